What follows belongs to an exercise in optimizing a design on an open flow for small area and a short achievable clock period; a production flow would make more cautious choices. Where RTL was checked, it was by simulation tests only, not by an equivalence proof against the original. Runs are listed by start time; runs that overlapped did not see each other's results, and the first one shown may already differ from the original design. Some runs may be left out. An edit can pass the tests and still lose a function that they never use. The RTL of runs 3 to 17, 22 to 24, 33, 35, 41 to 43, 46 and 47 was laid out without a check of its function.

## flow/run.sh

```bash
#!/bin/bash
# synth_recipe.tcl (not shown) runs the flow's synth.tcl, then flattens the netlist and writes it again
# the make line also repeats each setting of config.mk as NAME=value (left out here)
make -C /OpenROAD-flow-scripts/flow DESIGN_CONFIG=/design/flow/config.mk WORK_HOME=/design/flow/orfs CLKGATE_MAP_FILE= SYNTH_SCRIPT=/design/flow/synth_recipe.tcl finish
```

## flow/config.mk

```make
export PLATFORM = sky130hd
export DESIGN_NAME = tdisto_accum
export DESIGN_NICKNAME = tdisto_accum
export VERILOG_FILES = /design/flow/design.v
export SDC_FILE = /design/flow/constraint.sdc
export NUM_CORES = 4
export LEC_CHECK = 0
export CAP_MARGIN = 20
export CORE_MARGIN = 2
export CORE_UTILIZATION = 40
export SETUP_SLACK_MARGIN = 2.0
export SLEW_MARGIN = 20
```

## flow/constraint.sdc

```tcl
create_clock -name core_clock -period 7.0 [get_ports {clk}]
set_input_delay 1.4000 -clock core_clock [delete_from_list [all_inputs] [get_ports {clk}]]
set_output_delay 1.4000 -clock core_clock [all_outputs]
set_load 0.01 [all_outputs]
```

## flow/design.v

```verilog
module tdisto_accum #(
  parameter int BLOCK_NUM = 16,
  parameter int ACC_WIDTH = 32
) (
  input  logic               clk,
  input  logic               rst_n,
  input  logic               start,
  input  logic [15:0]        tlambda,
  input  logic signed [31:0] sum_a,
  input  logic               done_a,
  input  logic signed [31:0] sum_b,
  input  logic               done_b,
  output logic               busy,
  output logic [31:0]        disto,
  output logic               disto_valid,
  output logic               err
);
  localparam int PROD_W = ACC_WIDTH + 16;
  localparam logic [6:0] CNT_LAST = BLOCK_NUM - 1;
  localparam logic [1:0] S_IDLE = 2'd0;
  localparam logic [1:0] S_ACC  = 2'd1;
  localparam logic [1:0] S_MUL  = 2'd2;
  localparam logic [1:0] S_OUT  = 2'd3;
  function automatic logic [31:0] abs_shift5(input logic signed [31:0] a,
                                             input logic signed [31:0] b);
    logic signed [32:0] diff;
    logic [32:0]        mag;
    diff = $signed({a[31], a}) - $signed({b[31], b});
    if (diff[32]) begin
      mag = -diff;
    end else begin
      mag = diff;
    end
    abs_shift5 = {4'd0, mag[32:5]};
  endfunction
  function automatic logic [ACC_WIDTH-1:0] sat_add(input logic [ACC_WIDTH-1:0] acc,
                                                   input logic [31:0]          inc);
    logic [ACC_WIDTH:0] sum;
    logic [ACC_WIDTH:0] inc_x;
    inc_x = inc;
    sum = {1'b0, acc} + inc_x;
    if (sum[ACC_WIDTH]) begin
      sat_add = {ACC_WIDTH{1'b1}};
    end else begin
      sat_add = sum[ACC_WIDTH-1:0];
    end
  endfunction
  logic [1:0]           state_q, state_d;
  logic [15:0]          tlambda_q, tlambda_d;
  logic signed [31:0]   sum_a_q, sum_a_d;
  logic signed [31:0]   sum_b_q, sum_b_d;
  logic                 pend_a_q, pend_a_d;
  logic                 pend_b_q, pend_b_d;
  logic [31:0]          abs_q, abs_d;
  logic                 abs_vld_q, abs_vld_d;
  logic [ACC_WIDTH-1:0] acc_q, acc_d;
  logic [6:0]           cnt_q, cnt_d;
  logic [PROD_W-1:0]    prod_q, prod_d;
  logic [31:0]          disto_q, disto_d;
  logic                 disto_valid_q, disto_valid_d;
  logic                 err_q, err_d;
  logic                 busy_q, busy_d;
  logic                 consume_s;
  logic [PROD_W:0]      rnd_s;
  logic [PROD_W-8:0]    scaled_s;
  logic [31:0]          disto_sat_s;
  always_comb begin
    rnd_s    = {1'b0, prod_q} + 9'd128;
    scaled_s = rnd_s[PROD_W:8];
    if (|scaled_s[PROD_W-8:32]) begin
      disto_sat_s = 32'hFFFF_FFFF;
    end else begin
      disto_sat_s = scaled_s[31:0];
    end
  end
  always_comb begin
    state_d       = state_q;
    tlambda_d     = tlambda_q;
    sum_a_d       = sum_a_q;
    sum_b_d       = sum_b_q;
    pend_a_d      = pend_a_q;
    pend_b_d      = pend_b_q;
    abs_d         = abs_q;
    abs_vld_d     = 1'b0;
    acc_d         = acc_q;
    cnt_d         = cnt_q;
    prod_d        = prod_q;
    disto_d       = disto_q;
    disto_valid_d = 1'b0;
    err_d         = err_q;
    consume_s     = 1'b0;
    if (start) begin
      state_d   = S_ACC;
      tlambda_d = tlambda;
      pend_a_d  = 1'b0;
      pend_b_d  = 1'b0;
      abs_d     = 32'd0;
      acc_d     = {ACC_WIDTH{1'b0}};
      cnt_d     = 7'd0;
      err_d     = 1'b0;
    end else begin
      case (state_q)
        S_IDLE: begin
          state_d = S_IDLE;
        end
        S_ACC: begin
          consume_s = pend_a_q & pend_b_q;
          if (consume_s) begin
            abs_d     = abs_shift5(sum_a_q, sum_b_q);
            abs_vld_d = 1'b1;
          end else begin
            abs_d = abs_q;
          end
          if (done_a) begin
            if (pend_a_q && !consume_s) begin
              err_d    = 1'b1;
              pend_a_d = 1'b1;
            end else begin
              sum_a_d  = sum_a;
              pend_a_d = 1'b1;
            end
          end else begin
            pend_a_d = pend_a_q & ~consume_s;
          end
          if (done_b) begin
            if (pend_b_q && !consume_s) begin
              err_d    = 1'b1;
              pend_b_d = 1'b1;
            end else begin
              sum_b_d  = sum_b;
              pend_b_d = 1'b1;
            end
          end else begin
            pend_b_d = pend_b_q & ~consume_s;
          end
          if (abs_vld_q) begin
            acc_d = sat_add(acc_q, abs_q);
            cnt_d = cnt_q + 7'd1;
            if (cnt_q == CNT_LAST) begin
              state_d = S_MUL;
            end else begin
              state_d = S_ACC;
            end
          end else begin
            state_d = S_ACC;
          end
        end
        S_MUL: begin
          prod_d  = acc_q * tlambda_q;
          state_d = S_OUT;
        end
        S_OUT: begin
          disto_d       = disto_sat_s;
          disto_valid_d = 1'b1;
          state_d       = S_IDLE;
        end
        default: begin
          state_d = S_IDLE;
        end
      endcase
    end
    busy_d = (state_d != S_IDLE) || (state_q == S_OUT);
  end
  always_ff @(posedge clk) begin
    if (!rst_n) begin
      state_q       <= S_IDLE;
      tlambda_q     <= 16'd0;
      sum_a_q       <= 32'sd0;
      sum_b_q       <= 32'sd0;
      pend_a_q      <= 1'b0;
      pend_b_q      <= 1'b0;
      abs_q         <= 32'd0;
      abs_vld_q     <= 1'b0;
      acc_q         <= {ACC_WIDTH{1'b0}};
      cnt_q         <= 7'd0;
      prod_q        <= {PROD_W{1'b0}};
      disto_q       <= 32'd0;
      disto_valid_q <= 1'b0;
      err_q         <= 1'b0;
      busy_q        <= 1'b0;
    end else begin
      state_q       <= state_d;
      tlambda_q     <= tlambda_d;
      sum_a_q       <= sum_a_d;
      sum_b_q       <= sum_b_d;
      pend_a_q      <= pend_a_d;
      pend_b_q      <= pend_b_d;
      abs_q         <= abs_d;
      abs_vld_q     <= abs_vld_d;
      acc_q         <= acc_d;
      cnt_q         <= cnt_d;
      prod_q        <= prod_d;
      disto_q       <= disto_d;
      disto_valid_q <= disto_valid_d;
      err_q         <= err_d;
      busy_q        <= busy_d;
    end
  end
  assign busy        = busy_q;
  assign disto       = disto_q;
  assign disto_valid = disto_valid_q;
  assign err         = err_q;
endmodule
```

==> summary.txt, run 1 <==
Synth
  – Most common flop cell mapped by yosys: dfxtp_1
  – Count leader, synth: nand2_1
  – Post-synth ARST share: 0
  – Post-synth EDFFs: 0
  – Syn. warnings: 1
  – Post-synth top area share: 0.2975
  – Largest area contributor in the netlist: fa_1
  – Post-Synthesis Cells: 3418
  – Mapped cell area: 28200 sq um
  – Yosys reg bits: 228
  – Library cells used by synthesis: 77
  – Synth top area cells: fa_1 30%, dfxtp_1 16%, nand2_1 8.2%, ha_1 7.9%, inv_1 7.0%
  – Syn_area_per_cell: 8.250 sq um
  – Post-synth top cells: 614 x nand2_1, 527 x inv_1, 419 x fa_1, 249 x a21oi_1, 228 x dfxtp_1
  – Sequential element share of the synthesized area: 0.1619

Setup path
  – Largest stage delay, worst path: 0.60 ns
  – FF-to-FF setup slack: 0.60 ns
  – R2R cell count: 27
  – RR Endpoint: prod_q[41]
  – CP startpoint kind: register
  – CP Class: reg -> reg
  – WP data required: 7.51 ns
  – Reg-to-reg critical path startpoint: tlambda_q[7]
  – Worst-path fanout max: 5
  – Crit-path slowest cell: fa_2
  – Critical Path AT: 6.90 ns
  – CP most frequent cell: fa_1
  – Crit path capture type: register

Timing
  – Setup tns final: 0 ns
  – Worst Skew: 0.04364 ns
  – Worst slew pin tran: 0.9611 ns
  – Relative slew slack: 0.3511
  – Fmax: 156.3 MHz
  – Final hold viol count: 0
  – Max Transition Viols Final: 0
  – Final setup viols: 0
  – Period utilization: 0.9138
  – Crit path time final: 6.397 ns
  – Unrepaired setup endpoints after global routing: yes

Place
  – GPL Wtd Cong: 0.8558
  – HPWL after DPL: 56050 microns
  – Placed cell areas: 30750 sq um
  – Number of buffers added on ports: 119

Floorplan
  – Chip Height: 269.5 microns
  – Die Wd: 269.5 microns
  – Core area: 69910 sq um
  – Top Ports: 120
  – Die ar.: 72630 sq um
  – Std-Cell Rows: 97
  – Initial Utilization: 0.4034

Routing
  – Via Count: 23590
  – WL final: 80020 microns
  – Routed wire per std cell: 17.66 microns
  – # DRC: 0
  – TritonRoute pass-1 iters: 5
  – Vias/cell: 5.208
  – 1st-iter DRT viols: 1480
  – DRT antenna net count: 0

Layout
  – Area grow syn2layout: 19.61%
  – Share of cells above drive strength 1: 0.1151
  – Filler cells: 6805
  – Post-Layout Inst Area: 33730 sq um
  – Fin nets: 4250

Hold path
  – Hold path cells: 2
  – Min-Delay Endpoint: sum_b_q[10]
  – Worst hold path type: reg -> reg
  – Hold path startpoint: sum_b_q[10]

CTS
  – CTS tree: done
  – Cts bufs inserted: 30
  – Worst skew pair latency: 0.62 ns
  – CTS H-tree lvls: 1
  – Root Driver: clkbuf_16
  – Sink Count: 228
  – CTS Buffer Depth: 3
  – Clock slew at reported path FFs: 0.06 ns

Global route
  – Initial antenna violation count: 2
  – Tot GR Track Use: 0.2167
  – Grt ovf: 0
  – Vias in the first global route: 23990
  – First-pass GRT wire length: 128100 microns
  – Largest net degree at the start of global routing: 70

Run status
  – Run status: timing/DRC/antenna clean

Flow run
  – Max-cap violations: 0
==> repair_timing <==
action / 4_1_cts / 5_1_grt
pin swaps: 44 / 79
setup endpoints to repair: 41 / 40
setup buffers: 52 / 44
gates resized for setup: 128 / 90
gates cloned: 4 / 6
hold buffers: 0 / 0
==> layout by cell type, fill, tap and decap left out, types with 106 or more instances in the layout <==
master,netlist,final
nand2_1,614,604
inv_1,527,516
fa_1,419,403
a21oi_1,249,233
and2_1,219,207
dfxtp_1,228,191
ha_1,179,154
clkdlybuf4s50_1,0,118
nor2_1,116,113
buf_4,1,108
o21ai_0,115,106
==> flip-flops by register name, indices dropped and copies added, names as in the netlist <==
register,flops
err_q,1
sum_a_q,32
abs_vld_q,1
busy_q,1
prod_q,41
sum_b_q,32
cnt_q,7
acc_q,32
pend_b_q,1
disto_valid_q,1
abs_q,28
tlambda_q,16
disto_q,32
state_q,2
pend_a_q,1
==> area by class of cell <==
type / instances / area (sq um) / area share
Tap cell: 940 / 1176 / 0.03487
Inverter: 527 / 1981 / 0.05873
Clock inverter: 16 / 181.4 / 0.005379
Antenna cell: 2 / 5.005 / 0.0001484
Clock buffer: 37 / 817.0 / 0.02422
Multi-Input combinational cell: 2491 / 21800 / 0.6464
Timing Repair Buffer: 289 / 3085 / 0.09148
Sequential cell: 228 / 4681 / 0.1388
==> metrics by stage <==
| stage | std cells | setup WS (ns) | hold WS, ns | util |
|---|---|---|---|---|
| floorplan | 3418 | 1.077 | 0.4319 | - |
| global placement | 4369 | 0.4227 | 0.4427 | 0.4398 |
| detailed placement | 4369 | 0.3019 | 0.4465 | 0.4398 |
| CTS | 4478 | 0.6476 | 0.4544 | 0.4707 |
| global route | 4528 | 0.3921 | 0.4751 | 0.4824 |
| finish | 4530 | 0.6032 | 0.4523 | 0.4825 |
==> cells by family (layout without fill, tap and decap cells) <==
| logic type | count (synthesis) | count (layout) | synth area share |
|---|---|---|---|
| simple gates | 1156 | 1156 | 0.1925 |
| buf+inv | 699 | 869 | 0.09381 |
| fa+ha+maj | 598 | 598 | 0.3769 |
| compound gates | 579 | 579 | 0.1250 |
| flops | 228 | 228 | 0.1619 |
| xor+xnor | 139 | 139 | 0.04318 |
| mux | 19 | 19 | 0.006745 |
| other cells | 0 | 2 | 0 |
==> layer usage <==
metal	vias up	part of all wire	global-route usage
met5	-	0	0
met4	0	0.036	0.07442
met3	170	0.062	0.02494
met2	620	0.46	0.3664
met1	11670	0.44	0.2876
li1	11130	-	-
==> worst max-delay path by stage <==
| stage | startpoint | end | slack (ns) | cells past startpoint |
|---|---|---|---|---|
| after floorplan | acc_q[28] | prod_q[46] | 1.08 | 24 |
| after global placement | tlambda_q[4] | prod_q[46] | 0.42 | 22 |
| after global routing | tlambda_q[7] | prod_q[41] | 0.39 | 27 |
| final | tlambda_q[7] | prod_q[41] | 0.60 | 27 |
| after detailed placement | tlambda_q[4] | prod_q[46] | 0.30 | 22 |
| after CTS | tlambda_q[10] | prod_q[46] | 0.65 | 21 |
==> critical path: cells and delay by family (launching register included) <==
family                     cells  cell delay (ns)
AOI/OAI and AO/OA              7             1.12
xor gates and xnor gates       1             0.15
adders and majority gates      7             3.32
buffers and inverters          8             0.71
DFF                            1             0.43
and+or+nand+nor                4             0.54
Power of run 1 is not shown: the default activity estimate is doubtful for this run.
==> run 2: changes to the inputs <==
==> flow/design.v (replaced) <==
module tdisto_accum (
  input  logic        clk,
  input  logic        rst_n,
  input  logic        start,
  input  logic [15:0] tlambda,
  input  logic [31:0] sum_a,
  input  logic        done_a,
  input  logic [31:0] sum_b,
  input  logic        done_b,
  output logic        busy,
  output logic [31:0] disto,
  output logic        disto_valid,
  output logic        err
);
  localparam logic [1:0] S_IDLE = 2'd0;
  localparam logic [1:0] S_ACC  = 2'd1;
  localparam logic [1:0] S_MUL  = 2'd2;
  localparam logic [1:0] S_OUT  = 2'd3;
  logic [1:0]  state_q;
  logic        pend_a_q, pend_b_q;
  logic        vld_q;
  logic [4:0]  cnt_q;
  logic        busy_q, disto_valid_q, err_q;
  logic [31:0] disto_q;
  logic [15:0] tl_q;
  logic [31:0] sa_q, sb_q;
  logic [30:0] acc_q;
  logic [30:0] r_q;
  logic [1:0]  l_q;
  logic in_acc, in_mul, in_out;
  assign in_acc = (state_q == S_ACC);
  assign in_mul = (state_q == S_MUL);
  assign in_out = (state_q == S_OUT);
  logic consume;
  assign consume = in_acc & pend_a_q & pend_b_q;
  logic [32:0] diff;
  logic        neg;
  logic [27:0] mag_x;
  logic        mag_c;
  assign diff  = {sa_q[31], sa_q} - {sb_q[31], sb_q};
  assign neg   = diff[32];
  assign mag_x = diff[32:5] ^ {28{neg}};
  assign mag_c = neg & ~|diff[4:0];
  logic [30:0] acc_sum;
  assign acc_sum = acc_q + {3'd0, mag_x} + {30'd0, mag_c};
  logic [5:0]  dig;
  logic [30:0] addend;
  logic [36:0] x;
  always_comb begin
    if (in_acc) dig = {1'b0, tl_q[4:0]};
    else if (in_mul) dig = {1'b0, tl_q[9:5]};
    else dig = tl_q[15:10];
  end
  assign addend = in_acc ? 31'd128 : r_q;
  assign x = {6'd0, addend} + acc_q * dig;
  logic [31:0] disto_res;
  assign disto_res = (|x[36:30]) ? 32'hFFFF_FFFF : {x[29:0], l_q};
  logic acc_done;
  assign acc_done = in_acc & vld_q & cnt_q[4];
  always_ff @(posedge clk) begin
    if (!rst_n) begin
      state_q       <= S_IDLE;
      pend_a_q      <= 1'b0;
      pend_b_q      <= 1'b0;
      vld_q         <= 1'b0;
      busy_q        <= 1'b0;
      disto_valid_q <= 1'b0;
      err_q         <= 1'b0;
      disto_q       <= 32'd0;
    end else begin
      busy_q        <= start | (state_q != S_IDLE);
      disto_valid_q <= ~start & in_out;
      vld_q         <= ~start & consume;
      if (start) begin
        state_q  <= S_ACC;
        pend_a_q <= 1'b0;
        pend_b_q <= 1'b0;
        err_q    <= 1'b0;
      end else begin
        case (state_q)
          S_ACC: begin
            if (acc_done) state_q <= S_MUL;
            pend_a_q <= done_a | (pend_a_q & ~consume);
            pend_b_q <= done_b | (pend_b_q & ~consume);
            if ((done_a & pend_a_q & ~consume) | (done_b & pend_b_q & ~consume))
              err_q <= 1'b1;
          end
          S_MUL: state_q <= S_OUT;
          S_OUT: begin
            state_q <= S_IDLE;
            disto_q <= disto_res;
          end
          default: ;
        endcase
      end
    end
  end
  always_ff @(posedge clk) begin
    if (start) tl_q <= tlambda;
    if (done_a & (~pend_a_q | pend_b_q)) sa_q <= sum_a;
    if (done_b & (~pend_b_q | pend_a_q)) sb_q <= sum_b;
    if (start) begin
      acc_q <= 31'd0;
      cnt_q <= 5'd0;
    end else if (consume & ~cnt_q[4]) begin
      acc_q <= acc_sum;
      cnt_q <= cnt_q + 5'd1;
    end
    r_q <= x[35:5];
    l_q <= x[4:3];
  end
  assign busy        = busy_q;
  assign disto       = disto_q;
  assign disto_valid = disto_valid_q;
  assign err         = err_q;
endmodule
==> summary.txt, run 2 <==
Run status
  – Run status: timing/DRC/antenna clean

Routing
  – TritonRoute pass-1 iters: 5 (unchanged)
  – Vias/cell: 5.146 (-1.2%)
  – Via Count: 12550 (-47%)
  – WL final: 40550 microns (-49%)
  – # DRC: 0 (unchanged)
  – DRT antenna net count: 0 (unchanged)
  – 1st-iter DRT viols: 578 (-61%)
  – Routed wire per std cell: 16.63 microns (-5.8%)

Floorplan
  – Chip Height: 205.0 microns (-24%)
  – Die ar.: 42020 sq um (-42%)
  – Die Wd: 205.0 microns (-24%)
  – Initial Utilization: 0.4058 (+0.002424)
  – Std-Cell Rows: 73 (-25%)
  – Core area: 39820 sq um (-43%)
  – Top Ports: 120 (unchanged)

Place
  – HPWL after DPL: 28790 microns (-49%)
  – Placed cell count: 2330 (-47%)
  – GPL Wtd Cong: 0.8737 (+2.1%)
  – Number of buffers added on ports: 119 (unchanged)

Timing
  – Relative slew slack: 0.3978 (+0.04664)
  – Final setup viols: 0 (unchanged)
  – Crit path time final: 6.166 ns (-0.2305 ns)
  – Worst slew pin tran: 0.9000 ns (-0.06109 ns)
  – Final hold viol count: 0 (unchanged)
  – Unrepaired setup endpoints after global routing: yes
  – Period utilization: 0.8809 (-0.03292)
  – Max Transition Viols Final: 0 (unchanged)
  – Setup tns final: 0 ns (unchanged)
  – Worst Skew: 0.02235 ns (-0.02129 ns)
  – Fmax: 162.2 MHz (+3.7%)

Global route
  – Largest net degree at the start of global routing: 64 (-8.6%)
  – Met3 Use GR: 0.02864 (+0.003700)
  – Initial antenna violation count: 0 (-2)
  – GR Util met2: 0.2967 (-0.06969)
  – Grt ovf: 0 (unchanged)
  – Tot GR Track Use: 0.1851 (-0.03162)
  – First-pass GRT wire length: 62420 microns (-51%)
  – Most used routing layer: met2
  – Vias in the first global route: 12380 (-48%)
  – GR Layer Usage met1: 0.2605 (-0.02711)

Layout
  – Commonest non-fill, non-tap cell in the layout: inv_1
  – Ant. Diodes: 0 (-2)
  – Largest regs: disto_q x32, sa_q x32, sb_q x32
  – Most frequent cells in the layout: 213 x inv_1, 167 x and2_1, 143 x fa_1
  – Area grow syn2layout: 25.18%
  – Fin nets: 2247 (-47%)
  – Share of cells above drive strength 1: 0.1537 (+0.03858)
  – Filler cells: 3682 (-46%)
  – Finished Layout Cells: 2438 (-46%)
  – Post-layout util: 0.5079 (+0.02549)

CTS
  – Clock slew at reported path FFs: 0.07 ns (about the same)
  – CTS tree: done
  – CTS Buffer Depth: 2 (-1)
  – Worst skew pair latency: 0.47 ns (-0.15 ns)
  – Sink Count: 189 (-17%)
  – CTS H-tree lvls: 4 (+3)
  – Root Driver: clkbuf_16
  – Cts bufs inserted: 17 (-43%)

Hold path
  – Worst hold path type: reg -> reg
  – Min-Delay Endpoint: disto_q[0]
  – Hold path startpoint: l_q[0]
  – Hold path cells: 2 (unchanged)

Setup path
  – Crit path capture type: register
  – CP startpoint kind: register
  – WP data required: 7.33 ns (-0.18 ns)
  – CP Launch Point: state_q[1]
  – R2R cell count: 23 (-15%)
  – Critical Path AT: 6.50 ns (-0.40 ns)
  – Worst-path fanout max: 31 (+26)
  – CP Class: reg -> reg
  – RR Endpoint: disto_q[27]
  – FF-to-FF setup slack: 0.83 ns (+0.23 ns)
  – Reg-to-reg critical path startpoint: state_q[1]

Synth
  – Largest area contributor in the netlist: fa_1
  – Synth top area cells: fa_1 18%, edfxtp_1 15%, dfxtp_1 14%, ha_1 8.8%, and2_1 6.7%
  – Most common flop cell mapped by yosys: dfxtp_1
  – Count leader, synth: inv_1
  – Library cells used by synthesis: 67 (-13%)
  – Yosys reg bits: 189 (-17%)
  – Post-synth top area share: 0.1834 (-0.1141)
  – Syn_area_per_cell: 9.324 sq um (+13%)
  – Post-synth top cells: 219 x inv_1, 173 x and2_1, 167 x a21oi_1, 148 x fa_1, 135 x nand2_1
  – Post-synth ARST share: 0 (unchanged)
  – Post-Synthesis Cells: 1733 (-49%)
  – Sequential element share of the synthesized area: 0.2837 (+0.1218)
  – Syn. warnings: 1 (unchanged)
  – Post-synth EDFFs: 80 (+80)
  – Mapped cell area: 16160 sq um (-43%)

Flow run
  – Max-cap violations: 0 (unchanged)
-- run 2: cell types whose count changed after synthesis, moves of 46 or more --
cell	previous run	this run
nor2_1	116	69
edfxtp_1	0	80
fa_1	419	148
o21ai_0	115	50
ha_1	179	114
inv_1	527	219
and2_1	219	173
nand2_1	614	135
dfxtp_1	228	109
a21oi_1	249	167
clkbuf_1	162	49
-- run 2: metal layers --
metal | vias up | share of wire
met3 | 43 | 0.040
li1 | 6157 | -
met2 | 272 | 0.46
met5 | - | 0
met1 | 6075 | 0.48
met4 | 0 | 0.019
-- run 2: cells by family after synthesis --
group | count (synthesis) | synth area share
simple gates | 492 | 0.1590
compound gates | 401 | 0.1563
buf+inv | 279 | 0.06767
fa+ha+maj | 262 | 0.2716
flops | 189 | 0.2837
xor+xnor | 98 | 0.05405
mux | 12 | 0.007666
-- run 2: per-stage QoR --
| stage | setup WS, ns | instance area (sq um) | hold slack [ns] |
|---|---|---|---|
| finish | 0.8336 | 20230 | 0.4305 |
| global route | 0.6440 | 20230 | 0.4653 |
| CTS | 0.9409 | 18830 | 0.4352 |
| detailed placement | 0.01138 | 18170 | 0.4251 |
| global placement | 0.1606 | 18170 | 0.4228 |
| floorplan | 1.459 | 16540 | 0.4092 |
-- run 2: critical path, cell delays in order (launching register included) --
cell,delay [ns]
dfxtp_4,0.42
buf_4,0.16
nor2b_1,0.05
a211oi_2,0.20
a21oi_2,0.07
buf_12,0.17
and2_4,0.17
fa_1,0.57
fa_1,0.44
fa_1,0.51
inv_1,0.06
fa_1,0.52
inv_2,0.05
ha_4,0.30
o211ai_1,0.18
a211oi_4,0.37
nand2_1,0.13
and3_4,0.22
a2111oi_4,0.40
o31a_1,0.21
o221ai_1,0.13
and4bb_4,0.43
clkbuf_16,0.19
a21oi_1,0.06
-- run 2: layout make-up --
cell class / instances / area, sq um / share of cell area
clock buffer: 19 / 432.9 / 0.02140
clock inverter: 13 / 130.1 / 0.006433
inverter: 219 / 822.0 / 0.04064
multi-input combinational: 1268 / 11560 / 0.5716
sequential: 189 / 4592 / 0.2270
tap: 525 / 656.9 / 0.03247
timing repair buffer: 205 / 2032 / 0.1005
-- run 2: worst max path at each step --
stage | slack, ns | depth (start not counted) | endpoint
after floorplan | 1.46 | 23 | disto_q[19]
after global placement | 0.16 | 20 | disto_q[11]
after detailed placement | 0.01 | 20 | disto_q[9]
after CTS | 0.94 | 21 | disto_q[9]
after global routing | 0.64 | 23 | disto_q[25]
final | 0.83 | 23 | disto_q[27]
-- run 2: timing repair --
action                     CTS  global route
hold buffers                 0             0
cloned                       0             9
setup endpoints to repair   86            83
resized for setup           19           160
pin swaps                    3            85
setup buffers                2            63
Power of run 2 is not shown: the default activity estimate is doubtful for this run.
==> run 3: changes to the inputs <==
--- a/flow/design.v
+++ b/flow/design.v
@@ -23,5 +23,6 @@
   logic        busy_q, disto_valid_q, err_q;
   logic [31:0] disto_q;
-  logic [15:0] tl_q;
+  logic [15:5] tl_q;
+  logic [5:0]  dig_q;
   logic [31:0] sa_q, sb_q;
   logic [30:0] acc_q;
@@ -44,14 +45,8 @@
   logic [30:0] acc_sum;
   assign acc_sum = acc_q + {3'd0, mag_x} + {30'd0, mag_c};
-  logic [5:0]  dig;
   logic [30:0] addend;
   logic [36:0] x;
-  always_comb begin
-    if (in_acc) dig = {1'b0, tl_q[4:0]};
-    else if (in_mul) dig = {1'b0, tl_q[9:5]};
-    else dig = tl_q[15:10];
-  end
   assign addend = in_acc ? 31'd128 : r_q;
-  assign x = {6'd0, addend} + acc_q * dig;
+  assign x = {6'd0, addend} + acc_q * dig_q;
   logic [31:0] disto_res;
   assign disto_res = (|x[36:30]) ? 32'hFFFF_FFFF : {x[29:0], l_q};
@@ -97,5 +92,8 @@
   end
   always_ff @(posedge clk) begin
-    if (start) tl_q <= tlambda;
+    if (start) tl_q <= tlambda[15:5];
+    if (start) dig_q <= {1'b0, tlambda[4:0]};
+    else if (acc_done) dig_q <= {1'b0, tl_q[9:5]};
+    else if (in_mul) dig_q <= tl_q[15:10];
     if (done_a & (~pend_a_q | pend_b_q)) sa_q <= sum_a;
     if (done_b & (~pend_b_q | pend_a_q)) sb_q <= sum_b;
--- a/flow/config.mk
+++ b/flow/config.mk
@@ -8,5 +8,5 @@
 export CAP_MARGIN = 20
 export CORE_MARGIN = 2
-export CORE_UTILIZATION = 40
-export SETUP_SLACK_MARGIN = 2.0
+export CORE_UTILIZATION = 60
+export SETUP_SLACK_MARGIN = 1.0
 export SLEW_MARGIN = 20
==> summary.txt, run 3 <==
Flow run
  – Max-cap violations: 0 (unchanged)

CTS
  – Clock slew at reported path FFs: 0.07 ns (about the same)
  – Sink Count: 190 (+0.53%)
  – CTS tree: done
  – Root Driver: clkbuf_16
  – Worst skew pair latency: 0.45 ns (-0.02 ns)
  – Cts bufs inserted: 17 (unchanged)
  – # hold bufs at CTS: 0 (unchanged)
  – CTS H-tree lvls: 4 (unchanged)
  – CTS Buffer Depth: 2 (unchanged)

Setup path
  – Crit-path slowest cell: fa_1
  – CP delay by family, top: adder cells
  – Crit path capture type: register
  – Largest stage delay, worst path: 0.55 ns (-0.02 ns)
  – CP startpoint kind: register
  – WP data required: 7.33 ns (about the same)
  – CP Class: reg -> reg
  – CP most frequent cell: fa_1
  – CP cell instances: buf_12 > buf_6 > and2_1 > fa_1 > fa_1 > fa_1 > inv_1 > fa_1 > inv_1 > ha_4 > nand2_1 > o22ai_2 > nor2_2 > a2111oi_4 > or4_1 > nand4_1 > or4b_4 > a2111oi_4 > buf_6 > clkbuf_16 > a21oi_2
  – Critical Path AT: 6.38 ns (-0.12 ns)
  – Worst-path fanout max: 15 (-52%)
  – Critical path buffers and inverters: 6 (+1)

Floorplan
  – Std-Cell Rows: 61 (-16%)
  – Initial Utilization: 0.6053 (+0.1996)
  – Die ar.: 29150 sq um (-31%)
  – Die Wd: 170.7 microns (-17%)
  – Top Ports: 120 (unchanged)
  – Chip Height: 170.7 microns (-17%)
  – Core area: 27550 sq um (-31%)

Timing
  – Worst slew pin tran: 1.002 ns (+0.1019 ns)
  – Crit path time final: 6.048 ns (-0.1183 ns)
  – Final setup viols: 0 (unchanged)
  – Fmax: 165.3 MHz (+2.0%)
  – Period utilization: 0.8640 (-0.01689)
  – Unrepaired setup endpoints after global routing: yes
  – Relative slew slack: 0.3320 (-0.06574)
  – Final hold viol count: 0 (unchanged)
  – Max Transition Viols Final: 0 (unchanged)
  – Setup tns final: 0 ns (unchanged)
  – Final Worst Setup Slack: 0.9519 ns (+0.1183 ns)
  – Worst Skew: 0.01653 ns (-0.005823 ns)

Synth
  – Post-synth top area share: 0.1776 (-0.005708)
  – Post-Synthesis Cells: 1790 (+3.3%)
  – Yosys reg bits: 190 (+0.53%)
  – Synth top area cells: fa_1 18%, edfxtp_1 14%, dfxtp_1 13%, ha_1 8.6%, and2_1 6.6%
  – Sequential element share of the synthesized area: 0.2761 (-0.007632)
  – Syn_area_per_cell: 9.318 sq um (about the same)
  – Library cells used by synthesis: 84 (+25%)
  – Post-synth ARST share: 0 (unchanged)
  – Most common flop cell mapped by yosys: dfxtp_1
  – Mapped cell area: 16680 sq um (+3.2%)
  – Post-synth EDFFs: 80 (unchanged)
  – Count leader, synth: inv_1
  – Syn. warnings: 1 (unchanged)
  – Post-synth top cells: 218 x inv_1, 175 x and2_1, 160 x nand2_1, 148 x fa_1, 139 x a21oi_1
  – Largest area contributor in the netlist: fa_1

Layout
  – Largest regs: disto_q x32, sa_q x32, sb_q x32
  – Most frequent cells in the layout: 212 x inv_1, 171 x and2_1, 156 x nand2_1
  – Commonest non-fill, non-tap cell in the layout: inv_1
  – Fin nets: 2263 (+0.71%)
  – Ant. Diodes: 0 (unchanged)
  – Filler cells: 2103 (-43%)
  – Share of cells above drive strength 1: 0.1109 (-0.04275)
  – Area grow syn2layout: 16.96%

Run status
  – Run status: timing/DRC/antenna clean

Routing
  – Routed wire per std cell: 16.93 microns (+1.8%)
  – Via Count: 12940 (+3.1%)
  – 1st-iter DRT viols: 826 (+43%)
  – WL final: 39050 microns (-3.7%)
  – # DRC: 0 (unchanged)
  – TritonRoute pass-1 iters: 7 (+2)
  – DRT antenna net count: 0 (unchanged)
  – Vias/cell: 5.608 (+9.0%)

Global route
  – Grt ovf: 0 (unchanged)
  – Tot GR Track Use: 0.2733 (+0.08821)
  – Vias in the first global route: 12720 (+2.7%)
  – Largest net degree at the start of global routing: 64 (unchanged)
  – Initial antenna violation count: 0 (unchanged)
  – First-pass GRT wire length: 63140 microns (+1.2%)

Place
  – HPWL after DPL: 28660 microns (-0.44%)
  – GPL Wtd Cong: 0.9325 (+6.7%)
  – Pre-CTS setup slack: 0.2786 ns (+0.2672 ns)
  – Number of buffers added on ports: 119 (unchanged)

Hold path
  – Worst hold path type: reg -> reg
run 3: cell count changes after synthesis, moves of 7 or more:
cell | previous run | this run
a21oi_1 | 167 | 139
a21oi_2 | 0 | 30
a31oi_1 | 13 | 5
clkbuf_1 | 49 | 42
nand2_1 | 135 | 160
nand3_1 | 15 | 26
nor3_1 | 11 | 23
o211ai_1 | 13 | 6
o21a_1 | 24 | 14
o31a_1 | 10 | 3
o31ai_1 | 3 | 11
run 3: repair_timing:
item | 4_1_cts | 5_1_grt
setup endpoints to repair | 43 | 37
cloned | 3 | 1
pin swaps | 16 | 57
resized for setup | 45 | 67
setup buffers | 21 | 11
hold endpoints to repair | 0 | 0
run 3: kinds of logic (layout without fill, tap and decap cells):
family / after synthesis / after routing / share of synthesized area
adders and majority gates: 262 / 262 / 0.2632
muxes: 8 / 8 / 0.004801
DFF: 190 / 190 / 0.2761
xor gates and xnor gates: 102 / 102 / 0.05401
AOI/OAI and AO/OA: 395 / 395 / 0.1596
and+or+nand+nor: 549 / 549 / 0.1704
buffers and inverters: 284 / 423 / 0.07187
run 3: worst paths after layout:
| kind | start | to | slack (ns) | depth (start not counted) |
|---|---|---|---|---|
| hold / removal | l_q[1] | disto_q[1] | 0.47 | 2 |
| setup reg to reg | dig_q[2] | disto_q[22] | 0.95 | 21 |
| hold reg to reg | l_q[1] | disto_q[1] | 0.47 | 2 |
| setup / recovery | dig_q[2] | disto_q[22] | 0.95 | 21 |
run 3: cell type report:
| class | instances | area (sq um) | area share |
|---|---|---|---|
| multi-input cells | 1316 | 11330 | 0.5808 |
| clock buffers | 19 | 432.9 | 0.02219 |
| clock inverters | 13 | 88.84 | 0.004554 |
| repair buffers | 173 | 1755 | 0.08999 |
| well taps | 378 | 473.0 | 0.02424 |
| flip-flops and latches | 190 | 4608 | 0.2362 |
| inverters | 218 | 818.3 | 0.04195 |
run 3: per-stage QoR:
step / instances / hold WS (ns) / utilization / area (sq um)
2_1_floorplan: 1790 / 0.4103 / - / 16680
3_3_place_gp: 2237 / 0.4238 / 0.6581 / 18130
3_5_place_dp: 2237 / 0.4486 / 0.6581 / 18130
4_1_cts: 2293 / 0.4561 / 0.6931 / 19100
5_1_grt: 2307 / 0.4793 / 0.7080 / 19510
6_report: 2307 / 0.4679 / 0.7080 / 19510
run 3: layer usage:
metal	vias to the layer above	part of all wire	track usage
li1	6262	-	-
met1	6177	0.45	0.3665
met2	413	0.47	0.4540
met3	86	0.047	0.03470
met4	0	0.031	0.1041
met5	-	0	0
Power of run 3 is not shown: the default activity estimate is doubtful for this run.
==> run 4: changes to the inputs <==
--- a/flow/config.mk
+++ b/flow/config.mk
@@ -9,4 +9,4 @@
 export CORE_MARGIN = 2
 export CORE_UTILIZATION = 60
-export SETUP_SLACK_MARGIN = 1.0
+export SETUP_SLACK_MARGIN = 0
 export SLEW_MARGIN = 20
==> summary.txt, run 4 <==
Synth
  – Library cells used by synthesis: 84 (unchanged)
  – Post-Synthesis Cells: 1790 (unchanged)
  – Largest area contributor in the netlist: fa_1
  – Post-synth EDFFs: 80 (unchanged)
  – Post-synth top cells: 218 x inv_1, 175 x and2_1, 160 x nand2_1, 148 x fa_1, 139 x a21oi_1
  – Synth top area cells: fa_1 18%, edfxtp_1 14%, dfxtp_1 13%, ha_1 8.6%, and2_1 6.6%
  – Sequential element share of the synthesized area: 0.2761 (unchanged)
  – Post-synth ARST share: 0 (unchanged)
  – Syn. warnings: 1 (unchanged)
  – Most common flop cell mapped by yosys: dfxtp_1
  – Mapped cell area: 16680 sq um (unchanged)
  – Yosys reg bits: 190 (unchanged)
  – Count leader, synth: inv_1
  – Syn_area_per_cell: 9.318 sq um (unchanged)
  – Post-synth top area share: 0.1776 (unchanged)

Hold path
  – Hold path cells: 2 (unchanged)
  – Worst hold path type: reg -> reg
  – Hold path startpoint: l_q[1]
  – Min-Delay Endpoint: disto_q[1]

Global route
  – Largest net degree at the start of global routing: 64 (unchanged)
  – Grt ovf: 0 (unchanged)
  – First-pass GRT wire length: 60640 microns (-4.0%)
  – Initial antenna violation count: 1 (+1)
  – Tot GR Track Use: 0.2608 (-0.01252)
  – Vias in the first global route: 12490 (-1.8%)

Layout
  – Largest regs: disto_q x32, sa_q x32, sb_q x32
  – Most frequent cells in the layout: 218 x inv_1, 175 x and2_1, 160 x nand2_1
  – Fin nets: 2230 (-1.5%)
  – Commonest non-fill, non-tap cell in the layout: inv_1
  – Share of cells above drive strength 1: 0.05907 (-0.05187)
  – Finished Layout Cells: 2275 (-1.4%)
  – Filler cells: 2204 (+4.8%)
  – Area grow syn2layout: 12.27%

Floorplan
  – Die Wd: 170.7 microns (unchanged)
  – Die ar.: 29150 sq um (unchanged)
  – Chip Height: 170.7 microns (unchanged)
  – Initial Utilization: 0.6053 (unchanged)
  – Core area: 27550 sq um (unchanged)
  – Top Ports: 120 (unchanged)
  – Std-Cell Rows: 61 (unchanged)

Setup path
  – RR Endpoint: disto_q[11]
  – Critical Path AT: 6.94 ns (+0.56 ns)
  – CP cell instances: and2_1 > fa_1 > fa_1 > fa_1 > inv_1 > fa_1 > inv_1 > ha_1 > and2_1 > a311o_1 > nor3_1 > a211oi_2 > nor4_2 > a311oi_1 > or4b_4 > a2111oi_4 > buf_12 > a21oi_2
  – CP Class: reg -> reg
  – CP delay by family, top: adder cells
  – R2R cell count: 18 (-14%)
  – Crit-path slowest cell: edfxtp_1
  – CP startpoint kind: register
  – CP Depth: 18 (-14%)
  – Reg-to-reg critical path startpoint: dig_q[4]
  – Largest stage delay, worst path: 0.80 ns (+0.25 ns)
  – Worst-path fanout max: 32 (+17)
  – Crit path capture type: register
  – FF-to-FF setup slack: 0.38 ns (-0.57 ns)
  – CP most frequent cell: fa_1
  – Critical path buffers and inverters: 3 (-3)
  – WP data required: 7.32 ns (about the same)

CTS
  – Cts bufs inserted: 17 (unchanged)
  – Root Driver: clkbuf_16
  – CTS Buffer Depth: 2 (unchanged)
  – Clock slew at reported path FFs: 0.07 ns (about the same)
  – Sink Count: 190 (unchanged)
  – CTS tree: done
  – Worst skew pair latency: 0.45 ns (about the same)
  – CTS H-tree lvls: 4 (unchanged)
  – # hold bufs at CTS: 0 (unchanged)

Routing
  – TritonRoute pass-1 iters: 7 (unchanged)
  – DRT antenna net count: 0 (unchanged)
  – Via Count: 12570 (-2.8%)
  – # DRC: 0 (unchanged)
  – Routed wire per std cell: 16.27 microns (-3.9%)
  – 1st-iter DRT viols: 756 (-8.5%)
  – Vias/cell: 5.527 (-1.5%)
  – WL final: 37010 microns (-5.2%)

Place
  – GPL Wtd Cong: 0.9325 (unchanged)
  – Number of buffers added on ports: 119 (unchanged)
  – HPWL after DPL: 28660 microns (unchanged)
  – Placed cell count: 2237 (unchanged)

Timing
  – Crit path time final: 6.618 ns (+0.5701 ns)
  – Final setup viols: 0 (unchanged)
  – Final hold viol count: 0 (unchanged)
  – Relative slew slack: 0.3289 (-0.003137)
  – Worst slew pin tran: 1.007 ns (+0.004705 ns)
  – Min Hold Slack: 0.4495 ns (-0.01838 ns)
  – Max Transition Viols Final: 0 (unchanged)
  – Fmax: 151.1 MHz (-8.6%)
  – Unrepaired setup endpoints after global routing: no
  – Worst Skew: 0.01563 ns (-0.0008988 ns)
  – Setup tns final: 0 ns (unchanged)
  – Period utilization: 0.9455 (+0.08145)

Flow run
  – Max-cap violations: 0 (unchanged)

Run status
  – Run status: timing/DRC/antenna clean
==> run 4: metrics by stage <==
| stage | instance area, sq um | utilization | setup slack, ns |
|---|---|---|---|
| after floorplan | 16680 | - | 1.065 |
| after global placement | 18130 | 0.6581 | 0.3982 |
| after detailed placement | 18130 | 0.6581 | 0.2786 |
| after CTS | 18650 | 0.6770 | 0.2464 |
| after global routing | 18720 | 0.6796 | 0.08090 |
| final | 18720 | 0.6796 | 0.3818 |
==> run 4: worst max path at each step <==
stage / slack (ns) / to / from
2_1_floorplan: 1.06 / disto_q[18] / dig_q[4]
3_3_place_gp: 0.40 / acc_q[30] / sa_q[0]
3_5_place_dp: 0.28 / disto_q[11] / dig_q[2]
4_1_cts: 0.25 / disto_q[11] / dig_q[1]
5_1_grt: 0.08 / disto_q[11] / dig_q[4]
6_report: 0.38 / disto_q[11] / dig_q[4]
==> run 4: logic make-up after synthesis <==
kind of cell             after synthesis  share of synthesized area
AO/OA/AOI/OAI                        395                     0.1596
XOR/XNOR                             102                    0.05401
adder cells (fa/ha/maj)              262                     0.2632
buffers and inverters                284                    0.07187
flip-flops                           190                     0.2761
multiplexers                           8                   0.004801
AND/OR/NAND/NOR                      549                     0.1704
==> run 4: final cells by class <==
type	count	area [sq um]	share of cell area
inverters	218	818.3	0.04370
flip-flops and latches	190	4604	0.2459
repair buffers	140	1383	0.07384
clock inverters	13	88.84	0.004744
diodes	1	2.502	0.0001336
multi-input cells	1316	10920	0.5833
clock buffers	19	432.9	0.02312
well taps	378	473.0	0.02526
==> run 4: metal layers <==
layer / track usage / share of wire
met1: 0.3544 / 0.47
met2: 0.4255 / 0.46
met3: 0.03886 / 0.043
met4: 0.09476 / 0.031
met5: 0 / 0
==> run 4: worst min-delay path: cells and delay by family, from the launching register on <==
| family | cells | cell delay, ns |
|---|---|---|
| AO/OA/AOI/OAI | 1 | 0.05 |
| buffers and inverters | 1 | 0.05 |
| flip-flops | 1 | 0.31 |
==> run 4: timing repair <==
action	CTS	global route
gates resized for setup	0	1
hold endpoints to repair	0	0
setup endpoints to repair	0	31
setup buffers	0	3
Power of run 4 is not shown: the default activity estimate is doubtful for this run.
==> run 5: changes to the inputs <==
--- a/flow/design.v
+++ b/flow/design.v
@@ -17,4 +17,9 @@
   localparam logic [1:0] S_MUL  = 2'd2;
   localparam logic [1:0] S_OUT  = 2'd3;
+  function automatic logic [2:0] booth(input logic [2:0] b);
+    booth[0] = b[1] ^ b[0];
+    booth[1] = (b[2] & ~b[1] & ~b[0]) | (~b[2] & b[1] & b[0]);
+    booth[2] = b[2] & ~(b[1] & b[0]);
+  endfunction
   logic [1:0]  state_q;
   logic        pend_a_q, pend_b_q;
@@ -24,9 +29,9 @@
   logic [31:0] disto_q;
   logic [15:5] tl_q;
-  logic [5:0]  dig_q;
+  logic [2:0]  neg_q, two_q, one_q;
   logic [31:0] sa_q, sb_q;
   logic [30:0] acc_q;
-  logic [30:0] r_q;
-  logic [1:0]  l_q;
+  logic [32:0] r_q;
+  logic [3:0]  l_q;
   logic in_acc, in_mul, in_out;
   assign in_acc = (state_q == S_ACC);
@@ -36,19 +41,242 @@
   assign consume = in_acc & pend_a_q & pend_b_q;
   logic [32:0] diff;
-  logic        neg;
+  logic        dneg;
   logic [27:0] mag_x;
   logic        mag_c;
   assign diff  = {sa_q[31], sa_q} - {sb_q[31], sb_q};
-  assign neg   = diff[32];
-  assign mag_x = diff[32:5] ^ {28{neg}};
-  assign mag_c = neg & ~|diff[4:0];
+  assign dneg  = diff[32];
+  assign mag_x = diff[32:5] ^ {28{dneg}};
+  assign mag_c = dneg & ~|diff[4:0];
+  logic [31:0] acc_sum2;
   logic [30:0] acc_sum;
-  assign acc_sum = acc_q + {3'd0, mag_x} + {30'd0, mag_c};
-  logic [30:0] addend;
-  logic [36:0] x;
-  assign addend = in_acc ? 31'd128 : r_q;
-  assign x = {6'd0, addend} + acc_q * dig_q;
+  assign acc_sum2 = {acc_q, mag_c} + {3'd0, mag_x, mag_c};
+  assign acc_sum  = acc_sum2[31:1];
+  logic [2:0] d0_s1, d1_s1, d2_s1, d0_s2, d1_s2, d2_s2, d0_s3, d1_s3, d2_s3;
+  assign d0_s1 = booth({tlambda[1:0], 1'b0});
+  assign d1_s1 = booth(tlambda[3:1]);
+  assign d2_s1 = booth(tlambda[5:3]);
+  assign d0_s2 = booth(tl_q[7:5]);
+  assign d1_s2 = booth(tl_q[9:7]);
+  assign d2_s2 = booth(tl_q[11:9]);
+  assign d0_s3 = booth(tl_q[13:11]);
+  assign d1_s3 = booth(tl_q[15:13]);
+  assign d2_s3 = booth({2'b00, tl_q[15]});
+  logic [14:0] k_add;
+  assign k_add = {d1_s3[2], 1'b0, d0_s3[2], 1'b0, d2_s2[2], 1'b0, d1_s2[2], 1'b1,
+                  d0_s2[2], 1'b0, neg_q[2], 1'b0, neg_q[1], 1'b0, neg_q[0]};
+  logic [32:0] addend;
+  assign addend = in_acc ? {18'd0, k_add} : r_q;
+  logic [31:0] ax, pp0, pp1, pp2;
+  assign ax  = {1'b0, acc_q};
+  assign pp0 = (({32{one_q[0]}} & ax) | ({32{two_q[0]}} & {ax[30:0], 1'b0})) ^ {32{neg_q[0]}};
+  assign pp1 = (({32{one_q[1]}} & ax) | ({32{two_q[1]}} & {ax[30:0], 1'b0})) ^ {32{neg_q[1]}};
+  assign pp2 = (({32{one_q[2]}} & ax) | ({32{two_q[2]}} & {ax[30:0], 1'b0})) ^ {32{neg_q[2]}};
+  logic fs0, fc0;
+  logic fs1, fc1;
+  logic fs2, fc2;
+  logic fs3, fc3;
+  logic fs4, fc4;
+  logic fs5, fc5;
+  logic fs6, fc6;
+  logic fs7, fc7;
+  logic fs8, fc8;
+  logic fs9, fc9;
+  logic fs10, fc10;
+  logic fs11, fc11;
+  logic fs12, fc12;
+  logic fs13, fc13;
+  logic fs14, fc14;
+  logic fs15, fc15;
+  logic fs16, fc16;
+  logic fs17, fc17;
+  logic fs18, fc18;
+  logic fs19, fc19;
+  logic fs20, fc20;
+  logic fs21, fc21;
+  logic fs22, fc22;
+  logic fs23, fc23;
+  logic fs24, fc24;
+  logic fs25, fc25;
+  logic fs26, fc26;
+  logic fs27, fc27;
+  logic fs28, fc28;
+  logic fs29, fc29;
+  logic fs30, fc30;
+  logic fs31, fc31;
+  logic fs32, fc32;
+  logic fs33, fc33;
+  logic fs34, fc34;
+  logic fs35, fc35;
+  logic fs36, fc36;
+  logic fs37, fc37;
+  logic fs38, fc38;
+  logic fs39, fc39;
+  logic fs40, fc40;
+  logic fs41, fc41;
+  logic fs42, fc42;
+  logic fs43, fc43;
+  logic fs44, fc44;
+  logic fs45, fc45;
+  logic fs46, fc46;
+  logic fs47, fc47;
+  logic fs48, fc48;
+  logic fs49, fc49;
+  logic fs50, fc50;
+  logic fs51, fc51;
+  logic fs52, fc52;
+  logic fs53, fc53;
+  logic fs54, fc54;
+  logic fs55, fc55;
+  logic fs56, fc56;
+  logic fs57, fc57;
+  logic fs58, fc58;
+  logic fs59, fc59;
+  logic fs60, fc60;
+  logic fs61, fc61;
+  logic fs62, fc62;
+  logic fs63, fc63;
+  assign fs0 = addend[2] ^ pp0[2] ^ pp1[0];
+  assign fc0 = (addend[2] & pp0[2]) | (addend[2] & pp1[0]) | (pp0[2] & pp1[0]);
+  assign fs1 = addend[3] ^ pp0[3] ^ pp1[1];
+  assign fc1 = (addend[3] & pp0[3]) | (addend[3] & pp1[1]) | (pp0[3] & pp1[1]);
+  assign fs2 = addend[4] ^ pp0[4] ^ pp1[2];
+  assign fc2 = (addend[4] & pp0[4]) | (addend[4] & pp1[2]) | (pp0[4] & pp1[2]);
+  assign fs3 = pp2[0] ^ fc1 ^ fs2;
+  assign fc3 = (pp2[0] & fc1) | (pp2[0] & fs2) | (fc1 & fs2);
+  assign fs4 = addend[5] ^ pp0[5] ^ pp1[3];
+  assign fc4 = (addend[5] & pp0[5]) | (addend[5] & pp1[3]) | (pp0[5] & pp1[3]);
+  assign fs5 = pp2[1] ^ fc2 ^ fs4;
+  assign fc5 = (pp2[1] & fc2) | (pp2[1] & fs4) | (fc2 & fs4);
+  assign fs6 = addend[6] ^ pp0[6] ^ pp1[4];
+  assign fc6 = (addend[6] & pp0[6]) | (addend[6] & pp1[4]) | (pp0[6] & pp1[4]);
+  assign fs7 = pp2[2] ^ fc4 ^ fs6;
+  assign fc7 = (pp2[2] & fc4) | (pp2[2] & fs6) | (fc4 & fs6);
+  assign fs8 = addend[7] ^ pp0[7] ^ pp1[5];
+  assign fc8 = (addend[7] & pp0[7]) | (addend[7] & pp1[5]) | (pp0[7] & pp1[5]);
+  assign fs9 = pp2[3] ^ fc6 ^ fs8;
+  assign fc9 = (pp2[3] & fc6) | (pp2[3] & fs8) | (fc6 & fs8);
+  assign fs10 = addend[8] ^ pp0[8] ^ pp1[6];
+  assign fc10 = (addend[8] & pp0[8]) | (addend[8] & pp1[6]) | (pp0[8] & pp1[6]);
+  assign fs11 = pp2[4] ^ fc8 ^ fs10;
+  assign fc11 = (pp2[4] & fc8) | (pp2[4] & fs10) | (fc8 & fs10);
+  assign fs12 = addend[9] ^ pp0[9] ^ pp1[7];
+  assign fc12 = (addend[9] & pp0[9]) | (addend[9] & pp1[7]) | (pp0[9] & pp1[7]);
+  assign fs13 = pp2[5] ^ fc10 ^ fs12;
+  assign fc13 = (pp2[5] & fc10) | (pp2[5] & fs12) | (fc10 & fs12);
+  assign fs14 = addend[10] ^ pp0[10] ^ pp1[8];
+  assign fc14 = (addend[10] & pp0[10]) | (addend[10] & pp1[8]) | (pp0[10] & pp1[8]);
+  assign fs15 = pp2[6] ^ fc12 ^ fs14;
+  assign fc15 = (pp2[6] & fc12) | (pp2[6] & fs14) | (fc12 & fs14);
+  assign fs16 = addend[11] ^ pp0[11] ^ pp1[9];
+  assign fc16 = (addend[11] & pp0[11]) | (addend[11] & pp1[9]) | (pp0[11] & pp1[9]);
+  assign fs17 = pp2[7] ^ fc14 ^ fs16;
+  assign fc17 = (pp2[7] & fc14) | (pp2[7] & fs16) | (fc14 & fs16);
+  assign fs18 = addend[12] ^ pp0[12] ^ pp1[10];
+  assign fc18 = (addend[12] & pp0[12]) | (addend[12] & pp1[10]) | (pp0[12] & pp1[10]);
+  assign fs19 = pp2[8] ^ fc16 ^ fs18;
+  assign fc19 = (pp2[8] & fc16) | (pp2[8] & fs18) | (fc16 & fs18);
+  assign fs20 = addend[13] ^ pp0[13] ^ pp1[11];
+  assign fc20 = (addend[13] & pp0[13]) | (addend[13] & pp1[11]) | (pp0[13] & pp1[11]);
+  assign fs21 = pp2[9] ^ fc18 ^ fs20;
+  assign fc21 = (pp2[9] & fc18) | (pp2[9] & fs20) | (fc18 & fs20);
+  assign fs22 = addend[14] ^ pp0[14] ^ pp1[12];
+  assign fc22 = (addend[14] & pp0[14]) | (addend[14] & pp1[12]) | (pp0[14] & pp1[12]);
+  assign fs23 = pp2[10] ^ fc20 ^ fs22;
+  assign fc23 = (pp2[10] & fc20) | (pp2[10] & fs22) | (fc20 & fs22);
+  assign fs24 = addend[15] ^ pp0[15] ^ pp1[13];
+  assign fc24 = (addend[15] & pp0[15]) | (addend[15] & pp1[13]) | (pp0[15] & pp1[13]);
+  assign fs25 = pp2[11] ^ fc22 ^ fs24;
+  assign fc25 = (pp2[11] & fc22) | (pp2[11] & fs24) | (fc22 & fs24);
+  assign fs26 = addend[16] ^ pp0[16] ^ pp1[14];
+  assign fc26 = (addend[16] & pp0[16]) | (addend[16] & pp1[14]) | (pp0[16] & pp1[14]);
+  assign fs27 = pp2[12] ^ fc24 ^ fs26;
+  assign fc27 = (pp2[12] & fc24) | (pp2[12] & fs26) | (fc24 & fs26);
+  assign fs28 = addend[17] ^ pp0[17] ^ pp1[15];
+  assign fc28 = (addend[17] & pp0[17]) | (addend[17] & pp1[15]) | (pp0[17] & pp1[15]);
+  assign fs29 = pp2[13] ^ fc26 ^ fs28;
+  assign fc29 = (pp2[13] & fc26) | (pp2[13] & fs28) | (fc26 & fs28);
+  assign fs30 = addend[18] ^ pp0[18] ^ pp1[16];
+  assign fc30 = (addend[18] & pp0[18]) | (addend[18] & pp1[16]) | (pp0[18] & pp1[16]);
+  assign fs31 = pp2[14] ^ fc28 ^ fs30;
+  assign fc31 = (pp2[14] & fc28) | (pp2[14] & fs30) | (fc28 & fs30);
+  assign fs32 = addend[19] ^ pp0[19] ^ pp1[17];
+  assign fc32 = (addend[19] & pp0[19]) | (addend[19] & pp1[17]) | (pp0[19] & pp1[17]);
+  assign fs33 = pp2[15] ^ fc30 ^ fs32;
+  assign fc33 = (pp2[15] & fc30) | (pp2[15] & fs32) | (fc30 & fs32);
+  assign fs34 = addend[20] ^ pp0[20] ^ pp1[18];
+  assign fc34 = (addend[20] & pp0[20]) | (addend[20] & pp1[18]) | (pp0[20] & pp1[18]);
+  assign fs35 = pp2[16] ^ fc32 ^ fs34;
+  assign fc35 = (pp2[16] & fc32) | (pp2[16] & fs34) | (fc32 & fs34);
+  assign fs36 = addend[21] ^ pp0[21] ^ pp1[19];
+  assign fc36 = (addend[21] & pp0[21]) | (addend[21] & pp1[19]) | (pp0[21] & pp1[19]);
+  assign fs37 = pp2[17] ^ fc34 ^ fs36;
+  assign fc37 = (pp2[17] & fc34) | (pp2[17] & fs36) | (fc34 & fs36);
+  assign fs38 = addend[22] ^ pp0[22] ^ pp1[20];
+  assign fc38 = (addend[22] & pp0[22]) | (addend[22] & pp1[20]) | (pp0[22] & pp1[20]);
+  assign fs39 = pp2[18] ^ fc36 ^ fs38;
+  assign fc39 = (pp2[18] & fc36) | (pp2[18] & fs38) | (fc36 & fs38);
+  assign fs40 = addend[23] ^ pp0[23] ^ pp1[21];
+  assign fc40 = (addend[23] & pp0[23]) | (addend[23] & pp1[21]) | (pp0[23] & pp1[21]);
+  assign fs41 = pp2[19] ^ fc38 ^ fs40;
+  assign fc41 = (pp2[19] & fc38) | (pp2[19] & fs40) | (fc38 & fs40);
+  assign fs42 = addend[24] ^ pp0[24] ^ pp1[22];
+  assign fc42 = (addend[24] & pp0[24]) | (addend[24] & pp1[22]) | (pp0[24] & pp1[22]);
+  assign fs43 = pp2[20] ^ fc40 ^ fs42;
+  assign fc43 = (pp2[20] & fc40) | (pp2[20] & fs42) | (fc40 & fs42);
+  assign fs44 = addend[25] ^ pp0[25] ^ pp1[23];
+  assign fc44 = (addend[25] & pp0[25]) | (addend[25] & pp1[23]) | (pp0[25] & pp1[23]);
+  assign fs45 = pp2[21] ^ fc42 ^ fs44;
+  assign fc45 = (pp2[21] & fc42) | (pp2[21] & fs44) | (fc42 & fs44);
+  assign fs46 = addend[26] ^ pp0[26] ^ pp1[24];
+  assign fc46 = (addend[26] & pp0[26]) | (addend[26] & pp1[24]) | (pp0[26] & pp1[24]);
+  assign fs47 = pp2[22] ^ fc44 ^ fs46;
+  assign fc47 = (pp2[22] & fc44) | (pp2[22] & fs46) | (fc44 & fs46);
+  assign fs48 = addend[27] ^ pp0[27] ^ pp1[25];
+  assign fc48 = (addend[27] & pp0[27]) | (addend[27] & pp1[25]) | (pp0[27] & pp1[25]);
+  assign fs49 = pp2[23] ^ fc46 ^ fs48;
+  assign fc49 = (pp2[23] & fc46) | (pp2[23] & fs48) | (fc46 & fs48);
+  assign fs50 = addend[28] ^ pp0[28] ^ pp1[26];
+  assign fc50 = (addend[28] & pp0[28]) | (addend[28] & pp1[26]) | (pp0[28] & pp1[26]);
+  assign fs51 = pp2[24] ^ fc48 ^ fs50;
+  assign fc51 = (pp2[24] & fc48) | (pp2[24] & fs50) | (fc48 & fs50);
+  assign fs52 = addend[29] ^ pp0[29] ^ pp1[27];
+  assign fc52 = (addend[29] & pp0[29]) | (addend[29] & pp1[27]) | (pp0[29] & pp1[27]);
+  assign fs53 = pp2[25] ^ fc50 ^ fs52;
+  assign fc53 = (pp2[25] & fc50) | (pp2[25] & fs52) | (fc50 & fs52);
+  assign fs54 = addend[30] ^ pp0[30] ^ pp1[28];
+  assign fc54 = (addend[30] & pp0[30]) | (addend[30] & pp1[28]) | (pp0[30] & pp1[28]);
+  assign fs55 = pp2[26] ^ fc52 ^ fs54;
+  assign fc55 = (pp2[26] & fc52) | (pp2[26] & fs54) | (fc52 & fs54);
+  assign fs56 = addend[31] ^ pp0[31] ^ pp1[29];
+  assign fc56 = (addend[31] & pp0[31]) | (addend[31] & pp1[29]) | (pp0[31] & pp1[29]);
+  assign fs57 = pp2[27] ^ fc54 ^ fs56;
+  assign fc57 = (pp2[27] & fc54) | (pp2[27] & fs56) | (fc54 & fs56);
+  assign fs58 = ~neg_q[0] ^ ~addend[32] ^ pp1[30];
+  assign fc58 = (~neg_q[0] & ~addend[32]) | (~neg_q[0] & pp1[30]) | (~addend[32] & pp1[30]);
+  assign fs59 = pp2[28] ^ fc56 ^ fs58;
+  assign fc59 = (pp2[28] & fc56) | (pp2[28] & fs58) | (fc56 & fs58);
+  assign fs60 = 1'b1 ^ pp1[31] ^ pp2[29];
+  assign fc60 = (1'b1 & pp1[31]) | (1'b1 & pp2[29]) | (pp1[31] & pp2[29]);
+  assign fs61 = fc58 ^ fs60 ^ fc59;
+  assign fc61 = (fc58 & fs60) | (fc58 & fc59) | (fs60 & fc59);
+  assign fs62 = ~neg_q[1] ^ pp2[30] ^ fc60;
+  assign fc62 = (~neg_q[1] & pp2[30]) | (~neg_q[1] & fc60) | (pp2[30] & fc60);
+  assign fs63 = 1'b1 ^ pp2[31] ^ fc62;
+  assign fc63 = (1'b1 & pp2[31]) | (1'b1 & fc62) | (pp2[31] & fc62);
+  logic [38:0] row_s, row_c, x;
+  assign row_s = {1'b1, 1'b1, ~neg_q[2], fs63, fc61, fs61, fc57, fc55, fc53, fc51, fc49, fc47, fc45, fc43, fc41, fc39, fc37, fc35, fc33, fc31, fc29, fc27, fc25, fc23, fc21, fc19, fc17, fc15, fc13, fc11, fc9, fc7, fc5, fc3, fs3, fc0, fs0, addend[1], addend[0]};
+  assign row_c = {1'b0, 1'b0, fc63, 1'b0, fs62, 1'b0, fs59, fs57, fs55, fs53, fs51, fs49, fs47, fs45, fs43, fs41, fs39, fs37, fs35, fs33, fs31, fs29, fs27, fs25, fs23, fs21, fs19, fs17, fs15, fs13, fs11, fs9, fs7, fs5, 1'b0, fs1, 1'b0, pp0[1], pp0[0]};
+  assign x = row_s + row_c;
+  logic [10:0] hs, hc, hx;
+  logic        c28, hz0, hz1, sat;
+  assign hs  = row_s[38:28];
+  assign hc  = row_c[38:28];
+  assign hx  = hs ^ hc;
+  assign c28 = x[28] ^ row_s[28] ^ row_c[28];
+  assign hz0 = (hx == {hs[9:0] | hc[9:0], 1'b0});
+  assign hz1 = &hx;
+  assign sat = c28 ? ~hz1 : ~hz0;
   logic [31:0] disto_res;
-  assign disto_res = (|x[36:30]) ? 32'hFFFF_FFFF : {x[29:0], l_q};
+  assign disto_res = sat ? 32'hFFFF_FFFF : {x[27:0], l_q};
   logic acc_done;
   assign acc_done = in_acc & vld_q & cnt_q[4];
@@ -93,7 +321,17 @@
   always_ff @(posedge clk) begin
     if (start) tl_q <= tlambda[15:5];
-    if (start) dig_q <= {1'b0, tlambda[4:0]};
-    else if (acc_done) dig_q <= {1'b0, tl_q[9:5]};
-    else if (in_mul) dig_q <= tl_q[15:10];
+    if (start) begin
+      {neg_q[0], two_q[0], one_q[0]} <= d0_s1;
+      {neg_q[1], two_q[1], one_q[1]} <= d1_s1;
+      {neg_q[2], two_q[2], one_q[2]} <= d2_s1;
+    end else if (acc_done) begin
+      {neg_q[0], two_q[0], one_q[0]} <= d0_s2;
+      {neg_q[1], two_q[1], one_q[1]} <= d1_s2;
+      {neg_q[2], two_q[2], one_q[2]} <= d2_s2;
+    end else if (in_mul) begin
+      {neg_q[0], two_q[0], one_q[0]} <= d0_s3;
+      {neg_q[1], two_q[1], one_q[1]} <= d1_s3;
+      {neg_q[2], two_q[2], one_q[2]} <= d2_s3;
+    end
     if (done_a & (~pend_a_q | pend_b_q)) sa_q <= sum_a;
     if (done_b & (~pend_b_q | pend_a_q)) sb_q <= sum_b;
@@ -105,6 +343,6 @@
       cnt_q <= cnt_q + 5'd1;
     end
-    r_q <= x[35:5];
-    l_q <= x[4:3];
+    r_q <= x[38:6];
+    l_q <= x[5:2];
   end
   assign busy        = busy_q;
--- a/flow/config.mk
+++ b/flow/config.mk
@@ -9,4 +9,4 @@
 export CORE_MARGIN = 2
 export CORE_UTILIZATION = 60
-export SETUP_SLACK_MARGIN = 0
+export SETUP_SLACK_MARGIN = 2.0
 export SLEW_MARGIN = 20
==> summary.txt, run 5 <==
Run status
  – Run status: timing/DRC/antenna clean

Timing
  – Crit path time final: 4.969 ns (-1.649 ns)
  – Final Worst Setup Slack: 2.031 ns (+1.649 ns)
  – Setup tns final: 0 ns (unchanged)
  – Final setup viols: 0 (unchanged)
  – Min Hold Slack: 0.4342 ns (-0.01527 ns)
  – Fmax: 201.2 MHz (+33%)
  – Worst Skew: 0.03171 ns (+0.01608 ns)
  – Period utilization: 0.7099 (-0.2355)
  – Final hold viol count: 0 (unchanged)
  – Unrepaired setup endpoints after global routing: yes
  – Relative slew slack: 0.4156 (+0.08669)
  – Max Transition Viols Final: 0 (unchanged)
  – Worst slew pin tran: 0.8767 ns (-0.1300 ns)

Global route
  – Initial antenna violation count: 0 (-1)
  – Tot GR Track Use: 0.2638 (+0.003057)
  – Vias in the first global route: 11600 (-7.1%)
  – GR Layer Usage met1: 0.3722 (+0.01784)
  – GR Util met2: 0.4275 (+0.002050)
  – Grt ovf: 0 (unchanged)
  – Largest net degree at the start of global routing: 38 (-41%)
  – Most used routing layer: met2
  – Met3 Use GR: 0.03403 (-0.004834)
  – First-pass GRT wire length: 57080 microns (-5.9%)

CTS
  – Root Driver: clkbuf_16
  – Cts bufs inserted: 17 (unchanged)
  – CTS H-tree lvls: 4 (unchanged)
  – CTS Buffer Depth: 2 (unchanged)
  – CTS tree: done
  – Worst skew pair latency: 0.46 ns (about the same)
  – Clock slew at reported path FFs: 0.08 ns (about the same)
  – Sink Count: 197 (+3.7%)
  – # hold bufs at CTS: 0 (unchanged)

Synth
  – Post-synth top area share: 0.1652 (-0.01249)
  – Syn_area_per_cell: 9.279 sq um (-0.41%)
  – Post-synth EDFFs: 84 (+5.0%)
  – Mapped cell area: 15270 sq um (-8.4%)
  – Yosys reg bits: 197 (+3.7%)
  – Synth top area cells: edfxtp_1 17%, dfxtp_1 15%, ha_1 9.1%, xnor2_1 8.9%, fa_1 8.5%
  – Post-synth ARST share: 0 (unchanged)
  – Most common flop cell mapped by yosys: dfxtp_1
  – Syn. warnings: 1 (unchanged)
  – Post-synth top cells: 155 x xnor2_1, 138 x a21oi_1, 128 x nand2_1, 127 x inv_1, 113 x dfxtp_1
  – Post-Synthesis Cells: 1646 (-8.0%)
  – Library cells used by synthesis: 75 (-11%)
  – Largest area contributor in the netlist: edfxtp_1
  – Count leader, synth: xnor2_1
  – Sequential element share of the synthesized area: 0.3133 (+0.03719)

Routing
  – WL final: 35750 microns (-3.4%)
  – Vias/cell: 5.861 (+6.0%)
  – Via Count: 12370 (-1.6%)
  – # DRC: 0 (unchanged)
  – Routed wire per std cell: 16.94 microns (+4.1%)
  – TritonRoute pass-1 iters: 5 (-2)
  – 1st-iter DRT viols: 939 (+24%)
  – DRT antenna net count: 0 (unchanged)

Place
  – HPWL after DPL: 25850 microns (-9.8%)
  – Number of buffers added on ports: 119 (unchanged)
  – Pre-CTS setup slack: 1.416 ns (+1.137 ns)
  – GPL Wtd Cong: 0.8737 (-6.3%)

Layout
  – Register area: 4787 sq um (+4.0%)
  – Reg with most FFs: r_q
  – Largest register FFs: 33
  – Filler cells: 1989 (-9.8%)
  – Ant. Diodes: 0 (-1)
  – Commonest non-fill, non-tap cell in the layout: xnor2_1
  – Multi-input gate area: 9950 sq um (-8.9%)
  – Post-layout util: 0.7157 (+0.03609)
  – Fin nets: 2029 (-9.0%)
  – Area grow syn2layout: 17.65%
  – Most frequent cells in the layout: 153 x xnor2_1, 132 x a21oi_1, 128 x nand2_1
  – Share of cells above drive strength 1: 0.09208 (+0.03301)

Setup path
  – CP delay by family, top: compound AO/OA/AOI/OAI gates
  – Critical Path AT: 5.31 ns (-1.63 ns)
  – CP startpoint kind: register
  – CP Class: reg -> reg
  – Worst-path fanout max: 9 (-72%)
  – Reg-to-reg critical path startpoint: sa_q[0]
  – WP data required: 7.34 ns (+0.02 ns)
  – CP Launch Point: sa_q[0]
  – Largest stage delay, worst path: 0.53 ns (-0.27 ns)
  – Critical path buffers and inverters: 3 (unchanged)
  – Crit-path slowest cell: or4b_4
  – CP cell instances: inv_1 > ha_2 > inv_1 > fa_2 > a211oi_2 > o211ai_1 > a31oi_2 > a211o_1 > nand3_2 > buf_12 > xnor2_2 > fa_2 > a21o_1 > a21o_1 > a221oi_2 > o31a_1 > o31a_1 > o21ai_2 > or4b_4 > nand4_1 > mux2_1
  – Crit path capture type: register

Floorplan
  – Initial Utilization: 0.6083 (+0.002951)
  – Die ar.: 26750 sq um (-8.2%)
  – Die Wd: 163.6 microns (-4.2%)
  – Core area: 25110 sq um (-8.9%)
  – Std-Cell Rows: 58 (-4.9%)
  – Top Ports: 120 (unchanged)
  – Chip Height: 163.6 microns (-4.2%)

Flow run
  – Max-cap violations: 0 (unchanged)

Hold path
  – Worst hold path type: reg -> reg
  – Hold path startpoint: l_q[1]
[run 5: kinds of logic (layout without fill, tap and decap cells)]
kind of cell / Yosys count / count (layout) / share of synthesized area
AOI/OAI and AO/OA: 488 / 488 / 0.2170
and+or+nand+nor: 362 / 364 / 0.1163
buffers and inverters: 209 / 342 / 0.05357
xor gates and xnor gates: 205 / 205 / 0.1176
DFF: 197 / 197 / 0.3133
adders and majority gates: 176 / 176 / 0.1761
muxes: 9 / 9 / 0.006144
[run 5: timing repair]
item                                    in CTS  in global routing
gates resized for setup                     17                 47
setup buffers                               19                 27
pin swaps                                    8                 20
endpoints found under the setup margin      48                 50
gates cloned                                 0                  2
endpoints found under the hold margin        0                  0
[run 5: layout make-up]
cell class,count,area share
multi-input combinational,1242,0.5537
sequential,197,0.2664
timing repair buffer,181,0.09699
inverter,129,0.02722
clock buffer,18,0.02388
tap,330,0.02298
clock inverter,14,0.008843
[run 5: worst paths after layout]
kind / cells past startpoint / to / slack [ns]
worst min register to register: 2 / disto_q[1] / 0.43
worst min-delay path: 2 / disto_q[1] / 0.43
worst max-delay path: 21 / acc_q[29] / 2.03
worst max register to register: 21 / acc_q[29] / 2.03
[run 5: routing by layer]
metal | vias to the layer above | share of wire
li1 | 6103 | -
met3 | 49 | 0.052
met1 | 5819 | 0.46
met5 | - | 0
met2 | 401 | 0.47
met4 | 0 | 0.018
[run 5: through the flow]
| stage | instance area, sq um | std cells |
|---|---|---|
| final | 17970 | 2111 |
| after global routing | 17970 | 2111 |
| after CTS | 17510 | 2080 |
| after detailed placement | 16680 | 2029 |
| after global placement | 16680 | 2029 |
| after floorplan | 15290 | 1646 |
[run 5: worst register-to-register path: stages (launching register included)]
cell      delay [ns]
edfxtp_1        0.37
inv_1           0.07
ha_2            0.17
inv_1           0.05
fa_2            0.35
a211oi_2        0.26
o211ai_1        0.19
a31oi_2         0.24
a211o_1         0.23
nand3_2         0.11
buf_12          0.17
xnor2_2         0.15
fa_2            0.36
a21o_1          0.17
a21o_1          0.19
a221oi_2        0.29
o31a_1          0.23
o31a_1          0.20
o21ai_2         0.10
or4b_4          0.53
nand4_1         0.12
mux2_1          0.31
Power of run 5 is not shown: the default activity estimate is doubtful for this run.
==> run 6: changes to the inputs <==
--- a/flow/config.mk
+++ b/flow/config.mk
@@ -9,4 +9,4 @@
 export CORE_MARGIN = 2
 export CORE_UTILIZATION = 60
-export SETUP_SLACK_MARGIN = 2.0
+export SETUP_SLACK_MARGIN = 3.0
 export SLEW_MARGIN = 20
==> summary.txt, run 6 <==
Floorplan
  – Std-Cell Rows: 58 (unchanged)
  – Initial Utilization: 0.6083 (unchanged)
  – Die Wd: 163.6 microns (unchanged)
  – Core area: 25110 sq um (unchanged)
  – Chip Height: 163.6 microns (unchanged)
  – Die ar.: 26750 sq um (unchanged)
  – Top Ports: 120 (unchanged)

CTS
  – Worst skew pair latency: 0.46 ns (about the same)
  – CTS tree: done
  – CTS Buffer Depth: 2 (unchanged)
  – Cts bufs inserted: 17 (unchanged)
  – Root Driver: clkbuf_16
  – CTS H-tree lvls: 4 (unchanged)
  – Clock slew at reported path FFs: 0.09 ns (about the same)
  – # hold bufs at CTS: 0 (unchanged)
  – Sink Count: 197 (unchanged)

Synth
  – Sequential element share of the synthesized area: 0.3133 (unchanged)
  – Post-synth EDFFs: 84 (unchanged)
  – Largest area contributor in the netlist: edfxtp_1
  – Mapped cell area: 15270 sq um (unchanged)
  – Post-synth top cells: 155 x xnor2_1, 138 x a21oi_1, 128 x nand2_1, 127 x inv_1, 113 x dfxtp_1
  – Post-synth ARST share: 0 (unchanged)
  – Yosys reg bits: 197 (unchanged)
  – Library cells used by synthesis: 75 (unchanged)
  – Post-Synthesis Cells: 1646 (unchanged)
  – Syn. warnings: 1 (unchanged)
  – Count leader, synth: xnor2_1
  – Most common flop cell mapped by yosys: dfxtp_1
  – Synth top area cells: edfxtp_1 17%, dfxtp_1 15%, ha_1 9.1%, xnor2_1 8.9%, fa_1 8.5%
  – Syn_area_per_cell: 9.279 sq um (unchanged)
  – Post-synth top area share: 0.1652 (unchanged)

Timing
  – Unrepaired setup endpoints after global routing: yes
  – Setup tns final: 0 ns (unchanged)
  – Final Worst Setup Slack: 2.022 ns (-0.008790 ns)
  – Final hold viol count: 0 (unchanged)
  – Crit path time final: 4.978 ns (+0.008790 ns)
  – Fmax: 200.9 MHz (-0.18%)
  – Worst slew pin tran: 0.7612 ns (-0.1155 ns)
  – Worst Skew: 0.01485 ns (-0.01686 ns)
  – Relative slew slack: 0.4926 (+0.07699)
  – Period utilization: 0.7112 (+0.001256)
  – Max Transition Viols Final: 0 (unchanged)
  – Final setup viols: 0 (unchanged)

Setup path
  – Critical Path AT: 5.31 ns (about the same)
  – WP data required: 7.33 ns (about the same)
  – Crit path capture type: register
  – Crit path capture: acc_q[20]
  – Worst-path fanout max: 6 (-3)
  – R2R cell count: 25 (+19%)
  – RR Endpoint: acc_q[20]
  – FF-to-FF setup slack: 2.02 ns (about the same)
  – CP Launch Point: sa_q[0]
  – CP Class: reg -> reg
  – Reg-to-reg critical path startpoint: sa_q[0]
  – CP startpoint kind: register

Flow run
  – Max-cap violations: 0 (unchanged)

Hold path
  – Worst hold path type: reg -> reg

Global route
  – Largest net degree at the start of global routing: 37 (-2.6%)
  – Tot GR Track Use: 0.3173 (+0.05350)
  – Grt ovf: 0 (unchanged)
  – Initial antenna violation count: 0 (unchanged)
  – First-pass GRT wire length: 66910 microns (+17%)
  – Vias in the first global route: 13100 (+13%)

Routing
  – Via Count: 13720 (+11%)
  – TritonRoute pass-1 iters: 6 (+1)
  – WL final: 45670 microns (+28%)
  – DRT antenna net count: 0 (unchanged)
  – Vias/cell: 6.230 (+6.3%)
  – Routed wire per std cell: 20.73 microns (+22%)
  – 1st-iter DRT viols: 1319 (+40%)
  – # DRC: 0 (unchanged)

Place
  – Number of buffers added on ports: 119 (unchanged)
  – Pre-CTS setup slack: 1.169 ns (-0.2463 ns)
  – GPL Wtd Cong: 0.9695 (+11%)
  – HPWL after DPL: 28210 microns (+9.1%)
  – Placed cell count: 2034 (+0.25%)
  – Placed cell areas: 16990 sq um (+1.8%)

Layout
  – Finished Layout Cells: 2203 (+4.4%)
  – Ant. Diodes: 0 (unchanged)
  – Largest register FFs: 33 (unchanged)
  – Reg with most FFs: r_q
  – Share of cells above drive strength 1: 0.2205 (+0.1284)
  – Commonest non-fill, non-tap cell in the layout: xnor2_1
  – Fin nets: 2121 (+4.5%)
  – Most frequent cells in the layout: 131 x xnor2_1, 127 x nand2_1, 125 x inv_1
  – Area grow syn2layout: 32.01%
  – Post-Layout Inst Area: 20160 sq um (+12%)

Run status
  – Run status: timing/DRC/antenna clean
run 6: metal layers:
metal,global-route usage,vias up,routed length (microns)
met5,0,-,0
met2,0.5376,702,22080
met4,0.1818,0,2694
met1,0.3871,6540,17510
met3,0.04622,184,3391
li1,-,6298,-
run 6: worst min-delay path by stage:
stage           start          to  slack (ns)  depth (start not counted)
2_1_floorplan  l_q[0]  disto_q[0]        0.41                          2
3_3_place_gp   l_q[3]  disto_q[3]        0.42                          2
3_5_place_dp   l_q[3]  disto_q[3]        0.42                          2
4_1_cts        l_q[0]  disto_q[0]        0.44                          2
5_1_grt        l_q[0]  disto_q[0]        0.45                          2
6_report       l_q[0]  disto_q[0]        0.43                          2
run 6: layout make-up:
cell class              instances  area, sq um
repair buffers                272         2629
well taps                     330        412.9
fillers                      1570         4947
clock buffers                  17        425.4
flip-flops and latches        197         4790
clock inverters                15        220.2
multi-input cells            1243        11190
inverters                     129        491.7
run 6: cells by family after synthesis:
| family | Yosys count | share of synthesized area |
|---|---|---|
| buffers and inverters | 209 | 0.05357 |
| flip-flops | 197 | 0.3133 |
| XOR/XNOR | 205 | 0.1176 |
| multiplexers | 9 | 0.006144 |
| AO/OA/AOI/OAI | 488 | 0.2170 |
| AND/OR/NAND/NOR | 362 | 0.1163 |
| adder cells (fa/ha/maj) | 176 | 0.1761 |
run 6: what timing repair did:
item                                    4_1_cts  5_1_grt
gates cloned                                  7        0
resized for setup                           154      109
pin swaps                                    94       73
endpoints found under the setup margin       89       87
setup buffers                                91       37
run 6: through the flow:
stage	util	hold WS (ns)
2_1_floorplan	-	0.4149
3_3_place_gp	0.6766	0.4153
3_5_place_dp	0.6766	0.4235
4_1_cts	0.7660	0.4374
5_1_grt	0.8030	0.4496
6_report	0.8030	0.4334
run 6: worst max-delay path, cell delays in order, from the launching register on:
cell      delay (ns)
edfxtp_1        0.37
inv_1           0.07
ha_2            0.18
inv_2           0.04
fa_2            0.36
a211oi_4        0.27
o211ai_1        0.16
a31oi_2         0.19
a211o_1         0.27
nand3_4         0.12
buf_12          0.17
buf_6           0.14
buf_4           0.14
xnor2_2         0.14
ha_1            0.33
buf_6           0.14
a21o_1          0.21
a211oi_4        0.33
nor2_1          0.09
o211ai_1        0.19
buf_4           0.16
buf_4           0.10
a21oi_2         0.04
o211a_1         0.24
o31ai_1         0.29
o21ai_1         0.11
Power of run 6 is not shown: the default activity estimate is doubtful for this run.
==> run 7: changes to the inputs <==
--- a/flow/config.mk
+++ b/flow/config.mk
@@ -6,7 +6,8 @@
 export NUM_CORES = 4
 export LEC_CHECK = 0
+export ABC_AREA = 1
 export CAP_MARGIN = 20
 export CORE_MARGIN = 2
 export CORE_UTILIZATION = 60
-export SETUP_SLACK_MARGIN = 3.0
+export SETUP_SLACK_MARGIN = 2.5
 export SLEW_MARGIN = 20
==> summary.txt, run 7 <==
Layout
  – Multi-input gate area: 10610 sq um (-5.2%)
  – Ant. Diodes: 0 (unchanged)
  – Fin nets: 2458 (+16%)
  – Commonest non-fill, non-tap cell in the layout: inv_1
  – Largest register FFs: 33 (unchanged)
  – Reg with most FFs: r_q
  – Area grow syn2layout: 21.93%
  – Most frequent cells in the layout: 351 x inv_1, 277 x nand2_1, 159 x xor2_1
  – Register area: 4786 sq um (about the same)
  – Filler cells: 2056 (+31%)
  – Share of cells above drive strength 1: 0.1462 (-0.07435)

Synth
  – Yosys reg bits: 197 (unchanged)
  – Syn. warnings: 1 (unchanged)
  – Post-synth ARST share: 0 (unchanged)
  – Synth top area cells: edfxtp_1 16%, dfxtp_1 14%, xor2_1 8.9%, ha_1 8.5%, inv_1 8.3%
  – Most common flop cell mapped by yosys: dfxtp_1
  – Post-synth EDFFs: 84 (unchanged)
  – Library cells used by synthesis: 59 (-21%)
  – Largest area contributor in the netlist: edfxtp_1
  – Syn_area_per_cell: 7.982 sq um (-14%)
  – Count leader, synth: inv_1
  – Post-synth top area share: 0.1552 (-0.009943)
  – Mapped cell area: 16250 sq um (+6.4%)
  – Sequential element share of the synthesized area: 0.2944 (-0.01886)
  – Post-synth top cells: 361 x inv_1, 282 x nand2_1, 171 x a21oi_1, 166 x xor2_1, 156 x nor2_1
  – Post-Synthesis Cells: 2036 (+24%)

Timing
  – Final hold viol count: 0 (unchanged)
  – Max Transition Viols Final: 0 (unchanged)
  – Crit path time final: 4.503 ns (-0.4756 ns)
  – Unrepaired setup endpoints after global routing: no
  – Final setup viols: 0 (unchanged)
  – Fmax: 222.1 MHz (+11%)
  – Worst Skew: 0.02137 ns (+0.006528 ns)
  – Relative slew slack: 0.3314 (-0.1611)
  – Final Worst Setup Slack: 2.497 ns (+0.4756 ns)
  – Worst slew pin tran: 0.9967 ns (+0.2355 ns)
  – Period utilization: 0.6432 (-0.06795)
  – Setup tns final: 0 ns (unchanged)

Setup path
  – WP data required: 7.35 ns (+0.02 ns)
  – R2R cell count: 25 (unchanged)
  – CP startpoint kind: register
  – Worst-path fanout max: 8 (+2)
  – Crit path capture type: register
  – RR Endpoint: disto_q[13]
  – CP Class: reg -> reg
  – Critical Path AT: 4.86 ns (-0.45 ns)
  – FF-to-FF setup slack: 2.50 ns (+0.48 ns)
  – Reg-to-reg critical path startpoint: two_q[0]

CTS
  – Cts bufs inserted: 17 (unchanged)
  – Sink Count: 197 (unchanged)
  – CTS H-tree lvls: 4 (unchanged)
  – Root Driver: clkbuf_16
  – Worst skew pair latency: 0.46 ns (about the same)
  – CTS Buffer Depth: 2 (unchanged)
  – # hold bufs at CTS: 0 (unchanged)
  – Clock slew at reported path FFs: 0.08 ns (about the same)
  – CTS tree: done

Floorplan
  – Core area: 26800 sq um (+6.7%)
  – Chip Height: 168.6 microns (+3.1%)
  – Std-Cell Rows: 60 (+3.4%)
  – Die Wd: 168.6 microns (+3.1%)
  – Top Ports: 120 (unchanged)
  – Die ar.: 28420 sq um (+6.2%)
  – Initial Utilization: 0.6064 (-0.001886)

Place
  – Pre-CTS setup slack: 1.883 ns (+0.7134 ns)
  – HPWL after DPL: 34110 microns (+21%)
  – Number of buffers added on ports: 119 (unchanged)
  – GPL Wtd Cong: 0.9856 (+1.7%)

Hold path
  – Hold path startpoint: cnt_q[3]
  – Worst hold path type: reg -> reg
  – Hold path cells: 1 (-1)
  – Min-Delay Endpoint: cnt_q[3]

Routing
  – Via Count: 14710 (+7.2%)
  – DRT antenna net count: 0 (unchanged)
  – Routed wire per std cell: 18.32 microns (-12%)
  – # DRC: 0 (unchanged)
  – Vias/cell: 5.765 (-7.5%)
  – WL final: 46730 microns (+2.3%)
  – 1st-iter DRT viols: 1540 (+17%)
  – TritonRoute pass-1 iters: 6 (unchanged)

Global route
  – Grt ovf: 0 (unchanged)
  – Vias in the first global route: 13730 (+4.7%)
  – Largest net degree at the start of global routing: 66 (+78%)
  – Initial antenna violation count: 0 (unchanged)
  – Tot GR Track Use: 0.3167 (-0.0005782)
  – First-pass GRT wire length: 70800 microns (+5.8%)

Run status
  – Run status: timing/DRC/antenna clean

Flow run
  – Max-cap violations: 0 (unchanged)
==> run 7: changes by cell type after synthesis, moves of 45 or more <==
cell,delta
a21o_1,-48
o21ai_0,+45
inv_1,+234
o22ai_1,+90
nor2_1,+81
xor2_1,+116
a22oi_1,-89
nand2_1,+154
xnor2_1,-111
==> run 7: what timing repair did <==
action,CTS,global route
setup buffers,19,43
setup endpoints to repair,47,55
pin swaps,6,29
cloned,10,3
resized for setup,45,136
==> run 7: final cells by class <==
type | instances | share of cell area
multi-input cells | 1411 | 0.5355
inverters | 372 | 0.07236
clock buffers | 17 | 0.02147
clock inverters | 15 | 0.008587
well taps | 341 | 0.02153
flip-flops and latches | 197 | 0.2415
repair buffers | 191 | 0.09641
repair inverters | 7 | 0.002652
==> run 7: worst max path at each step <==
stage	startpoint	to	slack (ns)
2_1_floorplan	neg_q[1]	disto_q[15]	2.67
4_1_cts	tl_q[13]	disto_q[24]	2.50
3_3_place_gp	state_q[1]	disto_q[13]	1.99
5_1_grt	sa_q[0]	acc_q[29]	2.39
6_report	two_q[0]	disto_q[13]	2.50
3_5_place_dp	state_q[1]	disto_q[13]	1.88
==> run 7: metrics by stage <==
step	area (sq um)	hold slack, ns	utilization	cells
2_1_floorplan	16250	0.4224	-	2036
3_3_place_gp	17630	0.4401	0.6578	2442
3_5_place_dp	17630	0.4422	0.6578	2442
4_1_cts	18710	0.4535	0.6982	2503
5_1_grt	19820	0.4957	0.7394	2551
6_report	19820	0.4519	0.7394	2551
==> run 7: cells by family after synthesis <==
family	count (synthesis)	share of synthesized area
buffers and inverters	432	0.1046
XOR/XNOR	210	0.1132
flip-flops	197	0.2944
adder cells (fa/ha/maj)	176	0.1655
AND/OR/NAND/NOR	580	0.1652
AO/OA/AOI/OAI	441	0.1571
==> run 7: routing by layer <==
metal / share of wire / up-vias / GRT usage
li1: - / 6963 / -
met1: 0.39 / 6902 / 0.3835
met2: 0.49 / 679 / 0.5575
met3: 0.058 / 163 / 0.03577
met4: 0.059 / 0 / 0.1653
met5: 0 / - / 0
==> run 7: worst max-delay path, stage by stage (launching register included) <==
cell        delay [ns]
edfxtp_1          0.47
buf_12            0.15
clkinvlp_4        0.17
buf_4             0.20
o22ai_1           0.25
xor2_1            0.15
fa_1              0.43
fa_1              0.51
inv_1             0.06
ha_4              0.29
nand2_1           0.08
inv_2             0.08
a21oi_4           0.07
o21ai_4           0.20
a21oi_4           0.10
o21ai_4           0.19
inv_2             0.07
o21bai_4          0.15
nand2_4           0.09
nand2_4           0.09
nand2_8           0.08
nand3_4           0.13
buf_12            0.15
nand3_1           0.10
nand2_1           0.09
inv_1             0.04
Power of run 7 is not shown: the default activity estimate is doubtful for this run.
==> run 8: changes to the inputs <==
--- a/flow/design.v
+++ b/flow/design.v
@@ -40,16 +40,19 @@
   logic consume;
   assign consume = in_acc & pend_a_q & pend_b_q;
-  logic [32:0] diff;
-  logic        dneg;
-  logic [27:0] mag_x;
-  logic        mag_c;
-  assign diff  = {sa_q[31], sa_q} - {sb_q[31], sb_q};
-  assign dneg  = diff[32];
-  assign mag_x = diff[32:5] ^ {28{dneg}};
-  assign mag_c = dneg & ~|diff[4:0];
-  logic [31:0] acc_sum2;
-  logic [30:0] acc_sum;
-  assign acc_sum2 = {acc_q, mag_c} + {3'd0, mag_x, mag_c};
-  assign acc_sum  = acc_sum2[31:1];
+  logic [30:0] ah, bh;
+  logic        ge_lo, le_lo, lt;
+  assign ah    = {{4{sa_q[31]}}, sa_q[31:5]};
+  assign bh    = {{4{sb_q[31]}}, sb_q[31:5]};
+  assign ge_lo = (sa_q[4:0] >= sb_q[4:0]);
+  assign le_lo = (sa_q[4:0] <= sb_q[4:0]);
+  assign lt    = ($signed(sa_q) < $signed(sb_q));
+  logic [30:0] p_s, p_c, m_s, m_c, acc_p, acc_m, acc_sum;
+  assign p_s   = acc_q ^ ah ^ ~bh;
+  assign p_c   = (acc_q & ah) | (acc_q & ~bh) | (ah & ~bh);
+  assign m_s   = acc_q ^ bh ^ ~ah;
+  assign m_c   = (acc_q & bh) | (acc_q & ~ah) | (bh & ~ah);
+  assign acc_p = p_s + {p_c[29:0], ge_lo};
+  assign acc_m = m_s + {m_c[29:0], le_lo};
+  assign acc_sum = lt ? acc_m : acc_p;
   logic [2:0] d0_s1, d1_s1, d2_s1, d0_s2, d1_s2, d2_s2, d0_s3, d1_s3, d2_s3;
   assign d0_s1 = booth({tlambda[1:0], 1'b0});
@@ -269,14 +272,14 @@
   assign x = row_s + row_c;
   logic [10:0] hs, hc, hx;
-  logic        c28, hz0, hz1, sat;
+  logic        c28, nz0, nz1, sat;
   assign hs  = row_s[38:28];
   assign hc  = row_c[38:28];
   assign hx  = hs ^ hc;
   assign c28 = x[28] ^ row_s[28] ^ row_c[28];
-  assign hz0 = (hx == {hs[9:0] | hc[9:0], 1'b0});
-  assign hz1 = &hx;
-  assign sat = c28 ? ~hz1 : ~hz0;
+  assign nz0 = (hx != {hs[9:0] | hc[9:0], 1'b0});
+  assign nz1 = ~&hx;
+  assign sat = c28 ? nz1 : nz0;
   logic [31:0] disto_res;
-  assign disto_res = sat ? 32'hFFFF_FFFF : {x[27:0], l_q};
+  assign disto_res = {x[27:0], l_q} | {32{sat}};
   logic acc_done;
   assign acc_done = in_acc & vld_q & cnt_q[4];
--- a/flow/config.mk
+++ b/flow/config.mk
@@ -6,5 +6,4 @@
 export NUM_CORES = 4
 export LEC_CHECK = 0
-export ABC_AREA = 1
 export CAP_MARGIN = 20
 export CORE_MARGIN = 2
==> summary.txt, run 8 <==
Run status
  – Run status: timing/DRC/antenna clean

Timing
  – Final Worst Setup Slack: 2.501 ns (+0.003590 ns)
  – Fmax: 222.3 MHz (about the same)
  – Worst Skew: 0.01245 ns (-0.008920 ns)
  – Max Transition Viols Final: 0 (unchanged)
  – Period utilization: 0.6427 (about the same)
  – Unrepaired setup endpoints after global routing: yes
  – Crit path time final: 4.499 ns (-0.003590 ns)
  – Final hold viol count: 0 (unchanged)
  – Worst slew pin tran: 0.9180 ns (-0.07873 ns)
  – Final setup viols: 0 (unchanged)
  – Relative slew slack: 0.3815 (+0.05013)
  – Setup tns final: 0 ns (unchanged)

CTS
  – Sink Count: 197 (unchanged)
  – Worst skew pair latency: 0.47 ns (about the same)
  – Clock slew at reported path FFs: 0.07 ns (about the same)
  – # hold bufs at CTS: 0 (unchanged)
  – CTS tree: done
  – CTS H-tree lvls: 4 (unchanged)
  – Root Driver: clkbuf_16
  – CTS Buffer Depth: 2 (unchanged)
  – Cts bufs inserted: 17 (unchanged)

Routing
  – TritonRoute pass-1 iters: 9 (+3)
  – 1st-iter DRT viols: 1215 (-21%)
  – WL final: 46090 microns (-1.4%)
  – Via Count: 14670 (-0.22%)
  – Met1 WL: 20510 microns (+12%)
  – Vias/cell: 5.898 (+2.3%)
  – Max Used Layer: met4
  – # DRC: 0 (unchanged)
  – Met3 wire len: 2810 microns (+2.9%)
  – Met2 WL post-DR: 21430 microns (-6.5%)
  – DRT antenna net count: 0 (unchanged)
  – Routed wire per std cell: 18.52 microns (+1.1%)

Hold path
  – Worst hold path type: reg -> reg
  – Hold path cells: 2 (+1)
  – Hold path startpoint: l_q[0]

Global route
  – Largest net degree at the start of global routing: 69 (+4.5%)
  – Initial antenna violation count: 0 (unchanged)
  – Tot GR Track Use: 0.2903 (-0.02648)
  – Vias in the first global route: 13940 (+1.6%)
  – Grt ovf: 0 (unchanged)
  – First-pass GRT wire length: 71700 microns (+1.3%)

Layout
  – Reg with most FFs: r_q
  – Ant. Diodes: 0 (unchanged)
  – Area grow syn2layout: 18.79%
  – Post-Layout Inst Area: 21290 sq um (+7.5%)
  – Largest register FFs: 33 (unchanged)
  – Fin nets: 2463 (+0.20%)
  – Share of cells above drive strength 1: 0.1125 (-0.03367)
  – Commonest non-fill, non-tap cell in the layout: inv_1
  – Most frequent cells in the layout: 257 x inv_1, 146 x ha_1, 143 x nand2_1

Place
  – Placed cell areas: 19410 sq um (+10%)
  – Pre-CTS setup slack: 1.745 ns (-0.1376 ns)
  – GPL Wtd Cong: 0.9158 (-7.1%)
  – HPWL after DPL: 33560 microns (-1.6%)
  – Number of buffers added on ports: 119 (unchanged)

Synth
  – Syn. warnings: 1 (unchanged)
  – Yosys reg bits: 197 (unchanged)
  – Synth top area cells: edfxtp_1 14%, fa_1 14%, dfxtp_1 13%, ha_1 12%, xnor2_1 5.6%
  – Post-synth EDFFs: 84 (unchanged)
  – Library cells used by synthesis: 71 (+20%)
  – Post-Synthesis Cells: 1981 (-2.7%)
  – Sequential element share of the synthesized area: 0.2669 (-0.02749)
  – Mapped cell area: 17930 sq um (+10%)
  – Post-synth top cells: 260 x inv_1, 168 x ha_1, 144 x nand2_1, 125 x fa_1, 114 x xnor2_1
  – Post-synth ARST share: 0 (unchanged)
  – Most common flop cell mapped by yosys: dfxtp_1
  – Largest area contributor in the netlist: edfxtp_1
  – Syn_area_per_cell: 9.049 sq um (+13%)
  – Count leader, synth: inv_1
  – Post-synth top area share: 0.1407 (-0.01449)

Floorplan
  – Chip Height: 176.9 microns (+4.9%)
  – Std-Cell Rows: 63 (+5.0%)
  – Die Wd: 176.9 microns (+4.9%)
  – Core area: 29560 sq um (+10%)
  – Initial Utilization: 0.6064 (about the same)
  – Die ar.: 31280 sq um (+10%)
  – Top Ports: 120 (unchanged)

Setup path
  – CP Launch Point: one_q[0]
  – CP Class: reg -> reg
  – WP data required: 7.36 ns (about the same)
  – Reg-to-reg critical path startpoint: one_q[0]
  – FF-to-FF setup slack: 2.50 ns (about the same)
  – R2R cell count: 17 (-32%)
  – Worst-path fanout max: 9 (+1)
  – Crit path capture type: register
  – Critical Path AT: 4.86 ns (about the same)
  – CP startpoint kind: register

Flow run
  – Max-cap violations: 0 (unchanged)
==> run 8: cell count changes after synthesis, sizes merged, moves of 57 or more <==
cell   before  now
fa         65  125
o22ai      93    3
xor2      166   62
ha        111  168
inv       369  261
xnor2      44  115
a22oi       1   94
a21oi     176  102
nand2     307  144
==> run 8: cell families after synthesis <==
| group | after synthesis | share of synthesized area |
|---|---|---|
| flops | 197 | 0.2669 |
| fa+ha+maj | 293 | 0.2569 |
| simple gates | 446 | 0.1179 |
| compound gates | 502 | 0.1905 |
| xor+xnor | 177 | 0.08690 |
| mux | 11 | 0.006282 |
| buf+inv | 355 | 0.07468 |
==> run 8: worst max-delay path, cell delays in order, from the launching register on <==
cell,delay [ns]
edfxtp_1,0.42
buf_6,0.17
buf_4,0.13
clkbuf_16,0.15
a22oi_1,0.26
xnor2_1,0.13
fa_1,0.51
inv_1,0.05
fa_1,0.49
ha_2,0.32
and4_2,0.28
and4_1,0.21
a22o_1,0.23
o21ai_4,0.22
o21ai_2,0.12
a221o_1,0.38
a21o_1,0.20
xnor2_1,0.12
==> run 8: layout make-up <==
cell class | instances | area [sq um]
Clock buffer | 19 | 454.2
Sequential cell | 197 | 4788
Multi-Input combinational cell | 1431 | 12610
Inverter | 261 | 987.2
Tap cell | 390 | 488.0
Timing Repair Buffer | 177 | 1821
Clock inverter | 13 | 142.6
Fill cell | 2254 | 8265
==> run 8: path summary, 6_finish.rpt <==
path / endpoint
setup / recovery: r_q[29]
hold / removal: disto_q[0]
setup reg to reg: r_q[29]
hold reg to reg: disto_q[0]
==> run 8: routing by layer <==
layer / vias up / GRT usage
met5: - / 0
met2: 564 / 0.4652
met3: 87 / 0.04489
met4: 0 / 0.08747
li1: 6995 / -
met1: 7028 / 0.4068
==> run 8: timing repair <==
item / 4_1_cts / 5_1_grt
pin swaps: 17 / 52
resized for setup: 52 / 112
endpoints found under the setup margin: 50 / 41
cloned: 3 / 6
setup buffers: 18 / 15
==> run 8: through the flow <==
step	util	cells	hold slack [ns]
floorplan	-	1981	0.4240
global placement	0.6565	2414	0.4318
detailed placement	0.6565	2414	0.4392
CTS	0.6913	2467	0.4553
global route	0.7204	2488	0.4801
finish	0.7204	2488	0.4490
Power of run 8 is not shown: the default activity estimate is doubtful for this run.
==> run 9: changes to the inputs <==
--- a/flow/design.v
+++ b/flow/design.v
@@ -40,19 +40,24 @@
   logic consume;
   assign consume = in_acc & pend_a_q & pend_b_q;
-  logic [30:0] ah, bh;
-  logic        ge_lo, le_lo, lt;
-  assign ah    = {{4{sa_q[31]}}, sa_q[31:5]};
-  assign bh    = {{4{sb_q[31]}}, sb_q[31:5]};
-  assign ge_lo = (sa_q[4:0] >= sb_q[4:0]);
-  assign le_lo = (sa_q[4:0] <= sb_q[4:0]);
-  assign lt    = ($signed(sa_q) < $signed(sb_q));
-  logic [30:0] p_s, p_c, m_s, m_c, acc_p, acc_m, acc_sum;
-  assign p_s   = acc_q ^ ah ^ ~bh;
-  assign p_c   = (acc_q & ah) | (acc_q & ~bh) | (ah & ~bh);
-  assign m_s   = acc_q ^ bh ^ ~ah;
-  assign m_c   = (acc_q & bh) | (acc_q & ~ah) | (bh & ~ah);
-  assign acc_p = p_s + {p_c[29:0], ge_lo};
-  assign acc_m = m_s + {m_c[29:0], le_lo};
-  assign acc_sum = lt ? acc_m : acc_p;
+  logic        cap_a, cap_b;
+  logic [31:0] sa_d, sb_d;
+  logic [32:0] diff;
+  logic [27:0] dq;
+  logic        zq;
+  assign cap_a = done_a & (~pend_a_q | pend_b_q);
+  assign cap_b = done_b & (~pend_b_q | pend_a_q);
+  assign sa_d  = cap_a ? sum_a : sa_q;
+  assign sb_d  = cap_b ? sum_b : sb_q;
+  assign diff  = {sa_d[31], sa_d} - {sb_d[31], sb_d};
+  logic        dneg;
+  logic [27:0] mag_x;
+  logic        mag_c;
+  assign dneg  = dq[27];
+  assign mag_x = dq ^ {28{dneg}};
+  assign mag_c = dneg & zq;
+  logic [31:0] acc_sum2;
+  logic [30:0] acc_sum;
+  assign acc_sum2 = {acc_q, mag_c} + {3'd0, mag_x, mag_c};
+  assign acc_sum  = acc_sum2[31:1];
   logic [2:0] d0_s1, d1_s1, d2_s1, d0_s2, d1_s2, d2_s2, d0_s3, d1_s3, d2_s3;
   assign d0_s1 = booth({tlambda[1:0], 1'b0});
@@ -337,6 +342,8 @@
       {neg_q[2], two_q[2], one_q[2]} <= d2_s3;
     end
-    if (done_a & (~pend_a_q | pend_b_q)) sa_q <= sum_a;
-    if (done_b & (~pend_b_q | pend_a_q)) sb_q <= sum_b;
+    sa_q <= sa_d;
+    sb_q <= sb_d;
+    dq   <= diff[32:5];
+    zq   <= ~|diff[4:0];
     if (start) begin
       acc_q <= 31'd0;
==> summary.txt, run 9 <==
Run status
  – Run status: timing/DRC/antenna clean

Place
  – Placed cell areas: 17160 sq um (-12%)
  – GPL Wtd Cong: 0.8805 (-3.9%)
  – Number of buffers added on ports: 119 (unchanged)
  – HPWL after DPL: 26030 microns (-22%)

Flow run
  – Max-cap violations: 0 (unchanged)

CTS
  – CTS Buffer Depth: 3 (+1)
  – Root Driver: clkbuf_16
  – Worst skew pair latency: 0.55 ns (+0.08 ns)
  – CTS tree: done
  – Sink Count: 226 (+15%)
  – # hold bufs at CTS: 0 (unchanged)
  – Cts bufs inserted: 27 (+10)
  – CTS H-tree lvls: 1 (-3)
  – Clock slew at reported path FFs: 0.06 ns (about the same)

Synth
  – Synth top area cells: dfxtp_1 26%, ha_1 8.6%, fa_1 8.3%, xnor2_1 7.0%, xor2_1 5.0%
  – Post-Synthesis Cells: 1748 (-12%)
  – Library cells used by synthesis: 82 (+15%)
  – Largest area contributor in the netlist: dfxtp_1
  – Count leader, synth: dfxtp_1
  – Yosys reg bits: 226 (+15%)
  – Post-synth top cells: 206 x dfxtp_1, 155 x inv_1, 151 x a21oi_1, 151 x nand2_1, 126 x xnor2_1
  – Mapped cell area: 15710 sq um (-12%)
  – Post-synth ARST share: 0 (unchanged)
  – Syn. warnings: 1 (unchanged)
  – Syn_area_per_cell: 8.990 sq um (-0.66%)
  – Sequential element share of the synthesized area: 0.3007 (+0.03375)
  – Most common flop cell mapped by yosys: dfxtp_1
  – Post-synth EDFFs: 20 (-76%)
  – Post-synth top area share: 0.2624 (+0.1217)

Global route
  – Initial antenna violation count: 0 (unchanged)
  – Vias in the first global route: 12360 (-11%)
  – Tot GR Track Use: 0.2589 (-0.03134)
  – First-pass GRT wire length: 60550 microns (-16%)
  – Largest net degree at the start of global routing: 69 (unchanged)
  – Grt ovf: 0 (unchanged)

Layout
  – Largest register FFs: 33 (unchanged)
  – Post-Layout Inst Area: 19090 sq um (-10%)
  – Commonest non-fill, non-tap cell in the layout: dfxtp_1
  – Most frequent cells in the layout: 204 x dfxtp_1, 155 x inv_1, 151 x nand2_1
  – Ant. Diodes: 0 (unchanged)
  – Fin nets: 2135 (-13%)
  – Share of cells above drive strength 1: 0.1270 (+0.01449)
  – Reg with most FFs: r_q
  – Area grow syn2layout: 21.47%

Floorplan
  – Top Ports: 120 (unchanged)
  – Core area: 25910 sq um (-12%)
  – Chip Height: 165.8 microns (-6.2%)
  – Die ar.: 27500 sq um (-12%)
  – Die Wd: 165.8 microns (-6.2%)
  – Initial Utilization: 0.6065 (about the same)
  – Std-Cell Rows: 59 (-6.3%)

Routing
  – DRT antenna net count: 0 (unchanged)
  – Via Count: 12800 (-13%)
  – Routed wire per std cell: 16.58 microns (-11%)
  – WL final: 37010 microns (-20%)
  – TritonRoute pass-1 iters: 6 (-3)
  – Vias/cell: 5.730 (-2.8%)
  – # DRC: 0 (unchanged)
  – 1st-iter DRT viols: 888 (-27%)

Setup path
  – CP Class: reg -> reg
  – Worst-path fanout max: 18 (+9)
  – Critical Path AT: 4.81 ns (-0.05 ns)
  – CP startpoint kind: register
  – WP data required: 7.43 ns (+0.07 ns)
  – Crit path capture type: register

Timing
  – Final setup viols: 0 (unchanged)
  – Max Transition Viols Final: 0 (unchanged)
  – Crit path time final: 4.381 ns (-0.1177 ns)
  – Setup tns final: 0 ns (unchanged)
  – Fmax: 228.2 MHz (+2.7%)
  – Period utilization: 0.6259 (-0.01681)
  – Final hold viol count: 0 (unchanged)
  – Unrepaired setup endpoints after global routing: yes
  – Relative slew slack: 0.4277 (+0.04619)
  – Worst slew pin tran: 0.8583 ns (-0.05970 ns)
  – Worst Skew: 0.01331 ns (+0.0008509 ns)

Hold path
  – Worst hold path type: reg -> reg
==> run 9: changes by cell type after synthesis, sizes merged, moves of 51 or more <==
cell | before | now
nor2 | 113 | 59
edfxtp | 84 | 20
a21oi | 102 | 153
ha | 168 | 108
dfxtp | 113 | 206
fa | 125 | 65
inv | 261 | 156
==> run 9: kinds of logic (layout without fill, tap and decap cells) <==
logic type      after synthesis  in the layout  share of synthesized area
fa+ha+maj                   173            173                     0.1688
mux                          69             69                    0.04642
simple gates                331            331                    0.09969
flops                       226            226                     0.3007
compound gates              498            500                     0.2070
buf+inv                     235            383                    0.05701
xor+xnor                    216            216                     0.1204
==> run 9: critical path: stages (launching register included) <==
cell and delay (ns):
edfxtp_1 0.40, buf_4 0.19, buf_4 0.20, a22oi_1 0.24, xor2_1 0.25, fa_1 0.46
inv_1 0.08, fa_1 0.46, ha_4 0.32, a21oi_1 0.07, o21ai_0 0.31, a21oi_1 0.11
inv_1 0.10, o2111ai_2 0.15, a21oi_2 0.22, nor3_2 0.09, nor3b_4 0.25, buf_6 0.15
buf_16 0.14, a21oi_1 0.08
==> run 9: worst paths after layout <==
check | from | endpoint | slack, ns | cells after the start
max | two_q[1] | disto_q[14] | 2.62 | 19
min | l_q[3] | disto_q[3] | 0.42 | 2
max reg2reg | two_q[1] | disto_q[14] | 2.62 | 19
min reg2reg | l_q[3] | disto_q[3] | 0.42 | 2
==> run 9: what timing repair did <==
item                       in CTS  in global routing
setup buffers                  27                 13
setup endpoints to repair      52                 47
gates resized for setup        29                 71
cloned                          3                  1
pin swaps                       7                 21
==> run 9: routing by layer <==
layer,share of wire,global-route usage,vias up
met3,0.046,0.02788,72
met2,0.46,0.4211,364
met1,0.46,0.3667,6001
met5,0,0,-
met4,0.031,0.07561,0
li1,-,-,6358
==> run 9: stage by stage <==
stage	cells	hold WS [ns]	setup slack, ns	utilization
after global routing	2233	0.4409	2.464	0.7366
final	2233	0.4228	2.619	0.7366
after detailed placement	2139	0.4168	1.574	0.6624
after CTS	2219	0.4248	2.505	0.7176
after floorplan	1748	0.4084	2.506	-
after global placement	2139	0.4104	1.732	0.6624
==> run 9: layout make-up <==
cell class | count | area [sq um]
fill | 1916 | 6824
timing repair buffer | 177 | 1732
clock buffer | 28 | 689.4
inverter | 156 | 588.1
sequential | 226 | 4727
clock inverter | 22 | 330.3
tap | 335 | 419.2
multi-input combinational | 1289 | 10600
Power of run 9 is not shown: the default activity estimate is doubtful for this run.
==> run 10: changes to the inputs <==
--- a/flow/config.mk
+++ b/flow/config.mk
@@ -6,4 +6,5 @@
 export NUM_CORES = 4
 export LEC_CHECK = 0
+export ABC_AREA = 1
 export CAP_MARGIN = 20
 export CORE_MARGIN = 2
==> summary.txt, run 10 <==
Run status
  – Run status: timing/DRC/antenna clean

Setup path
  – Worst-path fanout max: 6 (-12)
  – Largest stage delay, worst path: 0.53 ns (+0.07 ns)
  – Critical path buffers and inverters: 6 (unchanged)
  – CP delay by family, top: adder cells
  – CP startpoint kind: register
  – Crit-path slowest cell: edfxtp_1
  – CP cell instances: clkinvlp_4 > buf_4 > o22ai_1 > xor2_1 > fa_1 > fa_1 > inv_1 > ha_1 > nand2_1 > inv_1 > a21oi_1 > inv_1 > nand2_1 > nand2_1 > nand3_1 > nand3_1 > xnor2_1 > nand3_1 > nand2_1 > inv_1
  – CP Depth: 20 (+1)
  – R2R cell count: 20 (+1)
  – WP data required: 7.46 ns (+0.03 ns)
  – Critical Path AT: 4.86 ns (+0.05 ns)
  – CP Class: reg -> reg
  – Crit path capture type: register

CTS
  – Sink Count: 226 (unchanged)
  – Cts bufs inserted: 26 (-3.7%)
  – Worst skew pair latency: 0.56 ns (about the same)
  – CTS H-tree lvls: 1 (unchanged)
  – # hold bufs at CTS: 0 (unchanged)
  – Root Driver: clkbuf_16
  – CTS Buffer Depth: 3 (unchanged)
  – CTS tree: done
  – Clock slew at reported path FFs: 0.07 ns (about the same)

Place
  – HPWL after DPL: 34380 microns (+32%)
  – Number of buffers added on ports: 119 (unchanged)
  – GPL Wtd Cong: 1.020 (+16%)
  – Placed cell count: 2681 (+25%)

Layout
  – Reg with most FFs: r_q
  – Share of cells above drive strength 1: 0.07611 (-0.05086)
  – Finished Layout Cells: 2756 (+23%)
  – Filler cells: 2349 (+23%)
  – Fin nets: 2617 (+23%)
  – Area grow syn2layout: 16.39%
  – Most frequent cells in the layout: 345 x nand2_1, 340 x inv_1, 206 x dfxtp_1
  – Largest register FFs: 33 (unchanged)
  – Commonest non-fill, non-tap cell in the layout: nand2_1
  – Ant. Diodes: 0 (unchanged)
  – Post-layout util: 0.7077 (-0.02896)

Synth
  – Syn. warnings: 1 (unchanged)
  – Post-Synthesis Cells: 2241 (+28%)
  – Synth top area cells: dfxtp_1 24%, xor2_1 8.7%, ha_1 8.0%, fa_1 7.7%, inv_1 7.7%
  – Post-synth top area share: 0.2448 (-0.01762)
  – Mapped cell area: 16840 sq um (+7.2%)
  – Most common flop cell mapped by yosys: dfxtp_1
  – Library cells used by synthesis: 51 (-38%)
  – Post-synth top cells: 346 x inv_1, 345 x nand2_1, 206 x dfxtp_1, 194 x nor2_1, 168 x xor2_1
  – Largest area contributor in the netlist: dfxtp_1
  – Post-synth ARST share: 0 (unchanged)
  – Count leader, synth: inv_1
  – Yosys reg bits: 226 (unchanged)
  – Post-synth EDFFs: 20 (unchanged)
  – Syn_area_per_cell: 7.517 sq um (-16%)
  – Sequential element share of the synthesized area: 0.2805 (-0.02019)

Flow run
  – Max-cap violations: 0 (unchanged)

Routing
  – Routed wire per std cell: 16.64 microns (+0.41%)
  – Met2 WL post-DR: 22260 microns (+31%)
  – Max Used Layer: met4
  – 1st-iter DRT viols: 1042 (+17%)
  – # DRC: 0 (unchanged)
  – WL final: 45870 microns (+24%)
  – Via Count: 15390 (+20%)
  – Met1 WL: 18800 microns (+9.8%)
  – TritonRoute pass-1 iters: 5 (-1)
  – DRT antenna net count: 0 (unchanged)
  – Vias/cell: 5.585 (-2.5%)
  – Met3 wire len: 2327 microns (+36%)

Timing
  – Relative slew slack: 0.4681 (+0.04039)
  – Worst slew pin tran: 0.7969 ns (-0.06135 ns)
  – Worst Skew: 0.01000 ns (-0.003304 ns)
  – Final hold viol count: 0 (unchanged)
  – Final setup viols: 0 (unchanged)
  – Unrepaired setup endpoints after global routing: no
  – Fmax: 227.6 MHz (-0.29%)
  – Max Transition Viols Final: 0 (unchanged)
  – Period utilization: 0.6277 (+0.001823)
  – Setup tns final: 0 ns (unchanged)
  – Crit path time final: 4.394 ns (+0.01276 ns)

Global route
  – Largest net degree at the start of global routing: 63 (-8.7%)
  – Grt ovf: 0 (unchanged)
  – Initial antenna violation count: 0 (unchanged)
  – Tot GR Track Use: 0.2979 (+0.03895)
  – Vias in the first global route: 14670 (+19%)
  – First-pass GRT wire length: 70410 microns (+16%)

Floorplan
  – Top Ports: 120 (unchanged)
  – Die ar.: 29430 sq um (+7.0%)
  – Chip Height: 171.6 microns (+3.5%)
  – Initial Utilization: 0.6080 (+0.001551)
  – Std-Cell Rows: 61 (+3.4%)
  – Core area: 27710 sq um (+6.9%)
  – Die Wd: 171.6 microns (+3.5%)

Hold path
  – Worst hold path type: reg -> reg
  – Hold path cells: 1 (-1)
[run 10: cell types whose count changed after synthesis, moves of 38 or more]
| cell | previous run | this run |
|---|---|---|
| o21ai_0 | 92 | 158 |
| inv_1 | 155 | 346 |
| nor2_1 | 59 | 194 |
| a22oi_1 | 90 | 1 |
| mux2i_1 | 38 | 0 |
| nand2_1 | 151 | 345 |
| xor2_1 | 90 | 168 |
| o22ai_1 | 3 | 95 |
| nand3_1 | 15 | 72 |
| xnor2_1 | 126 | 31 |
[run 10: final timing paths]
| kind | to | start | slack [ns] |
|---|---|---|---|
| setup / recovery | disto_q[30] | two_q[0] | 2.61 |
| hold / removal | sb_q[0] | sb_q[0] | 0.48 |
| setup reg to reg | disto_q[30] | two_q[0] | 2.61 |
| hold reg to reg | sb_q[0] | sb_q[0] | 0.48 |
[run 10: timing repair]
item | CTS | global route
setup endpoints to repair | 34 | 48
setup buffers | 6 | 16
resized for setup | 10 | 33
gates cloned | 4 | 2
pin swaps | 0 | 3
[run 10: per-stage QoR]
| stage | cell area [sq um] | hold WS (ns) | worst slack, ns |
|---|---|---|---|
| 2_1_floorplan | 16840 | 0.4523 | 2.971 |
| 3_3_place_gp | 18330 | 0.4588 | 2.157 |
| 3_5_place_dp | 18330 | 0.4635 | 2.177 |
| 4_1_cts | 19300 | 0.4765 | 2.509 |
| 5_1_grt | 19610 | 0.4887 | 2.440 |
| 6_report | 19610 | 0.4751 | 2.606 |
[run 10: worst register-to-register path: stages, from the launching register on]
cell and delay, ns:
edfxtp_1 0.53, clkinvlp_4 0.26, buf_4 0.22, o22ai_1 0.18, xor2_1 0.22, fa_1 0.47, fa_1 0.49, inv_1 0.04
ha_1 0.32, nand2_1 0.11, inv_1 0.06, a21oi_1 0.34, inv_1 0.11, nand2_1 0.08, nand2_1 0.11, nand3_1 0.13
nand3_1 0.13, xnor2_1 0.27, nand3_1 0.11, nand2_1 0.07, inv_1 0.03
[run 10: layer usage]
metal,track usage,vias up
li1,-,7571
met1,0.3583,7115
met2,0.5315,568
met4,0.1408,0
met5,0,-
met3,0.03221,137
[run 10: layout make-up]
cell class | instances | area (sq um) | area share
clock buffer | 35 | 704.4 | 0.03593
sequential | 226 | 4725 | 0.2410
timing repair inverter | 5 | 37.54 | 0.001914
clock inverter | 12 | 163.9 | 0.008360
tap | 378 | 473.0 | 0.02412
multi-input combinational | 1594 | 10650 | 0.5433
timing repair buffer | 153 | 1499 | 0.07645
inverter | 353 | 1353 | 0.06899
[run 10: cells by family after synthesis]
kind of cell	Yosys count	share of synthesized area
simple gates	680	0.1679
compound gates	510	0.1734
buf+inv	422	0.09649
flops	226	0.2805
xor+xnor	199	0.1035
fa+ha+maj	173	0.1575
mux	31	0.02072
Power of run 10 is not shown: the default activity estimate is doubtful for this run.
==> run 11: changes to the inputs <==
--- a/flow/config.mk
+++ b/flow/config.mk
@@ -6,8 +6,7 @@
 export NUM_CORES = 4
 export LEC_CHECK = 0
-export ABC_AREA = 1
 export CAP_MARGIN = 20
 export CORE_MARGIN = 2
 export CORE_UTILIZATION = 60
-export SETUP_SLACK_MARGIN = 2.5
+export SETUP_SLACK_MARGIN = 3.0
 export SLEW_MARGIN = 20
==> summary.txt, run 11 <==
Run status
  – Run status: timing/DRC/antenna clean

Place
  – HPWL after DPL: 26050 microns (-24%)
  – Number of buffers added on ports: 119 (unchanged)
  – GPL Wtd Cong: 0.8995 (-12%)

Routing
  – WL final: 40590 microns (-12%)
  – Via Count: 13450 (-13%)
  – Routed wire per std cell: 17.77 microns (+6.8%)
  – Vias/cell: 5.890 (+5.5%)
  – DRT antenna net count: 0 (unchanged)
  – # DRC: 0 (unchanged)
  – TritonRoute pass-1 iters: 5 (unchanged)
  – 1st-iter DRT viols: 1261 (+21%)

Floorplan
  – Initial Utilization: 0.6065 (-0.001551)
  – Std-Cell Rows: 59 (-3.3%)
  – Core area: 25910 sq um (-6.5%)
  – Die ar.: 27500 sq um (-6.6%)
  – Top Ports: 120 (unchanged)
  – Chip Height: 165.8 microns (-3.3%)
  – Die Wd: 165.8 microns (-3.3%)

CTS
  – CTS H-tree lvls: 1 (unchanged)
  – CTS tree: done
  – Cts bufs inserted: 27 (+3.8%)
  – Sink Count: 226 (unchanged)
  – # hold bufs at CTS: 0 (unchanged)
  – Worst skew pair latency: 0.56 ns (about the same)
  – CTS Buffer Depth: 3 (unchanged)
  – Clock slew at reported path FFs: 0.06 ns (about the same)
  – Root Driver: clkbuf_16

Synth
  – Post-synth EDFFs: 20 (unchanged)
  – Post-synth ARST share: 0 (unchanged)
  – Sequential element share of the synthesized area: 0.3007 (+0.02019)
  – Synth top area cells: dfxtp_1 26%, ha_1 8.6%, fa_1 8.3%, xnor2_1 7.0%, xor2_1 5.0%
  – Mapped cell area: 15710 sq um (-6.7%)
  – Post-synth top area share: 0.2624 (+0.01762)
  – Most common flop cell mapped by yosys: dfxtp_1
  – Syn. warnings: 1 (unchanged)
  – Yosys reg bits: 226 (unchanged)
  – Post-Synthesis Cells: 1748 (-22%)
  – Largest area contributor in the netlist: dfxtp_1
  – Syn_area_per_cell: 8.990 sq um (+20%)
  – Library cells used by synthesis: 82 (+61%)
  – Post-synth top cells: 206 x dfxtp_1, 155 x inv_1, 151 x a21oi_1, 151 x nand2_1, 126 x xnor2_1
  – Count leader, synth: dfxtp_1

Layout
  – Share of cells above drive strength 1: 0.2032 (+0.1271)
  – Reg with most FFs: r_q
  – Most frequent cells in the layout: 204 x dfxtp_1, 152 x inv_1, 148 x nand2_1
  – Fin nets: 2187 (-16%)
  – Post-layout util: 0.7838 (+0.07609)
  – Filler cells: 1687 (-28%)
  – Commonest non-fill, non-tap cell in the layout: dfxtp_1
  – Area grow syn2layout: 29.24%
  – Ant. Diodes: 0 (unchanged)
  – Largest register FFs: 33 (unchanged)

Global route
  – Vias in the first global route: 12780 (-13%)
  – Grt ovf: 0 (unchanged)
  – Tot GR Track Use: 0.2706 (-0.02725)
  – Initial antenna violation count: 0 (unchanged)
  – First-pass GRT wire length: 63000 microns (-11%)
  – Largest net degree at the start of global routing: 69 (+9.5%)

Setup path
  – CP Depth: 19 (-5.0%)
  – Largest stage delay, worst path: 0.47 ns (-0.06 ns)
  – Crit-path slowest cell: fa_1
  – CP delay by family, top: compound AO/OA/AOI/OAI gates
  – Critical Path AT: 4.81 ns (-0.05 ns)
  – Crit path capture type: register
  – R2R cell count: 19 (-5.0%)
  – CP startpoint kind: register
  – CP Class: reg -> reg
  – WP data required: 7.44 ns (-0.02 ns)
  – Worst-path fanout max: 8 (+2)
  – FF-to-FF setup slack: 2.63 ns (+0.02 ns)
  – CP cell instances: buf_6 > buf_4 > a22oi_1 > xor2_1 > fa_1 > inv_1 > fa_1 > ha_4 > a21oi_1 > o21ai_1 > nand3_1 > o21ai_2 > o2111ai_2 > a21oi_2 > o21ai_1 > nor3b_4 > buf_6 > clkbuf_16 > a21oi_1
  – Critical path buffers and inverters: 5 (-1)

Timing
  – Final setup viols: 0 (unchanged)
  – Worst slew pin tran: 1.049 ns (+0.2519 ns)
  – Crit path time final: 4.373 ns (-0.02121 ns)
  – Max Transition Viols Final: 0 (unchanged)
  – Fmax: 228.7 MHz (+0.49%)
  – Relative slew slack: 0.2986 (-0.1696)
  – Period utilization: 0.6247 (-0.003030)
  – Final hold viol count: 0 (unchanged)
  – Unrepaired setup endpoints after global routing: yes
  – Worst Skew: 0.01306 ns (+0.003062 ns)
  – Setup tns final: 0 ns (unchanged)

Hold path
  – Hold path cells: 2 (+1)
  – Worst hold path type: reg -> reg

Flow run
  – Max-cap violations: 0 (unchanged)
## run 11: cell count changes after synthesis, moves of 25 or more
cell	previous run	this run
xnor2_1	31	126
inv_1	346	155
nand2_1	345	151
xor2_1	168	90
nand3_1	72	15
nor2_1	194	59
o21ai_0	158	92
a22oi_1	1	90
o22ai_1	95	3
a21o_1	17	42
mux2i_1	0	38
## run 11: cells by family (layout without fill, tap and decap cells)
kind of cell | Yosys count | in the layout | share of synthesized area
muxes | 69 | 69 | 0.04642
xor gates and xnor gates | 216 | 216 | 0.1204
AOI/OAI and AO/OA | 498 | 498 | 0.2070
DFF | 226 | 226 | 0.3007
buffers and inverters | 235 | 435 | 0.05701
adders and majority gates | 173 | 173 | 0.1688
and+or+nand+nor | 331 | 332 | 0.09969
## run 11: path summary, 6_finish.rpt
check / startpoint / end
setup / recovery: two_q[1] / disto_q[19]
hold reg to reg: l_q[1] / disto_q[1]
hold / removal: l_q[1] / disto_q[1]
setup reg to reg: two_q[1] / disto_q[19]
## run 11: what timing repair did
action / 4_1_cts / 5_1_grt
setup buffers: 68 / 23
resized for setup: 104 / 125
setup endpoints to repair: 80 / 66
pin swaps: 65 / 83
gates cloned: 5 / 3
## run 11: layer usage
layer	vias to the layer above	wire length, microns	global-route usage
met5	-	0	0
met4	0	1362	0.07940
met3	105	2263	0.03122
met1	6379	17670	0.3697
met2	497	19300	0.4546
li1	6471	-	-
## run 11: final cells by class
| cell class | count | area (sq um) | share of cell area |
|---|---|---|---|
| clock buffers | 37 | 784.5 | 0.03863 |
| clock inverters | 12 | 92.59 | 0.004559 |
| inverters | 156 | 593.1 | 0.02920 |
| multi-input cells | 1288 | 11330 | 0.5579 |
| flip-flops and latches | 226 | 4727 | 0.2328 |
| well taps | 335 | 419.2 | 0.02064 |
| repair buffers | 230 | 2362 | 0.1163 |
## run 11: tightest hold or removal path, stage by stage (launching register included)
cell and delay [ns]:
dfxtp_1 0.29, inv_1 0.04, a21oi_1 0.05
## run 11: through the flow
| stage | hold slack, ns | cell area (sq um) | setup slack (ns) | cells |
|---|---|---|---|---|
| finish | 0.4268 | 20310 | 2.627 | 2284 |
| floorplan | 0.4084 | 16080 | 2.980 | 1748 |
| CTS | 0.4316 | 19450 | 2.727 | 2258 |
| global placement | 0.4121 | 17370 | 1.662 | 2135 |
| global route | 0.4513 | 20310 | 2.479 | 2284 |
| detailed placement | 0.4246 | 17390 | 1.627 | 2136 |
Power of run 11 is not shown: the default activity estimate is doubtful for this run.
==> run 12: changes to the inputs <==
--- a/flow/config.mk
+++ b/flow/config.mk
@@ -9,4 +9,4 @@
 export CORE_MARGIN = 2
 export CORE_UTILIZATION = 60
-export SETUP_SLACK_MARGIN = 3.0
+export SETUP_SLACK_MARGIN = 3.5
 export SLEW_MARGIN = 20
==> summary.txt, run 12 <==
Run status
  – Run status: timing/DRC/antenna clean

Timing
  – Min Hold Slack: 0.4409 ns (+0.01409 ns)
  – Unrepaired setup endpoints after global routing: yes
  – Relative slew slack: 0.4591 (+0.1605)
  – Period utilization: 0.6149 (-0.009799)
  – Setup tns final: 0 ns (unchanged)
  – Crit path time final: 4.304 ns (-0.06859 ns)
  – Final setup viols: 0 (unchanged)
  – Fmax: 232.3 MHz (+1.6%)
  – Worst slew pin tran: 0.7910 ns (-0.2579 ns)
  – Final hold viol count: 0 (unchanged)
  – Max Transition Viols Final: 0 (unchanged)
  – Worst Skew: 0.01723 ns (+0.004169 ns)

Floorplan
  – Die ar.: 27500 sq um (unchanged)
  – Std-Cell Rows: 59 (unchanged)
  – Chip Height: 165.8 microns (unchanged)
  – Initial Utilization: 0.6065 (unchanged)
  – Core area: 25910 sq um (unchanged)
  – Top Ports: 120 (unchanged)
  – Die Wd: 165.8 microns (unchanged)

Routing
  – Via Count: 13660 (+1.6%)
  – TritonRoute pass-1 iters: 5 (unchanged)
  – Routed wire per std cell: 18.50 microns (+4.1%)
  – WL final: 42600 microns (+4.9%)
  – # DRC: 0 (unchanged)
  – DRT antenna net count: 0 (unchanged)
  – 1st-iter DRT viols: 1102 (-13%)
  – Vias/cell: 5.932 (+0.72%)

Setup path
  – CP Class: reg -> reg
  – Worst-path fanout max: 12 (+4)
  – CP delay by family, top: compound AO/OA/AOI/OAI gates
  – Largest stage delay, worst path: 0.45 ns (-0.02 ns)
  – CP startpoint kind: register
  – Critical Path AT: 4.79 ns (-0.02 ns)
  – CP most frequent cell: a21o_1
  – Crit path capture type: register
  – Critical path buffers and inverters: 3 (-2)
  – Crit-path slowest cell: fa_1
  – WP data required: 7.49 ns (+0.05 ns)
  – CP cell instances: buf_12 > buf_4 > a22oi_1 > xor2_1 > fa_1 > inv_1 > fa_1 > ha_4 > a21o_1 > a21o_1 > a21oi_2 > o22ai_1 > a41oi_2 > o21ai_2 > a31o_2 > a21o_1 > a21oi_2

Synth
  – Sequential element share of the synthesized area: 0.3007 (unchanged)
  – Post-synthesis simple-gate area fraction: 0.09969 (unchanged)
  – Most common flop cell mapped by yosys: dfxtp_1
  – Post-synth EDFFs: 20 (unchanged)
  – Post-synth top cells: 206 x dfxtp_1, 155 x inv_1, 151 x a21oi_1, 151 x nand2_1, 126 x xnor2_1
  – Synth top area cells: dfxtp_1 26%, ha_1 8.6%, fa_1 8.3%, xnor2_1 7.0%, xor2_1 5.0%
  – Library cells used by synthesis: 82 (unchanged)
  – Syn. warnings: 1 (unchanged)
  – Mapped cell area: 15710 sq um (unchanged)
  – Post-synthesis mux area share: 0.04642 (unchanged)
  – Post-synthesis compound-gate area fraction: 0.2070 (unchanged)
  – Largest area contributor in the netlist: dfxtp_1
  – Xor-xnor portion of the synthesized cell area: 0.1204 (unchanged)
  – Count leader, synth: dfxtp_1
  – Post-Synthesis Cells: 1748 (unchanged)
  – Post-synth top area share: 0.2624 (unchanged)
  – Largest family of logic cells by synthesized area: compound AO/OA/AOI/OAI gates
  – Post-synth ARST share: 0 (unchanged)
  – Syn_area_per_cell: 8.990 sq um (unchanged)
  – Yosys reg bits: 226 (unchanged)
  – Post-synthesis adder-cell area fraction: 0.1688 (unchanged)

Layout
  – Share of cells above drive strength 1: 0.2398 (+0.03666)
  – Post-layout util: 0.8103 (+0.02651)
  – Fin nets: 2205 (+0.82%)
  – Largest register FFs: 33 (unchanged)
  – Commonest non-fill, non-tap cell in the layout: dfxtp_1
  – Reg with most FFs: r_q
  – Area grow syn2layout: 33.61%
  – Post-Layout Inst Area: 21000 sq um (+3.4%)
  – Most frequent cells in the layout: 202 x dfxtp_1, 155 x inv_1, 150 x nand2_1
  – Ant. Diodes: 0 (unchanged)

Place
  – Placed cell areas: 17890 sq um (+2.9%)
  – Number of buffers added on ports: 119 (unchanged)
  – HPWL after DPL: 25990 microns (-0.21%)
  – GPL Wtd Cong: 0.8356 (-7.1%)

Global route
  – First-pass GRT wire length: 66470 microns (+5.5%)
  – Largest net degree at the start of global routing: 69 (unchanged)
  – Initial antenna violation count: 0 (unchanged)
  – Tot GR Track Use: 0.2867 (+0.01608)
  – Grt ovf: 0 (unchanged)
  – Vias in the first global route: 13380 (+4.7%)

CTS
  – CTS tree: done
  – Cts bufs inserted: 27 (unchanged)
  – CTS H-tree lvls: 1 (unchanged)
  – Sink Count: 226 (unchanged)
  – Clock slew at reported path FFs: 0.07 ns (about the same)
  – Worst skew pair latency: 0.56 ns (about the same)
  – CTS Buffer Depth: 3 (unchanged)
  – Root Driver: clkbuf_16

Hold path
  – Worst hold path type: reg -> reg

Flow run
  – Max-cap violations: 0 (unchanged)
[run 12: worst min-delay path: stages, from the launching register on]
cell	delay (ns)
dfxtp_1	0.29
inv_1	0.06
a21oi_2	0.05
[run 12: what timing repair did]
| item | 4_1_cts | 5_1_grt |
|---|---|---|
| endpoints found under the setup margin | 98 | 84 |
| hold endpoints to repair | 0 | 0 |
| gates resized for setup | 130 | 95 |
| pin swaps | 49 | 67 |
| hold buffers | 0 | 0 |
| cloned | 6 | 3 |
| setup buffers | 79 | 30 |
[run 12: worst paths after layout]
check | start | end | slack (ns) | cells after the start
setup / recovery | two_q[1] | r_q[31] | 2.70 | 17
hold reg to reg | l_q[2] | disto_q[2] | 0.44 | 2
hold / removal | l_q[2] | disto_q[2] | 0.44 | 2
setup reg to reg | two_q[1] | r_q[31] | 2.70 | 17
[run 12: area by class of cell]
cell class / count / area [sq um]
multi-input combinational: 1287 / 11730
fill: 1630 / 4916
sequential: 226 / 4732
timing repair buffer: 249 / 2625
clock buffer: 38 / 788.3
inverter: 156 / 593.1
tap: 335 / 419.2
clock inverter: 12 / 110.1
[run 12: per-layer routing]
layer | vias to the layer above | track usage | share of wire | wire length, microns
met5 | - | 0 | 0 | 0
met4 | 0 | 0.09565 | 0.035 | 1473
met3 | 92 | 0.03480 | 0.048 | 2056
met2 | 437 | 0.4840 | 0.49 | 20800
met1 | 6643 | 0.3838 | 0.43 | 18270
li1 | 6490 | - | - | -
[run 12: kinds of logic (layout without fill, tap and decap cells)]
kind of cell               after synthesis  after routing
DFF                                    226            226
muxes                                   69             69
adders and majority gates              173            173
xor gates and xnor gates               216            216
AOI/OAI and AO/OA                      498            498
and+or+nand+nor                        331            331
buffers and inverters                  235            455
[run 12: metrics by stage]
stage,setup WS [ns],instances
2_1_floorplan,2.980,1748
3_3_place_gp,1.897,2135
3_5_place_dp,1.799,2135
4_1_cts,2.768,2270
5_1_grt,2.549,2303
6_report,2.696,2303
Power of run 12 is not shown: the default activity estimate is doubtful for this run.
==> run 13: changes to the inputs <==
==> flow/flow/run.sh (new file) <==
#!/bin/bash
# The standard layout, with plain buffers on the ports instead of the
# delay-cell buffers that buffer_ports picks by default.
set -euo pipefail
export BUFFER_PORTS_ARGS="-buffer_cell sky130_fd_sc_hd__buf_1"
bash standard.sh finish > standard_flow.log 2>&1
==> flow/standard.sh (new file) <==
#!/bin/bash
# synth_recipe.tcl (not shown) runs the flow's synth.tcl, then flattens the netlist and writes it again
# the make line also repeats each setting of config.mk as NAME=value (left out here)
make -C /OpenROAD-flow-scripts/flow DESIGN_CONFIG=/design/flow/config.mk WORK_HOME=/design/flow/orfs CLKGATE_MAP_FILE= SYNTH_SCRIPT=/design/flow/synth_recipe.tcl "${@:-finish}"
--- a/flow/config.mk
+++ b/flow/config.mk
@@ -9,4 +9,4 @@
 export CORE_MARGIN = 2
 export CORE_UTILIZATION = 60
-export SETUP_SLACK_MARGIN = 3.5
+export SETUP_SLACK_MARGIN = 2.5
 export SLEW_MARGIN = 20
removed: flow/run.sh
==> summary.txt, run 13 <==
Global route
  – Grt ovf: 0 (unchanged)
  – First-pass GRT wire length: 56580 microns (-15%)
  – Initial antenna violation count: 0 (unchanged)
  – Tot GR Track Use: 0.2404 (-0.04630)
  – Largest net degree at the start of global routing: 69 (unchanged)
  – Vias in the first global route: 11630 (-13%)

Setup path
  – CP delay by family, top: compound AO/OA/AOI/OAI gates
  – CP Depth: 15 (-2)
  – Critical path buffers and inverters: 2 (-1)
  – WP data required: 7.45 ns (-0.04 ns)
  – CP cell instances: buf_4 > xor2_1 > fa_1 > inv_1 > fa_1 > ha_2 > a211oi_1 > o211ai_1 > a41oi_2 > o21ai_2 > a41oi_2 > o21ai_2 > a31o_2 > a21o_1 > a21oi_1
  – RR Endpoint: r_q[31]
  – Largest stage delay, worst path: 0.51 ns (+0.06 ns)
  – CP Class: reg -> reg
  – Crit path capture type: register
  – Critical Path AT: 4.98 ns (+0.19 ns)
  – FF-to-FF setup slack: 2.47 ns (-0.23 ns)
  – Crit-path slowest cell: edfxtp_1
  – Worst-path fanout max: 14 (+2)
  – Reg-to-reg critical path startpoint: neg_q[1]
  – R2R cell count: 15 (-2)
  – CP startpoint kind: register

Synth
  – Library cells used by synthesis: 82 (unchanged)
  – Synth top area cells: dfxtp_1 26%, ha_1 8.6%, fa_1 8.3%, xnor2_1 7.0%, xor2_1 5.0%
  – Syn_area_per_cell: 8.990 sq um (unchanged)
  – Count leader, synth: dfxtp_1
  – Mapped cell area: 15710 sq um (unchanged)
  – Post-Synthesis Cells: 1748 (unchanged)
  – Syn. warnings: 1 (unchanged)
  – Post-synth top area share: 0.2624 (unchanged)
  – Largest area contributor in the netlist: dfxtp_1
  – Post-synth top cells: 206 x dfxtp_1, 155 x inv_1, 151 x a21oi_1, 151 x nand2_1, 126 x xnor2_1
  – Most common flop cell mapped by yosys: dfxtp_1
  – Sequential element share of the synthesized area: 0.3007 (unchanged)
  – Post-synth ARST share: 0 (unchanged)
  – Yosys reg bits: 226 (unchanged)
  – Post-synth EDFFs: 20 (unchanged)

Layout
  – Share of cells above drive strength 1: 0.1088 (-0.1310)
  – Commonest non-fill, non-tap cell in the layout: dfxtp_1
  – Register area: 4730 sq um (about the same)
  – Area grow syn2layout: 13.83%
  – Most frequent cells in the layout: 202 x dfxtp_1, 154 x inv_1, 150 x nand2_1
  – Multi-input gate area: 10340 sq um (-12%)
  – Largest register FFs: 33 (unchanged)
  – Filler cells: 2110 (+29%)
  – Reg with most FFs: r_q
  – Fin nets: 2122 (-3.8%)
  – Ant. Diodes: 0 (unchanged)

Timing
  – Crit path time final: 4.532 ns (+0.2282 ns)
  – Final setup viols: 0 (unchanged)
  – Unrepaired setup endpoints after global routing: yes
  – Period utilization: 0.6475 (+0.03260)
  – Worst slew pin tran: 0.8241 ns (+0.03317 ns)
  – Final hold viol count: 0 (unchanged)
  – Fmax: 220.6 MHz (-5.0%)
  – Setup tns final: 0 ns (unchanged)
  – Relative slew slack: 0.4364 (-0.02269)
  – Final Worst Setup Slack: 2.468 ns (-0.2282 ns)
  – Worst Skew: 0.01680 ns (-0.0004304 ns)
  – Max Transition Viols Final: 0 (unchanged)

CTS
  – CTS H-tree lvls: 1 (unchanged)
  – Root Driver: clkbuf_16
  – CTS tree: done
  – Cts bufs inserted: 26 (-3.7%)
  – CTS Buffer Depth: 3 (unchanged)
  – Sink Count: 226 (unchanged)
  – Clock slew at reported path FFs: 0.06 ns (about the same)
  – Worst skew pair latency: 0.54 ns (-0.02 ns)

Hold path
  – Worst hold path type: reg -> reg
  – Hold path cells: 2 (unchanged)
  – Min-Delay Endpoint: disto_q[3]
  – Hold path startpoint: l_q[3]

Routing
  – TritonRoute pass-1 iters: 5 (unchanged)
  – 1st-iter DRT viols: 835 (-24%)
  – Via Count: 12480 (-8.7%)
  – DRT antenna net count: 0 (unchanged)
  – Vias/cell: 5.622 (-5.2%)
  – WL final: 34700 microns (-19%)
  – Routed wire per std cell: 15.64 microns (-15%)
  – # DRC: 0 (unchanged)

Floorplan
  – Std-Cell Rows: 59 (unchanged)
  – Core area: 25910 sq um (unchanged)
  – Die ar.: 27500 sq um (unchanged)
  – Initial Utilization: 0.6065 (unchanged)
  – Top Ports: 120 (unchanged)
  – Chip Height: 165.8 microns (unchanged)
  – Die Wd: 165.8 microns (unchanged)

Run status
  – Run status: timing/DRC/antenna clean

Flow run
  – Max-cap violations: 0 (unchanged)

Place
  – Pre-CTS setup slack: 1.860 ns (+0.06039 ns)
  – Number of buffers added on ports: 119 (unchanged)
  – GPL Wtd Cong: 0.8485 (+1.5%)
  – HPWL after DPL: 25610 microns (-1.5%)
==> run 13: worst max path at each step <==
stage                from     endpoint
2_1_floorplan      done_b       dq[21]
3_3_place_gp       done_b       dq[21]
3_5_place_dp     neg_q[0]  disto_q[15]
4_1_cts        state_q[1]      r_q[29]
5_1_grt          two_q[1]      r_q[29]
6_report         neg_q[1]      r_q[31]
==> run 13: cell families (layout without fill, tap and decap cells) <==
group / after synthesis / count (layout) / synth area share
muxes: 69 / 69 / 0.04642
xor gates and xnor gates: 216 / 216 / 0.1204
and+or+nand+nor: 331 / 331 / 0.09969
buffers and inverters: 235 / 371 / 0.05701
adders and majority gates: 173 / 173 / 0.1688
DFF: 226 / 226 / 0.3007
AOI/OAI and AO/OA: 498 / 498 / 0.2070
==> run 13: repair_timing <==
item | CTS | global route
setup buffers | 10 | 20
cloned | 0 | 2
endpoints found under the setup margin | 46 | 46
hold buffers | 0 | 0
pin swaps | 1 | 22
endpoints found under the hold margin | 0 | 0
gates resized for setup | 16 | 51
==> run 13: layout make-up <==
type	instances	share of cell area
flip-flops and latches	226	0.2644
repair buffers	167	0.05078
multi-input cells	1287	0.5780
inverters	156	0.03288
clock inverters	13	0.008324
well taps	335	0.02343
clock buffers	35	0.04218
==> run 13: worst reg2reg max path: stages, from the launching register on <==
cell and delay [ns]:
edfxtp_1 0.51, buf_4 0.31, xor2_1 0.29, fa_1 0.46, inv_1 0.08, fa_1 0.42
ha_2 0.34, a211oi_1 0.33, o211ai_1 0.19, a41oi_2 0.31, o21ai_2 0.16, a41oi_2 0.32
o21ai_2 0.09, a31o_2 0.28, a21o_1 0.21, a21oi_1 0.17
==> run 13: routing by layer <==
layer | global-route usage | routed length (microns)
met1 | 0.3551 | 16930
met2 | 0.3765 | 15530
met3 | 0.03170 | 1658
met4 | 0.05482 | 588
met5 | 0 | 0
==> run 13: stage by stage <==
step                cells  utilization  hold WS, ns  cell area (sq um)
finish               2219       0.6903       0.4262              17890
global route         2219       0.6903       0.4361              17890
CTS                  2197       0.6746       0.4272              17480
detailed placement   2139       0.6339       0.4200              16420
global placement     2139       0.6339       0.4094              16420
floorplan            1748            -       0.4084              15720
Power of run 13 is not shown: the default activity estimate is doubtful for this run.
==> run 14: changes to the inputs <==
--- a/flow/design.v
+++ b/flow/design.v
@@ -49,5 +49,5 @@
   assign sa_d  = cap_a ? sum_a : sa_q;
   assign sb_d  = cap_b ? sum_b : sb_q;
-  assign diff  = {sa_d[31], sa_d} - {sb_d[31], sb_d};
+  tdisto_accum_sub u_sub (.a(sa_d), .b(sb_d), .d(diff));
   logic        dneg;
   logic [27:0] mag_x;
@@ -56,8 +56,6 @@
   assign mag_x = dq ^ {28{dneg}};
   assign mag_c = dneg & zq;
-  logic [31:0] acc_sum2;
   logic [30:0] acc_sum;
-  assign acc_sum2 = {acc_q, mag_c} + {3'd0, mag_x, mag_c};
-  assign acc_sum  = acc_sum2[31:1];
+  tdisto_accum_acc u_acc (.acc(acc_q), .mag_x(mag_x), .mag_c(mag_c), .sum(acc_sum));
   logic [2:0] d0_s1, d1_s1, d2_s1, d0_s2, d1_s2, d2_s2, d0_s3, d1_s3, d2_s3;
   assign d0_s1 = booth({tlambda[1:0], 1'b0});
@@ -273,18 +271,8 @@
   assign fc63 = (1'b1 & pp2[31]) | (1'b1 & fc62) | (pp2[31] & fc62);
   logic [38:0] row_s, row_c, x;
+  logic [31:0] disto_res;
   assign row_s = {1'b1, 1'b1, ~neg_q[2], fs63, fc61, fs61, fc57, fc55, fc53, fc51, fc49, fc47, fc45, fc43, fc41, fc39, fc37, fc35, fc33, fc31, fc29, fc27, fc25, fc23, fc21, fc19, fc17, fc15, fc13, fc11, fc9, fc7, fc5, fc3, fs3, fc0, fs0, addend[1], addend[0]};
   assign row_c = {1'b0, 1'b0, fc63, 1'b0, fs62, 1'b0, fs59, fs57, fs55, fs53, fs51, fs49, fs47, fs45, fs43, fs41, fs39, fs37, fs35, fs33, fs31, fs29, fs27, fs25, fs23, fs21, fs19, fs17, fs15, fs13, fs11, fs9, fs7, fs5, 1'b0, fs1, 1'b0, pp0[1], pp0[0]};
-  assign x = row_s + row_c;
-  logic [10:0] hs, hc, hx;
-  logic        c28, nz0, nz1, sat;
-  assign hs  = row_s[38:28];
-  assign hc  = row_c[38:28];
-  assign hx  = hs ^ hc;
-  assign c28 = x[28] ^ row_s[28] ^ row_c[28];
-  assign nz0 = (hx != {hs[9:0] | hc[9:0], 1'b0});
-  assign nz1 = ~&hx;
-  assign sat = c28 ? nz1 : nz0;
-  logic [31:0] disto_res;
-  assign disto_res = {x[27:0], l_q} | {32{sat}};
+  tdisto_accum_cpa u_cpa (.row_s(row_s), .row_c(row_c), .l(l_q), .x(x), .disto_res(disto_res));
   logic acc_done;
   assign acc_done = in_acc & vld_q & cnt_q[4];
@@ -361,2 +349,38 @@
   assign err         = err_q;
 endmodule
+module tdisto_accum_sub (
+  input  logic [31:0] a,
+  input  logic [31:0] b,
+  output logic [32:0] d
+);
+  assign d = {a[31], a} - {b[31], b};
+endmodule
+module tdisto_accum_acc (
+  input  logic [30:0] acc,
+  input  logic [27:0] mag_x,
+  input  logic        mag_c,
+  output logic [30:0] sum
+);
+  logic [31:0] sum2;
+  assign sum2 = {acc, mag_c} + {3'd0, mag_x, mag_c};
+  assign sum  = sum2[31:1];
+endmodule
+module tdisto_accum_cpa (
+  input  logic [38:0] row_s,
+  input  logic [38:0] row_c,
+  input  logic [3:0]  l,
+  output logic [38:0] x,
+  output logic [31:0] disto_res
+);
+  logic [10:0] hs, hc, hx;
+  logic        c28, nz0, nz1, sat;
+  assign x   = row_s + row_c;
+  assign hs  = row_s[38:28];
+  assign hc  = row_c[38:28];
+  assign hx  = hs ^ hc;
+  assign c28 = x[28] ^ row_s[28] ^ row_c[28];
+  assign nz0 = (hx != {hs[9:0] | hc[9:0], 1'b0});
+  assign nz1 = ~&hx;
+  assign sat = c28 ? nz1 : nz0;
+  assign disto_res = {x[27:0], l} | {32{sat}};
+endmodule
==> flow/run.sh (new file) <==
#!/bin/bash
# synth_recipe.tcl (not shown) runs the flow's synth.tcl, then flattens the netlist and writes it again
# the make line also repeats each setting of config.mk as NAME=value (left out here)
make -C /OpenROAD-flow-scripts/flow DESIGN_CONFIG=/design/flow/config.mk WORK_HOME=/design/flow/orfs CLKGATE_MAP_FILE= SYNTH_SCRIPT=/design/flow/synth_recipe.tcl finish
--- a/flow/config.mk
+++ b/flow/config.mk
@@ -11,2 +11,3 @@
 export SETUP_SLACK_MARGIN = 2.5
 export SLEW_MARGIN = 20
+export SYNTH_HIERARCHICAL = 1
removed: flow/flow/run.sh
removed: flow/standard.sh
==> summary.txt, run 14 <==
Layout
  – Largest register FFs: 33 (unchanged)
  – Area grow syn2layout: 18.92%
  – Finished Layout Cells: 2424 (+9.2%)
  – Commonest non-fill, non-tap cell in the layout: dfxtp_1
  – Post-layout util: 0.7200 (+0.02963)
  – Fin nets: 2289 (+7.9%)
  – Share of cells above drive strength 1: 0.1583 (+0.04952)
  – Reg with most FFs: r_q
  – Ant. Diodes: 0 (unchanged)
  – Most frequent cells in the layout: 203 x dfxtp_1, 165 x nand2_1, 143 x xnor2_1

Floorplan
  – Core area: 28470 sq um (+9.9%)
  – Top Ports: 120 (unchanged)
  – Std-Cell Rows: 62 (+5.1%)
  – Die ar.: 30100 sq um (+9.5%)
  – Chip Height: 173.5 microns (+4.6%)
  – Die Wd: 173.5 microns (+4.6%)
  – Initial Utilization: 0.6054 (-0.001019)

CTS
  – # hold bufs at CTS: 0 (unchanged)
  – CTS tree: done
  – CTS Buffer Depth: 3 (unchanged)
  – Clock slew at reported path FFs: 0.06 ns (about the same)
  – Sink Count: 226 (unchanged)
  – Worst skew pair latency: 0.55 ns (about the same)
  – CTS H-tree lvls: 1 (unchanged)
  – Cts bufs inserted: 26 (unchanged)
  – Root Driver: clkbuf_16

Run status
  – Run status: timing/DRC/antenna clean

Global route
  – Vias in the first global route: 13990 (+20%)
  – Tot GR Track Use: 0.2735 (+0.03313)
  – Largest net degree at the start of global routing: 72 (+4.3%)
  – First-pass GRT wire length: 69030 microns (+22%)
  – Grt ovf: 0 (unchanged)
  – Initial antenna violation count: 0 (unchanged)

Timing
  – Final Worst Setup Slack: 2.482 ns (+0.01455 ns)
  – Period utilization: 0.6454 (-0.002079)
  – Final setup viols: 0 (unchanged)
  – Relative slew slack: 0.4993 (+0.06292)
  – Unrepaired setup endpoints after global routing: yes
  – Worst slew pin tran: 0.7432 ns (-0.08092 ns)
  – Max Transition Viols Final: 0 (unchanged)
  – Fmax: 221.3 MHz (+0.32%)
  – Crit path time final: 4.518 ns (-0.01455 ns)
  – Worst Skew: 0.02298 ns (+0.006176 ns)
  – Setup tns final: 0 ns (unchanged)
  – Final hold viol count: 0 (unchanged)

Setup path
  – Crit path capture type: register
  – RR Endpoint: disto_q[27]
  – CP Class: reg -> reg
  – Crit-path slowest cell: fa_2
  – CP Launch Point: one_q[1]
  – R2R cell count: 20 (+5)
  – Critical Path AT: 4.94 ns (-0.04 ns)
  – FF-to-FF setup slack: 2.48 ns (about the same)
  – Reg-to-reg critical path startpoint: one_q[1]
  – CP cell instances: buf_6 > a22oi_2 > xnor2_2 > fa_1 > fa_2 > fa_2 > inv_2 > ha_4 > xor2_1 > nand4_1 > or4_4 > o221ai_2 > o21ai_2 > nor3b_4 > buf_6 > buf_12 > buf_16 > nand2b_4 > nand2_1 > a21boi_1
  – WP data required: 7.42 ns (-0.03 ns)
  – Largest stage delay, worst path: 0.57 ns (+0.06 ns)
  – Worst-path fanout max: 8 (-6)
  – CP startpoint kind: register

Routing
  – DRT antenna net count: 0 (unchanged)
  – WL final: 43260 microns (+25%)
  – Via Count: 14170 (+14%)
  – Routed wire per std cell: 17.85 microns (+14%)
  – # DRC: 0 (unchanged)
  – Met3 wire len: 1949 microns (+18%)
  – Vias/cell: 5.847 (+4.0%)
  – Max Used Layer: met4
  – 1st-iter DRT viols: 1035 (+24%)
  – TritonRoute pass-1 iters: 6 (+1)
  – Met2 WL post-DR: 20990 microns (+35%)
  – Met1 WL: 18930 microns (+12%)

Synth
  – Post-synth ARST share: 0 (unchanged)
  – Post-synth EDFFs: 20 (unchanged)
  – Largest area contributor in the netlist: dfxtp_1
  – Post-synth top cells: 206 x dfxtp_1, 166 x nand2_1, 149 x xnor2_1, 135 x a21oi_1, 118 x ha_1
  – Yosys reg bits: 226 (unchanged)
  – Syn_area_per_cell: 9.062 sq um (+0.81%)
  – Syn. warnings: 7 (+6)
  – Synth top area cells: dfxtp_1 24%, ha_1 8.6%, xnor2_1 7.6%, fa_1 7.5%, mux2_2 4.4%
  – Most common flop cell mapped by yosys: dfxtp_1
  – Sequential element share of the synthesized area: 0.2741 (-0.02656)
  – Library cells used by synthesis: 98 (+20%)
  – Post-synth top area share: 0.2393 (-0.02318)
  – Mapped cell area: 17240 sq um (+9.7%)
  – Post-Synthesis Cells: 1902 (+8.8%)
  – Count leader, synth: dfxtp_1

Place
  – Pre-CTS setup slack: 1.717 ns (-0.1428 ns)
  – Number of buffers added on ports: 119 (unchanged)
  – GPL Wtd Cong: 0.9278 (+9.3%)
  – HPWL after DPL: 30780 microns (+20%)
  – Placed cell count: 2327 (+8.8%)

Flow run
  – Max-cap violations: 0 (unchanged)

Hold path
  – Min-Delay Endpoint: disto_q[8]
  – Hold path cells: 2 (unchanged)
  – Worst hold path type: reg -> reg
  – Hold path startpoint: disto_q[8]
-- run 14: changes by cell type after synthesis, sizes merged, moves of 15 or more --
| cell | change |
|---|---|
| buf | +34 |
| mux2i | -32 |
| inv | -70 |
| nand3 | +41 |
| xor2 | -16 |
| nand2 | +15 |
| xnor2 | +23 |
| mux2 | +37 |
| a21boi | +31 |
| and2 | +17 |
| nand2b | +42 |
-- run 14: worst max-delay path by stage --
stage                       end  slack, ns
detailed placement  disto_q[16]       1.72
CTS                 disto_q[30]       2.50
floorplan            disto_q[9]       2.53
global placement    disto_q[17]       1.89
global route        disto_q[26]       2.32
finish              disto_q[27]       2.48
-- run 14: what timing repair did --
item                                   CTS  global route
pin swaps                                5            25
resized for setup                       53            83
endpoints found under the hold margin    0             0
cloned                                   2             2
setup endpoints to repair               51            47
setup buffers                           36            10
-- run 14: metrics by stage --
stage	area, sq um	hold slack, ns
2_1_floorplan	17280	0.4476
5_1_grt	20500	0.4665
3_3_place_gp	18560	0.4539
6_report	20500	0.4466
4_1_cts	20020	0.4677
3_5_place_dp	18570	0.4600
-- run 14: cell type report --
type,instances,area (sq um)
multi-input combinational,1497,12270
fill,2237,7973
sequential,226,4728
timing repair buffer,184,1807
clock buffer,39,729.5
tap,384,480.5
inverter,86,326.6
clock inverter,8,153.9
-- run 14: kinds of logic (layout without fill, tap and decap cells) --
group | after synthesis | count (layout) | synth area share
buffers and inverters | 192 | 317 | 0.04943
flip-flops | 226 | 226 | 0.2741
multiplexers | 74 | 74 | 0.04791
AND/OR/NAND/NOR | 464 | 464 | 0.1380
adder cells (fa/ha/maj) | 183 | 183 | 0.1612
XOR/XNOR | 223 | 223 | 0.1142
other | 2 | 13 | 0.0004357
AO/OA/AOI/OAI | 538 | 540 | 0.2148
-- run 14: critical path, delay by kind of cell, from the launching register on --
family                   cells  cell delay, ns
AO/OA/AOI/OAI                4            0.55
XOR/XNOR                     2            0.27
flip-flops                   1            0.39
adder cells (fa/ha/maj)      4            1.66
buffers and inverters        5            0.63
AND/OR/NAND/NOR              5            0.88
-- run 14: modules after synthesis (local to each module, per instance) --
module	flops+latches	times used
tdisto_accum_acc	0	1
tdisto_accum	226	1
tdisto_accum_cpa	0	1
tdisto_accum_sub	0	1
-- run 14: layer usage --
metal | vias up | global-route usage
met5 | - | 0
li1 | 6952 | -
met2 | 417 | 0.4762
met4 | 0 | 0.08651
met1 | 6709 | 0.3588
met3 | 96 | 0.02654
Power of run 14 is not shown: the default activity estimate is doubtful for this run.
==> run 15: changes to the inputs <==
==> flow/flow/run.sh (new file) <==
#!/bin/bash
# The standard layout, with plain buffers on the ports instead of the
# delay-cell buffers that buffer_ports picks by default.
set -euo pipefail
export BUFFER_PORTS_ARGS="-buffer_cell sky130_fd_sc_hd__buf_1"
bash standard.sh finish > standard_flow.log 2>&1
==> flow/standard.sh (new file) <==
#!/bin/bash
# synth_recipe.tcl (not shown) runs the flow's synth.tcl, then flattens the netlist and writes it again
# the make line also repeats each setting of config.mk as NAME=value (left out here)
make -C /OpenROAD-flow-scripts/flow DESIGN_CONFIG=/design/flow/config.mk WORK_HOME=/design/flow/orfs CLKGATE_MAP_FILE= SYNTH_SCRIPT=/design/flow/synth_recipe.tcl "${@:-finish}"
removed: flow/run.sh
==> summary.txt, run 15 <==
Setup path
  – Crit path capture: disto_q[31]
  – FF-to-FF setup slack: 2.47 ns (about the same)
  – Worst-path fanout max: 15 (+7)
  – Critical Path AT: 4.96 ns (+0.02 ns)
  – CP Class: reg -> reg
  – CP cell instances: buf_4 > bufbuf_16 > a22oi_2 > xnor2_1 > fa_1 > fa_1 > ha_2 > and3_1 > nand2_1 > a21oi_4 > o211ai_4 > o2111ai_4 > a21oi_2 > nor3b_4 > buf_12 > clkbuf_16 > nand2b_1 > nand2_1 > a21boi_1
  – Crit-path slowest cell: fa_1
  – CP startpoint kind: register
  – CP Launch Point: one_q[1]
  – Crit path capture type: register
  – R2R cell count: 19 (-5.0%)
  – RR Endpoint: disto_q[31]
  – WP data required: 7.43 ns (about the same)
  – Reg-to-reg critical path startpoint: one_q[1]
  – Largest stage delay, worst path: 0.47 ns (-0.10 ns)

CTS
  – Worst skew pair latency: 0.56 ns (about the same)
  – Clock slew at reported path FFs: 0.06 ns (about the same)
  – CTS tree: done
  – Root Driver: clkbuf_16
  – CTS H-tree lvls: 1 (unchanged)
  – Cts bufs inserted: 27 (+3.8%)
  – CTS Buffer Depth: 3 (unchanged)
  – Sink Count: 226 (unchanged)
  – # hold bufs at CTS: 0 (unchanged)

Synth
  – Mapped cell area: 17240 sq um (unchanged)
  – Post-Synthesis Cells: 1902 (unchanged)
  – Synth top area cells: dfxtp_1 24%, ha_1 8.6%, xnor2_1 7.6%, fa_1 7.5%, mux2_2 4.4%
  – Largest area contributor in the netlist: dfxtp_1
  – Post-synth EDFFs: 20 (unchanged)
  – Post-synth ARST share: 0 (unchanged)
  – Library cells used by synthesis: 98 (unchanged)
  – Post-synth top area share: 0.2393 (unchanged)
  – Post-synth top cells: 206 x dfxtp_1, 166 x nand2_1, 149 x xnor2_1, 135 x a21oi_1, 118 x ha_1
  – Yosys reg bits: 226 (unchanged)
  – Most common flop cell mapped by yosys: dfxtp_1
  – Syn. warnings: 7 (unchanged)
  – Count leader, synth: dfxtp_1
  – Sequential element share of the synthesized area: 0.2741 (unchanged)
  – Syn_area_per_cell: 9.062 sq um (unchanged)

Floorplan
  – Chip Height: 173.5 microns (unchanged)
  – Top Ports: 120 (unchanged)
  – Die Wd: 173.5 microns (unchanged)
  – Std-Cell Rows: 62 (unchanged)
  – Die ar.: 30100 sq um (unchanged)
  – Initial Utilization: 0.6054 (unchanged)
  – Core area: 28470 sq um (unchanged)

Timing
  – Period utilization: 0.6470 (+0.001561)
  – Min Hold Slack: 0.4499 ns (+0.003380 ns)
  – Relative slew slack: 0.4943 (-0.004980)
  – Unrepaired setup endpoints after global routing: yes
  – Worst slew pin tran: 0.7506 ns (+0.007392 ns)
  – Final Worst Setup Slack: 2.471 ns (-0.01093 ns)
  – Max Transition Viols Final: 0 (unchanged)
  – Crit path time final: 4.529 ns (+0.01093 ns)
  – Setup tns final: 0 ns (unchanged)
  – Final setup viols: 0 (unchanged)
  – Fmax: 220.8 MHz (-0.24%)
  – Final hold viol count: 0 (unchanged)
  – Worst Skew: 0.02596 ns (+0.002982 ns)

Layout
  – Commonest non-fill, non-tap cell in the layout: dfxtp_1
  – Most frequent cells in the layout: 202 x dfxtp_1, 166 x nand2_1, 147 x xnor2_1
  – Reg with most FFs: r_q
  – Share of cells above drive strength 1: 0.1427 (-0.01562)
  – Fin nets: 2272 (-0.74%)
  – Largest register FFs: 33 (unchanged)
  – Filler cells: 2338 (+4.5%)
  – Ant. Diodes: 0 (unchanged)
  – Area grow syn2layout: 14.11%

Global route
  – Vias in the first global route: 13380 (-4.3%)
  – First-pass GRT wire length: 67070 microns (-2.8%)
  – Grt ovf: 0 (unchanged)
  – Largest net degree at the start of global routing: 72 (unchanged)
  – Tot GR Track Use: 0.2676 (-0.005912)
  – Initial antenna violation count: 1 (+1)

Place
  – GPL Wtd Cong: 0.9214 (-0.69%)
  – Number of buffers added on ports: 119 (unchanged)
  – HPWL after DPL: 30480 microns (-0.98%)
  – Pre-CTS setup slack: 1.811 ns (+0.09423 ns)

Flow run
  – Max-cap violations: 0 (unchanged)

Routing
  – # DRC: 0 (unchanged)
  – Vias/cell: 5.756 (-1.6%)
  – Via Count: 13870 (-2.2%)
  – TritonRoute pass-1 iters: 5 (-1)
  – WL final: 41660 microns (-3.7%)
  – 1st-iter DRT viols: 1014 (-2.0%)
  – Routed wire per std cell: 17.29 microns (-3.1%)
  – DRT antenna net count: 0 (unchanged)

Hold path
  – Worst hold path type: reg -> reg
  – Hold path startpoint: disto_q[27]

Run status
  – Run status: timing/DRC/antenna clean
## run 15: worst max-delay path: cells and delay by family, from the launching register on
kind | cells | cell delay (ns)
simple gates | 5 | 0.63
compound gates | 6 | 1.03
fa+ha+maj | 3 | 1.34
xor+xnor | 1 | 0.18
buf+inv | 4 | 0.80
flops | 1 | 0.42
## run 15: metrics by stage
stage | utilization | instance area [sq um] | std cells
after floorplan | - | 17280 | 1913
after global routing | 0.6909 | 19670 | 2409
final | 0.6909 | 19670 | 2409
after CTS | 0.6740 | 19190 | 2396
after detailed placement | 0.6263 | 17830 | 2327
after global placement | 0.6263 | 17830 | 2327
## run 15: what timing repair did
item                       CTS  global route
setup endpoints to repair   47            42
pin swaps                    6            25
cloned                       3             2
gates resized for setup     35            93
setup buffers               16             9
## run 15: logic make-up after synthesis
kind of cell    count (synthesis)  synth area share
compound gates                538            0.2148
buf+inv                       192           0.04943
flops                         226            0.2741
simple gates                  464            0.1380
xor+xnor                      223            0.1142
fa+ha+maj                     183            0.1612
mux                            74           0.04791
other cells                     2         0.0004357
## run 15: layer usage
layer,wire [microns],part of all wire,vias up,GRT usage
met2,20030,0.48,332,0.4637
met3,1736,0.042,66,0.03070
met4,847,0.020,2,0.06038
met5,14,0.00034,-,0
li1,-,-,6920,-
met1,19020,0.46,6545,0.3595
## run 15: cell type report
| class | instances | area [sq um] | area share |
|---|---|---|---|
| clock buffer | 34 | 732.0 | 0.03721 |
| clock inverter | 16 | 237.7 | 0.01209 |
| inverter | 86 | 326.6 | 0.01660 |
| timing repair buffer | 168 | 1062 | 0.05401 |
| sequential | 226 | 4730 | 0.2405 |
| multi-input combinational | 1495 | 12100 | 0.6152 |
| tap | 384 | 480.5 | 0.02443 |
## run 15: worst min path at each step
stage	end	cells after the start	slack [ns]
after CTS	disto_q[27]	2	0.46
after global routing	disto_q[22]	2	0.47
after global placement	disto_q[0]	2	0.45
after floorplan	cnt_q[3]	2	0.45
after detailed placement	disto_q[27]	2	0.46
final	disto_q[27]	2	0.45
## run 15: per-module statistics from Yosys (local to each module, per instance)
module,times used,flops+latches
tdisto_accum,1,226
tdisto_accum_sub,1,0
tdisto_accum_acc,1,0
tdisto_accum_cpa,1,0
Power of run 15 is not shown: the default activity estimate is doubtful for this run.
==> run 16: changes to the inputs <==
==> flow/design.v: back to that of run 9 <==
--- a/flow/config.mk
+++ b/flow/config.mk
@@ -9,5 +9,5 @@
 export CORE_MARGIN = 2
 export CORE_UTILIZATION = 60
+export CTS_BUF_LIST = sky130_fd_sc_hd__clkbuf_4
 export SETUP_SLACK_MARGIN = 2.5
 export SLEW_MARGIN = 20
-export SYNTH_HIERARCHICAL = 1
==> summary.txt, run 16 <==
Setup path
  – CP Class: reg -> reg
  – WP data required: 7.53 ns (+0.10 ns)
  – Crit-path slowest cell: fa_1
  – CP startpoint kind: register
  – Worst-path fanout max: 7 (-8)
  – Crit path capture type: register
  – Largest stage delay, worst path: 0.53 ns (+0.06 ns)
  – Critical Path AT: 5.02 ns (+0.06 ns)
  – CP cell instances: buf_6 > buf_6 > a22oi_2 > xor2_2 > fa_1 > fa_1 > inv_2 > ha_4 > nand4_1 > o211ai_1 > a41oi_2 > o21ai_2 > a41oi_2 > buf_4 > o221ai_4 > a21o_1 > a21oi_2 > xnor2_1

Routing
  – WL final: 35430 microns (-15%)
  – # DRC: 0 (unchanged)
  – TritonRoute pass-1 iters: 5 (unchanged)
  – DRT antenna net count: 0 (unchanged)
  – Routed wire per std cell: 15.54 microns (-10%)
  – Vias/cell: 5.568 (-3.3%)
  – 1st-iter DRT viols: 771 (-24%)
  – Via Count: 12700 (-8.4%)

Timing
  – Crit path time final: 4.491 ns (-0.03752 ns)
  – Fmax: 222.7 MHz (+0.84%)
  – Setup tns final: 0 ns (unchanged)
  – Worst slew pin tran: 0.8202 ns (+0.06962 ns)
  – Final hold viol count: 0 (unchanged)
  – Period utilization: 0.6416 (-0.005360)
  – Max Transition Viols Final: 0 (unchanged)
  – Unrepaired setup endpoints after global routing: yes
  – Worst Skew: 0.07115 ns (+0.04519 ns)
  – Relative slew slack: 0.4390 (-0.05527)
  – Final setup viols: 0 (unchanged)

Floorplan
  – Chip Height: 165.8 microns (-4.4%)
  – Std-Cell Rows: 59 (-4.8%)
  – Die Wd: 165.8 microns (-4.4%)
  – Top Ports: 120 (unchanged)
  – Initial Utilization: 0.6065 (+0.001019)
  – Die ar.: 27500 sq um (-8.6%)
  – Core area: 25910 sq um (-9.0%)

Layout
  – Fin nets: 2163 (-4.8%)
  – Largest register FFs: 33 (unchanged)
  – Commonest non-fill, non-tap cell in the layout: dfxtp_1
  – Share of cells above drive strength 1: 0.1462 (+0.003450)
  – Reg with most FFs: r_q
  – Most frequent cells in the layout: 202 x dfxtp_1, 153 x inv_1, 150 x nand2_1
  – Area grow syn2layout: 14.40%

Place
  – Number of buffers added on ports: 119 (unchanged)
  – GPL Wtd Cong: 0.8485 (-7.9%)
  – HPWL after DPL: 25610 microns (-16%)

Run status
  – Run status: timing/DRC/antenna clean

CTS
  – CTS H-tree lvls: 2 (+1)
  – CTS Buffer Depth: 3 (unchanged)
  – Worst skew pair latency: 0.70 ns (+0.14 ns)
  – CTS tree: done
  – Root Driver: clkbuf_4
  – Sink Count: 226 (unchanged)
  – Clock slew at reported path FFs: 0.07 ns (about the same)
  – Cts bufs inserted: 59 (+120%)
  – # hold bufs at CTS: 0 (unchanged)

Synth
  – Syn_area_per_cell: 8.990 sq um (-0.80%)
  – Library cells used by synthesis: 82 (-16%)
  – Post-Synthesis Cells: 1748 (-8.1%)
  – Count leader, synth: dfxtp_1
  – Post-synth ARST share: 0 (unchanged)
  – Post-synth top area share: 0.2624 (+0.02318)
  – Largest area contributor in the netlist: dfxtp_1
  – Syn. warnings: 1 (-6)
  – Most common flop cell mapped by yosys: dfxtp_1
  – Synth top area cells: dfxtp_1 26%, ha_1 8.6%, fa_1 8.3%, xnor2_1 7.0%, xor2_1 5.0%
  – Mapped cell area: 15710 sq um (-8.8%)
  – Post-synth EDFFs: 20 (unchanged)
  – Yosys reg bits: 226 (unchanged)
  – Post-synth top cells: 206 x dfxtp_1, 155 x inv_1, 151 x a21oi_1, 151 x nand2_1, 126 x xnor2_1
  – Sequential element share of the synthesized area: 0.3007 (+0.02656)

Global route
  – First-pass GRT wire length: 58040 microns (-13%)
  – Vias in the first global route: 12050 (-9.9%)
  – Grt ovf: 0 (unchanged)
  – Tot GR Track Use: 0.2482 (-0.01943)
  – Initial antenna violation count: 1 (unchanged)
  – Largest net degree at the start of global routing: 69 (-4.2%)

Flow run
  – Max-cap violations: 0 (unchanged)

Hold path
  – Worst hold path type: reg -> reg
[run 16: changes by cell type in the layout (fill, tap and decap cells not counted), moves of 18 or more]
cell / delta
xnor2_1: -22
clkbuf_4: +80
nand2b_4: -18
inv_1: +69
mux2_2: -37
nand3_1: -39
a21boi_1: -29
clkbuf_16: -28
mux2i_1: +32
[run 16: cell type report]
| class | count | area [sq um] |
|---|---|---|
| sequential | 226 | 4730 |
| timing repair buffer | 175 | 974.7 |
| antenna | 2 | 5.005 |
| clock inverter | 19 | 131.4 |
| fill | 2102 | 7935 |
| multi-input combinational | 1287 | 10530 |
| inverter | 156 | 588.1 |
| tap | 335 | 419.2 |
| clock buffer | 80 | 600.6 |
[run 16: through the flow]
step	std cells	util	cell area, sq um	hold slack (ns)	setup WS [ns]
final	2280	0.6938	17980	0.4205	2.509
after global routing	2280	0.6938	17980	0.4305	2.324
after CTS	2256	0.6735	17450	0.4221	2.504
after detailed placement	2139	0.6339	16420	0.4200	1.860
after global placement	2139	0.6339	16420	0.4094	1.943
after floorplan	1748	-	15720	0.4084	2.506
[run 16: cell families (layout without fill, tap and decap cells)]
family	count (synthesis)	count (layout)	synth area share
AOI/OAI and AO/OA	498	498	0.2070
buffers and inverters	235	430	0.05701
muxes	69	69	0.04642
other	0	2	0
xor gates and xnor gates	216	216	0.1204
adders and majority gates	173	173	0.1688
DFF	226	226	0.3007
and+or+nand+nor	331	331	0.09969
[run 16: per-layer routing]
layer | wire [microns] | track usage
met1 | 17100 | 0.3566
met5 | 0 | 0
met2 | 15700 | 0.3881
met3 | 1785 | 0.03813
met4 | 850 | 0.07410
[run 16: timing repair]
action	in CTS	in global routing
endpoints found under the setup margin	45	43
setup buffers	17	21
cloned	1	1
pin swaps	5	34
gates resized for setup	29	79
[run 16: worst paths after layout]
| path | cells past startpoint | slack [ns] | end | from |
|---|---|---|---|---|
| setup / recovery | 18 | 2.51 | r_q[25] | one_q[1] |
| hold / removal | 2 | 0.42 | disto_q[3] | l_q[3] |
| setup reg to reg | 18 | 2.51 | r_q[25] | one_q[1] |
| hold reg to reg | 2 | 0.42 | disto_q[3] | l_q[3] |
[run 16: worst max-delay path: cells and delay by family (launching register included)]
| family | cells | cell delay, ns |
|---|---|---|
| buf+inv | 4 | 0.54 |
| compound gates | 8 | 1.63 |
| xor+xnor | 2 | 0.32 |
| flops | 1 | 0.42 |
| simple gates | 1 | 0.14 |
| fa+ha+maj | 3 | 1.25 |
Power of run 16 is not shown: the default activity estimate is doubtful for this run.
==> run 17: changes to the inputs <==
--- a/flow/config.mk
+++ b/flow/config.mk
@@ -9,5 +9,5 @@
 export CORE_MARGIN = 2
 export CORE_UTILIZATION = 60
-export CTS_BUF_LIST = sky130_fd_sc_hd__clkbuf_4
+export CTS_BUF_LIST = sky130_fd_sc_hd__clkbuf_8
 export SETUP_SLACK_MARGIN = 2.5
 export SLEW_MARGIN = 20
==> summary.txt, run 17 <==
Run status
  – Run status: timing/DRC/antenna clean

Layout
  – Commonest non-fill, non-tap cell in the layout: dfxtp_1
  – Reg with most FFs: r_q
  – Largest register FFs: 33 (unchanged)
  – Area grow syn2layout: 13.73%
  – Most frequent cells in the layout: 203 x dfxtp_1, 163 x inv_1, 151 x nand2_1
  – Filler cells: 2115 (+0.62%)
  – Share of cells above drive strength 1: 0.1182 (-0.02793)
  – Fin nets: 2133 (-1.4%)
  – Ant. Diodes: 0 (-2)

Routing
  – Via Count: 12610 (-0.67%)
  – Routed wire per std cell: 15.60 microns (+0.38%)
  – DRT antenna net count: 0 (unchanged)
  – WL final: 34910 microns (-1.5%)
  – # DRC: 0 (unchanged)
  – 1st-iter DRT viols: 844 (+9.5%)
  – TritonRoute pass-1 iters: 5 (unchanged)
  – Vias/cell: 5.635 (+1.2%)

Synth
  – Post-Synthesis Cells: 1748 (unchanged)
  – Syn. warnings: 1 (unchanged)
  – Post-synthesis mux area share: 0.04642 (unchanged)
  – Synth top area cells: dfxtp_1 26%, ha_1 8.6%, fa_1 8.3%, xnor2_1 7.0%, xor2_1 5.0%
  – Most common flop cell mapped by yosys: dfxtp_1
  – Yosys reg bits: 226 (unchanged)
  – Post-synth EDFFs: 20 (unchanged)
  – Post-synth top cells: 206 x dfxtp_1, 155 x inv_1, 151 x a21oi_1, 151 x nand2_1, 126 x xnor2_1
  – Post-synthesis adder-cell area fraction: 0.1688 (unchanged)
  – Sequential element share of the synthesized area: 0.3007 (unchanged)
  – Count leader, synth: dfxtp_1
  – Post-synthesis compound-gate area fraction: 0.2070 (unchanged)
  – Xor-xnor portion of the synthesized cell area: 0.1204 (unchanged)
  – Post-synthesis simple-gate area fraction: 0.09969 (unchanged)
  – Syn_area_per_cell: 8.990 sq um (unchanged)
  – Largest area contributor in the netlist: dfxtp_1
  – Post-synth ARST share: 0 (unchanged)
  – Mapped cell area: 15710 sq um (unchanged)
  – Largest family of logic cells by synthesized area: compound AO/OA/AOI/OAI gates
  – Post-synth top area share: 0.2624 (unchanged)
  – Library cells used by synthesis: 82 (unchanged)

Setup path
  – Worst-path fanout max: 7 (unchanged)
  – CP Class: reg -> reg
  – WP data required: 7.43 ns (-0.10 ns)
  – Reg-to-reg critical path startpoint: state_q[1]
  – R2R cell count: 17 (-1)
  – Crit path capture type: register
  – RR Endpoint: r_q[29]
  – Critical Path AT: 4.93 ns (-0.09 ns)
  – FF-to-FF setup slack: 2.50 ns (about the same)
  – CP startpoint kind: register

CTS
  – Worst skew pair latency: 0.55 ns (-0.15 ns)
  – Root Driver: clkbuf_8
  – CTS tree: done
  – # hold bufs at CTS: 0 (unchanged)
  – Sink Count: 226 (unchanged)
  – CTS Buffer Depth: 3 (unchanged)
  – Clock slew at reported path FFs: 0.06 ns (about the same)
  – Cts bufs inserted: 39 (-34%)
  – CTS H-tree lvls: 2 (unchanged)

Floorplan
  – Die Wd: 165.8 microns (unchanged)
  – Die ar.: 27500 sq um (unchanged)
  – Std-Cell Rows: 59 (unchanged)
  – Chip Height: 165.8 microns (unchanged)
  – Top Ports: 120 (unchanged)
  – Initial Utilization: 0.6065 (unchanged)
  – Core area: 25910 sq um (unchanged)

Place
  – GPL Wtd Cong: 0.8485 (unchanged)
  – Pre-CTS setup slack: 1.860 ns (unchanged)
  – HPWL after DPL: 25610 microns (unchanged)
  – Number of buffers added on ports: 119 (unchanged)

Timing
  – Period utilization: 0.6427 (+0.001127)
  – Final hold viol count: 0 (unchanged)
  – Max Transition Viols Final: 0 (unchanged)
  – Worst Skew: 0.02567 ns (-0.04548 ns)
  – Setup tns final: 0 ns (unchanged)
  – Fmax: 222.3 MHz (-0.18%)
  – Unrepaired setup endpoints after global routing: yes
  – Final Worst Setup Slack: 2.501 ns (-0.007890 ns)
  – Final setup viols: 0 (unchanged)
  – Relative slew slack: 0.4318 (-0.007213)
  – Crit path time final: 4.499 ns (+0.007890 ns)
  – Worst slew pin tran: 0.8308 ns (+0.01055 ns)

Global route
  – Tot GR Track Use: 0.2464 (-0.001833)
  – First-pass GRT wire length: 57590 microns (-0.78%)
  – Initial antenna violation count: 0 (-1)
  – Largest net degree at the start of global routing: 69 (unchanged)
  – Grt ovf: 0 (unchanged)
  – Vias in the first global route: 11830 (-1.8%)

Hold path
  – Hold path cells: 2 (unchanged)
  – Min-Delay Endpoint: disto_q[1]
  – Worst hold path type: reg -> reg
  – Hold path startpoint: l_q[1]

Flow run
  – Max-cap violations: 0 (unchanged)
run 17: cell types whose count changed in the layout (fill, tap and decap cells not counted), moves of 4 or more:
cell | before | now
clkbuf_8 | 1 | 50
ha_1 | 90 | 98
inv_1 | 153 | 163
a22oi_1 | 78 | 84
clkinv_1 | 14 | 0
buf_6 | 10 | 6
buf_4 | 41 | 35
ha_2 | 11 | 6
a22oi_2 | 12 | 6
clkbuf_4 | 80 | 0
run 17: worst max path at each step:
stage	startpoint	slack [ns]	end
6_report	state_q[1]	2.50	r_q[29]
5_1_grt	state_q[1]	2.32	r_q[29]
4_1_cts	two_q[1]	2.50	disto_q[26]
3_5_place_dp	neg_q[0]	1.86	disto_q[15]
3_3_place_gp	done_b	1.94	dq[21]
2_1_floorplan	done_b	2.51	dq[21]
run 17: metrics by stage:
step,area [sq um],hold slack [ns],std cells,util
floorplan,15720,0.4084,1748,-
detailed placement,16420,0.4200,2139,0.6339
CTS,17470,0.4284,2221,0.6742
global placement,16420,0.4094,2139,0.6339
finish,17870,0.4253,2238,0.6897
global route,17870,0.4359,2238,0.6897
run 17: worst max-delay path, cell delays in order, from the launching register on:
cell and delay, ns:
dfxtp_1 0.36, nand2b_4 0.20, buf_4 0.17, nor3b_1 0.19, a21oi_1 0.09, fa_1 0.53
inv_1 0.05, fa_1 0.48, ha_2 0.32, a211oi_1 0.33, o211ai_1 0.19, a41oi_2 0.31
o21ai_2 0.15, a41oi_2 0.31, o21ai_2 0.08, a31o_2 0.27, a21o_1 0.20, xnor2_1 0.12
run 17: logic make-up (layout without fill, tap and decap cells):
| kind of cell | after synthesis | count (layout) |
|---|---|---|
| AOI/OAI and AO/OA | 498 | 498 |
| xor gates and xnor gates | 216 | 216 |
| adders and majority gates | 173 | 173 |
| buffers and inverters | 235 | 390 |
| DFF | 226 | 226 |
| muxes | 69 | 69 |
| and+or+nand+nor | 331 | 331 |
run 17: cell type report:
cell class,count,area (sq um),share of cell area
inverters,156,588.1,0.03290
flip-flops and latches,226,4728,0.2646
multi-input cells,1287,10380,0.5809
repair buffers,165,868.3,0.04859
clock inverters,19,197.7,0.01106
clock buffers,50,688.2,0.03850
well taps,335,419.2,0.02345
run 17: routing by layer:
layer  GRT usage  up-vias  share of wire
met2      0.3857      339           0.44
met3     0.03599       65          0.051
li1            -     6350              -
met4     0.06919        0          0.025
met1      0.3565     5857           0.48
met5           0        -              0
run 17: timing repair:
item | 4_1_cts | 5_1_grt
resized for setup | 16 | 60
cloned | 0 | 2
pin swaps | 1 | 19
setup buffers | 13 | 15
endpoints found under the setup margin | 45 | 45
Power of run 17 is not shown: the default activity estimate is doubtful for this run.
==> run 18: changes to the inputs <==
--- a/flow/design.v
+++ b/flow/design.v
@@ -30,5 +30,5 @@
   logic [15:5] tl_q;
   logic [2:0]  neg_q, two_q, one_q;
-  logic [31:0] sa_q, sb_q;
+  logic [31:0] hold_q;
   logic [30:0] acc_q;
   logic [32:0] r_q;
@@ -41,5 +41,5 @@
   assign consume = in_acc & pend_a_q & pend_b_q;
   logic        cap_a, cap_b;
-  logic [31:0] sa_d, sb_d;
+  logic [31:0] a_d, b_d;
   logic [32:0] diff;
   logic [27:0] dq;
@@ -47,7 +47,7 @@
   assign cap_a = done_a & (~pend_a_q | pend_b_q);
   assign cap_b = done_b & (~pend_b_q | pend_a_q);
-  assign sa_d  = cap_a ? sum_a : sa_q;
-  assign sb_d  = cap_b ? sum_b : sb_q;
-  assign diff  = {sa_d[31], sa_d} - {sb_d[31], sb_d};
+  assign a_d   = cap_a ? sum_a : hold_q;
+  assign b_d   = cap_b ? sum_b : hold_q;
+  assign diff  = {a_d[31], a_d} - {b_d[31], b_d};
   logic        dneg;
   logic [27:0] mag_x;
@@ -342,6 +342,5 @@
       {neg_q[2], two_q[2], one_q[2]} <= d2_s3;
     end
-    sa_q <= sa_d;
-    sb_q <= sb_d;
+    hold_q <= cap_a ? sum_a : b_d;
     dq   <= diff[32:5];
     zq   <= ~|diff[4:0];
==> flow/run.sh (new file) <==
#!/bin/bash
# synth_recipe.tcl (not shown) runs the flow's synth.tcl, then flattens the netlist and writes it again
# the make line also repeats each setting of config.mk as NAME=value (left out here)
make -C /OpenROAD-flow-scripts/flow DESIGN_CONFIG=/design/flow/config.mk WORK_HOME=/design/flow/orfs CLKGATE_MAP_FILE= SYNTH_SCRIPT=/design/flow/synth_recipe.tcl finish
--- a/flow/config.mk
+++ b/flow/config.mk
@@ -9,5 +9,4 @@
 export CORE_MARGIN = 2
 export CORE_UTILIZATION = 60
-export CTS_BUF_LIST = sky130_fd_sc_hd__clkbuf_8
 export SETUP_SLACK_MARGIN = 2.5
 export SLEW_MARGIN = 20
removed: flow/flow/run.sh
removed: flow/standard.sh
==> summary.txt, run 18 <==
Layout
  – Fin nets: 2173 (+1.9%)
  – Share of cells above drive strength 1: 0.1390 (+0.02077)
  – Most frequent cells in the layout: 172 x dfxtp_1, 127 x nand2_1, 124 x xnor2_1
  – Commonest non-fill, non-tap cell in the layout: dfxtp_1
  – Largest regs: r_q x33, disto_q x32, hold_q x32
  – Largest register FFs: 33 (unchanged)
  – Area grow syn2layout: 21.00%
  – Reg with most FFs: r_q
  – Finished Layout Cells: 2263 (+1.1%)
  – Ant. Diodes: 0 (unchanged)

Routing
  – Vias/cell: 5.981 (+6.1%)
  – DRT antenna net count: 0 (unchanged)
  – WL final: 39520 microns (+13%)
  – Via Count: 13530 (+7.3%)
  – Routed wire per std cell: 17.46 microns (+12%)
  – TritonRoute pass-1 iters: 6 (+1)
  – # DRC: 0 (unchanged)
  – 1st-iter DRT viols: 1066 (+26%)

CTS
  – Cts bufs inserted: 17 (-56%)
  – # hold bufs at CTS: 0 (unchanged)
  – CTS H-tree lvls: 4 (+2)
  – Clock slew at reported path FFs: 0.08 ns (+0.02 ns)
  – Sink Count: 194 (-14%)
  – CTS Buffer Depth: 2 (-1)
  – Worst skew pair latency: 0.46 ns (-0.09 ns)
  – Root Driver: clkbuf_16
  – CTS tree: done

Synth
  – Post-synth ARST share: 0 (unchanged)
  – Mapped cell area: 15640 sq um (-0.45%)
  – Post-synth top cells: 174 x dfxtp_1, 130 x a21oi_1, 127 x nand2_1, 124 x xnor2_1, 110 x nor2_1
  – Library cells used by synthesis: 76 (-7.3%)
  – Largest family of logic cells by synthesized area: compound AO/OA/AOI/OAI gates
  – Post-Synthesis Cells: 1812 (+3.7%)
  – Yosys reg bits: 194 (-14%)
  – Post-synth top area share: 0.2227 (-0.03976)
  – Count leader, synth: dfxtp_1
  – Synth top area cells: dfxtp_1 22%, ha_1 8.6%, fa_1 8.3%, xnor2_1 6.9%, xor2_1 4.6%
  – Largest area contributor in the netlist: dfxtp_1
  – Post-synth EDFFs: 20 (unchanged)
  – Xor-xnor portion of the synthesized cell area: 0.1159 (-0.004490)
  – Post-synthesis simple-gate area fraction: 0.1295 (+0.02981)
  – Most common flop cell mapped by yosys: dfxtp_1
  – Syn_area_per_cell: 8.633 sq um (-4.0%)
  – Post-synthesis mux area share: 0.05191 (+0.005491)
  – Post-synthesis compound-gate area fraction: 0.2240 (+0.01702)
  – Post-synthesis adder-cell area fraction: 0.1696 (+0.0007696)
  – Syn. warnings: 1 (unchanged)
  – Sequential element share of the synthesized area: 0.2611 (-0.03958)

Timing
  – Setup tns final: 0 ns (unchanged)
  – Max Transition Viols Final: 0 (unchanged)
  – Unrepaired setup endpoints after global routing: yes
  – Final hold viol count: 0 (unchanged)
  – Min Hold Slack: 0.4837 ns (+0.05847 ns)
  – Relative slew slack: 0.4718 (+0.03995)
  – Worst Skew: 0.02120 ns (-0.004470 ns)
  – Fmax: 219.4 MHz (-1.3%)
  – Crit path time final: 4.558 ns (+0.05893 ns)
  – Worst slew pin tran: 0.7923 ns (-0.03845 ns)
  – Final setup viols: 0 (unchanged)
  – Period utilization: 0.6512 (+0.008419)
  – Final Worst Setup Slack: 2.442 ns (-0.05893 ns)

Run status
  – Run status: timing/DRC/antenna clean

Place
  – HPWL after DPL: 26370 microns (+3.0%)
  – Pre-CTS setup slack: 1.385 ns (-0.4751 ns)
  – GPL Wtd Cong: 0.9330 (+10%)
  – Placed cell count: 2182 (+2.0%)
  – Number of buffers added on ports: 119 (unchanged)

Floorplan
  – Top Ports: 120 (unchanged)
  – Initial Utilization: 0.6054 (-0.001028)
  – Core area: 25840 sq um (-0.28%)
  – Die ar.: 27380 sq um (-0.44%)
  – Std-Cell Rows: 59 (unchanged)
  – Die Wd: 165.5 microns (-0.22%)
  – Chip Height: 165.5 microns (-0.22%)

Global route
  – Grt ovf: 0 (unchanged)
  – First-pass GRT wire length: 60400 microns (+4.9%)
  – Initial antenna violation count: 0 (unchanged)
  – Met3 Use GR: 0.02822 (-0.007765)
  – Vias in the first global route: 12270 (+3.7%)
  – Largest net degree at the start of global routing: 75 (+8.7%)
  – Tot GR Track Use: 0.2707 (+0.02433)
  – GR Layer Usage met1: 0.3858 (+0.02930)
  – Most used routing layer: met2
  – GR Util met2: 0.4383 (+0.05261)

Hold path
  – Worst hold path type: reg -> reg

Setup path
  – CP Class: reg -> reg
  – Worst-path fanout max: 8 (+1)
  – Critical Path AT: 4.94 ns (about the same)
  – Crit path capture type: register
  – CP startpoint kind: register
  – FF-to-FF setup slack: 2.44 ns (-0.06 ns)
  – WP data required: 7.38 ns (-0.05 ns)

Flow run
  – Max-cap violations: 0 (unchanged)
-- run 18: cell count changes after synthesis, moves of 21 or more --
cell | before | now
a21oi_1 | 151 | 130
clkbuf_1 | 55 | 76
dfxtp_1 | 206 | 174
inv_1 | 155 | 93
nand2_1 | 151 | 127
nand3_1 | 15 | 49
nor2_1 | 59 | 110
o21a_1 | 6 | 43
o21ai_1 | 6 | 32
-- run 18: area by class of cell --
class                   instances  area [sq um]
repair inverters                1         8.758
repair buffers                182          1913
well taps                     335         419.2
flip-flops and latches        194          4089
clock buffers                  20         446.7
multi-input cells            1425         11540
inverters                      94         365.4
clock inverters                12         140.1
fillers                      2048          6910
-- run 18: final timing paths --
kind / to / depth (start not counted) / from
max: disto_q[25] / 16 / two_q[1]
min: cnt_q[1] / 2 / cnt_q[1]
max reg2reg: disto_q[25] / 16 / two_q[1]
min reg2reg: cnt_q[1] / 2 / cnt_q[1]
-- run 18: metal layers --
layer  vias up  part of all wire
met3        53             0.054
met2       428              0.47
met1      6396              0.46
met4         0             0.021
li1       6657                 -
met5         -                 0
-- run 18: critical path, cell delays in order, from the launching register on --
cell and delay, ns:
edfxtp_1 0.51, buf_12 0.20, a22oi_1 0.20, xor2_1 0.20
fa_1 0.43, inv_1 0.08, fa_1 0.46, ha_4 0.28
a21oi_4 0.19, o32ai_4 0.15, a2111oi_4 0.46, o31ai_4 0.14
a21o_1 0.23, or2_4 0.32, mux2_4 0.37, buf_4 0.15
o21ai_2 0.11
-- run 18: repair_timing --
action | in CTS | in global routing
gates resized for setup | 40 | 133
endpoints found under the setup margin | 69 | 54
pin swaps | 7 | 41
setup buffers | 12 | 27
gates cloned | 5 | 5
-- run 18: kinds of logic after synthesis --
group	count (synthesis)
AOI/OAI and AO/OA	541
and+or+nand+nor	425
xor gates and xnor gates	207
buffers and inverters	196
DFF	194
adders and majority gates	173
muxes	76
-- run 18: per-stage QoR --
step	area, sq um	utilization
floorplan	15650	-
global placement	17020	0.6586
detailed placement	17020	0.6586
CTS	17990	0.6962
global route	18930	0.7325
finish	18930	0.7325
Power of run 18 is not shown: the default activity estimate is doubtful for this run.
==> run 19: changes to the inputs <==
==> flow/flow/run.sh (new file) <==
#!/bin/bash
# The standard layout, with plain buffers on the ports instead of the
# delay-cell buffers that buffer_ports picks by default.
set -euo pipefail
export BUFFER_PORTS_ARGS="-buffer_cell sky130_fd_sc_hd__buf_1"
bash standard.sh finish > standard_flow.log 2>&1
==> flow/standard.sh (new file) <==
#!/bin/bash
# synth_recipe.tcl (not shown) runs the flow's synth.tcl, then flattens the netlist and writes it again
# the make line also repeats each setting of config.mk as NAME=value (left out here)
make -C /OpenROAD-flow-scripts/flow DESIGN_CONFIG=/design/flow/config.mk WORK_HOME=/design/flow/orfs CLKGATE_MAP_FILE= SYNTH_SCRIPT=/design/flow/synth_recipe.tcl "${@:-finish}"
removed: flow/run.sh
==> summary.txt, run 19 <==
Routing
  – 1st-iter DRT viols: 783 (-27%)
  – WL final: 37620 microns (-4.8%)
  – Vias/cell: 5.886 (-1.6%)
  – DRT antenna net count: 0 (unchanged)
  – Via Count: 13280 (-1.9%)
  – TritonRoute pass-1 iters: 5 (-1)
  – # DRC: 0 (unchanged)
  – Routed wire per std cell: 16.68 microns (-4.5%)

Timing
  – Setup tns final: 0 ns (unchanged)
  – Worst Skew: 0.02058 ns (-0.0006148 ns)
  – Crit path time final: 4.549 ns (-0.009120 ns)
  – Period utilization: 0.6499 (-0.001303)
  – Relative slew slack: 0.3366 (-0.1352)
  – Final hold viol count: 0 (unchanged)
  – Min Hold Slack: 0.4817 ns (-0.002034 ns)
  – Max Transition Viols Final: 0 (unchanged)
  – Final Worst Setup Slack: 2.451 ns (+0.009120 ns)
  – Final setup viols: 0 (unchanged)
  – Fmax: 219.8 MHz (+0.20%)
  – Worst slew pin tran: 0.9941 ns (+0.2017 ns)
  – Unrepaired setup endpoints after global routing: yes

Layout
  – Fin nets: 2166 (-0.32%)
  – Filler cells: 2190 (+6.9%)
  – Commonest non-fill, non-tap cell in the layout: dfxtp_1
  – Ant. Diodes: 0 (unchanged)
  – Largest register FFs: 33 (unchanged)
  – Largest regs: r_q x33, disto_q x32, hold_q x32
  – Most frequent cells in the layout: 173 x dfxtp_1, 127 x nand2_1, 122 x xnor2_1, 122 x a21oi_1, 118 x buf_1
  – Area grow syn2layout: 13.20%
  – Reg with most FFs: r_q
  – Share of cells above drive strength 1: 0.1119 (-0.02708)

Setup path
  – CP Class: reg -> reg
  – R2R cell count: 16 (unchanged)
  – CP startpoint kind: register
  – RR Endpoint: r_q[28]
  – WP data required: 7.39 ns (about the same)
  – Crit-path slowest cell: fa_1
  – Worst-path fanout max: 7 (-1)
  – CP cell instances: buf_2 > a22oi_1 > xor2_1 > fa_1 > fa_1 > inv_1 > ha_1 > nand3_2 > o32ai_4 > buf_4 > a21oi_1 > o211ai_1 > and4bb_2 > o41ai_4 > o21ai_0 > xor2_1
  – CP Launch Point: two_q[1]
  – Critical Path AT: 4.94 ns (about the same)
  – Largest stage delay, worst path: 0.51 ns (about the same)
  – FF-to-FF setup slack: 2.45 ns (about the same)
  – Crit path capture type: register
  – Reg-to-reg critical path startpoint: two_q[1]

Global route
  – Initial antenna violation count: 0 (unchanged)
  – Vias in the first global route: 12390 (+0.95%)
  – Largest net degree at the start of global routing: 77 (+2.7%)
  – Grt ovf: 0 (unchanged)
  – Most used routing layer: met2
  – GR Layer Usage met1: 0.3834 (-0.002374)
  – GR Util met2: 0.4396 (+0.001320)
  – Tot GR Track Use: 0.2733 (+0.002610)
  – Met3 Use GR: 0.03571 (+0.007493)
  – First-pass GRT wire length: 60760 microns (+0.61%)

CTS
  – Sink Count: 194 (unchanged)
  – CTS tree: done
  – # hold bufs at CTS: 0 (unchanged)
  – Clock slew at reported path FFs: 0.09 ns (about the same)
  – Cts bufs inserted: 17 (unchanged)
  – Worst skew pair latency: 0.45 ns (about the same)
  – CTS H-tree lvls: 4 (unchanged)
  – Root Driver: clkbuf_16
  – CTS Buffer Depth: 2 (unchanged)

Place
  – HPWL after DPL: 26350 microns (about the same)
  – GPL Wtd Cong: 0.9053 (-3.0%)
  – Pre-CTS setup slack: 1.663 ns (+0.2783 ns)
  – Number of buffers added on ports: 119 (unchanged)

Synth
  – Largest area contributor in the netlist: dfxtp_1
  – Mapped cell area: 15640 sq um (unchanged)
  – Post-synth top cells: 174 x dfxtp_1, 130 x a21oi_1, 127 x nand2_1, 124 x xnor2_1, 110 x nor2_1
  – Most common flop cell mapped by yosys: dfxtp_1
  – Post-synth EDFFs: 20 (unchanged)
  – Yosys reg bits: 194 (unchanged)
  – Synth top area cells: dfxtp_1 22%, ha_1 8.6%, fa_1 8.3%, xnor2_1 6.9%, xor2_1 4.6%
  – Post-synth ARST share: 0 (unchanged)
  – Sequential element share of the synthesized area: 0.2611 (unchanged)
  – Post-Synthesis Cells: 1812 (unchanged)
  – Syn. warnings: 1 (unchanged)
  – Syn_area_per_cell: 8.633 sq um (unchanged)
  – Post-synth top area share: 0.2227 (unchanged)
  – Count leader, synth: dfxtp_1
  – Library cells used by synthesis: 76 (unchanged)

Floorplan
  – Die Wd: 165.5 microns (unchanged)
  – Chip Height: 165.5 microns (unchanged)
  – Std-Cell Rows: 59 (unchanged)
  – Top Ports: 120 (unchanged)
  – Core area: 25840 sq um (unchanged)
  – Initial Utilization: 0.6054 (unchanged)
  – Die ar.: 27380 sq um (unchanged)

Hold path
  – Hold path startpoint: cnt_q[1]
  – Min-Delay Endpoint: cnt_q[1]
  – Hold path cells: 2 (unchanged)
  – Worst hold path type: reg -> reg

Flow run
  – Max-cap violations: 0 (unchanged)

Run status
  – Run status: timing/DRC/antenna clean
## run 19: cell counts after synthesis
No cell type changed its count.
## run 19: area by class of cell
type | count | area (sq um) | area share
Clock buffer | 19 | 432.9 | 0.02445
Sequential cell | 194 | 4085 | 0.2307
Timing Repair Buffer | 176 | 962.2 | 0.05434
Tap cell | 335 | 419.2 | 0.02367
Clock inverter | 13 | 142.6 | 0.008055
Multi-Input combinational cell | 1425 | 11310 | 0.6386
Inverter | 94 | 357.8 | 0.02021
## run 19: what timing repair did
item / CTS / global route
setup buffers: 27 / 13
setup endpoints to repair: 59 / 49
resized for setup: 38 / 66
pin swaps: 6 / 28
cloned: 3 / 2
## run 19: metrics by stage
| stage | util | instance area, sq um | instances |
|---|---|---|---|
| CTS | 0.6698 | 17310 | 2241 |
| finish | 0.6853 | 17710 | 2256 |
| global route | 0.6853 | 17710 | 2256 |
| detailed placement | 0.6292 | 16260 | 2179 |
| floorplan | - | 15650 | 1812 |
| global placement | 0.6292 | 16260 | 2179 |
## run 19: how the worst max path moves through the flow
stage	to	slack (ns)	cells after the start
after floorplan	disto_q[23]	2.51	18
after global placement	disto_q[31]	1.72	15
after detailed placement	disto_q[23]	1.66	14
after CTS	disto_q[31]	2.49	16
after global routing	r_q[28]	2.29	16
final	r_q[28]	2.45	16
## run 19: kinds of logic (layout without fill, tap and decap cells)
family	count (synthesis)	in the layout	share of synthesized area
AO/OA/AOI/OAI	541	541	0.2240
XOR/XNOR	207	207	0.1159
adder cells (fa/ha/maj)	173	173	0.1696
buffers and inverters	196	302	0.04799
flip-flops	194	194	0.2611
multiplexers	76	79	0.05191
AND/OR/NAND/NOR	425	425	0.1295
## run 19: per-layer routing
layer	wire, microns	share of wire
met5	0	0
met4	929	0.025
met3	1543	0.041
met2	17320	0.46
met1	17820	0.47
## run 19: critical path: cells and delay by family, from the launching register on
| kind | cells | cell delay [ns] |
|---|---|---|
| flops | 1 | 0.43 |
| compound gates | 6 | 1.39 |
| fa+ha+maj | 3 | 1.35 |
| buf+inv | 3 | 0.46 |
| xor+xnor | 2 | 0.39 |
| simple gates | 2 | 0.47 |
Power of run 19 is not shown: the default activity estimate is doubtful for this run.
==> run 20: changes to the inputs <==
--- a/flow/config.mk
+++ b/flow/config.mk
@@ -8,5 +8,5 @@
 export CAP_MARGIN = 20
 export CORE_MARGIN = 2
-export CORE_UTILIZATION = 60
+export CORE_UTILIZATION = 75
 export SETUP_SLACK_MARGIN = 2.5
 export SLEW_MARGIN = 20
==> summary.txt, run 20 <==
Synth
  – Post-synth top cells: 174 x dfxtp_1, 130 x a21oi_1, 127 x nand2_1, 124 x xnor2_1, 110 x nor2_1
  – Synth top area cells: dfxtp_1 22%, ha_1 8.6%, fa_1 8.3%, xnor2_1 6.9%, xor2_1 4.6%
  – Largest family of logic cells by synthesized area: compound AO/OA/AOI/OAI gates
  – Library cells used by synthesis: 76 (unchanged)
  – Post-synthesis simple-gate area fraction: 0.1295 (unchanged)
  – Post-Synthesis Cells: 1812 (unchanged)
  – Mapped cell area: 15640 sq um (unchanged)
  – Post-synthesis mux area share: 0.05191 (unchanged)
  – Syn_area_per_cell: 8.633 sq um (unchanged)
  – Sequential element share of the synthesized area: 0.2611 (unchanged)
  – Post-synthesis adder-cell area fraction: 0.1696 (unchanged)
  – Post-synth ARST share: 0 (unchanged)
  – Post-synthesis compound-gate area fraction: 0.2240 (unchanged)
  – Count leader, synth: dfxtp_1
  – Post-synth EDFFs: 20 (unchanged)
  – Xor-xnor portion of the synthesized cell area: 0.1159 (unchanged)
  – Syn. warnings: 1 (unchanged)
  – Largest area contributor in the netlist: dfxtp_1
  – Most common flop cell mapped by yosys: dfxtp_1
  – Yosys reg bits: 194 (unchanged)
  – Post-synth top area share: 0.2227 (unchanged)

Setup path
  – WP data required: 7.34 ns (-0.05 ns)
  – CP Launch Point: tl_q[9]
  – CP Class: reg -> reg
  – Crit path capture: disto_q[31]
  – Reg-to-reg critical path startpoint: tl_q[9]
  – R2R cell count: 16 (unchanged)
  – FF-to-FF setup slack: 2.04 ns (-0.41 ns)
  – RR Endpoint: disto_q[31]
  – Crit path capture type: register
  – CP startpoint kind: register
  – Critical Path AT: 5.31 ns (+0.37 ns)
  – Worst-path fanout max: 8 (+1)

Global route
  – First-pass GRT wire length: 64500 microns (+6.2%)
  – Initial antenna violation count: 2 (+2)
  – Tot GR Track Use: 0.3565 (+0.08319)
  – Largest net degree at the start of global routing: 77 (unchanged)
  – Grt ovf: 0 (unchanged)
  – Vias in the first global route: 13550 (+9.3%)

Layout
  – Ant. Diodes: 0 (unchanged)
  – Area grow syn2layout: 15.85%
  – Commonest non-fill, non-tap cell in the layout: dfxtp_1
  – Largest regs: r_q x33, disto_q x32, hold_q x32
  – Share of cells above drive strength 1: 0.1437 (+0.03182)
  – Fin nets: 2186 (+0.92%)
  – Most frequent cells in the layout: 172 x dfxtp_1, 126 x nand2_1, 124 x a21oi_1
  – Largest register FFs: 33 (unchanged)
  – Post-Layout Inst Area: 18120 sq um (+2.3%)
  – Reg with most FFs: r_q
  – Filler cells: 1034 (-53%)

Timing
  – Final Worst Setup Slack: 2.039 ns (-0.4121 ns)
  – Max Transition Viols Final: 0 (unchanged)
  – Relative slew slack: 0.4245 (+0.08797)
  – Min Hold Slack: 0.4892 ns (+0.007466 ns)
  – Unrepaired setup endpoints after global routing: yes
  – Worst slew pin tran: 0.8561 ns (-0.1380 ns)
  – Final setup viols: 0 (unchanged)
  – Period utilization: 0.7087 (+0.05887)
  – Final hold viol count: 0 (unchanged)
  – Fmax: 201.6 MHz (-8.3%)
  – Setup tns final: 0 ns (unchanged)
  – Worst Skew: 0.02869 ns (+0.008107 ns)
  – Crit path time final: 4.961 ns (+0.4121 ns)

Floorplan
  – Die ar.: 22030 sq um (-20%)
  – Chip Height: 148.4 microns (-10%)
  – Top Ports: 120 (unchanged)
  – Die Wd: 148.4 microns (-10%)
  – Core area: 20360 sq um (-21%)
  – Std-Cell Rows: 52 (-12%)
  – Initial Utilization: 0.7681 (+0.1627)

Place
  – HPWL after DPL: 26740 microns (+1.5%)
  – GPL Wtd Cong: 0.8901 (-1.7%)
  – Number of buffers added on ports: 119 (unchanged)
  – Placed cell areas: 16170 sq um (-0.53%)
  – Pre-CTS setup slack: 1.299 ns (-0.3641 ns)

CTS
  – Root Driver: clkbuf_16
  – Cts bufs inserted: 17 (unchanged)
  – Worst skew pair latency: 0.47 ns (+0.02 ns)
  – # hold bufs at CTS: 0 (unchanged)
  – Sink Count: 194 (unchanged)
  – CTS tree: done
  – Clock slew at reported path FFs: 0.09 ns (about the same)
  – CTS Buffer Depth: 2 (unchanged)
  – CTS H-tree lvls: 4 (unchanged)

Routing
  – TritonRoute pass-1 iters: 9 (+4)
  – DRT antenna net count: 0 (unchanged)
  – WL final: 47470 microns (+26%)
  – Via Count: 15170 (+14%)
  – 1st-iter DRT viols: 1723 (+120%)
  – Vias/cell: 6.863 (+17%)
  – Routed wire per std cell: 21.47 microns (+29%)
  – # DRC: 0 (unchanged)

Flow run
  – Max-cap violations: 0 (unchanged)

Hold path
  – Worst hold path type: reg -> reg
  – Hold path startpoint: cnt_q[1]

Run status
  – Run status: timing/DRC/antenna clean
[run 20: worst min path at each step]
| stage | cells after the start | slack (ns) | endpoint |
|---|---|---|---|
| 2_1_floorplan | 2 | 0.44 | disto_q[0] |
| 3_3_place_gp | 2 | 0.44 | disto_q[1] |
| 3_5_place_dp | 2 | 0.46 | disto_q[0] |
| 4_1_cts | 2 | 0.48 | disto_q[0] |
| 5_1_grt | 2 | 0.52 | cnt_q[1] |
| 6_report | 2 | 0.49 | cnt_q[1] |
[run 20: metal layers]
layer	vias to the layer above	global-route usage	wire length, microns
met5	-	0	33
met4	4	0.1571	2916
met3	320	0.05307	5201
met2	1066	0.5991	22010
met1	7106	0.4584	17300
li1	6677	-	-
[run 20: timing repair]
| action | in CTS | in global routing |
|---|---|---|
| setup buffers | 28 | 33 |
| endpoints found under the setup margin | 61 | 50 |
| gates resized for setup | 51 | 111 |
| gates cloned | 5 | 1 |
| pin swaps | 15 | 81 |
[run 20: critical path: stages (launching register included)]
cell       delay, ns
edfxtp_1        0.44
ha_1            0.22
nand2b_1        0.28
nor2_1          0.20
a21oi_1         0.08
fa_1            0.57
inv_1           0.08
fa_2            0.36
ha_4            0.28
a21oi_1         0.27
o21ai_1         0.20
a2111oi_4       0.42
o31ai_2         0.15
a21o_2          0.29
or2_4           0.31
mux2_4          0.40
o31ai_1         0.29
[run 20: logic make-up (layout without fill, tap and decap cells)]
family / count (synthesis) / after routing
and+or+nand+nor: 425 / 427
adders and majority gates: 173 / 173
muxes: 76 / 79
buffers and inverters: 196 / 319
xor gates and xnor gates: 207 / 207
DFF: 194 / 194
AOI/OAI and AO/OA: 541 / 542
[run 20: final cells by class]
cell class,instances,area (sq um),share of cell area
clock buffer,18,439.2,0.02423
timing repair buffer,193,1157,0.06386
inverter,94,360.3,0.01988
sequential,194,4089,0.2256
multi-input combinational,1428,11600,0.6399
tap,270,337.8,0.01864
clock inverter,14,142.6,0.007871
[run 20: through the flow]
step / utilization / instances
final: 0.8899 / 2211
after CTS: 0.8481 / 2177
after global routing: 0.8899 / 2211
after detailed placement: 0.7940 / 2112
after global placement: 0.7935 / 2112
after floorplan: - / 1812
Power of run 20 is not shown: the default activity estimate is doubtful for this run.
==> run 21: changes to the inputs <==
--- a/flow/config.mk
+++ b/flow/config.mk
@@ -8,5 +8,5 @@
 export CAP_MARGIN = 20
 export CORE_MARGIN = 2
-export CORE_UTILIZATION = 75
+export CORE_UTILIZATION = 85
 export SETUP_SLACK_MARGIN = 2.5
 export SLEW_MARGIN = 20
==> summary.txt, run 21 <==
Synth
  – Post-synth ARST share: 0 (unchanged)
  – Mapped cell area: 15640 sq um (unchanged)
  – Post-synth top area share: 0.2227 (unchanged)
  – Syn_area_per_cell: 8.633 sq um (unchanged)
  – Yosys reg bits: 194 (unchanged)
  – Sequential element share of the synthesized area: 0.2611 (unchanged)
  – Most common flop cell mapped by yosys: dfxtp_1
  – Post-synth EDFFs: 20 (unchanged)
  – Synth top area cells: dfxtp_1 22%, ha_1 8.6%, fa_1 8.3%, xnor2_1 6.9%, xor2_1 4.6%
  – Post-synth top cells: 174 x dfxtp_1, 130 x a21oi_1, 127 x nand2_1, 124 x xnor2_1, 110 x nor2_1
  – Count leader, synth: dfxtp_1
  – Library cells used by synthesis: 76 (unchanged)
  – Syn. warnings: 1 (unchanged)
  – Post-Synthesis Cells: 1812 (unchanged)
  – Largest area contributor in the netlist: dfxtp_1

Floorplan
  – Initial Utilization: 0.8678 (+0.09971)
  – Std-Cell Rows: 49 (-5.8%)
  – Top Ports: 120 (unchanged)
  – Chip Height: 139.7 microns (-5.9%)
  – Die Wd: 139.7 microns (-5.9%)

CTS
  – CTS Buffer Depth: 2 (unchanged)
  – Sink Count: 194 (unchanged)
  – Root Driver: clkbuf_16
  – CTS H-tree lvls: 4 (unchanged)
  – Cts bufs inserted: 17 (unchanged)
  – # hold bufs at CTS: 0 (unchanged)

Place
  – HPWL after DPL: 28920 microns (+8.1%)
  – Pre-CTS setup slack: 1.414 ns (+0.1153 ns)
  – Number of buffers added on ports: 119 (unchanged)
  – GPL Wtd Cong: 0.9481 (+6.5%)

Timing
  – GRT repair_timing worst endpoint: disto_q[23]$_SDFFE_PN0P_/D
  – Worst EP Category: register data pin

Run status
  – Stopped at: global routing
  – Stop err: [ERROR DPL-0038] Utilization greater than 100%, impossible to legalize
  – Run status: aborted with a tool error

Global route
  – Largest net degree at the start of global routing: 75
[run 21: cells by family after synthesis]
family,after synthesis,synth area share
AO/OA/AOI/OAI,541,0.2240
XOR/XNOR,207,0.1159
adder cells (fa/ha/maj),173,0.1696
buffers and inverters,196,0.04799
flip-flops,194,0.2611
multiplexers,76,0.05191
AND/OR/NAND/NOR,425,0.1295
[run 21: metrics by stage]
step           std cells  hold slack, ns    util  cell area [sq um]
4_1_cts             2138          0.4913  0.9566              17240
3_3_place_gp        2073          0.4432  0.8945              16120
2_1_floorplan       1812          0.4419       -              15650
3_5_place_dp        2073          0.4695  0.8945              16120
[run 21: how the worst max path moves through the flow]
stage / slack (ns) / to / cells after the start
after floorplan: 2.51 / disto_q[23] / 18
after global placement: 1.57 / disto_q[31] / 14
after detailed placement: 1.41 / disto_q[31] / 14
after CTS: 2.47 / disto_q[23] / 17
[run 21: repair_timing]
item | in CTS
pin swaps | 15
cloned | 3
setup buffers | 30
resized for setup | 44
setup endpoints to repair | 62
==> run 22: changes to the inputs <==
--- a/flow/design.v
+++ b/flow/design.v
@@ -28,6 +28,7 @@
   logic        busy_q, disto_valid_q, err_q;
   logic [31:0] disto_q;
-  logic [15:5] tl_q;
+  logic [15:0] tl_q;
   logic [2:0]  neg_q, two_q, one_q;
+  logic [2:0]  negn_q, twon_q, onen_q;
   logic [31:0] hold_q;
   logic [30:0] acc_q;
@@ -61,7 +62,11 @@
   assign acc_sum  = acc_sum2[31:1];
   logic [2:0] d0_s1, d1_s1, d2_s1, d0_s2, d1_s2, d2_s2, d0_s3, d1_s3, d2_s3;
+  logic [2:0] d0_s1q, d1_s1q, d2_s1q;
   assign d0_s1 = booth({tlambda[1:0], 1'b0});
   assign d1_s1 = booth(tlambda[3:1]);
   assign d2_s1 = booth(tlambda[5:3]);
+  assign d0_s1q = booth({tl_q[1:0], 1'b0});
+  assign d1_s1q = booth(tl_q[3:1]);
+  assign d2_s1q = booth(tl_q[5:3]);
   assign d0_s2 = booth(tl_q[7:5]);
   assign d1_s2 = booth(tl_q[9:7]);
@@ -75,9 +80,13 @@
   logic [32:0] addend;
   assign addend = in_acc ? {18'd0, k_add} : r_q;
-  logic [31:0] ax, pp0, pp1, pp2;
+  logic [31:0] ax, ax2, pp0, pp1, pp2;
   assign ax  = {1'b0, acc_q};
-  assign pp0 = (({32{one_q[0]}} & ax) | ({32{two_q[0]}} & {ax[30:0], 1'b0})) ^ {32{neg_q[0]}};
-  assign pp1 = (({32{one_q[1]}} & ax) | ({32{two_q[1]}} & {ax[30:0], 1'b0})) ^ {32{neg_q[1]}};
-  assign pp2 = (({32{one_q[2]}} & ax) | ({32{two_q[2]}} & {ax[30:0], 1'b0})) ^ {32{neg_q[2]}};
+  assign ax2 = {ax[30:0], 1'b0};
+  assign pp0[15:0]  = (({16{one_q[0]}} & ax[15:0]) | ({16{two_q[0]}} & ax2[15:0])) ^ {16{neg_q[0]}};
+  assign pp1[15:0]  = (({16{one_q[1]}} & ax[15:0]) | ({16{two_q[1]}} & ax2[15:0])) ^ {16{neg_q[1]}};
+  assign pp2[15:0]  = (({16{one_q[2]}} & ax[15:0]) | ({16{two_q[2]}} & ax2[15:0])) ^ {16{neg_q[2]}};
+  assign pp0[31:16] = (({16{~onen_q[0]}} & ax[31:16]) | ({16{~twon_q[0]}} & ax2[31:16])) ^ {16{~negn_q[0]}};
+  assign pp1[31:16] = (({16{~onen_q[1]}} & ax[31:16]) | ({16{~twon_q[1]}} & ax2[31:16])) ^ {16{~negn_q[1]}};
+  assign pp2[31:16] = (({16{~onen_q[2]}} & ax[31:16]) | ({16{~twon_q[2]}} & ax2[31:16])) ^ {16{~negn_q[2]}};
   logic fs0, fc0;
   logic fs1, fc1;
@@ -289,4 +298,16 @@
   logic acc_done;
   assign acc_done = in_acc & vld_q & cnt_q[4];
+  logic [2:0] dig0_d, dig1_d, dig2_d;
+  always_comb begin
+    if (start) begin
+      dig0_d = d0_s1;  dig1_d = d1_s1;  dig2_d = d2_s1;
+    end else if (acc_done) begin
+      dig0_d = d0_s2;  dig1_d = d1_s2;  dig2_d = d2_s2;
+    end else if (in_mul) begin
+      dig0_d = d0_s3;  dig1_d = d1_s3;  dig2_d = d2_s3;
+    end else begin
+      dig0_d = d0_s1q; dig1_d = d1_s1q; dig2_d = d2_s1q;
+    end
+  end
   always_ff @(posedge clk) begin
     if (!rst_n) begin
@@ -328,18 +349,11 @@
   end
   always_ff @(posedge clk) begin
-    if (start) tl_q <= tlambda[15:5];
-    if (start) begin
-      {neg_q[0], two_q[0], one_q[0]} <= d0_s1;
-      {neg_q[1], two_q[1], one_q[1]} <= d1_s1;
-      {neg_q[2], two_q[2], one_q[2]} <= d2_s1;
-    end else if (acc_done) begin
-      {neg_q[0], two_q[0], one_q[0]} <= d0_s2;
-      {neg_q[1], two_q[1], one_q[1]} <= d1_s2;
-      {neg_q[2], two_q[2], one_q[2]} <= d2_s2;
-    end else if (in_mul) begin
-      {neg_q[0], two_q[0], one_q[0]} <= d0_s3;
-      {neg_q[1], two_q[1], one_q[1]} <= d1_s3;
-      {neg_q[2], two_q[2], one_q[2]} <= d2_s3;
-    end
+    if (start) tl_q <= tlambda;
+    {neg_q[0], two_q[0], one_q[0]} <= dig0_d;
+    {neg_q[1], two_q[1], one_q[1]} <= dig1_d;
+    {neg_q[2], two_q[2], one_q[2]} <= dig2_d;
+    {negn_q[0], twon_q[0], onen_q[0]} <= ~dig0_d;
+    {negn_q[1], twon_q[1], onen_q[1]} <= ~dig1_d;
+    {negn_q[2], twon_q[2], onen_q[2]} <= ~dig2_d;
     hold_q <= cap_a ? sum_a : b_d;
     dq   <= diff[32:5];
--- a/flow/config.mk
+++ b/flow/config.mk
@@ -8,5 +8,5 @@
 export CAP_MARGIN = 20
 export CORE_MARGIN = 2
-export CORE_UTILIZATION = 85
+export CORE_UTILIZATION = 45
 export SETUP_SLACK_MARGIN = 2.5
 export SLEW_MARGIN = 20
==> summary.txt, run 22 <==
Run status
  – Run status: timing/DRC/antenna clean

Layout
  – Reg with most FFs: r_q
  – Filler cells: 3202
  – Commonest non-fill, non-tap cell in the layout: dfxtp_1
  – Share of cells above drive strength 1: 0.1516
  – Fin nets: 2224
  – Most frequent cells in the layout: 162 x dfxtp_1, 148 x inv_1, 148 x nand2_1
  – Ant. Diodes: 0
  – Largest regs: r_q x33, disto_q x32, hold_q x32
  – Area grow syn2layout: 18.61%
  – Largest register FFs: 33

Floorplan
  – Std-Cell Rows: 68 (+39%)
  – Initial Utilization: 0.4554 (-0.4124)
  – Die Wd: 190.5 microns (+36%)
  – Chip Height: 190.5 microns (+36%)
  – Top Ports: 120 (unchanged)
  – Core area: 34370 sq um
  – Die ar.: 36290 sq um

Setup path
  – Critical Path AT: 5.07 ns
  – RR Endpoint: disto_q[16]
  – Critical path buffers and inverters: 3
  – R2R cell count: 17
  – CP Launch Point: one_q[0]
  – CP Class: reg -> reg
  – WP data required: 7.42 ns
  – CP startpoint kind: register
  – CP cell instances: a22oi_1 > xnor2_1 > fa_1 > inv_1 > fa_1 > ha_4 > a21oi_4 > o21ai_4 > a41oi_2 > o21ai_2 > a2111o_1 > a31o_1 > a2111o_1 > buf_6 > a21boi_4 > buf_6 > a21oi_2
  – CP delay by family, top: compound AO/OA/AOI/OAI gates
  – Largest stage delay, worst path: 0.56 ns
  – Worst-path fanout max: 16
  – Reg-to-reg critical path startpoint: one_q[0]
  – FF-to-FF setup slack: 2.34 ns
  – Crit path capture type: register
  – Crit-path slowest cell: fa_1

Synth
  – Syn_area_per_cell: 8.503 sq um (-1.5%)
  – Library cells used by synthesis: 70 (-7.9%)
  – Sequential element share of the synthesized area: 0.2762 (+0.01516)
  – Syn. warnings: 1 (unchanged)
  – Count leader, synth: dfxtp_1
  – Synth top area cells: dfxtp_1 25%, ha_1 9.0%, fa_1 8.3%, xnor2_1 6.3%, a21oi_1 5.9%
  – Largest area contributor in the netlist: dfxtp_1
  – Post-Synthesis Cells: 1841 (+1.6%)
  – Mapped cell area: 15650 sq um (about the same)
  – Post-synth top area share: 0.2455 (+0.02286)
  – Post-synth EDFFs: 16 (-20%)
  – Post-synth ARST share: 0 (unchanged)
  – Most common flop cell mapped by yosys: dfxtp_1
  – Yosys reg bits: 208 (+7.2%)
  – Post-synth top cells: 192 x dfxtp_1, 184 x a21oi_1, 158 x inv_1, 149 x nand2_1, 114 x o21ai_0

Routing
  – # DRC: 0
  – Via Count: 12980
  – TritonRoute pass-1 iters: 5
  – WL final: 37990 microns
  – Vias/cell: 5.332
  – DRT antenna net count: 0
  – 1st-iter DRT viols: 628
  – Routed wire per std cell: 15.61 microns

CTS
  – Cts bufs inserted: 25 (+8)
  – CTS Buffer Depth: 3 (+1)
  – Clock slew at reported path FFs: 0.06 ns
  – Worst skew pair latency: 0.55 ns
  – CTS tree: done
  – Root Driver: clkbuf_16
  – # hold bufs at CTS: 0 (unchanged)
  – Sink Count: 208 (+7.2%)
  – CTS H-tree lvls: 1 (-3)

Timing
  – Final setup viols: 0
  – Worst slew pin tran: 0.8369 ns
  – Final hold viol count: 0
  – Period utilization: 0.6653
  – Setup tns final: 0 ns
  – Worst Skew: 0.01925 ns
  – Unrepaired setup endpoints after global routing: yes
  – Crit path time final: 4.657 ns
  – Fmax: 214.7 MHz
  – Relative slew slack: 0.4413
  – Max Transition Viols Final: 0

Hold path
  – Hold path cells: 2
  – Worst hold path type: reg -> reg
  – Hold path startpoint: l_q[1]
  – Min-Delay Endpoint: disto_q[1]

Global route
  – First-pass GRT wire length: 62070 microns
  – Tot GR Track Use: 0.2064
  – Largest net degree at the start of global routing: 61
  – Vias in the first global route: 12440
  – Grt ovf: 0
  – Initial antenna violation count: 0

Place
  – GPL Wtd Cong: 0.8380 (-12%)
  – Number of buffers added on ports: 119 (unchanged)
  – HPWL after DPL: 27960 microns (-3.3%)

Flow run
  – Max-cap violations: 0
[run 22: cell types whose count changed after synthesis, sizes merged, moves of 22 or more]
cell and delta:
inv +65, a21oi +54, a22oi -46, o22ai +42
o21a -32, nand2 +22
[run 22: area by class of cell]
| cell class | count | area (sq um) | share of cell area |
|---|---|---|---|
| clock buffers | 28 | 658.1 | 0.03545 |
| clock inverters | 17 | 198.9 | 0.01071 |
| inverters | 160 | 605.6 | 0.03262 |
| multi-input cells | 1396 | 11230 | 0.6050 |
| flip-flops and latches | 208 | 4387 | 0.2363 |
| well taps | 455 | 569.3 | 0.03066 |
| repair buffers | 170 | 914.6 | 0.04926 |
[run 22: per-layer routing]
metal,global-route usage,share of wire,routed length [microns]
met5,0,0,0
met4,0.05098,0.025,968
met3,0.02944,0.046,1766
met2,0.3400,0.45,17180
met1,0.2845,0.48,18080
[run 22: worst max-delay path by stage]
stage	cells after the start	to
finish	17	disto_q[16]
global route	17	disto_q[16]
CTS	17	disto_q[30]
detailed placement	15	disto_q[27]
global placement	15	disto_q[6]
floorplan	17	disto_q[26]
[run 22: per-stage QoR]
step / hold WS, ns / util / cells / cell area (sq um) / worst slack (ns)
final: 0.4335 / 0.5402 / 2434 / 18570 / 2.343
after global routing: 0.4564 / 0.5402 / 2434 / 18570 / 2.244
after CTS: 0.4313 / 0.5217 / 2420 / 17930 / 2.501
after detailed placement: 0.4223 / 0.4791 / 2347 / 16470 / 1.235
after global placement: 0.4129 / 0.4791 / 2347 / 16470 / 1.381
after floorplan: 0.4084 / - / 1841 / 15690 / 2.494
[run 22: worst register-to-register path: cells and delay by family, from the launching register on]
kind | cells | cell delay [ns]
buffers and inverters | 3 | 0.38
xor gates and xnor gates | 1 | 0.13
adders and majority gates | 3 | 1.32
DFF | 1 | 0.40
AOI/OAI and AO/OA | 10 | 2.28
[run 22: what timing repair did]
| action | in CTS | in global routing |
|---|---|---|
| pin swaps | 20 | 53 |
| setup buffers | 24 | 14 |
| gates resized for setup | 92 | 129 |
| endpoints found under the setup margin | 59 | 53 |
| cloned | 4 | 0 |
[run 22: kinds of logic after synthesis]
group | count (synthesis) | synth area share
muxes | 72 | 0.04868
adders and majority gates | 178 | 0.1734
and+or+nand+nor | 410 | 0.1197
AOI/OAI and AO/OA | 524 | 0.2060
buffers and inverters | 240 | 0.05899
DFF | 208 | 0.2762
xor gates and xnor gates | 209 | 0.1169
Power of run 22 is not shown: the default activity estimate is doubtful for this run.
==> run 23: changes to the inputs <==
--- a/flow/config.mk
+++ b/flow/config.mk
@@ -8,5 +8,5 @@
 export CAP_MARGIN = 20
 export CORE_MARGIN = 2
-export CORE_UTILIZATION = 45
+export CORE_UTILIZATION = 60
 export SETUP_SLACK_MARGIN = 2.5
 export SLEW_MARGIN = 20
==> summary.txt, run 23 <==
Setup path
  – CP Depth: 19 (+2)
  – Worst-path fanout max: 8 (-8)
  – Crit-path slowest cell: fa_2
  – Crit path capture type: register
  – Largest stage delay, worst path: 0.55 ns (about the same)
  – CP Class: reg -> reg
  – R2R cell count: 19 (+2)
  – CP startpoint kind: register
  – WP data required: 7.41 ns (about the same)
  – Critical path buffers and inverters: 4 (+1)
  – CP cell instances: ha_1 > nor2b_4 > mux2i_2 > fa_1 > fa_2 > inv_2 > ha_4 > a21oi_4 > o21ai_4 > a41oi_2 > o21ai_2 > a2111o_1 > a31o_1 > a2111o_1 > buf_6 > a21boi_4 > buf_6 > buf_12 > a21oi_2
  – Critical Path AT: 5.05 ns (-0.02 ns)
  – CP delay by family, top: compound AO/OA/AOI/OAI gates

Global route
  – Vias in the first global route: 12320 (-0.96%)
  – Met3 Use GR: 0.02872 (-0.0007230)
  – First-pass GRT wire length: 60130 microns (-3.1%)
  – Tot GR Track Use: 0.2674 (+0.06103)
  – Grt ovf: 0 (unchanged)
  – Largest net degree at the start of global routing: 61 (unchanged)
  – Most used routing layer: met2
  – Initial antenna violation count: 0 (unchanged)
  – GR Layer Usage met1: 0.3736 (+0.08907)
  – GR Util met2: 0.4423 (+0.1023)

Timing
  – Worst Skew: 0.01480 ns (-0.004450 ns)
  – Worst slew pin tran: 0.8209 ns (-0.01600 ns)
  – Fmax: 215.6 MHz (+0.43%)
  – Relative slew slack: 0.4520 (+0.01068)
  – Crit path time final: 4.637 ns (-0.01999 ns)
  – Final setup viols: 0 (unchanged)
  – Max Transition Viols Final: 0 (unchanged)
  – Unrepaired setup endpoints after global routing: yes
  – Final hold viol count: 0 (unchanged)
  – Setup tns final: 0 ns (unchanged)
  – Period utilization: 0.6625 (-0.002856)

Routing
  – Via Count: 13330 (+2.7%)
  – # DRC: 0 (unchanged)
  – Vias/cell: 5.722 (+7.3%)
  – Routed wire per std cell: 16.51 microns (+5.8%)
  – DRT antenna net count: 0 (unchanged)
  – 1st-iter DRT viols: 946 (+51%)
  – WL final: 38460 microns (+1.2%)
  – TritonRoute pass-1 iters: 6 (+1)

Layout
  – Register area: 4379 sq um (-0.17%)
  – Fin nets: 2237 (+0.58%)
  – Area grow syn2layout: 18.91%
  – Most frequent cells in the layout: 166 x dfxtp_1, 148 x inv_1, 146 x nand2_1
  – Share of cells above drive strength 1: 0.1565 (+0.004878)
  – Post-layout util: 0.7204 (+0.1803)
  – Largest regs: r_q x33, disto_q x32, hold_q x32
  – Largest register FFs: 33 (unchanged)
  – Filler cells: 2017 (-37%)
  – Multi-input gate area: 11200 sq um (-0.33%)
  – Reg with most FFs: r_q
  – Commonest non-fill, non-tap cell in the layout: dfxtp_1
  – Ant. Diodes: 0 (unchanged)

CTS
  – CTS tree: done
  – Cts bufs inserted: 26 (+4.0%)
  – # hold bufs at CTS: 0 (unchanged)
  – Sink Count: 208 (unchanged)
  – Clock slew at reported path FFs: 0.06 ns (about the same)
  – Worst skew pair latency: 0.55 ns (about the same)
  – Root Driver: clkbuf_16
  – CTS Buffer Depth: 3 (unchanged)
  – CTS H-tree lvls: 1 (unchanged)

Place
  – HPWL after DPL: 26710 microns (-4.5%)
  – Number of buffers added on ports: 119 (unchanged)
  – GPL Wtd Cong: 0.8890 (+6.1%)

Synth
  – Count leader, synth: dfxtp_1
  – Post-Synthesis Cells: 1841 (unchanged)
  – Post-synth ARST share: 0 (unchanged)
  – Syn_area_per_cell: 8.503 sq um (unchanged)
  – Synth top area cells: dfxtp_1 25%, ha_1 9.0%, fa_1 8.3%, xnor2_1 6.3%, a21oi_1 5.9%
  – Mapped cell area: 15650 sq um (unchanged)
  – Library cells used by synthesis: 70 (unchanged)
  – Largest area contributor in the netlist: dfxtp_1
  – Yosys reg bits: 208 (unchanged)
  – Syn. warnings: 1 (unchanged)
  – Post-synth top area share: 0.2455 (unchanged)
  – Post-synth top cells: 192 x dfxtp_1, 184 x a21oi_1, 158 x inv_1, 149 x nand2_1, 114 x o21ai_0
  – Most common flop cell mapped by yosys: dfxtp_1
  – Sequential element share of the synthesized area: 0.2762 (unchanged)
  – Post-synth EDFFs: 16 (unchanged)

Floorplan
  – Core area: 25840 sq um (-25%)
  – Chip Height: 165.5 microns (-13%)
  – Initial Utilization: 0.6059 (+0.1505)
  – Die Wd: 165.5 microns (-13%)
  – Std-Cell Rows: 59 (-13%)
  – Top Ports: 120 (unchanged)
  – Die ar.: 27400 sq um (-25%)

Hold path
  – Worst hold path type: reg -> reg
  – Hold path cells: 2 (unchanged)

Flow run
  – Max-cap violations: 0 (unchanged)

Run status
  – Run status: timing/DRC/antenna clean
## run 23: area by class of cell
class | instances | share of cell area
Clock buffer | 28 | 0.03536
Clock inverter | 20 | 0.01519
Inverter | 160 | 0.03240
Multi-Input combinational cell | 1396 | 0.6015
Sequential cell | 208 | 0.2353
Tap cell | 335 | 0.02252
Timing Repair Buffer | 182 | 0.05781
## run 23: logic make-up after synthesis
group	after synthesis	synth area share
AO/OA/AOI/OAI	524	0.2060
buffers and inverters	240	0.05899
adder cells (fa/ha/maj)	178	0.1734
multiplexers	72	0.04868
flip-flops	208	0.2762
XOR/XNOR	209	0.1169
AND/OR/NAND/NOR	410	0.1197
## run 23: per-layer routing
metal | up-vias | wire length (microns)
li1 | 6685 | -
met1 | 6210 | 17760
met2 | 373 | 17910
met3 | 59 | 1902
met4 | 0 | 889
met5 | - | 0
## run 23: per-stage QoR
stage / cells / worst slack [ns] / hold slack, ns / instance area [sq um]
after floorplan: 1841 / 2.494 / 0.4084 / 15690
after detailed placement: 2223 / 1.178 / 0.4196 / 16290
final: 2329 / 2.363 / 0.4343 / 18610
after CTS: 2305 / 2.461 / 0.4268 / 18090
after global placement: 2223 / 1.340 / 0.4134 / 16290
after global routing: 2329 / 2.190 / 0.4593 / 18610
## run 23: path summary, 6_finish.rpt
path	slack [ns]	from	to
worst max-delay path	2.36	tl_q[5]	disto_q[26]
worst min-delay path	0.43	l_q[2]	disto_q[2]
worst max register to register	2.36	tl_q[5]	disto_q[26]
worst min register to register	0.43	l_q[2]	disto_q[2]
## run 23: timing repair
item / CTS / global route
endpoints found under the setup margin: 59 / 55
setup buffers: 30 / 22
gates resized for setup: 127 / 92
gates cloned: 4 / 2
pin swaps: 44 / 52
## run 23: worst min-delay path, stage by stage, from the launching register on
cell and delay (ns):
dfxtp_1 0.29, inv_1 0.05, a21oi_2 0.05
Power of run 23 is not shown: the default activity estimate is doubtful for this run.
==> run 24: changes to the inputs <==
--- a/flow/design.v
+++ b/flow/design.v
@@ -41,14 +41,15 @@
   logic consume;
   assign consume = in_acc & pend_a_q & pend_b_q;
-  logic        cap_a, cap_b;
-  logic [31:0] a_d, b_d;
+  logic        a_wait, b_wait, a_next;
+  logic [31:0] a_op, b_op;
   logic [32:0] diff;
   logic [27:0] dq;
   logic        zq;
-  assign cap_a = done_a & (~pend_a_q | pend_b_q);
-  assign cap_b = done_b & (~pend_b_q | pend_a_q);
-  assign a_d   = cap_a ? sum_a : hold_q;
-  assign b_d   = cap_b ? sum_b : hold_q;
-  assign diff  = {a_d[31], a_d} - {b_d[31], b_d};
+  assign a_wait = pend_a_q & ~pend_b_q;
+  assign b_wait = pend_b_q & ~pend_a_q;
+  assign a_op   = a_wait ? hold_q : sum_a;
+  assign b_op   = b_wait ? hold_q : sum_b;
+  assign diff   = {a_op[31], a_op} - {b_op[31], b_op};
+  assign a_next = done_a | a_wait;
   logic        dneg;
   logic [27:0] mag_x;
@@ -356,5 +357,5 @@
     {negn_q[1], twon_q[1], onen_q[1]} <= ~dig1_d;
     {negn_q[2], twon_q[2], onen_q[2]} <= ~dig2_d;
-    hold_q <= cap_a ? sum_a : b_d;
+    hold_q <= a_next ? a_op : b_op;
     dq   <= diff[32:5];
     zq   <= ~|diff[4:0];
==> summary.txt, run 24 <==
Synth
  – Syn_area_per_cell: 8.942 sq um (+5.2%)
  – Count leader, synth: dfxtp_1
  – Most common flop cell mapped by yosys: dfxtp_1
  – Yosys reg bits: 208 (unchanged)
  – Library cells used by synthesis: 80 (+14%)
  – Post-synth ARST share: 0 (unchanged)
  – Post-synth top area share: 0.2489 (+0.003342)
  – Mapped cell area: 15440 sq um (-1.3%)
  – Sequential element share of the synthesized area: 0.2800 (+0.003760)
  – Synth top area cells: dfxtp_1 25%, ha_1 9.2%, fa_1 8.4%, xnor2_1 6.8%, xor2_1 5.0%
  – Post-Synthesis Cells: 1727 (-6.2%)
  – Post-synth top cells: 192 x dfxtp_1, 134 x a21oi_1, 127 x nand2_1, 124 x inv_1, 120 x xnor2_1
  – Largest area contributor in the netlist: dfxtp_1
  – Post-synth EDFFs: 16 (unchanged)
  – Syn. warnings: 1 (unchanged)

Setup path
  – Worst-path fanout max: 8 (unchanged)
  – Critical Path AT: 4.80 ns (-0.25 ns)
  – Crit path capture type: register
  – WP data required: 7.41 ns (about the same)
  – CP Class: reg -> reg
  – CP cell instances: buf_4 > buf_4 > nor2b_1 > mux2i_1 > fa_1 > fa_1 > inv_1 > ha_4 > nand3_4 > o31ai_4 > a211o_1 > a21oi_2 > o2111ai_2 > a31oi_4 > xnor2_4 > buf_12 > nand3_4 > o221a_4
  – Crit-path slowest cell: fa_1
  – Critical path buffers and inverters: 4 (unchanged)
  – CP startpoint kind: register
  – Largest stage delay, worst path: 0.50 ns (-0.05 ns)
  – CP delay by family, top: compound AO/OA/AOI/OAI gates

Floorplan
  – Die Wd: 164.4 microns (-0.66%)
  – Top Ports: 120 (unchanged)
  – Initial Utilization: 0.6115 (+0.005664)
  – Std-Cell Rows: 58 (-1.7%)
  – Die ar.: 27040 sq um (-1.3%)
  – Chip Height: 164.4 microns (-0.66%)
  – Core area: 25250 sq um (-2.3%)

Global route
  – Grt ovf: 0 (unchanged)
  – Vias in the first global route: 11590 (-5.9%)
  – First-pass GRT wire length: 57760 microns (-3.9%)
  – Initial antenna violation count: 0 (unchanged)
  – Tot GR Track Use: 0.2598 (-0.007608)
  – Largest net degree at the start of global routing: 75 (+23%)

Routing
  – Via Count: 12510 (-6.1%)
  – # DRC: 0 (unchanged)
  – Vias/cell: 5.741 (+0.33%)
  – TritonRoute pass-1 iters: 6 (unchanged)
  – DRT antenna net count: 0 (unchanged)
  – WL final: 35820 microns (-6.9%)
  – Routed wire per std cell: 16.44 microns (-0.45%)
  – 1st-iter DRT viols: 814 (-14%)

Layout
  – Largest register FFs: 33 (unchanged)
  – Commonest non-fill, non-tap cell in the layout: dfxtp_1
  – Multi-input gate area: 10850 sq um (-3.1%)
  – Share of cells above drive strength 1: 0.1298 (-0.02667)
  – Largest regs: r_q x33, disto_q x32, hold_q x32
  – Register area: 4375 sq um (about the same)
  – Filler cells: 2044 (+1.3%)
  – Area grow syn2layout: 14.69%
  – Reg with most FFs: r_q
  – Fin nets: 2095 (-6.3%)
  – Most frequent cells in the layout: 169 x dfxtp_1, 130 x a21oi_1, 127 x nand2_1
  – Ant. Diodes: 0 (unchanged)

CTS
  – Cts bufs inserted: 24 (-7.7%)
  – Root Driver: clkbuf_16
  – CTS H-tree lvls: 1 (unchanged)
  – CTS Buffer Depth: 3 (unchanged)
  – CTS tree: done
  – Clock slew at reported path FFs: 0.06 ns (about the same)
  – Sink Count: 208 (unchanged)
  – # hold bufs at CTS: 0 (unchanged)
  – Worst skew pair latency: 0.54 ns (about the same)

Timing
  – Final setup viols: 0 (unchanged)
  – Crit path time final: 4.390 ns (-0.2478 ns)
  – Worst slew pin tran: 0.9277 ns (+0.1067 ns)
  – Max Transition Viols Final: 0 (unchanged)
  – Fmax: 227.8 MHz (+5.6%)
  – Period utilization: 0.6271 (-0.03540)
  – Relative slew slack: 0.3656 (-0.08638)
  – Final hold viol count: 0 (unchanged)
  – Setup tns final: 0 ns (unchanged)
  – Worst Skew: 0.02414 ns (+0.009336 ns)
  – Unrepaired setup endpoints after global routing: no
  – Final Worst Setup Slack: 2.610 ns (+0.2478 ns)

Place
  – GPL Wtd Cong: 0.8736 (-1.7%)
  – Pre-CTS setup slack: 1.468 ns (+0.2903 ns)
  – HPWL after DPL: 26540 microns (-0.62%)
  – Number of buffers added on ports: 119 (unchanged)

Hold path
  – Worst hold path type: reg -> reg

Run status
  – Run status: timing/DRC/antenna clean

Flow run
  – Max-cap violations: 0 (unchanged)
run 24: final cells by class:
class / count / share of cell area
multi-input combinational: 1320 / 0.6124
timing repair buffer: 153 / 0.04083
clock buffer: 28 / 0.03709
clock inverter: 15 / 0.01272
inverter: 125 / 0.02663
sequential: 208 / 0.2470
tap: 330 / 0.02331
run 24: path summary, 6_finish.rpt:
path / start / end / slack, ns / cells past startpoint
worst max register to register: tl_q[7] / disto_q[23] / 2.61 / 18
worst min register to register: cnt_q[1] / cnt_q[1] / 0.48 / 2
worst max-delay path: tl_q[7] / disto_q[23] / 2.61 / 18
worst min-delay path: cnt_q[1] / cnt_q[1] / 0.48 / 2
run 24: layer usage:
metal / track usage / wire, microns / vias up
met5: 0 / 0 / -
met4: 0.03794 / 454 / 0
met3: 0.03189 / 1546 / 30
met2: 0.4272 / 16420 / 255
met1: 0.3755 / 17400 / 5871
li1: - / - / 6354
run 24: tightest hold or removal path: stages, from the launching register on:
cell	delay (ns)
dfxtp_1	0.32
nand2_1	0.06
a21oi_1	0.05
run 24: kinds of logic (layout without fill, tap and decap cells):
kind of cell | after synthesis | count (layout) | synth area share
compound gates | 482 | 482 | 0.2143
simple gates | 376 | 381 | 0.1120
fa+ha+maj | 178 | 178 | 0.1758
xor+xnor | 208 | 208 | 0.1180
buf+inv | 204 | 321 | 0.05145
mux | 71 | 71 | 0.04853
flops | 208 | 208 | 0.2800
run 24: metrics by stage:
stage	hold slack, ns	cell area (sq um)	cells	utilization
floorplan	0.4492	15450	1727	-
global placement	0.4639	16090	2109	0.6372
detailed placement	0.4710	16090	2109	0.6372
CTS	0.4816	17200	2164	0.6810
global route	0.5010	17710	2179	0.7013
finish	0.4796	17710	2179	0.7013
run 24: timing repair:
item	in CTS	in global routing
setup buffers	8	14
gates cloned	4	1
resized for setup	27	94
endpoints found under the setup margin	50	40
pin swaps	4	37
endpoints found under the hold margin	0	0
Power of run 24 is not shown: the default activity estimate is doubtful for this run.
==> run 25: changes to the inputs <==
--- a/flow/design.v
+++ b/flow/design.v
@@ -33,5 +33,5 @@
   logic [31:0] hold_q;
   logic [30:0] acc_q;
-  logic [32:0] r_q;
+  logic [31:0] r_q;
   logic [3:0]  l_q;
   logic in_acc, in_mul, in_out;
@@ -80,5 +80,5 @@
                   d0_s2[2], 1'b0, neg_q[2], 1'b0, neg_q[1], 1'b0, neg_q[0]};
   logic [32:0] addend;
-  assign addend = in_acc ? {18'd0, k_add} : r_q;
+  assign addend = in_acc ? {18'd0, k_add} : {r_q[31], r_q};
   logic [31:0] ax, ax2, pp0, pp1, pp2;
   assign ax  = {1'b0, acc_q};
@@ -282,15 +282,15 @@
   assign fs63 = 1'b1 ^ pp2[31] ^ fc62;
   assign fc63 = (1'b1 & pp2[31]) | (1'b1 & fc62) | (pp2[31] & fc62);
-  logic [38:0] row_s, row_c, x;
-  assign row_s = {1'b1, 1'b1, ~neg_q[2], fs63, fc61, fs61, fc57, fc55, fc53, fc51, fc49, fc47, fc45, fc43, fc41, fc39, fc37, fc35, fc33, fc31, fc29, fc27, fc25, fc23, fc21, fc19, fc17, fc15, fc13, fc11, fc9, fc7, fc5, fc3, fs3, fc0, fs0, addend[1], addend[0]};
-  assign row_c = {1'b0, 1'b0, fc63, 1'b0, fs62, 1'b0, fs59, fs57, fs55, fs53, fs51, fs49, fs47, fs45, fs43, fs41, fs39, fs37, fs35, fs33, fs31, fs29, fs27, fs25, fs23, fs21, fs19, fs17, fs15, fs13, fs11, fs9, fs7, fs5, 1'b0, fs1, 1'b0, pp0[1], pp0[0]};
+  logic [37:0] row_s, row_c, x;
+  assign row_s = {1'b1, ~neg_q[2], fs63, fc61, fs61, fc57, fc55, fc53, fc51, fc49, fc47, fc45, fc43, fc41, fc39, fc37, fc35, fc33, fc31, fc29, fc27, fc25, fc23, fc21, fc19, fc17, fc15, fc13, fc11, fc9, fc7, fc5, fc3, fs3, fc0, fs0, addend[1], addend[0]};
+  assign row_c = {1'b0, fc63, 1'b0, fs62, 1'b0, fs59, fs57, fs55, fs53, fs51, fs49, fs47, fs45, fs43, fs41, fs39, fs37, fs35, fs33, fs31, fs29, fs27, fs25, fs23, fs21, fs19, fs17, fs15, fs13, fs11, fs9, fs7, fs5, 1'b0, fs1, 1'b0, pp0[1], pp0[0]};
   assign x = row_s + row_c;
-  logic [10:0] hs, hc, hx;
-  logic        c28, nz0, nz1, sat;
-  assign hs  = row_s[38:28];
-  assign hc  = row_c[38:28];
+  logic [6:0] hs, hc, hx;
+  logic       c28, nz0, nz1, sat;
+  assign hs  = row_s[34:28];
+  assign hc  = row_c[34:28];
   assign hx  = hs ^ hc;
   assign c28 = x[28] ^ row_s[28] ^ row_c[28];
-  assign nz0 = (hx != {hs[9:0] | hc[9:0], 1'b0});
+  assign nz0 = (hx != {hs[5:0] | hc[5:0], 1'b0});
   assign nz1 = ~&hx;
   assign sat = c28 ? nz1 : nz0;
@@ -367,5 +367,5 @@
       cnt_q <= cnt_q + 5'd1;
     end
-    r_q <= x[38:6];
+    r_q <= x[37:6];
     l_q <= x[5:2];
   end
--- a/flow/config.mk
+++ b/flow/config.mk
@@ -9,4 +9,4 @@
 export CORE_MARGIN = 2
 export CORE_UTILIZATION = 60
-export SETUP_SLACK_MARGIN = 2.5
+export SETUP_SLACK_MARGIN = 2.8
 export SLEW_MARGIN = 20
==> summary.txt, run 25 <==
Layout
  – Commonest non-fill, non-tap cell in the layout: dfxtp_1
  – Most frequent cells in the layout: 164 x dfxtp_1, 139 x inv_1, 122 x a21oi_1
  – Post-Layout Inst Area: 18070 sq um (+2.0%)
  – Largest regs: disto_q x32, hold_q x32, r_q x32
  – Share of cells above drive strength 1: 0.1317 (+0.001876)
  – Area grow syn2layout: 15.30%
  – Fin nets: 2132 (+1.8%)
  – Ant. Diodes: 0 (unchanged)

Routing
  – WL final: 36290 microns (+1.3%)
  – Routed wire per std cell: 16.30 microns (-0.82%)
  – TritonRoute pass-1 iters: 6 (unchanged)
  – # DRC: 0 (unchanged)
  – 1st-iter DRT viols: 914 (+12%)
  – Via Count: 12740 (+1.9%)
  – DRT antenna net count: 0 (unchanged)
  – Vias/cell: 5.724 (-0.30%)

Timing
  – Worst slew pin tran: 1.076 ns (+0.1484 ns)
  – Relative slew slack: 0.2794 (-0.08621)
  – Max Transition Viols Final: 0 (unchanged)
  – Min Hold Slack: 0.4875 ns (+0.007867 ns)
  – Final setup viols: 0 (unchanged)
  – Unrepaired setup endpoints after global routing: yes
  – Final hold viol count: 0 (unchanged)
  – Fmax: 230.2 MHz (+1.1%)
  – Final Worst Setup Slack: 2.657 ns (+0.04649 ns)
  – Worst Skew: 0.01486 ns (-0.009279 ns)
  – Period utilization: 0.6204 (-0.006641)
  – Setup tns final: 0 ns (unchanged)
  – Crit path time final: 4.343 ns (-0.04649 ns)

Floorplan
  – Die ar.: 27420 sq um (+1.4%)
  – Chip Height: 165.6 microns (+0.71%)
  – Initial Utilization: 0.6064 (-0.005083)
  – Die Wd: 165.6 microns (+0.71%)
  – Top Ports: 120 (unchanged)
  – Std-Cell Rows: 59 (+1.7%)
  – Core area: 25840 sq um (+2.3%)

Place
  – GPL Wtd Cong: 0.8600 (-1.6%)
  – HPWL after DPL: 26240 microns (-1.1%)
  – Pre-CTS setup slack: 1.645 ns (+0.1766 ns)
  – Number of buffers added on ports: 119 (unchanged)
  – Placed cell areas: 16260 sq um (+1.1%)

Global route
  – Vias in the first global route: 12150 (+4.8%)
  – Initial antenna violation count: 0 (unchanged)
  – Met3 Use GR: 0.02676 (-0.005131)
  – Grt ovf: 0 (unchanged)
  – First-pass GRT wire length: 60170 microns (+4.2%)
  – Most used routing layer: met2
  – Tot GR Track Use: 0.2582 (-0.001620)
  – GR Util met2: 0.4286 (+0.001490)
  – GR Layer Usage met1: 0.3630 (-0.01245)
  – Largest net degree at the start of global routing: 62 (-17%)

Synth
  – Sequential element share of the synthesized area: 0.2747 (-0.005302)
  – Yosys reg bits: 207 (-0.48%)
  – Post-synth ARST share: 0 (unchanged)
  – Library cells used by synthesis: 89 (+11%)
  – Largest area contributor in the netlist: dfxtp_1
  – Post-synth top area share: 0.2440 (-0.004855)
  – Most common flop cell mapped by yosys: dfxtp_1
  – Post-synth top cells: 191 x dfxtp_1, 143 x inv_1, 129 x a21oi_1, 122 x nand2_1, 118 x xnor2_1
  – Synth top area cells: dfxtp_1 24%, ha_1 8.8%, fa_1 8.3%, xnor2_1 6.6%, xor2_1 5.3%
  – Count leader, synth: dfxtp_1
  – Syn_area_per_cell: 8.913 sq um (-0.33%)
  – Mapped cell area: 15670 sq um (+1.5%)
  – Syn. warnings: 1 (unchanged)
  – Post-synth EDFFs: 16 (unchanged)
  – Post-Synthesis Cells: 1758 (+1.8%)

CTS
  – CTS H-tree lvls: 1 (unchanged)
  – CTS tree: done
  – Clock slew at reported path FFs: 0.06 ns (about the same)
  – Root Driver: clkbuf_16
  – Sink Count: 207 (-0.48%)
  – Cts bufs inserted: 25 (+4.2%)
  – Worst skew pair latency: 0.55 ns (about the same)
  – CTS Buffer Depth: 3 (unchanged)

Setup path
  – CP startpoint kind: register
  – WP data required: 7.43 ns (+0.02 ns)
  – Worst-path fanout max: 19 (+11)
  – Crit path capture type: register
  – CP Class: reg -> reg
  – Critical Path AT: 4.77 ns (-0.03 ns)

Hold path
  – Worst hold path type: reg -> reg

Run status
  – Run status: timing/DRC/antenna clean

Flow run
  – Max-cap violations: 0 (unchanged)
## run 25: cell count changes after synthesis, moves of 6 or more
cell and delta:
clkbuf_1 +8, inv_1 +19, o221a_2 -27, xor2_1 +6
o221a_1 +27, and3_1 -8, o21ai_0 +7, a31oi_1 -6
a21o_1 +10, o21bai_1 -9
## run 25: logic make-up (layout without fill, tap and decap cells)
group,count (synthesis),count (layout),share of synthesized area
multiplexers,71,71,0.04791
AND/OR/NAND/NOR,376,382,0.1116
flip-flops,207,207,0.2747
XOR/XNOR,213,213,0.1195
AO/OA/AOI/OAI,485,485,0.2182
adder cells (fa/ha/maj),175,175,0.1709
buffers and inverters,231,358,0.05717
## run 25: worst max-delay path, cell delays in order (launching register included)
cell	delay, ns
dfxtp_4	0.37
nand2b_4	0.17
buf_6	0.17
and2_1	0.19
fa_1	0.53
inv_1	0.05
fa_1	0.48
inv_1	0.04
ha_1	0.42
nand4_1	0.35
nor2_1	0.29
a31oi_4	0.12
o21ba_4	0.24
xnor2_4	0.21
buf_6	0.13
nand3_4	0.17
o221a_1	0.30
## run 25: path summary, 6_finish.rpt
kind	slack [ns]	cells past startpoint	endpoint	startpoint
hold reg to reg	0.49	2	cnt_q[1]	cnt_q[1]
hold / removal	0.49	2	cnt_q[1]	cnt_q[1]
setup reg to reg	2.66	16	disto_q[6]	state_q[1]
setup / recovery	2.66	16	disto_q[6]	state_q[1]
## run 25: area by class of cell
cell class              count  area, sq um
multi-input cells        1326        10970
clock inverters            19        245.2
inverters                 144        543.0
clock buffers              27        664.4
flip-flops and latches    207         4355
fillers                  2088         7771
repair buffers            168        864.6
well taps                 335        419.2
## run 25: per-layer routing
layer	share of wire	up-vias	routed length, microns
met5	0	-	0
met4	0.022	0	794
met3	0.043	55	1552
met2	0.46	315	16640
met1	0.48	5937	17300
li1	-	6435	-
## run 25: timing repair
action	CTS	global route
gates cloned	6	0
pin swaps	56	22
setup endpoints to repair	58	49
hold buffers	0	0
gates resized for setup	81	37
setup buffers	27	14
## run 25: through the flow
step / utilization / std cells
2_1_floorplan: - / 1758
3_3_place_gp: 0.6294 / 2133
3_5_place_dp: 0.6294 / 2133
4_1_cts: 0.6892 / 2212
5_1_grt: 0.6992 / 2226
6_report: 0.6992 / 2226
Power of run 25 is not shown: the default activity estimate is doubtful for this run.
==> run 26: changes to the inputs <==
--- a/flow/config.mk
+++ b/flow/config.mk
@@ -9,4 +9,4 @@
 export CORE_MARGIN = 2
 export CORE_UTILIZATION = 60
-export SETUP_SLACK_MARGIN = 2.8
+export SETUP_SLACK_MARGIN = 3.1
 export SLEW_MARGIN = 20
==> summary.txt, run 26 <==
CTS
  – Worst skew pair latency: 0.54 ns (about the same)
  – Clock slew at reported path FFs: 0.06 ns (about the same)
  – CTS tree: done
  – Cts bufs inserted: 24 (-4.0%)
  – CTS H-tree lvls: 1 (unchanged)
  – Root Driver: clkbuf_16
  – Sink Count: 207 (unchanged)
  – # hold bufs at CTS: 0 (unchanged)
  – CTS Buffer Depth: 3 (unchanged)

Global route
  – First-pass GRT wire length: 62720 microns (+4.2%)
  – Grt ovf: 0 (unchanged)
  – Initial antenna violation count: 0 (unchanged)
  – Tot GR Track Use: 0.2705 (+0.01228)
  – Largest net degree at the start of global routing: 68 (+9.7%)
  – Vias in the first global route: 12560 (+3.4%)

Synth
  – Most common flop cell mapped by yosys: dfxtp_1
  – Yosys reg bits: 207 (unchanged)
  – Post-synth top area share: 0.2440 (unchanged)
  – Post-synth EDFFs: 16 (unchanged)
  – Post-Synthesis Cells: 1758 (unchanged)
  – Library cells used by synthesis: 89 (unchanged)
  – Sequential element share of the synthesized area: 0.2747 (unchanged)
  – Syn. warnings: 1 (unchanged)
  – Post-synth ARST share: 0 (unchanged)
  – Synth top area cells: dfxtp_1 24%, ha_1 8.8%, fa_1 8.3%, xnor2_1 6.6%, xor2_1 5.3%
  – Count leader, synth: dfxtp_1
  – Mapped cell area: 15670 sq um (unchanged)
  – Syn_area_per_cell: 8.913 sq um (unchanged)
  – Post-synth top cells: 191 x dfxtp_1, 143 x inv_1, 129 x a21oi_1, 122 x nand2_1, 118 x xnor2_1
  – Largest area contributor in the netlist: dfxtp_1

Timing
  – Fmax: 229.5 MHz (-0.32%)
  – Unrepaired setup endpoints after global routing: yes
  – Relative slew slack: 0.3925 (+0.1131)
  – Setup tns final: 0 ns (unchanged)
  – Worst Skew: 0.01100 ns (-0.003862 ns)
  – Worst slew pin tran: 0.9100 ns (-0.1661 ns)
  – Crit path time final: 4.357 ns (+0.01411 ns)
  – Final hold viol count: 0 (unchanged)
  – Min Hold Slack: 0.4811 ns (-0.006366 ns)
  – Max Transition Viols Final: 0 (unchanged)
  – Period utilization: 0.6225 (+0.002016)
  – Final setup viols: 0 (unchanged)

Layout
  – Fin nets: 2152 (+0.94%)
  – Commonest non-fill, non-tap cell in the layout: dfxtp_1
  – Share of cells above drive strength 1: 0.1602 (+0.02853)
  – Ant. Diodes: 0 (unchanged)
  – Largest regs: disto_q x32, hold_q x32, r_q x32
  – Most frequent cells in the layout: 162 x dfxtp_1, 140 x inv_1, 118 x a21oi_1, 118 x buf_1, 117 x nand2_1
  – Area grow syn2layout: 18.35%
  – Post-layout util: 0.7177 (+0.01850)
  – Finished Layout Cells: 2245 (+0.85%)

Run status
  – Run status: timing/DRC/antenna clean

Setup path
  – Crit path capture type: register
  – Worst-path fanout max: 8 (-11)
  – CP Class: reg -> reg
  – WP data required: 7.42 ns (about the same)
  – Critical Path AT: 4.78 ns (about the same)
  – CP startpoint kind: register

Floorplan
  – Core area: 25840 sq um (unchanged)
  – Die ar.: 27420 sq um (unchanged)
  – Initial Utilization: 0.6064 (unchanged)
  – Std-Cell Rows: 59 (unchanged)
  – Top Ports: 120 (unchanged)
  – Chip Height: 165.6 microns (unchanged)
  – Die Wd: 165.6 microns (unchanged)

Routing
  – Vias/cell: 5.803 (+1.4%)
  – DRT antenna net count: 0 (unchanged)
  – WL final: 38360 microns (+5.7%)
  – Via Count: 13030 (+2.2%)
  – 1st-iter DRT viols: 1042 (+14%)
  – # DRC: 0 (unchanged)
  – TritonRoute pass-1 iters: 6 (unchanged)
  – Routed wire per std cell: 17.09 microns (+4.8%)

Place
  – Placed cell count: 2131 (-0.094%)
  – HPWL after DPL: 26910 microns (+2.5%)
  – GPL Wtd Cong: 0.8817 (+2.5%)
  – Number of buffers added on ports: 119 (unchanged)

Flow run
  – Max-cap violations: 0 (unchanged)

Hold path
  – Worst hold path type: reg -> reg
==> run 26: cell counts after synthesis <==
No cell type changed its count.
==> run 26: final cells by class <==
type | count | area [sq um]
Multi-Input combinational cell | 1327 | 11260
Fill cell | 1983 | 7293
Sequential cell | 207 | 4365
Timing Repair Buffer | 188 | 1079
Clock buffer | 33 | 705.7
Inverter | 144 | 543.0
Tap cell | 335 | 419.2
Clock inverter | 11 | 171.4
==> run 26: kinds of logic (layout without fill, tap and decap cells) <==
logic type	count (synthesis)	in the layout	share of synthesized area
mux	71	71	0.04791
simple gates	376	383	0.1116
buf+inv	231	376	0.05717
xor+xnor	213	213	0.1195
fa+ha+maj	175	175	0.1709
flops	207	207	0.2747
compound gates	485	485	0.2182
==> run 26: worst max-delay path: stages, from the launching register on <==
cell and delay (ns):
edfxtp_1 0.44, buf_4 0.18, nand2b_1 0.16, o21ai_1 0.11, fa_1 0.54, inv_1 0.05, fa_1 0.47, inv_1 0.05
ha_1 0.42, nand2_1 0.14, o21bai_2 0.25, o211ai_4 0.28, a31oi_4 0.13, o21ba_4 0.26, xnor2_4 0.16, buf_12 0.15
nand3_4 0.16, o221a_1 0.28
==> run 26: final timing paths <==
kind,slack (ns),cells past startpoint,start,to
hold / removal,0.48,2,acc_q[29],acc_q[29]
hold reg to reg,0.48,2,acc_q[29],acc_q[29]
setup reg to reg,2.64,17,tl_q[11],disto_q[11]
setup / recovery,2.64,17,tl_q[11],disto_q[11]
==> run 26: stage by stage <==
step / setup WS [ns] / area, sq um
2_1_floorplan: 2.901 / 15920
3_3_place_gp: 1.954 / 16380
3_5_place_dp: 1.853 / 16380
4_1_cts: 2.739 / 18130
5_1_grt: 2.488 / 18540
6_report: 2.643 / 18540
==> run 26: timing repair <==
action / CTS / global route
endpoints found under the setup margin: 71 / 57
pin swaps: 40 / 38
cloned: 7 / 0
setup buffers: 46 / 17
gates resized for setup: 102 / 57
==> run 26: routing by layer <==
layer / wire length (microns) / vias to the layer above / GRT usage
met1: 17830 / 6123 / 0.3763
met4: 1064 / 0 / 0.07902
met3: 1626 / 62 / 0.02724
met2: 17840 / 358 / 0.4487
met5: 0 / - / 0
li1: - / 6484 / -
Power of run 26 is not shown: the default activity estimate is doubtful for this run.
==> run 27: changes to the inputs <==
--- a/flow/config.mk
+++ b/flow/config.mk
@@ -9,4 +9,4 @@
 export CORE_MARGIN = 2
 export CORE_UTILIZATION = 60
-export SETUP_SLACK_MARGIN = 3.1
+export SETUP_SLACK_MARGIN = 2.5
 export SLEW_MARGIN = 20
==> summary.txt, run 27 <==
Run status
  – Run status: timing/DRC/antenna clean

Place
  – Placed cell count: 2133 (+0.094%)
  – HPWL after DPL: 26480 microns (-1.6%)
  – Number of buffers added on ports: 119 (unchanged)
  – GPL Wtd Cong: 0.8719 (-1.1%)
  – Pre-CTS setup slack: 1.852 ns (-0.0004900 ns)

Synth
  – Post-synth ARST share: 0 (unchanged)
  – Syn. warnings: 1 (unchanged)
  – Library cells used by synthesis: 89 (unchanged)
  – Synth top area cells: dfxtp_1 24%, ha_1 8.8%, fa_1 8.3%, xnor2_1 6.6%, xor2_1 5.3%
  – Count leader, synth: dfxtp_1
  – Post-synth EDFFs: 16 (unchanged)
  – Post-synth top cells: 191 x dfxtp_1, 143 x inv_1, 129 x a21oi_1, 122 x nand2_1, 118 x xnor2_1
  – Post-Synthesis Cells: 1758 (unchanged)
  – Most common flop cell mapped by yosys: dfxtp_1
  – Sequential element share of the synthesized area: 0.2747 (unchanged)
  – Largest area contributor in the netlist: dfxtp_1
  – Mapped cell area: 15670 sq um (unchanged)
  – Syn_area_per_cell: 8.913 sq um (unchanged)
  – Yosys reg bits: 207 (unchanged)
  – Post-synth top area share: 0.2440 (unchanged)

CTS
  – Cts bufs inserted: 24 (unchanged)
  – CTS Buffer Depth: 3 (unchanged)
  – Worst skew pair latency: 0.54 ns (about the same)
  – CTS tree: done
  – Clock slew at reported path FFs: 0.06 ns (about the same)
  – Sink Count: 207 (unchanged)
  – Root Driver: clkbuf_16
  – CTS H-tree lvls: 1 (unchanged)

Global route
  – Met3 Use GR: 0.02772 (+0.0004779)
  – Initial antenna violation count: 0 (unchanged)
  – Largest net degree at the start of global routing: 62 (-8.8%)
  – First-pass GRT wire length: 58460 microns (-6.8%)
  – Tot GR Track Use: 0.2499 (-0.02055)
  – Vias in the first global route: 11950 (-4.9%)
  – GR Layer Usage met1: 0.3551 (-0.02120)
  – GR Util met2: 0.4153 (-0.03338)
  – Most used routing layer: met2
  – Grt ovf: 0 (unchanged)

Layout
  – Fin nets: 2104 (-2.2%)
  – Share of cells above drive strength 1: 0.09936 (-0.06085)
  – Area grow syn2layout: 12.03%
  – Commonest non-fill, non-tap cell in the layout: dfxtp_1
  – Most frequent cells in the layout: 178 x dfxtp_1, 142 x inv_1, 125 x a21oi_1
  – Largest regs: disto_q x32, hold_q x32, r_q x32
  – Finished Layout Cells: 2197 (-2.1%)
  – Ant. Diodes: 0 (unchanged)
  – Filler cells: 2188 (+10%)

Setup path
  – Critical Path AT: 4.88 ns (+0.10 ns)
  – FF-to-FF setup slack: 2.55 ns (-0.10 ns)
  – WP data required: 7.43 ns (about the same)
  – CP Class: reg -> reg
  – Worst-path fanout max: 38 (+30)
  – Crit path capture type: register
  – CP startpoint kind: register

Routing
  – Via Count: 12400 (-4.8%)
  – DRT antenna net count: 0 (unchanged)
  – 1st-iter DRT viols: 686 (-34%)
  – TritonRoute pass-1 iters: 5 (-1)
  – Routed wire per std cell: 16.17 microns (-5.3%)
  – Vias/cell: 5.642 (-2.8%)
  – # DRC: 0 (unchanged)
  – WL final: 35540 microns (-7.4%)

Flow run
  – Max-cap violations: 0 (unchanged)

Timing
  – Final hold viol count: 0 (unchanged)
  – Worst Skew: 0.01444 ns (+0.003445 ns)
  – Period utilization: 0.6364 (+0.01396)
  – Relative slew slack: 0.3006 (-0.09186)
  – Unrepaired setup endpoints after global routing: yes
  – Fmax: 224.5 MHz (-2.2%)
  – Setup tns final: 0 ns (unchanged)
  – Final Worst Setup Slack: 2.545 ns (-0.09774 ns)
  – Worst slew pin tran: 1.044 ns (+0.1343 ns)
  – Max Transition Viols Final: 0 (unchanged)
  – Final setup viols: 0 (unchanged)
  – Crit path time final: 4.455 ns (+0.09774 ns)

Floorplan
  – Initial Utilization: 0.6064 (unchanged)
  – Std-Cell Rows: 59 (unchanged)
  – Chip Height: 165.6 microns (unchanged)
  – Die ar.: 27420 sq um (unchanged)
  – Core area: 25840 sq um (unchanged)
  – Die Wd: 165.6 microns (unchanged)
  – Top Ports: 120 (unchanged)

Hold path
  – Worst hold path type: reg -> reg
-- run 27: cell counts after synthesis --
No cell type changed its count.
-- run 27: final timing paths --
kind	from	endpoint	cells past startpoint
setup / recovery	state_q[1]	disto_q[26]	19
hold / removal	err_q	err_q	2
setup reg to reg	state_q[1]	disto_q[26]	19
hold reg to reg	err_q	err_q	2
-- run 27: through the flow --
stage          cell area, sq um  hold WS, ns  utilization
3_3_place_gp              16260       0.4571       0.6294
4_1_cts                   17260       0.4836       0.6679
6_report                  17550       0.4797       0.6794
3_5_place_dp              16260       0.4684       0.6294
2_1_floorplan             15670       0.4492            -
5_1_grt                   17550       0.4996       0.6794
-- run 27: final cells by class --
type	instances	area [sq um]	share of cell area
multi-input combinational	1325	10840	0.6173
sequential	207	4320	0.2461
timing repair buffer	142	649.4	0.03699
clock buffer	25	614.3	0.03500
inverter	144	540.5	0.03079
tap	335	419.2	0.02388
clock inverter	19	173.9	0.009908
-- run 27: logic make-up after synthesis --
group                    count (synthesis)  synth area share
AO/OA/AOI/OAI                          485            0.2182
XOR/XNOR                               213            0.1195
adder cells (fa/ha/maj)                175            0.1709
buffers and inverters                  231           0.05717
flip-flops                             207            0.2747
multiplexers                            71           0.04791
AND/OR/NAND/NOR                        376            0.1116
-- run 27: repair_timing --
action	CTS	global route
hold buffers	0	0
resized for setup	23	48
pin swaps	6	15
setup buffers	8	7
cloned	4	1
setup endpoints to repair	38	38
-- run 27: per-layer routing --
metal / wire (microns) / vias up
li1: - / 6390
met1: 17220 / 5686
met2: 16250 / 275
met3: 1415 / 45
met4: 653 / 0
met5: 0 / -
-- run 27: critical path: stages (launching register included) --
cell and delay [ns]:
dfxtp_1 0.36, nand2b_4 0.17, buf_12 0.17, nand2_1 0.08, nand2_1 0.08, fa_1 0.53, inv_1 0.05, fa_1 0.48
inv_1 0.06, ha_4 0.27, a21oi_4 0.20, o221ai_2 0.15, o21bai_2 0.23, o211ai_4 0.12, buf_4 0.18, or4_1 0.40
a31o_1 0.27, a31oi_2 0.24, xnor2_2 0.10, o221a_1 0.20
Power of run 27 is not shown: the default activity estimate is doubtful for this run.
==> run 28: changes to the inputs <==
--- a/flow/config.mk
+++ b/flow/config.mk
@@ -9,4 +9,5 @@
 export CORE_MARGIN = 2
 export CORE_UTILIZATION = 60
+export PLACE_DENSITY = 0.75
 export SETUP_SLACK_MARGIN = 2.5
 export SLEW_MARGIN = 20
==> summary.txt, run 28 <==
Layout
  – Most frequent cells in the layout: 173 x dfxtp_1, 143 x inv_1, 125 x a21oi_1
  – Fin nets: 2108 (+0.19%)
  – Commonest non-fill, non-tap cell in the layout: dfxtp_1
  – Area grow syn2layout: 12.86%
  – Largest regs: disto_q x32, hold_q x32, r_q x32
  – Ant. Diodes: 0 (unchanged)
  – Post-Layout Inst Area: 17680 sq um (+0.75%)
  – Share of cells above drive strength 1: 0.1003 (+0.0009126)

Synth
  – Mapped cell area: 15670 sq um (unchanged)
  – Synth top area cells: dfxtp_1 24%, ha_1 8.8%, fa_1 8.3%, xnor2_1 6.6%, xor2_1 5.3%
  – Post-synth top cells: 191 x dfxtp_1, 143 x inv_1, 129 x a21oi_1, 122 x nand2_1, 118 x xnor2_1
  – Count leader, synth: dfxtp_1
  – Sequential element share of the synthesized area: 0.2747 (unchanged)
  – Syn_area_per_cell: 8.913 sq um (unchanged)
  – Yosys reg bits: 207 (unchanged)
  – Post-synth ARST share: 0 (unchanged)
  – Post-Synthesis Cells: 1758 (unchanged)
  – Syn. warnings: 1 (unchanged)
  – Post-synth EDFFs: 16 (unchanged)
  – Largest area contributor in the netlist: dfxtp_1
  – Post-synth top area share: 0.2440 (unchanged)
  – Most common flop cell mapped by yosys: dfxtp_1
  – Library cells used by synthesis: 89 (unchanged)

Timing
  – Final hold viol count: 0 (unchanged)
  – Unrepaired setup endpoints after global routing: yes
  – Worst slew pin tran: 1.056 ns (+0.01132 ns)
  – Crit path time final: 4.555 ns (+0.1002 ns)
  – Final setup viols: 0 (unchanged)
  – Period utilization: 0.6507 (+0.01432)
  – Max Transition Viols Final: 0 (unchanged)
  – Setup tns final: 0 ns (unchanged)
  – Relative slew slack: 0.2930 (-0.007584)
  – Fmax: 219.5 MHz (-2.2%)
  – Worst Skew: 0.01274 ns (-0.001707 ns)

CTS
  – Worst skew pair latency: 0.53 ns (about the same)
  – CTS tree: done
  – CTS Buffer Depth: 3 (unchanged)
  – CTS H-tree lvls: 1 (unchanged)
  – Cts bufs inserted: 25 (+4.2%)
  – Sink Count: 207 (unchanged)
  – Clock slew at reported path FFs: 0.06 ns (about the same)
  – Root Driver: clkbuf_16

Routing
  – DRT antenna net count: 0 (unchanged)
  – # DRC: 0 (unchanged)
  – 1st-iter DRT viols: 790 (+15%)
  – Vias/cell: 5.830 (+3.3%)
  – Via Count: 12830 (+3.5%)
  – WL final: 36430 microns (+2.5%)
  – TritonRoute pass-1 iters: 6 (+1)
  – Routed wire per std cell: 16.56 microns (+2.4%)

Hold path
  – Worst hold path type: reg -> reg
  – Hold path startpoint: err_q

Place
  – GPL Wtd Cong: 0.8907 (+2.2%)
  – Number of buffers added on ports: 119 (unchanged)
  – HPWL after DPL: 26600 microns (+0.44%)
  – Placed cell areas: 16270 sq um (about the same)

Setup path
  – Critical Path AT: 5.01 ns (+0.13 ns)
  – WP data required: 7.45 ns (+0.02 ns)
  – CP Launch Point: tl_q[5]
  – Worst-path fanout max: 4 (-89%)
  – CP startpoint kind: register
  – Crit path capture: r_q[31]
  – FF-to-FF setup slack: 2.44 ns (-0.10 ns)
  – CP Class: reg -> reg
  – Reg-to-reg critical path startpoint: tl_q[5]
  – RR Endpoint: r_q[31]
  – R2R cell count: 18 (-1)
  – Crit path capture type: register

Floorplan
  – Std-Cell Rows: 59 (unchanged)
  – Die Wd: 165.6 microns (unchanged)
  – Die ar.: 27420 sq um (unchanged)
  – Core area: 25840 sq um (unchanged)
  – Initial Utilization: 0.6064 (unchanged)
  – Top Ports: 120 (unchanged)
  – Chip Height: 165.6 microns (unchanged)

Flow run
  – Max-cap violations: 0 (unchanged)

Global route
  – Largest net degree at the start of global routing: 81 (+31%)
  – Initial antenna violation count: 0 (unchanged)
  – GR Util met2: 0.4213 (+0.005953)
  – Grt ovf: 0 (unchanged)
  – Vias in the first global route: 12300 (+2.9%)
  – Met3 Use GR: 0.03250 (+0.004779)
  – First-pass GRT wire length: 59530 microns (+1.8%)
  – Tot GR Track Use: 0.2537 (+0.003785)
  – GR Layer Usage met1: 0.3506 (-0.004514)
  – Most used routing layer: met2

Run status
  – Run status: timing/DRC/antenna clean
## run 28: cell counts after synthesis
Identical to the previous run, type by type.
## run 28: critical path: stages (launching register included)
cell and delay, ns:
edfxtp_1 0.43, ha_1 0.23, nor2b_1 0.19, nand2_1 0.11, nand2_2 0.09, fa_1 0.38, inv_1 0.08, fa_1 0.41
inv_1 0.11, ha_4 0.23, a211oi_1 0.27, nor2_1 0.12, o41ai_1 0.38, a21boi_1 0.21, o221ai_1 0.30, a21oi_2 0.14
a221o_1 0.41, a21o_1 0.23, a31oi_1 0.17
## run 28: layer usage
layer	up-vias	wire [microns]
met3	78	1857
met4	0	1069
met1	5948	16640
li1	6397	-
met2	403	16870
met5	-	0
## run 28: layout make-up
type	instances	area, sq um
multi-input cells	1325	10800
repair buffers	145	732.0
inverters	144	541.8
clock inverters	10	146.4
fillers	2021	8153
clock buffers	34	710.7
flip-flops and latches	207	4337
well taps	335	419.2
## run 28: per-stage QoR
step                      hold WS (ns)  cells  worst slack (ns)    util
final                           0.4734   2200             2.445  0.6845
after global routing            0.4968   2200             2.323  0.6845
after CTS                       0.4796   2184             2.473  0.6704
after detailed placement        0.4705   2132             1.856  0.6296
after global placement          0.4537   2131             1.983  0.6289
after floorplan                 0.4492   1758             2.611       -
## run 28: logic make-up after synthesis
family / Yosys count / share of synthesized area
compound gates: 485 / 0.2182
simple gates: 376 / 0.1116
buf+inv: 231 / 0.05717
xor+xnor: 213 / 0.1195
flops: 207 / 0.2747
fa+ha+maj: 175 / 0.1709
mux: 71 / 0.04791
## run 28: worst min path at each step
stage                 to  slack (ns)  cells past startpoint
2_1_floorplan  acc_q[17]        0.45                      2
3_3_place_gp       err_q        0.45                      2
3_5_place_dp       err_q        0.47                      2
4_1_cts         cnt_q[1]        0.48                      2
5_1_grt         cnt_q[1]        0.50                      2
6_report           err_q        0.47                      2
## run 28: timing repair
action	in CTS	in global routing
resized for setup	23	52
pin swaps	3	22
endpoints found under the setup margin	39	39
setup buffers	5	12
cloned	3	4
hold buffers	0	0
Power of run 28 is not shown: the default activity estimate is doubtful for this run.
==> run 29: changes to the inputs <==
--- a/flow/config.mk
+++ b/flow/config.mk
@@ -6,8 +6,8 @@
 export NUM_CORES = 4
 export LEC_CHECK = 0
+export ABC_AREA = 1
 export CAP_MARGIN = 20
 export CORE_MARGIN = 2
 export CORE_UTILIZATION = 60
-export PLACE_DENSITY = 0.75
 export SETUP_SLACK_MARGIN = 2.5
 export SLEW_MARGIN = 20
==> summary.txt, run 29 <==
Run status
  – Run status: timing/DRC/antenna clean

Layout
  – Finished Layout Cells: 2924 (+33%)
  – Filler cells: 2581 (+28%)
  – Commonest non-fill, non-tap cell in the layout: nand2_1
  – Ant. Diodes: 0 (unchanged)
  – Area grow syn2layout: 10.18%
  – Largest regs: disto_q x32, hold_q x32, r_q x32
  – Most frequent cells in the layout: 438 x nand2_1, 408 x inv_1, 221 x nor2_1
  – Post-Layout Inst Area: 19100 sq um (+8.0%)
  – Share of cells above drive strength 1: 0.06535 (-0.03491)
  – Fin nets: 2782 (+32%)

Timing
  – Period utilization: 0.6104 (-0.04038)
  – Final setup viols: 0 (unchanged)
  – Worst slew pin tran: 0.8354 ns (-0.2203 ns)
  – Max Transition Viols Final: 0 (unchanged)
  – Final Worst Setup Slack: 2.727 ns (+0.2827 ns)
  – Relative slew slack: 0.4396 (+0.1466)
  – Worst Skew: 0.01499 ns (+0.002258 ns)
  – Fmax: 234.1 MHz (+6.6%)
  – Unrepaired setup endpoints after global routing: no
  – Crit path time final: 4.273 ns (-0.2827 ns)
  – Setup tns final: 0 ns (unchanged)
  – Final hold viol count: 0 (unchanged)

Setup path
  – Largest stage delay, worst path: 0.61 ns (+0.18 ns)
  – Worst-path fanout max: 9 (+5)
  – CP Depth: 17 (-1)
  – Crit path capture type: register
  – Critical Path AT: 4.71 ns (-0.30 ns)
  – Critical path buffers and inverters: 5 (+3)
  – WP data required: 7.43 ns (-0.02 ns)
  – CP delay by family, top: adder cells
  – CP Class: reg -> reg
  – CP startpoint kind: register
  – R2R cell count: 17 (-1)
  – Crit-path slowest cell: dfxtp_1
  – CP cell instances: inv_2 > xor2_1 > fa_1 > fa_1 > inv_1 > fa_1 > inv_1 > ha_1 > a211oi_1 > o211ai_1 > nor4_4 > nand3_4 > buf_12 > nand2_8 > nand3_2 > nand2_1 > inv_1

Floorplan
  – Initial Utilization: 0.6072 (+0.0007648)
  – Core area: 28550 sq um (+10%)
  – Die ar.: 30270 sq um (+10%)
  – Top Ports: 120 (unchanged)
  – Std-Cell Rows: 62 (+5.1%)
  – Die Wd: 174.0 microns (+5.1%)
  – Chip Height: 174.0 microns (+5.1%)

Global route
  – Vias in the first global route: 15770 (+28%)
  – First-pass GRT wire length: 76180 microns (+28%)
  – Initial antenna violation count: 0 (unchanged)
  – Grt ovf: 0 (unchanged)
  – Tot GR Track Use: 0.3046 (+0.05088)
  – Largest net degree at the start of global routing: 65 (-20%)

Place
  – GPL Wtd Cong: 0.9916 (+11%)
  – Placed cell areas: 17930 sq um (+10%)
  – HPWL after DPL: 36150 microns (+36%)
  – Placed cell count: 2869 (+35%)
  – Pre-CTS setup slack: 2.060 ns (+0.2043 ns)
  – Number of buffers added on ports: 119 (unchanged)

Synth
  – Synth top area cells: dfxtp_1 22%, nand2_1 9.5%, inv_1 8.9%, xor2_1 8.3%, ha_1 7.9%
  – Yosys reg bits: 207 (unchanged)
  – Largest area contributor in the netlist: dfxtp_1
  – Post-synth EDFFs: 16 (unchanged)
  – Library cells used by synthesis: 61 (-31%)
  – Syn_area_per_cell: 7.128 sq um (-20%)
  – Syn. warnings: 1 (unchanged)
  – Post-synth top area share: 0.2206 (-0.02344)
  – Post-Synthesis Cells: 2432 (+38%)
  – Post-synth ARST share: 0 (unchanged)
  – Count leader, synth: nand2_1
  – Most common flop cell mapped by yosys: dfxtp_1
  – Post-synth top cells: 441 x nand2_1, 411 x inv_1, 224 x nor2_1, 191 x dfxtp_1, 165 x xor2_1
  – Sequential element share of the synthesized area: 0.2483 (-0.02639)
  – Mapped cell area: 17330 sq um (+11%)

CTS
  – # hold bufs at CTS: 0 (unchanged)
  – Cts bufs inserted: 25 (unchanged)
  – Clock slew at reported path FFs: 0.06 ns (about the same)
  – CTS H-tree lvls: 1 (unchanged)
  – CTS tree: done
  – CTS Buffer Depth: 3 (unchanged)
  – Root Driver: clkbuf_16
  – Sink Count: 207 (unchanged)
  – Worst skew pair latency: 0.53 ns (about the same)

Routing
  – Met1 WL: 19510 microns (+17%)
  – Routed wire per std cell: 15.87 microns (-4.2%)
  – Vias/cell: 5.422 (-7.0%)
  – 1st-iter DRT viols: 1086 (+37%)
  – Met2 WL post-DR: 22900 microns (+36%)
  – TritonRoute pass-1 iters: 6 (unchanged)
  – Via Count: 15850 (+24%)
  – # DRC: 0 (unchanged)
  – Max Used Layer: met4
  – DRT antenna net count: 0 (unchanged)
  – WL final: 46390 microns (+27%)
  – Met3 wire len: 2113 microns (+14%)

Flow run
  – Max-cap violations: 0 (unchanged)

Hold path
  – Hold path cells: 1 (-1)
  – Worst hold path type: reg -> reg
-- run 29: cell count changes after synthesis, sizes merged, moves of 28 or more --
| cell | previous run | this run |
|---|---|---|
| a22oi | 48 | 1 |
| a21oi | 132 | 160 |
| xnor2 | 119 | 27 |
| nand2 | 122 | 455 |
| nand3 | 20 | 101 |
| o22ai | 45 | 90 |
| nor2 | 116 | 232 |
| inv | 144 | 414 |
| xor2 | 94 | 165 |
| o221a | 32 | 1 |
| mux2 | 32 | 1 |
| o21ai | 69 | 164 |
| mux2i | 39 | 11 |
-- run 29: stage by stage --
stage                     hold slack (ns)    util
after global placement             0.4423  0.6282
after global routing               0.5048  0.6690
after detailed placement           0.4725  0.6282
final                              0.4811  0.6690
after floorplan                    0.4225       -
after CTS                          0.4841  0.6619
-- run 29: per-layer routing --
| metal | global-route usage | up-vias |
|---|---|---|
| met2 | 0.5544 | 485 |
| met1 | 0.3759 | 7221 |
| met5 | 0 | - |
| met3 | 0.02603 | 109 |
| li1 | - | 8038 |
| met4 | 0.1103 | 0 |
-- run 29: final timing paths --
| check | startpoint | to | slack, ns |
|---|---|---|---|
| min reg2reg | cnt_q[3] | cnt_q[3] | 0.48 |
| min | cnt_q[3] | cnt_q[3] | 0.48 |
| max reg2reg | negn_q[1] | disto_q[29] | 2.73 |
| max | negn_q[1] | disto_q[29] | 2.73 |
-- run 29: logic make-up (layout without fill, tap and decap cells) --
| family | Yosys count | after routing | share of synthesized area |
|---|---|---|---|
| AO/OA/AOI/OAI | 493 | 493 | 0.1614 |
| XOR/XNOR | 192 | 192 | 0.09701 |
| adder cells (fa/ha/maj) | 175 | 175 | 0.1545 |
| buffers and inverters | 492 | 597 | 0.1134 |
| flip-flops | 207 | 207 | 0.2483 |
| multiplexers | 12 | 12 | 0.007002 |
| AND/OR/NAND/NOR | 861 | 864 | 0.2184 |
-- run 29: layout make-up --
type                            instances  area (sq um)  area share
Clock buffer                           33         737.0     0.03858
Clock inverter                         12         108.9    0.005699
Inverter                              418          1573     0.08235
Multi-Input combinational cell       1736         11270      0.5902
Sequential cell                       207          4312      0.2257
Tap cell                              384         480.5     0.02516
Timing Repair Buffer                  133         608.1     0.03184
Timing Repair inverter                  1         7.507   0.0003931
-- run 29: timing repair --
action	4_1_cts	5_1_grt
gates resized for setup	12	28
endpoints found under the setup margin	47	45
cloned	4	1
setup buffers	2	3
pin swaps	2	2
Power of run 29 is not shown: the default activity estimate is doubtful for this run.
==> run 30: changes to the inputs <==
--- a/flow/design.v
+++ b/flow/design.v
@@ -31,5 +31,5 @@
   logic [2:0]  neg_q, two_q, one_q;
   logic [2:0]  negn_q, twon_q, onen_q;
-  logic [31:0] hold_q;
+  logic [31:0] v_q;
   logic [30:0] acc_q;
   logic [31:0] r_q;
@@ -41,5 +41,5 @@
   logic consume;
   assign consume = in_acc & pend_a_q & pend_b_q;
-  logic        a_wait, b_wait, a_next;
+  logic        a_wait, b_wait, a_next, b_next;
   logic [31:0] a_op, b_op;
   logic [32:0] diff;
@@ -48,8 +48,11 @@
   assign a_wait = pend_a_q & ~pend_b_q;
   assign b_wait = pend_b_q & ~pend_a_q;
-  assign a_op   = a_wait ? hold_q : sum_a;
-  assign b_op   = b_wait ? hold_q : sum_b;
+  assign a_op   = a_wait ? v_q : sum_a;
+  assign b_op   = b_wait ? v_q : sum_b;
   assign diff   = {a_op[31], a_op} - {b_op[31], b_op};
   assign a_next = done_a | a_wait;
+  assign b_next = done_b | b_wait;
+  assign dq     = v_q[27:0];
+  assign zq     = v_q[28];
   logic        dneg;
   logic [27:0] mag_x;
@@ -357,7 +360,7 @@
     {negn_q[1], twon_q[1], onen_q[1]} <= ~dig1_d;
     {negn_q[2], twon_q[2], onen_q[2]} <= ~dig2_d;
-    hold_q <= a_next ? a_op : b_op;
-    dq   <= diff[32:5];
-    zq   <= ~|diff[4:0];
+    if (a_next & b_next) v_q <= {3'd0, ~|diff[4:0], diff[32:5]};
+    else if (a_next)     v_q <= a_op;
+    else                 v_q <= b_op;
     if (start) begin
       acc_q <= 31'd0;
--- a/flow/config.mk
+++ b/flow/config.mk
@@ -6,5 +6,4 @@
 export NUM_CORES = 4
 export LEC_CHECK = 0
-export ABC_AREA = 1
 export CAP_MARGIN = 20
 export CORE_MARGIN = 2
==> summary.txt, run 30 <==
CTS
  – CTS Buffer Depth: 2 (-1)
  – CTS H-tree lvls: 4 (+3)
  – # hold bufs at CTS: 0 (unchanged)
  – Clock slew at reported path FFs: 0.08 ns (+0.02 ns)
  – Sink Count: 178 (-14%)
  – Root Driver: clkbuf_16
  – Cts bufs inserted: 17 (-32%)
  – CTS tree: done
  – Worst skew pair latency: 0.44 ns (-0.09 ns)

Setup path
  – Critical Path AT: 4.75 ns (+0.04 ns)
  – CP cell instances: nand2b_4 > buf_8 > and2_1 > fa_1 > inv_1 > fa_1 > inv_1 > ha_2 > and3_4 > and2_4 > a2111oi_4 > nor2_1 > or3_4 > a21bo_1 > or2_1 > a21oi_2 > xnor2_1 > o21ba_1
  – CP Class: reg -> reg
  – Worst-path fanout max: 24 (+15)
  – WP data required: 7.34 ns (-0.09 ns)
  – Crit path capture type: register
  – Largest stage delay, worst path: 0.53 ns (-0.08 ns)
  – CP startpoint kind: register
  – Crit-path slowest cell: fa_1

Synth
  – Post-synth ARST share: 0 (unchanged)
  – Syn. warnings: 1 (unchanged)
  – Syn_area_per_cell: 8.147 sq um (+14%)
  – Post-synth EDFFs: 16 (unchanged)
  – Post-synth top cells: 255 x nand2_1, 162 x dfxtp_1, 150 x a21oi_1, 124 x inv_1, 123 x xnor2_1
  – Mapped cell area: 15290 sq um (-12%)
  – Sequential element share of the synthesized area: 0.2435 (-0.004808)
  – Library cells used by synthesis: 81 (+33%)
  – Yosys reg bits: 178 (-14%)
  – Largest area contributor in the netlist: dfxtp_1
  – Synth top area cells: dfxtp_1 21%, ha_1 9.0%, fa_1 8.5%, xnor2_1 7.0%, nand2_1 6.3%
  – Post-Synthesis Cells: 1877 (-23%)
  – Most common flop cell mapped by yosys: dfxtp_1
  – Count leader, synth: nand2_1
  – Post-synth top area share: 0.2121 (-0.008510)

Layout
  – Ant. Diodes: 0 (unchanged)
  – Share of cells above drive strength 1: 0.07088 (+0.005528)
  – Register area: 3746 sq um (-13%)
  – Fin nets: 2208 (-21%)
  – Filler cells: 2216 (-14%)
  – Commonest non-fill, non-tap cell in the layout: nand2_1
  – Multi-input gate area: 11010 sq um (-2.3%)
  – Largest regs: disto_q x32, r_q x32, v_q x32
  – Finished Layout Cells: 2291 (-22%)
  – Area grow syn2layout: 10.46%
  – Most frequent cells in the layout: 255 x nand2_1, 148 x dfxtp_1, 147 x a21oi_1

Global route
  – Grt ovf: 0 (unchanged)
  – Tot GR Track Use: 0.2870 (-0.01764)
  – First-pass GRT wire length: 62220 microns (-18%)
  – Largest net degree at the start of global routing: 67 (+3.1%)
  – Initial antenna violation count: 0 (unchanged)
  – Vias in the first global route: 12470 (-21%)

Timing
  – Worst Skew: 0.01419 ns (-0.0008077 ns)
  – Fmax: 226.7 MHz (-3.2%)
  – Unrepaired setup endpoints after global routing: yes
  – Setup tns final: 0 ns (unchanged)
  – Max Transition Viols Final: 0 (unchanged)
  – Period utilization: 0.6302 (+0.01988)
  – Final hold viol count: 0 (unchanged)
  – Final setup viols: 0 (unchanged)
  – Relative slew slack: 0.4682 (+0.02859)
  – Crit path time final: 4.412 ns (+0.1392 ns)
  – Worst slew pin tran: 0.7947 ns (-0.04066 ns)

Place
  – Placed cell count: 2247 (-22%)
  – Number of buffers added on ports: 119 (unchanged)
  – HPWL after DPL: 29230 microns (-19%)
  – GPL Wtd Cong: 0.8695 (-12%)

Floorplan
  – Top Ports: 120 (unchanged)
  – Chip Height: 163.6 microns (-5.9%)
  – Initial Utilization: 0.6090 (+0.001824)
  – Std-Cell Rows: 58 (-6.5%)
  – Core area: 25110 sq um (-12%)
  – Die Wd: 163.6 microns (-5.9%)
  – Die ar.: 26780 sq um (-12%)

Routing
  – 1st-iter DRT viols: 988 (-9.0%)
  – Routed wire per std cell: 16.76 microns (+5.6%)
  – TritonRoute pass-1 iters: 5 (-1)
  – # DRC: 0 (unchanged)
  – DRT antenna net count: 0 (unchanged)
  – Vias/cell: 5.770 (+6.4%)
  – Via Count: 13220 (-17%)
  – WL final: 38390 microns (-17%)

Run status
  – Run status: timing/DRC/antenna clean

Flow run
  – Max-cap violations: 0 (unchanged)

Hold path
  – Worst hold path type: reg -> reg
run 30: cell types whose count changed after synthesis, moves of 34 or more:
| cell | before | now |
|---|---|---|
| a22oi_1 | 1 | 51 |
| clkbuf_1 | 42 | 79 |
| inv_1 | 411 | 124 |
| mux2i_1 | 11 | 45 |
| nand2_1 | 441 | 255 |
| nand3_1 | 67 | 19 |
| nand3_2 | 34 | 0 |
| nor2_1 | 224 | 107 |
| o21ai_0 | 152 | 56 |
| o22ai_1 | 90 | 46 |
| xnor2_1 | 27 | 123 |
| xor2_1 | 165 | 88 |
run 30: final cells by class:
cell class	count	share of cell area
clock buffers	18	0.02600
inverters	127	0.02822
multi-input cells	1479	0.6519
well taps	330	0.02444
flip-flops and latches	178	0.2218
clock inverters	14	0.008444
repair buffers	145	0.03919
run 30: worst paths after layout:
kind / from / to / slack (ns) / cells past startpoint
min: l_q[3] / disto_q[3] / 0.45 / 2
max reg2reg: state_q[1] / disto_q[29] / 2.59 / 18
max: state_q[1] / disto_q[29] / 2.59 / 18
min reg2reg: l_q[3] / disto_q[3] / 0.45 / 2
run 30: kinds of logic (layout without fill, tap and decap cells):
group | after synthesis | after routing | share of synthesized area
compound gates | 502 | 502 | 0.2143
xor+xnor | 211 | 211 | 0.1208
fa+ha+maj | 175 | 175 | 0.1751
buf+inv | 220 | 304 | 0.05425
flops | 178 | 178 | 0.2435
mux | 47 | 47 | 0.03093
simple gates | 544 | 544 | 0.1611
run 30: worst max-delay path: cells and delay by family (launching register included):
kind            cells  cell delay [ns]
simple gates        7             1.45
compound gates      4             0.85
fa+ha+maj           3             1.32
flops               1             0.35
buf+inv             3             0.25
xor+xnor            1             0.09
run 30: layer usage:
layer | track usage | vias up | share of wire
met1 | 0.4077 | 6167 | 0.48
met2 | 0.4700 | 365 | 0.46
met4 | 0.06220 | 0 | 0.014
met5 | 0 | - | 0
li1 | - | 6654 | -
met3 | 0.03301 | 34 | 0.046
run 30: timing repair:
item,4_1_cts,5_1_grt
pin swaps,0,6
resized for setup,22,46
setup buffers,9,3
endpoints found under the setup margin,47,45
endpoints found under the hold margin,0,0
run 30: metrics by stage:
stage	area (sq um)	hold WS, ns	utilization	worst slack, ns
2_1_floorplan	15300	0.4240	-	2.500
3_3_place_gp	15930	0.4305	0.6344	2.076
3_5_place_dp	15930	0.4372	0.6346	1.928
4_1_cts	16630	0.4573	0.6624	2.507
5_1_grt	16890	0.4873	0.6727	2.382
6_report	16890	0.4540	0.6727	2.588
Power of run 30 is not shown: the default activity estimate is doubtful for this run.
==> run 31: changes to the inputs <==
--- a/flow/design.v
+++ b/flow/design.v
@@ -33,5 +33,4 @@
   logic [31:0] v_q;
   logic [30:0] acc_q;
-  logic [31:0] r_q;
   logic [3:0]  l_q;
   logic in_acc, in_mul, in_out;
@@ -83,5 +82,5 @@
                   d0_s2[2], 1'b0, neg_q[2], 1'b0, neg_q[1], 1'b0, neg_q[0]};
   logic [32:0] addend;
-  assign addend = in_acc ? {18'd0, k_add} : {r_q[31], r_q};
+  assign addend = in_acc ? {18'd0, k_add} : {v_q[31], v_q};
   logic [31:0] ax, ax2, pp0, pp1, pp2;
   assign ax  = {1'b0, acc_q};
@@ -360,7 +359,8 @@
     {negn_q[1], twon_q[1], onen_q[1]} <= ~dig1_d;
     {negn_q[2], twon_q[2], onen_q[2]} <= ~dig2_d;
-    if (a_next & b_next) v_q <= {3'd0, ~|diff[4:0], diff[32:5]};
-    else if (a_next)     v_q <= a_op;
-    else                 v_q <= b_op;
+    if (cnt_q[4])            v_q <= x[37:6];
+    else if (a_next & b_next) v_q <= {3'd0, ~|diff[4:0], diff[32:5]};
+    else if (a_next)         v_q <= a_op;
+    else                     v_q <= b_op;
     if (start) begin
       acc_q <= 31'd0;
@@ -370,5 +370,4 @@
       cnt_q <= cnt_q + 5'd1;
     end
-    r_q <= x[37:6];
     l_q <= x[5:2];
   end
==> summary.txt, run 31 <==
Synth
  – Post-Synthesis Cells: 1821 (-3.0%)
  – Largest area contributor in the netlist: dfxtp_1
  – Syn_area_per_cell: 8.174 sq um (+0.33%)
  – Post-synth top cells: 158 x nand2_1, 151 x a21oi_1, 147 x inv_1, 130 x dfxtp_1, 117 x xnor2_1
  – Sequential element share of the synthesized area: 0.2071 (-0.03637)
  – Most common flop cell mapped by yosys: dfxtp_1
  – Mapped cell area: 14880 sq um (-2.7%)
  – Syn. warnings: 1 (unchanged)
  – Post-synth top area share: 0.1748 (-0.03723)
  – Synth top area cells: dfxtp_1 17%, ha_1 9.2%, fa_1 8.6%, xnor2_1 6.9%, xor2_1 5.4%
  – Post-synth EDFFs: 16 (unchanged)
  – Library cells used by synthesis: 79 (-2.5%)
  – Yosys reg bits: 146 (-18%)
  – Post-synth ARST share: 0 (unchanged)
  – Count leader, synth: nand2_1

Routing
  – Via Count: 13820 (+4.6%)
  – 1st-iter DRT viols: 1040 (+5.3%)
  – Routed wire per std cell: 19.75 microns (+18%)
  – # DRC: 0 (unchanged)
  – Vias/cell: 6.196 (+7.4%)
  – WL final: 44070 microns (+15%)
  – DRT antenna net count: 0 (unchanged)
  – TritonRoute pass-1 iters: 7 (+2)

Global route
  – Grt ovf: 0 (unchanged)
  – First-pass GRT wire length: 69270 microns (+11%)
  – Tot GR Track Use: 0.3359 (+0.04890)
  – Initial antenna violation count: 1 (+1)
  – Largest net degree at the start of global routing: 61 (-9.0%)
  – Vias in the first global route: 13270 (+6.4%)

Layout
  – Area grow syn2layout: 11.23%
  – Share of cells above drive strength 1: 0.09911 (+0.02823)
  – Finished Layout Cells: 2231 (-2.6%)
  – Commonest non-fill, non-tap cell in the layout: nand2_1
  – Post-layout util: 0.6808 (+0.008050)
  – Fin nets: 2153 (-2.5%)
  – Most frequent cells in the layout: 157 x nand2_1, 147 x inv_1, 145 x a21oi_1
  – Ant. Diodes: 0 (unchanged)
  – Largest regs: disto_q x32, v_q x32, acc_q x31

Setup path
  – Crit-path slowest cell: fa_1
  – CP cell instances: nand2b_4 > buf_12 > and2_1 > fa_1 > inv_1 > fa_1 > inv_1 > ha_2 > a21oi_2 > o21ai_0 > a31oi_1 > o21ai_0 > a221o_1 > a221o_1 > o41a_1 > xnor2_2 > a21oi_1
  – CP startpoint kind: register
  – Worst-path fanout max: 22 (-8.3%)
  – CP delay by family, top: compound AO/OA/AOI/OAI gates
  – CP Class: reg -> reg
  – FF-to-FF setup slack: 2.61 ns (+0.03 ns)
  – Critical path buffers and inverters: 3 (unchanged)
  – Largest stage delay, worst path: 0.54 ns (about the same)
  – Critical Path AT: 4.67 ns (-0.08 ns)
  – WP data required: 7.28 ns (-0.06 ns)
  – Crit path capture type: register

Hold path
  – Worst hold path type: reg -> reg

Timing
  – Setup tns final: 0 ns (unchanged)
  – Max Transition Viols Final: 0 (unchanged)
  – Unrepaired setup endpoints after global routing: yes
  – Fmax: 228.0 MHz (+0.57%)
  – Worst Skew: 0.01343 ns (-0.0007572 ns)
  – Relative slew slack: 0.3540 (-0.1142)
  – Min Hold Slack: 0.4341 ns (-0.01992 ns)
  – Final setup viols: 0 (unchanged)
  – Crit path time final: 4.387 ns (-0.02516 ns)
  – Worst slew pin tran: 0.9677 ns (+0.1730 ns)
  – Final hold viol count: 0 (unchanged)
  – Period utilization: 0.6266 (-0.003594)

CTS
  – CTS tree: done
  – Clock slew at reported path FFs: 0.07 ns (about the same)
  – # hold bufs at CTS: 0 (unchanged)
  – Root Driver: clkbuf_16
  – Cts bufs inserted: 17 (unchanged)
  – Sink Count: 146 (-18%)
  – CTS H-tree lvls: 4 (unchanged)
  – CTS Buffer Depth: 2 (unchanged)
  – Worst skew pair latency: 0.44 ns (about the same)

Floorplan
  – Initial Utilization: 0.6120 (+0.002999)
  – Core area: 24320 sq um (-3.1%)
  – Std-Cell Rows: 57 (-1.7%)
  – Top Ports: 120 (unchanged)
  – Die Wd: 161.5 microns (-1.3%)
  – Chip Height: 161.5 microns (-1.3%)
  – Die ar.: 26080 sq um (-2.6%)

Place
  – Placed cell count: 2176 (-3.2%)
  – GPL Wtd Cong: 0.9509 (+9.4%)
  – HPWL after DPL: 33330 microns (+14%)
  – Number of buffers added on ports: 119 (unchanged)

Run status
  – Run status: timing/DRC/antenna clean

Flow run
  – Max-cap violations: 0 (unchanged)
## run 31: cell count changes after synthesis, moves of 21 or more
cell,previous run,this run
inv_1,124,147
nor2_1,107,84
nand3_1,19,40
nand2_1,255,158
mux2_2,1,31
o21ai_0,56,88
dfxtp_1,162,130
## run 31: path summary, 6_finish.rpt
check / startpoint / to / cells past startpoint
max: state_q[1] / v_q[20] / 17
min reg2reg: l_q[2] / disto_q[2] / 2
min: l_q[2] / disto_q[2] / 2
max reg2reg: state_q[1] / v_q[20] / 17
## run 31: what timing repair did
action	CTS	global route
pin swaps	1	8
setup endpoints to repair	53	44
gates cloned	0	1
endpoints found under the hold margin	0	0
setup buffers	6	16
gates resized for setup	36	60
## run 31: per-stage QoR
stage	area, sq um	worst slack [ns]
6_report	16560	2.613
5_1_grt	16560	2.434
4_1_cts	16190	2.508
3_5_place_dp	15460	1.621
3_3_place_gp	15460	1.762
2_1_floorplan	14890	2.561
## run 31: cells by family after synthesis
kind of cell,synth area share
AND/OR/NAND/NOR,0.1369
buffers and inverters,0.06439
adder cells (fa/ha/maj),0.1785
flip-flops,0.2071
AO/OA/AOI/OAI,0.2370
multiplexers,0.05372
XOR/XNOR,0.1224
## run 31: routing by layer
| layer | vias to the layer above | track usage | wire [microns] |
|---|---|---|---|
| li1 | 6612 | - | - |
| met1 | 6572 | 0.4172 | 18240 |
| met2 | 500 | 0.5692 | 21010 |
| met3 | 138 | 0.04879 | 2373 |
| met4 | 2 | 0.1705 | 2425 |
| met5 | - | 0 | 13 |
## run 31: worst reg2reg max path, cell delays in order, from the launching register on
cell and delay, ns:
dfxtp_2 0.35, nand2b_4 0.16, buf_12 0.16, and2_1 0.18
fa_1 0.54, inv_1 0.05, fa_1 0.47, inv_1 0.05
ha_2 0.33, a21oi_2 0.19, o21ai_0 0.13, a31oi_1 0.23
o21ai_0 0.13, a221o_1 0.34, a221o_1 0.34, o41a_1 0.36
xnor2_2 0.16, a21oi_1 0.08
## run 31: layout make-up
type                       count  area [sq um]
tap                          324         405.4
multi-input combinational   1423         11130
timing repair buffer         155         734.5
inverter                     151         569.3
sequential                   146          3122
clock inverter                14         162.7
clock buffer                  18         429.2
fill                        2138          7764
Power of run 31 is not shown: the default activity estimate is doubtful for this run.
==> run 32: changes to the inputs <==
--- a/flow/config.mk
+++ b/flow/config.mk
@@ -6,7 +6,7 @@
 export NUM_CORES = 4
 export LEC_CHECK = 0
-export CAP_MARGIN = 20
+export CAP_MARGIN = 0
 export CORE_MARGIN = 2
 export CORE_UTILIZATION = 60
 export SETUP_SLACK_MARGIN = 2.5
-export SLEW_MARGIN = 20
+export SLEW_MARGIN = 0
==> summary.txt, run 32 <==
Routing
  – Via Count: 13980 (+1.2%)
  – WL final: 44720 microns (+1.5%)
  – Routed wire per std cell: 19.98 microns (+1.2%)
  – TritonRoute pass-1 iters: 6 (-1)
  – Vias/cell: 6.248 (+0.83%)
  – # DRC: 0 (unchanged)
  – 1st-iter DRT viols: 1208 (+16%)
  – DRT antenna net count: 0 (unchanged)

Setup path
  – R2R cell count: 17 (unchanged)
  – Worst-path fanout max: 5 (-77%)
  – WP data required: 7.30 ns (+0.02 ns)
  – CP Class: reg -> reg
  – Crit path capture type: register
  – Reg-to-reg critical path startpoint: tl_q[8]
  – Critical Path AT: 4.70 ns (+0.03 ns)
  – FF-to-FF setup slack: 2.60 ns (about the same)
  – CP startpoint kind: register
  – RR Endpoint: v_q[20]

Synth
  – Post-Synthesis Cells: 1821 (unchanged)
  – Post-synth ARST share: 0 (unchanged)
  – Mapped cell area: 14880 sq um (unchanged)
  – Sequential element share of the synthesized area: 0.2071 (unchanged)
  – Syn_area_per_cell: 8.174 sq um (unchanged)
  – Count leader, synth: nand2_1
  – Most common flop cell mapped by yosys: dfxtp_1
  – Library cells used by synthesis: 79 (unchanged)
  – Syn. warnings: 1 (unchanged)
  – Largest area contributor in the netlist: dfxtp_1
  – Post-synth top cells: 158 x nand2_1, 151 x a21oi_1, 147 x inv_1, 130 x dfxtp_1, 117 x xnor2_1
  – Yosys reg bits: 146 (unchanged)
  – Post-synth EDFFs: 16 (unchanged)
  – Synth top area cells: dfxtp_1 17%, ha_1 9.2%, fa_1 8.6%, xnor2_1 6.9%, xor2_1 5.4%
  – Post-synth top area share: 0.1748 (unchanged)

Global route
  – Grt ovf: 0 (unchanged)
  – First-pass GRT wire length: 69270 microns (unchanged)
  – Initial antenna violation count: 1 (unchanged)
  – Vias in the first global route: 13270 (unchanged)
  – Tot GR Track Use: 0.3359 (unchanged)
  – Largest net degree at the start of global routing: 61 (unchanged)

Floorplan
  – Top Ports: 120 (unchanged)
  – Initial Utilization: 0.6120 (unchanged)
  – Chip Height: 161.5 microns (unchanged)
  – Die Wd: 161.5 microns (unchanged)
  – Std-Cell Rows: 57 (unchanged)
  – Core area: 24320 sq um (unchanged)
  – Die ar.: 26080 sq um (unchanged)

Timing
  – Worst Skew: 0.01395 ns (+0.0005180 ns)
  – Setup tns final: 0 ns (unchanged)
  – Fmax: 227.2 MHz (-0.32%)
  – Period utilization: 0.6286 (+0.001994)
  – Worst slew pin tran: 1.320 ns (+0.3528 ns)
  – Relative slew slack: 0.1187 (-0.2352)
  – Max Transition Viols Final: 0 (unchanged)
  – Final setup viols: 0 (unchanged)
  – Unrepaired setup endpoints after global routing: no
  – Min Hold Slack: 0.4339 ns (-0.0001750 ns)
  – Crit path time final: 4.400 ns (+0.01396 ns)
  – Final hold viol count: 0 (unchanged)

Layout
  – Fin nets: 2160 (+0.33%)
  – Largest regs: disto_q x32, v_q x32, acc_q x31
  – Area grow syn2layout: 12.60%
  – Register area: 3129 sq um (+0.24%)
  – Filler cells: 2101 (-1.7%)
  – Share of cells above drive strength 1: 0.1113 (+0.01218)
  – Multi-input gate area: 11240 sq um (+0.98%)
  – Most frequent cells in the layout: 155 x nand2_1, 145 x inv_1, 143 x a21oi_1
  – Ant. Diodes: 0 (unchanged)
  – Commonest non-fill, non-tap cell in the layout: nand2_1

Place
  – HPWL after DPL: 33330 microns (unchanged)
  – Number of buffers added on ports: 119 (unchanged)
  – GPL Wtd Cong: 0.9509 (unchanged)

Flow run
  – Max-cap violations: 0 (unchanged)

CTS
  – CTS H-tree lvls: 4 (unchanged)
  – Clock slew at reported path FFs: 0.07 ns (about the same)
  – CTS Buffer Depth: 2 (unchanged)
  – Sink Count: 146 (unchanged)
  – CTS tree: done
  – Root Driver: clkbuf_16
  – Worst skew pair latency: 0.44 ns (about the same)
  – Cts bufs inserted: 17 (unchanged)

Hold path
  – Min-Delay Endpoint: disto_q[2]
  – Worst hold path type: reg -> reg
  – Hold path startpoint: l_q[2]
  – Hold path cells: 2 (unchanged)

Run status
  – Run status: timing/DRC/antenna clean
==> run 32: cell counts after synthesis <==
No cell type changed its count.
==> run 32: cells by family after synthesis <==
| family | Yosys count | synth area share |
|---|---|---|
| xor gates and xnor gates | 208 | 0.1224 |
| AOI/OAI and AO/OA | 538 | 0.2370 |
| DFF | 146 | 0.2071 |
| buffers and inverters | 253 | 0.06439 |
| muxes | 76 | 0.05372 |
| adders and majority gates | 174 | 0.1785 |
| and+or+nand+nor | 426 | 0.1369 |
==> run 32: worst max path at each step <==
stage	slack, ns	to	startpoint	cells after the start
floorplan	2.56	v_q[20]	neg_q[1]	16
global placement	1.76	disto_q[3]	state_q[1]	16
detailed placement	1.62	disto_q[3]	state_q[1]	16
CTS	2.51	v_q[20]	tl_q[8]	17
global route	2.44	v_q[20]	state_q[1]	17
finish	2.60	v_q[20]	tl_q[8]	17
==> run 32: what timing repair did <==
item | CTS | global route
gates cloned | 0 | 3
pin swaps | 1 | 23
hold buffers | 0 | 0
setup endpoints to repair | 53 | 44
setup buffers | 6 | 21
resized for setup | 36 | 91
==> run 32: through the flow <==
stage                     std cells  setup slack (ns)    util  cell area (sq um)
after floorplan                1821             2.561       -              14890
after global placement         2176             1.762  0.6357              15460
after detailed placement       2176             1.621  0.6357              15460
after CTS                      2214             2.508  0.6656              16190
after global routing           2238             2.440  0.6892              16760
final                          2238             2.600  0.6892              16760
==> run 32: cell type report <==
class	instances	share of cell area
Clock buffer	18	0.02561
Clock inverter	14	0.009705
Inverter	151	0.03397
Multi-Input combinational cell	1423	0.6708
Sequential cell	146	0.1867
Tap cell	324	0.02419
Timing Repair Buffer	162	0.04905
==> run 32: layer usage <==
metal	routed length, microns	global-route usage
met1	18380	0.4172
met2	21390	0.5692
met3	2670	0.04879
met4	2266	0.1705
met5	13	0
==> run 32: critical path: stages, from the launching register on <==
cell,delay [ns]
edfxtp_1,0.44
ha_2,0.21
nand2b_4,0.17
nor2_4,0.14
a21oi_2,0.05
fa_1,0.50
inv_2,0.04
fa_1,0.54
ha_4,0.22
o21ai_2,0.10
nand2b_1,0.08
and2_4,0.16
o311a_4,0.14
a221o_1,0.39
a221o_1,0.35
o41a_1,0.42
xnor2_2,0.18
a21oi_1,0.08
Power of run 32 is not shown: the default activity estimate is doubtful for this run.
==> run 33: changes to the inputs <==
--- a/flow/design.v
+++ b/flow/design.v
@@ -82,5 +82,5 @@
                   d0_s2[2], 1'b0, neg_q[2], 1'b0, neg_q[1], 1'b0, neg_q[0]};
   logic [32:0] addend;
-  assign addend = in_acc ? {18'd0, k_add} : {v_q[31], v_q};
+  assign addend = {v_q[31], v_q};
   logic [31:0] ax, ax2, pp0, pp1, pp2;
   assign ax  = {1'b0, acc_q};
@@ -360,4 +360,5 @@
     {negn_q[2], twon_q[2], onen_q[2]} <= ~dig2_d;
     if (cnt_q[4])            v_q <= x[37:6];
+    else if (consume & (cnt_q[3:0] == 4'd15)) v_q <= {17'd0, k_add};
     else if (a_next & b_next) v_q <= {3'd0, ~|diff[4:0], diff[32:5]};
     else if (a_next)         v_q <= a_op;
--- a/flow/config.mk
+++ b/flow/config.mk
@@ -6,7 +6,7 @@
 export NUM_CORES = 4
 export LEC_CHECK = 0
-export CAP_MARGIN = 0
+export CAP_MARGIN = 20
 export CORE_MARGIN = 2
 export CORE_UTILIZATION = 60
 export SETUP_SLACK_MARGIN = 2.5
-export SLEW_MARGIN = 0
+export SLEW_MARGIN = 20
==> summary.txt, run 33 <==
Floorplan
  – Die Wd: 160.9 microns (-0.35%)
  – Core area: 24250 sq um (-0.29%)
  – Die ar.: 25900 sq um (-0.70%)
  – Initial Utilization: 0.6094 (-0.002637)
  – Std-Cell Rows: 57 (unchanged)
  – Top Ports: 120 (unchanged)
  – Chip Height: 160.9 microns (-0.35%)

Global route
  – Initial antenna violation count: 1 (unchanged)
  – First-pass GRT wire length: 73510 microns (+6.1%)
  – Grt ovf: 0 (unchanged)
  – Tot GR Track Use: 0.3617 (+0.02583)
  – Vias in the first global route: 13660 (+3.0%)
  – Largest net degree at the start of global routing: 77 (+26%)

Flow run
  – Max-cap violations: 0 (unchanged)

Setup path
  – FF-to-FF setup slack: 2.40 ns (-0.19 ns)
  – Crit path capture type: register
  – Worst-path fanout max: 15 (+10)
  – CP cell instances: a22oi_1 > xnor2_1 > fa_1 > inv_1 > fa_1 > inv_1 > ha_2 > o21ai_0 > a211oi_2 > o21ai_2 > o311ai_4 > a31oi_4 > xnor3_2 > mux2i_4 > nand2b_4 > o221a_1
  – Crit-path slowest cell: dfxtp_4
  – WP data required: 7.37 ns (+0.07 ns)
  – Critical Path AT: 4.97 ns (+0.27 ns)
  – CP Class: reg -> reg
  – Largest stage delay, worst path: 0.50 ns (-0.04 ns)
  – CP startpoint kind: register

Synth
  – Largest area contributor in the netlist: dfxtp_1
  – Post-Synthesis Cells: 1795 (-1.4%)
  – Yosys reg bits: 146 (unchanged)
  – Syn_area_per_cell: 8.232 sq um (+0.72%)
  – Sequential element share of the synthesized area: 0.2086 (+0.001508)
  – Most common flop cell mapped by yosys: dfxtp_1
  – Synth top area cells: dfxtp_1 18%, ha_1 9.3%, fa_1 8.7%, xnor2_1 7.1%, xor2_1 4.9%
  – Count leader, synth: nand2_1
  – Post-synth ARST share: 0 (unchanged)
  – Library cells used by synthesis: 81 (+2.5%)
  – Syn. warnings: 1 (unchanged)
  – Mapped cell area: 14780 sq um (-0.72%)
  – Post-synth top area share: 0.1761 (+0.001273)
  – Post-synth EDFFs: 16 (unchanged)
  – Post-synth top cells: 156 x nand2_1, 145 x a21oi_1, 141 x inv_1, 130 x dfxtp_1, 120 x xnor2_1

Timing
  – Relative slew slack: 0.3349 (+0.2161)
  – Crit path time final: 4.595 ns (+0.1949 ns)
  – Worst slew pin tran: 0.9977 ns (-0.3228 ns)
  – Worst Skew: 0.01726 ns (+0.003309 ns)
  – Final hold viol count: 0 (unchanged)
  – Unrepaired setup endpoints after global routing: yes
  – Setup tns final: 0 ns (unchanged)
  – Period utilization: 0.6565 (+0.02785)
  – Final setup viols: 0 (unchanged)
  – Max Transition Viols Final: 0 (unchanged)
  – Fmax: 217.6 MHz (-4.2%)

Place
  – Placed cell count: 2163 (-0.60%)
  – Number of buffers added on ports: 119 (unchanged)
  – HPWL after DPL: 35510 microns (+6.5%)
  – GPL Wtd Cong: 1.030 (+8.3%)

Routing
  – DRT antenna net count: 0 (unchanged)
  – WL final: 47450 microns (+6.1%)
  – 1st-iter DRT viols: 1103 (-8.7%)
  – Via Count: 14070 (+0.61%)
  – Vias/cell: 6.360 (+1.8%)
  – TritonRoute pass-1 iters: 6 (unchanged)
  – Routed wire per std cell: 21.45 microns (+7.4%)
  – # DRC: 0 (unchanged)

Layout
  – Finished Layout Cells: 2212 (-1.2%)
  – Ant. Diodes: 0 (unchanged)
  – Commonest non-fill, non-tap cell in the layout: nand2_1
  – Filler cells: 2098 (-0.14%)
  – Most frequent cells in the layout: 155 x nand2_1, 143 x a21oi_1, 138 x inv_1
  – Largest regs: disto_q x32, v_q x32, acc_q x31
  – Area grow syn2layout: 12.08%
  – Fin nets: 2134 (-1.2%)
  – Share of cells above drive strength 1: 0.1081 (-0.003234)

CTS
  – Cts bufs inserted: 17 (unchanged)
  – CTS H-tree lvls: 4 (unchanged)
  – Sink Count: 146 (unchanged)
  – CTS tree: done
  – Clock slew at reported path FFs: 0.07 ns (about the same)
  – CTS Buffer Depth: 2 (unchanged)
  – Worst skew pair latency: 0.44 ns (about the same)
  – Root Driver: clkbuf_16

Hold path
  – Worst hold path type: reg -> reg

Run status
  – Run status: timing/DRC/antenna clean
[run 33: cell types whose count changed in the layout (fill, tap and decap cells not counted), sizes merged, moves of 7 or more]
cell,before,now
a21o,30,46
xor2,91,83
nand3,40,21
buf,159,147
and2,22,7
o221a,4,22
o21ai,91,99
nor2,84,111
mux2,31,24
mux2i,45,30
[run 33: final cells by class]
cell class | instances | area [sq um] | share of cell area
multi-input cells | 1419 | 11190 | 0.6758
flip-flops and latches | 146 | 3141 | 0.1896
repair buffers | 148 | 676.9 | 0.04087
inverters | 143 | 539.3 | 0.03256
clock buffers | 18 | 450.4 | 0.02720
well taps | 324 | 405.4 | 0.02448
clock inverters | 14 | 156.4 | 0.009443
[run 33: path summary, 6_finish.rpt]
kind	startpoint	endpoint	cells after the start
max	two_q[1]	disto_q[31]	16
min	cnt_q[1]	cnt_q[1]	2
max reg2reg	two_q[1]	disto_q[31]	16
min reg2reg	cnt_q[1]	cnt_q[1]	2
[run 33: repair_timing]
| item | 4_1_cts | 5_1_grt |
|---|---|---|
| setup endpoints to repair | 45 | 47 |
| pin swaps | 3 | 34 |
| setup buffers | 4 | 10 |
| gates cloned | 3 | 0 |
| hold buffers | 0 | 0 |
| gates resized for setup | 50 | 67 |
[run 33: stage by stage]
step	cell area (sq um)	hold slack, ns	util	setup slack [ns]
after global placement	15390	0.4638	0.6347	2.081
after global routing	16560	0.5024	0.6830	2.312
after CTS	16190	0.4790	0.6676	2.513
after floorplan	14790	0.4492	-	2.503
final	16560	0.4797	0.6830	2.405
after detailed placement	15390	0.4714	0.6347	1.927
[run 33: logic make-up (layout without fill, tap and decap cells)]
group           count (synthesis)  after routing  share of synthesized area
compound gates                570            570                     0.2594
simple gates                  414            417                     0.1307
buf+inv                       233            323                    0.06088
xor+xnor                      204            204                     0.1218
fa+ha+maj                     174            174                     0.1798
flops                         146            146                     0.2086
mux                            54             54                    0.03861
[run 33: metal layers]
metal,wire (microns),share of wire,GRT usage,vias to the layer above
met5,14,0.00030,0,-
met4,2267,0.048,0.1676,2
met3,3082,0.065,0.04494,129
met2,22540,0.48,0.6202,630
met1,19550,0.41,0.4546,6713
li1,-,-,-,6594
[run 33: worst max-delay path, delay by kind of cell (launching register included)]
family | cells | cell delay [ns]
xor+xnor | 2 | 0.47
simple gates | 1 | 0.28
compound gates | 7 | 1.42
flops | 1 | 0.50
fa+ha+maj | 3 | 1.35
mux | 1 | 0.40
buf+inv | 2 | 0.10
Power of run 33 is not shown: the default activity estimate is doubtful for this run.
==> run 34: changes to the inputs <==
--- a/flow/design.v
+++ b/flow/design.v
@@ -82,5 +82,5 @@
                   d0_s2[2], 1'b0, neg_q[2], 1'b0, neg_q[1], 1'b0, neg_q[0]};
   logic [32:0] addend;
-  assign addend = {v_q[31], v_q};
+  assign addend = in_acc ? {18'd0, k_add} : {v_q[31], v_q};
   logic [31:0] ax, ax2, pp0, pp1, pp2;
   assign ax  = {1'b0, acc_q};
@@ -360,5 +360,4 @@
     {negn_q[2], twon_q[2], onen_q[2]} <= ~dig2_d;
     if (cnt_q[4])            v_q <= x[37:6];
-    else if (consume & (cnt_q[3:0] == 4'd15)) v_q <= {17'd0, k_add};
     else if (a_next & b_next) v_q <= {3'd0, ~|diff[4:0], diff[32:5]};
     else if (a_next)         v_q <= a_op;
--- a/flow/config.mk
+++ b/flow/config.mk
@@ -11,2 +11,3 @@
 export SETUP_SLACK_MARGIN = 2.5
 export SLEW_MARGIN = 20
+export TNS_END_PERCENT = 5
==> summary.txt, run 34 <==
Floorplan
  – Die Wd: 161.5 microns (+0.35%)
  – Core area: 24320 sq um (+0.29%)
  – Initial Utilization: 0.6120 (+0.002637)
  – Top Ports: 120 (unchanged)
  – Die ar.: 26080 sq um (+0.71%)
  – Std-Cell Rows: 57 (unchanged)
  – Chip Height: 161.5 microns (+0.35%)

Place
  – GPL Wtd Cong: 0.9509 (-7.7%)
  – Placed cell areas: 15460 sq um (+0.45%)
  – HPWL after DPL: 33330 microns (-6.1%)
  – Number of buffers added on ports: 119 (unchanged)

Routing
  – Routed wire per std cell: 19.98 microns (-6.8%)
  – Via Count: 13970 (-0.69%)
  – WL final: 44690 microns (-5.8%)
  – TritonRoute pass-1 iters: 9 (+3)
  – 1st-iter DRT viols: 1125 (+2.0%)
  – Vias/cell: 6.248 (-1.8%)
  – DRT antenna net count: 0 (unchanged)
  – # DRC: 0 (unchanged)

Synth
  – Syn. warnings: 1 (unchanged)
  – Mapped cell area: 14880 sq um (+0.73%)
  – Post-synth ARST share: 0 (unchanged)
  – Largest family of logic cells by synthesized area: compound AO/OA/AOI/OAI gates
  – Synth top area cells: dfxtp_1 17%, ha_1 9.2%, fa_1 8.6%, xnor2_1 6.9%, xor2_1 5.4%
  – Most common flop cell mapped by yosys: dfxtp_1
  – Post-synthesis simple-gate area fraction: 0.1369 (+0.006116)
  – Sequential element share of the synthesized area: 0.2071 (-0.001508)
  – Post-synth top cells: 158 x nand2_1, 151 x a21oi_1, 147 x inv_1, 130 x dfxtp_1, 117 x xnor2_1
  – Post-synthesis mux area share: 0.05372 (+0.01510)
  – Post-Synthesis Cells: 1821 (+1.4%)
  – Post-synth top area share: 0.1748 (-0.001273)
  – Post-synthesis adder-cell area fraction: 0.1785 (-0.001300)
  – Largest area contributor in the netlist: dfxtp_1
  – Syn_area_per_cell: 8.174 sq um (-0.71%)
  – Post-synth EDFFs: 16 (unchanged)
  – Post-synthesis compound-gate area fraction: 0.2370 (-0.02247)
  – Yosys reg bits: 146 (unchanged)
  – Xor-xnor portion of the synthesized cell area: 0.1224 (+0.0005482)
  – Count leader, synth: nand2_1
  – Library cells used by synthesis: 79 (-2.5%)

Setup path
  – Reg-to-reg critical path startpoint: tl_q[8]
  – RR Endpoint: v_q[20]
  – CP startpoint kind: register
  – Worst-path fanout max: 5 (-10)
  – Crit path capture: v_q[20]
  – Critical Path AT: 4.71 ns (-0.26 ns)
  – CP Launch Point: tl_q[8]
  – CP Class: reg -> reg
  – Crit path capture type: register
  – WP data required: 7.30 ns (-0.07 ns)
  – FF-to-FF setup slack: 2.59 ns (+0.18 ns)
  – R2R cell count: 17 (+1)

Layout
  – Filler cells: 2117 (+0.91%)
  – Largest regs: disto_q x32, v_q x32, acc_q x31
  – Share of cells above drive strength 1: 0.1083 (+0.0002128)
  – Commonest non-fill, non-tap cell in the layout: nand2_1
  – Fin nets: 2158 (+1.1%)
  – Area grow syn2layout: 12.26%
  – Ant. Diodes: 0 (unchanged)
  – Most frequent cells in the layout: 155 x nand2_1, 145 x inv_1, 143 x a21oi_1
  – Post-Layout Inst Area: 16710 sq um (+0.88%)

Hold path
  – Worst hold path type: reg -> reg

Flow run
  – Max-cap violations: 0 (unchanged)

Timing
  – Relative slew slack: 0.3532 (+0.01829)
  – Min Hold Slack: 0.4339 ns (-0.04579 ns)
  – Worst Skew: 0.01379 ns (-0.003466 ns)
  – Fmax: 226.7 MHz (+4.2%)
  – Setup tns final: 0 ns (unchanged)
  – Period utilization: 0.6303 (-0.02624)
  – Final setup viols: 0 (unchanged)
  – Worst slew pin tran: 0.9689 ns (-0.02876 ns)
  – Final hold viol count: 0 (unchanged)
  – Crit path time final: 4.412 ns (-0.1837 ns)
  – Unrepaired setup endpoints after global routing: yes
  – Max Transition Viols Final: 0 (unchanged)

CTS
  – CTS H-tree lvls: 4 (unchanged)
  – Sink Count: 146 (unchanged)
  – Cts bufs inserted: 17 (unchanged)
  – CTS tree: done
  – Worst skew pair latency: 0.44 ns (about the same)
  – Clock slew at reported path FFs: 0.07 ns (about the same)
  – CTS Buffer Depth: 2 (unchanged)
  – Root Driver: clkbuf_16

Global route
  – Largest net degree at the start of global routing: 61 (-21%)
  – First-pass GRT wire length: 69230 microns (-5.8%)
  – Tot GR Track Use: 0.3358 (-0.02594)
  – Vias in the first global route: 13260 (-2.9%)
  – Grt ovf: 0 (unchanged)
  – Initial antenna violation count: 1 (unchanged)

Run status
  – Run status: timing/DRC/antenna clean
==> run 34: cell count changes after synthesis, sizes merged, moves of 15 or more <==
cell and delta:
a21o -16, nand3 +19, mux2i +15, and2 +15, nor2 -27, o221a -18
==> run 34: worst min-delay path by stage <==
| stage | startpoint | endpoint | slack, ns | cells past startpoint |
|---|---|---|---|---|
| 2_1_floorplan | l_q[2] | disto_q[2] | 0.41 | 2 |
| 3_3_place_gp | l_q[1] | disto_q[1] | 0.42 | 2 |
| 3_5_place_dp | l_q[2] | disto_q[2] | 0.42 | 2 |
| 4_1_cts | l_q[2] | disto_q[2] | 0.43 | 2 |
| 5_1_grt | l_q[0] | disto_q[0] | 0.45 | 2 |
| 6_report | l_q[0] | disto_q[0] | 0.43 | 2 |
==> run 34: layout make-up <==
| cell class | count | area (sq um) | area share |
|---|---|---|---|
| Timing Repair Buffer | 160 | 789.5 | 0.04725 |
| Tap cell | 324 | 405.4 | 0.02426 |
| Clock inverter | 14 | 162.7 | 0.009735 |
| Sequential cell | 146 | 3129 | 0.1873 |
| Inverter | 151 | 569.3 | 0.03407 |
| Clock buffer | 18 | 429.2 | 0.02569 |
| Multi-Input combinational cell | 1423 | 11220 | 0.6717 |
==> run 34: timing repair <==
item / CTS / global route
endpoints found under the setup margin: 53 / 51
pin swaps: 1 / 23
gates resized for setup: 25 / 96
hold buffers: 0 / 0
gates cloned: 0 / 2
setup buffers: 5 / 21
==> run 34: cells by family after synthesis <==
family	count (synthesis)
buffers and inverters	253
and+or+nand+nor	426
xor gates and xnor gates	208
AOI/OAI and AO/OA	538
muxes	76
DFF	146
adders and majority gates	174
==> run 34: worst max-delay path: stages, from the launching register on <==
cell	delay, ns
edfxtp_1	0.45
ha_2	0.22
nand2b_4	0.17
nor2_4	0.14
a21oi_2	0.05
fa_1	0.40
fa_1	0.52
inv_1	0.04
ha_1	0.36
o21ai_2	0.08
nand2b_1	0.08
and2_4	0.16
o311a_4	0.14
a221o_1	0.39
a221o_1	0.35
o41a_1	0.42
xnor2_2	0.19
a21oi_1	0.08
==> run 34: metrics by stage <==
stage	cells	worst slack (ns)	utilization
6_report	2236	2.588	0.6870
3_5_place_dp	2176	1.621	0.6357
4_1_cts	2213	2.419	0.6646
5_1_grt	2236	2.441	0.6870
2_1_floorplan	1821	2.561	-
3_3_place_gp	2176	1.762	0.6357
==> run 34: layer usage <==
metal	track usage	wire length, microns
met4	0.1709	2308
met2	0.5692	21390
met3	0.04854	2440
met1	0.4169	18530
met5	0	13
Power of run 34 is not shown: the default activity estimate is doubtful for this run.
==> run 35: changes to the inputs <==
--- a/flow/design.v
+++ b/flow/design.v
@@ -24,5 +24,4 @@
   logic [1:0]  state_q;
   logic        pend_a_q, pend_b_q;
-  logic        vld_q;
   logic [4:0]  cnt_q;
   logic        busy_q, disto_valid_q, err_q;
@@ -300,5 +299,5 @@
   assign disto_res = {x[27:0], l_q} | {32{sat}};
   logic acc_done;
-  assign acc_done = in_acc & vld_q & cnt_q[4];
+  assign acc_done = in_acc & cnt_q[4];
   logic [2:0] dig0_d, dig1_d, dig2_d;
   always_comb begin
@@ -318,5 +317,4 @@
       pend_a_q      <= 1'b0;
       pend_b_q      <= 1'b0;
-      vld_q         <= 1'b0;
       busy_q        <= 1'b0;
       disto_valid_q <= 1'b0;
@@ -326,5 +324,4 @@
       busy_q        <= start | (state_q != S_IDLE);
       disto_valid_q <= ~start & in_out;
-      vld_q         <= ~start & consume;
       if (start) begin
         state_q  <= S_ACC;
--- a/flow/config.mk
+++ b/flow/config.mk
@@ -11,3 +11,2 @@
 export SETUP_SLACK_MARGIN = 2.5
 export SLEW_MARGIN = 20
-export TNS_END_PERCENT = 5
==> summary.txt, run 35 <==
Setup path
  – Critical Path AT: 4.71 ns (about the same)
  – Crit-path slowest cell: fa_1
  – Largest stage delay, worst path: 0.68 ns (+0.16 ns)
  – CP startpoint kind: register
  – WP data required: 7.30 ns (about the same)
  – CP Class: reg -> reg
  – Worst-path fanout max: 16 (+11)
  – Crit path capture type: register
  – CP delay by family, top: adder cells
  – CP cell instances: inv_1 > o22ai_1 > xnor2_2 > fa_1 > fa_1 > inv_1 > fa_1 > inv_1 > ha_1 > ha_1 > nor4_1 > a31oi_1 > nor4bb_4 > buf_4 > clkbuf_16 > a21oi_1
  – Critical path buffers and inverters: 5 (+4)

Timing
  – Worst slew pin tran: 0.9236 ns (-0.04533 ns)
  – Final hold viol count: 0 (unchanged)
  – Crit path time final: 4.411 ns (-0.0005900 ns)
  – Worst Skew: 0.01565 ns (+0.001861 ns)
  – Fmax: 226.7 MHz (about the same)
  – Unrepaired setup endpoints after global routing: yes
  – Max Transition Viols Final: 0 (unchanged)
  – Period utilization: 0.6302 (about the same)
  – Relative slew slack: 0.3834 (+0.03026)
  – Final setup viols: 0 (unchanged)
  – Min Hold Slack: 0.4210 ns (-0.01292 ns)
  – Setup tns final: 0 ns (unchanged)

Routing
  – DRT antenna net count: 0 (unchanged)
  – WL final: 43470 microns (-2.7%)
  – # DRC: 0 (unchanged)
  – Routed wire per std cell: 19.64 microns (-1.7%)
  – Vias/cell: 6.169 (-1.3%)
  – TritonRoute pass-1 iters: 6 (-3)
  – Via Count: 13650 (-2.3%)
  – 1st-iter DRT viols: 1076 (-4.4%)

Synth
  – Syn. warnings: 1 (unchanged)
  – Library cells used by synthesis: 80 (+1.3%)
  – Count leader, synth: nand2_1
  – Synth top area cells: dfxtp_1 18%, ha_1 9.4%, fa_1 8.8%, xor2_1 6.1%, xnor2_1 5.8%
  – Most common flop cell mapped by yosys: dfxtp_1
  – Yosys reg bits: 145 (-0.68%)
  – Post-Synthesis Cells: 1779 (-2.3%)
  – Sequential element share of the synthesized area: 0.2102 (+0.003072)
  – Post-synth top cells: 155 x nand2_1, 150 x a21oi_1, 139 x inv_1, 129 x dfxtp_1, 110 x ha_1
  – Post-synth top area share: 0.1772 (+0.002380)
  – Post-synth EDFFs: 16 (unchanged)
  – Post-synth ARST share: 0 (unchanged)
  – Largest area contributor in the netlist: dfxtp_1
  – Syn_area_per_cell: 8.191 sq um (+0.21%)
  – Mapped cell area: 14570 sq um (-2.1%)

Place
  – HPWL after DPL: 32690 microns (-1.9%)
  – Number of buffers added on ports: 119 (unchanged)
  – Placed cell count: 2147 (-1.3%)
  – GPL Wtd Cong: 0.9452 (-0.60%)

Floorplan
  – Die Wd: 159.8 microns (-1.0%)
  – Top Ports: 120 (unchanged)
  – Chip Height: 159.8 microns (-1.0%)
  – Core area: 24110 sq um (-0.88%)
  – Std-Cell Rows: 57 (unchanged)
  – Die ar.: 25550 sq um (-2.0%)
  – Initial Utilization: 0.6045 (-0.007544)

Layout
  – Commonest non-fill, non-tap cell in the layout: nand2_1
  – Ant. Diodes: 0 (unchanged)
  – Post-layout util: 0.6805 (-0.006567)
  – Largest regs: disto_q x32, v_q x32, acc_q x31
  – Most frequent cells in the layout: 153 x nand2_1, 143 x a21oi_1, 139 x inv_1
  – Finished Layout Cells: 2213 (-1.0%)
  – Fin nets: 2135 (-1.1%)
  – Area grow syn2layout: 12.57%
  – Share of cells above drive strength 1: 0.1101 (+0.001848)

CTS
  – Clock slew at reported path FFs: 0.07 ns (about the same)
  – Cts bufs inserted: 17 (unchanged)
  – CTS tree: done
  – CTS Buffer Depth: 2 (unchanged)
  – Worst skew pair latency: 0.44 ns (about the same)
  – CTS H-tree lvls: 4 (unchanged)
  – Sink Count: 145 (-0.68%)
  – Root Driver: clkbuf_16

Global route
  – Tot GR Track Use: 0.3312 (-0.004509)
  – Grt ovf: 0 (unchanged)
  – Largest net degree at the start of global routing: 49 (-20%)
  – Vias in the first global route: 12950 (-2.4%)
  – Initial antenna violation count: 1 (unchanged)
  – First-pass GRT wire length: 67740 microns (-2.2%)

Hold path
  – Worst hold path type: reg -> reg

Flow run
  – Max-cap violations: 0 (unchanged)

Run status
  – Run status: timing/DRC/antenna clean
run 35: cell types whose count changed after synthesis, moves of 6 or more:
cell,change
o21ai_0,+18
xor2_1,+11
a211oi_1,-16
inv_1,-8
buf_1,-6
o21a_1,-9
o2bb2ai_1,-6
xnor2_1,-20
and2_1,-6
a21o_1,+20
nand3_1,-10
clkbuf_1,-8
a31oi_1,-6
a211o_1,-7
run 35: cell type report:
class / count / area [sq um]
Inverter: 142 / 533.0
Clock inverter: 14 / 171.4
Tap cell: 324 / 405.4
Multi-Input combinational cell: 1400 / 10880
Clock buffer: 18 / 429.2
Sequential cell: 145 / 3115
Timing Repair Buffer: 170 / 868.3
Fill cell: 2149 / 7702
run 35: worst register-to-register path, delay by kind of cell, from the launching register on:
family	cells	cell delay [ns]
fa+ha+maj	5	1.90
buf+inv	5	0.68
compound gates	3	0.60
simple gates	2	0.55
flops	1	0.39
xor+xnor	1	0.16
run 35: per-layer routing:
layer	GRT usage	wire (microns)
met1	0.4131	18280
met3	0.03714	2107
met5	0	0
met4	0.1482	1878
met2	0.5781	21210
run 35: worst paths after layout:
kind              startpoint         end  slack [ns]  cells after the start
hold / removal        l_q[1]  disto_q[1]        0.42                      2
setup reg to reg   acc_q[29]  disto_q[7]        2.59                     16
hold reg to reg       l_q[1]  disto_q[1]        0.42                      2
setup / recovery   acc_q[29]  disto_q[7]        2.59                     16
run 35: timing repair:
| item | in CTS | in global routing |
|---|---|---|
| hold buffers | 0 | 0 |
| setup buffers | 13 | 20 |
| cloned | 0 | 1 |
| pin swaps | 6 | 10 |
| endpoints found under the setup margin | 53 | 53 |
| resized for setup | 32 | 70 |
run 35: stage by stage:
stage / area, sq um / worst slack (ns)
floorplan: 14570 / 2.531
global placement: 15200 / 1.935
detailed placement: 15200 / 1.729
CTS: 15990 / 2.512
global route: 16400 / 2.444
finish: 16400 / 2.589
run 35: cell families (layout without fill, tap and decap cells):
group / Yosys count / in the layout / synth area share
AND/OR/NAND/NOR: 415 / 415 / 0.1369
XOR/XNOR: 199 / 199 / 0.1196
adder cells (fa/ha/maj): 174 / 174 / 0.1824
buffers and inverters: 234 / 344 / 0.06208
multiplexers: 73 / 73 / 0.05289
AO/OA/AOI/OAI: 539 / 539 / 0.2360
flip-flops: 145 / 145 / 0.2102
Power of run 35 is not shown: the default activity estimate is doubtful for this run.
==> run 36: changes to the inputs <==
--- a/flow/design.v
+++ b/flow/design.v
@@ -81,5 +81,5 @@
                   d0_s2[2], 1'b0, neg_q[2], 1'b0, neg_q[1], 1'b0, neg_q[0]};
   logic [32:0] addend;
-  assign addend = in_acc ? {18'd0, k_add} : {v_q[31], v_q};
+  assign addend = {v_q[31], v_q};
   logic [31:0] ax, ax2, pp0, pp1, pp2;
   assign ax  = {1'b0, acc_q};
@@ -357,4 +357,5 @@
     {negn_q[2], twon_q[2], onen_q[2]} <= ~dig2_d;
     if (cnt_q[4])            v_q <= x[37:6];
+    else if (consume & (cnt_q[3:0] == 4'd15)) v_q <= {17'd0, k_add};
     else if (a_next & b_next) v_q <= {3'd0, ~|diff[4:0], diff[32:5]};
     else if (a_next)         v_q <= a_op;
==> summary.txt, run 36 <==
Timing
  – Worst slew pin tran: 0.9850 ns (+0.06145 ns)
  – Unrepaired setup endpoints after global routing: no
  – Crit path time final: 4.310 ns (-0.1015 ns)
  – Min Hold Slack: 0.4503 ns (+0.02933 ns)
  – Relative slew slack: 0.3411 (-0.04235)
  – Final setup viols: 0 (unchanged)
  – Fmax: 232.0 MHz (+2.4%)
  – Period utilization: 0.6157 (-0.01450)
  – Max Transition Viols Final: 0 (unchanged)
  – Worst Skew: 0.01577 ns (+0.0001143 ns)
  – Final hold viol count: 0 (unchanged)
  – Setup tns final: 0 ns (unchanged)

Hold path
  – Worst hold path type: reg -> reg

Layout
  – Post-layout util: 0.6713 (-0.009200)
  – Largest regs: disto_q x32, v_q x32, acc_q x31
  – Ant. Diodes: 0 (unchanged)
  – Share of cells above drive strength 1: 0.08543 (-0.02468)
  – Post-Layout Inst Area: 16230 sq um (-1.1%)
  – Commonest non-fill, non-tap cell in the layout: nand2_1
  – Most frequent cells in the layout: 163 x nand2_1, 140 x a21oi_1, 136 x inv_1
  – Filler cells: 2115 (-1.6%)
  – Fin nets: 2154 (+0.89%)
  – Area grow syn2layout: 10.37%

Synth
  – Post-synth ARST share: 0 (unchanged)
  – Post-Synthesis Cells: 1826 (+2.6%)
  – Library cells used by synthesis: 85 (+6.3%)
  – Post-synth top area share: 0.1756 (-0.001599)
  – Most common flop cell mapped by yosys: dfxtp_1
  – Sequential element share of the synthesized area: 0.2083 (-0.001896)
  – Count leader, synth: nand2_1
  – Post-synth EDFFs: 16 (unchanged)
  – Post-synth top cells: 163 x nand2_1, 143 x a21oi_1, 137 x inv_1, 129 x dfxtp_1, 124 x nor2_1
  – Syn. warnings: 1 (unchanged)
  – Synth top area cells: dfxtp_1 18%, ha_1 9.4%, fa_1 8.7%, xnor2_1 7.3%, xor2_1 5.0%
  – Syn_area_per_cell: 8.053 sq um (-1.7%)
  – Largest area contributor in the netlist: dfxtp_1
  – Mapped cell area: 14700 sq um (+0.91%)
  – Yosys reg bits: 145 (unchanged)

Routing
  – DRT antenna net count: 0 (unchanged)
  – Via Count: 14050 (+2.9%)
  – WL final: 47200 microns (+8.6%)
  – # DRC: 0 (unchanged)
  – 1st-iter DRT viols: 1250 (+16%)
  – Vias/cell: 6.293 (+2.0%)
  – TritonRoute pass-1 iters: 6 (unchanged)
  – Routed wire per std cell: 21.14 microns (+7.6%)

CTS
  – CTS tree: done
  – CTS H-tree lvls: 4 (unchanged)
  – Root Driver: clkbuf_16
  – # hold bufs at CTS: 0 (unchanged)
  – CTS Buffer Depth: 2 (unchanged)
  – Clock slew at reported path FFs: 0.08 ns (about the same)
  – Cts bufs inserted: 17 (unchanged)
  – Worst skew pair latency: 0.45 ns (about the same)
  – Sink Count: 145 (unchanged)

Place
  – Number of buffers added on ports: 119 (unchanged)
  – GPL Wtd Cong: 0.9972 (+5.5%)
  – Placed cell areas: 15340 sq um (+0.92%)
  – HPWL after DPL: 35870 microns (+9.7%)

Setup path
  – CP startpoint kind: register
  – CP Class: reg -> reg
  – Worst-path fanout max: 16 (unchanged)
  – Critical Path AT: 4.65 ns (-0.06 ns)
  – Largest stage delay, worst path: 0.49 ns (-0.19 ns)
  – Crit path capture type: register
  – CP delay by family, top: compound AO/OA/AOI/OAI gates
  – CP cell instances: a22oi_2 > xor2_1 > fa_1 > fa_1 > inv_1 > ha_1 > nor2b_1 > o211ai_2 > a21oi_1 > or3b_1 > a21o_1 > a21o_1 > a221oi_2 > xor2_2 > a211oi_2
  – WP data required: 7.34 ns (+0.04 ns)
  – Crit-path slowest cell: fa_1
  – Critical path buffers and inverters: 1 (-4)

Global route
  – Initial antenna violation count: 1 (unchanged)
  – Tot GR Track Use: 0.3619 (+0.03068)
  – Grt ovf: 0 (unchanged)
  – Largest net degree at the start of global routing: 72 (+47%)
  – First-pass GRT wire length: 73000 microns (+7.8%)
  – Vias in the first global route: 13590 (+5.0%)

Run status
  – Run status: timing/DRC/antenna clean

Floorplan
  – Std-Cell Rows: 57 (unchanged)
  – Core area: 24180 sq um (+0.30%)
  – Die Wd: 160.5 microns (+0.44%)
  – Top Ports: 120 (unchanged)
  – Chip Height: 160.5 microns (+0.44%)
  – Die ar.: 25770 sq um (+0.88%)
  – Initial Utilization: 0.6082 (+0.003703)

Flow run
  – Max-cap violations: 0 (unchanged)
[run 36: cell types whose count changed in the layout (fill, tap and decap cells not counted), moves of 16 or more]
cell and change:
nor3_1 +19, nor2_1 +42, xnor2_1 +25, buf_4 -27, mux2i_1 -16, xor2_1 -20
[run 36: path summary, 6_finish.rpt]
check / endpoint / slack (ns) / depth (start not counted) / startpoint
max: v_q[12] / 2.69 / 15 / one_q[1]
min: disto_q[2] / 0.45 / 2 / l_q[2]
max reg2reg: v_q[12] / 2.69 / 15 / one_q[1]
min reg2reg: disto_q[2] / 0.45 / 2 / l_q[2]
[run 36: layer usage]
layer / up-vias / part of all wire / global-route usage
met3: 143 / 0.068 / 0.05346
li1: 6604 / - / -
met2: 617 / 0.47 / 0.6042
met1: 6680 / 0.41 / 0.4537
met5: - / 0.00023 / 0
met4: 2 / 0.054 / 0.1925
[run 36: cell type report]
cell class	instances	area, sq um	area share
multi-input cells	1449	10930	0.6737
flip-flops and latches	145	3108	0.1915
repair buffers	142	636.9	0.03924
inverters	140	528.0	0.03253
clock buffers	17	425.4	0.02621
well taps	324	405.4	0.02498
clock inverters	15	191.4	0.01180
[run 36: kinds of logic (layout without fill, tap and decap cells)]
group / after synthesis / in the layout / synth area share
AOI/OAI and AO/OA: 549 / 549 / 0.2450
xor gates and xnor gates: 206 / 207 / 0.1227
adders and majority gates: 174 / 174 / 0.1807
buffers and inverters: 235 / 314 / 0.06118
DFF: 145 / 145 / 0.2083
muxes: 48 / 48 / 0.03472
and+or+nand+nor: 469 / 471 / 0.1474
[run 36: worst min-delay path: stages (launching register included)]
cell,delay [ns]
dfxtp_1,0.31
nor3_1,0.05
nor2_1,0.07
[run 36: metrics by stage]
step	std cells	setup WS [ns]
3_5_place_dp	2192	1.636
6_report	2232	2.690
4_1_cts	2226	2.503
3_3_place_gp	2192	1.814
5_1_grt	2232	2.505
2_1_floorplan	1826	2.648
[run 36: what timing repair did]
action                                  4_1_cts  5_1_grt
setup buffers                                 2        3
cloned                                        0        3
pin swaps                                     1        7
endpoints found under the setup margin       47       47
gates resized for setup                      21       40
Power of run 36 is not shown: the default activity estimate is doubtful for this run.
==> run 37: changes to the inputs <==
--- a/flow/config.mk
+++ b/flow/config.mk
@@ -9,4 +9,6 @@
 export CORE_MARGIN = 2
 export CORE_UTILIZATION = 60
+export CTS_CLUSTER_DIAMETER = 120
+export CTS_CLUSTER_SIZE = 30
 export SETUP_SLACK_MARGIN = 2.5
 export SLEW_MARGIN = 20
==> summary.txt, run 37 <==
Run status
  – Run status: timing/DRC/antenna clean

Timing
  – Worst Skew: 0.01577 ns (unchanged)
  – Period utilization: 0.6157 (unchanged)
  – Final setup viols: 0 (unchanged)
  – Fmax: 232.0 MHz (unchanged)
  – Max Transition Viols Final: 0 (unchanged)
  – Unrepaired setup endpoints after global routing: no
  – Worst slew pin tran: 0.9850 ns (unchanged)
  – Crit path time final: 4.310 ns (unchanged)
  – Setup tns final: 0 ns (unchanged)
  – Relative slew slack: 0.3411 (unchanged)
  – Final hold viol count: 0 (unchanged)

Synth
  – Syn_area_per_cell: 8.053 sq um (unchanged)
  – Most common flop cell mapped by yosys: dfxtp_1
  – Count leader, synth: nand2_1
  – Post-synth top cells: 163 x nand2_1, 143 x a21oi_1, 137 x inv_1, 129 x dfxtp_1, 124 x nor2_1
  – Library cells used by synthesis: 85 (unchanged)
  – Largest family of logic cells by synthesized area: compound AO/OA/AOI/OAI gates
  – Post-synth ARST share: 0 (unchanged)
  – Post-synthesis compound-gate area fraction: 0.2450 (unchanged)
  – Post-synthesis adder-cell area fraction: 0.1807 (unchanged)
  – Post-Synthesis Cells: 1826 (unchanged)
  – Post-synth EDFFs: 16 (unchanged)
  – Xor-xnor portion of the synthesized cell area: 0.1227 (unchanged)
  – Largest area contributor in the netlist: dfxtp_1
  – Sequential element share of the synthesized area: 0.2083 (unchanged)
  – Syn. warnings: 1 (unchanged)
  – Post-synthesis simple-gate area fraction: 0.1474 (unchanged)
  – Mapped cell area: 14700 sq um (unchanged)
  – Yosys reg bits: 145 (unchanged)
  – Post-synthesis mux area share: 0.03472 (unchanged)
  – Synth top area cells: dfxtp_1 18%, ha_1 9.4%, fa_1 8.7%, xnor2_1 7.3%, xor2_1 5.0%
  – Post-synth top area share: 0.1756 (unchanged)

Setup path
  – Crit-path slowest cell: fa_1
  – R2R cell count: 15 (unchanged)
  – Critical path buffers and inverters: 1 (unchanged)
  – Critical Path AT: 4.65 ns (about the same)
  – CP Depth: 15 (unchanged)
  – CP Class: reg -> reg
  – CP startpoint kind: register
  – CP delay by family, top: compound AO/OA/AOI/OAI gates
  – Crit path capture type: register
  – WP data required: 7.34 ns (about the same)
  – CP cell instances: a22oi_2 > xor2_1 > fa_1 > fa_1 > inv_1 > ha_1 > nor2b_1 > o211ai_2 > a21oi_1 > or3b_1 > a21o_1 > a21o_1 > a221oi_2 > xor2_2 > a211oi_2
  – Worst-path fanout max: 16 (unchanged)
  – Largest stage delay, worst path: 0.49 ns (about the same)

Global route
  – Tot GR Track Use: 0.3619 (unchanged)
  – First-pass GRT wire length: 73000 microns (unchanged)
  – Vias in the first global route: 13590 (unchanged)
  – Grt ovf: 0 (unchanged)
  – Largest net degree at the start of global routing: 72 (unchanged)
  – Initial antenna violation count: 1 (unchanged)

Layout
  – Largest regs: disto_q x32, v_q x32, acc_q x31
  – Share of cells above drive strength 1: 0.08543 (unchanged)
  – Ant. Diodes: 0 (unchanged)
  – Area grow syn2layout: 10.37% (unchanged)
  – Multi-input gate area: 10930 sq um (unchanged)
  – Fin nets: 2154 (unchanged)
  – Most frequent cells in the layout: 163 x nand2_1, 140 x a21oi_1, 136 x inv_1
  – Commonest non-fill, non-tap cell in the layout: nand2_1
  – Filler cells: 2115 (unchanged)
  – Register area: 3108 sq um (unchanged)

Floorplan
  – Die ar.: 25770 sq um (unchanged)
  – Top Ports: 120 (unchanged)
  – Std-Cell Rows: 57 (unchanged)
  – Initial Utilization: 0.6082 (unchanged)
  – Core area: 24180 sq um (unchanged)
  – Chip Height: 160.5 microns (unchanged)
  – Die Wd: 160.5 microns (unchanged)

Flow run
  – Max-cap violations: 0 (unchanged)

Routing
  – # DRC: 0 (unchanged)
  – 1st-iter DRT viols: 1250 (unchanged)
  – DRT antenna net count: 0 (unchanged)
  – Via Count: 14050 (unchanged)
  – Vias/cell: 6.293 (unchanged)
  – Routed wire per std cell: 21.14 microns (unchanged)
  – TritonRoute pass-1 iters: 6 (unchanged)
  – WL final: 47200 microns (unchanged)

CTS
  – # hold bufs at CTS: 0 (unchanged)
  – Root Driver: clkbuf_16
  – Clock slew at reported path FFs: 0.08 ns (about the same)
  – CTS H-tree lvls: 4 (unchanged)
  – CTS Buffer Depth: 2 (unchanged)
  – CTS tree: done
  – Sink Count: 145 (unchanged)
  – Cts bufs inserted: 17 (unchanged)
  – Worst skew pair latency: 0.45 ns (about the same)

Place
  – HPWL after DPL: 35870 microns (unchanged)
  – Number of buffers added on ports: 119 (unchanged)
  – GPL Wtd Cong: 0.9972 (unchanged)

Hold path
  – Worst hold path type: reg -> reg
  – Hold path cells: 2 (unchanged)
## run 37: final cells by class
cell class,count,area share
multi-input cells,1449,0.6737
repair buffers,142,0.03924
flip-flops and latches,145,0.1915
clock buffers,17,0.02621
inverters,140,0.03253
well taps,324,0.02498
clock inverters,15,0.01180
## run 37: path summary, 6_finish.rpt
kind | slack [ns] | endpoint | startpoint
hold reg to reg | 0.45 | disto_q[2] | l_q[2]
setup reg to reg | 2.69 | v_q[12] | one_q[1]
setup / recovery | 2.69 | v_q[12] | one_q[1]
hold / removal | 0.45 | disto_q[2] | l_q[2]
## run 37: worst min-delay path, cell delays in order (launching register included)
cell	delay, ns
dfxtp_1	0.31
nor3_1	0.05
nor2_1	0.07
## run 37: what timing repair did
item	4_1_cts	5_1_grt
endpoints found under the setup margin	47	47
cloned	0	3
resized for setup	21	40
pin swaps	1	7
setup buffers	2	3
## run 37: cell families (layout without fill, tap and decap cells)
| family | count (synthesis) | count (layout) |
|---|---|---|
| AOI/OAI and AO/OA | 549 | 549 |
| xor gates and xnor gates | 206 | 207 |
| adders and majority gates | 174 | 174 |
| buffers and inverters | 235 | 314 |
| DFF | 145 | 145 |
| muxes | 48 | 48 |
| and+or+nand+nor | 469 | 471 |
## run 37: layer usage
| metal | track usage | up-vias | part of all wire |
|---|---|---|---|
| met4 | 0.1925 | 2 | 0.054 |
| li1 | - | 6604 | - |
| met3 | 0.05346 | 143 | 0.068 |
| met5 | 0 | - | 0.00023 |
| met1 | 0.4537 | 6680 | 0.41 |
| met2 | 0.6042 | 617 | 0.47 |
## run 37: per-stage QoR
stage | cells | area [sq um] | util | worst slack (ns) | hold slack (ns)
after floorplan | 1826 | 14710 | - | 2.648 | 0.4240
after detailed placement | 2192 | 15340 | 0.6347 | 1.636 | 0.4445
after CTS | 2226 | 16030 | 0.6631 | 2.503 | 0.4584
after global placement | 2192 | 15340 | 0.6345 | 1.814 | 0.4328
after global routing | 2232 | 16230 | 0.6713 | 2.505 | 0.4711
final | 2232 | 16230 | 0.6713 | 2.690 | 0.4503
Power of run 37 is not shown: the default activity estimate is doubtful for this run.
==> run 38: changes to the inputs <==
--- a/flow/config.mk
+++ b/flow/config.mk
@@ -9,6 +9,4 @@
 export CORE_MARGIN = 2
 export CORE_UTILIZATION = 60
-export CTS_CLUSTER_DIAMETER = 120
-export CTS_CLUSTER_SIZE = 30
-export SETUP_SLACK_MARGIN = 2.5
+export SETUP_SLACK_MARGIN = 3.0
 export SLEW_MARGIN = 20
==> summary.txt, run 38 <==
Synth
  – Post-synth EDFFs: 16 (unchanged)
  – Largest area contributor in the netlist: dfxtp_1
  – Library cells used by synthesis: 85 (unchanged)
  – Count leader, synth: nand2_1
  – Yosys reg bits: 145 (unchanged)
  – Syn_area_per_cell: 8.053 sq um (unchanged)
  – Post-Synthesis Cells: 1826 (unchanged)
  – Post-synth top area share: 0.1756 (unchanged)
  – Post-synth ARST share: 0 (unchanged)
  – Syn. warnings: 1 (unchanged)
  – Most common flop cell mapped by yosys: dfxtp_1
  – Synth top area cells: dfxtp_1 18%, ha_1 9.4%, fa_1 8.7%, xnor2_1 7.3%, xor2_1 5.0%
  – Post-synth top cells: 163 x nand2_1, 143 x a21oi_1, 137 x inv_1, 129 x dfxtp_1, 124 x nor2_1
  – Mapped cell area: 14700 sq um (unchanged)
  – Sequential element share of the synthesized area: 0.2083 (unchanged)

Global route
  – Largest net degree at the start of global routing: 73 (+1.4%)
  – Grt ovf: 0 (unchanged)
  – Vias in the first global route: 13700 (+0.79%)
  – Initial antenna violation count: 0 (-1)
  – First-pass GRT wire length: 74790 microns (+2.5%)
  – Tot GR Track Use: 0.3704 (+0.008505)

Timing
  – Unrepaired setup endpoints after global routing: yes
  – Final setup viols: 0 (unchanged)
  – Final Worst Setup Slack: 2.836 ns (+0.1456 ns)
  – Max Transition Viols Final: 0 (unchanged)
  – Relative slew slack: 0.3262 (-0.01491)
  – Final hold viol count: 0 (unchanged)
  – Worst Skew: 0.02079 ns (+0.005024 ns)
  – Worst slew pin tran: 1.010 ns (+0.02486 ns)
  – Period utilization: 0.5949 (-0.02080)
  – Setup tns final: 0 ns (unchanged)
  – Crit path time final: 4.164 ns (-0.1456 ns)
  – Fmax: 240.2 MHz (+3.5%)

Setup path
  – CP Launch Point: one_q[0]
  – Worst-path fanout max: 6 (-10)
  – Largest stage delay, worst path: 0.50 ns (about the same)
  – Crit path capture type: register
  – CP startpoint kind: register
  – Critical Path AT: 4.48 ns (-0.17 ns)
  – WP data required: 7.31 ns (-0.03 ns)
  – CP Class: reg -> reg
  – R2R cell count: 17 (+2)
  – Reg-to-reg critical path startpoint: one_q[0]
  – CP cell instances: buf_4 > a22oi_2 > xnor2_1 > fa_1 > inv_1 > fa_1 > inv_1 > ha_4 > and4_4 > nand2_1 > a21oi_2 > or3b_4 > a21o_1 > a21o_1 > a221oi_2 > xor2_2 > a211oi_2
  – Crit-path slowest cell: fa_1
  – Critical path buffers and inverters: 3 (+2)
  – RR Endpoint: v_q[12]
  – CP delay by family, top: adder cells
  – FF-to-FF setup slack: 2.84 ns (+0.15 ns)

CTS
  – CTS Buffer Depth: 2 (unchanged)
  – CTS H-tree lvls: 4 (unchanged)
  – Sink Count: 145 (unchanged)
  – CTS tree: done
  – Root Driver: clkbuf_16
  – Clock slew at reported path FFs: 0.08 ns (about the same)
  – Cts bufs inserted: 17 (unchanged)
  – # hold bufs at CTS: 0 (unchanged)
  – Worst skew pair latency: 0.45 ns (about the same)

Layout
  – Area grow syn2layout: 19.42%
  – Ant. Diodes: 0 (unchanged)
  – Fin nets: 2208 (+2.5%)
  – Commonest non-fill, non-tap cell in the layout: nand2_1
  – Largest regs: disto_q x32, v_q x32, acc_q x31
  – Most frequent cells in the layout: 162 x nand2_1, 129 x a21oi_1, 128 x inv_1
  – Share of cells above drive strength 1: 0.1758 (+0.09041)

Routing
  – Vias/cell: 6.375 (+1.3%)
  – TritonRoute pass-1 iters: 6 (unchanged)
  – # DRC: 0 (unchanged)
  – WL final: 49830 microns (+5.6%)
  – 1st-iter DRT viols: 1477 (+18%)
  – Routed wire per std cell: 21.80 microns (+3.1%)
  – DRT antenna net count: 0 (unchanged)
  – Via Count: 14570 (+3.8%)

Run status
  – Run status: timing/DRC/antenna clean

Floorplan
  – Die ar.: 25770 sq um (unchanged)
  – Die Wd: 160.5 microns (unchanged)
  – Top Ports: 120 (unchanged)
  – Initial Utilization: 0.6082 (unchanged)
  – Core area: 24180 sq um (unchanged)
  – Chip Height: 160.5 microns (unchanged)
  – Std-Cell Rows: 57 (unchanged)

Hold path
  – Min-Delay Endpoint: disto_q[1]
  – Worst hold path type: reg -> reg
  – Hold path cells: 2 (unchanged)
  – Hold path startpoint: l_q[1]

Place
  – Pre-CTS setup slack: 1.511 ns (-0.1257 ns)
  – HPWL after DPL: 35500 microns (-1.0%)
  – GPL Wtd Cong: 0.9884 (-0.88%)
  – Number of buffers added on ports: 119 (unchanged)

Flow run
  – Max-cap violations: 0 (unchanged)
run 38: layout make-up:
type | count | area [sq um]
clock buffers | 18 | 439.2
clock inverters | 14 | 141.4
fillers | 1919 | 6618
inverters | 140 | 529.3
multi-input cells | 1452 | 11820
flip-flops and latches | 145 | 3144
well taps | 324 | 405.4
repair buffers | 193 | 1085
run 38: worst min-delay path: cells and delay by family (launching register included):
kind             cells  cell delay [ns]
flip-flops           1             0.32
AND/OR/NAND/NOR      2             0.11
run 38: how the worst max path moves through the flow:
| stage | to | cells after the start |
|---|---|---|
| after floorplan | v_q[12] | 17 |
| after global placement | disto_q[16] | 15 |
| after detailed placement | disto_q[29] | 15 |
| after CTS | disto_q[14] | 17 |
| after global routing | v_q[12] | 17 |
| final | v_q[12] | 17 |
run 38: layer usage:
| layer | up-vias | routed length (microns) | track usage |
|---|---|---|---|
| met4 | 0 | 2900 | 0.1986 |
| met5 | - | 0 | 0 |
| li1 | 6703 | - | - |
| met1 | 6925 | 19760 | 0.4658 |
| met2 | 779 | 23260 | 0.6129 |
| met3 | 166 | 3906 | 0.05914 |
run 38: kinds of logic (layout without fill, tap and decap cells):
logic type               after synthesis  in the layout  share of synthesized area
buffers and inverters                235            365                    0.06118
multiplexers                          48             48                    0.03472
XOR/XNOR                             206            209                     0.1227
AND/OR/NAND/NOR                      469            472                     0.1474
AO/OA/AOI/OAI                        549            549                     0.2450
flip-flops                           145            145                     0.2083
adder cells (fa/ha/maj)              174            174                     0.1807
run 38: timing repair:
action	4_1_cts	5_1_grt
endpoints found under the setup margin	60	56
setup buffers	29	28
pin swaps	30	39
gates cloned	5	1
gates resized for setup	118	127
run 38: metrics by stage:
| stage | hold slack, ns | std cells | util | instance area [sq um] |
|---|---|---|---|---|
| 6_report | 0.4564 | 2286 | 0.7263 | 17560 |
| 2_1_floorplan | 0.4240 | 1826 | - | 14800 |
| 3_5_place_dp | 0.4373 | 2191 | 0.6351 | 15350 |
| 5_1_grt | 0.4816 | 2286 | 0.7263 | 17560 |
| 3_3_place_gp | 0.4393 | 2191 | 0.6351 | 15350 |
| 4_1_cts | 0.4503 | 2257 | 0.6902 | 16690 |
Power of run 38 is not shown: the default activity estimate is doubtful for this run.
==> run 39: changes to the inputs <==
--- a/flow/config.mk
+++ b/flow/config.mk
@@ -9,4 +9,4 @@
 export CORE_MARGIN = 2
 export CORE_UTILIZATION = 60
-export SETUP_SLACK_MARGIN = 3.0
+export SETUP_SLACK_MARGIN = 3.2
 export SLEW_MARGIN = 20
==> summary.txt, run 39 <==
Setup path
  – Crit path capture type: register
  – RR Endpoint: v_q[17]
  – Worst-path fanout max: 5 (-1)
  – CP most frequent cell: buf_6
  – FF-to-FF setup slack: 2.69 ns (-0.14 ns)
  – CP Class: reg -> reg
  – Critical path buffers and inverters: 6 (+3)
  – Critical Path AT: 4.64 ns (+0.16 ns)
  – CP cell instances: buf_6 > a22oi_2 > xnor2_2 > fa_1 > inv_2 > fa_1 > inv_2 > ha_4 > a21oi_4 > buf_6 > nand3b_1 > nor4_2 > nor2_2 > buf_6 > a31oi_4 > o21bai_2 > a21oi_2 > xor2_1 > buf_4 > o21ai_0
  – CP delay by family, top: adder cells
  – Reg-to-reg critical path startpoint: one_q[1]
  – Crit-path slowest cell: fa_1
  – Largest stage delay, worst path: 0.51 ns (about the same)
  – CP startpoint kind: register
  – R2R cell count: 20 (+3)
  – WP data required: 7.33 ns (+0.02 ns)

CTS
  – Cts bufs inserted: 17 (unchanged)
  – Sink Count: 145 (unchanged)
  – Clock slew at reported path FFs: 0.07 ns (about the same)
  – CTS tree: done
  – Root Driver: clkbuf_16
  – # hold bufs at CTS: 0 (unchanged)
  – Worst skew pair latency: 0.45 ns (about the same)
  – CTS H-tree lvls: 4 (unchanged)
  – CTS Buffer Depth: 2 (unchanged)

Place
  – HPWL after DPL: 35810 microns (+0.86%)
  – Number of buffers added on ports: 119 (unchanged)
  – GPL Wtd Cong: 0.9706 (-1.8%)

Flow run
  – Max-cap violations: 0 (unchanged)

Synth
  – Post-synth EDFFs: 16 (unchanged)
  – Count leader, synth: nand2_1
  – Synth top area cells: dfxtp_1 18%, ha_1 9.4%, fa_1 8.7%, xnor2_1 7.3%, xor2_1 5.0%
  – Syn. warnings: 1 (unchanged)
  – Mapped cell area: 14700 sq um (unchanged)
  – Post-synth top cells: 163 x nand2_1, 143 x a21oi_1, 137 x inv_1, 129 x dfxtp_1, 124 x nor2_1
  – Largest family of logic cells by synthesized area: compound AO/OA/AOI/OAI gates
  – Most common flop cell mapped by yosys: dfxtp_1
  – Post-Synthesis Cells: 1826 (unchanged)
  – Post-synthesis compound-gate area fraction: 0.2450 (unchanged)
  – Yosys reg bits: 145 (unchanged)
  – Post-synth ARST share: 0 (unchanged)
  – Post-synthesis adder-cell area fraction: 0.1807 (unchanged)
  – Xor-xnor portion of the synthesized cell area: 0.1227 (unchanged)
  – Post-synthesis mux area share: 0.03472 (unchanged)
  – Post-synthesis simple-gate area fraction: 0.1474 (unchanged)
  – Syn_area_per_cell: 8.053 sq um (unchanged)
  – Largest area contributor in the netlist: dfxtp_1
  – Sequential element share of the synthesized area: 0.2083 (unchanged)
  – Library cells used by synthesis: 85 (unchanged)
  – Post-synth top area share: 0.1756 (unchanged)

Routing
  – Routed wire per std cell: 22.62 microns (+3.8%)
  – # DRC: 0 (unchanged)
  – Via Count: 14950 (+2.6%)
  – WL final: 52000 microns (+4.4%)
  – TritonRoute pass-1 iters: 8 (+2)
  – DRT antenna net count: 0 (unchanged)
  – Vias/cell: 6.504 (+2.0%)
  – 1st-iter DRT viols: 1474 (-0.20%)

Floorplan
  – Die ar.: 25770 sq um (unchanged)
  – Top Ports: 120 (unchanged)
  – Std-Cell Rows: 57 (unchanged)
  – Die Wd: 160.5 microns (unchanged)
  – Core area: 24180 sq um (unchanged)
  – Initial Utilization: 0.6082 (unchanged)
  – Chip Height: 160.5 microns (unchanged)

Layout
  – Most frequent cells in the layout: 156 x nand2_1, 120 x inv_1, 118 x buf_1
  – Share of cells above drive strength 1: 0.2122 (+0.03631)
  – Commonest non-fill, non-tap cell in the layout: nand2_1
  – Ant. Diodes: 0 (unchanged)
  – Largest regs: disto_q x32, v_q x32, acc_q x31
  – Fin nets: 2221 (+0.59%)
  – Area grow syn2layout: 23.48%

Global route
  – Grt ovf: 0 (unchanged)
  – Initial antenna violation count: 0 (unchanged)
  – Vias in the first global route: 14270 (+4.2%)
  – Tot GR Track Use: 0.3869 (+0.01649)
  – First-pass GRT wire length: 78070 microns (+4.4%)
  – Largest net degree at the start of global routing: 72 (-1.4%)

Timing
  – Relative slew slack: 0.2897 (-0.03646)
  – Worst slew pin tran: 1.065 ns (+0.05464 ns)
  – Final hold viol count: 0 (unchanged)
  – Period utilization: 0.6154 (+0.02053)
  – Worst Skew: 0.01350 ns (-0.007285 ns)
  – Unrepaired setup endpoints after global routing: yes
  – Crit path time final: 4.308 ns (+0.1437 ns)
  – Max Transition Viols Final: 0 (unchanged)
  – Final setup viols: 0 (unchanged)
  – Setup tns final: 0 ns (unchanged)
  – Fmax: 232.1 MHz (-3.3%)

Run status
  – Run status: timing/DRC/antenna clean

Hold path
  – Worst hold path type: reg -> reg
  – Min-Delay Endpoint: cnt_q[1]
  – Hold path cells: 2 (unchanged)
  – Hold path startpoint: cnt_q[1]
-- run 39: per-stage QoR --
| step | worst slack [ns] | util | hold slack [ns] | instance area [sq um] | instances |
|---|---|---|---|---|---|
| 6_report | 2.692 | 0.7510 | 0.4765 | 18160 | 2299 |
| 5_1_grt | 2.626 | 0.7510 | 0.4901 | 18160 | 2299 |
| 4_1_cts | 2.969 | 0.7235 | 0.4782 | 17490 | 2272 |
| 3_5_place_dp | 1.632 | 0.6376 | 0.4606 | 15410 | 2191 |
| 3_3_place_gp | 1.845 | 0.6374 | 0.4425 | 15410 | 2191 |
| 2_1_floorplan | 3.015 | - | 0.4240 | 14880 | 1826 |
-- run 39: metal layers --
layer	vias to the layer above	global-route usage	part of all wire
li1	6747	-	-
met1	7134	0.4789	0.38
met2	850	0.6407	0.47
met3	222	0.06250	0.084
met4	0	0.2244	0.069
met5	-	0	0
-- run 39: timing repair --
item,in CTS,in global routing
resized for setup,253,86
cloned,5,0
setup buffers,44,27
setup endpoints to repair,62,67
pin swaps,56,59
-- run 39: cell type report --
class	count	area, sq um
inverters	140	529.3
fillers	1791	6021
well taps	324	405.4
clock inverters	14	138.9
multi-input cells	1451	12240
repair buffers	207	1249
flip-flops and latches	145	3146
clock buffers	18	450.4
-- run 39: worst max-delay path by stage --
stage / startpoint / to / slack (ns) / cells after the start
2_1_floorplan: one_q[1] / v_q[12] / 3.02 / 19
6_report: one_q[1] / v_q[17] / 2.69 / 20
3_5_place_dp: neg_q[1] / disto_q[29] / 1.63 / 15
3_3_place_gp: neg_q[1] / disto_q[24] / 1.84 / 15
5_1_grt: one_q[1] / v_q[17] / 2.63 / 20
4_1_cts: acc_q[3] / v_q[12] / 2.97 / 15
-- run 39: cell families (layout without fill, tap and decap cells) --
family                   Yosys count  after routing
AO/OA/AOI/OAI                    549            549
multiplexers                      48             48
XOR/XNOR                         206            209
AND/OR/NAND/NOR                  469            471
flip-flops                       145            145
buffers and inverters            235            379
adder cells (fa/ha/maj)          174            174
-- run 39: worst min-delay path, delay by kind of cell (launching register included) --
kind / cells / cell delay (ns)
compound gates: 1 / 0.05
flops: 1 / 0.33
simple gates: 1 / 0.06
Power of run 39 is not shown: the default activity estimate is doubtful for this run.
==> run 40: changes to the inputs <==
--- a/flow/config.mk
+++ b/flow/config.mk
@@ -9,4 +9,4 @@
 export CORE_MARGIN = 2
 export CORE_UTILIZATION = 60
-export SETUP_SLACK_MARGIN = 3.2
+export SETUP_SLACK_MARGIN = 2.8
 export SLEW_MARGIN = 20
==> summary.txt, run 40 <==
Run status
  – Run status: timing/DRC/antenna clean

Synth
  – Sequential element share of the synthesized area: 0.2083 (unchanged)
  – Post-synthesis adder-cell area fraction: 0.1807 (unchanged)
  – Post-synth EDFFs: 16 (unchanged)
  – Count leader, synth: nand2_1
  – Largest area contributor in the netlist: dfxtp_1
  – Post-synth top cells: 163 x nand2_1, 143 x a21oi_1, 137 x inv_1, 129 x dfxtp_1, 124 x nor2_1
  – Post-synthesis compound-gate area fraction: 0.2450 (unchanged)
  – Syn_area_per_cell: 8.053 sq um (unchanged)
  – Post-synth top area share: 0.1756 (unchanged)
  – Most common flop cell mapped by yosys: dfxtp_1
  – Yosys reg bits: 145 (unchanged)
  – Post-synth ARST share: 0 (unchanged)
  – Largest family of logic cells by synthesized area: compound AO/OA/AOI/OAI gates
  – Post-synthesis mux area share: 0.03472 (unchanged)
  – Xor-xnor portion of the synthesized cell area: 0.1227 (unchanged)
  – Library cells used by synthesis: 85 (unchanged)
  – Syn. warnings: 1 (unchanged)
  – Synth top area cells: dfxtp_1 18%, ha_1 9.4%, fa_1 8.7%, xnor2_1 7.3%, xor2_1 5.0%
  – Mapped cell area: 14700 sq um (unchanged)
  – Post-Synthesis Cells: 1826 (unchanged)
  – Post-synthesis simple-gate area fraction: 0.1474 (unchanged)

Layout
  – Fin nets: 2178 (-1.9%)
  – Share of cells above drive strength 1: 0.1222 (-0.09000)
  – Area grow syn2layout: 13.05%
  – Largest regs: disto_q x32, v_q x32, acc_q x31
  – Commonest non-fill, non-tap cell in the layout: nand2_1
  – Ant. Diodes: 0 (unchanged)
  – Most frequent cells in the layout: 161 x nand2_1, 133 x inv_1, 133 x a21oi_1

Routing
  – Routed wire per std cell: 21.26 microns (-6.0%)
  – TritonRoute pass-1 iters: 8 (unchanged)
  – # DRC: 0 (unchanged)
  – Via Count: 14070 (-5.9%)
  – WL final: 47960 microns (-7.8%)
  – 1st-iter DRT viols: 1275 (-14%)
  – Vias/cell: 6.238 (-4.1%)
  – DRT antenna net count: 0 (unchanged)

Floorplan
  – Die ar.: 25770 sq um (unchanged)
  – Initial Utilization: 0.6082 (unchanged)
  – Core area: 24180 sq um (unchanged)
  – Std-Cell Rows: 57 (unchanged)
  – Chip Height: 160.5 microns (unchanged)
  – Top Ports: 120 (unchanged)
  – Die Wd: 160.5 microns (unchanged)

Timing
  – Final Worst Setup Slack: 2.817 ns (+0.1248 ns)
  – Final setup viols: 0 (unchanged)
  – Fmax: 239.1 MHz (+3.0%)
  – Worst slew pin tran: 0.9675 ns (-0.09706 ns)
  – Setup tns final: 0 ns (unchanged)
  – Unrepaired setup endpoints after global routing: yes
  – Max Transition Viols Final: 0 (unchanged)
  – Final hold viol count: 0 (unchanged)
  – Period utilization: 0.5976 (-0.01782)
  – Crit path time final: 4.183 ns (-0.1248 ns)
  – Worst Skew: 0.01036 ns (-0.003147 ns)
  – Relative slew slack: 0.3541 (+0.06442)

Setup path
  – CP cell instances: inv_4 > xnor2_2 > fa_1 > fa_1 > inv_1 > ha_4 > nor2b_1 > o211ai_2 > a21oi_2 > or3b_4 > a21o_1 > a21o_1 > a221oi_2 > xor2_2 > a211oi_1
  – Crit path capture type: register
  – CP startpoint kind: register
  – CP Class: reg -> reg
  – Crit-path slowest cell: fa_1
  – Critical path buffers and inverters: 2 (-4)
  – Critical Path AT: 4.47 ns (-0.17 ns)
  – Worst-path fanout max: 11 (+6)
  – Largest stage delay, worst path: 0.49 ns (-0.02 ns)
  – WP data required: 7.29 ns (-0.04 ns)
  – CP delay by family, top: adder cells

Place
  – Number of buffers added on ports: 119 (unchanged)
  – Pre-CTS setup slack: 1.814 ns (+0.1818 ns)
  – HPWL after DPL: 35920 microns (+0.32%)
  – GPL Wtd Cong: 0.9769 (+0.65%)

Global route
  – Largest net degree at the start of global routing: 72 (unchanged)
  – Initial antenna violation count: 0 (unchanged)
  – First-pass GRT wire length: 73740 microns (-5.5%)
  – Tot GR Track Use: 0.3645 (-0.02244)
  – Grt ovf: 0 (unchanged)
  – Vias in the first global route: 13380 (-6.3%)

Hold path
  – Worst hold path type: reg -> reg

CTS
  – Worst skew pair latency: 0.44 ns (about the same)
  – CTS tree: done
  – Cts bufs inserted: 17 (unchanged)
  – Clock slew at reported path FFs: 0.07 ns (about the same)
  – Sink Count: 145 (unchanged)
  – CTS Buffer Depth: 2 (unchanged)
  – Root Driver: clkbuf_16
  – CTS H-tree lvls: 4 (unchanged)

Flow run
  – Max-cap violations: 0 (unchanged)
## run 40: cell counts after synthesis
Identical to the previous run, type by type.
## run 40: kinds of logic (layout without fill, tap and decap cells)
kind of cell,count (synthesis),count (layout)
flops,145,145
fa+ha+maj,174,174
mux,48,48
xor+xnor,206,206
compound gates,549,549
buf+inv,235,339
simple gates,469,471
## run 40: final cells by class
class,count,area (sq um)
Inverter,140,528.0
Sequential cell,145,3126
Clock buffer,17,425.4
Tap cell,324,405.4
Fill cell,2066,7553
Clock inverter,15,140.1
Multi-Input combinational cell,1448,11170
Timing Repair Buffer,167,825.8
## run 40: per-layer routing
layer | share of wire | vias to the layer above | track usage | wire length (microns)
met5 | 0 | - | 0 | 0
met4 | 0.049 | 0 | 0.1732 | 2344
met3 | 0.065 | 128 | 0.04804 | 3118
met2 | 0.47 | 581 | 0.6074 | 22620
met1 | 0.41 | 6720 | 0.4699 | 19880
li1 | - | 6645 | - | -
## run 40: path summary, 6_finish.rpt
kind                 start    endpoint  slack (ns)  cells after the start
setup / recovery  neg_q[0]     v_q[12]        2.82                     15
hold / removal      l_q[2]  disto_q[2]        0.45                      2
setup reg to reg  neg_q[0]     v_q[12]        2.82                     15
hold reg to reg     l_q[2]  disto_q[2]        0.45                      2
## run 40: repair_timing
action | in CTS | in global routing
resized for setup | 60 | 71
pin swaps | 9 | 16
endpoints found under the setup margin | 59 | 53
hold buffers | 0 | 0
setup buffers | 4 | 24
cloned | 3 | 1
## run 40: metrics by stage
stage               instance area (sq um)    util  instances  hold slack, ns
floorplan                           14720       -       1826          0.4240
global placement                    15340  0.6346       2192          0.4324
detailed placement                  15350  0.6348       2192          0.4355
CTS                                 16150  0.6682       2231          0.4554
global route                        16620  0.6876       2256          0.4746
finish                              16620  0.6876       2256          0.4532
## run 40: worst register-to-register path: stages, from the launching register on
cell      delay [ns]
dfxtp_4         0.47
inv_4           0.14
xnor2_2         0.21
fa_1            0.45
fa_1            0.49
inv_1           0.06
ha_4            0.25
nor2b_1         0.14
o211ai_2        0.22
a21oi_2         0.12
or3b_4          0.41
a21o_1          0.19
a21o_1          0.22
a221oi_2        0.29
xor2_2          0.27
a211oi_1        0.11
Power of run 40 is not shown: the default activity estimate is doubtful for this run.
==> run 41: changes to the inputs <==
--- a/flow/design.v
+++ b/flow/design.v
@@ -29,5 +29,4 @@
   logic [15:0] tl_q;
   logic [2:0]  neg_q, two_q, one_q;
-  logic [2:0]  negn_q, twon_q, onen_q;
   logic [31:0] v_q;
   logic [30:0] acc_q;
@@ -85,10 +84,7 @@
   assign ax  = {1'b0, acc_q};
   assign ax2 = {ax[30:0], 1'b0};
-  assign pp0[15:0]  = (({16{one_q[0]}} & ax[15:0]) | ({16{two_q[0]}} & ax2[15:0])) ^ {16{neg_q[0]}};
-  assign pp1[15:0]  = (({16{one_q[1]}} & ax[15:0]) | ({16{two_q[1]}} & ax2[15:0])) ^ {16{neg_q[1]}};
-  assign pp2[15:0]  = (({16{one_q[2]}} & ax[15:0]) | ({16{two_q[2]}} & ax2[15:0])) ^ {16{neg_q[2]}};
-  assign pp0[31:16] = (({16{~onen_q[0]}} & ax[31:16]) | ({16{~twon_q[0]}} & ax2[31:16])) ^ {16{~negn_q[0]}};
-  assign pp1[31:16] = (({16{~onen_q[1]}} & ax[31:16]) | ({16{~twon_q[1]}} & ax2[31:16])) ^ {16{~negn_q[1]}};
-  assign pp2[31:16] = (({16{~onen_q[2]}} & ax[31:16]) | ({16{~twon_q[2]}} & ax2[31:16])) ^ {16{~negn_q[2]}};
+  assign pp0 = (({32{one_q[0]}} & ax) | ({32{two_q[0]}} & ax2)) ^ {32{neg_q[0]}};
+  assign pp1 = (({32{one_q[1]}} & ax) | ({32{two_q[1]}} & ax2)) ^ {32{neg_q[1]}};
+  assign pp2 = (({32{one_q[2]}} & ax) | ({32{two_q[2]}} & ax2)) ^ {32{neg_q[2]}};
   logic fs0, fc0;
   logic fs1, fc1;
@@ -353,7 +349,4 @@
     {neg_q[1], two_q[1], one_q[1]} <= dig1_d;
     {neg_q[2], two_q[2], one_q[2]} <= dig2_d;
-    {negn_q[0], twon_q[0], onen_q[0]} <= ~dig0_d;
-    {negn_q[1], twon_q[1], onen_q[1]} <= ~dig1_d;
-    {negn_q[2], twon_q[2], onen_q[2]} <= ~dig2_d;
     if (cnt_q[4])            v_q <= x[37:6];
     else if (consume & (cnt_q[3:0] == 4'd15)) v_q <= {17'd0, k_add};
--- a/flow/config.mk
+++ b/flow/config.mk
@@ -9,4 +9,4 @@
 export CORE_MARGIN = 2
 export CORE_UTILIZATION = 60
-export SETUP_SLACK_MARGIN = 2.8
+export SETUP_SLACK_MARGIN = 2.5
 export SLEW_MARGIN = 20
==> summary.txt, run 41 <==
Floorplan
  – Die ar.: 25150 sq um (-2.4%)
  – Initial Utilization: 0.6109 (+0.002687)
  – Chip Height: 158.6 microns (-1.2%)
  – Die Wd: 158.6 microns (-1.2%)
  – Core area: 23470 sq um (-2.9%)
  – Top Ports: 120 (unchanged)
  – Std-Cell Rows: 56 (-1.8%)

CTS
  – # hold bufs at CTS: 0 (unchanged)
  – Worst skew pair latency: 0.45 ns (about the same)
  – Sink Count: 136 (-6.2%)
  – CTS H-tree lvls: 4 (unchanged)
  – Root Driver: clkbuf_16
  – Clock slew at reported path FFs: 0.07 ns (about the same)
  – Cts bufs inserted: 17 (unchanged)
  – CTS Buffer Depth: 2 (unchanged)
  – CTS tree: done

Hold path
  – Hold path cells: 2 (unchanged)
  – Hold path startpoint: cnt_q[1]
  – Min-Delay Endpoint: cnt_q[1]
  – Worst hold path type: reg -> reg

Routing
  – DRT antenna net count: 0 (unchanged)
  – TritonRoute pass-1 iters: 8 (unchanged)
  – Vias/cell: 6.338 (+1.6%)
  – Via Count: 13650 (-3.0%)
  – # DRC: 0 (unchanged)
  – 1st-iter DRT viols: 1344 (+5.4%)
  – Routed wire per std cell: 20.65 microns (-2.8%)
  – WL final: 44490 microns (-7.2%)

Setup path
  – FF-to-FF setup slack: 2.57 ns (-0.24 ns)
  – CP Class: reg -> reg
  – WP data required: 7.33 ns (+0.04 ns)
  – Crit-path slowest cell: fa_1
  – Worst-path fanout max: 20 (+9)
  – Largest stage delay, worst path: 0.50 ns (about the same)
  – CP delay by family, top: compound AO/OA/AOI/OAI gates
  – CP startpoint kind: register
  – RR Endpoint: disto_q[3]
  – CP cell instances: buf_12 > a22oi_1 > xnor2_1 > fa_1 > fa_1 > inv_1 > ha_1 > nand2_1 > o31ai_2 > a41oi_2 > o221ai_2 > o21ai_2 > buf_4 > xnor2_4 > buf_12 > nand3_4 > o221a_2
  – Critical path buffers and inverters: 4 (+2)
  – Critical Path AT: 4.76 ns (+0.29 ns)
  – R2R cell count: 17 (+2)
  – Reg-to-reg critical path startpoint: one_q[0]
  – Crit path capture type: register

Layout
  – Multi-input gate area: 10890 sq um (-2.5%)
  – Largest regs: disto_q x32, v_q x32, acc_q x31
  – Fin nets: 2080 (-4.5%)
  – Filler cells: 2049 (-0.82%)
  – Commonest non-fill, non-tap cell in the layout: nand2_1
  – Share of cells above drive strength 1: 0.09482 (-0.02733)
  – Post-layout util: 0.6838 (-0.003725)
  – Most frequent cells in the layout: 151 x nand2_1, 146 x a21oi_1, 129 x inv_1
  – Register area: 2910 sq um (-6.9%)
  – Ant. Diodes: 0 (unchanged)
  – Post-Layout Inst Area: 16050 sq um (-3.4%)
  – Area grow syn2layout: 11.95%

Global route
  – Initial antenna violation count: 0 (unchanged)
  – First-pass GRT wire length: 67030 microns (-9.1%)
  – Grt ovf: 0 (unchanged)
  – Vias in the first global route: 12750 (-4.7%)
  – Tot GR Track Use: 0.3484 (-0.01605)
  – Largest net degree at the start of global routing: 74 (+2.8%)

Place
  – GPL Wtd Cong: 0.9640 (-1.3%)
  – HPWL after DPL: 33100 microns (-7.9%)
  – Placed cell areas: 15000 sq um (-2.3%)
  – Pre-CTS setup slack: 1.426 ns (-0.3877 ns)
  – Number of buffers added on ports: 119 (unchanged)

Synth
  – Library cells used by synthesis: 81 (-4.7%)
  – Mapped cell area: 14340 sq um (-2.5%)
  – Post-Synthesis Cells: 1748 (-4.3%)
  – Syn_area_per_cell: 8.203 sq um (+1.9%)
  – Yosys reg bits: 136 (-6.2%)
  – Post-synth top area share: 0.1675 (-0.008090)
  – Syn. warnings: 1 (unchanged)
  – Synth top area cells: dfxtp_1 17%, ha_1 9.5%, fa_1 8.9%, xnor2_1 6.2%, xor2_1 6.0%
  – Post-synth EDFFs: 16 (unchanged)
  – Post-synth top cells: 151 x nand2_1, 147 x a21oi_1, 129 x inv_1, 120 x dfxtp_1, 109 x ha_1
  – Post-synth ARST share: 0 (unchanged)
  – Most common flop cell mapped by yosys: dfxtp_1
  – Sequential element share of the synthesized area: 0.2010 (-0.007258)
  – Count leader, synth: nand2_1
  – Largest area contributor in the netlist: dfxtp_1

Flow run
  – Max-cap violations: 0 (unchanged)

Timing
  – Fmax: 226.0 MHz (-5.5%)
  – Period utilization: 0.6322 (+0.03462)
  – Final setup viols: 0 (unchanged)
  – Max Transition Viols Final: 0 (unchanged)
  – Worst slew pin tran: 0.8760 ns (-0.09151 ns)
  – Final hold viol count: 0 (unchanged)
  – Worst Skew: 0.01502 ns (+0.004665 ns)
  – Final Worst Setup Slack: 2.575 ns (-0.2423 ns)
  – Setup tns final: 0 ns (unchanged)
  – Unrepaired setup endpoints after global routing: no
  – Crit path time final: 4.425 ns (+0.2423 ns)
  – Relative slew slack: 0.4160 (+0.06189)

Run status
  – Run status: timing/DRC/antenna clean
-- run 41: changes by cell type after synthesis, moves of 9 or more --
cell	change
xnor2_1	-20
nand2b_1	-11
a22oi_1	+45
nand2_1	-12
xor2_1	+15
dfxtp_1	-9
o221a_2	+12
nor2_1	-17
o21ai_0	-36
o22ai_1	-40
nor3_1	-20
-- run 41: stage by stage --
| step | hold slack [ns] | cells |
|---|---|---|
| after global routing | 0.5059 | 2154 |
| after floorplan | 0.4537 | 1748 |
| after global placement | 0.4659 | 2110 |
| final | 0.4850 | 2154 |
| after detailed placement | 0.4742 | 2110 |
| after CTS | 0.4854 | 2146 |
-- run 41: worst max-delay path by stage --
stage | slack (ns) | endpoint | start | cells after the start
global route | 2.42 | disto_q[7] | one_q[0] | 17
detailed placement | 1.43 | disto_q[3] | neg_q[0] | 15
CTS | 2.50 | v_q[26] | one_q[0] | 18
floorplan | 2.51 | disto_q[13] | neg_q[0] | 15
global placement | 1.58 | disto_q[3] | neg_q[0] | 15
finish | 2.57 | disto_q[3] | one_q[0] | 17
-- run 41: routing by layer --
layer / up-vias / part of all wire / GRT usage
met1: 6547 / 0.40 / 0.4162
met2: 552 / 0.47 / 0.5920
met3: 155 / 0.064 / 0.05226
met4: 0 / 0.065 / 0.2102
met5: - / 0 / 0
li1: 6399 / - / -
-- run 41: timing repair --
action,4_1_cts,5_1_grt
setup endpoints to repair,50,51
gates cloned,1,4
resized for setup,25,48
hold endpoints to repair,0,0
pin swaps,2,9
setup buffers,3,4
-- run 41: layout make-up --
| cell class | instances | share of cell area |
|---|---|---|
| Timing Repair Buffer | 151 | 0.05020 |
| Tap cell | 319 | 0.02487 |
| Inverter | 130 | 0.03056 |
| Multi-Input combinational cell | 1386 | 0.6784 |
| Sequential cell | 136 | 0.1813 |
| Clock inverter | 15 | 0.008185 |
| Clock buffer | 17 | 0.02650 |
-- run 41: logic make-up (layout without fill, tap and decap cells) --
kind of cell    count (synthesis)  after routing  synth area share
fa+ha+maj                     173            173            0.1845
flops                         136            136            0.2010
buf+inv                       230            313           0.06082
mux                            55             55           0.04040
simple gates                  414            418            0.1338
compound gates                539            539            0.2567
xor+xnor                      201            201            0.1228
-- run 41: tightest hold or removal path: cells and delay by family, from the launching register on --
kind             cells  cell delay [ns]
AND/OR/NAND/NOR      1             0.06
AO/OA/AOI/OAI        1             0.05
flip-flops           1             0.33
Power of run 41 is not shown: the default activity estimate is doubtful for this run.
==> run 42: changes to the inputs <==
--- a/flow/config.mk
+++ b/flow/config.mk
@@ -9,4 +9,4 @@
 export CORE_MARGIN = 2
 export CORE_UTILIZATION = 60
-export SETUP_SLACK_MARGIN = 2.5
+export SETUP_SLACK_MARGIN = 2.8
 export SLEW_MARGIN = 20
==> summary.txt, run 42 <==
Layout
  – Post-Layout Inst Area: 17260 sq um (+7.6%)
  – Most frequent cells in the layout: 150 x nand2_1, 128 x a21oi_1, 120 x inv_1
  – Filler cells: 1805 (-12%)
  – Largest regs: disto_q x32, v_q x32, acc_q x31
  – Ant. Diodes: 0 (unchanged)
  – Area grow syn2layout: 20.40%
  – Post-layout util: 0.7355 (+0.05165)
  – Share of cells above drive strength 1: 0.1721 (+0.07732)
  – Fin nets: 2133 (+2.5%)
  – Commonest non-fill, non-tap cell in the layout: nand2_1

CTS
  – Root Driver: clkbuf_16
  – Clock slew at reported path FFs: 0.07 ns (about the same)
  – CTS tree: done
  – CTS Buffer Depth: 2 (unchanged)
  – Cts bufs inserted: 17 (unchanged)
  – # hold bufs at CTS: 0 (unchanged)
  – Sink Count: 136 (unchanged)
  – Worst skew pair latency: 0.44 ns (about the same)
  – CTS H-tree lvls: 4 (unchanged)

Synth
  – Library cells used by synthesis: 81 (unchanged)
  – Syn. warnings: 1 (unchanged)
  – Syn_area_per_cell: 8.203 sq um (unchanged)
  – Yosys reg bits: 136 (unchanged)
  – Count leader, synth: nand2_1
  – Post-synth ARST share: 0 (unchanged)
  – Post-synth EDFFs: 16 (unchanged)
  – Synth top area cells: dfxtp_1 17%, ha_1 9.5%, fa_1 8.9%, xnor2_1 6.2%, xor2_1 6.0%
  – Mapped cell area: 14340 sq um (unchanged)
  – Most common flop cell mapped by yosys: dfxtp_1
  – Post-synth top cells: 151 x nand2_1, 147 x a21oi_1, 129 x inv_1, 120 x dfxtp_1, 109 x ha_1
  – Sequential element share of the synthesized area: 0.2010 (unchanged)
  – Largest area contributor in the netlist: dfxtp_1
  – Post-synth top area share: 0.1675 (unchanged)
  – Post-Synthesis Cells: 1748 (unchanged)

Setup path
  – Crit path capture type: register
  – Critical Path AT: 4.71 ns (-0.05 ns)
  – CP startpoint kind: register
  – Worst-path fanout max: 6 (-70%)
  – CP Class: reg -> reg
  – WP data required: 7.38 ns (+0.05 ns)

Place
  – HPWL after DPL: 33320 microns (+0.68%)
  – Number of buffers added on ports: 119 (unchanged)
  – GPL Wtd Cong: 0.9516 (-1.3%)
  – Placed cell areas: 15030 sq um (+0.23%)

Timing
  – Period utilization: 0.6176 (-0.01455)
  – Unrepaired setup endpoints after global routing: yes
  – Setup tns final: 0 ns (unchanged)
  – Relative slew slack: 0.4717 (+0.05571)
  – Fmax: 231.3 MHz (+2.4%)
  – Worst Skew: 0.01565 ns (+0.0006230 ns)
  – Worst slew pin tran: 0.7857 ns (-0.09028 ns)
  – Max Transition Viols Final: 0 (unchanged)
  – Min Hold Slack: 0.4878 ns (+0.002801 ns)
  – Final hold viol count: 0 (unchanged)
  – Final setup viols: 0 (unchanged)
  – Crit path time final: 4.323 ns (-0.1019 ns)

Global route
  – Largest net degree at the start of global routing: 74 (unchanged)
  – Grt ovf: 0 (unchanged)
  – Tot GR Track Use: 0.3567 (+0.008246)
  – First-pass GRT wire length: 68330 microns (+1.9%)
  – Initial antenna violation count: 0 (unchanged)
  – Vias in the first global route: 12770 (+0.13%)

Routing
  – # DRC: 0 (unchanged)
  – WL final: 47360 microns (+6.4%)
  – Via Count: 14040 (+2.8%)
  – Vias/cell: 6.362 (+0.37%)
  – DRT antenna net count: 0 (unchanged)
  – Routed wire per std cell: 21.46 microns (+3.9%)
  – TritonRoute pass-1 iters: 6 (-2)
  – 1st-iter DRT viols: 1328 (-1.2%)

Floorplan
  – Initial Utilization: 0.6109 (unchanged)
  – Std-Cell Rows: 56 (unchanged)
  – Die Wd: 158.6 microns (unchanged)
  – Die ar.: 25150 sq um (unchanged)
  – Core area: 23470 sq um (unchanged)
  – Top Ports: 120 (unchanged)
  – Chip Height: 158.6 microns (unchanged)

Flow run
  – Max-cap violations: 0 (unchanged)

Hold path
  – Worst hold path type: reg -> reg

Run status
  – Run status: timing/DRC/antenna clean
## run 42: what timing repair did
action	4_1_cts	5_1_grt
endpoints found under the setup margin	57	55
resized for setup	63	153
pin swaps	11	84
cloned	5	4
hold endpoints to repair	0	0
setup buffers	13	43
## run 42: kinds of logic after synthesis
family,count (synthesis),synth area share
AOI/OAI and AO/OA,539,0.2567
xor gates and xnor gates,201,0.1228
adders and majority gates,173,0.1845
buffers and inverters,230,0.06082
DFF,136,0.2010
muxes,55,0.04040
and+or+nand+nor,414,0.1338
## run 42: worst paths after layout
path | cells after the start | startpoint | to | slack (ns)
hold / removal | 2 | cnt_q[1] | cnt_q[1] | 0.49
hold reg to reg | 2 | cnt_q[1] | cnt_q[1] | 0.49
setup / recovery | 17 | two_q[1] | v_q[29] | 2.68
setup reg to reg | 17 | two_q[1] | v_q[29] | 2.68
## run 42: layout make-up
class                      instances  area [sq um]  share of cell area
clock buffer                      18         439.2             0.02544
clock inverter                    14         137.6            0.007972
inverter                         130         493.0             0.02855
multi-input combinational       1387         11560              0.6696
sequential                       136          2929              0.1697
tap                              319         399.1             0.02312
timing repair buffer             203          1306             0.07566
## run 42: per-layer routing
layer | GRT usage | vias up | wire length, microns
li1 | - | 6541 | -
met1 | 0.4373 | 6704 | 18710
met2 | 0.6077 | 627 | 22670
met3 | 0.04573 | 168 | 2889
met4 | 0.1965 | 0 | 3084
met5 | 0 | - | 0
## run 42: metrics by stage
step / std cells / setup WS, ns
after floorplan: 1748 / 2.807
after global placement: 2110 / 1.681
after detailed placement: 2110 / 1.495
after CTS: 2160 / 2.787
after global routing: 2207 / 2.520
final: 2207 / 2.677
## run 42: critical path, cell delays in order, from the launching register on
cell and delay (ns):
dfxtp_4 0.38, buf_6 0.14, buf_6 0.11, a22oi_2 0.17, xor2_2 0.24, fa_1 0.48
fa_1 0.51, inv_2 0.05, ha_4 0.28, nand4_1 0.19, nor2_4 0.19, a22o_1 0.19
a21oi_2 0.08, a21oi_2 0.26, nor2_4 0.09, o41a_1 0.39, or4_1 0.42, nand3_1 0.09
Power of run 42 is not shown: the default activity estimate is doubtful for this run.
==> run 43: changes to the inputs <==
--- a/flow/design.v
+++ b/flow/design.v
@@ -29,4 +29,5 @@
   logic [15:0] tl_q;
   logic [2:0]  neg_q, two_q, one_q;
+  logic [2:0]  negn_q, twon_q, onen_q;
   logic [31:0] v_q;
   logic [30:0] acc_q;
@@ -84,7 +85,10 @@
   assign ax  = {1'b0, acc_q};
   assign ax2 = {ax[30:0], 1'b0};
-  assign pp0 = (({32{one_q[0]}} & ax) | ({32{two_q[0]}} & ax2)) ^ {32{neg_q[0]}};
-  assign pp1 = (({32{one_q[1]}} & ax) | ({32{two_q[1]}} & ax2)) ^ {32{neg_q[1]}};
-  assign pp2 = (({32{one_q[2]}} & ax) | ({32{two_q[2]}} & ax2)) ^ {32{neg_q[2]}};
+  assign pp0[15:0]  = (({16{one_q[0]}} & ax[15:0]) | ({16{two_q[0]}} & ax2[15:0])) ^ {16{neg_q[0]}};
+  assign pp1[15:0]  = (({16{one_q[1]}} & ax[15:0]) | ({16{two_q[1]}} & ax2[15:0])) ^ {16{neg_q[1]}};
+  assign pp2[15:0]  = (({16{one_q[2]}} & ax[15:0]) | ({16{two_q[2]}} & ax2[15:0])) ^ {16{neg_q[2]}};
+  assign pp0[31:16] = (({16{~onen_q[0]}} & ax[31:16]) | ({16{~twon_q[0]}} & ax2[31:16])) ^ {16{~negn_q[0]}};
+  assign pp1[31:16] = (({16{~onen_q[1]}} & ax[31:16]) | ({16{~twon_q[1]}} & ax2[31:16])) ^ {16{~negn_q[1]}};
+  assign pp2[31:16] = (({16{~onen_q[2]}} & ax[31:16]) | ({16{~twon_q[2]}} & ax2[31:16])) ^ {16{~negn_q[2]}};
   logic fs0, fc0;
   logic fs1, fc1;
@@ -283,13 +287,6 @@
   assign row_c = {1'b0, fc63, 1'b0, fs62, 1'b0, fs59, fs57, fs55, fs53, fs51, fs49, fs47, fs45, fs43, fs41, fs39, fs37, fs35, fs33, fs31, fs29, fs27, fs25, fs23, fs21, fs19, fs17, fs15, fs13, fs11, fs9, fs7, fs5, 1'b0, fs1, 1'b0, pp0[1], pp0[0]};
   assign x = row_s + row_c;
-  logic [6:0] hs, hc, hx;
-  logic       c28, nz0, nz1, sat;
-  assign hs  = row_s[34:28];
-  assign hc  = row_c[34:28];
-  assign hx  = hs ^ hc;
-  assign c28 = x[28] ^ row_s[28] ^ row_c[28];
-  assign nz0 = (hx != {hs[5:0] | hc[5:0], 1'b0});
-  assign nz1 = ~&hx;
-  assign sat = c28 ? nz1 : nz0;
+  logic sat;
+  assign sat = |x[34:28];
   logic [31:0] disto_res;
   assign disto_res = {x[27:0], l_q} | {32{sat}};
@@ -349,4 +346,7 @@
     {neg_q[1], two_q[1], one_q[1]} <= dig1_d;
     {neg_q[2], two_q[2], one_q[2]} <= dig2_d;
+    {negn_q[0], twon_q[0], onen_q[0]} <= ~dig0_d;
+    {negn_q[1], twon_q[1], onen_q[1]} <= ~dig1_d;
+    {negn_q[2], twon_q[2], onen_q[2]} <= ~dig2_d;
     if (cnt_q[4])            v_q <= x[37:6];
     else if (consume & (cnt_q[3:0] == 4'd15)) v_q <= {17'd0, k_add};
==> summary.txt, run 43 <==
Timing
  – Worst Skew: 0.01745 ns (+0.001809 ns)
  – Period utilization: 0.6918 (+0.07415)
  – Worst slew pin tran: 0.9307 ns (+0.1451 ns)
  – Relative slew slack: 0.3787 (-0.09308)
  – Max Transition Viols Final: 0 (unchanged)
  – Crit path time final: 4.842 ns (+0.5190 ns)
  – Final setup viols: 0 (unchanged)
  – Unrepaired setup endpoints after global routing: yes
  – Fmax: 206.5 MHz (-11%)
  – Setup tns final: 0 ns (unchanged)
  – Final hold viol count: 0 (unchanged)

Global route
  – Most used routing layer: met2
  – Vias in the first global route: 13620 (+6.6%)
  – Met3 Use GR: 0.05939 (+0.01366)
  – Largest net degree at the start of global routing: 75 (+1.4%)
  – Tot GR Track Use: 0.3691 (+0.01244)
  – Grt ovf: 0 (unchanged)
  – Initial antenna violation count: 0 (unchanged)
  – First-pass GRT wire length: 73600 microns (+7.7%)
  – GR Util met2: 0.6243 (+0.01660)
  – GR Layer Usage met1: 0.4576 (+0.02035)

Setup path
  – Crit path capture type: register
  – Critical Path AT: 5.16 ns (+0.45 ns)
  – CP Class: reg -> reg
  – CP cell instances: xor2_1 > fa_1 > fa_1 > inv_1 > ha_2 > a21oi_2 > o21a_1 > nand2_1 > a2111oi_4 > o41ai_2 > xor2_1 > or4_4 > nor4_4 > buf_6 > buf_6 > buf_12 > a21oi_2
  – CP startpoint kind: register
  – WP data required: 7.32 ns (-0.06 ns)
  – Crit-path slowest cell: dfxtp_2
  – R2R cell count: 17 (unchanged)
  – Largest stage delay, worst path: 0.65 ns (+0.14 ns)
  – Worst-path fanout max: 16 (+10)

Routing
  – Via Count: 14120 (+0.54%)
  – Vias/cell: 6.257 (-1.6%)
  – Routed wire per std cell: 21.38 microns (-0.34%)
  – 1st-iter DRT viols: 1417 (+6.7%)
  – DRT antenna net count: 0 (unchanged)
  – WL final: 48240 microns (+1.9%)
  – # DRC: 0 (unchanged)
  – TritonRoute pass-1 iters: 8 (+2)

Synth
  – Synth top area cells: dfxtp_1 18%, ha_1 9.0%, fa_1 8.9%, a21oi_1 6.5%, xnor2_1 6.4%
  – Post-synth top area share: 0.1788 (+0.01129)
  – Post-synth top cells: 187 x a21oi_1, 160 x inv_1, 155 x nand2_1, 129 x dfxtp_1, 116 x nor2_1
  – Count leader, synth: a21oi_1
  – Post-Synthesis Cells: 1808 (+3.4%)
  – Syn. warnings: 1 (unchanged)
  – Mapped cell area: 14440 sq um (+0.72%)
  – Sequential element share of the synthesized area: 0.2121 (+0.01105)
  – Syn_area_per_cell: 7.987 sq um (-2.6%)
  – Post-synth EDFFs: 16 (unchanged)
  – Largest area contributor in the netlist: dfxtp_1
  – Library cells used by synthesis: 83 (+2.5%)
  – Yosys reg bits: 145 (+6.6%)
  – Most common flop cell mapped by yosys: dfxtp_1
  – Post-synth ARST share: 0 (unchanged)

Floorplan
  – Die ar.: 25330 sq um (+0.69%)
  – Die Wd: 159.1 microns (+0.35%)
  – Core area: 23540 sq um (+0.30%)
  – Top Ports: 120 (unchanged)
  – Std-Cell Rows: 56 (unchanged)
  – Chip Height: 159.1 microns (+0.35%)
  – Initial Utilization: 0.6134 (+0.002540)

CTS
  – Cts bufs inserted: 17 (unchanged)
  – # hold bufs at CTS: 0 (unchanged)
  – Clock slew at reported path FFs: 0.07 ns (about the same)
  – Root Driver: clkbuf_16
  – CTS H-tree lvls: 4 (unchanged)
  – Sink Count: 145 (+6.6%)
  – Worst skew pair latency: 0.44 ns (about the same)
  – CTS tree: done
  – CTS Buffer Depth: 2 (unchanged)

Hold path
  – Worst hold path type: reg -> reg
  – Hold path cells: 2 (unchanged)

Layout
  – Most frequent cells in the layout: 157 x inv_1, 154 x nand2_1, 151 x a21oi_1
  – Largest regs: disto_q x32, v_q x32, acc_q x31
  – Fin nets: 2176 (+2.0%)
  – Share of cells above drive strength 1: 0.1534 (-0.01873)
  – Commonest non-fill, non-tap cell in the layout: inv_1
  – Area grow syn2layout: 17.59%

Place
  – Number of buffers added on ports: 119 (unchanged)
  – HPWL after DPL: 35240 microns (+5.7%)
  – GPL Wtd Cong: 0.9797 (+3.0%)

Flow run
  – Max-cap violations: 0 (unchanged)

Run status
  – Run status: timing/DRC/antenna clean
[run 43: cell types whose count changed after synthesis, moves of 14 or more]
| cell | previous run | this run |
|---|---|---|
| a21oi_1 | 147 | 187 |
| a22oi_1 | 93 | 49 |
| inv_1 | 129 | 160 |
| o21ai_0 | 77 | 98 |
| o221a_2 | 14 | 0 |
| o22ai_1 | 12 | 50 |
[run 43: logic make-up (layout without fill, tap and decap cells)]
kind of cell    after synthesis  in the layout  synth area share
fa+ha+maj                   168            168            0.1788
xor+xnor                    202            202            0.1225
simple gates                432            433            0.1402
other cells                   0              1                 0
compound gates              571            571            0.2519
buf+inv                     254            381           0.06801
flops                       145            145            0.2121
mux                          36             36           0.02642
[run 43: worst paths after layout]
check | startpoint | endpoint | slack (ns)
worst min register to register | l_q[3] | disto_q[3] | 0.43
worst min-delay path | l_q[3] | disto_q[3] | 0.43
worst max register to register | negn_q[0] | disto_q[17] | 2.16
worst max-delay path | negn_q[0] | disto_q[17] | 2.16
[run 43: repair_timing]
| item | in CTS | in global routing |
|---|---|---|
| resized for setup | 82 | 85 |
| setup buffers | 20 | 26 |
| gates cloned | 3 | 0 |
| pin swaps | 27 | 36 |
| endpoints found under the setup margin | 55 | 51 |
| hold endpoints to repair | 0 | 0 |
[run 43: through the flow]
stage / worst slack (ns) / utilization / cells / hold WS [ns] / area, sq um
floorplan: 2.526 / - / 1808 / 0.4103 / 14710
global placement: 1.739 / 0.6476 / 2174 / 0.4192 / 15250
detailed placement: 1.593 / 0.6476 / 2174 / 0.4288 / 15250
CTS: 2.226 / 0.6947 / 2229 / 0.4323 / 16360
global route: 1.997 / 0.7212 / 2255 / 0.4487 / 16980
finish: 2.158 / 0.7213 / 2256 / 0.4300 / 16980
[run 43: final cells by class]
type,instances,area [sq um]
multi-input cells,1410,11190
fillers,1884,6561
flip-flops and latches,145,3120
repair buffers,185,1051
inverters,164,621.8
clock buffers,18,429.2
well taps,319,399.1
clock inverters,14,166.4
diodes,1,2.502
[run 43: critical path: cells and delay by family, from the launching register on]
kind                     cells  cell delay, ns
AND/OR/NAND/NOR              3            0.86
XOR/XNOR                     2            0.40
adder cells (fa/ha/maj)      3            1.31
buffers and inverters        4            0.47
flip-flops                   1            0.65
AO/OA/AOI/OAI                5            1.02
[run 43: routing by layer]
layer  part of all wire  routed length, microns
met4              0.061                    2934
met3              0.076                    3649
met5                  0                       0
met1               0.40                   19180
met2               0.47                   22480
Power of run 43 is not shown: the default activity estimate is doubtful for this run.
==> run 44: changes to the inputs <==
--- a/flow/design.v
+++ b/flow/design.v
@@ -287,6 +287,13 @@
   assign row_c = {1'b0, fc63, 1'b0, fs62, 1'b0, fs59, fs57, fs55, fs53, fs51, fs49, fs47, fs45, fs43, fs41, fs39, fs37, fs35, fs33, fs31, fs29, fs27, fs25, fs23, fs21, fs19, fs17, fs15, fs13, fs11, fs9, fs7, fs5, 1'b0, fs1, 1'b0, pp0[1], pp0[0]};
   assign x = row_s + row_c;
-  logic sat;
-  assign sat = |x[34:28];
+  logic [6:0] hs, hc, hx;
+  logic       c28, nz0, nz1, sat;
+  assign hs  = row_s[34:28];
+  assign hc  = row_c[34:28];
+  assign hx  = hs ^ hc;
+  assign c28 = x[28] ^ row_s[28] ^ row_c[28];
+  assign nz0 = (hx != {hs[5:0] | hc[5:0], 1'b0});
+  assign nz1 = ~&hx;
+  assign sat = c28 ? nz1 : nz0;
   logic [31:0] disto_res;
   assign disto_res = {x[27:0], l_q} | {32{sat}};
--- a/flow/config.mk
+++ b/flow/config.mk
@@ -9,4 +9,5 @@
 export CORE_MARGIN = 2
 export CORE_UTILIZATION = 60
+export GPL_ROUTABILITY_DRIVEN = 0
 export SETUP_SLACK_MARGIN = 2.8
 export SLEW_MARGIN = 20
==> summary.txt, run 44 <==
Timing
  – Period utilization: 0.6027 (-0.08912)
  – Final setup viols: 0 (unchanged)
  – Unrepaired setup endpoints after global routing: yes
  – Max Transition Viols Final: 0 (unchanged)
  – Relative slew slack: 0.4373 (+0.05865)
  – Setup tns final: 0 ns (unchanged)
  – Fmax: 237.0 MHz (+15%)
  – Worst slew pin tran: 0.8440 ns (-0.08671 ns)
  – Final hold viol count: 0 (unchanged)
  – Worst Skew: 0.01197 ns (-0.005480 ns)
  – Crit path time final: 4.219 ns (-0.6238 ns)

Synth
  – Library cells used by synthesis: 85 (+2.4%)
  – Count leader, synth: nand2_1
  – Sequential element share of the synthesized area: 0.2083 (-0.003790)
  – Post-synth ARST share: 0 (unchanged)
  – Syn. warnings: 1 (unchanged)
  – Post-synth top area share: 0.1756 (-0.003195)
  – Yosys reg bits: 145 (unchanged)
  – Synth top area cells: dfxtp_1 18%, ha_1 9.4%, fa_1 8.7%, xnor2_1 7.3%, xor2_1 5.0%
  – Most common flop cell mapped by yosys: dfxtp_1
  – Post-Synthesis Cells: 1826 (+1.0%)
  – Mapped cell area: 14700 sq um (+1.8%)
  – Syn_area_per_cell: 8.053 sq um (+0.82%)
  – Largest area contributor in the netlist: dfxtp_1
  – Post-synth top cells: 163 x nand2_1, 143 x a21oi_1, 137 x inv_1, 129 x dfxtp_1, 124 x nor2_1
  – Post-synth EDFFs: 16 (unchanged)

Routing
  – Met1 WL: 19410 microns (+1.2%)
  – 1st-iter DRT viols: 1413 (-0.28%)
  – Met3 wire len: 3366 microns (-7.8%)
  – TritonRoute pass-1 iters: 8 (unchanged)
  – # DRC: 0 (unchanged)
  – Vias/cell: 6.266 (+0.14%)
  – Met2 WL post-DR: 22260 microns (-0.97%)
  – Routed wire per std cell: 21.06 microns (-1.5%)
  – Max Used Layer: met4
  – DRT antenna net count: 0 (unchanged)
  – Via Count: 14210 (+0.63%)
  – WL final: 47740 microns (-1.0%)

CTS
  – # hold bufs at CTS: 0 (unchanged)
  – CTS tree: done
  – CTS Buffer Depth: 2 (unchanged)
  – Sink Count: 145 (unchanged)
  – Worst skew pair latency: 0.45 ns (about the same)
  – Cts bufs inserted: 17 (unchanged)
  – CTS H-tree lvls: 4 (unchanged)
  – Root Driver: clkbuf_16
  – Clock slew at reported path FFs: 0.07 ns (about the same)

Floorplan
  – Chip Height: 160.5 microns (+0.88%)
  – Die ar.: 25770 sq um (+1.8%)
  – Core area: 24180 sq um (+2.7%)
  – Die Wd: 160.5 microns (+0.88%)
  – Top Ports: 120 (unchanged)
  – Std-Cell Rows: 57 (+1.8%)
  – Initial Utilization: 0.6082 (-0.005227)

Setup path
  – WP data required: 7.34 ns (+0.02 ns)
  – CP Class: reg -> reg
  – Critical Path AT: 4.56 ns (-0.60 ns)
  – Crit-path slowest cell: fa_1
  – Largest stage delay, worst path: 0.50 ns (-0.15 ns)
  – Crit path capture type: register
  – Worst-path fanout max: 6 (-10)
  – CP startpoint kind: register
  – CP cell instances: buf_4 > a22oi_1 > xnor2_1 > fa_1 > inv_1 > fa_1 > inv_1 > ha_4 > and4_4 > nand2_2 > a21oi_4 > or3b_4 > a21o_1 > a21o_1 > a221oi_2 > xor2_2 > buf_4 > a21oi_1

Place
  – Placed cell count: 2194 (+0.92%)
  – HPWL after DPL: 35400 microns (+0.46%)
  – Number of buffers added on ports: 119 (unchanged)

Layout
  – Fin nets: 2189 (+0.60%)
  – Share of cells above drive strength 1: 0.1457 (-0.007758)
  – Area grow syn2layout: 15.10%
  – Most frequent cells in the layout: 161 x nand2_1, 134 x a21oi_1, 129 x inv_1
  – Commonest non-fill, non-tap cell in the layout: nand2_1
  – Ant. Diodes: 0 (-1)
  – Finished Layout Cells: 2267 (+0.49%)
  – Largest regs: disto_q x32, v_q x32, acc_q x31
  – Post-layout util: 0.7000 (-0.02125)

Global route
  – First-pass GRT wire length: 72730 microns (-1.2%)
  – Tot GR Track Use: 0.3610 (-0.008128)
  – Largest net degree at the start of global routing: 72 (-4.0%)
  – Initial antenna violation count: 0 (unchanged)
  – Vias in the first global route: 13330 (-2.1%)
  – Grt ovf: 0 (unchanged)

Hold path
  – Worst hold path type: reg -> reg

Run status
  – Run status: timing/DRC/antenna clean

Flow run
  – Max-cap violations: 0 (unchanged)
-- run 44: layout make-up --
type | instances | area [sq um]
inverter | 140 | 528.0
clock inverter | 14 | 141.4
sequential | 145 | 3136
fill | 2023 | 7252
clock buffer | 18 | 439.2
timing repair buffer | 178 | 919.6
multi-input combinational | 1448 | 11360
tap | 324 | 405.4
-- run 44: worst paths after layout --
| kind | start | end | slack [ns] | cells past startpoint |
|---|---|---|---|---|
| setup / recovery | one_q[1] | disto_q[22] | 2.78 | 18 |
| hold / removal | l_q[2] | disto_q[2] | 0.46 | 2 |
| setup reg to reg | one_q[1] | disto_q[22] | 2.78 | 18 |
| hold reg to reg | l_q[2] | disto_q[2] | 0.46 | 2 |
-- run 44: kinds of logic after synthesis --
kind of cell / after synthesis / synth area share
compound gates: 549 / 0.2450
simple gates: 469 / 0.1474
buf+inv: 235 / 0.06118
xor+xnor: 206 / 0.1227
fa+ha+maj: 174 / 0.1807
flops: 145 / 0.2083
mux: 48 / 0.03472
-- run 44: per-layer routing --
metal / up-vias / track usage
li1: 6672 / -
met1: 6770 / 0.4509
met2: 614 / 0.6034
met3: 149 / 0.06018
met4: 0 / 0.1839
met5: - / 0
-- run 44: worst max-delay path: cells and delay by family, from the launching register on --
kind	cells	cell delay (ns)
buf+inv	4	0.46
xor+xnor	2	0.33
fa+ha+maj	3	1.25
flops	1	0.39
compound gates	6	0.98
simple gates	3	0.70
-- run 44: repair_timing --
item	in CTS	in global routing
setup buffers	5	34
pin swaps	10	39
setup endpoints to repair	59	55
cloned	2	0
gates resized for setup	60	119
-- run 44: through the flow --
stage	worst slack (ns)	area [sq um]	hold slack, ns
CTS	2.762	16170	0.4618
global route	2.714	16930	0.4845
global placement	1.934	15360	0.4373
detailed placement	1.775	15360	0.4440
floorplan	2.832	14720	0.4240
finish	2.781	16930	0.4565
Power of run 44 is not shown: the default activity estimate is doubtful for this run.
==> run 45: changes to the inputs <==
--- a/flow/config.mk
+++ b/flow/config.mk
@@ -8,6 +8,5 @@
 export CAP_MARGIN = 20
 export CORE_MARGIN = 2
-export CORE_UTILIZATION = 60
-export GPL_ROUTABILITY_DRIVEN = 0
+export CORE_UTILIZATION = 50
 export SETUP_SLACK_MARGIN = 2.8
 export SLEW_MARGIN = 20
==> summary.txt, run 45 <==
Run status
  – Run status: timing/DRC/antenna clean

Synth
  – Synth top area cells: dfxtp_1 18%, ha_1 9.4%, fa_1 8.7%, xnor2_1 7.3%, xor2_1 5.0%
  – Most common flop cell mapped by yosys: dfxtp_1
  – Sequential element share of the synthesized area: 0.2083 (unchanged)
  – Count leader, synth: nand2_1
  – Yosys reg bits: 145 (unchanged)
  – Syn. warnings: 1 (unchanged)
  – Library cells used by synthesis: 85 (unchanged)
  – Post-synth top cells: 163 x nand2_1, 143 x a21oi_1, 137 x inv_1, 129 x dfxtp_1, 124 x nor2_1
  – Syn_area_per_cell: 8.053 sq um (unchanged)
  – Post-synth ARST share: 0 (unchanged)
  – Mapped cell area: 14700 sq um (unchanged)
  – Post-synth top area share: 0.1756 (unchanged)
  – Post-synth EDFFs: 16 (unchanged)
  – Post-Synthesis Cells: 1826 (unchanged)
  – Largest area contributor in the netlist: dfxtp_1

CTS
  – Worst skew pair latency: 0.46 ns (about the same)
  – CTS Buffer Depth: 2 (unchanged)
  – Root Driver: clkbuf_16
  – # hold bufs at CTS: 0 (unchanged)
  – Clock slew at reported path FFs: 0.07 ns (about the same)
  – Sink Count: 145 (unchanged)
  – Cts bufs inserted: 17 (unchanged)
  – CTS tree: done
  – CTS H-tree lvls: 4 (unchanged)

Timing
  – Worst Skew: 0.01047 ns (-0.001509 ns)
  – Unrepaired setup endpoints after global routing: yes
  – Period utilization: 0.5946 (-0.008024)
  – Max Transition Viols Final: 0 (unchanged)
  – Worst slew pin tran: 0.9342 ns (+0.09013 ns)
  – Crit path time final: 4.162 ns (-0.05617 ns)
  – Fmax: 240.2 MHz (+1.3%)
  – Setup tns final: 0 ns (unchanged)
  – Final hold viol count: 0 (unchanged)
  – Relative slew slack: 0.3764 (-0.06094)
  – Final setup viols: 0 (unchanged)

Layout
  – Share of cells above drive strength 1: 0.1400 (-0.005672)
  – Filler cells: 2765 (+37%)
  – Fin nets: 2182 (-0.32%)
  – Post-layout util: 0.5868 (-0.1132)
  – Largest regs: disto_q x32, v_q x32, acc_q x31
  – Most frequent cells in the layout: 162 x nand2_1, 132 x a21oi_1, 131 x inv_1
  – Commonest non-fill, non-tap cell in the layout: nand2_1
  – Area grow syn2layout: 15.17% (about the same)
  – Ant. Diodes: 0 (unchanged)

Place
  – Number of buffers added on ports: 119 (unchanged)
  – HPWL after DPL: 37290 microns (+5.3%)
  – GPL Wtd Cong: 0.9422

Global route
  – Tot GR Track Use: 0.3196 (-0.04137)
  – First-pass GRT wire length: 76270 microns (+4.9%)
  – Vias in the first global route: 13830 (+3.8%)
  – Initial antenna violation count: 2 (+2)
  – Largest net degree at the start of global routing: 72 (unchanged)
  – Grt ovf: 0 (unchanged)

Setup path
  – WP data required: 7.33 ns (about the same)
  – R2R cell count: 16 (-2)
  – Worst-path fanout max: 6 (unchanged)
  – CP startpoint kind: register
  – CP Class: reg -> reg
  – Critical Path AT: 4.49 ns (-0.07 ns)
  – Crit path capture type: register

Routing
  – TritonRoute pass-1 iters: 6 (-2)
  – Routed wire per std cell: 21.60 microns (+2.6%)
  – # DRC: 0 (unchanged)
  – DRT antenna net count: 0 (unchanged)
  – WL final: 50110 microns (+5.0%)
  – Via Count: 14100 (-0.75%)
  – 1st-iter DRT viols: 1095 (-23%)
  – Vias/cell: 6.077 (-3.0%)

Floorplan
  – Top Ports: 120 (unchanged)
  – Core area: 28860 sq um (+19%)
  – Std-Cell Rows: 62 (+8.8%)
  – Chip Height: 175.5 microns (+9.3%)
  – Initial Utilization: 0.5095 (-0.09865)
  – Die Wd: 175.5 microns (+9.3%)
  – Die ar.: 30800 sq um (+19%)

Hold path
  – Worst hold path type: reg -> reg
  – Hold path cells: 2 (unchanged)

Flow run
  – Max-cap violations: 0 (unchanged)
## run 45: changes by cell type in the layout (fill, tap and decap cells not counted), sizes merged
cell | previous run | this run
nand2b | 25 | 27
inv | 145 | 147
buf | 176 | 168
clkinv | 8 | 4
clkbuf | 20 | 19
bufinv | 0 | 1
clkinvlp | 1 | 2
## run 45: final timing paths
kind / startpoint / end / slack, ns
setup / recovery: one_q[1] / v_q[28] / 2.84
hold reg to reg: l_q[3] / disto_q[3] / 0.45
hold / removal: l_q[3] / disto_q[3] / 0.45
setup reg to reg: one_q[1] / v_q[28] / 2.84
## run 45: metal layers
layer,GRT usage,share of wire
met5,0,0.00054
met4,0.1563,0.046
met3,0.04589,0.053
met1,0.4031,0.42
met2,0.5364,0.48
## run 45: kinds of logic (layout without fill, tap and decap cells)
| group | Yosys count | after routing | share of synthesized area |
|---|---|---|---|
| simple gates | 469 | 473 | 0.1474 |
| compound gates | 549 | 549 | 0.2450 |
| fa+ha+maj | 174 | 174 | 0.1807 |
| mux | 48 | 48 | 0.03472 |
| buf+inv | 235 | 341 | 0.06118 |
| xor+xnor | 206 | 206 | 0.1227 |
| flops | 145 | 145 | 0.2083 |
## run 45: layout make-up
type	instances	area, sq um	area share
multi-input combinational	1450	11360	0.6707
clock buffer	18	450.4	0.02660
inverter	140	531.8	0.03140
sequential	145	3129	0.1848
clock inverter	14	140.1	0.008275
tap	384	480.5	0.02837
timing repair buffer	169	844.6	0.04987
## run 45: repair_timing
item,in CTS,in global routing
pin swaps,6,32
setup buffers,3,29
gates cloned,3,1
endpoints found under the setup margin,59,56
resized for setup,53,114
## run 45: worst max-delay path, cell delays in order (launching register included)
cell and delay [ns]:
dfxtp_4 0.38, buf_2 0.19, a22oi_2 0.21, xor2_1 0.20
fa_1 0.46, fa_1 0.50, inv_1 0.05, ha_2 0.36
and4_1 0.23, nand3_1 0.15, o21bai_2 0.30, a211oi_2 0.27
nor2_2 0.10, buf_4 0.16, o221ai_1 0.24, xnor2_1 0.15
o32ai_1 0.09
## run 45: metrics by stage
| step | setup WS [ns] | area (sq um) | cells | hold slack [ns] |
|---|---|---|---|---|
| finish | 2.838 | 16940 | 2320 | 0.4477 |
| global route | 2.666 | 16940 | 2320 | 0.4705 |
| CTS | 2.759 | 16200 | 2290 | 0.4528 |
| detailed placement | 1.707 | 15420 | 2252 | 0.4379 |
| global placement | 1.857 | 15420 | 2252 | 0.4340 |
| floorplan | 2.832 | 14720 | 1826 | 0.4240 |
Power of run 45 is not shown: the default activity estimate is doubtful for this run.
==> run 46: changes to the inputs <==
==> flow/design.v (replaced) <==
module tdisto_accum (
  input  logic        clk,
  input  logic        rst_n,
  input  logic        start,
  input  logic [15:0] tlambda,
  input  logic [31:0] sum_a,
  input  logic        done_a,
  input  logic [31:0] sum_b,
  input  logic        done_b,
  output logic        busy,
  output logic [31:0] disto,
  output logic        disto_valid,
  output logic        err
);
  localparam logic [1:0] S_IDLE = 2'd0;
  localparam logic [1:0] S_ACC  = 2'd1;
  localparam logic [1:0] S_MUL  = 2'd2;
  localparam logic [1:0] S_OUT  = 2'd3;
  function automatic logic [2:0] booth(input logic [2:0] b);
    booth[0] = b[1] ^ b[0];
    booth[1] = (b[2] & ~b[1] & ~b[0]) | (~b[2] & b[1] & b[0]);
    booth[2] = b[2] & ~(b[1] & b[0]);
  endfunction
  logic [1:0]  state_q;
  logic        pend_a_q, pend_b_q;
  logic [4:0]  cnt_q;
  logic        busy_q, disto_valid_q, err_q;
  logic [31:0] disto_q;
  logic [15:0] tl_q;
  logic [2:0]  neg_q, two_q, one_q;
  logic [2:0]  negn_q, twon_q, onen_q;
  logic [31:0] v_q;
  logic [30:0] acc_q;
  logic [3:0]  l_q;
  logic in_acc, in_mul, in_out;
  assign in_acc = (state_q == S_ACC);
  assign in_mul = (state_q == S_MUL);
  assign in_out = (state_q == S_OUT);
  logic consume;
  assign consume = in_acc & pend_a_q & pend_b_q;
  logic        a_wait, b_wait, a_next, b_next;
  logic [31:0] a_op, b_op;
  logic [32:0] diff;
  assign a_wait = pend_a_q & ~pend_b_q;
  assign b_wait = pend_b_q & ~pend_a_q;
  assign a_op   = a_wait ? v_q : sum_a;
  assign b_op   = b_wait ? v_q : sum_b;
  assign diff   = {a_op[31], a_op} - {b_op[31], b_op};
  assign a_next = done_a | a_wait;
  assign b_next = done_b | b_wait;
  logic [27:0] mag_x;
  logic        mag_c;
  assign mag_x = diff[32:5] ^ {28{diff[32]}};
  assign mag_c = diff[32] & ~|diff[4:0];
  logic acc_mode, acc_cin, last_pair;
  assign acc_mode  = in_acc & ~cnt_q[4];
  assign acc_cin   = acc_mode & v_q[28];
  assign last_pair = consume & (cnt_q == 5'd15);
  logic [2:0] d0_s1, d1_s1, d2_s1, d0_s2, d1_s2, d2_s2, d0_s3, d1_s3, d2_s3;
  assign d0_s1 = booth({tl_q[1:0], 1'b0});
  assign d1_s1 = booth(tl_q[3:1]);
  assign d2_s1 = booth(tl_q[5:3]);
  assign d0_s2 = booth(tl_q[7:5]);
  assign d1_s2 = booth(tl_q[9:7]);
  assign d2_s2 = booth(tl_q[11:9]);
  assign d0_s3 = booth(tl_q[13:11]);
  assign d1_s3 = booth(tl_q[15:13]);
  assign d2_s3 = booth({2'b00, tl_q[15]});
  logic [14:0] k_add;
  assign k_add = {d1_s3[2], 1'b0, d0_s3[2], 1'b0, d2_s2[2], 1'b0, d1_s2[2], 1'b1,
                  d0_s2[2], 1'b0, d2_s1[2], 1'b0, d1_s1[2], 1'b0, d0_s1[2]};
  logic [32:0] addend;
  assign addend = acc_mode ? {5'd0, v_q[27:0]} : {v_q[31], v_q};
  logic [31:0] ax, ax2, pp0, pp1, pp2;
  assign ax  = {1'b0, acc_q};
  assign ax2 = {ax[30:0], 1'b0};
  assign pp0[15:0]  = (({16{one_q[0]}} & ax[15:0]) | ({16{two_q[0]}} & ax2[15:0])) ^ {16{neg_q[0]}};
  assign pp1[15:0]  = (({16{one_q[1]}} & ax[15:0]) | ({16{two_q[1]}} & ax2[15:0])) ^ {16{neg_q[1]}};
  assign pp2[15:0]  = (({16{one_q[2]}} & ax[15:0]) | ({16{two_q[2]}} & ax2[15:0])) ^ {16{neg_q[2]}};
  assign pp0[31:16] = (({16{~onen_q[0]}} & ax[31:16]) | ({16{~twon_q[0]}} & ax2[31:16])) ^ {16{~negn_q[0]}};
  assign pp1[31:16] = (({16{~onen_q[1]}} & ax[31:16]) | ({16{~twon_q[1]}} & ax2[31:16])) ^ {16{~negn_q[1]}};
  assign pp2[31:16] = (({16{~onen_q[2]}} & ax[31:16]) | ({16{~twon_q[2]}} & ax2[31:16])) ^ {16{~negn_q[2]}};
  logic fs0, fc0;
  logic fs1, fc1;
  logic fs2, fc2;
  logic fs3, fc3;
  logic fs4, fc4;
  logic fs5, fc5;
  logic fs6, fc6;
  logic fs7, fc7;
  logic fs8, fc8;
  logic fs9, fc9;
  logic fs10, fc10;
  logic fs11, fc11;
  logic fs12, fc12;
  logic fs13, fc13;
  logic fs14, fc14;
  logic fs15, fc15;
  logic fs16, fc16;
  logic fs17, fc17;
  logic fs18, fc18;
  logic fs19, fc19;
  logic fs20, fc20;
  logic fs21, fc21;
  logic fs22, fc22;
  logic fs23, fc23;
  logic fs24, fc24;
  logic fs25, fc25;
  logic fs26, fc26;
  logic fs27, fc27;
  logic fs28, fc28;
  logic fs29, fc29;
  logic fs30, fc30;
  logic fs31, fc31;
  logic fs32, fc32;
  logic fs33, fc33;
  logic fs34, fc34;
  logic fs35, fc35;
  logic fs36, fc36;
  logic fs37, fc37;
  logic fs38, fc38;
  logic fs39, fc39;
  logic fs40, fc40;
  logic fs41, fc41;
  logic fs42, fc42;
  logic fs43, fc43;
  logic fs44, fc44;
  logic fs45, fc45;
  logic fs46, fc46;
  logic fs47, fc47;
  logic fs48, fc48;
  logic fs49, fc49;
  logic fs50, fc50;
  logic fs51, fc51;
  logic fs52, fc52;
  logic fs53, fc53;
  logic fs54, fc54;
  logic fs55, fc55;
  logic fs56, fc56;
  logic fs57, fc57;
  logic fs58, fc58;
  logic fs59, fc59;
  logic fs60, fc60;
  logic fs61, fc61;
  logic fs62, fc62;
  logic fs63, fc63;
  logic fs64, fc64;
  logic fs65, fc65;
  assign fs0 = addend[0] ^ acc_cin ^ pp0[0];
  assign fc0 = (addend[0] & acc_cin) | (addend[0] & pp0[0]) | (acc_cin & pp0[0]);
  assign fs1 = addend[1] ^ pp0[1] ^ fc0;
  assign fc1 = (addend[1] & pp0[1]) | (addend[1] & fc0) | (pp0[1] & fc0);
  assign fs2 = addend[2] ^ pp0[2] ^ pp1[0];
  assign fc2 = (addend[2] & pp0[2]) | (addend[2] & pp1[0]) | (pp0[2] & pp1[0]);
  assign fs3 = addend[3] ^ pp0[3] ^ pp1[1];
  assign fc3 = (addend[3] & pp0[3]) | (addend[3] & pp1[1]) | (pp0[3] & pp1[1]);
  assign fs4 = addend[4] ^ pp0[4] ^ pp1[2];
  assign fc4 = (addend[4] & pp0[4]) | (addend[4] & pp1[2]) | (pp0[4] & pp1[2]);
  assign fs5 = pp2[0] ^ fc3 ^ fs4;
  assign fc5 = (pp2[0] & fc3) | (pp2[0] & fs4) | (fc3 & fs4);
  assign fs6 = addend[5] ^ pp0[5] ^ pp1[3];
  assign fc6 = (addend[5] & pp0[5]) | (addend[5] & pp1[3]) | (pp0[5] & pp1[3]);
  assign fs7 = pp2[1] ^ fc4 ^ fs6;
  assign fc7 = (pp2[1] & fc4) | (pp2[1] & fs6) | (fc4 & fs6);
  assign fs8 = addend[6] ^ pp0[6] ^ pp1[4];
  assign fc8 = (addend[6] & pp0[6]) | (addend[6] & pp1[4]) | (pp0[6] & pp1[4]);
  assign fs9 = pp2[2] ^ fc6 ^ fs8;
  assign fc9 = (pp2[2] & fc6) | (pp2[2] & fs8) | (fc6 & fs8);
  assign fs10 = addend[7] ^ pp0[7] ^ pp1[5];
  assign fc10 = (addend[7] & pp0[7]) | (addend[7] & pp1[5]) | (pp0[7] & pp1[5]);
  assign fs11 = pp2[3] ^ fc8 ^ fs10;
  assign fc11 = (pp2[3] & fc8) | (pp2[3] & fs10) | (fc8 & fs10);
  assign fs12 = addend[8] ^ pp0[8] ^ pp1[6];
  assign fc12 = (addend[8] & pp0[8]) | (addend[8] & pp1[6]) | (pp0[8] & pp1[6]);
  assign fs13 = pp2[4] ^ fc10 ^ fs12;
  assign fc13 = (pp2[4] & fc10) | (pp2[4] & fs12) | (fc10 & fs12);
  assign fs14 = addend[9] ^ pp0[9] ^ pp1[7];
  assign fc14 = (addend[9] & pp0[9]) | (addend[9] & pp1[7]) | (pp0[9] & pp1[7]);
  assign fs15 = pp2[5] ^ fc12 ^ fs14;
  assign fc15 = (pp2[5] & fc12) | (pp2[5] & fs14) | (fc12 & fs14);
  assign fs16 = addend[10] ^ pp0[10] ^ pp1[8];
  assign fc16 = (addend[10] & pp0[10]) | (addend[10] & pp1[8]) | (pp0[10] & pp1[8]);
  assign fs17 = pp2[6] ^ fc14 ^ fs16;
  assign fc17 = (pp2[6] & fc14) | (pp2[6] & fs16) | (fc14 & fs16);
  assign fs18 = addend[11] ^ pp0[11] ^ pp1[9];
  assign fc18 = (addend[11] & pp0[11]) | (addend[11] & pp1[9]) | (pp0[11] & pp1[9]);
  assign fs19 = pp2[7] ^ fc16 ^ fs18;
  assign fc19 = (pp2[7] & fc16) | (pp2[7] & fs18) | (fc16 & fs18);
  assign fs20 = addend[12] ^ pp0[12] ^ pp1[10];
  assign fc20 = (addend[12] & pp0[12]) | (addend[12] & pp1[10]) | (pp0[12] & pp1[10]);
  assign fs21 = pp2[8] ^ fc18 ^ fs20;
  assign fc21 = (pp2[8] & fc18) | (pp2[8] & fs20) | (fc18 & fs20);
  assign fs22 = addend[13] ^ pp0[13] ^ pp1[11];
  assign fc22 = (addend[13] & pp0[13]) | (addend[13] & pp1[11]) | (pp0[13] & pp1[11]);
  assign fs23 = pp2[9] ^ fc20 ^ fs22;
  assign fc23 = (pp2[9] & fc20) | (pp2[9] & fs22) | (fc20 & fs22);
  assign fs24 = addend[14] ^ pp0[14] ^ pp1[12];
  assign fc24 = (addend[14] & pp0[14]) | (addend[14] & pp1[12]) | (pp0[14] & pp1[12]);
  assign fs25 = pp2[10] ^ fc22 ^ fs24;
  assign fc25 = (pp2[10] & fc22) | (pp2[10] & fs24) | (fc22 & fs24);
  assign fs26 = addend[15] ^ pp0[15] ^ pp1[13];
  assign fc26 = (addend[15] & pp0[15]) | (addend[15] & pp1[13]) | (pp0[15] & pp1[13]);
  assign fs27 = pp2[11] ^ fc24 ^ fs26;
  assign fc27 = (pp2[11] & fc24) | (pp2[11] & fs26) | (fc24 & fs26);
  assign fs28 = addend[16] ^ pp0[16] ^ pp1[14];
  assign fc28 = (addend[16] & pp0[16]) | (addend[16] & pp1[14]) | (pp0[16] & pp1[14]);
  assign fs29 = pp2[12] ^ fc26 ^ fs28;
  assign fc29 = (pp2[12] & fc26) | (pp2[12] & fs28) | (fc26 & fs28);
  assign fs30 = addend[17] ^ pp0[17] ^ pp1[15];
  assign fc30 = (addend[17] & pp0[17]) | (addend[17] & pp1[15]) | (pp0[17] & pp1[15]);
  assign fs31 = pp2[13] ^ fc28 ^ fs30;
  assign fc31 = (pp2[13] & fc28) | (pp2[13] & fs30) | (fc28 & fs30);
  assign fs32 = addend[18] ^ pp0[18] ^ pp1[16];
  assign fc32 = (addend[18] & pp0[18]) | (addend[18] & pp1[16]) | (pp0[18] & pp1[16]);
  assign fs33 = pp2[14] ^ fc30 ^ fs32;
  assign fc33 = (pp2[14] & fc30) | (pp2[14] & fs32) | (fc30 & fs32);
  assign fs34 = addend[19] ^ pp0[19] ^ pp1[17];
  assign fc34 = (addend[19] & pp0[19]) | (addend[19] & pp1[17]) | (pp0[19] & pp1[17]);
  assign fs35 = pp2[15] ^ fc32 ^ fs34;
  assign fc35 = (pp2[15] & fc32) | (pp2[15] & fs34) | (fc32 & fs34);
  assign fs36 = addend[20] ^ pp0[20] ^ pp1[18];
  assign fc36 = (addend[20] & pp0[20]) | (addend[20] & pp1[18]) | (pp0[20] & pp1[18]);
  assign fs37 = pp2[16] ^ fc34 ^ fs36;
  assign fc37 = (pp2[16] & fc34) | (pp2[16] & fs36) | (fc34 & fs36);
  assign fs38 = addend[21] ^ pp0[21] ^ pp1[19];
  assign fc38 = (addend[21] & pp0[21]) | (addend[21] & pp1[19]) | (pp0[21] & pp1[19]);
  assign fs39 = pp2[17] ^ fc36 ^ fs38;
  assign fc39 = (pp2[17] & fc36) | (pp2[17] & fs38) | (fc36 & fs38);
  assign fs40 = addend[22] ^ pp0[22] ^ pp1[20];
  assign fc40 = (addend[22] & pp0[22]) | (addend[22] & pp1[20]) | (pp0[22] & pp1[20]);
  assign fs41 = pp2[18] ^ fc38 ^ fs40;
  assign fc41 = (pp2[18] & fc38) | (pp2[18] & fs40) | (fc38 & fs40);
  assign fs42 = addend[23] ^ pp0[23] ^ pp1[21];
  assign fc42 = (addend[23] & pp0[23]) | (addend[23] & pp1[21]) | (pp0[23] & pp1[21]);
  assign fs43 = pp2[19] ^ fc40 ^ fs42;
  assign fc43 = (pp2[19] & fc40) | (pp2[19] & fs42) | (fc40 & fs42);
  assign fs44 = addend[24] ^ pp0[24] ^ pp1[22];
  assign fc44 = (addend[24] & pp0[24]) | (addend[24] & pp1[22]) | (pp0[24] & pp1[22]);
  assign fs45 = pp2[20] ^ fc42 ^ fs44;
  assign fc45 = (pp2[20] & fc42) | (pp2[20] & fs44) | (fc42 & fs44);
  assign fs46 = addend[25] ^ pp0[25] ^ pp1[23];
  assign fc46 = (addend[25] & pp0[25]) | (addend[25] & pp1[23]) | (pp0[25] & pp1[23]);
  assign fs47 = pp2[21] ^ fc44 ^ fs46;
  assign fc47 = (pp2[21] & fc44) | (pp2[21] & fs46) | (fc44 & fs46);
  assign fs48 = addend[26] ^ pp0[26] ^ pp1[24];
  assign fc48 = (addend[26] & pp0[26]) | (addend[26] & pp1[24]) | (pp0[26] & pp1[24]);
  assign fs49 = pp2[22] ^ fc46 ^ fs48;
  assign fc49 = (pp2[22] & fc46) | (pp2[22] & fs48) | (fc46 & fs48);
  assign fs50 = addend[27] ^ pp0[27] ^ pp1[25];
  assign fc50 = (addend[27] & pp0[27]) | (addend[27] & pp1[25]) | (pp0[27] & pp1[25]);
  assign fs51 = pp2[23] ^ fc48 ^ fs50;
  assign fc51 = (pp2[23] & fc48) | (pp2[23] & fs50) | (fc48 & fs50);
  assign fs52 = addend[28] ^ pp0[28] ^ pp1[26];
  assign fc52 = (addend[28] & pp0[28]) | (addend[28] & pp1[26]) | (pp0[28] & pp1[26]);
  assign fs53 = pp2[24] ^ fc50 ^ fs52;
  assign fc53 = (pp2[24] & fc50) | (pp2[24] & fs52) | (fc50 & fs52);
  assign fs54 = addend[29] ^ pp0[29] ^ pp1[27];
  assign fc54 = (addend[29] & pp0[29]) | (addend[29] & pp1[27]) | (pp0[29] & pp1[27]);
  assign fs55 = pp2[25] ^ fc52 ^ fs54;
  assign fc55 = (pp2[25] & fc52) | (pp2[25] & fs54) | (fc52 & fs54);
  assign fs56 = addend[30] ^ pp0[30] ^ pp1[28];
  assign fc56 = (addend[30] & pp0[30]) | (addend[30] & pp1[28]) | (pp0[30] & pp1[28]);
  assign fs57 = pp2[26] ^ fc54 ^ fs56;
  assign fc57 = (pp2[26] & fc54) | (pp2[26] & fs56) | (fc54 & fs56);
  assign fs58 = addend[31] ^ pp0[31] ^ pp1[29];
  assign fc58 = (addend[31] & pp0[31]) | (addend[31] & pp1[29]) | (pp0[31] & pp1[29]);
  assign fs59 = pp2[27] ^ fc56 ^ fs58;
  assign fc59 = (pp2[27] & fc56) | (pp2[27] & fs58) | (fc56 & fs58);
  assign fs60 = ~neg_q[0] ^ ~addend[32] ^ pp1[30];
  assign fc60 = (~neg_q[0] & ~addend[32]) | (~neg_q[0] & pp1[30]) | (~addend[32] & pp1[30]);
  assign fs61 = pp2[28] ^ fc58 ^ fs60;
  assign fc61 = (pp2[28] & fc58) | (pp2[28] & fs60) | (fc58 & fs60);
  assign fs62 = 1'b1 ^ pp1[31] ^ pp2[29];
  assign fc62 = (1'b1 & pp1[31]) | (1'b1 & pp2[29]) | (pp1[31] & pp2[29]);
  assign fs63 = fc60 ^ fs62 ^ fc61;
  assign fc63 = (fc60 & fs62) | (fc60 & fc61) | (fs62 & fc61);
  assign fs64 = ~neg_q[1] ^ pp2[30] ^ fc62;
  assign fc64 = (~neg_q[1] & pp2[30]) | (~neg_q[1] & fc62) | (pp2[30] & fc62);
  assign fs65 = 1'b1 ^ pp2[31] ^ fc64;
  assign fc65 = (1'b1 & pp2[31]) | (1'b1 & fc64) | (pp2[31] & fc64);
  logic [37:0] row_s, row_c, x;
  assign row_s = {1'b1, ~neg_q[2], fs65, fc63, fs63, fc59, fc57, fc55, fc53, fc51, fc49, fc47, fc45, fc43, fc41, fc39, fc37, fc35, fc33, fc31, fc29, fc27, fc25, fc23, fc21, fc19, fc17, fc15, fc13, fc11, fc9, fc7, fc5, fs5, fc2, fc1, fs1, fs0};
  assign row_c = {1'b0, fc65, 1'b0, fs64, 1'b0, fs61, fs59, fs57, fs55, fs53, fs51, fs49, fs47, fs45, fs43, fs41, fs39, fs37, fs35, fs33, fs31, fs29, fs27, fs25, fs23, fs21, fs19, fs17, fs15, fs13, fs11, fs9, fs7, 1'b0, fs3, fs2, 1'b0, 1'b0};
  assign x = row_s + row_c;
  logic [6:0] hs, hc, hx;
  logic       c28, nz0, nz1, sat;
  assign hs  = row_s[34:28];
  assign hc  = row_c[34:28];
  assign hx  = hs ^ hc;
  assign c28 = x[28] ^ row_s[28] ^ row_c[28];
  assign nz0 = (hx != {hs[5:0] | hc[5:0], 1'b0});
  assign nz1 = ~&hx;
  assign sat = c28 ? nz1 : nz0;
  logic [31:0] disto_res;
  assign disto_res = {x[27:0], l_q} | {32{sat}};
  logic acc_done;
  assign acc_done = in_acc & cnt_q[4];
  logic [2:0] dig0_d, dig1_d, dig2_d;
  always_comb begin
    if (start) begin
      dig0_d = 3'b001; dig1_d = 3'b000; dig2_d = 3'b000;
    end else if (last_pair) begin
      dig0_d = d0_s1;  dig1_d = d1_s1;  dig2_d = d2_s1;
    end else if (acc_done) begin
      dig0_d = d0_s2;  dig1_d = d1_s2;  dig2_d = d2_s2;
    end else if (in_mul) begin
      dig0_d = d0_s3;  dig1_d = d1_s3;  dig2_d = d2_s3;
    end else begin
      dig0_d = 3'b001; dig1_d = 3'b000; dig2_d = 3'b000;
    end
  end
  always_ff @(posedge clk) begin
    if (!rst_n) begin
      state_q       <= S_IDLE;
      pend_a_q      <= 1'b0;
      pend_b_q      <= 1'b0;
      busy_q        <= 1'b0;
      disto_valid_q <= 1'b0;
      err_q         <= 1'b0;
      disto_q       <= 32'd0;
    end else begin
      busy_q        <= start | (state_q != S_IDLE);
      disto_valid_q <= ~start & in_out;
      if (start) begin
        state_q  <= S_ACC;
        pend_a_q <= 1'b0;
        pend_b_q <= 1'b0;
        err_q    <= 1'b0;
      end else begin
        case (state_q)
          S_ACC: begin
            if (acc_done) state_q <= S_MUL;
            pend_a_q <= done_a | (pend_a_q & ~consume);
            pend_b_q <= done_b | (pend_b_q & ~consume);
            if ((done_a & pend_a_q & ~consume) | (done_b & pend_b_q & ~consume))
              err_q <= 1'b1;
          end
          S_MUL: state_q <= S_OUT;
          S_OUT: begin
            state_q <= S_IDLE;
            disto_q <= disto_res;
          end
          default: ;
        endcase
      end
    end
  end
  always_ff @(posedge clk) begin
    if (start) tl_q <= tlambda;
    {neg_q[0], two_q[0], one_q[0]} <= dig0_d;
    {neg_q[1], two_q[1], one_q[1]} <= dig1_d;
    {neg_q[2], two_q[2], one_q[2]} <= dig2_d;
    {negn_q[0], twon_q[0], onen_q[0]} <= ~dig0_d;
    {negn_q[1], twon_q[1], onen_q[1]} <= ~dig1_d;
    {negn_q[2], twon_q[2], onen_q[2]} <= ~dig2_d;
    if (cnt_q[4])            v_q <= x[37:6];
    else if (last_pair)      v_q <= {17'd0, k_add};
    else if (a_next & b_next) v_q <= {3'd0, mag_c, mag_x};
    else if (a_next)         v_q <= a_op;
    else                     v_q <= b_op;
    if (start) begin
      acc_q <= 31'd0;
      cnt_q <= 5'd0;
    end else if (consume & ~cnt_q[4]) begin
      acc_q <= x[30:0];
      cnt_q <= cnt_q + 5'd1;
    end
    l_q <= x[5:2];
  end
  assign busy        = busy_q;
  assign disto       = disto_q;
  assign disto_valid = disto_valid_q;
  assign err         = err_q;
endmodule
--- a/flow/config.mk
+++ b/flow/config.mk
@@ -8,5 +8,5 @@
 export CAP_MARGIN = 20
 export CORE_MARGIN = 2
-export CORE_UTILIZATION = 50
-export SETUP_SLACK_MARGIN = 2.8
+export CORE_UTILIZATION = 60
+export SETUP_SLACK_MARGIN = 2.5
 export SLEW_MARGIN = 20
==> summary.txt, run 46 <==
Run status
  – Run status: timing/DRC/antenna clean

Timing
  – Final setup viols: 0 (unchanged)
  – Min Hold Slack: 0.4283 ns (-0.01942 ns)
  – Period utilization: 0.6472 (+0.05253)
  – Worst slew pin tran: 0.9950 ns (+0.06087 ns)
  – Final hold viol count: 0 (unchanged)
  – Relative slew slack: 0.3357 (-0.04064)
  – Max Transition Viols Final: 0 (unchanged)
  – Worst Skew: 0.01251 ns (+0.002044 ns)
  – Final Worst Setup Slack: 2.470 ns (-0.3677 ns)
  – Crit path time final: 4.530 ns (+0.3677 ns)
  – Setup tns final: 0 ns (unchanged)
  – Unrepaired setup endpoints after global routing: yes
  – Fmax: 220.7 MHz (-8.1%)

Routing
  – Met1 WL: 17630 microns (-16%)
  – Via Count: 12830 (-9.0%)
  – Met2 WL post-DR: 20430 microns (-15%)
  – 1st-iter DRT viols: 1105 (+0.91%)
  – Routed wire per std cell: 20.93 microns (-3.1%)
  – WL final: 43150 microns (-14%)
  – TritonRoute pass-1 iters: 6 (unchanged)
  – # DRC: 0 (unchanged)
  – Max Used Layer: met4
  – Met3 wire len: 2748 microns (+3.0%)
  – Vias/cell: 6.220 (+2.4%)
  – DRT antenna net count: 0 (unchanged)

Synth
  – Syn. warnings: 1 (unchanged)
  – Post-synthesis simple-gate area fraction: 0.1278 (-0.01954)
  – Post-synth top area share: 0.1900 (+0.01434)
  – Post-synth ARST share: 0 (unchanged)
  – Yosys reg bits: 145 (unchanged)
  – Post-Synthesis Cells: 1657 (-9.3%)
  – Syn_area_per_cell: 8.204 sq um (+1.9%)
  – Largest area contributor in the netlist: dfxtp_1
  – Most common flop cell mapped by yosys: dfxtp_1
  – Post-synth EDFFs: 16 (unchanged)
  – Post-synthesis adder-cell area fraction: 0.1717 (-0.008991)
  – Post-synthesis compound-gate area fraction: 0.2396 (-0.005403)
  – Count leader, synth: inv_1
  – Post-synthesis mux area share: 0.04556 (+0.01084)
  – Post-synth top cells: 166 x inv_1, 159 x a21oi_1, 129 x dfxtp_1, 124 x xnor2_1, 117 x nand2_1
  – Synth top area cells: dfxtp_1 19%, fa_1 9.7%, xnor2_1 8.0%, ha_1 7.5%, a21oi_1 5.9%
  – Mapped cell area: 13590 sq um (-7.5%)
  – Xor-xnor portion of the synthesized cell area: 0.1164 (-0.006274)
  – Largest family of logic cells by synthesized area: compound AO/OA/AOI/OAI gates
  – Library cells used by synthesis: 83 (-2.4%)
  – Sequential element share of the synthesized area: 0.2253 (+0.01701)

Global route
  – Grt ovf: 0 (unchanged)
  – Initial antenna violation count: 0 (-2)
  – Tot GR Track Use: 0.3527 (+0.03312)
  – Vias in the first global route: 11990 (-13%)
  – First-pass GRT wire length: 65300 microns (-14%)
  – Largest net degree at the start of global routing: 65 (-9.7%)

CTS
  – CTS H-tree lvls: 4 (unchanged)
  – CTS Buffer Depth: 2 (unchanged)
  – Sink Count: 145 (unchanged)
  – Clock slew at reported path FFs: 0.07 ns (about the same)
  – CTS tree: done
  – Root Driver: clkbuf_16
  – Worst skew pair latency: 0.43 ns (-0.03 ns)
  – Cts bufs inserted: 17 (unchanged)

Floorplan
  – Initial Utilization: 0.6060 (+0.09643)
  – Top Ports: 120 (unchanged)
  – Core area: 22430 sq um (-22%)
  – Die Wd: 154.5 microns (-12%)
  – Die ar.: 23880 sq um (-22%)
  – Chip Height: 154.5 microns (-12%)
  – Std-Cell Rows: 55 (-11%)

Setup path
  – Largest stage delay, worst path: 0.53 ns (+0.03 ns)
  – Crit-path slowest cell: fa_1
  – CP cell instances: buf_8 > a22oi_2 > xor2_1 > fa_1 > inv_2 > fa_1 > ha_4 > or3_4 > o22a_4 > a21oi_4 > o221a_4 > o21bai_4 > xnor3_1 > nand4b_1 > a21boi_4 > buf_12 > buf_6 > buf_16 > a21oi_1
  – CP Class: reg -> reg
  – WP data required: 7.30 ns (-0.03 ns)
  – Critical path buffers and inverters: 5 (+2)
  – CP delay by family, top: adder cells
  – Worst-path fanout max: 8 (+2)
  – Crit path capture type: register
  – Critical Path AT: 4.83 ns (+0.34 ns)
  – CP startpoint kind: register
  – CP most frequent cell: fa_1

Place
  – HPWL after DPL: 31290 microns (-16%)
  – GPL Wtd Cong: 0.9531 (+1.2%)
  – Pre-CTS setup slack: 1.695 ns (-0.01190 ns)
  – Number of buffers added on ports: 119 (unchanged)

Layout
  – Ant. Diodes: 0 (unchanged)
  – Most frequent cells in the layout: 154 x inv_1, 145 x a21oi_1, 120 x xnor2_1
  – Area grow syn2layout: 17.32%
  – Largest regs: disto_q x32, v_q x32, acc_q x31
  – Filler cells: 1812 (-34%)
  – Commonest non-fill, non-tap cell in the layout: inv_1
  – Fin nets: 1996 (-8.5%)
  – Share of cells above drive strength 1: 0.1626 (+0.02265)

Hold path
  – Worst hold path type: reg -> reg

Flow run
  – Max-cap violations: 0 (unchanged)
## run 46: layout make-up
class                   instances  area [sq um]  area share
clock inverters                14         143.9    0.009022
multi-input cells            1253         10260      0.6431
clock buffers                  18         429.2     0.02691
repair buffers                179         998.5     0.06260
flip-flops and latches        145          3129      0.1962
inverters                     168         635.6     0.03985
well taps                     285         356.6     0.02236
## run 46: metal layers
layer	up-vias	track usage
li1	6001	-
met1	6159	0.4597
met2	555	0.5810
met3	111	0.04147
met4	0	0.1790
met5	-	0
## run 46: per-stage QoR
| stage | util | instances | area, sq um |
|---|---|---|---|
| after floorplan | - | 1657 | 13620 |
| after global placement | 0.6311 | 1983 | 14160 |
| after detailed placement | 0.6311 | 1983 | 14160 |
| after CTS | 0.6817 | 2034 | 15290 |
| after global routing | 0.7109 | 2062 | 15950 |
| final | 0.7109 | 2062 | 15950 |
## run 46: logic make-up after synthesis
family,Yosys count
AO/OA/AOI/OAI,502
XOR/XNOR,176
adder cells (fa/ha/maj),147
flip-flops,145
multiplexers,58
buffers and inverters,260
AND/OR/NAND/NOR,369
## run 46: worst min-delay path: cells and delay by family (launching register included)
kind / cells / cell delay [ns]
compound gates: 1 / 0.05
buf+inv: 1 / 0.04
flops: 1 / 0.30
## run 46: final timing paths
path	from	cells after the start	end	slack [ns]
setup reg to reg	one_q[1]	19	disto_q[18]	2.47
setup / recovery	one_q[1]	19	disto_q[18]	2.47
hold / removal	l_q[3]	2	disto_q[3]	0.43
hold reg to reg	l_q[3]	2	disto_q[3]	0.43
## run 46: what timing repair did
item                                    CTS  global route
pin swaps                                 6            50
hold buffers                              0             0
cloned                                    3             0
resized for setup                        91            95
hold endpoints to repair                  0             0
endpoints found under the setup margin   81            63
setup buffers                            16            28
Power of run 46 is not shown: the default activity estimate is doubtful for this run.
==> run 47: changes to the inputs <==
--- a/flow/config.mk
+++ b/flow/config.mk
@@ -9,4 +9,4 @@
 export CORE_MARGIN = 2
 export CORE_UTILIZATION = 60
-export SETUP_SLACK_MARGIN = 2.5
+export SETUP_SLACK_MARGIN = 2.8
 export SLEW_MARGIN = 20
==> summary.txt, run 47 <==
Global route
  – Grt ovf: 0 (unchanged)
  – First-pass GRT wire length: 67360 microns (+3.2%)
  – Vias in the first global route: 12230 (+2.0%)
  – Tot GR Track Use: 0.3644 (+0.01162)
  – Initial antenna violation count: 1 (+1)
  – Largest net degree at the start of global routing: 66 (+1.5%)

Setup path
  – Crit path capture type: register
  – Critical Path AT: 4.87 ns (+0.04 ns)
  – Reg-to-reg critical path startpoint: one_q[1]
  – CP cell instances: buf_8 > a22oi_2 > xnor2_1 > fa_1 > inv_2 > fa_1 > inv_2 > ha_4 > o21ai_4 > a211oi_4 > a21oi_4 > o221a_4 > o21bai_4 > xnor3_1 > nand4b_1 > a21boi_4 > buf_12 > buf_12 > clkbuf_16 > a21oi_1
  – Crit-path slowest cell: fa_1
  – Critical path buffers and inverters: 6 (+1)
  – Worst-path fanout max: 8 (unchanged)
  – CP Launch Point: one_q[1]
  – CP delay by family, top: compound AO/OA/AOI/OAI gates
  – Largest stage delay, worst path: 0.56 ns (+0.03 ns)
  – CP startpoint kind: register
  – WP data required: 7.31 ns (about the same)
  – CP Class: reg -> reg

Layout
  – Register area: 3138 sq um (+0.28%)
  – Most frequent cells in the layout: 154 x inv_1, 129 x a21oi_1, 118 x buf_1
  – Fin nets: 2009 (+0.65%)
  – Finished Layout Cells: 2075 (+0.63%)
  – Largest regs: disto_q x32, v_q x32, acc_q x31
  – Area grow syn2layout: 19.88%
  – Ant. Diodes: 0 (unchanged)
  – Commonest non-fill, non-tap cell in the layout: inv_1
  – Filler cells: 1768 (-2.4%)
  – Multi-input gate area: 10420 sq um (+1.5%)
  – Share of cells above drive strength 1: 0.1944 (+0.03178)

Synth
  – Largest area contributor in the netlist: dfxtp_1
  – Mapped cell area: 13590 sq um (unchanged)
  – Syn_area_per_cell: 8.204 sq um (unchanged)
  – Post-synth ARST share: 0 (unchanged)
  – Post-synth top area share: 0.1900 (unchanged)
  – Most common flop cell mapped by yosys: dfxtp_1
  – Post-synth top cells: 166 x inv_1, 159 x a21oi_1, 129 x dfxtp_1, 124 x xnor2_1, 117 x nand2_1
  – Library cells used by synthesis: 83 (unchanged)
  – Yosys reg bits: 145 (unchanged)
  – Count leader, synth: inv_1
  – Syn. warnings: 1 (unchanged)
  – Post-synth EDFFs: 16 (unchanged)
  – Post-Synthesis Cells: 1657 (unchanged)
  – Synth top area cells: dfxtp_1 19%, fa_1 9.7%, xnor2_1 8.0%, ha_1 7.5%, a21oi_1 5.9%
  – Sequential element share of the synthesized area: 0.2253 (unchanged)

CTS
  – Worst skew pair latency: 0.43 ns (about the same)
  – CTS H-tree lvls: 4 (unchanged)
  – Root Driver: clkbuf_16
  – CTS tree: done
  – # hold bufs at CTS: 0 (unchanged)
  – Clock slew at reported path FFs: 0.07 ns (about the same)
  – Sink Count: 145 (unchanged)
  – CTS Buffer Depth: 2 (unchanged)
  – Cts bufs inserted: 17 (unchanged)

Timing
  – Final hold viol count: 0 (unchanged)
  – Setup tns final: 0 ns (unchanged)
  – Worst Skew: 0.008089 ns (-0.004421 ns)
  – Crit path time final: 4.562 ns (+0.03191 ns)
  – Relative slew slack: 0.3207 (-0.01499)
  – Worst slew pin tran: 1.017 ns (+0.02245 ns)
  – Final setup viols: 0 (unchanged)
  – Unrepaired setup endpoints after global routing: yes
  – Fmax: 219.2 MHz (-0.70%)
  – Period utilization: 0.6517 (+0.004559)
  – Max Transition Viols Final: 0 (unchanged)

Floorplan
  – Chip Height: 154.5 microns (unchanged)
  – Die Wd: 154.5 microns (unchanged)
  – Std-Cell Rows: 55 (unchanged)
  – Top Ports: 120 (unchanged)
  – Die ar.: 23880 sq um (unchanged)
  – Core area: 22430 sq um (unchanged)
  – Initial Utilization: 0.6060 (unchanged)

Place
  – GPL Wtd Cong: 0.9276 (-2.7%)
  – Placed cell count: 1983 (unchanged)
  – Number of buffers added on ports: 119 (unchanged)
  – HPWL after DPL: 31720 microns (+1.4%)

Routing
  – TritonRoute pass-1 iters: 7 (+1)
  – 1st-iter DRT viols: 1183 (+7.1%)
  – # DRC: 0 (unchanged)
  – Routed wire per std cell: 21.23 microns (+1.5%)
  – DRT antenna net count: 0 (unchanged)
  – Vias/cell: 6.239 (+0.30%)
  – WL final: 44060 microns (+2.1%)
  – Via Count: 12950 (+0.94%)

Flow run
  – Max-cap violations: 0 (unchanged)

Run status
  – Run status: timing/DRC/antenna clean

Hold path
  – Hold path startpoint: l_q[2]
  – Worst hold path type: reg -> reg
-- run 47: changes by cell type in the layout (fill, tap and decap cells not counted), sizes merged --
cell | previous run | this run
buf | 178 | 189
inv | 178 | 174
clkinv | 1 | 4
clkinvlp | 2 | 4
bufbuf | 0 | 1
bufinv | 1 | 0
clkbuf | 19 | 20
-- run 47: through the flow --
| stage | hold slack (ns) | utilization | cell area, sq um | setup slack, ns |
|---|---|---|---|---|
| detailed placement | 0.4228 | 0.6376 | 14310 | 1.881 |
| global placement | 0.4184 | 0.6374 | 14300 | 1.866 |
| CTS | 0.4286 | 0.7026 | 15760 | 2.615 |
| floorplan | 0.4084 | - | 13870 | 2.800 |
| global route | 0.4573 | 0.7264 | 16300 | 2.315 |
| finish | 0.4289 | 0.7264 | 16300 | 2.438 |
-- run 47: final timing paths --
check	slack (ns)	to	depth (start not counted)
max reg2reg	2.44	disto_q[15]	20
max	2.44	disto_q[15]	20
min	0.43	disto_q[2]	2
min reg2reg	0.43	disto_q[2]	2
-- run 47: what timing repair did --
action,in CTS,in global routing
setup buffers,28,27
pin swaps,22,40
endpoints found under the setup margin,83,67
gates resized for setup,142,62
endpoints found under the hold margin,0,0
gates cloned,4,1
-- run 47: cell type report --
cell class,instances,area share
clock buffer,18,0.02695
clock inverter,14,0.007370
inverter,168,0.03923
multi-input combinational,1253,0.6391
sequential,145,0.1926
tap,285,0.02188
timing repair buffer,192,0.07294
-- run 47: cell families after synthesis --
family / Yosys count / share of synthesized area
simple gates: 369 / 0.1278
xor+xnor: 176 / 0.1164
buf+inv: 260 / 0.07354
compound gates: 502 / 0.2396
flops: 145 / 0.2253
mux: 58 / 0.04556
fa+ha+maj: 147 / 0.1717
-- run 47: worst reg2reg max path, cell delays in order, from the launching register on --
cell and delay (ns):
dfxtp_4 0.39, buf_8 0.15, a22oi_2 0.16, xnor2_1 0.12, fa_1 0.56, inv_2 0.05, fa_1 0.53, inv_2 0.05
ha_4 0.29, o21ai_4 0.08, a211oi_4 0.31, a21oi_4 0.11, o221a_4 0.30, o21bai_4 0.15, xnor3_1 0.24, nand4b_1 0.24
a21boi_4 0.22, buf_12 0.15, buf_12 0.11, clkbuf_16 0.15, a21oi_1 0.08
-- run 47: layer usage --
| layer | global-route usage | routed length [microns] | vias to the layer above |
|---|---|---|---|
| li1 | - | - | 6021 |
| met1 | 0.4674 | 17810 | 6217 |
| met2 | 0.5923 | 21070 | 604 |
| met3 | 0.05212 | 2927 | 104 |
| met4 | 0.2046 | 2249 | 0 |
| met5 | 0 | 0 | - |
Power of run 47 is not shown: the default activity estimate is doubtful for this run.
==> run 48: changes to the inputs <==
==> flow/design.v: back to that of run 36 <==
--- a/flow/config.mk
+++ b/flow/config.mk
@@ -9,4 +9,4 @@
 export CORE_MARGIN = 2
 export CORE_UTILIZATION = 60
-export SETUP_SLACK_MARGIN = 2.8
+export SETUP_SLACK_MARGIN = 2.6
 export SLEW_MARGIN = 20
==> summary.txt, run 48 <==
Setup path
  – Worst-path fanout max: 8 (unchanged)
  – WP data required: 7.34 ns (+0.03 ns)
  – CP Depth: 15 (-25%)
  – Crit path capture type: register
  – Crit path capture: v_q[12]
  – FF-to-FF setup slack: 2.69 ns (+0.25 ns)
  – CP Launch Point: acc_q[4]
  – CP delay by family, top: compound AO/OA/AOI/OAI gates
  – Largest stage delay, worst path: 0.51 ns (-0.05 ns)
  – Crit-path slowest cell: dfxtp_1
  – CP cell instances: a22oi_2 > xnor2_2 > fa_1 > fa_1 > inv_1 > ha_1 > nor2b_1 > o211ai_2 > a21oi_2 > or3b_4 > a21o_1 > a21o_1 > a221oi_2 > xor2_2 > a211oi_2
  – R2R cell count: 15 (-25%)
  – CP Class: reg -> reg
  – Critical Path AT: 4.65 ns (-0.22 ns)
  – Reg-to-reg critical path startpoint: acc_q[4]
  – Critical path buffers and inverters: 1 (-5)
  – RR Endpoint: v_q[12]
  – CP startpoint kind: register

Global route
  – Largest net degree at the start of global routing: 72 (+9.1%)
  – Vias in the first global route: 13650 (+12%)
  – First-pass GRT wire length: 73290 microns (+8.8%)
  – Initial antenna violation count: 0 (-1)
  – Tot GR Track Use: 0.3639 (-0.0004735)
  – Grt ovf: 0 (unchanged)

CTS
  – CTS Buffer Depth: 2 (unchanged)
  – # hold bufs at CTS: 0 (unchanged)
  – Worst skew pair latency: 0.45 ns (+0.02 ns)
  – Clock slew at reported path FFs: 0.08 ns (about the same)
  – CTS H-tree lvls: 4 (unchanged)
  – Sink Count: 145 (unchanged)
  – Root Driver: clkbuf_16
  – CTS tree: done
  – Cts bufs inserted: 17 (unchanged)

Synth
  – Syn_area_per_cell: 8.053 sq um (-1.8%)
  – Count leader, synth: nand2_1
  – Mapped cell area: 14700 sq um (+8.2%)
  – Syn. warnings: 1 (unchanged)
  – Post-synth EDFFs: 16 (unchanged)
  – Synth top area cells: dfxtp_1 18%, ha_1 9.4%, fa_1 8.7%, xnor2_1 7.3%, xor2_1 5.0%
  – Yosys reg bits: 145 (unchanged)
  – Post-Synthesis Cells: 1826 (+10%)
  – Largest area contributor in the netlist: dfxtp_1
  – Post-synth ARST share: 0 (unchanged)
  – Post-synth top cells: 163 x nand2_1, 143 x a21oi_1, 137 x inv_1, 129 x dfxtp_1, 124 x nor2_1
  – Library cells used by synthesis: 85 (+2.4%)
  – Most common flop cell mapped by yosys: dfxtp_1
  – Post-synth top area share: 0.1756 (-0.01434)
  – Sequential element share of the synthesized area: 0.2083 (-0.01701)

Layout
  – Ant. Diodes: 0 (unchanged)
  – Register area: 3113 sq um (-0.80%)
  – Filler cells: 2099 (+19%)
  – Fin nets: 2156 (+7.3%)
  – Area grow syn2layout: 11.11%
  – Share of cells above drive strength 1: 0.09529 (-0.09913)
  – Commonest non-fill, non-tap cell in the layout: nand2_1
  – Most frequent cells in the layout: 163 x nand2_1, 137 x a21oi_1, 136 x inv_1
  – Largest regs: disto_q x32, v_q x32, acc_q x31
  – Multi-input gate area: 11010 sq um (+5.7%)

Flow run
  – Max-cap violations: 0 (unchanged)

Routing
  – # DRC: 0 (unchanged)
  – WL final: 47440 microns (+7.7%)
  – Via Count: 14170 (+9.5%)
  – Routed wire per std cell: 21.24 microns (about the same)
  – DRT antenna net count: 0 (unchanged)
  – 1st-iter DRT viols: 1309 (+11%)
  – Vias/cell: 6.343 (+1.7%)
  – TritonRoute pass-1 iters: 10 (+3)

Place
  – GPL Wtd Cong: 0.9972 (+7.5%)
  – HPWL after DPL: 35870 microns (+13%)
  – Number of buffers added on ports: 119 (unchanged)

Floorplan
  – Die ar.: 25770 sq um (+8.0%)
  – Std-Cell Rows: 57 (+3.6%)
  – Initial Utilization: 0.6082 (+0.002219)
  – Die Wd: 160.5 microns (+3.9%)
  – Core area: 24180 sq um (+7.8%)
  – Top Ports: 120 (unchanged)
  – Chip Height: 160.5 microns (+3.9%)

Timing
  – Period utilization: 0.6161 (-0.03562)
  – Final setup viols: 0 (unchanged)
  – Max Transition Viols Final: 0 (unchanged)
  – Unrepaired setup endpoints after global routing: yes
  – Fmax: 231.9 MHz (+5.8%)
  – Final hold viol count: 0 (unchanged)
  – Relative slew slack: 0.2460 (-0.07476)
  – Setup tns final: 0 ns (unchanged)
  – Worst Skew: 0.01432 ns (+0.006227 ns)
  – Crit path time final: 4.313 ns (-0.2494 ns)
  – Worst slew pin tran: 1.127 ns (+0.1097 ns)

Hold path
  – Worst hold path type: reg -> reg

Run status
  – Run status: timing/DRC/antenna clean
run 48: changes by cell type in the layout (fill, tap and decap cells not counted), sizes merged, moves of 14 or more:
cell	previous run	this run
a211oi	13	28
a21o	20	38
a21oi	160	143
buf	189	143
ha	81	110
inv	174	148
nand2	117	164
nand3	18	32
nor2	107	126
nor3	17	42
o21ai	96	119
xor2	49	84
run 48: final cells by class:
cell class / count / share of cell area
clock buffer: 17 / 0.02604
tap: 324 / 0.02481
clock inverter: 15 / 0.01172
timing repair buffer: 144 / 0.04059
inverter: 140 / 0.03232
sequential: 145 / 0.1905
multi-input combinational: 1449 / 0.6740
run 48: cell families after synthesis:
kind of cell	count (synthesis)	share of synthesized area
flip-flops	145	0.2083
AO/OA/AOI/OAI	549	0.2450
adder cells (fa/ha/maj)	174	0.1807
AND/OR/NAND/NOR	469	0.1474
XOR/XNOR	206	0.1227
multiplexers	48	0.03472
buffers and inverters	235	0.06118
run 48: worst reg2reg max path, delay by kind of cell, from the launching register on:
family,cells,cell delay [ns]
and+or+nand+nor,2,0.55
adders and majority gates,3,1.29
DFF,1,0.51
AOI/OAI and AO/OA,7,1.48
buffers and inverters,1,0.04
xor gates and xnor gates,2,0.32
run 48: per-stage QoR:
step	worst slack, ns	utilization	hold slack (ns)	area [sq um]	cells
global placement	1.814	0.6345	0.4328	15340	2192
floorplan	2.648	-	0.4240	14710	1826
CTS	2.629	0.6659	0.4584	16100	2228
detailed placement	1.636	0.6347	0.4445	15340	2192
global route	2.548	0.6758	0.4711	16340	2234
finish	2.687	0.6758	0.4505	16340	2234
run 48: routing by layer:
metal  vias up  wire [microns]  GRT usage  part of all wire
li1       6609               -          -                 -
met1      6740           19120     0.4525              0.40
met2       672           21950     0.6048              0.46
met3       150            3699    0.06095             0.078
met4         0            2675     0.1970             0.056
met5         -               0          0                 0
run 48: what timing repair did:
item	4_1_cts	5_1_grt
setup endpoints to repair	51	47
gates cloned	1	2
resized for setup	32	52
pin swaps	2	7
setup buffers	3	4
run 48: worst min-delay path by stage:
stage          cells after the start  startpoint          to
2_1_floorplan                      2      l_q[0]  disto_q[0]
3_3_place_gp                       2      l_q[2]  disto_q[2]
3_5_place_dp                       2      l_q[2]  disto_q[2]
4_1_cts                            2      l_q[2]  disto_q[2]
5_1_grt                            2      l_q[2]  disto_q[2]
6_report                           2      l_q[2]  disto_q[2]
Power of run 48 is not shown: the default activity estimate is doubtful for this run.
==> run 49: changes to the inputs <==
--- a/flow/config.mk
+++ b/flow/config.mk
@@ -9,4 +9,4 @@
 export CORE_MARGIN = 2
 export CORE_UTILIZATION = 60
-export SETUP_SLACK_MARGIN = 2.6
+export SETUP_SLACK_MARGIN = 2.7
 export SLEW_MARGIN = 20
==> summary.txt, run 49 <==
Timing
  – Setup tns final: 0 ns (unchanged)
  – Max Transition Viols Final: 0 (unchanged)
  – Relative slew slack: 0.2832 (+0.03723)
  – Final hold viol count: 0 (unchanged)
  – Period utilization: 0.6066 (-0.009534)
  – Worst Skew: 0.01342 ns (-0.0008969 ns)
  – Fmax: 235.5 MHz (+1.6%)
  – Crit path time final: 4.246 ns (-0.06674 ns)
  – Worst slew pin tran: 1.072 ns (-0.05565 ns)
  – Final setup viols: 0 (unchanged)
  – Unrepaired setup endpoints after global routing: yes

Setup path
  – Crit path capture type: register
  – WP data required: 7.30 ns (-0.04 ns)
  – RR Endpoint: v_q[12]
  – FF-to-FF setup slack: 2.75 ns (+0.07 ns)
  – Critical Path AT: 4.55 ns (-0.10 ns)
  – CP startpoint kind: register
  – R2R cell count: 15 (unchanged)
  – CP delay by family, top: adder cells
  – Crit-path slowest cell: fa_1
  – Largest stage delay, worst path: 0.51 ns (about the same)
  – Worst-path fanout max: 9 (+1)
  – Critical path buffers and inverters: 1 (unchanged)
  – CP Class: reg -> reg
  – CP cell instances: buf_6 > a22oi_1 > xnor2_1 > fa_1 > fa_1 > ha_2 > and4_1 > nand2_1 > a21oi_2 > or3b_4 > a21o_1 > a21o_1 > a221oi_2 > xor2_2 > a211oi_1
  – CP Launch Point: one_q[1]
  – Reg-to-reg critical path startpoint: one_q[1]

Layout
  – Area grow syn2layout: 12.76%
  – Most frequent cells in the layout: 162 x nand2_1, 135 x inv_1, 133 x a21oi_1
  – Finished Layout Cells: 2241 (+0.31%)
  – Share of cells above drive strength 1: 0.1138 (+0.01855)
  – Commonest non-fill, non-tap cell in the layout: nand2_1
  – Largest regs: disto_q x32, v_q x32, acc_q x31
  – Fin nets: 2161 (+0.23%)
  – Filler cells: 2062 (-1.8%)

Place
  – GPL Wtd Cong: 1.001 (+0.34%)
  – Placed cell count: 2191 (-0.046%)
  – HPWL after DPL: 36490 microns (+1.7%)
  – Number of buffers added on ports: 119 (unchanged)

Synth
  – Count leader, synth: nand2_1
  – Most common flop cell mapped by yosys: dfxtp_1
  – Post-synth top cells: 163 x nand2_1, 143 x a21oi_1, 137 x inv_1, 129 x dfxtp_1, 124 x nor2_1
  – Mapped cell area: 14700 sq um (unchanged)
  – Post-synthesis compound-gate area fraction: 0.2450 (unchanged)
  – Post-synth ARST share: 0 (unchanged)
  – Sequential element share of the synthesized area: 0.2083 (unchanged)
  – Yosys reg bits: 145 (unchanged)
  – Largest family of logic cells by synthesized area: compound AO/OA/AOI/OAI gates
  – Post-synth top area share: 0.1756 (unchanged)
  – Synth top area cells: dfxtp_1 18%, ha_1 9.4%, fa_1 8.7%, xnor2_1 7.3%, xor2_1 5.0%
  – Syn. warnings: 1 (unchanged)
  – Library cells used by synthesis: 85 (unchanged)
  – Xor-xnor portion of the synthesized cell area: 0.1227 (unchanged)
  – Post-synthesis adder-cell area fraction: 0.1807 (unchanged)
  – Largest area contributor in the netlist: dfxtp_1
  – Syn_area_per_cell: 8.053 sq um (unchanged)
  – Post-synthesis simple-gate area fraction: 0.1474 (unchanged)
  – Post-synthesis mux area share: 0.03472 (unchanged)
  – Post-synth EDFFs: 16 (unchanged)
  – Post-Synthesis Cells: 1826 (unchanged)

Global route
  – GR Util met2: 0.6156 (+0.01078)
  – Largest net degree at the start of global routing: 72 (unchanged)
  – Most used routing layer: met2
  – Tot GR Track Use: 0.3701 (+0.006175)
  – Met3 Use GR: 0.06121 (+0.0002583)
  – Vias in the first global route: 13650 (-0.022%)
  – GR Layer Usage met1: 0.4511 (-0.001443)
  – First-pass GRT wire length: 74140 microns (+1.2%)
  – Initial antenna violation count: 1 (+1)
  – Grt ovf: 0 (unchanged)

CTS
  – # hold bufs at CTS: 0 (unchanged)
  – Worst skew pair latency: 0.45 ns (about the same)
  – Root Driver: clkbuf_16
  – Sink Count: 145 (unchanged)
  – Cts bufs inserted: 17 (unchanged)
  – Clock slew at reported path FFs: 0.08 ns (about the same)
  – CTS Buffer Depth: 2 (unchanged)
  – CTS tree: done
  – CTS H-tree lvls: 4 (unchanged)

Routing
  – TritonRoute pass-1 iters: 6 (-4)
  – Via Count: 14270 (+0.71%)
  – DRT antenna net count: 0 (unchanged)
  – Vias/cell: 6.368 (+0.39%)
  – 1st-iter DRT viols: 1412 (+7.9%)
  – Routed wire per std cell: 21.77 microns (+2.5%)
  – # DRC: 0 (unchanged)
  – WL final: 48790 microns (+2.8%)

Hold path
  – Hold path cells: 2 (unchanged)
  – Hold path startpoint: l_q[2]
  – Min-Delay Endpoint: disto_q[2]
  – Worst hold path type: reg -> reg

Floorplan
  – Die Wd: 160.5 microns (unchanged)
  – Initial Utilization: 0.6082 (unchanged)
  – Top Ports: 120 (unchanged)
  – Std-Cell Rows: 57 (unchanged)
  – Core area: 24180 sq um (unchanged)
  – Die ar.: 25770 sq um (unchanged)
  – Chip Height: 160.5 microns (unchanged)

Flow run
  – Max-cap violations: 0 (unchanged)

Run status
  – Run status: timing/DRC/antenna clean
run 49: how the worst max path moves through the flow:
stage / to / depth (start not counted)
2_1_floorplan: v_q[29] / 17
3_3_place_gp: disto_q[29] / 15
3_5_place_dp: disto_q[14] / 15
4_1_cts: v_q[19] / 15
5_1_grt: v_q[12] / 16
6_report: v_q[12] / 15
run 49: cells by family (layout without fill, tap and decap cells):
family / Yosys count / in the layout
simple gates: 469 / 472
compound gates: 549 / 549
flops: 145 / 145
fa+ha+maj: 174 / 174
mux: 48 / 48
buf+inv: 235 / 320
xor+xnor: 206 / 207
other cells: 0 / 2
run 49: metrics by stage:
step | hold slack (ns) | area, sq um | util | setup slack [ns]
2_1_floorplan | 0.4240 | 14710 | - | 2.703
3_3_place_gp | 0.4407 | 15330 | 0.6342 | 1.814
3_5_place_dp | 0.4415 | 15340 | 0.6344 | 1.595
4_1_cts | 0.4534 | 16220 | 0.6710 | 2.705
5_1_grt | 0.4934 | 16580 | 0.6856 | 2.647
6_report | 0.4553 | 16580 | 0.6858 | 2.754
run 49: worst register-to-register path, stage by stage, from the launching register on:
cell	delay (ns)
dfxtp_4	0.40
buf_6	0.16
a22oi_1	0.24
xnor2_1	0.17
fa_1	0.47
fa_1	0.51
ha_2	0.32
and4_1	0.21
nand2_1	0.08
a21oi_2	0.05
or3b_4	0.40
a21o_1	0.18
a21o_1	0.21
a221oi_2	0.30
xor2_2	0.28
a211oi_1	0.11
run 49: repair_timing:
action,CTS,global route
resized for setup,46,78
gates cloned,2,2
pin swaps,4,11
endpoints found under the setup margin,54,50
setup buffers,7,5
run 49: per-layer routing:
| layer | share of wire | wire length, microns |
|---|---|---|
| met1 | 0.39 | 18950 |
| met2 | 0.46 | 22540 |
| met3 | 0.085 | 4130 |
| met4 | 0.065 | 3165 |
| met5 | 0 | 0 |
run 49: final cells by class:
type                            instances  area, sq um  share of cell area
Multi-Input combinational cell       1450        11190              0.6747
Sequential cell                       145         3126              0.1885
Timing Repair Buffer                  148        701.9             0.04233
Inverter                              140        528.0             0.03184
Clock buffer                           18        439.2             0.02649
Tap cell                              324        405.4             0.02445
Clock inverter                         14        188.9             0.01139
Antenna cell                            2        5.005           0.0003018
Power of run 49 is not shown: the default activity estimate is doubtful for this run.

afterwards: timing with drivers on the ports:
The results above use ideal ports. As a check the final layouts listed here were re-extracted and re-timed, cells and wires unchanged.
Step 1: set_driving_cell puts a clkbuf_16 on clk and a buf_2 on each other input, an assumption about the parent block.
Step 2 also shifts input and output timing later by t, the mid clock arrival at the registers, as if the neighbouring blocks saw the same clock.
a / b / c = ideal ports / drivers / drivers and shift; a / b = the first two.
run | t (ns) | setup WS [ns] | hold WS [ns] | worst setup path after step 2 | cell pins on the clock port's net
run 1 | 0.653 | 0.603 / 0.603 / 0.603 | 0.452 / 0.452 / 0.452 | register to register | 1
run 2 | 0.510 | 0.834 / 0.834 / 0.834 | 0.430 / 0.430 / 0.430 | register to register | 1
run 3 | 0.494 | 0.952 / 0.952 / 0.952 | 0.468 / 0.468 / 0.468 | register to register | 1
run 4 | 0.497 | 0.382 / 0.382 / 0.382 | 0.449 / 0.449 / 0.449 | register to register | 1
run 5 | 0.498 | 2.031 / 2.031 / 2.031 | 0.434 / 0.434 / 0.434 | register to register | 1
run 6 | 0.498 | 2.022 / 2.022 / 2.022 | 0.433 / 0.433 / 0.433 | register to register | 1
run 7 | 0.495 | 2.497 / 2.497 / 2.497 | 0.452 / 0.452 / 0.452 | register to register | 1
run 8 | 0.516 | 2.501 / 2.501 / 2.501 | 0.449 / 0.449 / 0.449 | register to register | 1
run 9 | 0.597 | 2.619 / 2.619 / 2.065 | 0.423 / 0.423 / 0.423 | input to register | 1
run 10 | 0.610 | 2.606 / 2.606 / 2.136 | 0.475 / 0.475 / 0.475 | input to register | 1
run 11 | 0.601 | 2.627 / 2.627 / 2.500 | 0.427 / 0.427 / 0.427 | input to register | 1
run 12 | 0.605 | 2.696 / 2.696 / 2.582 | 0.441 / 0.441 / 0.441 | input to register | 1
run 13 | 0.581 | 2.468 / 2.468 / 2.220 | 0.426 / 0.426 / 0.426 | input to register | 1
run 14 | 0.593 | 2.482 / 2.482 / 2.003 | 0.447 / 0.447 / 0.447 | input to register | 1
run 15 | 0.598 | 2.471 / 2.471 / 2.400 | 0.450 / 0.450 / 0.450 | input to register | 1
run 16 | 0.714 | 2.509 / 2.509 / 2.020 | 0.420 / 0.420 / 0.420 | input to register | 1
run 17 | 0.588 | 2.501 / 2.501 / 2.235 | 0.425 / 0.425 / 0.425 | input to register | 1
run 18 | 0.498 | 2.442 / 2.442 / 2.191 | 0.484 / 0.484 / 0.484 | input to register | 1
run 19 | 0.493 | 2.451 / 2.451 / 2.207 | 0.482 / 0.482 / 0.482 | input to register | 1
run 20 | 0.499 | 2.039 / 2.039 / 2.039 | 0.489 / 0.489 / 0.489 | register to register | 1
run 22 | 0.588 | 2.343 / 2.343 / 2.199 | 0.433 / 0.433 / 0.433 | input to register | 1
run 23 | 0.591 | 2.363 / 2.363 / 2.095 | 0.434 / 0.434 / 0.434 | input to register | 1
run 24 | 0.584 | 2.610 / 2.610 / 2.610 | 0.480 / 0.480 / 0.480 | register to register | 1
run 25 | 0.587 | 2.657 / 2.657 / 2.416 | 0.488 / 0.488 / 0.488 | input to register | 1
run 26 | 0.585 | 2.643 / 2.643 / 2.643 | 0.481 / 0.481 / 0.481 | register to register | 1
run 27 | 0.586 | 2.545 / 2.545 / 2.362 | 0.480 / 0.480 / 0.480 | input to register | 1
run 28 | 0.569 | 2.445 / 2.445 / 2.372 | 0.473 / 0.473 / 0.473 | input to register | 1
run 29 | 0.579 | 2.727 / 2.727 / 2.727 | 0.481 / 0.481 / 0.481 | register to register | 1
run 30 | 0.483 | 2.588 / 2.588 / 2.411 | 0.454 / 0.454 / 0.454 | input to register | 1
run 31 | 0.482 | 2.613 / 2.613 / 2.513 | 0.434 / 0.434 / 0.434 | input to register | 1
run 32 | 0.488 | 2.600 / 2.600 / 2.499 | 0.434 / 0.434 / 0.434 | input to register | 1
run 33 | 0.483 | 2.405 / 2.405 / 2.405 | 0.480 / 0.480 / 0.480 | register to register | 1
run 34 | 0.487 | 2.588 / 2.588 / 2.525 | 0.434 / 0.434 / 0.434 | input to register | 1
run 35 | 0.486 | 2.589 / 2.589 / 2.525 | 0.421 / 0.421 / 0.421 | input to register | 1
run 36 | 0.493 | 2.690 / 2.690 / 2.497 | 0.450 / 0.450 / 0.450 | input to register | 1
run 37 | 0.493 | 2.690 / 2.690 / 2.497 | 0.450 / 0.450 / 0.450 | input to register | 1
run 38 | 0.493 | 2.836 / 2.836 / 2.572 | 0.456 / 0.456 / 0.456 | input to register | 1
run 39 | 0.496 | 2.692 / 2.692 / 2.539 | 0.476 / 0.476 / 0.476 | input to register | 1
run 40 | 0.484 | 2.817 / 2.817 / 2.613 | 0.453 / 0.453 / 0.453 | input to register | 1
run 41 | 0.493 | 2.575 / 2.575 / 2.359 | 0.485 / 0.485 / 0.485 | input to register | 1
run 42 | 0.484 | 2.677 / 2.677 / 2.459 | 0.488 / 0.488 / 0.488 | input to register | 1
run 43 | 0.489 | 2.158 / 2.158 / 2.158 | 0.430 / 0.430 / 0.430 | register to register | 1
run 44 | 0.498 | 2.781 / 2.781 / 2.593 | 0.457 / 0.457 / 0.457 | input to register | 1
run 45 | 0.504 | 2.838 / 2.838 / 2.571 | 0.448 / 0.448 / 0.448 | input to register | 1
run 46 | 0.476 | 2.470 / 2.470 / 2.190 | 0.428 / 0.428 / 0.428 | input to register | 1
run 47 | 0.472 | 2.438 / 2.438 / 2.407 | 0.429 / 0.429 / 0.429 | input to register | 1
run 48 | 0.492 | 2.687 / 2.687 / 2.522 | 0.451 / 0.451 / 0.451 | input to register | 1
run 49 | 0.496 | 2.754 / 2.754 / 2.577 | 0.455 / 0.455 / 0.455 | input to register | 1
After both steps setup and hold are still met in every run listed. The setup slack of run 9, which loses most, moves by 0.000 ns with the drivers and by -0.554 ns with both steps.
